Background: an optimization exercise with open tools, aiming at a short achievable clock period and few clock cycles per item. Do not read the settings as production practice.
At most, simulation tests tie the RTL to the original design; equivalence was not proved.
The runs stand in the order in which they began. Some may have run side by side, so a run need not build on the results above it, and the first need not be the original design.
The series may have gaps, and a smaller design here may also do less where the tests do not look.
No functional check of the RTL was part of runs 2 to 5, 8, 9, 12, 15, 19 to 21, 27 and 28.
Power and IR drop assume default switching activity.

## flow/config.mk

```make
export PLATFORM = sky130hd
export DESIGN_NAME = gpio_bus_slave
export DESIGN_NICKNAME = gpio_bus_slave
export VERILOG_FILES = /design/flow/design.v
export SDC_FILE = /design/flow/constraint.sdc
export NUM_CORES = 4
export LEC_CHECK = 0
export CAP_MARGIN = 20
export CORE_MARGIN = 2
export CORE_UTILIZATION = 40
export SLEW_MARGIN = 20
```

## flow/constraint.sdc

```tcl
create_clock -name core_clock -period 4.0 [get_ports {BUS}]
set_input_delay 0.8000 -clock core_clock [delete_from_list [all_inputs] [get_ports {BUS}]]
set_output_delay 0.8000 -clock core_clock [all_outputs]
set_load 0.01 [all_outputs]
```

## flow/design.v

```verilog
package gpio_bus_pkg;
	localparam int ADDR_W        = 32;
	localparam int DATA_W        = 32;
	localparam int BYTE_OFFSET_W = 2;                    
	typedef logic [ADDR_W-1:0] addr_t;                   
	typedef logic [DATA_W-1:0] data_t;                   
	localparam int WORD_COUNT = 8;                       
	typedef logic [$clog2(WORD_COUNT)-1:0] word_index_t;
	typedef logic [WORD_COUNT*DATA_W-1:0]  gpio_vec_t;   
	localparam addr_t GPO_BASE = 32'h0100_0000;          
	localparam addr_t GPI_BASE = 32'h0100_0020;          
	localparam addr_t BANK_BYTES = addr_t'(WORD_COUNT * (DATA_W / 8));
	typedef enum logic [1:0] {
		REGION_GPO,
		REGION_GPI,
		REGION_NONE                                      
	} region_t;
	typedef logic [1:0] wait_count_t;
	localparam wait_count_t WRITE_WAIT = 2'd2;
	localparam wait_count_t READ_WAIT  = 2'd3;
endpackage
module gpio_addr_decode (
	input  gpio_bus_pkg::addr_t       addr,
	output gpio_bus_pkg::region_t     region,
	output gpio_bus_pkg::word_index_t word_index
);
	gpio_bus_pkg::addr_t gpo_offset;
	gpio_bus_pkg::addr_t gpi_offset;
	logic  aligned;
	logic  in_gpo;
	logic  in_gpi;
	assign gpo_offset = addr - gpio_bus_pkg::GPO_BASE;
	assign gpi_offset = addr - gpio_bus_pkg::GPI_BASE;
	assign in_gpo  = (gpo_offset < gpio_bus_pkg::BANK_BYTES);
	assign in_gpi  = (gpi_offset < gpio_bus_pkg::BANK_BYTES);
	assign aligned = (addr[gpio_bus_pkg::BYTE_OFFSET_W-1:0] == '0);  
	assign word_index = addr[gpio_bus_pkg::BYTE_OFFSET_W +: $clog2(gpio_bus_pkg::WORD_COUNT)];
	always_comb begin
		region = gpio_bus_pkg::REGION_NONE;                            
		if (aligned) begin
			if (in_gpo) begin
				region = gpio_bus_pkg::REGION_GPO;
			end
			else if (in_gpi) begin
				region = gpio_bus_pkg::REGION_GPI;
			end
		end
	end
endmodule
module bus_wait_timer (
	input  logic BUS,
	input  logic reset,
	input  logic valid,
	input  logic rnw,
	output logic ready,
	output logic done
);
	typedef enum logic [1:0] {
		ST_IDLE,                                         
		ST_WAIT,                                         
		ST_RECOVER                                       
	} state_t;
	state_t      state;
	gpio_bus_pkg::wait_count_t count;
	gpio_bus_pkg::wait_count_t target;
	assign target = rnw ? gpio_bus_pkg::READ_WAIT : gpio_bus_pkg::WRITE_WAIT;      
	assign done = (state == ST_WAIT) && (count == target);
	always_ff @(posedge BUS) begin
		if (reset) begin
			state <= ST_IDLE;
			count <= '0;
			ready <= 1'b0;
		end
		else begin
			ready <= 1'b0;                               
			case (state)
				ST_IDLE: begin
					if (valid) begin
						state <= ST_WAIT;
						count <= 2'd1;                               
					end
				end
				ST_WAIT: begin
					if (done) begin
						state <= ST_RECOVER;
						ready <= 1'b1;
					end
					else begin
						count <= count + 2'd1;
					end
				end
				default: begin
					state <= ST_IDLE;                    
					count <= '0;
				end
			endcase
		end
	end
endmodule
module gpo_register_bank (
	input  logic                                  BUS,
	input  logic                                  reset,
	input  logic                                  done,
	input  logic                                  rnw,
	input  gpio_bus_pkg::region_t                 region,
	input  gpio_bus_pkg::word_index_t             word_index,
	input  gpio_bus_pkg::data_t                   write_data,
	output gpio_bus_pkg::gpio_vec_t               gp_op,
	output logic [gpio_bus_pkg::WORD_COUNT-1:0]   gp_op_valid,
	output gpio_bus_pkg::data_t                   gpo_word
);
	logic write_hit;
	assign write_hit = done && !rnw && (region == gpio_bus_pkg::REGION_GPO);
	always_ff @(posedge BUS) begin
		if (reset) begin
			gp_op       <= '0;
			gp_op_valid <= '0;
		end
		else begin
			gp_op_valid <= '0;                           
			if (write_hit) begin
				gp_op[word_index*gpio_bus_pkg::DATA_W +: gpio_bus_pkg::DATA_W] <= write_data;
				gp_op_valid[word_index]            <= 1'b1;  
			end
		end
	end
	assign gpo_word = gp_op[word_index*gpio_bus_pkg::DATA_W +: gpio_bus_pkg::DATA_W];
endmodule
module bus_response_regs (
	input  logic                      BUS,
	input  logic                      reset,
	input  logic                      done,
	input  logic                      rnw,
	input  gpio_bus_pkg::region_t     region,
	input  gpio_bus_pkg::word_index_t word_index,
	input  gpio_bus_pkg::data_t       gpo_word,
	input  gpio_bus_pkg::gpio_vec_t   gp_ip,
	output gpio_bus_pkg::data_t       read_data,
	output logic                      error
);
	logic  read_err;
	logic  write_err;
	logic  read_ok;
	gpio_bus_pkg::data_t gpi_word;
	gpio_bus_pkg::data_t read_sel;
	assign read_err  = rnw && (region == gpio_bus_pkg::REGION_NONE);
	assign write_err = !rnw && (region != gpio_bus_pkg::REGION_GPO);  
	assign read_ok   = rnw && (region != gpio_bus_pkg::REGION_NONE);
	assign gpi_word = gp_ip[word_index*gpio_bus_pkg::DATA_W +: gpio_bus_pkg::DATA_W];
	assign read_sel = (region == gpio_bus_pkg::REGION_GPO) ? gpo_word : gpi_word;
	always_ff @(posedge BUS) begin
		if (reset) begin
			read_data <= '0;
			error     <= 1'b0;
		end
		else if (done) begin
			error <= read_err || write_err;              
			if (read_ok) begin
				read_data <= read_sel;
			end
		end
	end
endmodule
module gpio_bus_slave (
	input  logic                                BUS,
	input  logic                                reset,
	input  logic                                valid,
	input  logic                                rnw,
	input  gpio_bus_pkg::addr_t                 addr,
	input  gpio_bus_pkg::data_t                 write_data,
	input  gpio_bus_pkg::gpio_vec_t             gp_ip,
	output logic                                ready,
	output logic                                error,
	output gpio_bus_pkg::data_t                 read_data,
	output gpio_bus_pkg::gpio_vec_t             gp_op,
	output logic [gpio_bus_pkg::WORD_COUNT-1:0] gp_op_valid
);
	gpio_bus_pkg::region_t     region;                             
	gpio_bus_pkg::word_index_t word_index;
	logic        done;                               
	gpio_bus_pkg::data_t       gpo_word;                           
	gpio_addr_decode u_decode (
		.addr       (addr),
		.region     (region),
		.word_index (word_index)
	);
	bus_wait_timer u_timer (
		.BUS   (BUS),
		.reset (reset),
		.valid (valid),
		.rnw   (rnw),
		.ready (ready),
		.done  (done)
	);
	gpo_register_bank u_gpo (
		.BUS         (BUS),
		.reset       (reset),
		.done        (done),
		.rnw         (rnw),
		.region      (region),
		.word_index  (word_index),
		.write_data  (write_data),
		.gp_op       (gp_op),
		.gp_op_valid (gp_op_valid),
		.gpo_word    (gpo_word)
	);
	bus_response_regs u_resp (
		.BUS        (BUS),
		.reset      (reset),
		.done       (done),
		.rnw        (rnw),
		.region     (region),
		.word_index (word_index),
		.gpo_word   (gpo_word),
		.gp_ip      (gp_ip),
		.read_data  (read_data),
		.error      (error)
	);
endmodule
```

## flow/run.sh

```bash
#!/bin/bash
# synth_recipe.tcl (not shown) runs the flow's synth.tcl, then flattens the netlist and writes it again
# the make line also repeats each setting of config.mk as NAME=value (left out here)
make -C /OpenROAD-flow-scripts/flow DESIGN_CONFIG=/design/flow/config.mk WORK_HOME=/design/flow/orfs CLKGATE_MAP_FILE= SYNTH_SCRIPT=/design/flow/synth_recipe.tcl finish
```

==> flow_summary.yaml, run 1 <==
run_status:
  status: "complete, no violations"
synthesis:
  synth_most_common_cell: "nand2_1"
  yosys-top-cells-count: "nand2_1, dfxtp_1, nand3_1"
  syn_area_per_cell_um2: 7.637
  yosysTopAreaCell: "dfxtp_1"
  synth_seq_cells: 302
  synthDistinctLibCells: 47
  ys.warnings.count: 4
  yosys_most_used_dff: "dfxtp_1"
  synth.cell_area_um2: 14960
  ys_seq_area_frac: 0.4041
  synthCells: 1959
  async_flop_share: 0
  synth_edf_count: 0
  synth_nets: 2290
  synth.top_cell.area_share: 0.4041
  synth_area_leaders: "dfxtp_1, nand2_1, mux4_2"
floorplanning:
  core_um2: 36700
  fp-row-count: 70
  die_w_um: 197.4
  die_y_um: 197.4
  die_area_um2: 38970
  pin_count: 622
  start_util: 0.4077
critical_path:
  r2r_slack_ns: 1.17
  slowest_delay_ns: 0.55
  crit_fanout: 25
  worstSetupPathType: "input port to flip-flop"
  cp_top_family: "simple AND/OR/NAND/NOR gates"
  startpoint_type: "input port"
  slowest_stage: "or4_4"
  critPathCaptureType: "flip-flop"
  cp_num_buf_inv: 2
  cpMostUsedCell: "or3_1"
  crit_chain: "clkdlybuf4s50_1 > or4_4 > or3_1 > o41ai_1 > o2111ai_1 > o41a_1 > buf_12 > or3_1 > nand2_1"
  crit_arrival_ns: 3.98
  crit_required_ns: 4.51
worst_hold_path:
  holdCritPathClass: "flip-flop to flip-flop"
grt:
  grt_overflow: 0
  grt_pass1_wl_um: 110700
  grtUsageTotal: 0.3838
  grt_max_degree: 84
  grt_pass1_vias: 16750
  grt_antenna_before_repair: 16
detailed_routing:
  first_iter_violations: 1678
  via_per_inst: 5.867
  wirelength_um: 78030
  wl_per_cell_um: 25.68
  ant_nets: 0
  drc: 0
  first_pass_iters: 6
  num_vias: 17820
clock_tree:
  cts_hold_buf: 0
  htreeDepth: 1
  cts_made_buffers: 31
  path_clk_slew_ns: 0.06
  clkSinkCount: 302
  cts_root_buf: "clkbuf_16"
  cts_resized: 0
  clock_latency_ns: 0.57
  cts_buffer_depth: 3
  cts_tree: "done"
  postCtsSetupBuffers: 0
timing:
  tightestPinTransition_ns: 1.087
  fin_crit_sh: 0.8652
  rsz0062_at_grt: "false"
  slew_headroom: 0.2713
  final_max_slew_viol_count: 0
  hold_slack_ns: 0.4669
  period_minus_slack_ns: 3.461
  fin_tns_setup_ns: 0
  hold_violations: 0
  setup_viol: 0
  clock.fmax_mhz: 288.9
  finClkSkew_ns: 0.02217
  layout_setup_ws_ns: 0.5390
placement:
  place_ws_ns: -0.006217
  place.gp.congestion: 0.9473
  io_buffers: 621
  dp_hpwl_um: 58220
finish:
  final_nets: 2870
  fillers: 3222
  drive_above_1_share: 0.08668
  area_growth_pct: 54.35
power_and_ir_drop:
  p_leak_nw: 8.102
  p_total_w: 0.006874
  p_per_area_nw_per_um2: 297.6
  ir_drop_mv: 0.3462
job:
  maxCapViolations: 0
==> per-layer routing <==
metal / vias to the layer above / GRT usage / share of wire
met5: - / 0 / 0.00088
met4: 12 / 0.1933 / 0.057
met3: 236 / 0.06966 / 0.095
met2: 1144 / 0.6414 / 0.47
met1: 8463 / 0.4755 / 0.37
li1: 7968 / - / -
==> cells in the final DEF, fill, tap and decap left out, drive strengths merged, types with 3 or more instances in the layout <==
| master | instances |
|---|---|
| nand2 | 669 |
| clkdlybuf4s50 | 617 |
| dfxtp | 302 |
| nand3 | 149 |
| a21oi | 145 |
| o21ai | 125 |
| buf | 80 |
| mux4 | 63 |
| nor2 | 51 |
| clkbuf | 41 |
| o2111ai | 39 |
| nor2b | 33 |
| nand2b | 32 |
| nand4 | 24 |
| nor3b | 19 |
| a31oi | 19 |
| nor3 | 19 |
| or3 | 16 |
| inv | 14 |
| nand3b | 13 |
| and3 | 13 |
| o22ai | 12 |
| clkinv | 10 |
| diode | 9 |
| nor4 | 9 |
| ha | 7 |
| and2 | 4 |
| xnor2 | 4 |
| a22o | 3 |
| a2111oi | 3 |
| bufinv | 3 |
| a41oi | 3 |
==> area by class of cell <==
cell class	instances	area, um^2	share of cell area
clock inverter	14	153.9	0.006664
antenna	9	22.52	0.0009752
tap	468	585.6	0.02536
sequential	302	6046	0.2618
timing repair buffer	697	6903	0.2989
inverter	15	56.30	0.002438
multi-input combinational	1492	8453	0.3660
clock buffer	41	873.3	0.03782
==> stage by stage <==
step,utilization,cell area [um^2],instances
2_1_floorplan,-,14970,1959
3_3_place_gp,0.6007,22040,2974
3_5_place_dp,0.6007,22040,2974
4_1_cts,0.6287,23070,3029
5_1_grt,0.6292,23090,3037
6_report,0.6293,23090,3038
==> state kept, by name, summed over array words and instances (netlist names) <==
| register | flops |
|---|---|
| u_gpo.gp_op | 256 |
| u_gpo.gp_op_valid | 8 |
| u_resp.error | 1 |
| u_resp.read_data | 32 |
| u_timer.count | 2 |
| u_timer.ready | 1 |
| u_timer.state | 2 |
==> worst reg2reg max path: stages (launching register included) <==
cell       delay, ns
dfxtp_1         0.35
xnor2_1         0.31
nand3_1         0.39
a2111oi_0       0.44
nand4_1         0.25
o41a_1          0.41
buf_12          0.18
or3_1           0.39
nand2_1         0.08
==> worst paths after layout <==
kind,startpoint,endpoint,depth (start not counted)
max,addr[10],u_resp.read_data[18],9
min,u_gpo.gp_op[107],u_gpo.gp_op[107],2
max reg2reg,u_timer.count[0],u_resp.read_data[18],8
min reg2reg,u_gpo.gp_op[107],u_gpo.gp_op[107],2
==> kinds of logic after synthesis <==
| kind of cell | count (synthesis) | synth area share |
|---|---|---|
| simple gates | 1057 | 0.3120 |
| compound gates | 361 | 0.1390 |
| flops | 302 | 0.4041 |
| buf+inv | 165 | 0.04190 |
| mux | 63 | 0.09483 |
| fa+ha+maj | 7 | 0.005854 |
| xor+xnor | 4 | 0.002341 |
==> power breakdown <==
| group | total, W | switching [W] | internal (W) |
|---|---|---|---|
| Combinational | 0.000916 | 0.000446 | 0.000470 |
| Sequential | 0.00301 | 0.00000373 | 0.00301 |
| Clock | 0.00294 | 0.00123 | 0.00172 |
Testbench counts, summed over its fixed seeds: cycles 21,724, items 4,800.
==> inputs of run 2 (changes only) <==
==> flow/design.v (replaced) <==
package gpio_bus_pkg;
	localparam int ADDR_W        = 32;
	localparam int DATA_W        = 32;
	localparam int BYTE_OFFSET_W = 2;                    
	typedef logic [ADDR_W-1:0] addr_t;                   
	typedef logic [DATA_W-1:0] data_t;                   
	localparam int WORD_COUNT = 8;                       
	typedef logic [$clog2(WORD_COUNT)-1:0] word_index_t;
	typedef logic [WORD_COUNT*DATA_W-1:0]  gpio_vec_t;   
	localparam addr_t GPO_BASE = 32'h0100_0000;          
	localparam addr_t GPI_BASE = 32'h0100_0020;          
	localparam addr_t BANK_BYTES = addr_t'(WORD_COUNT * (DATA_W / 8));
	typedef enum logic [1:0] {
		REGION_GPO,
		REGION_GPI,
		REGION_NONE                                      
	} region_t;
	typedef logic [1:0] wait_count_t;
	localparam wait_count_t WRITE_WAIT = 2'd2;
	localparam wait_count_t READ_WAIT  = 2'd3;
endpackage
module gpio_addr_decode (
	input  gpio_bus_pkg::addr_t       addr,
	output logic                      in_gpo,
	output logic                      in_gpi,
	output gpio_bus_pkg::word_index_t word_index
);
	logic base_hit;                                      
	assign base_hit   = (addr[31:6] == gpio_bus_pkg::GPO_BASE[31:6]) && (addr[1:0] == 2'b00);
	assign in_gpo     = base_hit && !addr[5];
	assign in_gpi     = base_hit &&  addr[5];
	assign word_index = addr[4:2];
endmodule
module bus_wait_timer (
	input  logic BUS,
	input  logic reset,
	input  logic valid,
	output logic ready,
	output logic accept
);
	assign accept = valid && !ready;
	always_ff @(posedge BUS) begin
		if (reset) begin
			ready <= 1'b0;
		end
		else begin
			ready <= accept;
		end
	end
endmodule
module gpo_register_bank (
	input  logic                                  BUS,
	input  logic                                  reset,
	input  logic                                  accept,
	input  logic                                  rnw,
	input  logic                                  in_gpo,
	input  gpio_bus_pkg::word_index_t             word_index,
	input  gpio_bus_pkg::data_t                   write_data,
	output gpio_bus_pkg::gpio_vec_t               gp_op,
	output logic [gpio_bus_pkg::WORD_COUNT-1:0]   gp_op_valid
);
	logic write_hit;
	assign write_hit = accept && !rnw && in_gpo;
	always_ff @(posedge BUS) begin
		if (reset) begin
			gp_op       <= '0;
			gp_op_valid <= '0;
		end
		else begin
			gp_op_valid <= '0;
			if (write_hit) begin
				gp_op[word_index*gpio_bus_pkg::DATA_W +: gpio_bus_pkg::DATA_W] <= write_data;
				gp_op_valid[word_index]            <= 1'b1;
			end
		end
	end
endmodule
module bus_response_regs (
	input  logic                      BUS,
	input  logic                      reset,
	input  logic                      accept,
	input  logic                      rnw,
	input  logic                      in_gpo,
	input  logic                      in_gpi,
	input  logic [3:0]                read_index,        
	input  gpio_bus_pkg::gpio_vec_t   gp_op,
	input  gpio_bus_pkg::gpio_vec_t   gp_ip,
	output gpio_bus_pkg::data_t       read_data,
	output logic                      error
);
	logic [2*gpio_bus_pkg::WORD_COUNT*gpio_bus_pkg::DATA_W-1:0] all_words;
	logic read_ok;
	gpio_bus_pkg::data_t read_sel;
	assign all_words = {gp_ip, gp_op};
	assign read_ok   = rnw && (in_gpo || in_gpi);
	assign read_sel  = all_words[read_index*gpio_bus_pkg::DATA_W +: gpio_bus_pkg::DATA_W];
	always_ff @(posedge BUS) begin
		if (reset) begin
			read_data <= '0;
			error     <= 1'b0;
		end
		else if (accept) begin
			error <= rnw ? !(in_gpo || in_gpi) : !in_gpo;
			if (read_ok) begin
				read_data <= read_sel;
			end
		end
	end
endmodule
module gpio_bus_slave (
	input  logic                                BUS,
	input  logic                                reset,
	input  logic                                valid,
	input  logic                                rnw,
	input  gpio_bus_pkg::addr_t                 addr,
	input  gpio_bus_pkg::data_t                 write_data,
	input  gpio_bus_pkg::gpio_vec_t             gp_ip,
	output logic                                ready,
	output logic                                error,
	output gpio_bus_pkg::data_t                 read_data,
	output gpio_bus_pkg::gpio_vec_t             gp_op,
	output logic [gpio_bus_pkg::WORD_COUNT-1:0] gp_op_valid
);
	logic                      in_gpo;
	logic                      in_gpi;
	gpio_bus_pkg::word_index_t word_index;
	logic                      accept;               
	gpio_addr_decode u_decode (
		.addr       (addr),
		.in_gpo     (in_gpo),
		.in_gpi     (in_gpi),
		.word_index (word_index)
	);
	bus_wait_timer u_timer (
		.BUS    (BUS),
		.reset  (reset),
		.valid  (valid),
		.ready  (ready),
		.accept (accept)
	);
	gpo_register_bank u_gpo (
		.BUS         (BUS),
		.reset       (reset),
		.accept      (accept),
		.rnw         (rnw),
		.in_gpo      (in_gpo),
		.word_index  (word_index),
		.write_data  (write_data),
		.gp_op       (gp_op),
		.gp_op_valid (gp_op_valid)
	);
	bus_response_regs u_resp (
		.BUS        (BUS),
		.reset      (reset),
		.accept     (accept),
		.rnw        (rnw),
		.in_gpo     (in_gpo),
		.in_gpi     (in_gpi),
		.read_index ({addr[5], word_index}),
		.gp_op      (gp_op),
		.gp_ip      (gp_ip),
		.read_data  (read_data),
		.error      (error)
	);
endmodule
--- a/flow/config.mk
+++ b/flow/config.mk
@@ -5,7 +5,9 @@
 export SDC_FILE = /design/flow/constraint.sdc
 export NUM_CORES = 4
 export LEC_CHECK = 0
+export ABC_CLOCK_PERIOD_IN_PS = 1400
 export CAP_MARGIN = 20
 export CORE_MARGIN = 2
 export CORE_UTILIZATION = 40
+export SETUP_SLACK_MARGIN = 2.6
 export SLEW_MARGIN = 20
==> run 2 against run 1 <==
  * Synthesized cell count is 39% lower
  * Count of clock-buffer cells in the layout is 9 higher
  * Non-clock buffer count is 411 higher
  * Total power is 12% higher
  * Clock power is about 10% higher
  * Critical path type unchanged
  * Largest power group is now the clock network
==> flow_summary.yaml, run 2 <==
critical_path:
  endpoint: "u_gpo.gp_op[163]"
  crit_cells: 10
  critPathCaptureType: "flip-flop"
  startpoint_type: "input port"
  cp_num_buf_inv: 5
  rr_endpoint: "u_gpo.gp_op[163]"
  r2r_start: "u_timer.ready"
  crit_fanout: 10
  slowest_stage: "o311ai_2"
  crit_required_ns: 4.43
  reg2regPathDepth: 8
  critPathLaunch: "addr[2]"
  slowest_delay_ns: 0.52
  worstSetupPathType: "input port to flip-flop"
  crit_chain: "buf_16 > inv_8 > ha_4 > ha_4 > buf_6 > nand4b_1 > buf_6 > buf_12 > o311ai_2 > o21ai_2"
  cp_top_family: "buffers and inverters"
  crit_arrival_ns: 3.35
  r2r_slack_ns: 1.88
floorplanning:
  die_area_um2: 36360
  die_w_um: 190.7
  start_util: 0.4045
  fp-row-count: 68
  pin_count: 622
  core_um2: 34460
  die_y_um: 190.7
synthesis:
  synth_most_common_cell: "dfxtp_1"
  yosysTopAreaCell: "dfxtp_1"
  synth_nets: 1525
  yosys_most_used_dff: "dfxtp_1"
  yosys-top-cells-count: "dfxtp_1, mux4_2, clkbuf_1"
  synthCells: 1193
  ys.warnings.count: 3
  ys_seq_area_frac: 0.4280
  synthDistinctLibCells: 39
  synth.top_cell.area_share: 0.4280
  synth_seq_cells: 298
  synth_edf_count: 0
  synth_area_leaders: "dfxtp_1, mux4_2, a22o_1"
  synth.cell_area_um2: 13940
  syn_area_per_cell_um2: 11.68
  async_flop_share: 0
job:
  maxCapViolations: 0
clock_tree:
  clkSinkCount: 298
  cts_buffer_depth: 3
  cts_hold_buf: 0
  cts_tree: "done"
  clock_latency_ns: 0.56
  cts_made_buffers: 34
  path_clk_slew_ns: 0.07
  htreeDepth: 2
  cts_root_buf: "clkbuf_16"
power_and_ir_drop:
  ir_drop_mv: 0.2809
  p_leak_nw: 12.24
  p_per_area_nw_per_um2: 246.6
grt:
  grt_pass1_wl_um: 135500
  grt_max_degree: 72
  grt_antenna_before_repair: 15
  grt_overflow: 0
  grtUsageTotal: 0.5216
  grt_pass1_vias: 19060
timing:
  final_max_slew_viol_count: 0
  layout_setup_ws_ns: 1.076
  fin_tns_setup_ns: 0
  period_minus_slack_ns: 2.924
  setup_viol: 0
  finClkSkew_ns: 0.03471
  rsz0062_at_grt: "true"
  slew_headroom: 0.3306
  fin_crit_sh: 0.7309
  tightestPinTransition_ns: 1.004
  hold_violations: 0
  clock.fmax_mhz: 342.0
  hold_slack_ns: 0.4850
detailed_routing:
  wirelength_um: 116200
  first_pass_iters: 9
  first_iter_violations: 3061
  num_vias: 20240
  drc: 0
  wl_per_cell_um: 43.14
  via_per_inst: 7.513
  ant_nets: 0
placement:
  place_ws_ns: 0.5495
  io_buffers: 621
  dp_hpwl_um: 49620
  place.gp.congestion: 0.8969
  place_area_um2: 20960
finish:
  stdcell_area_um2: 31150
  seqCellArea_um2: 6546
  area_growth_pct: 123.5
  top_register: "u_gpo.gp_op"
  fillers: 1212
  final_common_cell: "buf_6"
  reg.largest.list: "u_gpo.gp_op (256), u_resp.read_data (32), u_gpo.gp_op_valid (8)"
  drive_above_1_share: 0.7453
  fin_util: 0.9040
  final_cell_mix: "buf_6, buf_4, clkdlybuf4s50_1"
  multi_input_area_um2: 10320
  largest_reg_flops: 256
  final_nets: 2534
worst_hold_path:
  holdCritPathClass: "flip-flop to flip-flop"
run_status:
  status: "complete, no violations"
run 2: changes by cell type in the layout (fill, tap and decap cells not counted), sizes merged, moves of 65 or more:
cell | previous run | this run
nand3 | 149 | 4
a21oi | 145 | 0
buf | 80 | 802
mux4 | 63 | 128
nand2 | 669 | 66
clkdlybuf4s50 | 617 | 288
run 2: kinds of logic (layout without fill, tap and decap cells):
logic type,Yosys count,count (layout),synth area share
fa+ha+maj,8,8,0.007181
mux,128,128,0.2068
flops,298,298,0.4280
simple gates,127,130,0.05080
compound gates,424,424,0.2457
other cells,0,13,0
buf+inv,208,1238,0.06157
run 2: stage by stage:
stage,power [W],cells
CTS,0.007264,2613
detailed placement,0.003939,2186
finish,0.007680,2694
global route,0.007733,2691
floorplan,0.003459,1193
global placement,0.003928,2185
run 2: timing repair:
item	in CTS	in global routing
setup buffers	310	61
pin swaps	151	130
resized for setup	2489	285
setup endpoints to repair	596	596
gates cloned	57	7
run 2: worst min path at each step:
stage                         startpoint                    to  slack [ns]  cells after the start
floorplan               u_gpo.gp_op[248]      u_gpo.gp_op[248]        0.50                      1
detailed placement  u_resp.read_data[10]  u_resp.read_data[10]        0.47                      1
global placement    u_resp.read_data[21]  u_resp.read_data[21]        0.46                      1
finish              u_resp.read_data[30]  u_resp.read_data[30]        0.48                      1
CTS                     u_gpo.gp_op[117]      u_gpo.gp_op[117]        0.48                      1
global route        u_resp.read_data[23]  u_resp.read_data[23]        0.50                      1
run 2: power by group:
| part | switching, W | internal, W | total [W] | leakage [nW] |
|---|---|---|---|---|
| Clock | 0.00146 | 0.00178 | 0.00324 | 0.527 |
| Combinational | 0.000775 | 0.000756 | 0.00153 | 9.14 |
| Sequential | 0.00000139 | 0.00291 | 0.00291 | 2.58 |
| Total | 0.00223 | 0.00545 | 0.00768 | 12.2 |
run 2: layout make-up:
class	instances	area share
diodes	13	0.001044
clock buffers	50	0.03149
clock inverters	10	0.003294
inverters	70	0.008917
multi-input cells	690	0.3315
flip-flops and latches	298	0.2102
well taps	455	0.01828
repair buffers	1108	0.3954
run 2: worst register-to-register path: cells and delay by family (launching register included):
family          cells  cell delay [ns]
buf+inv             4             0.72
compound gates      2             0.69
simple gates        2             0.27
flops               1             0.33
run 2: routing by layer:
metal	wire length, um	global-route usage	vias up
met4	16330	0.4914	20
met5	392	0	-
met2	46690	0.7992	2624
li1	-	-	6964
met1	32580	0.5407	9397
met3	20230	0.2148	1236
==> inputs of run 3 (changes only) <==
--- a/flow/design.v
+++ b/flow/design.v
@@ -20,16 +20,20 @@
 	localparam wait_count_t READ_WAIT  = 2'd3;
 endpackage
 module gpio_addr_decode (
-	input  gpio_bus_pkg::addr_t       addr,
-	output logic                      in_gpo,
-	output logic                      in_gpi,
-	output gpio_bus_pkg::word_index_t word_index
+	input  gpio_bus_pkg::addr_t                 addr,
+	output logic                                in_gpo,
+	output logic                                in_gpi,
+	output logic [gpio_bus_pkg::WORD_COUNT-1:0] word_sel      
 );
 	logic base_hit;                                      
-	assign base_hit   = (addr[31:6] == gpio_bus_pkg::GPO_BASE[31:6]) && (addr[1:0] == 2'b00);
-	assign in_gpo     = base_hit && !addr[5];
-	assign in_gpi     = base_hit &&  addr[5];
-	assign word_index = addr[4:2];
+	assign base_hit = (addr[31:6] == gpio_bus_pkg::GPO_BASE[31:6]) && (addr[1:0] == 2'b00);
+	assign in_gpo   = base_hit && !addr[5];
+	assign in_gpi   = base_hit &&  addr[5];
+	always_comb begin
+		for (int i = 0; i < gpio_bus_pkg::WORD_COUNT; i++) begin
+			word_sel[i] = (addr[4:2] == i[2:0]);
+		end
+	end
 endmodule
 module bus_wait_timer (
 	input  logic BUS,
@@ -54,46 +58,52 @@
 	input  logic                                  accept,
 	input  logic                                  rnw,
 	input  logic                                  in_gpo,
-	input  gpio_bus_pkg::word_index_t             word_index,
+	input  logic [gpio_bus_pkg::WORD_COUNT-1:0]   word_sel,
 	input  gpio_bus_pkg::data_t                   write_data,
 	output gpio_bus_pkg::gpio_vec_t               gp_op,
 	output logic [gpio_bus_pkg::WORD_COUNT-1:0]   gp_op_valid
 );
-	logic write_hit;
-	assign write_hit = accept && !rnw && in_gpo;
+	logic [gpio_bus_pkg::WORD_COUNT-1:0] write_hit;
+	assign write_hit = {gpio_bus_pkg::WORD_COUNT{accept && !rnw && in_gpo}} & word_sel;
 	always_ff @(posedge BUS) begin
 		if (reset) begin
 			gp_op       <= '0;
 			gp_op_valid <= '0;
 		end
 		else begin
-			gp_op_valid <= '0;
-			if (write_hit) begin
-				gp_op[word_index*gpio_bus_pkg::DATA_W +: gpio_bus_pkg::DATA_W] <= write_data;
-				gp_op_valid[word_index]            <= 1'b1;
+			gp_op_valid <= write_hit;                    
+			for (int i = 0; i < gpio_bus_pkg::WORD_COUNT; i++) begin
+				if (write_hit[i]) begin
+					gp_op[i*gpio_bus_pkg::DATA_W +: gpio_bus_pkg::DATA_W] <= write_data;
+				end
 			end
 		end
 	end
 endmodule
 module bus_response_regs (
-	input  logic                      BUS,
-	input  logic                      reset,
-	input  logic                      accept,
-	input  logic                      rnw,
-	input  logic                      in_gpo,
-	input  logic                      in_gpi,
-	input  logic [3:0]                read_index,        
-	input  gpio_bus_pkg::gpio_vec_t   gp_op,
-	input  gpio_bus_pkg::gpio_vec_t   gp_ip,
-	output gpio_bus_pkg::data_t       read_data,
-	output logic                      error
+	input  logic                                BUS,
+	input  logic                                reset,
+	input  logic                                accept,
+	input  logic                                rnw,
+	input  logic                                in_gpo,
+	input  logic                                in_gpi,
+	input  logic [gpio_bus_pkg::WORD_COUNT-1:0] word_sel,
+	input  gpio_bus_pkg::gpio_vec_t             gp_op,
+	input  gpio_bus_pkg::gpio_vec_t             gp_ip,
+	output gpio_bus_pkg::data_t                 read_data,
+	output logic                                error
 );
-	logic [2*gpio_bus_pkg::WORD_COUNT*gpio_bus_pkg::DATA_W-1:0] all_words;
 	logic read_ok;
 	gpio_bus_pkg::data_t read_sel;
-	assign all_words = {gp_ip, gp_op};
-	assign read_ok   = rnw && (in_gpo || in_gpi);
-	assign read_sel  = all_words[read_index*gpio_bus_pkg::DATA_W +: gpio_bus_pkg::DATA_W];
+	assign read_ok = rnw && (in_gpo || in_gpi);
+	always_comb begin
+		read_sel = '0;
+		for (int i = 0; i < gpio_bus_pkg::WORD_COUNT; i++) begin
+			read_sel = read_sel
+				| ({gpio_bus_pkg::DATA_W{word_sel[i] && in_gpo}} & gp_op[i*gpio_bus_pkg::DATA_W +: gpio_bus_pkg::DATA_W])
+				| ({gpio_bus_pkg::DATA_W{word_sel[i] && in_gpi}} & gp_ip[i*gpio_bus_pkg::DATA_W +: gpio_bus_pkg::DATA_W]);
+		end
+	end
 	always_ff @(posedge BUS) begin
 		if (reset) begin
 			read_data <= '0;
@@ -123,13 +133,13 @@
 );
 	logic                      in_gpo;
 	logic                      in_gpi;
-	gpio_bus_pkg::word_index_t word_index;
+	logic [gpio_bus_pkg::WORD_COUNT-1:0] word_sel;
 	logic                      accept;               
 	gpio_addr_decode u_decode (
 		.addr       (addr),
 		.in_gpo     (in_gpo),
 		.in_gpi     (in_gpi),
-		.word_index (word_index)
+		.word_sel    (word_sel)
 	);
 	bus_wait_timer u_timer (
 		.BUS    (BUS),
@@ -144,7 +154,7 @@
 		.accept      (accept),
 		.rnw         (rnw),
 		.in_gpo      (in_gpo),
-		.word_index  (word_index),
+		.word_sel    (word_sel),
 		.write_data  (write_data),
 		.gp_op       (gp_op),
 		.gp_op_valid (gp_op_valid)
@@ -156,7 +166,7 @@
 		.rnw        (rnw),
 		.in_gpo     (in_gpo),
 		.in_gpi     (in_gpi),
-		.read_index ({addr[5], word_index}),
+		.word_sel   (word_sel),
 		.gp_op      (gp_op),
 		.gp_ip      (gp_ip),
 		.read_data  (read_data),
==> run 3 against run 2 <==
  * Register-to-register slack improved by 0.08 ns
  * Still clean
  * Die area rose by 8.1%
  * Count of clock-buffer cells in the layout grew 2
  * Cell count rose by 15%
  * Global-route usage fell by 3.6 points
  * Largest cell class unchanged
  * Worst hold slack better by 0.023 ns
==> flow_summary.yaml, run 3 <==
floorplanning:
  core_um2: 37400
  pin_count: 622
  die_area_um2: 39320
  die_y_um: 198.3
  fp-row-count: 71
  die_w_um: 198.3
  start_util: 0.4037
critical_path:
  crit_required_ns: 4.37
  startpoint_type: "input port"
  crit_fanout: 7
  critPathCaptureType: "flip-flop"
  crit_arrival_ns: 2.97
  worstSetupPathType: "input port to flip-flop"
placement:
  place.gp.congestion: 0.9137
  dp_cells: 2650
  io_buffers: 621
  dp_hpwl_um: 62260
job:
  maxCapViolations: 0
synthesis:
  synthDistinctLibCells: 67
  synth_edf_count: 0
  async_flop_share: 0
  yosys_most_used_dff: "dfxtp_1"
  synth.top_cell.area_share: 0.3951
  synth_area_leaders: "dfxtp_1, mux2i_1, nor2_1"
  ys_seq_area_frac: 0.3951
  synth.cell_area_um2: 15100
  syn_area_per_cell_um2: 9.344
  yosys-top-cells-count: "dfxtp_1, nor2_1, mux2i_1"
  synth_nets: 1940
  synthCells: 1616
  synth_most_common_cell: "dfxtp_1"
  ys.warnings.count: 4
  synth_seq_cells: 298
  yosysTopAreaCell: "dfxtp_1"
finish:
  fillers: 2572
  fin_cells: 3099
  final_cell_mix: "buf_6, buf_4, nor2_1, clkdlybuf4s50_1, mux2i_1"
  reg.largest.list: "u_gpo.gp_op (256), u_resp.read_data (32), u_gpo.gp_op_valid (8)"
  final_nets: 2882
  drive_above_1_share: 0.4957
  area_growth_pct: 89.29
  top_register: "u_gpo.gp_op"
  final_common_cell: "buf_6"
  largest_reg_flops: 256
timing:
  clock.fmax_mhz: 384.9
  setup_viol: 0
  hold_violations: 0
  fin_crit_sh: 0.6495
  finClkSkew_ns: 0.02758
  period_minus_slack_ns: 2.598
  slew_headroom: 0.1970
  rsz0062_at_grt: "true"
  final_max_slew_viol_count: 0
  tightestPinTransition_ns: 1.203
  fin_tns_setup_ns: 0
detailed_routing:
  num_vias: 19130
  first_iter_violations: 2515
  first_pass_iters: 7
  wl_per_cell_um: 32.45
  via_per_inst: 6.172
  ant_nets: 0
  wirelength_um: 100600
  drc: 0
clock_tree:
  cts_tree: "done"
  cts_made_buffers: 34
  path_clk_slew_ns: 0.06
  cts_root_buf: "clkbuf_16"
  cts_buffer_depth: 3
  htreeDepth: 2
  clock_latency_ns: 0.53
  clkSinkCount: 298
power_and_ir_drop:
  seqPwrFrac: 0.407
  swShare: 0.2624
  p_sw_w: 0.001893
  clkPwrFrac: 0.457
  p_comb_frac: 0.136
  ir_drop_mv: 0.2589
  p_int_w: 0.005323
  p_per_area_nw_per_um2: 252.5
  p_leak_nw: 11.51
grt:
  grt_max_degree: 137
  grt_overflow: 0
  grtUsageTotal: 0.4854
  grt_antenna_before_repair: 8
  grt_pass1_wl_um: 135200
  grt_pass1_vias: 18510
worst_hold_path:
  holdCritPathClass: "flip-flop to flip-flop"
run_status:
  status: "complete, no violations"
run 3: cell count changes after synthesis, moves of 46 or more:
cell	change
a22o_1	-46
inv_1	-65
mux2i_1	+294
mux4_2	-125
nor2_1	+287
o2bb2ai_1	-56
o311ai_0	-62
o32ai_1	-64
run 3: metal layers:
layer / wire length [um] / vias up / global-route usage
met5: 67 / - / 0.008940
met4: 9008 / 6 / 0.3704
met3: 13860 / 526 / 0.1598
met2: 43010 / 1682 / 0.7303
met1: 34610 / 9104 / 0.5716
li1: - / 7809 / -
run 3: area by class of cell:
cell class                      instances  area [um^2]  area share
Inverter                                7        31.28    0.001094
Antenna cell                            6        15.01   0.0005253
Multi-Input combinational cell       1137         8895      0.3112
Timing Repair Buffer                 1080        11410      0.3992
Tap cell                              511        639.4     0.02237
Clock inverter                          8        92.59    0.003240
Clock buffer                           52         1052     0.03682
Sequential cell                       298         6446      0.2255
run 3: power by group through the flow:
stage	Clock [W]	Combinational (W)	Sequential (W)
after floorplan	0	0.000326	0.00304
after global placement	0	0.000896	0.00304
after detailed placement	0	0.000897	0.00304
after CTS	0.00325	0.000930	0.00294
after global routing	0.00339	0.000987	0.00293
final	0.00330	0.000984	0.00294
run 3: cell families after synthesis:
logic type | count (synthesis) | synth area share
AND/OR/NAND/NOR | 471 | 0.1497
buffers and inverters | 181 | 0.05991
multiplexers | 342 | 0.2329
flip-flops | 298 | 0.3951
AO/OA/AOI/OAI | 324 | 0.1624
run 3: repair_timing:
action	4_1_cts	5_1_grt
hold buffers	0	0
pin swaps	44	29
resized for setup	2178	73
endpoints found under the setup margin	595	595
cloned	32	4
setup buffers	298	49
run 3: path summary, 6_finish.rpt:
check	from	end	slack, ns	depth (start not counted)
worst max-delay path	addr[1]	u_gpo.gp_op[40]	1.40	10
worst max register to register	u_timer.ready	u_gpo.gp_op[122]	1.96	10
worst min register to register	u_resp.read_data[20]	u_resp.read_data[20]	0.51	2
worst min-delay path	u_resp.read_data[20]	u_resp.read_data[20]	0.51	2
run 3: critical path, cell delays in order:
cell and delay [ns]:
buf_6 0.09, or4_4 0.52, nand3b_4 0.24, buf_12 0.20, nor4b_4 0.32, buf_6 0.21
buf_12 0.12, buf_16 0.16, mux2i_1 0.23, nor2_1 0.06
run 3: per-stage QoR:
step / cell area (um^2) / worst slack [ns] / util / total power [W] / hold WS, ns
2_1_floorplan: 15310 / 1.341 / - / 0.003362 / 0.5132
3_3_place_gp: 21970 / 0.5268 / 0.5875 / 0.003932 / 0.4796
3_5_place_dp: 21970 / 0.4988 / 0.5875 / 0.003932 / 0.4882
4_1_cts: 27820 / 1.525 / 0.7439 / 0.007122 / 0.5011
5_1_grt: 28580 / 1.418 / 0.7641 / 0.007309 / 0.5277
6_report: 28580 / 1.402 / 0.7642 / 0.007217 / 0.5083
==> inputs of run 4 (changes only) <==
--- a/flow/config.mk
+++ b/flow/config.mk
@@ -5,7 +5,7 @@
 export SDC_FILE = /design/flow/constraint.sdc
 export NUM_CORES = 4
 export LEC_CHECK = 0
-export ABC_CLOCK_PERIOD_IN_PS = 1400
+export ABC_CLOCK_PERIOD_IN_PS = 400
 export CAP_MARGIN = 20
 export CORE_MARGIN = 2
 export CORE_UTILIZATION = 40
==> run 4 against run 3 <==
  * Highest routed layer unchanged
  * Flip-flop and latch count stayed put
  * Routed wire length stayed put
  * Die area unchanged
  * Sequential share of layout area unchanged
  * Cell count unchanged
  * Clock power about the same
  * Non-clock buffer count did not move
  * Worst hold slack unchanged
  * Critical endpoint unchanged
  * Total power unchanged
  * Register-to-register slack hardly changed
==> flow_summary.yaml, run 4 <==
clock_tree:
  cts_buffer_depth: 3
  cts_made_buffers: 34
  htreeDepth: 2
  clock_latency_ns: 0.53
  cts_tree: "done"
  clkSinkCount: 298
  path_clk_slew_ns: 0.06
  cts_root_buf: "clkbuf_16"
floorplanning:
  start_util: 0.4037
  core_um2: 37400
  die_w_um: 198.3
  die_area_um2: 39320
  pin_count: 622
  die_y_um: 198.3
  fp-row-count: 71
synthesis:
  ys_seq_area_frac: 0.3951
  ys.warnings.count: 4
  yosysTopAreaCell: "dfxtp_1"
  synth.cell_area_um2: 15100
  synth_area_leaders: "dfxtp_1, mux2i_1, nor2_1"
  synth_most_common_cell: "dfxtp_1"
  synth_seq_cells: 298
  yosys_most_used_dff: "dfxtp_1"
  synth_nets: 1940
  synth_edf_count: 0
  synth.top_cell.area_share: 0.3951
  syn_area_per_cell_um2: 9.344
  async_flop_share: 0
  yosys-top-cells-count: "dfxtp_1, nor2_1, mux2i_1"
  synthCells: 1616
  synthDistinctLibCells: 67
finish:
  stdcell_area_um2: 28580
  reg.largest.list: "u_gpo.gp_op (256), u_resp.read_data (32), u_gpo.gp_op_valid (8)"
  drive_above_1_share: 0.4957
  final_nets: 2882
  fin_util: 0.7642
  final_common_cell: "buf_6"
  seqCellArea_um2: 6446
  largest_reg_flops: 256
  fillers: 2572
  top_register: "u_gpo.gp_op"
  multi_input_area_um2: 8895
  final_cell_mix: "buf_6, buf_4, nor2_1, clkdlybuf4s50_1, mux2i_1"
  area_growth_pct: 89.29
timing:
  fin_tns_setup_ns: 0
  period_minus_slack_ns: 2.598
  hold_violations: 0
  tightestPinTransition_ns: 1.203
  final_max_slew_viol_count: 0
  setup_viol: 0
  slew_headroom: 0.1970
  fin_crit_sh: 0.6495
  finClkSkew_ns: 0.02758
  layout_setup_ws_ns: 1.402
  rsz0062_at_grt: "true"
  clock.fmax_mhz: 384.9
critical_path:
  r2r_slack_ns: 1.96
  r2r_start: "u_timer.ready"
  crit_fanout: 7
  critPathLaunch: "addr[1]"
  startpoint_type: "input port"
  worstSetupPathType: "input port to flip-flop"
  rr_endpoint: "u_gpo.gp_op[122]"
  reg2regPathDepth: 10
  crit_required_ns: 4.37
  crit_arrival_ns: 2.97
  endpoint: "u_gpo.gp_op[40]"
  critPathCaptureType: "flip-flop"
power_and_ir_drop:
  p_int_w: 0.005323
  clkPwrFrac: 0.457
  ir_drop_mv: 0.2589
  p_leak_nw: 11.51
  swShare: 0.2624
  p_per_area_nw_per_um2: 252.5
  seqPwrFrac: 0.407
  p_comb_frac: 0.136
  p_sw_w: 0.001893
run_status:
  status: "complete, no violations"
placement:
  place_ws_ns: 0.4988
  place_area_um2: 21970
  place.gp.congestion: 0.9137
  io_buffers: 621
  dp_hpwl_um: 62260
job:
  maxCapViolations: 0
grt:
  grt_pass1_vias: 18510
  grt_max_degree: 137
  grt_antenna_before_repair: 8
  grtUsageTotal: 0.4854
  grt_pass1_wl_um: 135200
  grt_overflow: 0
detailed_routing:
  ant_nets: 0
  first_pass_iters: 7
  first_iter_violations: 2515
  drc: 0
  wirelength_um: 100600
  via_per_inst: 6.172
  num_vias: 19130
  wl_per_cell_um: 32.45
worst_hold_path:
  holdCritPathClass: "flip-flop to flip-flop"
==> run 4: power groups by stage <==
| stage | Clock, W | Sequential [W] | Combinational (W) |
|---|---|---|---|
| floorplan | 0 | 0.00304 | 0.000326 |
| global placement | 0 | 0.00304 | 0.000896 |
| detailed placement | 0 | 0.00304 | 0.000897 |
| CTS | 0.00325 | 0.00294 | 0.000930 |
| global route | 0.00339 | 0.00293 | 0.000987 |
| finish | 0.00330 | 0.00294 | 0.000984 |
==> run 4: worst min path at each step <==
| stage | startpoint | cells past startpoint | endpoint | slack, ns |
|---|---|---|---|---|
| 2_1_floorplan | u_resp.read_data[22] | 2 | u_resp.read_data[22] | 0.51 |
| 3_3_place_gp | u_resp.read_data[17] | 2 | u_resp.read_data[17] | 0.48 |
| 3_5_place_dp | u_resp.read_data[17] | 2 | u_resp.read_data[17] | 0.49 |
| 4_1_cts | u_resp.read_data[17] | 2 | u_resp.read_data[17] | 0.50 |
| 5_1_grt | u_resp.read_data[20] | 2 | u_resp.read_data[20] | 0.53 |
| 6_report | u_resp.read_data[20] | 2 | u_resp.read_data[20] | 0.51 |
==> run 4: logic make-up after synthesis <==
group	synth area share
and+or+nand+nor	0.1497
DFF	0.3951
AOI/OAI and AO/OA	0.1624
buffers and inverters	0.05991
muxes	0.2329
==> run 4: area by class of cell <==
type | instances | area share
clock inverter | 8 | 0.003240
antenna | 6 | 0.0005253
timing repair buffer | 1080 | 0.3992
multi-input combinational | 1137 | 0.3112
clock buffer | 52 | 0.03682
tap | 511 | 0.02237
sequential | 298 | 0.2255
inverter | 7 | 0.001094
==> run 4: per-stage QoR <==
step	hold WS (ns)	total power [W]	instances
after floorplan	0.5132	0.003362	1616
after global placement	0.4796	0.003932	2650
after detailed placement	0.4882	0.003932	2650
after CTS	0.5011	0.007122	3040
after global routing	0.5277	0.007309	3097
final	0.5083	0.007217	3099
==> run 4: repair_timing <==
item,4_1_cts,5_1_grt
hold buffers,0,0
setup buffers,298,49
gates cloned,32,4
pin swaps,44,29
resized for setup,2178,73
setup endpoints to repair,595,595
==> run 4: worst max-delay path, cell delays in order <==
cell	delay [ns]
buf_6	0.09
or4_4	0.52
nand3b_4	0.24
buf_12	0.20
nor4b_4	0.32
buf_6	0.21
buf_12	0.12
buf_16	0.16
mux2i_1	0.23
nor2_1	0.06
==> run 4: routing by layer <==
metal	part of all wire	GRT usage	up-vias
met5	0.00067	0.008940	-
met4	0.090	0.3704	6
met3	0.14	0.1598	526
met2	0.43	0.7303	1682
met1	0.34	0.5716	9104
li1	-	-	7809
==> inputs of run 5 (changes only) <==
==> flow/design.v (replaced) <==
package gpio_bus_pkg;
	localparam int ADDR_W        = 32;
	localparam int DATA_W        = 32;
	localparam int BYTE_OFFSET_W = 2;                    
	typedef logic [ADDR_W-1:0] addr_t;                   
	typedef logic [DATA_W-1:0] data_t;                   
	localparam int WORD_COUNT = 8;                       
	typedef logic [$clog2(WORD_COUNT)-1:0] word_index_t;
	typedef logic [WORD_COUNT*DATA_W-1:0]  gpio_vec_t;   
	localparam addr_t GPO_BASE = 32'h0100_0000;          
	localparam addr_t GPI_BASE = 32'h0100_0020;          
	localparam addr_t BANK_BYTES = addr_t'(WORD_COUNT * (DATA_W / 8));
	typedef enum logic [1:0] {
		REGION_GPO,
		REGION_GPI,
		REGION_NONE                                      
	} region_t;
	typedef logic [1:0] wait_count_t;
	localparam wait_count_t WRITE_WAIT = 2'd2;
	localparam wait_count_t READ_WAIT  = 2'd3;
endpackage
module gpio_nor2 (input logic a, b, output logic y);
	assign y = !(a || b);
endmodule
module gpio_nor3 (input logic a, b, c, output logic y);
	assign y = !(a || b || c);
endmodule
module gpio_nor4 (input logic a, b, c, d, output logic y);
	assign y = !(a || b || c || d);
endmodule
module gpio_nand3 (input logic a, b, c, output logic y);
	assign y = !(a && b && c);
endmodule
module gpio_nand4 (input logic a, b, c, d, output logic y);
	assign y = !(a && b && c && d);
endmodule
module gpio_inv (input logic a, output logic y);
	assign y = !a;
endmodule
module gpio_addr_decode (
	input  gpio_bus_pkg::addr_t                 addr,
	input  logic                                valid,
	input  logic                                rnw,
	input  logic                                ready,        
	output logic [gpio_bus_pkg::WORD_COUNT-1:0] write_hit,    
	output logic                                accept,       
	output logic                                read_ok,      
	output logic                                bus_error,    
	output logic [3:0]                          read_index    
);
	logic [29:0] zero_in;
	logic [9:0]  zero_ok;                                
	logic [2:0]  base_n;                                 
	logic [2:0]  index_n;                                
	logic [gpio_bus_pkg::WORD_COUNT-1:0] word_n;         
	assign zero_in = {addr[31:25], addr[23:5], addr[1:0], rnw, ready};
	for (genvar k = 0; k < 10; k++) begin : g_zero
		gpio_nor3 u_nor (.a(zero_in[3*k]), .b(zero_in[3*k+1]), .c(zero_in[3*k+2]), .y(zero_ok[k]));
	end
	gpio_nand4 u_base0 (.a(zero_ok[0]), .b(zero_ok[1]), .c(zero_ok[2]), .d(zero_ok[3]), .y(base_n[0]));
	gpio_nand4 u_base1 (.a(zero_ok[4]), .b(zero_ok[5]), .c(zero_ok[6]), .d(zero_ok[7]), .y(base_n[1]));
	gpio_nand4 u_base2 (.a(zero_ok[8]), .b(zero_ok[9]), .c(valid),      .d(addr[24]),   .y(base_n[2]));
	for (genvar k = 0; k < 3; k++) begin : g_index
		gpio_inv u_inv (.a(addr[2+k]), .y(index_n[k]));
	end
	for (genvar i = 0; i < gpio_bus_pkg::WORD_COUNT; i++) begin : g_word
		gpio_nand3 u_sel (
			.a (((i / 1) % 2 == 1) ? addr[2] : index_n[0]),
			.b (((i / 2) % 2 == 1) ? addr[3] : index_n[1]),
			.c (((i / 4) % 2 == 1) ? addr[4] : index_n[2]),
			.y (word_n[i])
		);
		gpio_nor4 u_hit (.a(base_n[0]), .b(base_n[1]), .c(base_n[2]), .d(word_n[i]), .y(write_hit[i]));
	end
	logic base_hit;                                      
	assign base_hit   = (addr[31:6] == gpio_bus_pkg::GPO_BASE[31:6]) && (addr[1:0] == 2'b00);
	assign accept     = valid && !ready;
	assign read_ok    = accept && rnw && base_hit;
	assign bus_error  = !(base_hit && (rnw || !addr[5]));  
	assign read_index = addr[5:2];
endmodule
module bus_wait_timer (
	input  logic BUS,
	input  logic reset,
	input  logic accept,
	output logic ready
);
	always_ff @(posedge BUS) begin
		if (reset) begin
			ready <= 1'b0;
		end
		else begin
			ready <= accept;                             
		end
	end
endmodule
module gpo_register_bank (
	input  logic                                  BUS,
	input  logic                                  reset,
	input  logic [gpio_bus_pkg::WORD_COUNT-1:0]   write_hit,
	input  gpio_bus_pkg::data_t                   write_data,
	output gpio_bus_pkg::gpio_vec_t               gp_op,
	output logic [gpio_bus_pkg::WORD_COUNT-1:0]   gp_op_valid
);
	always_ff @(posedge BUS) begin
		if (reset) begin
			gp_op       <= '0;
			gp_op_valid <= '0;
		end
		else begin
			gp_op_valid <= write_hit;                    
			for (int i = 0; i < gpio_bus_pkg::WORD_COUNT; i++) begin
				if (write_hit[i]) begin
					gp_op[i*gpio_bus_pkg::DATA_W +: gpio_bus_pkg::DATA_W] <= write_data;
				end
			end
		end
	end
endmodule
module bus_response_regs (
	input  logic                                BUS,
	input  logic                                reset,
	input  logic                                accept,
	input  logic                                read_ok,
	input  logic                                bus_error,
	input  logic [3:0]                          read_index,    
	input  gpio_bus_pkg::gpio_vec_t             gp_op,
	input  gpio_bus_pkg::gpio_vec_t             gp_ip,
	output gpio_bus_pkg::data_t                 read_data,
	output logic                                error
);
	logic [2*gpio_bus_pkg::WORD_COUNT*gpio_bus_pkg::DATA_W-1:0] all_words;
	gpio_bus_pkg::data_t read_sel;
	assign all_words = {gp_ip, gp_op};
	always_comb begin
		read_sel = '0;
		for (int k = 0; k < 2*gpio_bus_pkg::WORD_COUNT; k++) begin
			read_sel = read_sel
				| ({gpio_bus_pkg::DATA_W{read_index == k[3:0]}} & all_words[k*gpio_bus_pkg::DATA_W +: gpio_bus_pkg::DATA_W]);
		end
	end
	always_ff @(posedge BUS) begin
		if (reset) begin
			read_data <= '0;
			error     <= 1'b0;
		end
		else begin
			if (accept) begin
				error <= bus_error;                      
			end
			if (read_ok) begin
				read_data <= read_sel;
			end
		end
	end
endmodule
module gpio_bus_slave (
	input  logic                                BUS,
	input  logic                                reset,
	input  logic                                valid,
	input  logic                                rnw,
	input  gpio_bus_pkg::addr_t                 addr,
	input  gpio_bus_pkg::data_t                 write_data,
	input  gpio_bus_pkg::gpio_vec_t             gp_ip,
	output logic                                ready,
	output logic                                error,
	output gpio_bus_pkg::data_t                 read_data,
	output gpio_bus_pkg::gpio_vec_t             gp_op,
	output logic [gpio_bus_pkg::WORD_COUNT-1:0] gp_op_valid
);
	logic [gpio_bus_pkg::WORD_COUNT-1:0] write_hit;      
	logic                                accept;         
	logic                                read_ok;
	logic                                bus_error;
	logic [3:0]                          read_index;
	gpio_addr_decode u_decode (
		.addr       (addr),
		.valid      (valid),
		.rnw        (rnw),
		.ready      (ready),
		.write_hit  (write_hit),
		.accept     (accept),
		.read_ok    (read_ok),
		.bus_error  (bus_error),
		.read_index (read_index)
	);
	bus_wait_timer u_timer (
		.BUS    (BUS),
		.reset  (reset),
		.accept (accept),
		.ready  (ready)
	);
	gpo_register_bank u_gpo (
		.BUS         (BUS),
		.reset       (reset),
		.write_hit   (write_hit),
		.write_data  (write_data),
		.gp_op       (gp_op),
		.gp_op_valid (gp_op_valid)
	);
	bus_response_regs u_resp (
		.BUS        (BUS),
		.reset      (reset),
		.accept     (accept),
		.read_ok    (read_ok),
		.bus_error  (bus_error),
		.read_index (read_index),
		.gp_op      (gp_op),
		.gp_ip      (gp_ip),
		.read_data  (read_data),
		.error      (error)
	);
endmodule
--- a/flow/config.mk
+++ b/flow/config.mk
@@ -5,9 +5,10 @@
 export SDC_FILE = /design/flow/constraint.sdc
 export NUM_CORES = 4
 export LEC_CHECK = 0
-export ABC_CLOCK_PERIOD_IN_PS = 400
 export CAP_MARGIN = 20
 export CORE_MARGIN = 2
 export CORE_UTILIZATION = 40
 export SETUP_SLACK_MARGIN = 2.6
 export SLEW_MARGIN = 20
+export SYNTH_HIERARCHICAL = 1
+export SYNTH_MINIMUM_KEEP_SIZE = 0
==> run 5 against run 4 <==
  * Still clean on timing, DRC and antenna
  * Non-clock buffer count down 28
  * Register-to-register slack worse by 0.34 ns
  * Worst setup slack better by 0.17 ns
  * Maximum frequency up 6.8%
  * First-iteration DRC count down 17%
  * Via count down 1.1%
  * Largest power group unchanged
==> flow_summary.yaml, run 5 <==
synthesis:
  synth_compound_area_frac: 0.1461
  ys.warnings.count: 9
  synth.cell_area_um2: 15800
  yosys_most_used_dff: "dfxtp_1"
  synth_most_common_cell: "mux2i_1"
  synthSimpleGateAreaFrac: 0.1462
  synthDistinctLibCells: 67
  synth_seq_cells: 298
  synth_xor_area_frac: 0
  synth_area_leaders: "dfxtp_1, mux2i_1, nor2_1"
  synth.top_cell.area_share: 0.3776
  synth_edf_count: 0
  synth_nets: 1976
  synth_mux_area_frac: 0.2348
  yosysTopAreaCell: "dfxtp_1"
  yosys-top-cells-count: "mux2i_1, nor2_1, dfxtp_1"
  ys_seq_area_frac: 0.3776
  synthAdderAreaFrac: 0
  synth_comb_area_leader: "multiplexers"
  async_flop_share: 0
  syn_area_per_cell_um2: 9.564
  synthCells: 1652
placement:
  io_buffers: 621
  place.gp.congestion: 0.9396
  place_ws_ns: 0.5873
  dp_hpwl_um: 61330
  place_area_um2: 21750
clock_tree:
  cts_made_buffers: 36
  cts_buffer_depth: 3
  path_clk_slew_ns: 0.06
  clock_latency_ns: 0.54
  cts_hold_buf: 0
  cts_root_buf: "clkbuf_16"
  clkSinkCount: 298
  htreeDepth: 2
  cts_tree: "done"
critical_path:
  crit_arrival_ns: 2.80
  cp_top_family: "simple AND/OR/NAND/NOR gates"
  crit_fanout: 8
  startpoint_type: "input port"
  worstSetupPathType: "input port to flip-flop"
  critPathCaptureType: "flip-flop"
  slowest_stage: "nor4_4"
  cp_num_buf_inv: 5
  slowest_delay_ns: 0.38
  crit_required_ns: 4.37
  crit_chain: "buf_8 > nor3_4 > nand4_1 > buf_12 > buf_6 > nor4_4 > buf_6 > buf_12 > mux2i_2 > nor2_1"
detailed_routing:
  wl_per_cell_um: 32.16
  wirelength_um: 100300
  first_iter_violations: 2090
  num_vias: 18910
  drc: 0
  ant_nets: 0
  first_pass_iters: 5
  via_per_inst: 6.063
grt:
  grt_pass1_vias: 18630
  grt_antenna_before_repair: 9
  grt_pass1_wl_um: 134700
  grtUsageTotal: 0.4578
  grt_overflow: 0
  grt_max_degree: 95
power_and_ir_drop:
  p_int_w: 0.005380
  p_comb_frac: 0.140
  swShare: 0.2648
  clkPwrFrac: 0.456
  seqPwrFrac: 0.404
  p_per_area_nw_per_um2: 256.3
  ir_drop_mv: 0.2850
  p_leak_nw: 11.40
  p_sw_w: 0.001938
finish:
  reg.largest.list: "u_gpo.gp_op (256), u_resp.read_data (32), u_gpo.gp_op_valid (8)"
  final_nets: 2896
  stdcell_area_um2: 28560
  largest_reg_flops: 256
  final_cell_mix: "mux2i_1, buf_6, nor2_1"
  drive_above_1_share: 0.4838
  area_growth_pct: 80.74
  top_register: "u_gpo.gp_op"
  final_common_cell: "mux2i_1"
timing:
  hold_slack_ns: 0.4911
  finClkSkew_ns: 0.009993
  clock.fmax_mhz: 411.1
  fin_crit_sh: 0.6081
  final_max_slew_viol_count: 0
  layout_setup_ws_ns: 1.567
  rsz0062_at_grt: "true"
  hold_violations: 0
  setup_viol: 0
  period_minus_slack_ns: 2.433
  slew_headroom: 0.4634
  fin_tns_setup_ns: 0
  tightestPinTransition_ns: 0.8014
floorplanning:
  pin_count: 622
  die_area_um2: 41110
  fp-row-count: 72
  core_um2: 38830
  die_w_um: 202.7
  die_y_um: 202.7
  start_util: 0.4069
job:
  maxCapViolations: 0
worst_hold_path:
  holdCritPathClass: "flip-flop to flip-flop"
run_status:
  status: "complete, no violations"
## run 5: cell count changes in the layout (fill, tap and decap cells not counted), moves of 18 or more
| cell | before | now |
|---|---|---|
| mux2i_1 | 279 | 355 |
| nor2_1 | 289 | 334 |
| mux2_2 | 45 | 5 |
| dfxtp_2 | 243 | 278 |
| dfxtp_4 | 47 | 15 |
| buf_4 | 329 | 302 |
| o22ai_1 | 8 | 34 |
| buf_12 | 39 | 58 |
| a21oi_1 | 38 | 20 |
## run 5: area by class of cell
class                   count  area, um^2
fillers                  2786       10270
clock inverters             7       88.84
clock buffers              53        1066
multi-input cells        1178        9002
well taps                 518       648.1
diodes                      7       17.52
inverters                   6       26.28
repair buffers           1052       11340
flip-flops and latches    298        6370
## run 5: metal layers
layer / wire length (um) / GRT usage
met4: 8432 / 0.2842
met5: 39 / 0
met1: 34230 / 0.5188
met2: 44280 / 0.7332
met3: 13330 / 0.1671
## run 5: timing repair
action | 4_1_cts | 5_1_grt
setup buffers | 293 | 47
endpoints found under the setup margin | 595 | 595
pin swaps | 50 | 70
resized for setup | 2201 | 146
gates cloned | 34 | 2
## run 5: metrics by stage
stage	power [W]	util	std cells
final	0.007318	0.7355	3119
after detailed placement	0.003942	0.5602	2676
after CTS	0.007223	0.7107	3063
after global routing	0.007424	0.7354	3117
after global placement	0.003943	0.5602	2676
after floorplan	0.003410	-	1652
## run 5: cells by family after synthesis
group,count (synthesis)
flip-flops,298
AND/OR/NAND/NOR,497
buffers and inverters,176
AO/OA/AOI/OAI,311
multiplexers,370
## run 5: final timing paths
kind | start | to | slack [ns] | cells past startpoint
max | addr[0] | u_gpo.gp_op[61] | 1.57 | 10
min | u_resp.read_data[9] | u_resp.read_data[9] | 0.49 | 2
max reg2reg | u_timer.ready | u_gpo.gp_op[61] | 1.62 | 9
min reg2reg | u_resp.read_data[9] | u_resp.read_data[9] | 0.49 | 2
## run 5: Yosys stat by module (local to each module, per instance), excerpt
module | cell area [um^2] | flops+latches
bus_response_regs | 5519 | 33
gpio_nand3 | 5.005 | 0
bus_wait_timer | 33.78 | 1
gpio_addr_decode | 121.4 | 0
gpio_nor3 | 10.01 | 0
gpio_nor4 | 12.51 | 0
gpio_nand4 | 6.256 | 0
gpo_register_bank | 9856 | 264
gpio_inv | 3.754 | 0
## run 5: worst min-delay path, delay by kind of cell (launching register included)
family | cells | cell delay [ns]
simple gates | 1 | 0.08
flops | 1 | 0.32
compound gates | 1 | 0.05
## run 5: power by group through the flow
| stage | Sequential [W] | Clock (W) | Combinational [W] |
|---|---|---|---|
| floorplan | 0.00304 | 0 | 0.000374 |
| global placement | 0.00304 | 0 | 0.000907 |
| detailed placement | 0.00304 | 0 | 0.000906 |
| CTS | 0.00296 | 0.00331 | 0.000954 |
| global route | 0.00296 | 0.00343 | 0.00103 |
| finish | 0.00296 | 0.00333 | 0.00103 |
==> inputs of run 6 (changes only) <==
--- a/flow/design.v
+++ b/flow/design.v
@@ -18,6 +18,7 @@
 	typedef logic [1:0] wait_count_t;
 	localparam wait_count_t WRITE_WAIT = 2'd2;
 	localparam wait_count_t READ_WAIT  = 2'd3;
+	localparam int WRITE_GROUPS = 4;
 endpackage
 module gpio_nor2 (input logic a, b, output logic y);
 	assign y = !(a || b);
@@ -27,6 +28,9 @@
 endmodule
 module gpio_nor4 (input logic a, b, c, d, output logic y);
 	assign y = !(a || b || c || d);
+endmodule
+module gpio_nand2 (input logic a, b, output logic y);
+	assign y = !(a && b);
 endmodule
 module gpio_nand3 (input logic a, b, c, output logic y);
 	assign y = !(a && b && c);
@@ -43,23 +47,34 @@
 	input  logic                                rnw,
 	input  logic                                ready,        
 	output logic [gpio_bus_pkg::WORD_COUNT-1:0] write_hit,    
+	output logic [gpio_bus_pkg::WORD_COUNT*gpio_bus_pkg::WRITE_GROUPS-1:0] write_en_n,  
 	output logic                                accept,       
-	output logic                                read_ok,      
+	output logic [gpio_bus_pkg::WRITE_GROUPS-1:0] read_ok,    
 	output logic                                bus_error,    
 	output logic [3:0]                          read_index    
 );
-	logic [29:0] zero_in;
-	logic [9:0]  zero_ok;                                
-	logic [2:0]  base_n;                                 
+	logic [26:0] zero_in;
+	logic [8:0]  zero_ok;                                
+	logic [1:0]  base_n;                                 
+	logic        write_z;                                
+	logic        read_z;                                 
+	logic        write_n;                                
+	logic        read_n;                                 
+	logic        write_ok;                               
 	logic [2:0]  index_n;                                
 	logic [gpio_bus_pkg::WORD_COUNT-1:0] word_n;         
-	assign zero_in = {addr[31:25], addr[23:5], addr[1:0], rnw, ready};
-	for (genvar k = 0; k < 10; k++) begin : g_zero
+	logic [gpio_bus_pkg::WORD_COUNT-1:0] word_ok;        
+	assign zero_in = {addr[31:25], addr[23:6], addr[1:0]};
+	for (genvar k = 0; k < 9; k++) begin : g_zero
 		gpio_nor3 u_nor (.a(zero_in[3*k]), .b(zero_in[3*k+1]), .c(zero_in[3*k+2]), .y(zero_ok[k]));
 	end
 	gpio_nand4 u_base0 (.a(zero_ok[0]), .b(zero_ok[1]), .c(zero_ok[2]), .d(zero_ok[3]), .y(base_n[0]));
 	gpio_nand4 u_base1 (.a(zero_ok[4]), .b(zero_ok[5]), .c(zero_ok[6]), .d(zero_ok[7]), .y(base_n[1]));
-	gpio_nand4 u_base2 (.a(zero_ok[8]), .b(zero_ok[9]), .c(valid),      .d(addr[24]),   .y(base_n[2]));
+	gpio_nor3  u_wz    (.a(ready), .b(rnw), .c(addr[5]), .y(write_z));
+	gpio_nand4 u_wn    (.a(zero_ok[8]), .b(write_z), .c(valid), .d(addr[24]), .y(write_n));
+	gpio_nor3  u_write (.a(base_n[0]), .b(base_n[1]), .c(write_n), .y(write_ok));
+	assign read_z = rnw && !ready;
+	gpio_nand4 u_rn    (.a(zero_ok[8]), .b(read_z), .c(valid), .d(addr[24]), .y(read_n));
 	for (genvar k = 0; k < 3; k++) begin : g_index
 		gpio_inv u_inv (.a(addr[2+k]), .y(index_n[k]));
 	end
@@ -70,13 +85,17 @@
 			.c (((i / 4) % 2 == 1) ? addr[4] : index_n[2]),
 			.y (word_n[i])
 		);
-		gpio_nor4 u_hit (.a(base_n[0]), .b(base_n[1]), .c(base_n[2]), .d(word_n[i]), .y(write_hit[i]));
-	end
-	logic base_hit;                                      
-	assign base_hit   = (addr[31:6] == gpio_bus_pkg::GPO_BASE[31:6]) && (addr[1:0] == 2'b00);
+		gpio_inv u_ok (.a(word_n[i]), .y(word_ok[i]));
+		assign write_hit[i] = write_ok && word_ok[i];
+		for (genvar g = 0; g < gpio_bus_pkg::WRITE_GROUPS; g++) begin : g_group
+			gpio_nand2 u_en (.a(write_ok), .b(word_ok[i]), .y(write_en_n[i*gpio_bus_pkg::WRITE_GROUPS+g]));
+		end
+	end
+	for (genvar g = 0; g < gpio_bus_pkg::WRITE_GROUPS; g++) begin : g_read
+		gpio_nor3 u_read (.a(base_n[0]), .b(base_n[1]), .c(read_n), .y(read_ok[g]));
+	end
 	assign accept     = valid && !ready;
-	assign read_ok    = accept && rnw && base_hit;
-	assign bus_error  = !(base_hit && (rnw || !addr[5]));  
+	assign bus_error  = base_n[0] || base_n[1] || !zero_ok[8] || !addr[24] || (!rnw && addr[5]);  
 	assign read_index = addr[5:2];
 endmodule
 module bus_wait_timer (
@@ -98,10 +117,12 @@
 	input  logic                                  BUS,
 	input  logic                                  reset,
 	input  logic [gpio_bus_pkg::WORD_COUNT-1:0]   write_hit,
+	input  logic [gpio_bus_pkg::WORD_COUNT*gpio_bus_pkg::WRITE_GROUPS-1:0] write_en_n,  
 	input  gpio_bus_pkg::data_t                   write_data,
 	output gpio_bus_pkg::gpio_vec_t               gp_op,
 	output logic [gpio_bus_pkg::WORD_COUNT-1:0]   gp_op_valid
 );
+	localparam int GROUP_W = gpio_bus_pkg::DATA_W / gpio_bus_pkg::WRITE_GROUPS;
 	always_ff @(posedge BUS) begin
 		if (reset) begin
 			gp_op       <= '0;
@@ -110,8 +131,10 @@
 		else begin
 			gp_op_valid <= write_hit;                    
 			for (int i = 0; i < gpio_bus_pkg::WORD_COUNT; i++) begin
-				if (write_hit[i]) begin
-					gp_op[i*gpio_bus_pkg::DATA_W +: gpio_bus_pkg::DATA_W] <= write_data;
+				for (int g = 0; g < gpio_bus_pkg::WRITE_GROUPS; g++) begin
+					if (!write_en_n[i*gpio_bus_pkg::WRITE_GROUPS+g]) begin
+						gp_op[i*gpio_bus_pkg::DATA_W+g*GROUP_W +: GROUP_W] <= write_data[g*GROUP_W +: GROUP_W];
+					end
 				end
 			end
 		end
@@ -121,7 +144,7 @@
 	input  logic                                BUS,
 	input  logic                                reset,
 	input  logic                                accept,
-	input  logic                                read_ok,
+	input  logic [gpio_bus_pkg::WRITE_GROUPS-1:0] read_ok,    
 	input  logic                                bus_error,
 	input  logic [3:0]                          read_index,    
 	input  gpio_bus_pkg::gpio_vec_t             gp_op,
@@ -139,6 +162,7 @@
 				| ({gpio_bus_pkg::DATA_W{read_index == k[3:0]}} & all_words[k*gpio_bus_pkg::DATA_W +: gpio_bus_pkg::DATA_W]);
 		end
 	end
+	localparam int GROUP_W = gpio_bus_pkg::DATA_W / gpio_bus_pkg::WRITE_GROUPS;
 	always_ff @(posedge BUS) begin
 		if (reset) begin
 			read_data <= '0;
@@ -148,8 +172,10 @@
 			if (accept) begin
 				error <= bus_error;                      
 			end
-			if (read_ok) begin
-				read_data <= read_sel;
+			for (int g = 0; g < gpio_bus_pkg::WRITE_GROUPS; g++) begin
+				if (read_ok[g]) begin
+					read_data[g*GROUP_W +: GROUP_W] <= read_sel[g*GROUP_W +: GROUP_W];
+				end
 			end
 		end
 	end
@@ -169,8 +195,9 @@
 	output logic [gpio_bus_pkg::WORD_COUNT-1:0] gp_op_valid
 );
 	logic [gpio_bus_pkg::WORD_COUNT-1:0] write_hit;      
+	logic [gpio_bus_pkg::WORD_COUNT*gpio_bus_pkg::WRITE_GROUPS-1:0] write_en_n;
 	logic                                accept;         
-	logic                                read_ok;
+	logic [gpio_bus_pkg::WRITE_GROUPS-1:0] read_ok;
 	logic                                bus_error;
 	logic [3:0]                          read_index;
 	gpio_addr_decode u_decode (
@@ -179,6 +206,7 @@
 		.rnw        (rnw),
 		.ready      (ready),
 		.write_hit  (write_hit),
+		.write_en_n (write_en_n),
 		.accept     (accept),
 		.read_ok    (read_ok),
 		.bus_error  (bus_error),
@@ -194,6 +222,7 @@
 		.BUS         (BUS),
 		.reset       (reset),
 		.write_hit   (write_hit),
+		.write_en_n  (write_en_n),
 		.write_data  (write_data),
 		.gp_op       (gp_op),
 		.gp_op_valid (gp_op_valid)
==> run 6 against run 5 <==
  * Flip-flop and latch count did not move
  * Count of clock-buffer cells in the layout fell by 2
  * First-iteration DRC count fell by 24%
==> flow_summary.yaml, run 6 <==
critical_path:
  crit_arrival_ns: 2.56
  crit_required_ns: 4.37
  startpoint_type: "input port"
  worstSetupPathType: "input port to flip-flop"
  crit_fanout: 8
  critPathCaptureType: "flip-flop"
detailed_routing:
  first_pass_iters: 5
  wirelength_um: 92470
  num_vias: 18520
  via_per_inst: 5.927
  drc: 0
  wl_per_cell_um: 29.60
  ant_nets: 0
  first_iter_violations: 1579
synthesis:
  yosys_most_used_dff: "dfxtp_1"
  synth_area_leaders: "dfxtp_1, mux2i_1, nor2_1"
  ys.warnings.count: 9
  synth.cell_area_um2: 15310
  synth_nets: 1966
  synth.top_cell.area_share: 0.3896
  synthCells: 1642
  yosys-top-cells-count: "nor2_1, mux2i_1, dfxtp_1"
  syn_area_per_cell_um2: 9.325
  ys_seq_area_frac: 0.3896
  synth_seq_cells: 298
  async_flop_share: 0
  synth_edf_count: 0
  synthDistinctLibCells: 64
  yosysTopAreaCell: "dfxtp_1"
  synth_most_common_cell: "nor2_1"
clock_tree:
  cts_made_buffers: 35
  clock_latency_ns: 0.52
  clkSinkCount: 298
  htreeDepth: 2
  cts_root_buf: "clkbuf_16"
  cts_buffer_depth: 3
  path_clk_slew_ns: 0.06
  cts_tree: "done"
grt:
  grt_overflow: 0
  grtUsageTotal: 0.4421
  grt_antenna_before_repair: 12
  grt_pass1_wl_um: 126600
  grt_max_degree: 142
  grt_pass1_vias: 18380
timing:
  period_minus_slack_ns: 2.194
  final_max_slew_viol_count: 0
  finClkSkew_ns: 0.01465
  rsz0062_at_grt: "true"
  slew_headroom: 0.4825
  layout_setup_ws_ns: 1.806
  tightestPinTransition_ns: 0.7763
  fin_crit_sh: 0.5485
  clock.fmax_mhz: 455.8
  fin_tns_setup_ns: 0
  hold_violations: 0
  setup_viol: 0
job:
  maxCapViolations: 0
placement:
  place_ws_ns: 0.6261
  io_buffers: 621
  place.gp.congestion: 0.9491
  dp_hpwl_um: 60470
finish:
  fillers: 2748
  final_nets: 2900
  final_cell_mix: "buf_6, buf_4, nor2_1"
  final_common_cell: "buf_6"
  area_growth_pct: 84.93
  top_register: "u_gpo.gp_op"
  reg.largest.list: "u_gpo.gp_op (256), u_resp.read_data (32), u_gpo.gp_op_valid (8)"
  seqCellArea_um2: 6436
  drive_above_1_share: 0.4954
  largest_reg_flops: 256
  multi_input_area_um2: 9378
power_and_ir_drop:
  ir_drop_mv: 0.2644
  p_leak_nw: 13.48
  p_int_w: 0.005374
  p_per_area_nw_per_um2: 257.0
  seqPwrFrac: 0.404
  swShare: 0.2616
  clkPwrFrac: 0.444
  p_comb_frac: 0.151
  p_sw_w: 0.001904
floorplanning:
  core_um2: 37670
  die_area_um2: 39860
  die_y_um: 199.7
  fp-row-count: 71
  pin_count: 622
  start_util: 0.4065
  die_w_um: 199.7
worst_hold_path:
  holdCritPathClass: "flip-flop to flip-flop"
run_status:
  status: "complete, no violations"
-- run 6: path summary, 6_finish.rpt --
check             slack, ns           startpoint                  end  cells after the start
setup reg to reg       1.95        u_timer.ready     u_gpo.gp_op[238]                      9
setup / recovery       1.81             addr[31]     u_gpo.gp_op[238]                     11
hold / removal         0.49  u_resp.read_data[8]  u_resp.read_data[8]                      2
hold reg to reg        0.49  u_resp.read_data[8]  u_resp.read_data[8]                      2
-- run 6: timing repair --
item	CTS	global route
cloned	13	1
endpoints found under the setup margin	596	595
resized for setup	2303	61
hold buffers	0	0
setup buffers	307	44
pin swaps	64	37
-- run 6: stage by stage --
stage          hold slack, ns  area, um^2  power [W]  utilization  cells
3_3_place_gp           0.4695       21680   0.003928       0.5755   2685
4_1_cts                0.4855       27720   0.007236       0.7359   3066
6_report               0.4884       28320   0.007278       0.7518   3124
2_1_floorplan          0.4959       15450   0.003374            -   1642
3_5_place_dp           0.4774       21680   0.003931       0.5755   2685
5_1_grt                0.5123       28310   0.007412       0.7517   3123
-- run 6: power by group through the flow --
| stage | Clock (W) | Sequential, W | Combinational [W] |
|---|---|---|---|
| 6_report | 0.00323 | 0.00294 | 0.00110 |
| 3_3_place_gp | 0 | 0.00304 | 0.000892 |
| 2_1_floorplan | 0 | 0.00304 | 0.000338 |
| 4_1_cts | 0.00323 | 0.00295 | 0.00106 |
| 5_1_grt | 0.00336 | 0.00294 | 0.00111 |
| 3_5_place_dp | 0 | 0.00304 | 0.000896 |
-- run 6: area by class of cell --
class                      instances  share of cell area
tap                              511             0.02258
antenna                           13            0.001149
sequential                       298              0.2273
inverter                          20            0.004153
clock inverter                    10            0.002651
timing repair buffer            1040              0.3733
multi-input combinational       1181              0.3312
clock buffer                      51             0.03773
-- run 6: modules after synthesis, one instance, submodules excluded, a selection --
module / cells / flops+latches / cell area (um^2) / times used
gpo_register_bank: 845 / 264 / 9389 / 1
bus_response_regs: 708 / 33 / 5404 / 1
gpio_addr_decode: 17 / 0 / 108.9 / 1
bus_wait_timer: 2 / 1 / 33.78 / 1
gpio_nor3: 1 / 0 / 10.01 / 15
gpio_nand4: 1 / 0 / 6.256 / 4
gpio_nand3: 1 / 0 / 5.005 / 8
gpio_inv: 1 / 0 / 3.754 / 11
gpio_nand2: 1 / 0 / 3.754 / 32
-- run 6: cells by family after synthesis --
family	after synthesis	synth area share
compound gates	341	0.1660
buf+inv	164	0.07207
flops	298	0.3896
mux	342	0.2254
simple gates	497	0.1470
-- run 6: worst max-delay path, stage by stage --
cell	delay (ns)
buf_6	0.10
nor3_4	0.18
buf_4	0.14
nand4_1	0.20
nor3_4	0.28
buf_6	0.17
buf_12	0.12
buf_16	0.16
nand2_8	0.12
mux2i_1	0.23
nor2_1	0.06
-- run 6: routing by layer --
metal	track usage	wire [um]	up-vias	part of all wire
li1	-	-	7850	-
met5	0	0	-	0
met2	0.6943	41330	1319	0.45
met4	0.3191	7703	0	0.083
met1	0.5180	33290	8948	0.36
met3	0.1229	10150	400	0.11
Testbench counts for the RTL of run 6, summed over its fixed seeds: cycles 9,600, items 4,800.
==> inputs of run 7 (changes only) <==
--- a/flow/config.mk
+++ b/flow/config.mk
@@ -8,6 +8,7 @@
 export CAP_MARGIN = 20
 export CORE_MARGIN = 2
 export CORE_UTILIZATION = 40
+export PLACE_DENSITY = 0.75
 export SETUP_SLACK_MARGIN = 2.6
 export SLEW_MARGIN = 20
 export SYNTH_HIERARCHICAL = 1
==> run 7 against run 6 <==
  * First-iteration DRC count increased by 22%
  * Clock skew is 0.0043 ns higher
  * Combinational power about the same
  * Worst hold slack better by 0.0023 ns
  * Critical path type unchanged
  * Worst setup slack worse by 0.090 ns
  * Critical endpoint is now u_gpo.gp_op[17]
  * Clock power increased by about 10%
  * Utilization increased by 1.2 points
  * Cell count grew 0.80%
==> flow_summary.yaml, run 7 <==
synthesis:
  synth_nets: 1966
  syn_area_per_cell_um2: 9.325
  ys_seq_area_frac: 0.3896
  synthDistinctLibCells: 64
  async_flop_share: 0
  synth_edf_count: 0
  yosys-top-cells-count: "nor2_1, mux2i_1, dfxtp_1"
  ys.warnings.count: 9
  synth.cell_area_um2: 15310
  synthCells: 1642
  synth_most_common_cell: "nor2_1"
  yosys_most_used_dff: "dfxtp_1"
  synth_area_leaders: "dfxtp_1, mux2i_1, nor2_1"
  synth_seq_cells: 298
  synth.top_cell.area_share: 0.3896
  yosysTopAreaCell: "dfxtp_1"
detailed_routing:
  wirelength_um: 96540
  num_vias: 19290
  via_per_inst: 6.126
  first_iter_violations: 1928
  ant_nets: 0
  drc: 0
  wl_per_cell_um: 30.66
  first_pass_iters: 6
clock_tree:
  clkSinkCount: 298
  htreeDepth: 2
  path_clk_slew_ns: 0.06
  cts_root_buf: "clkbuf_16"
  cts_hold_buf: 0
  cts_buffer_depth: 3
  clock_latency_ns: 0.53
  cts_tree: "done"
  cts_made_buffers: 35
timing:
  tightestPinTransition_ns: 0.7010
  finClkSkew_ns: 0.01896
  period_minus_slack_ns: 2.284
  setup_viol: 0
  fin_crit_sh: 0.5710
  fin_tns_setup_ns: 0
  slew_headroom: 0.5327
  hold_violations: 0
  final_max_slew_viol_count: 0
  rsz0062_at_grt: "true"
  clock.fmax_mhz: 437.8
finish:
  reg.largest.list: "u_gpo.gp_op (256), u_resp.read_data (32), u_gpo.gp_op_valid (8)"
  fillers: 2484
  top_register: "u_gpo.gp_op"
  area_growth_pct: 87.82
  final_common_cell: "buf_4"
  final_cell_mix: "buf_4, buf_6, nor2_1"
  drive_above_1_share: 0.5089
  final_nets: 2927
  largest_reg_flops: 256
  fin_util: 0.7635
floorplanning:
  die_area_um2: 39860
  core_um2: 37670
  fp-row-count: 71
  die_y_um: 199.7
  die_w_um: 199.7
  pin_count: 622
  start_util: 0.4065
power_and_ir_drop:
  p_int_w: 0.005672
  clkPwrFrac: 0.467
  p_comb_frac: 0.147
  p_total_w: 0.007623
  p_leak_nw: 13.49
  swShare: 0.2560
  ir_drop_mv: 0.2528
  seqPwrFrac: 0.386
  p_per_area_nw_per_um2: 265.1
  p_sw_w: 0.001951
run_status:
  status: "complete, no violations"
worst_hold_path:
  holdCritPathClass: "flip-flop to flip-flop"
placement:
  place.gp.congestion: 0.9534
  io_buffers: 621
  dp_hpwl_um: 59700
critical_path:
  critPathCaptureType: "flip-flop"
  crit_fanout: 8
  crit_required_ns: 4.40
  startpoint_type: "input port"
  worstSetupPathType: "input port to flip-flop"
  crit_arrival_ns: 2.68
grt:
  grtUsageTotal: 0.4507
  grt_pass1_vias: 19240
  grt_max_degree: 102
  grt_overflow: 0
  grt_antenna_before_repair: 9
  grt_pass1_wl_um: 129400
job:
  maxCapViolations: 0
## run 7: logic make-up after synthesis
| logic type | share of synthesized area |
|---|---|
| compound gates | 0.1660 |
| buf+inv | 0.07207 |
| flops | 0.3896 |
| mux | 0.2254 |
| simple gates | 0.1470 |
## run 7: repair_timing
item / 4_1_cts / 5_1_grt
setup buffers: 317 / 61
pin swaps: 55 / 81
cloned: 13 / 3
gates resized for setup: 2286 / 84
endpoints found under the setup margin: 596 / 596
## run 7: metrics by stage
step	area, um^2	worst slack (ns)	cells	hold WS (ns)
final	28760	1.716	3149	0.4907
after global placement	21640	0.5755	2683	0.4725
after floorplan	15450	1.319	1642	0.4959
after global routing	28750	1.726	3147	0.5170
after detailed placement	21640	0.4597	2683	0.4756
after CTS	27810	1.947	3076	0.4851
## run 7: layer usage
layer	track usage	wire length [um]	vias up
li1	-	-	7922
met1	0.5249	33250	9185
met2	0.7077	42590	1637
met3	0.1337	12030	545
met4	0.3207	8657	2
met5	0	13	-
## run 7: power by group through the flow
stage	registers [W]	clock network (W)	logic, W
floorplan	0.00304	0	0.000338
global placement	0.00304	0	0.000887
detailed placement	0.00304	0	0.000890
CTS	0.00295	0.00353	0.00103
global route	0.00294	0.00367	0.00113
finish	0.00294	0.00356	0.00112
## run 7: Yosys stat by module, one instance, submodules excluded, excerpt
module	area, um^2	flip-flops and latches
gpio_nor3	10.01	0
gpo_register_bank	9389	264
bus_response_regs	5404	33
gpio_nand4	6.256	0
gpio_addr_decode	108.9	0
gpio_nand3	5.005	0
bus_wait_timer	33.78	1
gpio_inv	3.754	0
gpio_nand2	3.754	0
## run 7: worst max-delay path, cell delays in order
cell and delay (ns):
buf_6 0.10, nor3_4 0.20, buf_4 0.14, nand4_1 0.19
nor3_4 0.25, buf_12 0.20, buf_12 0.12, buf_16 0.16
nand2_8 0.13, mux2i_1 0.29, nor2_1 0.08
## run 7: final timing paths
kind	from	depth (start not counted)	endpoint	slack (ns)
max	addr[29]	11	u_gpo.gp_op[17]	1.72
min	u_resp.read_data[8]	2	u_resp.read_data[8]	0.49
max reg2reg	u_timer.ready	9	u_gpo.gp_op[17]	1.92
min reg2reg	u_resp.read_data[8]	2	u_resp.read_data[8]	0.49
## run 7: layout make-up
cell class / instances / area, um^2 / share of cell area
diodes: 9 / 22.52 / 0.0007831
clock buffers: 49 / 1041 / 0.03620
clock inverters: 14 / 230.2 / 0.008005
inverters: 20 / 123.9 / 0.004307
multi-input cells: 1181 / 9510 / 0.3307
flip-flops and latches: 298 / 6426 / 0.2235
well taps: 511 / 639.4 / 0.02223
repair buffers: 1067 / 10770 / 0.3743
==> inputs of run 8 (changes only) <==
--- a/flow/design.v
+++ b/flow/design.v
@@ -61,6 +61,7 @@
 	logic        write_n;                                
 	logic        read_n;                                 
 	logic        write_ok;                               
+	logic [gpio_bus_pkg::WRITE_GROUPS-1:0] write_ok_g;  
 	logic [2:0]  index_n;                                
 	logic [gpio_bus_pkg::WORD_COUNT-1:0] word_n;         
 	logic [gpio_bus_pkg::WORD_COUNT-1:0] word_ok;        
@@ -75,6 +76,9 @@
 	gpio_nor3  u_write (.a(base_n[0]), .b(base_n[1]), .c(write_n), .y(write_ok));
 	assign read_z = rnw && !ready;
 	gpio_nand4 u_rn    (.a(zero_ok[8]), .b(read_z), .c(valid), .d(addr[24]), .y(read_n));
+	for (genvar g = 0; g < gpio_bus_pkg::WRITE_GROUPS; g++) begin : g_write
+		gpio_nor3 u_write (.a(base_n[0]), .b(base_n[1]), .c(write_n), .y(write_ok_g[g]));
+	end
 	for (genvar k = 0; k < 3; k++) begin : g_index
 		gpio_inv u_inv (.a(addr[2+k]), .y(index_n[k]));
 	end
@@ -88,7 +92,7 @@
 		gpio_inv u_ok (.a(word_n[i]), .y(word_ok[i]));
 		assign write_hit[i] = write_ok && word_ok[i];
 		for (genvar g = 0; g < gpio_bus_pkg::WRITE_GROUPS; g++) begin : g_group
-			gpio_nand2 u_en (.a(write_ok), .b(word_ok[i]), .y(write_en_n[i*gpio_bus_pkg::WRITE_GROUPS+g]));
+			gpio_nand2 u_en (.a(write_ok_g[g]), .b(word_ok[i]), .y(write_en_n[i*gpio_bus_pkg::WRITE_GROUPS+g]));
 		end
 	end
 	for (genvar g = 0; g < gpio_bus_pkg::WRITE_GROUPS; g++) begin : g_read
==> run 8 against run 7 <==
  * Sequential power about the same
  * Clock power decreased by 5%
  * Register-to-register slack improved by 0.04 ns
  * Total power decreased by 3.2%
  * Cell count about the same
  * Utilization decreased by 0.88 points
  * Routed wire length decreased by 1.3%
  * Worst setup slack improved by 0.066 ns
  * Global-route usage increased by 0.37 points
  * Worst hold slack improved by 0.0036 ns
  * Critical path type unchanged
  * Critical endpoint is now u_resp.read_data[0]
  * Largest cell class unchanged
  * Largest power group unchanged
  * Highest routed layer unchanged
==> flow_summary.yaml, run 8 <==
synthesis:
  yosys_most_used_dff: "dfxtp_1"
  synth.cell_area_um2: 15350
  async_flop_share: 0
  syn_area_per_cell_um2: 9.327
  synth_compound_area_frac: 0.1655
  synthDistinctLibCells: 64
  yosysTopAreaCell: "dfxtp_1"
  synth_edf_count: 0
  synthCells: 1646
  ys.warnings.count: 9
  synth.top_cell.area_share: 0.3886
  synth_nets: 1970
  synth_comb_area_leader: "multiplexers"
  synth_area_leaders: "dfxtp_1, mux2i_1, nor2_1"
  synthSimpleGateAreaFrac: 0.1492
  yosys-top-cells-count: "nor2_1, mux2i_1, dfxtp_1"
  synth_xor_area_frac: 0
  ys_seq_area_frac: 0.3886
  synthAdderAreaFrac: 0
  synth_mux_area_frac: 0.2248
  synth_seq_cells: 298
  synth_most_common_cell: "nor2_1"
critical_path:
  crit_fanout: 4
  r2r_slack_ns: 1.96
  startpoint_type: "input port"
  critPathLaunch: "rnw"
  worstSetupPathType: "input port to flip-flop"
  reg2regPathDepth: 11
  rr_endpoint: "u_resp.read_data[0]"
  r2r_start: "u_timer.ready"
  endpoint: "u_resp.read_data[0]"
  crit_arrival_ns: 2.60
  crit_required_ns: 4.38
  critPathCaptureType: "flip-flop"
floorplanning:
  die_area_um2: 39960
  pin_count: 622
  fp-row-count: 71
  start_util: 0.4066
  core_um2: 37760
  die_y_um: 199.9
  die_w_um: 199.9
detailed_routing:
  first_pass_iters: 6
  drc: 0
  via_per_inst: 6.041
  num_vias: 19020
  wirelength_um: 95290
  first_iter_violations: 1506
  wl_per_cell_um: 30.27
  ant_nets: 0
power_and_ir_drop:
  ir_drop_mv: 0.2235
  p_leak_nw: 13.52
  p_per_area_nw_per_um2: 259.0
grt:
  grt_pass1_wl_um: 130400
  grt_max_degree: 102
  grt_overflow: 0
  grt_pass1_vias: 19030
  grt_antenna_before_repair: 12
  grtUsageTotal: 0.4545
clock_tree:
  htreeDepth: 2
  clock_latency_ns: 0.52
  cts_hold_buf: 0
  cts_tree: "done"
  cts_root_buf: "clkbuf_16"
  cts_buffer_depth: 3
  clkSinkCount: 298
  cts_made_buffers: 35
  path_clk_slew_ns: 0.06
placement:
  place_ws_ns: 0.3563
  io_buffers: 621
  dp_hpwl_um: 60090
  place.gp.congestion: 0.9324
finish:
  reg.largest.list: "u_gpo.gp_op (256), u_resp.read_data (32), u_gpo.gp_op_valid (8)"
  largest_reg_flops: 256
  top_register: "u_gpo.gp_op"
  final_common_cell: "buf_6"
  final_nets: 2923
  drive_above_1_share: 0.4983
  final_cell_mix: "buf_6, buf_4, nor2_1"
  area_growth_pct: 85.61
timing:
  period_minus_slack_ns: 2.219
  slew_headroom: 0.4367
  fin_tns_setup_ns: 0
  finClkSkew_ns: 0.01070
  fin_crit_sh: 0.5546
  hold_violations: 0
  hold_slack_ns: 0.4943
  setup_viol: 0
  clock.fmax_mhz: 450.7
  final_max_slew_viol_count: 0
  layout_setup_ws_ns: 1.781
  rsz0062_at_grt: "true"
  tightestPinTransition_ns: 0.8440
run_status:
  status: "complete, no violations"
job:
  maxCapViolations: 0
worst_hold_path:
  holdCritPathClass: "flip-flop to flip-flop"
==> run 8: cell types whose count changed in the layout (fill, tap and decap cells not counted), moves of 8 or more <==
cell	before	now
buf_4	366	342
buf_6	342	352
nor2b_4	15	5
buf_12	25	33
clkinvlp_4	13	5
==> run 8: what timing repair did <==
action	in CTS	in global routing
endpoints found under the hold margin	0	0
resized for setup	2268	87
setup endpoints to repair	596	595
setup buffers	314	55
pin swaps	62	59
gates cloned	6	0
==> run 8: Yosys stat by module, one instance, submodules excluded, excerpt <==
| module | area (um^2) | copies in the design |
|---|---|---|
| bus_response_regs | 5404 | 1 |
| gpio_nand4 | 6.256 | 4 |
| gpio_nor3 | 10.01 | 19 |
| gpio_inv | 3.754 | 11 |
| gpio_nand3 | 5.005 | 8 |
| bus_wait_timer | 33.78 | 1 |
| gpo_register_bank | 9389 | 1 |
| gpio_nand2 | 3.754 | 32 |
| gpio_addr_decode | 108.9 | 1 |
==> run 8: layout make-up <==
cell class | count | area, um^2
Fill cell | 2515 | 9260
Inverter | 20 | 88.84
Clock inverter | 11 | 160.2
Multi-Input combinational cell | 1185 | 9442
Tap cell | 511 | 639.4
Antenna cell | 12 | 30.03
Sequential cell | 298 | 6424
Timing Repair Buffer | 1059 | 10680
Clock buffer | 52 | 1032
==> run 8: report_power, final <==
part | internal, W | leakage [nW] | total, W | switching (W)
Combinational | 0.000488 | 10.4 | 0.00106 | 0.000570
Sequential | 0.00294 | 2.56 | 0.00295 | 0.00000203
Clock | 0.00205 | 0.580 | 0.00337 | 0.00133
Total | 0.00548 | 13.5 | 0.00738 | 0.00190
==> run 8: kinds of logic after synthesis <==
group | count (synthesis)
buffers and inverters | 164
AO/OA/AOI/OAI | 341
flip-flops | 298
AND/OR/NAND/NOR | 501
multiplexers | 342
==> run 8: worst min path at each step <==
stage / start / to / slack, ns / cells past startpoint
2_1_floorplan: u_resp.read_data[8] / u_resp.read_data[8] / 0.50 / 2
3_3_place_gp: u_resp.read_data[8] / u_resp.read_data[8] / 0.47 / 2
3_5_place_dp: u_resp.read_data[8] / u_resp.read_data[8] / 0.47 / 2
4_1_cts: u_resp.read_data[8] / u_resp.read_data[8] / 0.49 / 2
5_1_grt: u_resp.read_data[17] / u_resp.read_data[17] / 0.51 / 2
6_report: u_resp.read_data[8] / u_resp.read_data[8] / 0.49 / 2
==> run 8: worst max-delay path, stage by stage <==
cell and delay (ns):
clkdlybuf4s15_2 0.22, nor2b_1 0.16, nand4_1 0.12, buf_6 0.17
nor3_4 0.18, buf_6 0.14, buf_12 0.10, clkinvlp_4 0.12
buf_4 0.16, buf_6 0.10, a211oi_2 0.19, a311oi_1 0.12
==> run 8: routing by layer <==
| metal | track usage | vias to the layer above | share of wire | wire length, um |
|---|---|---|---|---|
| met1 | 0.5166 | 9128 | 0.35 | 33580 |
| met2 | 0.7175 | 1511 | 0.45 | 42590 |
| met4 | 0.3314 | 2 | 0.082 | 7826 |
| li1 | - | 7911 | - | - |
| met5 | 0 | - | 0.00018 | 17 |
| met3 | 0.1485 | 464 | 0.12 | 11270 |
==> run 8: through the flow <==
step | total power (W) | area (um^2) | instances | utilization
6_report | 0.007379 | 28490 | 3148 | 0.7547
5_1_grt | 0.007506 | 28490 | 3145 | 0.7545
4_1_cts | 0.007296 | 27660 | 3081 | 0.7325
3_5_place_dp | 0.003924 | 21720 | 2698 | 0.5753
3_3_place_gp | 0.003920 | 21720 | 2698 | 0.5753
2_1_floorplan | 0.003368 | 15390 | 1646 | -
==> inputs of run 9 (changes only) <==
--- a/flow/design.v
+++ b/flow/design.v
@@ -54,31 +54,32 @@
 	output logic [3:0]                          read_index    
 );
 	logic [26:0] zero_in;
-	logic [8:0]  zero_ok;                                
-	logic [1:0]  base_n;                                 
+	logic [8:0]  write_zero;                             
+	logic [8:0]  read_zero;
+	logic [1:0]  write_base_n;                           
+	logic [1:0]  read_base_n;
 	logic        write_z;                                
 	logic        read_z;                                 
 	logic        write_n;                                
 	logic        read_n;                                 
 	logic        write_ok;                               
-	logic [gpio_bus_pkg::WRITE_GROUPS-1:0] write_ok_g;  
 	logic [2:0]  index_n;                                
 	logic [gpio_bus_pkg::WORD_COUNT-1:0] word_n;         
 	logic [gpio_bus_pkg::WORD_COUNT-1:0] word_ok;        
 	assign zero_in = {addr[31:25], addr[23:6], addr[1:0]};
 	for (genvar k = 0; k < 9; k++) begin : g_zero
-		gpio_nor3 u_nor (.a(zero_in[3*k]), .b(zero_in[3*k+1]), .c(zero_in[3*k+2]), .y(zero_ok[k]));
-	end
-	gpio_nand4 u_base0 (.a(zero_ok[0]), .b(zero_ok[1]), .c(zero_ok[2]), .d(zero_ok[3]), .y(base_n[0]));
-	gpio_nand4 u_base1 (.a(zero_ok[4]), .b(zero_ok[5]), .c(zero_ok[6]), .d(zero_ok[7]), .y(base_n[1]));
+		gpio_nor3 u_wnor (.a(zero_in[3*k]), .b(zero_in[3*k+1]), .c(zero_in[3*k+2]), .y(write_zero[k]));
+		gpio_nor3 u_rnor (.a(zero_in[3*k]), .b(zero_in[3*k+1]), .c(zero_in[3*k+2]), .y(read_zero[k]));
+	end
+	gpio_nand4 u_wbase0 (.a(write_zero[0]), .b(write_zero[1]), .c(write_zero[2]), .d(write_zero[3]), .y(write_base_n[0]));
+	gpio_nand4 u_wbase1 (.a(write_zero[4]), .b(write_zero[5]), .c(write_zero[6]), .d(write_zero[7]), .y(write_base_n[1]));
+	gpio_nand4 u_rbase0 (.a(read_zero[0]),  .b(read_zero[1]),  .c(read_zero[2]),  .d(read_zero[3]),  .y(read_base_n[0]));
+	gpio_nand4 u_rbase1 (.a(read_zero[4]),  .b(read_zero[5]),  .c(read_zero[6]),  .d(read_zero[7]),  .y(read_base_n[1]));
 	gpio_nor3  u_wz    (.a(ready), .b(rnw), .c(addr[5]), .y(write_z));
-	gpio_nand4 u_wn    (.a(zero_ok[8]), .b(write_z), .c(valid), .d(addr[24]), .y(write_n));
-	gpio_nor3  u_write (.a(base_n[0]), .b(base_n[1]), .c(write_n), .y(write_ok));
+	gpio_nand4 u_wn    (.a(write_zero[8]), .b(write_z), .c(valid), .d(addr[24]), .y(write_n));
+	gpio_nor3  u_write (.a(write_base_n[0]), .b(write_base_n[1]), .c(write_n), .y(write_ok));
 	assign read_z = rnw && !ready;
-	gpio_nand4 u_rn    (.a(zero_ok[8]), .b(read_z), .c(valid), .d(addr[24]), .y(read_n));
-	for (genvar g = 0; g < gpio_bus_pkg::WRITE_GROUPS; g++) begin : g_write
-		gpio_nor3 u_write (.a(base_n[0]), .b(base_n[1]), .c(write_n), .y(write_ok_g[g]));
-	end
+	gpio_nand4 u_rn    (.a(read_zero[8]), .b(read_z), .c(valid), .d(addr[24]), .y(read_n));
 	for (genvar k = 0; k < 3; k++) begin : g_index
 		gpio_inv u_inv (.a(addr[2+k]), .y(index_n[k]));
 	end
@@ -92,14 +93,14 @@
 		gpio_inv u_ok (.a(word_n[i]), .y(word_ok[i]));
 		assign write_hit[i] = write_ok && word_ok[i];
 		for (genvar g = 0; g < gpio_bus_pkg::WRITE_GROUPS; g++) begin : g_group
-			gpio_nand2 u_en (.a(write_ok_g[g]), .b(word_ok[i]), .y(write_en_n[i*gpio_bus_pkg::WRITE_GROUPS+g]));
+			gpio_nand2 u_en (.a(write_ok), .b(word_ok[i]), .y(write_en_n[i*gpio_bus_pkg::WRITE_GROUPS+g]));
 		end
 	end
 	for (genvar g = 0; g < gpio_bus_pkg::WRITE_GROUPS; g++) begin : g_read
-		gpio_nor3 u_read (.a(base_n[0]), .b(base_n[1]), .c(read_n), .y(read_ok[g]));
+		gpio_nor3 u_read (.a(read_base_n[0]), .b(read_base_n[1]), .c(read_n), .y(read_ok[g]));
 	end
 	assign accept     = valid && !ready;
-	assign bus_error  = base_n[0] || base_n[1] || !zero_ok[8] || !addr[24] || (!rnw && addr[5]);  
+	assign bus_error  = (addr[31:6] != gpio_bus_pkg::GPO_BASE[31:6]) || (addr[1:0] != 2'b00) || (!rnw && addr[5]);  
 	assign read_index = addr[5:2];
 endmodule
 module bus_wait_timer (
--- a/flow/config.mk
+++ b/flow/config.mk
@@ -8,7 +8,6 @@
 export CAP_MARGIN = 20
 export CORE_MARGIN = 2
 export CORE_UTILIZATION = 40
-export PLACE_DENSITY = 0.75
 export SETUP_SLACK_MARGIN = 2.6
 export SLEW_MARGIN = 20
 export SYNTH_HIERARCHICAL = 1
==> run 9 against run 8 <==
  * Largest cell class unchanged
  * Global-route usage shrank 1.5 points
  * First-iteration DRC count grew 13%
  * Still clean on timing, DRC and antenna
  * Routed wire length shrank 2.0%
  * Sequential share of layout area is essentially flat
  * Combinational power grew 4%
==> flow_summary.yaml, run 9 <==
detailed_routing:
  wl_met2_um: 43080
  first_pass_iters: 5
  wirelength_um: 93430
  drc: 0
  via_per_inst: 5.981
  m1WireLength_um: 33310
  wl_per_cell_um: 29.81
  wl_met3_um: 10070
  highest_layer: "met5"
  first_iter_violations: 1702
  num_vias: 18740
  ant_nets: 0
timing:
  period_minus_slack_ns: 2.172
  hold_slack_ns: 0.4948
  finClkSkew_ns: 0.01155
  tightestPinTransition_ns: 0.8164
  fin_crit_sh: 0.5431
  fin_tns_setup_ns: 0
  hold_violations: 0
  slew_headroom: 0.4551
  final_max_slew_viol_count: 0
  clock.fmax_mhz: 460.3
  layout_setup_ws_ns: 1.828
  rsz0062_at_grt: "true"
  setup_viol: 0
worst_hold_path:
  min_from: "u_resp.read_data[23]"
  holdCritPathClass: "flip-flop to flip-flop"
  min_to: "u_resp.read_data[23]"
  hold-path-cell-count: 2
critical_path:
  reg2regPathDepth: 10
  crit_required_ns: 4.40
  crit_arrival_ns: 2.57
  crit_fanout: 5
  rr_endpoint: "u_gpo.gp_op[106]"
  r2r_slack_ns: 1.90
  critPathCaptureType: "flip-flop"
  startpoint_type: "input port"
  worstSetupPathType: "input port to flip-flop"
  r2r_start: "u_timer.ready"
synthesis:
  synth_area_leaders: "dfxtp_1, mux2i_1, nor2_1"
  yosys-top-cells-count: "mux2i_1, nor2_1, dfxtp_1"
  synth.cell_area_um2: 15490
  synth.top_cell.area_share: 0.3850
  synthCells: 1662
  synth_nets: 1986
  yosysTopAreaCell: "dfxtp_1"
  synth_edf_count: 0
  ys.warnings.count: 9
  synth_seq_cells: 298
  syn_area_per_cell_um2: 9.323
  synthDistinctLibCells: 66
  yosys_most_used_dff: "dfxtp_1"
  async_flop_share: 0
  ys_seq_area_frac: 0.3850
placement:
  io_buffers: 621
  place_ws_ns: 0.4114
  dp_hpwl_um: 61260
  place_area_um2: 21910
  place.gp.congestion: 0.9885
power_and_ir_drop:
  p_comb_frac: 0.148
  p_int_w: 0.005518
  p_per_area_nw_per_um2: 260.8
  swShare: 0.2590
  clkPwrFrac: 0.456
  seqPwrFrac: 0.395
  ir_drop_mv: 0.2024
  p_leak_nw: 13.41
  p_sw_w: 0.001929
finish:
  reg.largest.list: "u_gpo.gp_op (256), u_resp.read_data (32), u_gpo.gp_op_valid (8)"
  multi_input_area_um2: 9726
  final_cell_mix: "buf_6, buf_4, nor2_1"
  drive_above_1_share: 0.4969
  final_common_cell: "buf_6"
  stdcell_area_um2: 28560
  area_growth_pct: 84.31
  largest_reg_flops: 256
  top_register: "u_gpo.gp_op"
  seqCellArea_um2: 6426
  fillers: 2809
  final_nets: 2906
grt:
  grt_antenna_before_repair: 10
  grt_max_degree: 117
  grt_pass1_vias: 18410
  grt_pass1_wl_um: 129700
  grtUsageTotal: 0.4400
  grt_overflow: 0
floorplanning:
  fp-row-count: 72
  pin_count: 622
  start_util: 0.4028
  die_w_um: 200.8
  core_um2: 38470
  die_area_um2: 40330
  die_y_um: 200.8
clock_tree:
  cts_made_buffers: 36
  clkSinkCount: 298
  cts_root_buf: "clkbuf_16"
  cts_tree: "done"
  clock_latency_ns: 0.52
  path_clk_slew_ns: 0.06
  cts_buffer_depth: 3
  htreeDepth: 2
run_status:
  status: "complete, no violations"
job:
  maxCapViolations: 0
## run 9: cell types whose count changed in the layout (fill, tap and decap cells not counted), moves of 6 or more
cell | previous run | this run
buf_6 | 352 | 343
buf_12 | 33 | 22
buf_2 | 17 | 9
mux2i_2 | 17 | 9
buf_16 | 5 | 14
mux2i_1 | 303 | 314
a22oi_2 | 4 | 11
o21ai_0 | 17 | 11
buf_4 | 342 | 331
a22oi_1 | 91 | 84
o21ai_1 | 7 | 13
## run 9: area by class of cell
cell class	count	area share
clock inverters	10	0.005345
well taps	518	0.02269
repair buffers	1024	0.3658
multi-input cells	1202	0.3405
inverters	20	0.003242
flip-flops and latches	298	0.2250
clock buffers	52	0.03650
diodes	10	0.0008762
## run 9: worst max-delay path by stage
stage          slack, ns  cells after the start  startpoint                    to
2_1_floorplan       1.54                      7    addr[30]        u_gpo.gp_op[0]
3_3_place_gp        0.42                     10    addr[14]   u_resp.read_data[4]
3_5_place_dp        0.41                     10    addr[14]   u_resp.read_data[4]
4_1_cts             1.92                     11    addr[19]  u_resp.read_data[26]
5_1_grt             1.79                     11    addr[15]   u_resp.read_data[1]
6_report            1.83                     11    addr[17]  u_resp.read_data[27]
## run 9: metrics by stage
stage | utilization | cells | power (W)
CTS | 0.7243 | 3081 | 0.007386
global route | 0.7423 | 3132 | 0.007578
detailed placement | 0.5696 | 2703 | 0.003948
floorplan | - | 1662 | 0.003396
global placement | 0.5696 | 2703 | 0.003946
finish | 0.7424 | 3134 | 0.007447
## run 9: per-module statistics from Yosys, one instance, submodules excluded, excerpt
module	cell area [um^2]	cells
gpio_nor3	10.01	1
gpio_addr_decode	188.9	26
gpio_inv	3.754	1
gpio_nand4	6.256	1
gpio_nand3	5.005	1
gpo_register_bank	9389	845
gpio_nand2	3.754	1
bus_wait_timer	33.78	2
bus_response_regs	5404	708
## run 9: kinds of logic after synthesis
logic type | count (synthesis) | share of synthesized area
AOI/OAI and AO/OA | 341 | 0.1638
muxes | 342 | 0.2227
DFF | 298 | 0.3850
and+or+nand+nor | 517 | 0.1573
buffers and inverters | 164 | 0.07122
## run 9: power groups by stage
stage / Combinational (W) / Sequential [W] / Clock [W]
floorplan: 0.000359 / 0.00304 / 0
global route: 0.00112 / 0.00294 / 0.00352
CTS: 0.00105 / 0.00295 / 0.00338
finish: 0.00110 / 0.00294 / 0.00340
global placement: 0.000911 / 0.00304 / 0
detailed placement: 0.000912 / 0.00304 / 0
## run 9: critical path, stage by stage
cell	delay [ns]
buf_8	0.11
nor3_4	0.18
nand4_1	0.11
buf_6	0.16
buf_6	0.11
nor3_4	0.26
buf_8	0.20
o31ai_4	0.09
a221oi_2	0.19
o21ai_1	0.10
o31a_1	0.25
## run 9: what timing repair did
item | in CTS | in global routing
setup buffers | 300 | 43
cloned | 16 | 0
pin swaps | 67 | 76
endpoints found under the hold margin | 0 | 0
setup endpoints to repair | 596 | 596
gates resized for setup | 2309 | 78
hold buffers | 0 | 0
## run 9: metal layers
layer | up-vias | global-route usage
li1 | 7939 | -
met1 | 9127 | 0.5059
met2 | 1317 | 0.7186
met3 | 358 | 0.1260
met4 | 2 | 0.2831
met5 | - | 0
==> inputs of run 10 (changes only) <==
--- a/flow/design.v
+++ b/flow/design.v
@@ -160,13 +160,11 @@
 	logic [2*gpio_bus_pkg::WORD_COUNT*gpio_bus_pkg::DATA_W-1:0] all_words;
 	gpio_bus_pkg::data_t read_sel;
 	assign all_words = {gp_ip, gp_op};
-	always_comb begin
-		read_sel = '0;
-		for (int k = 0; k < 2*gpio_bus_pkg::WORD_COUNT; k++) begin
-			read_sel = read_sel
-				| ({gpio_bus_pkg::DATA_W{read_index == k[3:0]}} & all_words[k*gpio_bus_pkg::DATA_W +: gpio_bus_pkg::DATA_W]);
-		end
-	end
+	gpio_read_mux u_mux (
+		.read_index (read_index),
+		.words      (all_words),
+		.read_sel   (read_sel)
+	);
 	localparam int GROUP_W = gpio_bus_pkg::DATA_W / gpio_bus_pkg::WRITE_GROUPS;
 	always_ff @(posedge BUS) begin
 		if (reset) begin
@@ -182,6 +180,19 @@
 					read_data[g*GROUP_W +: GROUP_W] <= read_sel[g*GROUP_W +: GROUP_W];
 				end
 			end
+		end
+	end
+endmodule
+module gpio_read_mux (
+	input  logic [3:0]                                              read_index,
+	input  logic [2*gpio_bus_pkg::WORD_COUNT*gpio_bus_pkg::DATA_W-1:0] words,
+	output gpio_bus_pkg::data_t                                     read_sel
+);
+	always_comb begin
+		read_sel = '0;
+		for (int k = 0; k < 2*gpio_bus_pkg::WORD_COUNT; k++) begin
+			read_sel = read_sel
+				| ({gpio_bus_pkg::DATA_W{read_index == k[3:0]}} & words[k*gpio_bus_pkg::DATA_W +: gpio_bus_pkg::DATA_W]);
 		end
 	end
 endmodule
==> run 10 against run 9 <==
  * Largest cell class unchanged
  * Critical endpoint is now u_gpo.gp_op[134]
  * Critical path depth fell by 1
  * Area after synthesis shrank 0.99%
  * Critical path type unchanged
  * Utilization increased by 0.73 points
  * Still clean
  * First-iteration DRC count down 5.9%
  * Worst setup slack improved by 0.067 ns
  * Global-route usage decreased by 1.3 points
  * Clock skew decreased by 0.00090 ns
  * Cell area fell by 0.89%
  * Cell count decreased by 3.6%
==> flow_summary.yaml, run 10 <==
timing:
  tightestPinTransition_ns: 0.8060
  finClkSkew_ns: 0.01065
  hold_slack_ns: 0.4995
  slew_headroom: 0.4621
  hold_violations: 0
  layout_setup_ws_ns: 1.895
  setup_viol: 0
  rsz0062_at_grt: "true"
  fin_crit_sh: 0.5263
  fin_tns_setup_ns: 0
  clock.fmax_mhz: 475.0
  period_minus_slack_ns: 2.105
  final_max_slew_viol_count: 0
finish:
  reg.largest.list: "u_gpo.gp_op (256), u_resp.read_data (32), u_gpo.gp_op_valid (8)"
  fin_cells: 3021
  area_growth_pct: 84.49
  largest_reg_flops: 256
  final_cell_mix: "buf_6, nor2_1, buf_4"
  final_nets: 2807
  drive_above_1_share: 0.5234
  top_register: "u_gpo.gp_op"
  final_common_cell: "buf_6"
critical_path:
  r2r_slack_ns: 1.97
  r2r_start: "u_timer.ready"
  critPathCaptureType: "flip-flop"
  rr_endpoint: "u_gpo.gp_op[134]"
  crit_required_ns: 4.42
  startpoint_type: "input port"
  crit_chain: "buf_8 > nor3_4 > nand4_1 > nor3_4 > buf_6 > buf_12 > buf_16 > nand2_8 > mux2i_1 > nor2_1"
  worstSetupPathType: "input port to flip-flop"
  cpMostUsedCell: "nor3_4"
  reg2regPathDepth: 9
  slowest_stage: "nor3_4"
  endpoint: "u_gpo.gp_op[134]"
  critPathLaunch: "addr[28]"
  crit_fanout: 8
  slowest_delay_ns: 0.26
  crit_arrival_ns: 2.53
grt:
  grt_pass1_wl_um: 122600
  grtUsageTotal: 0.4272
  grt_antenna_before_repair: 8
  grt_max_degree: 114
  grt_pass1_vias: 17640
  grt_overflow: 0
clock_tree:
  cts_root_buf: "clkbuf_16"
  clock_latency_ns: 0.52
  cts_tree: "done"
  path_clk_slew_ns: 0.06
  cts_buffer_depth: 3
  htreeDepth: 2
  clkSinkCount: 298
  cts_made_buffers: 35
synthesis:
  synth.cell_area_um2: 15340
  synthCells: 1580
  async_flop_share: 0
  synth_compound_area_frac: 0.1952
  synth_mux_area_frac: 0.2088
  synthAdderAreaFrac: 0
  yosys-top-cells-count: "nor2_1, mux2i_1, dfxtp_1"
  ys.warnings.count: 10
  syn_area_per_cell_um2: 9.710
  synth_edf_count: 0
  ys_seq_area_frac: 0.3888
  synthDistinctLibCells: 39
  yosysTopAreaCell: "dfxtp_1"
  synth.top_cell.area_share: 0.3888
  synth_comb_area_leader: "multiplexers"
  synth_most_common_cell: "nor2_1"
  yosys_most_used_dff: "dfxtp_1"
  synth_xor_area_frac: 0
  synth_area_leaders: "dfxtp_1, mux2i_1, nor2_1"
  synth_nets: 1904
  synth_seq_cells: 298
  synthSimpleGateAreaFrac: 0.1311
detailed_routing:
  wl_met2_um: 41150
  first_pass_iters: 7
  via_per_inst: 5.861
  wl_met3_um: 9283
  ant_nets: 0
  m1WireLength_um: 32070
  first_iter_violations: 1602
  wl_per_cell_um: 29.71
  num_vias: 17710
  wirelength_um: 89740
  highest_layer: "met5"
  drc: 0
power_and_ir_drop:
  p_int_w: 0.005388
  seqPwrFrac: 0.404
  p_sw_w: 0.001897
  p_leak_nw: 12.95
  swShare: 0.2604
  clkPwrFrac: 0.439
  p_comb_frac: 0.157
  ir_drop_mv: 0.2197
  p_per_area_nw_per_um2: 257.4
floorplanning:
  pin_count: 622
  start_util: 0.4064
  die_y_um: 199.8
  die_w_um: 199.8
  fp-row-count: 71
  die_area_um2: 39940
  core_um2: 37760
job:
  maxCapViolations: 0
worst_hold_path:
  holdCritPathClass: "flip-flop to flip-flop"
  hold-path-cell-count: 2
  min_from: "u_resp.read_data[19]"
placement:
  dp_cells: 2594
  place_ws_ns: 0.5776
  dp_hpwl_um: 55710
  io_buffers: 621
  place.gp.congestion: 0.9544
run_status:
  status: "complete, no violations"
[run 10: kinds of logic (layout without fill, tap and decap cells)]
logic type / after synthesis / in the layout
DFF: 298 / 298
other: 0 / 5
muxes: 320 / 320
and+or+nand+nor: 443 / 453
AOI/OAI and AO/OA: 353 / 353
buffers and inverters: 166 / 1081
[run 10: per-layer routing]
metal | global-route usage | vias up
met5 | 0 | -
met1 | 0.4893 | 8614
met2 | 0.6948 | 1092
li1 | - | 7635
met4 | 0.2889 | 6
met3 | 0.1206 | 358
[run 10: cell type report]
class / count / area [um^2]
repair buffers: 1010 / 10420
multi-input cells: 1126 / 9604
fillers: 2734 / 9450
flip-flops and latches: 298 / 6444
clock buffers: 44 / 992.2
well taps: 511 / 639.4
clock inverters: 15 / 130.1
inverters: 12 / 63.81
diodes: 5 / 12.51
[run 10: worst min-delay path by stage]
stage | end | slack (ns)
6_report | u_resp.read_data[19] | 0.50
5_1_grt | u_resp.read_data[26] | 0.52
4_1_cts | u_resp.read_data[19] | 0.50
3_5_place_dp | u_resp.read_data[30] | 0.48
3_3_place_gp | u_resp.read_data[1] | 0.47
2_1_floorplan | u_resp.error | 0.53
[run 10: timing repair]
| item | in CTS | in global routing |
|---|---|---|
| cloned | 28 | 1 |
| endpoints found under the setup margin | 595 | 595 |
| gates resized for setup | 2309 | 111 |
| pin swaps | 88 | 133 |
| hold buffers | 0 | 0 |
| setup buffers | 302 | 32 |
[run 10: power groups by stage]
stage | logic [W] | registers [W] | clock network [W]
finish | 0.00114 | 0.00294 | 0.00320
floorplan | 0.000347 | 0.00304 | 0
global placement | 0.000848 | 0.00304 | 0
CTS | 0.00106 | 0.00294 | 0.00319
global route | 0.00117 | 0.00294 | 0.00332
detailed placement | 0.000853 | 0.00304 | 0
[run 10: per-module statistics from Yosys (local to each module, per instance), excerpt]
module / cells / copies in the design / flops+latches
gpio_nor3: 1 / 24 / 0
gpio_inv: 1 / 11 / 0
gpo_register_bank: 845 / 1 / 264
gpio_nand4: 1 / 6 / 0
gpio_nand2: 1 / 32 / 0
gpio_nand3: 1 / 8 / 0
bus_response_regs: 107 / 1 / 33
bus_wait_timer: 2 / 1 / 1
gpio_read_mux: 519 / 1 / 0
gpio_addr_decode: 26 / 1 / 0
[run 10: worst max-delay path, delay by kind of cell]
kind,cells,cell delay [ns]
buf+inv,4,0.57
mux,1,0.19
simple gates,5,0.94
[run 10: stage by stage]
stage                     cell area (um^2)  total power, W    util
final                                28300        0.007284  0.7497
after global placement               21490        0.003884  0.5691
after detailed placement             21490        0.003888  0.5691
after CTS                            27500        0.007195  0.7283
after global routing                 28300        0.007423  0.7496
after floorplan                      15440        0.003383       -
Testbench counts for the RTL of run 10, summed over its fixed seeds: cycles 9,600, items 4,800.
==> inputs of run 11 (changes only) <==
--- a/flow/config.mk
+++ b/flow/config.mk
@@ -12,3 +12,4 @@
 export SLEW_MARGIN = 20
 export SYNTH_HIERARCHICAL = 1
 export SYNTH_MINIMUM_KEEP_SIZE = 0
+export TNS_END_PERCENT = 10
==> run 11 against run 10 <==
  * Largest cell class is now multi-input combinational cells
  * Synthesized cell count did not move
  * Critical path type unchanged
  * Still clean on timing, DRC and antenna
  * Count of clock-buffer cells in the layout rose by 12
  * Critical path depth did not move
  * Highest routed layer unchanged
==> flow_summary.yaml, run 11 <==
timing:
  tightestPinTransition_ns: 0.6619
  period_minus_slack_ns: 2.092
  finClkSkew_ns: 0.01853
  final_max_slew_viol_count: 0
  hold_violations: 0
  clock.fmax_mhz: 478.1
  fin_crit_sh: 0.5229
  setup_viol: 0
  slew_headroom: 0.5582
  layout_setup_ws_ns: 1.908
  rsz0062_at_grt: "true"
  fin_tns_setup_ns: 0
job:
  maxCapViolations: 0
detailed_routing:
  wirelength_um: 83780
  wl_per_cell_um: 30.56
  via_per_inst: 5.905
  first_pass_iters: 8
  drc: 0
  first_iter_violations: 1408
  num_vias: 16190
  ant_nets: 0
synthesis:
  synth.cell_area_um2: 15340
  synth_xor_area_frac: 0
  synth_nets: 1904
  syn_area_per_cell_um2: 9.710
  yosysTopAreaCell: "dfxtp_1"
  synth_edf_count: 0
  synth_most_common_cell: "nor2_1"
  yosys-top-cells-count: "nor2_1, mux2i_1, dfxtp_1"
  synth_seq_cells: 298
  ys_seq_area_frac: 0.3888
  synth_comb_area_leader: "multiplexers"
  synthAdderAreaFrac: 0
  async_flop_share: 0
  synthSimpleGateAreaFrac: 0.1311
  yosys_most_used_dff: "dfxtp_1"
  synthDistinctLibCells: 39
  synth_mux_area_frac: 0.2088
  synthCells: 1580
  synth_compound_area_frac: 0.1952
  synth.top_cell.area_share: 0.3888
  synth_area_leaders: "dfxtp_1, mux2i_1, nor2_1"
  ys.warnings.count: 10
floorplanning:
  core_um2: 37760
  die_y_um: 199.8
  fp-row-count: 71
  die_w_um: 199.8
  pin_count: 622
  start_util: 0.4064
  die_area_um2: 39940
grt:
  grt_antenna_before_repair: 13
  grt_pass1_vias: 15600
  grt_overflow: 0
  busiest_layer: "met2"
  grt_max_degree: 134
  grtUsageTotal: 0.4012
  grt_util_met3: 0.1095
  grt_pass1_wl_um: 114400
  grt_util_met1: 0.4802
  use_met2: 0.6516
critical_path:
  crit_arrival_ns: 2.45
  cp_top_family: "simple AND/OR/NAND/NOR gates"
  critPathCaptureType: "flip-flop"
  crit_required_ns: 4.36
  worstSetupPathType: "input port to flip-flop"
  startpoint_type: "input port"
  slowest_delay_ns: 0.24
  crit_fanout: 8
  crit_chain: "clkdlybuf4s15_2 > nor3_2 > nand4_1 > nor3_4 > buf_12 > buf_12 > buf_16 > nand2_8 > mux2i_1 > nor2_1"
  cpMostUsedCell: "buf_12"
  cp_num_buf_inv: 4
  slowest_stage: "nor3_4"
clock_tree:
  path_clk_slew_ns: 0.05
  htreeDepth: 2
  clkSinkCount: 298
  cts_buffer_depth: 3
  cts_root_buf: "clkbuf_16"
  clock_latency_ns: 0.52
  cts_tree: "done"
  cts_made_buffers: 35
placement:
  place_area_um2: 21420
  place.gp.congestion: 0.9300
  place_ws_ns: 0.4553
  dp_hpwl_um: 55460
  io_buffers: 621
  dp_cells: 2587
finish:
  stdcell_area_um2: 24490
  final_cell_mix: "nor2_1, mux2i_1, clkdlybuf4s50_1"
  drive_above_1_share: 0.1951
  fin_cells: 2742
  largest_reg_flops: 256
  reg.largest.list: "u_gpo.gp_op (256), u_resp.read_data (32), u_gpo.gp_op_valid (8)"
  final_common_cell: "nor2_1"
  area_growth_pct: 59.65
  top_register: "u_gpo.gp_op"
  final_nets: 2524
power_and_ir_drop:
  ir_drop_mv: 0.3088
  p_total_w: 0.007226
  p_leak_nw: 11.57
  p_per_area_nw_per_um2: 295.0
worst_hold_path:
  holdCritPathClass: "flip-flop to flip-flop"
run_status:
  status: "complete, no violations"
run 11: where the power goes:
part	total [W]	internal, W	switching, W
logic	0.00106	0.000520	0.000541
registers	0.00297	0.00297	0.00000106
clock network	0.00320	0.00191	0.00128
run 11: final timing paths:
| path | depth (start not counted) | slack (ns) | endpoint | start |
|---|---|---|---|---|
| min reg2reg | 2 | 0.49 | u_resp.read_data[17] | u_resp.read_data[17] |
| max | 10 | 1.91 | u_gpo.gp_op[207] | addr[8] |
| max reg2reg | 9 | 2.09 | u_gpo.gp_op[207] | u_timer.ready |
| min | 2 | 0.49 | u_resp.read_data[17] | u_resp.read_data[17] |
run 11: repair_timing:
action / CTS / global route
resized for setup: 802 / 30
hold buffers: 0 / 0
cloned: 24 / 2
pin swaps: 45 / 33
setup buffers: 51 / 10
endpoints found under the setup margin: 595 / 595
run 11: cells by family (layout without fill, tap and decap cells):
logic type | after synthesis | after routing
and+or+nand+nor | 443 | 453
DFF | 298 | 298
muxes | 320 | 320
other | 0 | 7
buffers and inverters | 166 | 800
AOI/OAI and AO/OA | 353 | 353
run 11: area by class of cell:
cell class | count | area (um^2)
sequential | 298 | 6026
antenna | 7 | 17.52
multi-input combinational | 1126 | 9091
timing repair buffer | 727 | 7496
clock buffer | 56 | 1117
clock inverter | 5 | 35.03
inverter | 12 | 71.32
tap | 511 | 639.4
fill | 3164 | 13260
run 11: per-stage QoR:
stage / hold slack (ns) / util
5_1_grt: 0.5151 / 0.6487
3_3_place_gp: 0.4725 / 0.5674
4_1_cts: 0.4920 / 0.6407
3_5_place_dp: 0.4835 / 0.5674
2_1_floorplan: 0.5292 / -
6_report: 0.4898 / 0.6487
run 11: routing by layer:
layer / part of all wire / vias to the layer above / wire, um
met2: 0.46 / 903 / 38550
li1: - / 7070 / -
met5: 0.00097 / - / 81
met3: 0.093 / 241 / 7761
met1: 0.38 / 7965 / 32000
met4: 0.064 / 12 / 5386
run 11: worst register-to-register path: stages (launching register included):
cell     delay [ns]
dfxtp_1        0.34
nor3_2         0.15
nand4_1        0.15
nor3_4         0.25
buf_12         0.19
buf_12         0.13
buf_16         0.15
nand2_8        0.11
mux2i_1        0.20
nor2_1         0.09
run 11: Yosys stat by module, one instance, submodules excluded, a selection:
module / flip-flops and latches / area [um^2] / cells / copies in the design
gpio_read_mux: 0 / 4049 / 519 / 1
gpio_nand2: 0 / 3.754 / 1 / 32
gpio_inv: 0 / 3.754 / 1 / 11
gpio_nand4: 0 / 6.256 / 1 / 6
bus_wait_timer: 1 / 33.78 / 2 / 1
gpio_nand3: 0 / 5.005 / 1 / 8
bus_response_regs: 33 / 1202 / 107 / 1
gpo_register_bank: 264 / 9389 / 845 / 1
gpio_addr_decode: 0 / 188.9 / 26 / 1
==> inputs of run 12 (changes only) <==
--- a/flow/design.v
+++ b/flow/design.v
@@ -29,6 +29,9 @@
 module gpio_nor4 (input logic a, b, c, d, output logic y);
 	assign y = !(a || b || c || d);
 endmodule
+module gpio_mux2i (input logic s, a0, a1, output logic y);
+	assign y = !(s ? a1 : a0);
+endmodule
 module gpio_nand2 (input logic a, b, output logic y);
 	assign y = !(a && b);
 endmodule
@@ -128,20 +131,32 @@
 	output logic [gpio_bus_pkg::WORD_COUNT-1:0]   gp_op_valid
 );
 	localparam int GROUP_W = gpio_bus_pkg::DATA_W / gpio_bus_pkg::WRITE_GROUPS;
+	localparam int GROUPS  = gpio_bus_pkg::WORD_COUNT * gpio_bus_pkg::WRITE_GROUPS;
+	gpio_bus_pkg::gpio_vec_t data_n;                     
+	gpio_bus_pkg::gpio_vec_t data;                       
+	gpio_bus_pkg::gpio_vec_t data_n_next;
+	logic [GROUPS-1:0]       cleared;                    
+	for (genvar b = 0; b < gpio_bus_pkg::WORD_COUNT*gpio_bus_pkg::DATA_W; b++) begin : g_bit
+		gpio_inv   u_true (.a(data_n[b]), .y(data[b]));
+		gpio_mux2i u_next (
+			.s  (write_en_n[b / GROUP_W]),               
+			.a0 (write_data[b % gpio_bus_pkg::DATA_W]),
+			.a1 (data[b]),
+			.y  (data_n_next[b])
+		);
+		gpio_nor2  u_out  (.a(data_n[b]), .b(cleared[b / GROUP_W]), .y(gp_op[b]));
+	end
+	always_ff @(posedge BUS) begin
+		data_n <= data_n_next;
+	end
 	always_ff @(posedge BUS) begin
 		if (reset) begin
-			gp_op       <= '0;
+			cleared     <= '1;
 			gp_op_valid <= '0;
 		end
 		else begin
+			cleared     <= cleared & write_en_n;         
 			gp_op_valid <= write_hit;                    
-			for (int i = 0; i < gpio_bus_pkg::WORD_COUNT; i++) begin
-				for (int g = 0; g < gpio_bus_pkg::WRITE_GROUPS; g++) begin
-					if (!write_en_n[i*gpio_bus_pkg::WRITE_GROUPS+g]) begin
-						gp_op[i*gpio_bus_pkg::DATA_W+g*GROUP_W +: GROUP_W] <= write_data[g*GROUP_W +: GROUP_W];
-					end
-				end
-			end
 		end
 	end
 endmodule
--- a/flow/config.mk
+++ b/flow/config.mk
@@ -12,4 +12,3 @@
 export SLEW_MARGIN = 20
 export SYNTH_HIERARCHICAL = 1
 export SYNTH_MINIMUM_KEEP_SIZE = 0
-export TNS_END_PERCENT = 10
==> run 12 against run 11 <==
  * Still clean on timing, DRC and antenna
  * Cell area increased by 37%
  * Register-to-register slack lost 0.35 ns
  * Total power increased by 12%
  * Maximum frequency down 12%
  * Worst setup slack worse by 0.29 ns
  * Die area up 8.5%
  * Area after synthesis increased by 8.7%
  * Clock skew rose by 0.0050 ns
  * Sequential share of layout area is 4.3 points lower
  * Non-clock buffer count grew 263
  * Clock power rose by 12%
  * Critical path type unchanged
  * Largest power group unchanged
==> flow_summary.yaml, run 12 <==
run_status:
  status: "complete, no violations"
finish:
  reg.largest.list: "u_gpo.data_n (256), u_gpo.cleared (32), u_resp.read_data (32)"
  largest_reg_flops: 256
  drive_above_1_share: 0.4696
  final_nets: 3143
  top_register: "u_gpo.data_n"
  seqCellArea_um2: 6795
  final_cell_mix: "buf_6, mux2i_1, clkdlybuf4s50_1"
  area_growth_pct: 100.8
  fin_util: 0.8164
  multi_input_area_um2: 12400
  fillers: 2283
  final_common_cell: "buf_6"
  fin_cells: 3381
clock_tree:
  path_clk_slew_ns: 0.07
  cts_made_buffers: 37
  cts_tree: "done"
  cts_root_buf: "clkbuf_16"
  htreeDepth: 2
  clkSinkCount: 330
  clock_latency_ns: 0.54
  cts_hold_buf: 0
  cts_buffer_depth: 3
detailed_routing:
  drc: 0
  first_iter_violations: 2289
  via_per_inst: 6.370
  ant_nets: 0
  num_vias: 21540
  wl_per_cell_um: 34.30
  wirelength_um: 116000
  first_pass_iters: 7
critical_path:
  rr_endpoint: "u_gpo.data_n[162]"
  startpoint_type: "input port"
  r2r_slack_ns: 1.74
  reg2regPathDepth: 8
  worstSetupPathType: "input port to flip-flop"
  crit_fanout: 15
  endpoint: "u_gpo.data_n[162]"
  crit_required_ns: 4.38
  crit_arrival_ns: 2.76
  critPathLaunch: "addr[5]"
  r2r_start: "u_timer.ready"
  critPathCaptureType: "flip-flop"
synthesis:
  syn_area_per_cell_um2: 9.047
  async_flop_share: 0
  yosys-top-cells-count: "dfxtp_1, nor2_1, mux2i_1"
  synth_seq_cells: 330
  synth_edf_count: 0
  synth_most_common_cell: "dfxtp_1"
  ys_seq_area_frac: 0.3962
  synth.top_cell.area_share: 0.3962
  synth.cell_area_um2: 16670
  synth_area_leaders: "dfxtp_1, mux2i_1, nor2_1"
  synth_nets: 2167
  synthDistinctLibCells: 40
  synthCells: 1843
  ys.warnings.count: 10
  yosysTopAreaCell: "dfxtp_1"
  yosys_most_used_dff: "dfxtp_1"
floorplanning:
  die_w_um: 208.2
  die_y_um: 208.2
  pin_count: 622
  core_um2: 41020
  fp-row-count: 74
  start_util: 0.4065
  die_area_um2: 43330
grt:
  grt_max_degree: 75
  grt_overflow: 0
  grt_antenna_before_repair: 5
  grtUsageTotal: 0.4708
  grt_pass1_wl_um: 148500
  grt_pass1_vias: 21030
timing:
  slew_headroom: 0.1380
  period_minus_slack_ns: 2.382
  fin_crit_sh: 0.5955
  hold_violations: 0
  clock.fmax_mhz: 419.8
  layout_setup_ws_ns: 1.618
  finClkSkew_ns: 0.02350
  setup_viol: 0
  tightestPinTransition_ns: 1.293
  fin_tns_setup_ns: 0
  final_max_slew_viol_count: 0
  rsz0062_at_grt: "true"
placement:
  place.gp.congestion: 0.9381
  dp_hpwl_um: 61240
  io_buffers: 621
  dp_cells: 2931
  place_ws_ns: 0.5669
worst_hold_path:
  min_from: "u_gpo.data_n[124]"
  holdCritPathClass: "flip-flop to flip-flop"
power_and_ir_drop:
  ir_drop_mv: 0.2614
  p_total_w: 0.008105
  p_leak_nw: 15.58
  p_per_area_nw_per_um2: 242.0
job:
  maxCapViolations: 0
-- run 12: through the flow --
step / area (um^2) / hold WS, ns
floorplan: 16840 / 0.4316
global placement: 23450 / 0.4397
detailed placement: 23450 / 0.4450
CTS: 31210 / 0.4606
global route: 33480 / 0.4906
finish: 33480 / 0.4726
-- run 12: worst min-delay path by stage --
stage,to,slack (ns),cells past startpoint
finish,u_gpo.data_n[124],0.47,2
floorplan,u_gpo.data_n[0],0.43,2
global placement,u_gpo.data_n[185],0.44,2
detailed placement,u_gpo.data_n[180],0.45,2
CTS,u_gpo.data_n[175],0.46,2
global route,u_gpo.data_n[115],0.49,2
-- run 12: final cells by class --
cell class | instances | area share
multi-input cells | 1192 | 0.3703
well taps | 532 | 0.01988
clock buffers | 53 | 0.03184
repair buffers | 990 | 0.3395
clock inverters | 12 | 0.004297
flip-flops and latches | 330 | 0.2029
diodes | 4 | 0.0002989
inverters | 268 | 0.03094
-- run 12: layer usage --
layer | GRT usage | routed length, um | vias up
li1 | - | - | 8456
met2 | 0.7410 | 49650 | 2047
met3 | 0.1438 | 15380 | 766
met5 | 0 | 46 | -
met4 | 0.3505 | 12070 | 8
met1 | 0.5405 | 38830 | 10260
-- run 12: cell families (layout without fill, tap and decap cells) --
logic type / count (synthesis) / in the layout / synth area share
mux: 320 / 320 / 0.1921
compound gates: 385 / 385 / 0.1940
flops: 330 / 330 / 0.3962
simple gates: 443 / 487 / 0.1207
buf+inv: 365 / 1323 / 0.09703
other cells: 0 / 4 / 0
-- run 12: power breakdown --
group	internal (W)	switching (W)	total (W)
Clock	0.00205	0.00152	0.00358
Combinational	0.000607	0.000660	0.00127
Sequential	0.00326	0.00000179	0.00326
Total	0.00592	0.00219	0.00810
-- run 12: critical path, stage by stage --
cell     delay [ns]
buf_12         0.14
buf_6          0.13
nor3_4         0.13
nand4_1        0.24
nor3_4         0.26
buf_6          0.17
buf_8          0.12
buf_16         0.20
nand2_8        0.11
mux2i_2        0.44
-- run 12: per-module statistics from Yosys, one instance, submodules excluded, a selection --
module	area, um^2	times used	cells inside	flip-flops and latches
bus_response_regs	1202	1	107	33
bus_wait_timer	33.78	1	2	1
gpio_addr_decode	188.9	1	26	0
gpio_inv	3.754	267	1	0
gpio_nand2	3.754	32	1	0
gpo_register_bank	6236	1	340	296
-- run 12: repair_timing --
item | in CTS | in global routing
cloned | 72 | 1
setup buffers | 184 | 124
endpoints found under the setup margin | 627 | 627
resized for setup | 2199 | 493
pin swaps | 253 | 196
hold endpoints to repair | 0 | 0
==> inputs of run 13 (changes only) <==
--- a/flow/design.v
+++ b/flow/design.v
@@ -29,9 +29,6 @@
 module gpio_nor4 (input logic a, b, c, d, output logic y);
 	assign y = !(a || b || c || d);
 endmodule
-module gpio_mux2i (input logic s, a0, a1, output logic y);
-	assign y = !(s ? a1 : a0);
-endmodule
 module gpio_nand2 (input logic a, b, output logic y);
 	assign y = !(a && b);
 endmodule
@@ -131,32 +128,20 @@
 	output logic [gpio_bus_pkg::WORD_COUNT-1:0]   gp_op_valid
 );
 	localparam int GROUP_W = gpio_bus_pkg::DATA_W / gpio_bus_pkg::WRITE_GROUPS;
-	localparam int GROUPS  = gpio_bus_pkg::WORD_COUNT * gpio_bus_pkg::WRITE_GROUPS;
-	gpio_bus_pkg::gpio_vec_t data_n;                     
-	gpio_bus_pkg::gpio_vec_t data;                       
-	gpio_bus_pkg::gpio_vec_t data_n_next;
-	logic [GROUPS-1:0]       cleared;                    
-	for (genvar b = 0; b < gpio_bus_pkg::WORD_COUNT*gpio_bus_pkg::DATA_W; b++) begin : g_bit
-		gpio_inv   u_true (.a(data_n[b]), .y(data[b]));
-		gpio_mux2i u_next (
-			.s  (write_en_n[b / GROUP_W]),               
-			.a0 (write_data[b % gpio_bus_pkg::DATA_W]),
-			.a1 (data[b]),
-			.y  (data_n_next[b])
-		);
-		gpio_nor2  u_out  (.a(data_n[b]), .b(cleared[b / GROUP_W]), .y(gp_op[b]));
-	end
-	always_ff @(posedge BUS) begin
-		data_n <= data_n_next;
-	end
 	always_ff @(posedge BUS) begin
 		if (reset) begin
-			cleared     <= '1;
+			gp_op       <= '0;
 			gp_op_valid <= '0;
 		end
 		else begin
-			cleared     <= cleared & write_en_n;         
 			gp_op_valid <= write_hit;                    
+			for (int i = 0; i < gpio_bus_pkg::WORD_COUNT; i++) begin
+				for (int g = 0; g < gpio_bus_pkg::WRITE_GROUPS; g++) begin
+					if (!write_en_n[i*gpio_bus_pkg::WRITE_GROUPS+g]) begin
+						gp_op[i*gpio_bus_pkg::DATA_W+g*GROUP_W +: GROUP_W] <= write_data[g*GROUP_W +: GROUP_W];
+					end
+				end
+			end
 		end
 	end
 endmodule
==> flow/flow/run.sh (new file) <==
#!/bin/bash
# The standard layout, with the delay cells kept out of timing repair so that
# input and output port buffers stay plain buffers. Synthesis is the standard one.
set -euo pipefail
# The platform's own don't-use list, then the delay cells
DONT_USE="sky130_fd_sc_hd__probe_p_8 sky130_fd_sc_hd__probec_p_8 sky130_fd_sc_hd__lpflow_bleeder_1 sky130_fd_sc_hd__lpflow_clkbufkapwr_1 sky130_fd_sc_hd__lpflow_clkbufkapwr_16 sky130_fd_sc_hd__lpflow_clkbufkapwr_2 sky130_fd_sc_hd__lpflow_clkbufkapwr_4 sky130_fd_sc_hd__lpflow_clkbufkapwr_8 sky130_fd_sc_hd__lpflow_clkinvkapwr_1 sky130_fd_sc_hd__lpflow_clkinvkapwr_16 sky130_fd_sc_hd__lpflow_clkinvkapwr_2 sky130_fd_sc_hd__lpflow_clkinvkapwr_4 sky130_fd_sc_hd__lpflow_clkinvkapwr_8 sky130_fd_sc_hd__lpflow_decapkapwr_12 sky130_fd_sc_hd__lpflow_decapkapwr_3 sky130_fd_sc_hd__lpflow_decapkapwr_4 sky130_fd_sc_hd__lpflow_decapkapwr_6 sky130_fd_sc_hd__lpflow_decapkapwr_8 sky130_fd_sc_hd__lpflow_inputiso0n_1 sky130_fd_sc_hd__lpflow_inputiso0p_1 sky130_fd_sc_hd__lpflow_inputiso1n_1 sky130_fd_sc_hd__lpflow_inputiso1p_1 sky130_fd_sc_hd__lpflow_inputisolatch_1 sky130_fd_sc_hd__lpflow_isobufsrc_1 sky130_fd_sc_hd__lpflow_isobufsrc_16 sky130_fd_sc_hd__lpflow_isobufsrc_2 sky130_fd_sc_hd__lpflow_isobufsrc_4 sky130_fd_sc_hd__lpflow_isobufsrc_8 sky130_fd_sc_hd__lpflow_isobufsrckapwr_16 sky130_fd_sc_hd__lpflow_lsbuf_lh_hl_isowell_tap_1 sky130_fd_sc_hd__lpflow_lsbuf_lh_hl_isowell_tap_2 sky130_fd_sc_hd__lpflow_lsbuf_lh_hl_isowell_tap_4 sky130_fd_sc_hd__lpflow_lsbuf_lh_isowell_4 sky130_fd_sc_hd__lpflow_lsbuf_lh_isowell_tap_1 sky130_fd_sc_hd__lpflow_lsbuf_lh_isowell_tap_2 sky130_fd_sc_hd__lpflow_lsbuf_lh_isowell_tap_4 sky130_fd_sc_hd__clkdlybuf4s15_1 sky130_fd_sc_hd__clkdlybuf4s15_2 sky130_fd_sc_hd__clkdlybuf4s18_1 sky130_fd_sc_hd__clkdlybuf4s18_2 sky130_fd_sc_hd__clkdlybuf4s25_1 sky130_fd_sc_hd__clkdlybuf4s25_2 sky130_fd_sc_hd__clkdlybuf4s50_1 sky130_fd_sc_hd__clkdlybuf4s50_2 sky130_fd_sc_hd__dlygate4sd1_1 sky130_fd_sc_hd__dlygate4sd2_1 sky130_fd_sc_hd__dlygate4sd3_1 sky130_fd_sc_hd__dlymetal6s2s_1 sky130_fd_sc_hd__dlymetal6s4s_1 sky130_fd_sc_hd__dlymetal6s6s_1"
bash standard.sh synth > synth.log 2>&1
bash standard.sh "DONT_USE_CELLS=$DONT_USE" finish > layout.log 2>&1
==> flow/standard.sh (new file) <==
#!/bin/bash
# synth_recipe.tcl (not shown) runs the flow's synth.tcl, then flattens the netlist and writes it again
# the make line also repeats each setting of config.mk as NAME=value (left out here)
make -C /OpenROAD-flow-scripts/flow DESIGN_CONFIG=/design/flow/config.mk WORK_HOME=/design/flow/orfs CLKGATE_MAP_FILE= SYNTH_SCRIPT=/design/flow/synth_recipe.tcl "${@:-finish}"
removed: flow/run.sh
==> run 13 against run 12 <==
  * Worst setup slack improved by 0.29 ns
  * First-iteration DRC count fell by 45%
  * Clock power fell by 9.2%
  * Highest routed layer unchanged
  * Area after synthesis fell by 8.0%
  * Sequential share of layout area rose by 4.9 points
  * Cell count fell by 8.5%
  * Combinational power fell by 27%
  * Cell area fell by 24%
==> flow_summary.yaml, run 13 <==
run_status:
  status: "complete, no violations"
timing:
  rsz0062_at_grt: "true"
  fin_crit_sh: 0.5228
  period_minus_slack_ns: 2.091
  setup_viol: 0
  slew_headroom: 0.4754
  final_max_slew_viol_count: 0
  tightestPinTransition_ns: 0.7870
  clock.fmax_mhz: 478.2
  fin_tns_setup_ns: 0
  hold_violations: 0
  layout_setup_ws_ns: 1.909
  finClkSkew_ns: 0.01641
placement:
  place_ws_ns: 0.5421
  place.gp.congestion: 0.9350
  dp_cells: 2593
  io_buffers: 621
  dp_hpwl_um: 50080
detailed_routing:
  first_pass_iters: 5
  num_vias: 17720
  via_per_inst: 5.728
  ant_nets: 0
  wirelength_um: 83010
  wl_per_cell_um: 26.84
  drc: 0
  first_iter_violations: 1253
floorplanning:
  start_util: 0.4064
  die_y_um: 199.8
  fp-row-count: 71
  pin_count: 622
  die_w_um: 199.8
  core_um2: 37760
  die_area_um2: 39940
synthesis:
  synth.cell_area_um2: 15340
  synth_seq_cells: 298
  synth_most_common_cell: "nor2_1"
  synth_area_leaders: "dfxtp_1, mux2i_1, nor2_1"
  synthDistinctLibCells: 39
  async_flop_share: 0
  yosys-top-cells-count: "nor2_1, mux2i_1, dfxtp_1"
  yosysTopAreaCell: "dfxtp_1"
  syn_area_per_cell_um2: 9.710
  yosys_most_used_dff: "dfxtp_1"
  synth_nets: 1904
  ys_seq_area_frac: 0.3888
  synth_edf_count: 0
  ys.warnings.count: 10
  synthCells: 1580
  synth.top_cell.area_share: 0.3888
grt:
  grt_pass1_vias: 17490
  grt_pass1_wl_um: 114800
  grtUsageTotal: 0.3959
  grt_antenna_before_repair: 3
  grt_max_degree: 110
  grt_overflow: 0
clock_tree:
  clkSinkCount: 298
  cts_buffer_depth: 3
  cts_made_buffers: 36
  cts_tree: "done"
  cts_root_buf: "clkbuf_16"
  path_clk_slew_ns: 0.06
  cts_hold_buf: 0
  clock_latency_ns: 0.51
  htreeDepth: 2
critical_path:
  r2r_start: "u_timer.ready"
  rr_endpoint: "u_gpo.gp_op[49]"
  crit_required_ns: 4.38
  reg2regPathDepth: 10
  startpoint_type: "input port"
  critPathCaptureType: "flip-flop"
  slowest_stage: "a221oi_2"
  slowest_delay_ns: 0.25
  crit_fanout: 6
  r2r_slack_ns: 2.02
  crit_arrival_ns: 2.47
  crit_chain: "buf_16 > buf_8 > nor3b_4 > buf_6 > buf_8 > buf_16 > a22o_1 > a221oi_2 > o2111ai_2 > mux2i_1 > nor2_1"
  worstSetupPathType: "input port to flip-flop"
finish:
  drive_above_1_share: 0.3893
  area_growth_pct: 65.95
  final_nets: 2880
  reg.largest.list: "u_gpo.gp_op (256), u_resp.read_data (32), u_gpo.gp_op_valid (8)"
  top_register: "u_gpo.gp_op"
  final_common_cell: "buf_1"
  fillers: 2967
  fin_util: 0.6744
  final_cell_mix: "buf_1, buf_6, nor2_1"
  largest_reg_flops: 256
  fin_cells: 3093
worst_hold_path:
  min_from: "u_resp.read_data[18]"
  hold-path-cell-count: 2
  min_to: "u_resp.read_data[18]"
  holdCritPathClass: "flip-flop to flip-flop"
power_and_ir_drop:
  ir_drop_mv: 0.2531
  p_total_w: 0.007121
  clkPwrFrac: 0.457
  swShare: 0.2649
  p_per_area_nw_per_um2: 279.7
  p_int_w: 0.005234
  p_sw_w: 0.001887
  p_leak_nw: 11.14
  seqPwrFrac: 0.414
  p_comb_frac: 0.129
job:
  maxCapViolations: 0
-- run 13: cell types whose count changed after synthesis --
cell     delta
dfxtp_1    -32
a21o_1     -32
buf_4      +40
inv_1     -256
buf_2       -3
buf_6      +20
-- run 13: critical path: cells and delay by family --
kind                   cells  cell delay, ns
AO/OA/AOI/OAI              3            0.63
buffers and inverters      5            0.63
multiplexers               1            0.19
AND/OR/NAND/NOR            2            0.21
-- run 13: kinds of logic after synthesis --
logic type / after synthesis / share of synthesized area
buffers and inverters: 166 / 0.07609
multiplexers: 320 / 0.2088
AO/OA/AOI/OAI: 353 / 0.1952
flip-flops: 298 / 0.3888
AND/OR/NAND/NOR: 443 / 0.1311
-- run 13: how the worst max path moves through the flow --
stage               startpoint             endpoint  slack (ns)  cells past startpoint
finish                 addr[2]  u_resp.read_data[0]        1.91                     11
global placement       addr[5]  u_resp.read_data[5]        0.60                      8
global route           addr[2]  u_resp.read_data[0]        1.87                     11
detailed placement     addr[5]  u_resp.read_data[5]        0.54                      8
CTS                   addr[28]     u_gpo.gp_op[202]        1.97                     11
floorplan             addr[30]       u_gpo.gp_op[0]        1.54                      7
-- run 13: power by group through the flow --
stage / logic, W / clock network [W] / registers, W
2_1_floorplan: 0.000348 / 0 / 0.00304
6_report: 0.000921 / 0.00325 / 0.00295
5_1_grt: 0.000945 / 0.00339 / 0.00295
3_5_place_dp: 0.000649 / 0 / 0.00304
3_3_place_gp: 0.000643 / 0 / 0.00304
4_1_cts: 0.000868 / 0.00326 / 0.00295
-- run 13: through the flow --
step / hold WS [ns] / cell area [um^2]
after CTS: 0.5006 / 24860
after global placement: 0.4754 / 17560
after global routing: 0.5239 / 25460
after detailed placement: 0.4834 / 17560
after floorplan: 0.5292 / 15450
final: 0.4955 / 25460
-- run 13: layout make-up --
type	count	area, um^2	share of cell area
Inverter	12	71.32	0.002801
Timing Repair Buffer	1082	7823	0.3072
Sequential cell	298	6421	0.2522
Clock inverter	13	122.6	0.004816
Clock buffer	48	1027	0.04035
Antenna cell	3	7.507	0.0002949
Tap cell	511	639.4	0.02511
Multi-Input combinational cell	1126	9349	0.3672
-- run 13: repair_timing --
action                                  in CTS  in global routing
endpoints found under the setup margin     595                595
gates cloned                                30                  0
setup buffers                              340                 66
gates resized for setup                   1393                 75
pin swaps                                  119                 73
-- run 13: per-module statistics from Yosys, one instance, submodules excluded, excerpt --
module | flip-flops and latches | cell area (um^2) | copies in the design | cells inside
gpio_nor3 | 0 | 10.01 | 24 | 1
gpio_addr_decode | 0 | 188.9 | 1 | 26
bus_wait_timer | 1 | 33.78 | 1 | 2
gpio_nand3 | 0 | 5.005 | 8 | 1
gpo_register_bank | 264 | 9389 | 1 | 845
gpio_inv | 0 | 3.754 | 11 | 1
gpio_nand4 | 0 | 6.256 | 6 | 1
gpio_read_mux | 0 | 4049 | 1 | 519
gpio_nand2 | 0 | 3.754 | 32 | 1
bus_response_regs | 33 | 1202 | 1 | 107
-- run 13: per-layer routing --
| layer | track usage | wire (um) |
|---|---|---|
| met3 | 0.1008 | 9150 |
| met5 | 0 | 15 |
| met2 | 0.6375 | 38050 |
| met4 | 0.2351 | 5337 |
| met1 | 0.4781 | 30450 |
Testbench counts for the RTL of run 13, summed over its fixed seeds: cycles 9,600, items 4,800.
==> inputs of run 14 (changes only) <==
--- a/flow/design.v
+++ b/flow/design.v
@@ -63,6 +63,7 @@
 	logic        write_n;                                
 	logic        read_n;                                 
 	logic        write_ok;                               
+	logic [gpio_bus_pkg::WRITE_GROUPS-1:0] write_ok_g;  
 	logic [2:0]  index_n;                                
 	logic [gpio_bus_pkg::WORD_COUNT-1:0] word_n;         
 	logic [gpio_bus_pkg::WORD_COUNT-1:0] word_ok;        
@@ -78,6 +79,9 @@
 	gpio_nor3  u_wz    (.a(ready), .b(rnw), .c(addr[5]), .y(write_z));
 	gpio_nand4 u_wn    (.a(write_zero[8]), .b(write_z), .c(valid), .d(addr[24]), .y(write_n));
 	gpio_nor3  u_write (.a(write_base_n[0]), .b(write_base_n[1]), .c(write_n), .y(write_ok));
+	for (genvar g = 0; g < gpio_bus_pkg::WRITE_GROUPS; g++) begin : g_write
+		gpio_nor3 u_write_g (.a(write_base_n[0]), .b(write_base_n[1]), .c(write_n), .y(write_ok_g[g]));
+	end
 	assign read_z = rnw && !ready;
 	gpio_nand4 u_rn    (.a(read_zero[8]), .b(read_z), .c(valid), .d(addr[24]), .y(read_n));
 	for (genvar k = 0; k < 3; k++) begin : g_index
@@ -93,7 +97,7 @@
 		gpio_inv u_ok (.a(word_n[i]), .y(word_ok[i]));
 		assign write_hit[i] = write_ok && word_ok[i];
 		for (genvar g = 0; g < gpio_bus_pkg::WRITE_GROUPS; g++) begin : g_group
-			gpio_nand2 u_en (.a(write_ok), .b(word_ok[i]), .y(write_en_n[i*gpio_bus_pkg::WRITE_GROUPS+g]));
+			gpio_nand2 u_en (.a(write_ok_g[g]), .b(word_ok[i]), .y(write_en_n[i*gpio_bus_pkg::WRITE_GROUPS+g]));
 		end
 	end
 	for (genvar g = 0; g < gpio_bus_pkg::WRITE_GROUPS; g++) begin : g_read
==> flow/run.sh (new file) <==
#!/bin/bash
# synth_recipe.tcl (not shown) runs the flow's synth.tcl, then flattens the netlist and writes it again
# the make line also repeats each setting of config.mk as NAME=value (left out here)
make -C /OpenROAD-flow-scripts/flow DESIGN_CONFIG=/design/flow/config.mk WORK_HOME=/design/flow/orfs CLKGATE_MAP_FILE= SYNTH_SCRIPT=/design/flow/synth_recipe.tcl finish
removed: flow/flow/run.sh
removed: flow/standard.sh
==> run 14 against run 13 <==
  * Count of clock-buffer cells in the layout is 2 higher
  * Flip-flop and latch count stayed put
  * Non-clock buffer count is 32 lower
  * Area after synthesis is 0.26% higher
  * Worst setup slack better by 0.12 ns
  * Maximum frequency is 6.0% higher
  * Total power hardly changed
  * Via count is 0.63% higher
  * Largest power group unchanged
==> flow_summary.yaml, run 14 <==
run_status:
  status: "complete, no violations"
finish:
  final_cell_mix: "buf_6, buf_4, nor2_1"
  fin_cells: 3064
  final_nets: 2850
  seqCellArea_um2: 6499
  largest_reg_flops: 256
  top_register: "u_gpo.gp_op"
  fin_util: 0.7559
  multi_input_area_um2: 9533
  area_growth_pct: 85.54
  reg.largest.list: "u_gpo.gp_op (256), u_resp.read_data (32), u_gpo.gp_op_valid (8)"
  drive_above_1_share: 0.5184
  fillers: 2627
  final_common_cell: "buf_6"
synthesis:
  synthDistinctLibCells: 39
  syn_area_per_cell_um2: 9.711
  synth_nets: 1908
  yosys_most_used_dff: "dfxtp_1"
  synth.cell_area_um2: 15380
  synth.top_cell.area_share: 0.3878
  synth_seq_cells: 298
  yosysTopAreaCell: "dfxtp_1"
  yosys-top-cells-count: "nor2_1, mux2i_1, dfxtp_1"
  async_flop_share: 0
  synthCells: 1584
  synth_area_leaders: "dfxtp_1, mux2i_1, nor2_1"
  synth_most_common_cell: "nor2_1"
  synth_edf_count: 0
  ys_seq_area_frac: 0.3878
  ys.warnings.count: 10
timing:
  period_minus_slack_ns: 1.972
  tightestPinTransition_ns: 0.8907
  fin_crit_sh: 0.4930
  setup_viol: 0
  final_max_slew_viol_count: 0
  hold_violations: 0
  layout_setup_ws_ns: 2.028
  finClkSkew_ns: 0.01116
  clock.fmax_mhz: 507.1
  hold_slack_ns: 0.5027
  slew_headroom: 0.4062
  rsz0062_at_grt: "true"
  fin_tns_setup_ns: 0
power_and_ir_drop:
  ir_drop_mv: 0.2244
  p_per_area_nw_per_um2: 249.5
  p_leak_nw: 13.18
critical_path:
  crit_chain: "buf_12 > nor3_2 > nand4_1 > buf_6 > nor3_4 > buf_12 > buf_8 > nand2_8 > mux2i_2 > nor2_1"
  slowest_delay_ns: 0.23
  critPathCaptureType: "flip-flop"
  crit_required_ns: 4.36
  worstSetupPathType: "input port to flip-flop"
  startpoint_type: "input port"
  cpMostUsedCell: "buf_12"
  crit_fanout: 8
  crit_arrival_ns: 2.34
  slowest_stage: "nor3_4"
clock_tree:
  cts_hold_buf: 0
  cts_root_buf: "clkbuf_16"
  clkSinkCount: 298
  clock_latency_ns: 0.52
  cts_made_buffers: 34
  cts_buffer_depth: 3
  htreeDepth: 2
  cts_tree: "done"
  path_clk_slew_ns: 0.06
floorplanning:
  core_um2: 37760
  start_util: 0.4074
  die_w_um: 200.1
  die_y_um: 200.1
  fp-row-count: 71
  die_area_um2: 40040
  pin_count: 622
detailed_routing:
  wl_per_cell_um: 29.11
  drc: 0
  num_vias: 17830
  wirelength_um: 89180
  first_pass_iters: 7
  first_iter_violations: 1623
  via_per_inst: 5.819
  ant_nets: 0
grt:
  grt_pass1_vias: 17790
  grt_overflow: 0
  grt_max_degree: 122
  grt_antenna_before_repair: 3
  grt_pass1_wl_um: 124100
  grtUsageTotal: 0.4154
placement:
  io_buffers: 621
  dp_hpwl_um: 55580
  dp_cells: 2596
  place.gp.congestion: 0.9336
  place_ws_ns: 0.3935
job:
  maxCapViolations: 0
worst_hold_path:
  holdCritPathClass: "flip-flop to flip-flop"
## run 14: changes by cell type in the layout (fill, tap and decap cells not counted), moves of 23 or more
cell and change:
buf_4 +322, buf_1 -624, clkdlybuf4s50_1 +288, dfxtp_4 +31, buf_12 +23, dfxtp_2 -31
## run 14: timing repair
item	in CTS	in global routing
gates cloned	14	4
setup endpoints to repair	595	595
gates resized for setup	2342	102
setup buffers	328	59
pin swaps	98	65
## run 14: final timing paths
path	cells after the start	slack, ns	start	to
hold / removal	2	0.50	u_resp.read_data[11]	u_resp.read_data[11]
setup / recovery	10	2.03	addr[5]	u_gpo.gp_op[169]
hold reg to reg	2	0.50	u_resp.read_data[11]	u_resp.read_data[11]
setup reg to reg	9	2.09	u_timer.ready	u_gpo.gp_op[169]
## run 14: cell families after synthesis
kind of cell           count (synthesis)  share of synthesized area
AND/OR/NAND/NOR                      447                     0.1334
AO/OA/AOI/OAI                        353                     0.1946
multiplexers                         320                     0.2082
flip-flops                           298                     0.3878
buffers and inverters                166                    0.07589
## run 14: area by class of cell
type / count / share of cell area
Tap cell: 511 / 0.02240
Multi-Input combinational cell: 1130 / 0.3340
Antenna cell: 3 / 0.0002630
Inverter: 12 / 0.002630
Clock inverter: 10 / 0.001841
Clock buffer: 50 / 0.03591
Sequential cell: 298 / 0.2277
Timing Repair Buffer: 1050 / 0.3752
## run 14: layer usage
layer / routed length, um / part of all wire / GRT usage / vias up
li1: - / - / - / 7718
met1: 32640 / 0.37 / 0.4852 / 8737
met2: 42150 / 0.47 / 0.6896 / 1095
met3: 8386 / 0.094 / 0.1043 / 279
met4: 6012 / 0.067 / 0.2460 / 0
met5: 0 / 0 / 0 / -
## run 14: worst max-delay path: cells and delay by family
family / cells / cell delay [ns]
and+or+nand+nor: 5 / 0.70
buffers and inverters: 4 / 0.59
muxes: 1 / 0.22
## run 14: per-module statistics from Yosys, one instance, submodules excluded, a selection
module | flops+latches | times used | cells inside | cell area [um^2]
gpio_nand2 | 0 | 32 | 1 | 3.754
gpio_nand3 | 0 | 8 | 1 | 5.005
gpio_read_mux | 0 | 1 | 519 | 4049
bus_wait_timer | 1 | 1 | 2 | 33.78
gpo_register_bank | 264 | 1 | 845 | 9389
gpio_nor3 | 0 | 28 | 1 | 10.01
bus_response_regs | 33 | 1 | 107 | 1202
gpio_nand4 | 0 | 6 | 1 | 6.256
gpio_addr_decode | 0 | 1 | 26 | 188.9
gpio_inv | 0 | 11 | 1 | 3.754
## run 14: metrics by stage
stage / total power [W] / instance area (um^2)
2_1_floorplan: 0.003382 / 15460
4_1_cts: 0.007022 / 27480
3_5_place_dp: 0.003884 / 21500
3_3_place_gp: 0.003880 / 21500
5_1_grt: 0.007270 / 28540
6_report: 0.007121 / 28540
## run 14: where the power goes
part / total (W) / leakage [nW] / internal, W / switching (W)
Combinational: 0.00111 / 10.1 / 0.000548 / 0.000558
Sequential: 0.00292 / 2.57 / 0.00292 / 0.00000137
Clock: 0.00309 / 0.537 / 0.00178 / 0.00131
Testbench counts for the RTL of run 14, summed over its fixed seeds: cycles 9,600, items 4,800.
==> inputs of run 15 (changes only) <==
--- a/flow/design.v
+++ b/flow/design.v
@@ -29,6 +29,9 @@
 module gpio_nor4 (input logic a, b, c, d, output logic y);
 	assign y = !(a || b || c || d);
 endmodule
+module gpio_a22oi (input logic a1, a2, b1, b2, output logic y);
+	assign y = !((a1 && a2) || (b1 && b2));
+endmodule
 module gpio_nand2 (input logic a, b, output logic y);
 	assign y = !(a && b);
 endmodule
@@ -187,17 +190,38 @@
 		end
 	end
 endmodule
+module gpio_predecode (
+	input  logic [1:0] sel,
+	output logic [3:0] hot
+);
+	always_comb begin
+		for (int k = 0; k < 4; k++) begin
+			hot[k] = (sel == k[1:0]);
+		end
+	end
+endmodule
 module gpio_read_mux (
 	input  logic [3:0]                                              read_index,
 	input  logic [2*gpio_bus_pkg::WORD_COUNT*gpio_bus_pkg::DATA_W-1:0] words,
 	output gpio_bus_pkg::data_t                                     read_sel
 );
-	always_comb begin
-		read_sel = '0;
-		for (int k = 0; k < 2*gpio_bus_pkg::WORD_COUNT; k++) begin
-			read_sel = read_sel
-				| ({gpio_bus_pkg::DATA_W{read_index == k[3:0]}} & words[k*gpio_bus_pkg::DATA_W +: gpio_bus_pkg::DATA_W]);
-		end
+	localparam int W = gpio_bus_pkg::DATA_W;
+	logic [3:0] lo_hot;                                  
+	logic [3:0] hi_hot;                                  
+	gpio_predecode u_lo (.sel(read_index[1:0]), .hot(lo_hot));
+	gpio_predecode u_hi (.sel(read_index[3:2]), .hot(hi_hot));
+	for (genvar b = 0; b < W; b++) begin : g_bit
+		logic [3:0] group_bit;                           
+		logic [7:0] pair_n;
+		logic [1:0] half_n;
+		for (genvar h = 0; h < 4; h++) begin : g_group
+			gpio_a22oi u_p0 (.a1(lo_hot[0]), .a2(words[(4*h+0)*W+b]), .b1(lo_hot[1]), .b2(words[(4*h+1)*W+b]), .y(pair_n[2*h]));
+			gpio_a22oi u_p1 (.a1(lo_hot[2]), .a2(words[(4*h+2)*W+b]), .b1(lo_hot[3]), .b2(words[(4*h+3)*W+b]), .y(pair_n[2*h+1]));
+			gpio_nand2 u_g  (.a(pair_n[2*h]), .b(pair_n[2*h+1]), .y(group_bit[h]));
+		end
+		gpio_a22oi u_h0 (.a1(hi_hot[0]), .a2(group_bit[0]), .b1(hi_hot[1]), .b2(group_bit[1]), .y(half_n[0]));
+		gpio_a22oi u_h1 (.a1(hi_hot[2]), .a2(group_bit[2]), .b1(hi_hot[3]), .b2(group_bit[3]), .y(half_n[1]));
+		gpio_nand2 u_sel (.a(half_n[0]), .b(half_n[1]), .y(read_sel[b]));
 	end
 endmodule
 module gpio_bus_slave (
==> run 15 against run 14 <==
  * Die area is 3.9% higher
  * Cell area rose by 2.9%
  * Maximum frequency decreased by 1.7%
  * Clock power grew 12%
  * Non-clock buffer count shrank 34
  * Count of clock-buffer cells in the layout grew 5
  * Worst hold slack lost 0.0087 ns
  * Flip-flop and latch count unchanged
  * Synthesized cell count shrank 2.0%
  * Combinational power increased by 9.9%
  * Via count fell by 3.6%
  * Total power increased by 6.9%
  * Critical endpoint is now u_gpo.gp_op[5]
  * Largest power group unchanged
==> flow_summary.yaml, run 15 <==
clock_tree:
  clock_latency_ns: 0.52
  cts_buffer_depth: 3
  cts_made_buffers: 35
  htreeDepth: 2
  cts_root_buf: "clkbuf_16"
  clkSinkCount: 298
  cts_tree: "done"
  path_clk_slew_ns: 0.06
detailed_routing:
  first_iter_violations: 1006
  num_vias: 17190
  ant_nets: 0
  drc: 0
  highest_layer: "met4"
  wl_per_cell_um: 26.86
  m1WireLength_um: 31020
  wl_met3_um: 6357
  wirelength_um: 83090
  via_per_inst: 5.556
  first_pass_iters: 5
  wl_met2_um: 41300
critical_path:
  critPathCaptureType: "flip-flop"
  crit_required_ns: 4.42
  r2r_start: "u_timer.ready"
  crit_fanout: 8
  slowest_delay_ns: 0.30
  r2r_slack_ns: 2.07
  reg2regPathDepth: 8
  startpoint_type: "input port"
  rr_endpoint: "u_gpo.gp_op[5]"
  crit_arrival_ns: 2.43
  worstSetupPathType: "input port to flip-flop"
  crit_chain: "buf_8 > nor3_4 > nand4_1 > buf_6 > nor3_4 > buf_6 > nand2_8 > mux2i_4 > nor2_2"
  slowest_stage: "nor3_4"
finish:
  final_cell_mix: "buf_6, a22oi_2, buf_4"
  largest_reg_flops: 256
  final_common_cell: "buf_6"
  fin_util: 0.7409
  fin_cells: 3094
  top_register: "u_gpo.gp_op"
  fillers: 2819
  final_nets: 2860
  area_growth_pct: 83.66
  reg.largest.list: "u_gpo.gp_op (256), u_resp.read_data (32), u_gpo.gp_op_valid (8)"
  drive_above_1_share: 0.5902
synthesis:
  async_flop_share: 0
  synth_area_leaders: "dfxtp_1, a22oi_2, mux2i_1"
  ys_seq_area_frac: 0.3731
  synth.cell_area_um2: 15990
  synth_edf_count: 0
  synth_most_common_cell: "a22oi_2"
  synthDistinctLibCells: 23
  yosys_most_used_dff: "dfxtp_1"
  synth_nets: 1877
  synth_seq_cells: 298
  synth.top_cell.area_share: 0.3731
  yosysTopAreaCell: "dfxtp_1"
  synthCells: 1553
  ys.warnings.count: 10
  syn_area_per_cell_um2: 10.30
  yosys-top-cells-count: "a22oi_2, dfxtp_1, mux2i_1, nor2_1, nand2_1"
worst_hold_path:
  min_from: "u_resp.read_data[18]"
  hold-path-cell-count: 2
  holdCritPathClass: "flip-flop to flip-flop"
  min_to: "u_resp.read_data[18]"
floorplanning:
  pin_count: 622
  die_area_um2: 41590
  core_um2: 39640
  die_w_um: 203.9
  start_util: 0.4034
  die_y_um: 203.9
  fp-row-count: 73
timing:
  finClkSkew_ns: 0.01230
  setup_viol: 0
  fin_crit_sh: 0.5016
  slew_headroom: 0.6194
  period_minus_slack_ns: 2.007
  tightestPinTransition_ns: 0.5709
  hold_violations: 0
  clock.fmax_mhz: 498.4
  rsz0062_at_grt: "true"
  final_max_slew_viol_count: 0
grt:
  grt_overflow: 0
  grt_pass1_wl_um: 113200
  grt_pass1_vias: 17400
  grt_antenna_before_repair: 7
  grtUsageTotal: 0.3656
  grt_max_degree: 107
placement:
  io_buffers: 621
  dp_hpwl_um: 47780
  place.gp.congestion: 0.8311
  dp_cells: 2651
power_and_ir_drop:
  p_comb_frac: 0.160
  ir_drop_mv: 0.2828
  p_sw_w: 0.001921
  clkPwrFrac: 0.454
  p_per_area_nw_per_um2: 259.3
  p_int_w: 0.005693
  swShare: 0.2522
  p_leak_nw: 13.58
  seqPwrFrac: 0.386
job:
  maxCapViolations: 0
run_status:
  status: "complete, no violations"
-- run 15: cell count changes after synthesis, moves of 30 or more --
cell	before	now
nor2_1	321	289
a22oi_2	0	320
o22a_1	64	0
nand2_1	37	193
a22o_1	63	0
mux2i_1	320	289
buf_2	40	1
o2111ai_1	32	0
a22oi_1	128	0
a221oi_2	30	0
-- run 15: cell families after synthesis --
| group | Yosys count | share of synthesized area |
|---|---|---|
| DFF | 298 | 0.3731 |
| AOI/OAI and AO/OA | 321 | 0.2507 |
| muxes | 289 | 0.1809 |
| buffers and inverters | 85 | 0.04304 |
| and+or+nand+nor | 560 | 0.1523 |
-- run 15: worst max-delay path by stage --
stage | from | to | slack (ns)
floorplan | addr[2] | u_resp.read_data[24] | -0.14
global placement | addr[14] | u_gpo.gp_op[11] | 0.46
detailed placement | addr[5] | u_gpo.gp_op[242] | 0.42
CTS | addr[3] | u_resp.read_data[24] | 2.16
global route | addr[25] | u_gpo.gp_op[5] | 2.01
finish | addr[25] | u_gpo.gp_op[5] | 1.99
-- run 15: stage by stage --
| stage | TNS [ns] | power, W | setup WS, ns | cell area (um^2) | hold WS (ns) |
|---|---|---|---|---|---|
| final | 0 | 0.007614 | 1.993 | 29370 | 0.4940 |
| after global routing | 0 | 0.007794 | 2.009 | 29370 | 0.5200 |
| after CTS | 0 | 0.007540 | 2.165 | 28510 | 0.4987 |
| after detailed placement | 0 | 0.003963 | 0.4242 | 22650 | 0.4845 |
| after global placement | 0 | 0.003957 | 0.4591 | 22650 | 0.4715 |
| after floorplan | -4.134 | 0.003434 | -0.1372 | 16180 | 0.5292 |
-- run 15: area by class of cell --
type | instances | area, um^2 | area share
antenna | 7 | 17.52 | 0.0005965
multi-input combinational | 1173 | 10120 | 0.3447
inverter | 12 | 75.07 | 0.002556
sequential | 298 | 6442 | 0.2194
tap | 525 | 656.9 | 0.02237
timing repair buffer | 1016 | 10800 | 0.3678
clock buffer | 55 | 1134 | 0.03860
clock inverter | 8 | 118.9 | 0.004047
-- run 15: repair_timing --
action	in CTS	in global routing
endpoints found under the setup margin	595	595
hold buffers	0	0
setup buffers	300	35
pin swaps	73	135
gates cloned	25	13
resized for setup	2298	57
-- run 15: per-module statistics from Yosys, one instance, submodules excluded, excerpt --
| module | cells inside | flops+latches | copies in the design | area [um^2] |
|---|---|---|---|---|
| gpo_register_bank | 845 | 264 | 1 | 9389 |
| gpio_addr_decode | 26 | 0 | 1 | 188.9 |
| bus_wait_timer | 2 | 1 | 1 | 33.78 |
| gpio_predecode | 4 | 0 | 2 | 26.28 |
| gpio_a22oi | 1 | 0 | 320 | 12.51 |
| gpio_nor3 | 1 | 0 | 28 | 10.01 |
| gpio_nand3 | 1 | 0 | 8 | 5.005 |
| gpio_inv | 1 | 0 | 11 | 3.754 |
-- run 15: metal layers --
layer / global-route usage / vias up
met2: 0.6379 / 826
li1: - / 7677
met4: 0.1884 / 0
met1: 0.4222 / 8474
met5: 0 / -
met3: 0.07526 / 213
-- run 15: critical path: cells and delay by family --
kind | cells | cell delay [ns]
simple gates | 5 | 0.89
buf+inv | 3 | 0.52
mux | 1 | 0.21
-- run 15: power groups by stage --
stage                     clock network [W]  logic (W)  registers, W
after global routing                0.00360    0.00126       0.00294
after global placement                    0   0.000921       0.00304
final                               0.00346    0.00122       0.00294
after detailed placement                  0   0.000927       0.00304
after CTS                           0.00346    0.00114       0.00294
after floorplan                           0   0.000397       0.00304
==> inputs of run 16 (changes only) <==
--- a/flow/design.v
+++ b/flow/design.v
@@ -59,13 +59,10 @@
 	logic [26:0] zero_in;
 	logic [8:0]  write_zero;                             
 	logic [8:0]  read_zero;
-	logic [1:0]  write_base_n;                           
 	logic [1:0]  read_base_n;
 	logic        write_z;                                
 	logic        read_z;                                 
-	logic        write_n;                                
 	logic        read_n;                                 
-	logic        write_ok;                               
 	logic [gpio_bus_pkg::WRITE_GROUPS-1:0] write_ok_g;  
 	logic [2:0]  index_n;                                
 	logic [gpio_bus_pkg::WORD_COUNT-1:0] word_n;         
@@ -75,15 +72,18 @@
 		gpio_nor3 u_wnor (.a(zero_in[3*k]), .b(zero_in[3*k+1]), .c(zero_in[3*k+2]), .y(write_zero[k]));
 		gpio_nor3 u_rnor (.a(zero_in[3*k]), .b(zero_in[3*k+1]), .c(zero_in[3*k+2]), .y(read_zero[k]));
 	end
-	gpio_nand4 u_wbase0 (.a(write_zero[0]), .b(write_zero[1]), .c(write_zero[2]), .d(write_zero[3]), .y(write_base_n[0]));
-	gpio_nand4 u_wbase1 (.a(write_zero[4]), .b(write_zero[5]), .c(write_zero[6]), .d(write_zero[7]), .y(write_base_n[1]));
 	gpio_nand4 u_rbase0 (.a(read_zero[0]),  .b(read_zero[1]),  .c(read_zero[2]),  .d(read_zero[3]),  .y(read_base_n[0]));
 	gpio_nand4 u_rbase1 (.a(read_zero[4]),  .b(read_zero[5]),  .c(read_zero[6]),  .d(read_zero[7]),  .y(read_base_n[1]));
 	gpio_nor3  u_wz    (.a(ready), .b(rnw), .c(addr[5]), .y(write_z));
-	gpio_nand4 u_wn    (.a(write_zero[8]), .b(write_z), .c(valid), .d(addr[24]), .y(write_n));
-	gpio_nor3  u_write (.a(write_base_n[0]), .b(write_base_n[1]), .c(write_n), .y(write_ok));
-	for (genvar g = 0; g < gpio_bus_pkg::WRITE_GROUPS; g++) begin : g_write
-		gpio_nor3 u_write_g (.a(write_base_n[0]), .b(write_base_n[1]), .c(write_n), .y(write_ok_g[g]));
+	for (genvar c = 0; c < 2; c++) begin : g_wcopy
+		logic [1:0] base_n;                              
+		logic       rest_n;                              
+		gpio_nand4 u_wbase0 (.a(write_zero[0]), .b(write_zero[1]), .c(write_zero[2]), .d(write_zero[3]), .y(base_n[0]));
+		gpio_nand4 u_wbase1 (.a(write_zero[4]), .b(write_zero[5]), .c(write_zero[6]), .d(write_zero[7]), .y(base_n[1]));
+		gpio_nand4 u_wn     (.a(write_zero[8]), .b(write_z), .c(valid), .d(addr[24]), .y(rest_n));
+		for (genvar g = c*gpio_bus_pkg::WRITE_GROUPS/2; g < (c+1)*gpio_bus_pkg::WRITE_GROUPS/2; g++) begin : g_write
+			gpio_nor3 u_write_g (.a(base_n[0]), .b(base_n[1]), .c(rest_n), .y(write_ok_g[g]));
+		end
 	end
 	assign read_z = rnw && !ready;
 	gpio_nand4 u_rn    (.a(read_zero[8]), .b(read_z), .c(valid), .d(addr[24]), .y(read_n));
@@ -98,7 +98,7 @@
 			.y (word_n[i])
 		);
 		gpio_inv u_ok (.a(word_n[i]), .y(word_ok[i]));
-		assign write_hit[i] = write_ok && word_ok[i];
+		assign write_hit[i] = !write_en_n[i*gpio_bus_pkg::WRITE_GROUPS];    
 		for (genvar g = 0; g < gpio_bus_pkg::WRITE_GROUPS; g++) begin : g_group
 			gpio_nand2 u_en (.a(write_ok_g[g]), .b(word_ok[i]), .y(write_en_n[i*gpio_bus_pkg::WRITE_GROUPS+g]));
 		end
==> flow/flow/run.sh (new file) <==
#!/bin/bash
# The standard synthesis and layout, except that timing repair may resize a
# cell to any drive strength (sky130hd otherwise only swaps cells of the same
# width before routing).
set -euo pipefail
bash standard.sh synth > synth.log 2>&1
bash standard.sh MATCH_CELL_FOOTPRINT=0 finish > layout.log 2>&1
==> flow/standard.sh (new file) <==
#!/bin/bash
# synth_recipe.tcl (not shown) runs the flow's synth.tcl, then flattens the netlist and writes it again
# the make line also repeats each setting of config.mk as NAME=value (left out here)
make -C /OpenROAD-flow-scripts/flow DESIGN_CONFIG=/design/flow/config.mk WORK_HOME=/design/flow/orfs CLKGATE_MAP_FILE= SYNTH_SCRIPT=/design/flow/synth_recipe.tcl "${@:-finish}"
removed: flow/run.sh
==> run 16 against run 15 <==
  * Critical path type unchanged
  * First-iteration DRC count up 7.6%
  * Critical path depth is 1 higher
  * Largest power group unchanged
  * Count of clock-buffer cells in the layout down 4
  * Utilization is 1.2 points lower
  * Global-route usage is 0.19 points lower
  * Worst setup slack gained 0.043 ns
  * Maximum frequency is 2.2% higher
  * Cell area decreased by 1.9%
  * Sequential power about the same
  * Area after synthesis about the same
  * Clock power fell by 11%
==> flow_summary.yaml, run 16 <==
run_status:
  status: "complete, no violations"
floorplanning:
  fp-row-count: 73
  pin_count: 622
  core_um2: 39550
  die_area_um2: 41560
  die_w_um: 203.9
  start_util: 0.4040
  die_y_um: 203.9
detailed_routing:
  wl_per_cell_um: 26.25
  wirelength_um: 80650
  ant_nets: 0
  num_vias: 17040
  drc: 0
  via_per_inst: 5.548
  first_iter_violations: 1082
  first_pass_iters: 5
synthesis:
  synthDistinctLibCells: 22
  synth_edf_count: 0
  synth_seq_cells: 298
  syn_area_per_cell_um2: 10.28
  synth_area_leaders: "dfxtp_1, a22oi_2, mux2i_1"
  yosysTopAreaCell: "dfxtp_1"
  synth.top_cell.area_share: 0.3733
  synth_nets: 1879
  async_flop_share: 0
  ys.warnings.count: 10
  synth.cell_area_um2: 15980
  synth_most_common_cell: "a22oi_2"
  yosys_most_used_dff: "dfxtp_1"
  ys_seq_area_frac: 0.3733
  yosys-top-cells-count: "a22oi_2, dfxtp_1, mux2i_1, nor2_1, nand2_1"
  synthCells: 1555
clock_tree:
  path_clk_slew_ns: 0.06
  htreeDepth: 2
  cts_root_buf: "clkbuf_16"
  cts_made_buffers: 35
  clkSinkCount: 298
  clock_latency_ns: 0.52
  cts_tree: "done"
  cts_hold_buf: 0
  cts_buffer_depth: 3
placement:
  io_buffers: 621
  dp_hpwl_um: 47260
  place_ws_ns: 0.5628
  place.gp.congestion: 0.8838
power_and_ir_drop:
  clkPwrFrac: 0.432
  p_leak_nw: 13.38
  p_total_w: 0.007140
  ir_drop_mv: 0.2801
  p_comb_frac: 0.157
  p_int_w: 0.005257
  swShare: 0.2638
  p_sw_w: 0.001884
  seqPwrFrac: 0.411
  p_per_area_nw_per_um2: 247.7
critical_path:
  cp_num_buf_inv: 4
  slowest_stage: "mux2i_1"
  crit_arrival_ns: 2.35
  crit_chain: "buf_8 > nor3_4 > nand4_1 > buf_6 > nor3_4 > buf_12 > buf_12 > nand2_8 > mux2i_1 > nor2_1"
  slowest_delay_ns: 0.23
  startpoint_type: "input port"
  crit_required_ns: 4.38
  critPathCaptureType: "flip-flop"
  worstSetupPathType: "input port to flip-flop"
  cp_top_family: "simple AND/OR/NAND/NOR gates"
  crit_fanout: 8
finish:
  fillers: 2912
  largest_reg_flops: 256
  area_growth_pct: 80.37
  final_common_cell: "buf_6"
  reg.largest.list: "u_gpo.gp_op (256), u_resp.read_data (32), u_gpo.gp_op_valid (8)"
  seqCellArea_um2: 6470
  final_nets: 2846
  multi_input_area_um2: 10260
  final_cell_mix: "buf_6, a22oi_2, buf_4"
  top_register: "u_gpo.gp_op"
  drive_above_1_share: 0.5845
job:
  maxCapViolations: 0
grt:
  grt_max_degree: 109
  grt_overflow: 0
  grtUsageTotal: 0.3637
  grt_pass1_wl_um: 112800
  grt_pass1_vias: 17230
  grt_antenna_before_repair: 3
timing:
  finClkSkew_ns: 0.01401
  hold_slack_ns: 0.4979
  fin_crit_sh: 0.4909
  setup_viol: 0
  layout_setup_ws_ns: 2.036
  tightestPinTransition_ns: 0.5873
  final_max_slew_viol_count: 0
  slew_headroom: 0.6085
  period_minus_slack_ns: 1.964
  hold_violations: 0
  clock.fmax_mhz: 509.2
  rsz0062_at_grt: "true"
worst_hold_path:
  holdCritPathClass: "flip-flop to flip-flop"
-- run 16: changes by cell type in the layout (fill, tap and decap cells not counted), moves of 9 or more --
cell,before,now
buf_16,28,5
dfxtp_2,255,244
nor3_4,8,20
dfxtp_4,42,53
buf_2,11,2
clkbuf_2,0,9
nor3_2,20,7
clkbuf_8,14,5
-- run 16: repair_timing --
action,CTS,global route
cloned,35,3
endpoints found under the setup margin,596,595
resized for setup,1981,64
setup buffers,275,48
pin swaps,99,97
-- run 16: final timing paths --
path                                              to  slack (ns)  cells after the start            startpoint
worst min register to register  u_resp.read_data[21]        0.50                      2  u_resp.read_data[21]
worst max register to register       u_gpo.gp_op[73]        2.13                      8         u_timer.ready
worst max-delay path                 u_gpo.gp_op[73]        2.04                     10              addr[25]
worst min-delay path            u_resp.read_data[21]        0.50                      2  u_resp.read_data[21]
-- run 16: kinds of logic (layout without fill, tap and decap cells) --
family	count (synthesis)	count (layout)	synth area share
muxes	289	289	0.1810
AOI/OAI and AO/OA	321	321	0.2509
buffers and inverters	93	1070	0.04495
other	0	3	0
DFF	298	298	0.3733
and+or+nand+nor	554	566	0.1498
-- run 16: metal layers --
metal / part of all wire / wire (um) / vias up / track usage
met5: 0 / 0 / - / 0
met4: 0.055 / 4458 / 0 / 0.1919
met3: 0.070 / 5662 / 214 / 0.07159
met2: 0.49 / 39580 / 839 / 0.6319
met1: 0.38 / 30960 / 8356 / 0.4224
li1: - / - / 7634 / -
-- run 16: through the flow --
step | utilization | area (um^2) | TNS [ns] | std cells
after floorplan | - | 16190 | -4.134 | 1555
after global placement | 0.5714 | 22600 | 0 | 2649
after detailed placement | 0.5714 | 22600 | 0 | 2649
after CTS | 0.7101 | 28090 | 0 | 3018
after global routing | 0.7287 | 28820 | 0 | 3072
final | 0.7287 | 28820 | 0 | 3072
-- run 16: cell type report --
class	count	area share
well taps	525	0.02279
flip-flops and latches	298	0.2245
diodes	3	0.0002605
multi-input cells	1176	0.3559
clock buffers	51	0.03568
repair buffers	991	0.3557
inverters	20	0.003647
clock inverters	8	0.001519
-- run 16: worst register-to-register path, cell delays in order, from the launching register on --
cell     delay, ns
dfxtp_4       0.37
nor3_4        0.17
nand4_1       0.23
nor3_4        0.23
buf_12        0.20
buf_12        0.14
nand2_8       0.09
mux2i_1       0.23
nor2_1        0.08
-- run 16: power by group through the flow --
| stage | sequential (W) | combinational, W | clock (W) |
|---|---|---|---|
| floorplan | 0.00304 | 0.000399 | 0 |
| global placement | 0.00304 | 0.000914 | 0 |
| detailed placement | 0.00304 | 0.000920 | 0 |
| CTS | 0.00294 | 0.00107 | 0.00309 |
| global route | 0.00293 | 0.00116 | 0.00322 |
| finish | 0.00293 | 0.00112 | 0.00309 |
-- run 16: modules after synthesis, one instance, submodules excluded, a selection --
module | cells | cell area, um^2 | flip-flops and latches
bus_response_regs | 107 | 1202 | 33
bus_wait_timer | 2 | 33.78 | 1
gpio_a22oi | 1 | 12.51 | 0
gpio_inv | 1 | 3.754 | 0
gpio_nand2 | 1 | 3.754 | 0
gpio_nand3 | 1 | 5.005 | 0
gpio_nand4 | 1 | 6.256 | 0
gpio_nor3 | 1 | 10.01 | 0
gpio_predecode | 4 | 26.28 | 0
gpo_register_bank | 845 | 9389 | 264
Testbench counts for the RTL of run 16, summed over its fixed seeds: cycles 9,600, items 4,800.
==> inputs of run 17 (changes only) <==
==> flow/run.sh (new file) <==
#!/bin/bash
# synth_recipe.tcl (not shown) runs the flow's synth.tcl, then flattens the netlist and writes it again
# the make line also repeats each setting of config.mk as NAME=value (left out here)
make -C /OpenROAD-flow-scripts/flow DESIGN_CONFIG=/design/flow/config.mk WORK_HOME=/design/flow/orfs CLKGATE_MAP_FILE= SYNTH_SCRIPT=/design/flow/synth_recipe.tcl finish
--- a/flow/config.mk
+++ b/flow/config.mk
@@ -8,7 +8,8 @@
 export CAP_MARGIN = 20
 export CORE_MARGIN = 2
 export CORE_UTILIZATION = 40
-export SETUP_SLACK_MARGIN = 2.6
+export SETUP_SLACK_MARGIN = 2.3
 export SLEW_MARGIN = 20
 export SYNTH_HIERARCHICAL = 1
 export SYNTH_MINIMUM_KEEP_SIZE = 0
+export TNS_END_PERCENT = 10
removed: flow/flow/run.sh
removed: flow/standard.sh
==> run 17 against run 16 <==
  * Still clean on timing, DRC and antenna
  * Highest routed layer is now met5
  * Sequential power hardly changed
  * Die area stayed put
  * Critical path type unchanged
  * Largest power group unchanged
  * Cell area fell by 12%
  * Total power rose by 2.5%
  * Flip-flop and latch count unchanged
  * Clock skew about the same
  * Area after synthesis unchanged
  * Synthesized cell count unchanged
  * Critical path depth decreased by 1
  * Utilization is 8.6 points lower
  * Critical endpoint is now u_gpo.gp_op[32]
  * Count of clock-buffer cells in the layout is the same
==> flow_summary.yaml, run 17 <==
placement:
  dp_hpwl_um: 46950
  place.gp.congestion: 0.8151
  io_buffers: 621
  dp_cells: 2682
power_and_ir_drop:
  p_leak_nw: 11.76
  p_total_w: 0.007318
  p_int_w: 0.005499
  ir_drop_mv: 0.2802
  p_sw_w: 0.001818
  clkPwrFrac: 0.446
  p_comb_frac: 0.149
  seqPwrFrac: 0.405
  swShare: 0.2485
  p_per_area_nw_per_um2: 287.8
critical_path:
  cp_num_buf_inv: 3
  r2r_slack_ns: 2.09
  endpoint: "u_gpo.gp_op[32]"
  reg2regPathDepth: 9
  cpMostUsedCell: "nor3_4"
  crit_chain: "buf_2 > nor3_4 > nand4_1 > nor3_4 > buf_6 > nand2_1 > buf_8 > mux2i_1 > nor2_1"
  crit_arrival_ns: 2.41
  rr_endpoint: "u_gpo.gp_op[127]"
  critPathCaptureType: "flip-flop"
  crit_cells: 9
  crit_required_ns: 4.36
  r2r_start: "u_timer.ready"
  cp_top_family: "simple AND/OR/NAND/NOR gates"
  worstSetupPathType: "input port to flip-flop"
  crit_fanout: 9
  slowest_stage: "nor3_4"
  critPathLaunch: "addr[18]"
  slowest_delay_ns: 0.35
  startpoint_type: "input port"
synthesis:
  synth.top_cell.area_share: 0.3733
  synth_nets: 1879
  synth_seq_cells: 298
  synthDistinctLibCells: 22
  yosys-top-cells-count: "a22oi_2, dfxtp_1, mux2i_1, nor2_1, nand2_1"
  ys.warnings.count: 10
  synth_most_common_cell: "a22oi_2"
  yosysTopAreaCell: "dfxtp_1"
  synth_area_leaders: "dfxtp_1, a22oi_2, mux2i_1"
  async_flop_share: 0
  yosys_most_used_dff: "dfxtp_1"
  synthCells: 1555
  syn_area_per_cell_um2: 10.28
  ys_seq_area_frac: 0.3733
  synth_edf_count: 0
  synth.cell_area_um2: 15980
detailed_routing:
  wl_per_cell_um: 25.78
  ant_nets: 0
  num_vias: 15380
  wirelength_um: 72400
  drc: 0
  via_per_inst: 5.477
  first_iter_violations: 785
  first_pass_iters: 5
clock_tree:
  path_clk_slew_ns: 0.06
  cts_tree: "done"
  htreeDepth: 2
  clkSinkCount: 298
  cts_made_buffers: 36
  cts_root_buf: "clkbuf_16"
  clock_latency_ns: 0.51
  cts_buffer_depth: 3
grt:
  grt_pass1_vias: 15390
  grt_max_degree: 145
  grt_pass1_wl_um: 103100
  grt_antenna_before_repair: 5
  grt_overflow: 0
  grtUsageTotal: 0.3348
timing:
  period_minus_slack_ns: 2.050
  final_max_slew_viol_count: 0
  slew_headroom: 0.3382
  hold_slack_ns: 0.4877
  fin_crit_sh: 0.5124
  clock.fmax_mhz: 487.9
  hold_violations: 0
  tightestPinTransition_ns: 0.9927
  setup_viol: 0
  finClkSkew_ns: 0.01419
  rsz0062_at_grt: "true"
floorplanning:
  die_w_um: 203.9
  pin_count: 622
  die_area_um2: 41560
  core_um2: 39550
  fp-row-count: 73
  die_y_um: 203.9
  start_util: 0.4040
finish:
  drive_above_1_share: 0.3875
  largest_reg_flops: 256
  fillers: 3261
  multi_input_area_um2: 9657
  final_common_cell: "a22oi_2"
  area_growth_pct: 59.12
  final_cell_mix: "a22oi_2, clkdlybuf4s50_1, nor2_1"
  reg.largest.list: "u_gpo.gp_op (256), u_resp.read_data (32), u_gpo.gp_op_valid (8)"
  seqCellArea_um2: 6093
  final_nets: 2583
  top_register: "u_gpo.gp_op"
  fin_cells: 2808
run_status:
  status: "complete, no violations"
worst_hold_path:
  holdCritPathClass: "flip-flop to flip-flop"
job:
  maxCapViolations: 0
[run 17: cell counts after synthesis]
No cell type changed its count.
[run 17: cells by family (layout without fill, tap and decap cells)]
logic type | after synthesis | count (layout) | synth area share
mux | 289 | 289 | 0.1810
simple gates | 554 | 556 | 0.1498
flops | 298 | 298 | 0.3733
other cells | 0 | 2 | 0
buf+inv | 93 | 817 | 0.04495
compound gates | 321 | 321 | 0.2509
[run 17: how the worst min path moves through the flow]
stage                                     from                    to  cells past startpoint
after global placement     u_resp.read_data[6]   u_resp.read_data[6]                      2
after floorplan                   u_resp.error          u_resp.error                      2
after detailed placement  u_resp.read_data[17]  u_resp.read_data[17]                      2
after CTS                 u_resp.read_data[17]  u_resp.read_data[17]                      2
final                     u_resp.read_data[17]  u_resp.read_data[17]                      2
after global routing      u_resp.read_data[29]  u_resp.read_data[29]                      2
[run 17: metrics by stage]
step	setup WS (ns)	util	cell area [um^2]	setup TNS, ns
global placement	0.6851	0.5765	22800	0
global route	1.848	0.6429	25430	0
detailed placement	0.6214	0.5765	22800	0
CTS	2.050	0.6375	25210	0
finish	1.950	0.6429	25430	0
floorplan	-0.1395	-	16000	-4.228
[run 17: area by class of cell]
class	instances	share of cell area
Multi-Input combinational cell	1166	0.3798
Timing Repair Buffer	737	0.3064
Sequential cell	298	0.2397
Clock buffer	51	0.03927
Tap cell	525	0.02584
Clock inverter	9	0.005856
Inverter	20	0.002953
Antenna cell	2	0.0001968
[run 17: routing by layer]
layer / share of wire / GRT usage / wire [um] / vias to the layer above
met1: 0.39 / 0.3920 / 28200 / 7514
met5: 0.00018 / 0 / 13 / -
li1: - / - / - / 7090
met2: 0.49 / 0.5870 / 35770 / 626
met3: 0.074 / 0.07972 / 5327 / 147
met4: 0.043 / 0.1337 / 3091 / 2
[run 17: tightest hold or removal path, cell delays in order (launching register included)]
cell     delay (ns)
dfxtp_1        0.32
mux2i_1        0.06
nor2_1         0.07
[run 17: modules after synthesis (local to each module, per instance), excerpt]
module	cell area [um^2]	cells inside	times used	flip-flops and latches
bus_response_regs	1202	107	1	33
bus_wait_timer	33.78	2	1	1
gpio_a22oi	12.51	1	320	0
gpio_addr_decode	168.9	26	1	0
gpio_inv	3.754	1	11	0
gpio_nand2	3.754	1	192	0
gpio_nand3	5.005	1	8	0
gpio_nand4	6.256	1	9	0
gpio_nor3	10.01	1	27	0
gpio_predecode	26.28	4	2	0
gpo_register_bank	9389	845	1	264
[run 17: power groups by stage]
stage / combinational (W) / clock, W / sequential (W)
floorplan: 0.000397 / 0 / 0.00304
finish: 0.00109 / 0.00327 / 0.00296
global route: 0.00114 / 0.00344 / 0.00296
detailed placement: 0.000926 / 0 / 0.00304
CTS: 0.00108 / 0.00330 / 0.00296
global placement: 0.000919 / 0 / 0.00304
[run 17: timing repair]
action | in CTS | in global routing
hold buffers | 0 | 0
pin swaps | 63 | 6
resized for setup | 1256 | 31
gates cloned | 23 | 0
endpoints found under the setup margin | 595 | 595
setup buffers | 36 | 5
==> inputs of run 18 (changes only) <==
--- a/flow/config.mk
+++ b/flow/config.mk
@@ -8,8 +8,7 @@
 export CAP_MARGIN = 20
 export CORE_MARGIN = 2
 export CORE_UTILIZATION = 40
-export SETUP_SLACK_MARGIN = 2.3
+export SETUP_SLACK_MARGIN = 2.6
 export SLEW_MARGIN = 20
 export SYNTH_HIERARCHICAL = 1
 export SYNTH_MINIMUM_KEEP_SIZE = 0
-export TNS_END_PERCENT = 10
==> run 18 against run 17 <==
  * Largest power group unchanged
  * Worst hold slack better by 0.0093 ns
  * First-iteration DRC count grew 26%
  * Synthesized cell count unchanged
  * Critical path type unchanged
  * Non-clock buffer count rose by 263
  * Still clean
  * Flip-flop and latch count did not move
  * Clock power decreased by 6%
==> flow_summary.yaml, run 18 <==
finish:
  top_register: "u_gpo.gp_op"
  final_cell_mix: "buf_6, a22oi_2, buf_4"
  largest_reg_flops: 256
  final_nets: 2854
  reg.largest.list: "u_gpo.gp_op (256), u_resp.read_data (32), u_gpo.gp_op_valid (8)"
  area_growth_pct: 80.58
  drive_above_1_share: 0.5874
  final_common_cell: "buf_6"
placement:
  place.gp.congestion: 0.8838
  place_ws_ns: 0.5628
  io_buffers: 621
  dp_hpwl_um: 47260
critical_path:
  crit_chain: "buf_8 > nor3_4 > nand4_1 > buf_6 > nor3_4 > buf_6 > buf_12 > nand2_8 > mux2i_1 > nor2_1"
  slowest_stage: "nor3_4"
  r2r_slack_ns: 2.12
  worstSetupPathType: "input port to flip-flop"
  slowest_delay_ns: 0.21
  startpoint_type: "input port"
  crit_required_ns: 4.38
  critPathCaptureType: "flip-flop"
  crit_arrival_ns: 2.30
  crit_fanout: 5
floorplanning:
  die_y_um: 203.9
  die_w_um: 203.9
  fp-row-count: 73
  start_util: 0.4040
  pin_count: 622
  core_um2: 39550
  die_area_um2: 41560
detailed_routing:
  drc: 0
  first_iter_violations: 989
  num_vias: 17100
  via_per_inst: 5.551
  ant_nets: 0
  wirelength_um: 80940
  wl_per_cell_um: 26.28
  first_pass_iters: 9
grt:
  grt_pass1_vias: 17350
  grt_overflow: 0
  grtUsageTotal: 0.3608
  grt_antenna_before_repair: 3
  grt_max_degree: 109
  grt_pass1_wl_um: 112200
power_and_ir_drop:
  ir_drop_mv: 0.2839
  clkPwrFrac: 0.431
  p_leak_nw: 13.37
  p_sw_w: 0.001887
  p_per_area_nw_per_um2: 248.0
  swShare: 0.2636
  seqPwrFrac: 0.410
  p_int_w: 0.005270
  p_comb_frac: 0.159
synthesis:
  yosysTopAreaCell: "dfxtp_1"
  synth_most_common_cell: "a22oi_2"
  synth_edf_count: 0
  async_flop_share: 0
  ys_seq_area_frac: 0.3733
  yosys-top-cells-count: "a22oi_2, dfxtp_1, mux2i_1, nor2_1, nand2_1"
  yosys_most_used_dff: "dfxtp_1"
  synthCells: 1555
  synth.cell_area_um2: 15980
  synth_area_leaders: "dfxtp_1, a22oi_2, mux2i_1"
  synth_seq_cells: 298
  syn_area_per_cell_um2: 10.28
  synth_nets: 1879
  synth.top_cell.area_share: 0.3733
  synthDistinctLibCells: 22
  ys.warnings.count: 10
run_status:
  status: "complete, no violations"
clock_tree:
  clock_latency_ns: 0.52
  path_clk_slew_ns: 0.06
  cts_buffer_depth: 3
  cts_tree: "done"
  cts_made_buffers: 35
  clkSinkCount: 298
  cts_root_buf: "clkbuf_16"
  htreeDepth: 2
timing:
  clock.fmax_mhz: 520.2
  rsz0062_at_grt: "true"
  final_max_slew_viol_count: 0
  tightestPinTransition_ns: 0.5442
  layout_setup_ws_ns: 2.078
  hold_slack_ns: 0.4970
  fin_crit_sh: 0.4806
  slew_headroom: 0.6372
  finClkSkew_ns: 0.01460
  setup_viol: 0
  period_minus_slack_ns: 1.922
  hold_violations: 0
job:
  maxCapViolations: 0
worst_hold_path:
  holdCritPathClass: "flip-flop to flip-flop"
run 18: cell counts after synthesis:
Identical to the previous run, type by type.
run 18: layout make-up:
type                            count  area, um^2
Clock buffer                       51        1028
Fill cell                        2893       10690
Tap cell                          525       656.9
Inverter                           20       110.1
Multi-Input combinational cell   1175       10240
Clock inverter                      8       43.79
Antenna cell                        3       7.507
Timing Repair Buffer             1000       10310
Sequential cell                   298        6460
run 18: kinds of logic (layout without fill, tap and decap cells):
group / after synthesis / after routing / share of synthesized area
buf+inv: 93 / 1079 / 0.04495
simple gates: 554 / 565 / 0.1498
flops: 298 / 298 / 0.3733
other cells: 0 / 3 / 0
compound gates: 321 / 321 / 0.2509
mux: 289 / 289 / 0.1810
run 18: worst paths after layout:
check,startpoint,endpoint,depth (start not counted)
max reg2reg,u_timer.ready,u_gpo.gp_op[57],8
min reg2reg,u_resp.read_data[23],u_resp.read_data[23],2
max,addr[9],u_gpo.gp_op[70],10
min,u_resp.read_data[23],u_resp.read_data[23],2
run 18: Yosys stat by module, one instance, submodules excluded, excerpt:
module | flip-flops and latches | copies in the design
gpo_register_bank | 264 | 1
gpio_predecode | 0 | 2
gpio_inv | 0 | 11
gpio_addr_decode | 0 | 1
gpio_nand2 | 0 | 192
gpio_a22oi | 0 | 320
bus_response_regs | 33 | 1
gpio_nand4 | 0 | 9
gpio_nand3 | 0 | 8
bus_wait_timer | 1 | 1
run 18: per-stage QoR:
step / power (W) / utilization / area, um^2 / TNS (ns) / std cells
floorplan: 0.003435 / - / 16190 / -4.134 / 1555
global route: 0.007329 / 0.7296 / 28860 / 0 / 3080
CTS: 0.007119 / 0.7144 / 28250 / 0 / 3027
finish: 0.007157 / 0.7296 / 28860 / 0 / 3080
detailed placement: 0.003956 / 0.5714 / 22600 / 0 / 2649
global placement: 0.003951 / 0.5714 / 22600 / 0 / 2649
run 18: what timing repair did:
action,in CTS,in global routing
endpoints found under the setup margin,596,595
hold buffers,0,0
endpoints found under the hold margin,0,0
setup buffers,291,43
cloned,28,7
resized for setup,2318,48
pin swaps,108,136
run 18: power groups by stage:
stage          registers [W]  clock network [W]  logic, W
2_1_floorplan        0.00304                  0  0.000399
3_3_place_gp         0.00304                  0  0.000914
3_5_place_dp         0.00304                  0  0.000920
4_1_cts              0.00294            0.00309   0.00109
5_1_grt              0.00293            0.00322   0.00118
6_report             0.00294            0.00308   0.00114
run 18: critical path: cells and delay by family:
kind / cells / cell delay, ns
buffers and inverters: 4 / 0.60
muxes: 1 / 0.18
and+or+nand+nor: 5 / 0.70
run 18: metal layers:
metal  vias up  global-route usage  wire length, um
met2       831              0.6310            39800
met3       213             0.07653             6359
met1      8408              0.4106            30110
met4         0              0.1947             4672
met5         -                   0                0
li1       7646                   -                -
==> inputs of run 19 (changes only) <==
--- a/flow/design.v
+++ b/flow/design.v
@@ -206,21 +206,24 @@
 	output gpio_bus_pkg::data_t                                     read_sel
 );
 	localparam int W = gpio_bus_pkg::DATA_W;
-	logic [3:0] lo_hot;                                  
-	logic [3:0] hi_hot;                                  
-	gpio_predecode u_lo (.sel(read_index[1:0]), .hot(lo_hot));
-	gpio_predecode u_hi (.sel(read_index[3:2]), .hot(hi_hot));
+	localparam int GROUP_W = W / gpio_bus_pkg::WRITE_GROUPS;
+	logic [gpio_bus_pkg::WRITE_GROUPS-1:0][3:0] lo_hot;  
+	logic [gpio_bus_pkg::WRITE_GROUPS-1:0][3:0] hi_hot;  
+	for (genvar g = 0; g < gpio_bus_pkg::WRITE_GROUPS; g++) begin : g_dec
+		gpio_predecode u_lo (.sel(read_index[1:0]), .hot(lo_hot[g]));
+		gpio_predecode u_hi (.sel(read_index[3:2]), .hot(hi_hot[g]));
+	end
 	for (genvar b = 0; b < W; b++) begin : g_bit
 		logic [3:0] group_bit;                           
 		logic [7:0] pair_n;
 		logic [1:0] half_n;
 		for (genvar h = 0; h < 4; h++) begin : g_group
-			gpio_a22oi u_p0 (.a1(lo_hot[0]), .a2(words[(4*h+0)*W+b]), .b1(lo_hot[1]), .b2(words[(4*h+1)*W+b]), .y(pair_n[2*h]));
-			gpio_a22oi u_p1 (.a1(lo_hot[2]), .a2(words[(4*h+2)*W+b]), .b1(lo_hot[3]), .b2(words[(4*h+3)*W+b]), .y(pair_n[2*h+1]));
+			gpio_a22oi u_p0 (.a1(lo_hot[b / GROUP_W][0]), .a2(words[(4*h+0)*W+b]), .b1(lo_hot[b / GROUP_W][1]), .b2(words[(4*h+1)*W+b]), .y(pair_n[2*h]));
+			gpio_a22oi u_p1 (.a1(lo_hot[b / GROUP_W][2]), .a2(words[(4*h+2)*W+b]), .b1(lo_hot[b / GROUP_W][3]), .b2(words[(4*h+3)*W+b]), .y(pair_n[2*h+1]));
 			gpio_nand2 u_g  (.a(pair_n[2*h]), .b(pair_n[2*h+1]), .y(group_bit[h]));
 		end
-		gpio_a22oi u_h0 (.a1(hi_hot[0]), .a2(group_bit[0]), .b1(hi_hot[1]), .b2(group_bit[1]), .y(half_n[0]));
-		gpio_a22oi u_h1 (.a1(hi_hot[2]), .a2(group_bit[2]), .b1(hi_hot[3]), .b2(group_bit[3]), .y(half_n[1]));
+		gpio_a22oi u_h0 (.a1(hi_hot[b / GROUP_W][0]), .a2(group_bit[0]), .b1(hi_hot[b / GROUP_W][1]), .b2(group_bit[1]), .y(half_n[0]));
+		gpio_a22oi u_h1 (.a1(hi_hot[b / GROUP_W][2]), .a2(group_bit[2]), .b1(hi_hot[b / GROUP_W][3]), .b2(group_bit[3]), .y(half_n[1]));
 		gpio_nand2 u_sel (.a(half_n[0]), .b(half_n[1]), .y(read_sel[b]));
 	end
 endmodule
==> run 19 against run 18 <==
  * Non-clock buffer count shrank 9
  * Area after synthesis grew 0.99%
  * Count of clock-buffer cells in the layout shrank 1
  * Routed wire length shrank 5.7%
  * Sequential share of layout area shrank 0.26 points
  * Worst setup slack lost 0.075 ns
  * Flip-flop and latch count is the same
  * Cell area grew 0.94%
  * Sequential power is essentially flat
  * Cell count grew 0.88%
  * Largest power group unchanged
==> flow_summary.yaml, run 19 <==
power_and_ir_drop:
  p_per_area_nw_per_um2: 254.2
  p_sw_w: 0.001862
  seqPwrFrac: 0.397
  p_int_w: 0.005541
  ir_drop_mv: 0.2362
  p_comb_frac: 0.155
  p_leak_nw: 13.64
  swShare: 0.2515
  clkPwrFrac: 0.448
grt:
  grt_overflow: 0
  grt_antenna_before_repair: 3
  grt_max_degree: 134
  grtUsageTotal: 0.3413
  grt_pass1_wl_um: 108100
  grt_pass1_vias: 17030
synthesis:
  ys.warnings.count: 10
  synth.cell_area_um2: 16140
  synth_nets: 1903
  synthCells: 1579
  synth_area_leaders: "dfxtp_1, a22oi_2, mux2i_1"
  synth_edf_count: 0
  syn_area_per_cell_um2: 10.22
  ys_seq_area_frac: 0.3697
  yosys_most_used_dff: "dfxtp_1"
  synthDistinctLibCells: 22
  yosys-top-cells-count: "a22oi_2, dfxtp_1, nor2_1"
  async_flop_share: 0
  yosysTopAreaCell: "dfxtp_1"
  synth_seq_cells: 298
  synth.top_cell.area_share: 0.3697
  synth_most_common_cell: "a22oi_2"
job:
  maxCapViolations: 0
detailed_routing:
  num_vias: 17050
  wirelength_um: 76300
  first_pass_iters: 5
  wl_per_cell_um: 24.56
  first_iter_violations: 1083
  drc: 0
  via_per_inst: 5.488
  ant_nets: 0
timing:
  tightestPinTransition_ns: 0.6948
  fin_tns_setup_ns: 0
  clock.fmax_mhz: 500.7
  finClkSkew_ns: 0.008092
  period_minus_slack_ns: 1.997
  rsz0062_at_grt: "true"
  final_max_slew_viol_count: 0
  setup_viol: 0
  slew_headroom: 0.5363
  hold_violations: 0
  fin_crit_sh: 0.4993
finish:
  final_common_cell: "buf_6"
  top_register: "u_gpo.gp_op"
  area_growth_pct: 80.50
  reg.largest.list: "u_gpo.gp_op (256), u_resp.read_data (32), u_gpo.gp_op_valid (8)"
  largest_reg_flops: 256
  fillers: 2861
  multi_input_area_um2: 10600
  final_nets: 2884
  final_cell_mix: "buf_6, a22oi_2, buf_4"
  seqCellArea_um2: 6445
  drive_above_1_share: 0.5897
  fin_util: 0.7331
clock_tree:
  clock_latency_ns: 0.51
  path_clk_slew_ns: 0.06
  htreeDepth: 2
  cts_buffer_depth: 3
  cts_made_buffers: 36
  clkSinkCount: 298
  cts_root_buf: "clkbuf_16"
  cts_tree: "done"
critical_path:
  cp_num_buf_inv: 5
  slowest_stage: "clkinvlp_4"
  startpoint_type: "input port"
  cp_top_family: "buffers and inverters"
  crit_arrival_ns: 2.36
  slowest_delay_ns: 0.38
  critPathCaptureType: "flip-flop"
  crit_chain: "buf_16 > buf_12 > buf_4 > nand3_1 > clkinvlp_4 > nand2_8 > buf_8 > mux2i_1 > nor2_1"
  crit_fanout: 9
  crit_required_ns: 4.36
  worstSetupPathType: "input port to flip-flop"
floorplanning:
  die_area_um2: 41960
  start_util: 0.4061
  core_um2: 39730
  die_y_um: 204.9
  pin_count: 622
  die_w_um: 204.9
  fp-row-count: 73
placement:
  place.gp.congestion: 0.8081
  dp_hpwl_um: 45120
  io_buffers: 621
worst_hold_path:
  holdCritPathClass: "flip-flop to flip-flop"
run_status:
  status: "complete, no violations"
run 19: area by class of cell:
class	instances	area share
clock buffer	50	0.03518
tap	525	0.02255
multi-input combinational	1213	0.3638
antenna	1	0.00008591
inverter	20	0.003222
clock inverter	9	0.005069
timing repair buffer	991	0.3489
sequential	298	0.2213
run 19: power by group through the flow:
stage | Combinational (W) | Sequential (W) | Clock [W]
floorplan | 0.000409 | 0.00304 | 0
global placement | 0.000903 | 0.00304 | 0
detailed placement | 0.000911 | 0.00304 | 0
CTS | 0.00110 | 0.00294 | 0.00334
global route | 0.00119 | 0.00294 | 0.00347
finish | 0.00115 | 0.00294 | 0.00331
run 19: what timing repair did:
action,4_1_cts,5_1_grt
hold endpoints to repair,0,0
pin swaps,119,68
setup endpoints to repair,595,595
cloned,38,6
resized for setup,2350,51
setup buffers,289,41
hold buffers,0,0
run 19: cell families (layout without fill, tap and decap cells):
family,count (synthesis),in the layout,synth area share
flops,298,298,0.3697
mux,289,289,0.1793
buf+inv,93,1070,0.04451
compound gates,321,321,0.2484
simple gates,578,603,0.1581
other cells,0,1,0
run 19: path summary, 6_finish.rpt:
path,slack (ns),end,start,cells after the start
setup / recovery,2.00,u_gpo.gp_op[198],addr[3],9
setup reg to reg,2.14,u_gpo.gp_op[4],u_timer.ready,10
hold reg to reg,0.50,u_resp.read_data[22],u_resp.read_data[22],2
hold / removal,0.50,u_resp.read_data[22],u_resp.read_data[22],2
run 19: through the flow:
step	power [W]	hold slack [ns]	area, um^2	std cells	setup slack [ns]
2_1_floorplan	0.003446	0.5292	16410	1579	1.780
3_5_place_dp	0.003947	0.4832	22700	2673	0.6398
5_1_grt	0.007598	0.5202	29130	3107	1.972
4_1_cts	0.007381	0.5010	28510	3059	2.033
6_report	0.007403	0.4981	29130	3107	2.003
3_3_place_gp	0.003939	0.4737	22690	2673	0.6473
run 19: layer usage:
layer  global-route usage  vias up  share of wire
li1                     -     7741              -
met1               0.4289     8386           0.40
met2               0.5788      749           0.48
met3              0.06650      174          0.075
met4               0.1254        2          0.040
met5                    0        -        0.00017
run 19: worst min-delay path, stage by stage, from the launching register on:
cell and delay, ns:
dfxtp_2 0.33, mux2i_1 0.06, nor2_1 0.07
run 19: Yosys stat by module (local to each module, per instance), excerpt:
module | cells | cell area (um^2)
bus_response_regs | 107 | 1202
gpio_nand4 | 1 | 6.256
gpio_nor3 | 1 | 10.01
gpio_addr_decode | 26 | 168.9
gpo_register_bank | 845 | 9389
gpio_nand2 | 1 | 3.754
bus_wait_timer | 2 | 33.78
gpio_predecode | 4 | 26.28
gpio_a22oi | 1 | 12.51
gpio_inv | 1 | 3.754
==> inputs of run 20 (changes only) <==
--- a/flow/design.v
+++ b/flow/design.v
@@ -75,15 +75,13 @@
 	gpio_nand4 u_rbase0 (.a(read_zero[0]),  .b(read_zero[1]),  .c(read_zero[2]),  .d(read_zero[3]),  .y(read_base_n[0]));
 	gpio_nand4 u_rbase1 (.a(read_zero[4]),  .b(read_zero[5]),  .c(read_zero[6]),  .d(read_zero[7]),  .y(read_base_n[1]));
 	gpio_nor3  u_wz    (.a(ready), .b(rnw), .c(addr[5]), .y(write_z));
-	for (genvar c = 0; c < 2; c++) begin : g_wcopy
+	for (genvar g = 0; g < gpio_bus_pkg::WRITE_GROUPS; g++) begin : g_wcopy
 		logic [1:0] base_n;                              
 		logic       rest_n;                              
 		gpio_nand4 u_wbase0 (.a(write_zero[0]), .b(write_zero[1]), .c(write_zero[2]), .d(write_zero[3]), .y(base_n[0]));
 		gpio_nand4 u_wbase1 (.a(write_zero[4]), .b(write_zero[5]), .c(write_zero[6]), .d(write_zero[7]), .y(base_n[1]));
 		gpio_nand4 u_wn     (.a(write_zero[8]), .b(write_z), .c(valid), .d(addr[24]), .y(rest_n));
-		for (genvar g = c*gpio_bus_pkg::WRITE_GROUPS/2; g < (c+1)*gpio_bus_pkg::WRITE_GROUPS/2; g++) begin : g_write
-			gpio_nor3 u_write_g (.a(base_n[0]), .b(base_n[1]), .c(rest_n), .y(write_ok_g[g]));
-		end
+		gpio_nor3  u_write_g (.a(base_n[0]), .b(base_n[1]), .c(rest_n), .y(write_ok_g[g]));
 	end
 	assign read_z = rnw && !ready;
 	gpio_nand4 u_rn    (.a(read_zero[8]), .b(read_z), .c(valid), .d(addr[24]), .y(read_n));
==> run 20 against run 19 <==
  * Routed wire length is 1.5% lower
  * Area after synthesis rose by 0.23%
  * Worst hold slack worse by 0.0011 ns
  * Worst setup slack got worse by 0.026 ns
  * Via count down 0.31%
  * Highest routed layer is now met4
==> flow_summary.yaml, run 20 <==
run_status:
  status: "complete, no violations"
grt:
  grt_max_degree: 113
  grt_pass1_vias: 17350
  grtUsageTotal: 0.3356
  busiest_layer: "met2"
  grt_util_met3: 0.06984
  grt_antenna_before_repair: 1
  grt_util_met1: 0.4282
  use_met2: 0.5606
  grt_pass1_wl_um: 107400
  grt_overflow: 0
timing:
  rsz0062_at_grt: "true"
  tightestPinTransition_ns: 0.7936
  slew_headroom: 0.4709
  finClkSkew_ns: 0.01180
  fin_crit_sh: 0.5059
  period_minus_slack_ns: 2.023
  fin_tns_setup_ns: 0
  setup_viol: 0
  hold_violations: 0
  clock.fmax_mhz: 494.2
  final_max_slew_viol_count: 0
  layout_setup_ws_ns: 1.977
critical_path:
  reg2regPathDepth: 8
  r2r_start: "u_timer.ready"
  r2r_slack_ns: 2.04
  cp_num_buf_inv: 3
  startpoint_type: "input port"
  worstSetupPathType: "input port to flip-flop"
  crit_fanout: 5
  slowest_stage: "mux2i_1"
  cpMostUsedCell: "nor3_4"
  crit_arrival_ns: 2.39
  cp_top_family: "simple AND/OR/NAND/NOR gates"
  slowest_delay_ns: 0.29
  rr_endpoint: "u_gpo.gp_op[135]"
  crit_required_ns: 4.36
  critPathCaptureType: "flip-flop"
  crit_chain: "buf_8 > nor3_4 > nand4_1 > nor3_4 > buf_6 > buf_16 > nand2_8 > mux2i_1 > nor2_1"
placement:
  io_buffers: 621
  place.gp.congestion: 0.8474
  dp_hpwl_um: 45380
  place_ws_ns: 0.6430
finish:
  seqCellArea_um2: 6401
  top_register: "u_gpo.gp_op"
  final_common_cell: "buf_6"
  largest_reg_flops: 256
  final_nets: 2894
  drive_above_1_share: 0.5954
  reg.largest.list: "u_gpo.gp_op (256), u_resp.read_data (32), u_gpo.gp_op_valid (8)"
  area_growth_pct: 80.03
  multi_input_area_um2: 10680
  fillers: 2923
  final_cell_mix: "buf_6, a22oi_2, buf_4"
clock_tree:
  clkSinkCount: 298
  cts_hold_buf: 0
  path_clk_slew_ns: 0.06
  cts_buffer_depth: 3
  htreeDepth: 2
  cts_made_buffers: 35
  cts_root_buf: "clkbuf_16"
  cts_tree: "done"
  clock_latency_ns: 0.51
synthesis:
  synth_nets: 1909
  yosys_most_used_dff: "dfxtp_1"
  synth.top_cell.area_share: 0.3688
  ys_seq_area_frac: 0.3688
  synthDistinctLibCells: 22
  async_flop_share: 0
  ys.warnings.count: 10
  synthCells: 1585
  yosysTopAreaCell: "dfxtp_1"
  synth_edf_count: 0
  syn_area_per_cell_um2: 10.20
  yosys-top-cells-count: "a22oi_2, dfxtp_1, nor2_1"
  synth_most_common_cell: "a22oi_2"
  synth_seq_cells: 298
  synth_area_leaders: "dfxtp_1, a22oi_2, mux2i_1"
  synth.cell_area_um2: 16170
floorplanning:
  start_util: 0.4062
  die_area_um2: 42060
  pin_count: 622
  core_um2: 39820
  fp-row-count: 73
  die_w_um: 205.1
  die_y_um: 205.1
worst_hold_path:
  holdCritPathClass: "flip-flop to flip-flop"
  hold-path-cell-count: 2
  min_to: "u_resp.read_data[20]"
  min_from: "u_resp.read_data[20]"
power_and_ir_drop:
  p_per_area_nw_per_um2: 251.4
  ir_drop_mv: 0.2747
  p_leak_nw: 13.52
detailed_routing:
  first_iter_violations: 1027
  drc: 0
  wirelength_um: 75180
  ant_nets: 0
  num_vias: 17000
  via_per_inst: 5.447
  first_pass_iters: 5
  wl_per_cell_um: 24.09
job:
  maxCapViolations: 0
-- run 20: modules after synthesis, one instance, submodules excluded, excerpt --
| module | cell area [um^2] | times used |
|---|---|---|
| gpio_nand2 | 3.754 | 192 |
| gpo_register_bank | 9389 | 1 |
| gpio_addr_decode | 168.9 | 1 |
| gpio_predecode | 26.28 | 8 |
| gpio_nand3 | 5.005 | 8 |
| bus_wait_timer | 33.78 | 1 |
| gpio_a22oi | 12.51 | 320 |
| gpio_inv | 3.754 | 11 |
| bus_response_regs | 1202 | 1 |
| gpio_nor3 | 10.01 | 27 |
| gpio_nand4 | 6.256 | 15 |
-- run 20: worst reg2reg max path, cell delays in order, from the launching register on --
cell and delay, ns:
dfxtp_4 0.36, nor3_4 0.21, nand4_1 0.17, nor3_4 0.26, buf_6 0.16, buf_16 0.14
nand2_8 0.09, mux2i_1 0.29, nor2_1 0.12
-- run 20: stage by stage --
stage	area (um^2)	power [W]	utilization	cells	hold WS [ns]
2_1_floorplan	16460	0.003448	-	1585	0.5292
6_report	29120	0.007321	0.7312	3121	0.4970
5_1_grt	29120	0.007523	0.7311	3120	0.5129
4_1_cts	28430	0.007298	0.7138	3074	0.4973
3_5_place_dp	22740	0.003951	0.5711	2681	0.4808
3_3_place_gp	22740	0.003942	0.5711	2681	0.4740
-- run 20: layout make-up --
class                           count  share of cell area
Antenna cell                        1          0.00008594
Tap cell                          525             0.02256
Multi-Input combinational cell   1216              0.3666
Sequential cell                   298              0.2198
Timing Repair Buffer              999              0.3478
Clock inverter                     10            0.004383
Inverter                           20            0.003609
Clock buffer                       52             0.03511
-- run 20: power by group --
group	switching, W	total [W]	internal, W
logic	0.000569	0.00112	0.000555
clock network	0.00128	0.00325	0.00196
registers	0.00000139	0.00295	0.00295
-- run 20: kinds of logic (layout without fill, tap and decap cells) --
| group | count (synthesis) | in the layout | share of synthesized area |
|---|---|---|---|
| buf+inv | 93 | 1081 | 0.04440 |
| other cells | 0 | 1 | 0 |
| simple gates | 584 | 606 | 0.1601 |
| flops | 298 | 298 | 0.3688 |
| compound gates | 321 | 321 | 0.2479 |
| mux | 289 | 289 | 0.1789 |
-- run 20: how the worst max path moves through the flow --
stage / from / endpoint / cells after the start
6_report: addr[30] / u_gpo.gp_op[135] / 9
5_1_grt: addr[16] / u_gpo.gp_op[135] / 9
4_1_cts: addr[30] / u_gpo.gp_op[138] / 9
3_5_place_dp: addr[4] / u_gpo.gp_op[228] / 7
3_3_place_gp: addr[3] / u_resp.read_data[19] / 9
2_1_floorplan: addr[3] / u_resp.read_data[24] / 8
-- run 20: routing by layer --
| metal | wire, um | share of wire |
|---|---|---|
| met1 | 30790 | 0.41 |
| met2 | 36130 | 0.48 |
| met3 | 5537 | 0.074 |
| met4 | 2726 | 0.036 |
| met5 | 0 | 0 |
-- run 20: timing repair --
item | in CTS | in global routing
pin swaps | 97 | 66
cloned | 31 | 5
resized for setup | 2318 | 66
setup buffers | 300 | 41
endpoints found under the setup margin | 595 | 595
==> inputs of run 21 (changes only) <==
--- a/flow/design.v
+++ b/flow/design.v
@@ -64,9 +64,6 @@
 	logic        read_z;                                 
 	logic        read_n;                                 
 	logic [gpio_bus_pkg::WRITE_GROUPS-1:0] write_ok_g;  
-	logic [2:0]  index_n;                                
-	logic [gpio_bus_pkg::WORD_COUNT-1:0] word_n;         
-	logic [gpio_bus_pkg::WORD_COUNT-1:0] word_ok;        
 	assign zero_in = {addr[31:25], addr[23:6], addr[1:0]};
 	for (genvar k = 0; k < 9; k++) begin : g_zero
 		gpio_nor3 u_wnor (.a(zero_in[3*k]), .b(zero_in[3*k+1]), .c(zero_in[3*k+2]), .y(write_zero[k]));
@@ -85,21 +82,24 @@
 	end
 	assign read_z = rnw && !ready;
 	gpio_nand4 u_rn    (.a(read_zero[8]), .b(read_z), .c(valid), .d(addr[24]), .y(read_n));
-	for (genvar k = 0; k < 3; k++) begin : g_index
-		gpio_inv u_inv (.a(addr[2+k]), .y(index_n[k]));
-	end
-	for (genvar i = 0; i < gpio_bus_pkg::WORD_COUNT; i++) begin : g_word
-		gpio_nand3 u_sel (
-			.a (((i / 1) % 2 == 1) ? addr[2] : index_n[0]),
-			.b (((i / 2) % 2 == 1) ? addr[3] : index_n[1]),
-			.c (((i / 4) % 2 == 1) ? addr[4] : index_n[2]),
-			.y (word_n[i])
-		);
-		gpio_inv u_ok (.a(word_n[i]), .y(word_ok[i]));
+	for (genvar g = 0; g < gpio_bus_pkg::WRITE_GROUPS; g++) begin : g_group
+		logic [2:0] index_n;                             
+		logic [gpio_bus_pkg::WORD_COUNT-1:0] word_ok;    
+		for (genvar k = 0; k < 3; k++) begin : g_index
+			gpio_inv u_inv (.a(addr[2+k]), .y(index_n[k]));
+		end
+		for (genvar i = 0; i < gpio_bus_pkg::WORD_COUNT; i++) begin : g_word
+			gpio_nor3 u_sel (
+				.a (((i / 1) % 2 == 1) ? index_n[0] : addr[2]),
+				.b (((i / 2) % 2 == 1) ? index_n[1] : addr[3]),
+				.c (((i / 4) % 2 == 1) ? index_n[2] : addr[4]),
+				.y (word_ok[i])
+			);
+			gpio_nand2 u_en (.a(write_ok_g[g]), .b(word_ok[i]), .y(write_en_n[i*gpio_bus_pkg::WRITE_GROUPS+g]));
+		end
+	end
+	for (genvar i = 0; i < gpio_bus_pkg::WORD_COUNT; i++) begin : g_hit
 		assign write_hit[i] = !write_en_n[i*gpio_bus_pkg::WRITE_GROUPS];    
-		for (genvar g = 0; g < gpio_bus_pkg::WRITE_GROUPS; g++) begin : g_group
-			gpio_nand2 u_en (.a(write_ok_g[g]), .b(word_ok[i]), .y(write_en_n[i*gpio_bus_pkg::WRITE_GROUPS+g]));
-		end
 	end
 	for (genvar g = 0; g < gpio_bus_pkg::WRITE_GROUPS; g++) begin : g_read
 		gpio_nor3 u_read (.a(read_base_n[0]), .b(read_base_n[1]), .c(read_n), .y(read_ok[g]));
==> run 21 against run 20 <==
  * Non-clock buffer count shrank 6
  * Critical path depth did not move
  * Routed wire length grew 2.0%
  * Critical endpoint is now u_gpo.gp_op[1]
  * Clock skew up 0.0032 ns
  * Still clean
  * Combinational power up 9%
  * Maximum frequency is 5.1% higher
  * Clock power barely moved
  * Sequential share of layout area fell by 0.12 points
  * Flip-flop and latch count unchanged
  * Area after synthesis increased by 1.8%
==> flow_summary.yaml, run 21 <==
synthesis:
  async_flop_share: 0
  synth.cell_area_um2: 16460
  syn_area_per_cell_um2: 10.22
  synth_edf_count: 0
  yosys-top-cells-count: "a22oi_2, dfxtp_1, nor2_1"
  synth_seq_cells: 298
  yosys_most_used_dff: "dfxtp_1"
  synth_area_leaders: "dfxtp_1, a22oi_2, mux2i_1"
  synth.top_cell.area_share: 0.3625
  synth_most_common_cell: "a22oi_2"
  ys.warnings.count: 10
  ys_seq_area_frac: 0.3625
  yosysTopAreaCell: "dfxtp_1"
  synth_nets: 1934
  synthDistinctLibCells: 21
  synthCells: 1610
finish:
  drive_above_1_share: 0.5940
  antenna_cells: 0
  final_nets: 2910
  reg.largest.list: "u_gpo.gp_op (256), u_resp.read_data (32), u_gpo.gp_op_valid (8)"
  largest_reg_flops: 256
  fin_cells: 3143
  area_growth_pct: 80.52
  final_common_cell: "buf_6"
  top_register: "u_gpo.gp_op"
  final_cell_mix: "buf_6, a22oi_2, clkdlybuf4s50_1"
clock_tree:
  clock_latency_ns: 0.52
  cts_tree: "done"
  htreeDepth: 2
  path_clk_slew_ns: 0.06
  cts_made_buffers: 34
  clkSinkCount: 298
  cts_hold_buf: 0
  cts_root_buf: "clkbuf_16"
  cts_buffer_depth: 3
floorplanning:
  die_y_um: 206.8
  core_um2: 40740
  die_area_um2: 42780
  start_util: 0.4040
  pin_count: 622
  die_w_um: 206.8
  fp-row-count: 74
placement:
  io_buffers: 621
  dp_hpwl_um: 45700
  dp_cells: 2716
  place.gp.congestion: 0.8480
  place_ws_ns: 0.7765
critical_path:
  startpoint_type: "input port"
  crit_fanout: 5
  worstSetupPathType: "input port to flip-flop"
  critPathCaptureType: "flip-flop"
  crit_arrival_ns: 2.31
  crit_required_ns: 4.38
timing:
  hold_violations: 0
  fin_crit_sh: 0.4813
  setup_viol: 0
  clock.fmax_mhz: 519.4
  fin_tns_setup_ns: 0
  rsz0062_at_grt: "true"
  tightestPinTransition_ns: 0.8038
  layout_setup_ws_ns: 2.075
  hold_slack_ns: 0.5023
  period_minus_slack_ns: 1.925
  slew_headroom: 0.4612
  final_max_slew_viol_count: 0
  finClkSkew_ns: 0.01504
power_and_ir_drop:
  clkPwrFrac: 0.441
  swShare: 0.2587
  p_int_w: 0.005492
  ir_drop_mv: 0.2387
  seqPwrFrac: 0.395
  p_sw_w: 0.001917
  p_total_w: 0.007409
  p_comb_frac: 0.164
  p_per_area_nw_per_um2: 249.4
  p_leak_nw: 13.65
detailed_routing:
  first_iter_violations: 1035
  wirelength_um: 76660
  drc: 0
  via_per_inst: 5.514
  first_pass_iters: 6
  ant_nets: 0
  wl_per_cell_um: 24.39
  num_vias: 17330
grt:
  grt_pass1_wl_um: 108100
  grt_antenna_before_repair: 1
  grt_pass1_vias: 17590
  grt_overflow: 0
  grtUsageTotal: 0.3364
  grt_max_degree: 95
run_status:
  status: "complete, no violations"
worst_hold_path:
  holdCritPathClass: "flip-flop to flip-flop"
job:
  maxCapViolations: 0
run 21: power groups by stage:
stage | clock network (W) | logic, W | registers, W
4_1_cts | 0.00329 | 0.00114 | 0.00293
6_report | 0.00327 | 0.00122 | 0.00293
5_1_grt | 0.00342 | 0.00127 | 0.00292
2_1_floorplan | 0 | 0.000426 | 0.00304
3_5_place_dp | 0 | 0.000952 | 0.00304
3_3_place_gp | 0 | 0.000940 | 0.00304
run 21: per-stage QoR:
step	util	cell area, um^2
floorplan	-	16750
global placement	0.5664	23070
detailed placement	0.5670	23100
CTS	0.7124	29020
global route	0.7293	29710
finish	0.7293	29710
run 21: cell families (layout without fill, tap and decap cells):
family                 after synthesis  count (layout)  synth area share
and+or+nand+nor                    608             628            0.1743
AOI/OAI and AO/OA                  321             321            0.2436
muxes                              289             289            0.1758
DFF                                298             298            0.3625
buffers and inverters               94            1075           0.04386
run 21: path summary, 6_finish.rpt:
kind | from | end | slack (ns) | depth (start not counted)
worst max-delay path | addr[12] | u_gpo.gp_op[1] | 2.07 | 9
worst min-delay path | u_resp.read_data[28] | u_resp.read_data[28] | 0.50 | 2
worst max register to register | u_timer.ready | u_gpo.gp_op[125] | 2.16 | 7
worst min register to register | u_resp.read_data[28] | u_resp.read_data[28] | 0.50 | 2
run 21: timing repair:
action                     4_1_cts  5_1_grt
setup buffers                  295       31
resized for setup             2365       66
setup endpoints to repair      595      595
pin swaps                      112      158
gates cloned                    30       10
run 21: layer usage:
layer / wire, um / GRT usage / up-vias / share of wire
met3: 6795 / 0.08257 / 148 / 0.089
met1: 30520 / 0.4185 / 8555 / 0.40
met2: 36240 / 0.5579 / 761 / 0.47
met4: 3090 / 0.1355 / 2 / 0.040
li1: - / - / 7865 / -
met5: 13 / 0 / - / 0.00017
run 21: cell type report:
type,count,area [um^2]
Fill cell,2959,11030
Multi-Input combinational cell,1238,10970
Timing Repair Buffer,993,10350
Sequential cell,298,6496
Clock buffer,49,1011
Tap cell,532,665.6
Clock inverter,12,137.6
Inverter,21,81.33
run 21: worst max-delay path, cell delays in order:
cell	delay (ns)
buf_12	0.11
nor3_4	0.22
nand4_1	0.19
nor3_4	0.25
buf_6	0.17
buf_16	0.17
nand2_8	0.11
mux2i_1	0.22
nor2_1	0.05
run 21: per-module statistics from Yosys, one instance, submodules excluded, a selection:
module | area (um^2) | copies in the design | cells inside
bus_wait_timer | 33.78 | 1 | 2
gpio_nand4 | 6.256 | 15 | 1
gpio_nor3 | 10.01 | 59 | 1
gpo_register_bank | 9389 | 1 | 845
gpio_inv | 3.754 | 12 | 1
gpio_predecode | 26.28 | 8 | 4
gpio_nand2 | 3.754 | 192 | 1
bus_response_regs | 1202 | 1 | 107
gpio_addr_decode | 168.9 | 1 | 26
gpio_a22oi | 12.51 | 320 | 1
==> inputs of run 22 (changes only) <==
--- a/flow/design.v
+++ b/flow/design.v
@@ -57,28 +57,35 @@
 	output logic [3:0]                          read_index    
 );
 	logic [26:0] zero_in;
-	logic [8:0]  write_zero;                             
 	logic [8:0]  read_zero;
 	logic [1:0]  read_base_n;
-	logic        write_z;                                
 	logic        read_z;                                 
 	logic        read_n;                                 
-	logic [gpio_bus_pkg::WRITE_GROUPS-1:0] write_ok_g;  
+	logic [gpio_bus_pkg::WRITE_GROUPS-1:0][1:0] write_half_ok;  
 	assign zero_in = {addr[31:25], addr[23:6], addr[1:0]};
 	for (genvar k = 0; k < 9; k++) begin : g_zero
-		gpio_nor3 u_wnor (.a(zero_in[3*k]), .b(zero_in[3*k+1]), .c(zero_in[3*k+2]), .y(write_zero[k]));
 		gpio_nor3 u_rnor (.a(zero_in[3*k]), .b(zero_in[3*k+1]), .c(zero_in[3*k+2]), .y(read_zero[k]));
 	end
 	gpio_nand4 u_rbase0 (.a(read_zero[0]),  .b(read_zero[1]),  .c(read_zero[2]),  .d(read_zero[3]),  .y(read_base_n[0]));
 	gpio_nand4 u_rbase1 (.a(read_zero[4]),  .b(read_zero[5]),  .c(read_zero[6]),  .d(read_zero[7]),  .y(read_base_n[1]));
-	gpio_nor3  u_wz    (.a(ready), .b(rnw), .c(addr[5]), .y(write_z));
+	logic [29:0] write_zero_in;
+	logic [15:0] write_pair_ok;                          
+	logic [3:0]  write_quad_n;                           
+	logic        valid_n;
+	logic        base_bit_n;
+	assign write_zero_in = {zero_in, ready, rnw, addr[5]};
+	for (genvar k = 0; k < 15; k++) begin : g_wpair
+		gpio_nor2 u_pair (.a(write_zero_in[2*k]), .b(write_zero_in[2*k+1]), .y(write_pair_ok[k]));
+	end
+	gpio_inv  u_valid_n (.a(valid),    .y(valid_n));
+	gpio_inv  u_base_n  (.a(addr[24]), .y(base_bit_n));
+	gpio_nor2 u_ones    (.a(valid_n),  .b(base_bit_n), .y(write_pair_ok[15]));
+	for (genvar q = 0; q < 4; q++) begin : g_wquad
+		gpio_nand4 u_quad (.a(write_pair_ok[4*q]), .b(write_pair_ok[4*q+1]), .c(write_pair_ok[4*q+2]), .d(write_pair_ok[4*q+3]), .y(write_quad_n[q]));
+	end
 	for (genvar g = 0; g < gpio_bus_pkg::WRITE_GROUPS; g++) begin : g_wcopy
-		logic [1:0] base_n;                              
-		logic       rest_n;                              
-		gpio_nand4 u_wbase0 (.a(write_zero[0]), .b(write_zero[1]), .c(write_zero[2]), .d(write_zero[3]), .y(base_n[0]));
-		gpio_nand4 u_wbase1 (.a(write_zero[4]), .b(write_zero[5]), .c(write_zero[6]), .d(write_zero[7]), .y(base_n[1]));
-		gpio_nand4 u_wn     (.a(write_zero[8]), .b(write_z), .c(valid), .d(addr[24]), .y(rest_n));
-		gpio_nor3  u_write_g (.a(base_n[0]), .b(base_n[1]), .c(rest_n), .y(write_ok_g[g]));
+		gpio_nor2 u_half0 (.a(write_quad_n[0]), .b(write_quad_n[1]), .y(write_half_ok[g][0]));
+		gpio_nor2 u_half1 (.a(write_quad_n[2]), .b(write_quad_n[3]), .y(write_half_ok[g][1]));
 	end
 	assign read_z = rnw && !ready;
 	gpio_nand4 u_rn    (.a(read_zero[8]), .b(read_z), .c(valid), .d(addr[24]), .y(read_n));
@@ -95,7 +102,7 @@
 				.c (((i / 4) % 2 == 1) ? index_n[2] : addr[4]),
 				.y (word_ok[i])
 			);
-			gpio_nand2 u_en (.a(write_ok_g[g]), .b(word_ok[i]), .y(write_en_n[i*gpio_bus_pkg::WRITE_GROUPS+g]));
+			gpio_nand3 u_en (.a(write_half_ok[g][0]), .b(write_half_ok[g][1]), .c(word_ok[i]), .y(write_en_n[i*gpio_bus_pkg::WRITE_GROUPS+g]));
 		end
 	end
 	for (genvar i = 0; i < gpio_bus_pkg::WORD_COUNT; i++) begin : g_hit
==> run 22 against run 21 <==
  * Flip-flop and latch count is the same
  * Cell count grew 0.48%
  * Worst hold slack lost 0.0017 ns
  * Combinational power shrank 4%
  * Cell area shrank 0.53%
  * Utilization shrank 0.22 points
  * Via count grew 0.83%
  * Clock skew shrank 0.0028 ns
  * Maximum frequency grew 3.0%
  * Sequential power is essentially flat
  * Routed wire length grew 1.4%
  * Non-clock buffer count grew 6
  * Critical endpoint is now u_gpo.gp_op[233]
  * Largest cell class unchanged
==> flow_summary.yaml, run 22 <==
critical_path:
  r2r_slack_ns: 2.16
  crit_required_ns: 4.37
  startpoint_type: "input port"
  slowest_delay_ns: 0.27
  critPathCaptureType: "flip-flop"
  rr_endpoint: "u_gpo.gp_op[233]"
  crit_chain: "buf_6 > buf_12 > nor2_4 > nand4_1 > buf_6 > nor2_4 > buf_6 > nand3_4 > mux2i_1 > nor2_1"
  cpMostUsedCell: "buf_6"
  reg2regPathDepth: 9
  slowest_stage: "mux2i_1"
  crit_arrival_ns: 2.24
  crit_fanout: 8
  r2r_start: "u_timer.ready"
  worstSetupPathType: "input port to flip-flop"
synthesis:
  synth_nets: 1938
  synth_area_leaders: "dfxtp_1, a22oi_2, mux2i_1"
  ys_seq_area_frac: 0.3636
  yosysTopAreaCell: "dfxtp_1"
  ys.warnings.count: 10
  yosys_most_used_dff: "dfxtp_1"
  syn_area_per_cell_um2: 10.16
  synth.top_cell.area_share: 0.3636
  synth_most_common_cell: "a22oi_2"
  synthDistinctLibCells: 22
  synth.cell_area_um2: 16410
  async_flop_share: 0
  yosys-top-cells-count: "a22oi_2, nor2_1, dfxtp_1"
  synth_seq_cells: 298
  synthCells: 1614
  synth_edf_count: 0
floorplanning:
  die_area_um2: 42650
  start_util: 0.4036
  core_um2: 40650
  die_w_um: 206.5
  fp-row-count: 74
  die_y_um: 206.5
  pin_count: 622
grt:
  busiest_layer: "met2"
  grt_util_met3: 0.07143
  grt_max_degree: 132
  use_met2: 0.5962
  grt_util_met1: 0.4177
  grt_overflow: 0
  grtUsageTotal: 0.3467
  grt_pass1_vias: 17590
  grt_antenna_before_repair: 3
  grt_pass1_wl_um: 111100
timing:
  final_max_slew_viol_count: 0
  fin_tns_setup_ns: 0
  fin_crit_sh: 0.4672
  hold_violations: 0
  rsz0062_at_grt: "true"
  clock.fmax_mhz: 535.1
  setup_viol: 0
  layout_setup_ws_ns: 2.131
  finClkSkew_ns: 0.01227
  tightestPinTransition_ns: 0.6810
  slew_headroom: 0.5455
  period_minus_slack_ns: 1.869
finish:
  fin_cells: 3158
  final_nets: 2924
  final_common_cell: "buf_6"
  top_register: "u_gpo.gp_op"
  largest_reg_flops: 256
  drive_above_1_share: 0.5979
  final_cell_mix: "buf_6, a22oi_2, buf_4"
  reg.largest.list: "u_gpo.gp_op (256), u_resp.read_data (32), u_gpo.gp_op_valid (8)"
  stdcell_area_um2: 29550
  area_growth_pct: 80.14
  fillers: 2930
placement:
  io_buffers: 621
  place_area_um2: 23230
  place_ws_ns: 0.6484
  place.gp.congestion: 0.8444
  dp_cells: 2724
  dp_hpwl_um: 47640
power_and_ir_drop:
  p_leak_nw: 13.62
  ir_drop_mv: 0.2466
  p_per_area_nw_per_um2: 247.6
worst_hold_path:
  holdCritPathClass: "flip-flop to flip-flop"
  hold-path-cell-count: 2
  min_from: "u_resp.read_data[14]"
  min_to: "u_resp.read_data[14]"
detailed_routing:
  wirelength_um: 77750
  wl_per_cell_um: 24.62
  via_per_inst: 5.533
  first_pass_iters: 5
  first_iter_violations: 1021
  num_vias: 17470
  ant_nets: 0
  drc: 0
clock_tree:
  cts_buffer_depth: 3
  cts_root_buf: "clkbuf_16"
  htreeDepth: 2
  cts_hold_buf: 0
  cts_tree: "done"
  clkSinkCount: 298
  path_clk_slew_ns: 0.06
  clock_latency_ns: 0.51
  cts_made_buffers: 35
job:
  maxCapViolations: 0
run_status:
  status: "complete, no violations"
[run 22: worst max-delay path by stage]
stage,start,to,cells after the start
2_1_floorplan,addr[3],u_resp.read_data[24],8
3_3_place_gp,addr[25],u_gpo.gp_op[170],7
3_5_place_dp,addr[20],u_gpo.gp_op[65],7
4_1_cts,u_gpo.gp_op[33],gp_op[33],1
5_1_grt,addr[11],u_gpo.gp_op[161],9
6_report,addr[5],u_gpo.gp_op[233],10
[run 22: area by class of cell]
type                    instances  area (um^2)  share of cell area
clock inverters                 9        72.57            0.002456
diodes                          2        5.005           0.0001693
multi-input cells            1243        10840              0.3667
repair buffers                999        10320              0.3491
inverters                      23        86.33            0.002921
well taps                     532        665.6             0.02252
clock buffers                  52         1072             0.03628
flip-flops and latches        298         6497              0.2199
[run 22: cells by family (layout without fill, tap and decap cells)]
family                 count (synthesis)  in the layout  synth area share
buffers and inverters                 96           1083           0.04446
other                                  0              2                 0
AND/OR/NAND/NOR                      610            633            0.1712
AO/OA/AOI/OAI                        321            321            0.2444
multiplexers                         289            289            0.1763
flip-flops                           298            298            0.3636
[run 22: what timing repair did]
action | CTS | global route
gates cloned | 37 | 1
gates resized for setup | 2288 | 73
pin swaps | 133 | 86
hold endpoints to repair | 0 | 0
endpoints found under the setup margin | 595 | 595
setup buffers | 298 | 35
[run 22: Yosys stat by module, one instance, submodules excluded, a selection]
module / flip-flops and latches / cells inside / area [um^2]
gpio_nor3: 0 / 1 / 10.01
gpio_a22oi: 0 / 1 / 12.51
gpio_nand2: 0 / 1 / 3.754
gpio_nand3: 0 / 1 / 5.005
gpio_nand4: 0 / 1 / 6.256
bus_response_regs: 33 / 107 / 1202
gpio_addr_decode: 0 / 26 / 168.9
gpo_register_bank: 264 / 845 / 9389
gpio_predecode: 0 / 4 / 26.28
gpio_nor2: 0 / 1 / 3.754
gpio_inv: 0 / 1 / 3.754
bus_wait_timer: 1 / 2 / 33.78
[run 22: power by group]
part           switching (W)  internal [W]
logic               0.000586      0.000589
clock network        0.00130       0.00192
registers         0.00000105       0.00292
total                0.00189       0.00543
[run 22: critical path: cells and delay by family]
family | cells | cell delay [ns]
and+or+nand+nor | 5 | 0.64
buffers and inverters | 4 | 0.52
muxes | 1 | 0.27
[run 22: metal layers]
layer	vias to the layer above	wire length [um]
li1	7902	-
met1	8558	30360
met2	812	38270
met3	200	5696
met4	2	3412
met5	-	12
[run 22: metrics by stage]
| stage | hold WS (ns) | utilization | power [W] |
|---|---|---|---|
| detailed placement | 0.4819 | 0.5716 | 0.003987 |
| floorplan | 0.5292 | - | 0.003463 |
| global route | 0.5243 | 0.7270 | 0.007519 |
| global placement | 0.4724 | 0.5715 | 0.003980 |
| finish | 0.5006 | 0.7271 | 0.007316 |
| CTS | 0.4981 | 0.7138 | 0.007296 |
Testbench counts for the RTL of run 22, summed over its fixed seeds: cycles 9,600, items 4,800.
==> inputs of run 23 (changes only) <==
--- a/flow/design.v
+++ b/flow/design.v
@@ -18,7 +18,7 @@
 	typedef logic [1:0] wait_count_t;
 	localparam wait_count_t WRITE_WAIT = 2'd2;
 	localparam wait_count_t READ_WAIT  = 2'd3;
-	localparam int WRITE_GROUPS = 4;
+	localparam int WRITE_GROUPS = 8;
 endpackage
 module gpio_nor2 (input logic a, b, output logic y);
 	assign y = !(a || b);
==> run 23 against run 22 <==
  * Worst setup slack improved by 0.041 ns
  * Utilization rose by 0.17 points
  * Worst hold slack got worse by 0.0043 ns
  * Synthesized cell count rose by 9.7%
  * Area after synthesis rose by 5.7%
  * Routed wire length rose by 7.2%
  * Clock power fell by 3%
  * Sequential power barely moved
  * Die area rose by 5.6%
  * Clock skew fell by 0.00059 ns
  * Flip-flop and latch count did not move
  * Critical endpoint is now u_gpo.gp_op[53]
  * Highest routed layer unchanged
==> flow_summary.yaml, run 23 <==
run_status:
  status: "complete, no violations"
timing:
  tightestPinTransition_ns: 0.7052
  final_max_slew_viol_count: 0
  fin_crit_sh: 0.4570
  period_minus_slack_ns: 1.828
  layout_setup_ws_ns: 2.172
  slew_headroom: 0.5299
  finClkSkew_ns: 0.01168
  setup_viol: 0
  clock.fmax_mhz: 547.0
  rsz0062_at_grt: "true"
  hold_violations: 0
  hold_slack_ns: 0.4963
  fin_tns_setup_ns: 0
finish:
  reg.largest.list: "u_gpo.gp_op (256), u_resp.read_data (32), u_gpo.gp_op_valid (8)"
  top_register: "u_gpo.gp_op"
  fin_util: 0.7288
  largest_reg_flops: 256
  final_cell_mix: "buf_6, a22oi_2, buf_4"
  area_growth_pct: 80.26
  drive_above_1_share: 0.6049
  final_nets: 3054
  final_common_cell: "buf_6"
synthesis:
  synth_most_common_cell: "nor2_1"
  ys_seq_area_frac: 0.3441
  yosys_most_used_dff: "dfxtp_1"
  ys.warnings.count: 10
  async_flop_share: 0
  synth.top_cell.area_share: 0.3441
  synthCells: 1770
  synth.cell_area_um2: 17340
  synth_seq_cells: 298
  synth_edf_count: 0
  yosysTopAreaCell: "dfxtp_1"
  synthDistinctLibCells: 22
  synth_area_leaders: "dfxtp_1, a22oi_2, mux2i_1"
  yosys-top-cells-count: "nor2_1, a22oi_2, dfxtp_1"
  syn_area_per_cell_um2: 9.796
  synth_nets: 2094
critical_path:
  crit_fanout: 8
  worstSetupPathType: "input port to flip-flop"
  critPathCaptureType: "flip-flop"
  r2r_start: "u_timer.ready"
  crit_arrival_ns: 2.19
  startpoint_type: "input port"
  critPathLaunch: "rnw"
  r2r_slack_ns: 2.20
  crit_required_ns: 4.36
clock_tree:
  clock_latency_ns: 0.52
  cts_hold_buf: 0
  htreeDepth: 2
  cts_buffer_depth: 3
  cts_made_buffers: 35
  cts_root_buf: "clkbuf_16"
  clkSinkCount: 298
  path_clk_slew_ns: 0.06
  cts_tree: "done"
detailed_routing:
  first_iter_violations: 1077
  ant_nets: 0
  drc: 0
  wl_per_cell_um: 24.93
  wirelength_um: 83350
  via_per_inst: 5.503
  first_pass_iters: 5
  num_vias: 18400
grt:
  grt_overflow: 0
  grt_pass1_wl_um: 118100
  grt_max_degree: 145
  grt_pass1_vias: 18750
  grt_antenna_before_repair: 11
  grtUsageTotal: 0.3493
power_and_ir_drop:
  p_per_area_nw_per_um2: 233.3
  ir_drop_mv: 0.3041
  p_leak_nw: 14.16
floorplanning:
  start_util: 0.4043
  core_um2: 42890
  die_w_um: 212.2
  die_area_um2: 45030
  pin_count: 622
  fp-row-count: 76
  die_y_um: 212.2
worst_hold_path:
  min_from: "u_resp.read_data[15]"
  holdCritPathClass: "flip-flop to flip-flop"
placement:
  io_buffers: 621
  place_ws_ns: 0.4742
  place.gp.congestion: 0.8635
  dp_hpwl_um: 52220
job:
  maxCapViolations: 0
-- run 23: changes by cell type after synthesis, sizes merged, moves of 12 or more --
cell,before,now
nor2,321,337
inv,23,35
nor3,45,81
buf,73,45
clkbuf,0,64
nand3,32,64
-- run 23: cells by family (layout without fill, tap and decap cells) --
logic type | after synthesis | after routing | synth area share
AOI/OAI and AO/OA | 321 | 321 | 0.2312
buffers and inverters | 144 | 1108 | 0.05232
muxes | 289 | 289 | 0.1668
DFF | 298 | 298 | 0.3441
other | 0 | 9 | 0
and+or+nand+nor | 718 | 733 | 0.2056
-- run 23: final timing paths --
path,to,cells past startpoint
worst max-delay path,u_gpo.gp_op[53],9
worst min-delay path,u_resp.read_data[15],2
worst max register to register,u_gpo.gp_op[53],9
worst min register to register,u_resp.read_data[15],2
-- run 23: power breakdown --
group / leakage (nW) / total, W / switching [W] / internal, W
Sequential: 2.58 / 0.00292 / 0.00000126 / 0.00292
Combinational: 11.1 / 0.00127 / 0.000634 / 0.000635
Clock: 0.532 / 0.00311 / 0.00129 / 0.00181
Total: 14.2 / 0.00729 / 0.00193 / 0.00537
-- run 23: stage by stage --
stage / cell area, um^2 / instances / power, W
final: 31260 / 3343 / 0.007292
after global routing: 31260 / 3343 / 0.007485
after CTS: 30700 / 3296 / 0.007257
after detailed placement: 23810 / 2881 / 0.004033
after global placement: 23810 / 2881 / 0.004025
after floorplan: 17520 / 1770 / 0.003503
-- run 23: per-module statistics from Yosys, one instance, submodules excluded, a selection --
module | cell area [um^2] | cells inside | times used | flops+latches
gpio_nand2 | 3.754 | 1 | 160 | 0
bus_response_regs | 1250 | 111 | 1 | 33
gpio_addr_decode | 168.9 | 26 | 1 | 0
gpio_nor3 | 10.01 | 1 | 81 | 0
gpio_inv | 3.754 | 1 | 26 | 0
bus_wait_timer | 33.78 | 2 | 1 | 1
gpio_nor2 | 3.754 | 1 | 32 | 0
gpio_predecode | 26.28 | 4 | 16 | 0
gpio_nand3 | 5.005 | 1 | 64 | 0
gpio_nand4 | 6.256 | 1 | 7 | 0
gpo_register_bank | 9469 | 877 | 1 | 264
gpio_a22oi | 12.51 | 1 | 320 | 0
-- run 23: what timing repair did --
action | CTS | global route
endpoints found under the setup margin | 596 | 596
pin swaps | 194 | 114
resized for setup | 2354 | 64
hold endpoints to repair | 0 | 0
gates cloned | 26 | 4
setup buffers | 333 | 34
-- run 23: area by class of cell --
cell class | count | area, um^2
flip-flops and latches | 298 | 6531
inverters | 35 | 135.1
well taps | 585 | 732.0
clock buffers | 49 | 1011
clock inverters | 7 | 60.06
diodes | 9 | 22.52
multi-input cells | 1343 | 12000
fillers | 3128 | 11630
repair buffers | 1017 | 10770
-- run 23: metal layers --
| layer | global-route usage | routed length (um) | vias up |
|---|---|---|---|
| met3 | 0.07991 | 6702 | 189 |
| met5 | 0 | 34 | - |
| met2 | 0.6210 | 41910 | 842 |
| met4 | 0.1520 | 3597 | 4 |
| li1 | - | - | 8340 |
| met1 | 0.3995 | 31100 | 9020 |
-- run 23: critical path: stages --
cell and delay, ns:
buf_4 0.14, nor2_4 0.12, nand4_1 0.16, buf_4 0.19, nor2_4 0.14, buf_12 0.17
nand3_4 0.12, mux2i_1 0.26, nor2_1 0.09
Testbench counts for the RTL of run 23, summed over its fixed seeds: cycles 9,600, items 4,800.
==> inputs of run 24 (changes only) <==
==> flow/flow/run.sh (new file) <==
#!/bin/bash
# The standard synthesis and layout, except that timing repair may resize a
# cell to any drive strength (sky130hd otherwise only swaps cells of the same
# width before routing).
set -euo pipefail
bash standard.sh synth > synth.log 2>&1
bash standard.sh MATCH_CELL_FOOTPRINT=0 finish > layout.log 2>&1
==> flow/standard.sh (new file) <==
#!/bin/bash
# synth_recipe.tcl (not shown) runs the flow's synth.tcl, then flattens the netlist and writes it again
# the make line also repeats each setting of config.mk as NAME=value (left out here)
make -C /OpenROAD-flow-scripts/flow DESIGN_CONFIG=/design/flow/config.mk WORK_HOME=/design/flow/orfs CLKGATE_MAP_FILE= SYNTH_SCRIPT=/design/flow/synth_recipe.tcl "${@:-finish}"
removed: flow/run.sh
==> run 24 against run 23 <==
  * Still clean on timing, DRC and antenna
  * Largest power group unchanged
  * Clock skew grew 0.0033 ns
  * Critical endpoint is now gp_op[10]
  * Flip-flop and latch count is the same
  * Total power grew 6.8%
==> flow_summary.yaml, run 24 <==
critical_path:
  crit_fanout: 3
  worstSetupPathType: "flip-flop to output pin"
  crit_arrival_ns: 1.02
  cp_top_family: "flip-flops"
  slowest_stage: "dfxtp_4"
  cp_num_buf_inv: 1
  startpoint_type: "flip-flop"
  crit_required_ns: 3.20
  crit_chain: "buf_6"
  slowest_delay_ns: 0.37
  critPathCaptureType: "output pin"
  r2r_slack_ns: 2.29
job:
  maxCapViolations: 0
floorplanning:
  core_um2: 42890
  fp-row-count: 76
  die_w_um: 212.2
  pin_count: 622
  die_y_um: 212.2
  die_area_um2: 45030
  start_util: 0.4043
synthesis:
  ys_seq_area_frac: 0.3441
  yosys-top-cells-count: "nor2_1, a22oi_2, dfxtp_1"
  synthCells: 1770
  ys.warnings.count: 10
  synthSimpleGateAreaFrac: 0.2056
  synth_edf_count: 0
  synth_most_common_cell: "nor2_1"
  synth_mux_area_frac: 0.1668
  synthAdderAreaFrac: 0
  synthDistinctLibCells: 22
  synth.top_cell.area_share: 0.3441
  synth.cell_area_um2: 17340
  synth_comb_area_leader: "compound AO/OA/AOI/OAI gates"
  yosys_most_used_dff: "dfxtp_1"
  synth_area_leaders: "dfxtp_1, a22oi_2, mux2i_1"
  synth_compound_area_frac: 0.2312
  synth_xor_area_frac: 0
  synth_nets: 2094
  async_flop_share: 0
  yosysTopAreaCell: "dfxtp_1"
  syn_area_per_cell_um2: 9.796
  synth_seq_cells: 298
power_and_ir_drop:
  p_per_area_nw_per_um2: 246.4
  p_comb_frac: 0.161
  ir_drop_mv: 0.2387
  swShare: 0.2541
  p_sw_w: 0.001979
  p_int_w: 0.005808
  p_leak_nw: 14.35
  p_total_w: 0.007786
  clkPwrFrac: 0.464
  seqPwrFrac: 0.375
timing:
  clock.fmax_mhz: 550.1
  rsz0062_at_grt: "true"
  final_max_slew_viol_count: 0
  hold_slack_ns: 0.4970
  fin_tns_setup_ns: 0
  setup_viol: 0
  slew_headroom: 0.4993
  period_minus_slack_ns: 1.818
  tightestPinTransition_ns: 0.7510
  fin_crit_sh: 0.4545
  layout_setup_ws_ns: 2.182
  finClkSkew_ns: 0.01502
  hold_violations: 0
finish:
  reg.largest.list: "u_gpo.gp_op (256), u_resp.read_data (32), u_gpo.gp_op_valid (8)"
  final_cell_mix: "buf_6, a22oi_2, buf_4"
  area_growth_pct: 82.24
  top_register: "u_gpo.gp_op"
  fillers: 3016
  seqCellArea_um2: 6516
  multi_input_area_um2: 11980
  final_nets: 3078
  final_common_cell: "buf_6"
  drive_above_1_share: 0.6120
  largest_reg_flops: 256
run_status:
  status: "complete, no violations"
clock_tree:
  cts_root_buf: "clkbuf_16"
  clock_latency_ns: 0.53
  cts_buffer_depth: 3
  cts_made_buffers: 36
  path_clk_slew_ns: 0.06
  cts_hold_buf: 0
  cts_tree: "done"
  clkSinkCount: 298
  htreeDepth: 2
placement:
  dp_hpwl_um: 51510
  io_buffers: 621
  place_ws_ns: 0.2508
  place.gp.congestion: 0.8794
detailed_routing:
  via_per_inst: 5.454
  ant_nets: 0
  wirelength_um: 82640
  wl_per_cell_um: 24.53
  drc: 0
  first_pass_iters: 5
  num_vias: 18370
  first_iter_violations: 952
grt:
  grt_overflow: 0
  grt_pass1_wl_um: 117400
  grtUsageTotal: 0.3457
  grt_max_degree: 137
  grt_antenna_before_repair: 4
  grt_pass1_vias: 18900
worst_hold_path:
  holdCritPathClass: "flip-flop to flip-flop"
-- run 24: cell counts after synthesis --
No cell type changed its count.
-- run 24: metal layers --
metal  wire [um]  global-route usage  vias up
met4        3755              0.1503        0
met2       40540              0.6087      837
met3        6971             0.09188      180
met5           0                   0        -
met1       31370              0.3924     8979
li1            -                   -     8378
-- run 24: power groups by stage --
stage,Clock (W),Sequential [W],Combinational (W)
2_1_floorplan,0,0.00304,0.000467
3_3_place_gp,0,0.00304,0.000987
3_5_place_dp,0,0.00304,0.000996
4_1_cts,0.00363,0.00292,0.00118
5_1_grt,0.00376,0.00292,0.00131
6_report,0.00361,0.00292,0.00126
-- run 24: stage by stage --
step                  util  area, um^2  std cells
CTS                 0.7176       30780       3310
global route        0.7368       31600       3369
detailed placement  0.5553       23820       2878
finish              0.7368       31600       3369
floorplan                -       17520       1770
global placement    0.5553       23820       2878
-- run 24: logic make-up (layout without fill, tap and decap cells) --
family	after synthesis	after routing
compound gates	321	321
flops	298	298
buf+inv	144	1140
simple gates	718	733
other cells	0	3
mux	289	289
-- run 24: cell type report --
type / count / area share
inverters: 35 / 0.004158
clock buffers: 48 / 0.03251
multi-input cells: 1343 / 0.3793
well taps: 585 / 0.02316
diodes: 3 / 0.0002376
flip-flops and latches: 298 / 0.2062
clock inverters: 17 / 0.008592
repair buffers: 1040 / 0.3459
-- run 24: what timing repair did --
| action | in CTS | in global routing |
|---|---|---|
| cloned | 29 | 5 |
| resized for setup | 2022 | 96 |
| setup buffers | 338 | 51 |
| endpoints found under the setup margin | 596 | 595 |
| pin swaps | 176 | 169 |
-- run 24: per-module statistics from Yosys (local to each module, per instance), excerpt --
module | times used | flops+latches | cells inside
gpio_predecode | 16 | 0 | 4
gpio_inv | 26 | 0 | 1
gpio_a22oi | 320 | 0 | 1
bus_wait_timer | 1 | 1 | 2
gpio_nor2 | 32 | 0 | 1
gpio_nand4 | 7 | 0 | 1
gpio_nand2 | 160 | 0 | 1
gpio_nand3 | 64 | 0 | 1
bus_response_regs | 1 | 33 | 111
gpio_nor3 | 81 | 0 | 1
gpo_register_bank | 1 | 264 | 877
gpio_addr_decode | 1 | 0 | 26
-- run 24: final timing paths --
path | from | to | cells past startpoint
max | u_gpo.gp_op[10] | gp_op[10] | 1
min | u_resp.read_data[24] | u_resp.read_data[24] | 2
max reg2reg | u_timer.ready | u_gpo.gp_op[69] | 9
min reg2reg | u_resp.read_data[24] | u_resp.read_data[24] | 2
==> inputs of run 25 (changes only) <==
--- a/flow/config.mk
+++ b/flow/config.mk
@@ -8,7 +8,7 @@
 export CAP_MARGIN = 20
 export CORE_MARGIN = 2
 export CORE_UTILIZATION = 40
-export SETUP_SLACK_MARGIN = 2.6
+export SETUP_SLACK_MARGIN = 2.3
 export SLEW_MARGIN = 20
 export SYNTH_HIERARCHICAL = 1
 export SYNTH_MINIMUM_KEEP_SIZE = 0
==> run 25 against run 24 <==
  * Clock skew down 0.0049 ns
  * Die area unchanged
  * First-iteration DRC count grew 0.63%
  * Sequential power is essentially flat
  * Register-to-register slack hardly changed
  * Combinational power decreased by 3%
  * Maximum frequency about the same
  * Via count fell by 0.78%
  * Utilization shrank 0.82 points
  * Cell area decreased by 1.1%
  * Routed wire length down 1.6%
  * Non-clock buffer count fell by 26
==> flow_summary.yaml, run 25 <==
detailed_routing:
  drc: 0
  via_per_inst: 5.457
  ant_nets: 0
  wl_per_cell_um: 24.35
  wirelength_um: 81350
  num_vias: 18230
  first_pass_iters: 5
  first_iter_violations: 958
synthesis:
  synthCells: 1770
  ys.warnings.count: 10
  synthDistinctLibCells: 22
  yosys-top-cells-count: "nor2_1, a22oi_2, dfxtp_1"
  synth.cell_area_um2: 17340
  syn_area_per_cell_um2: 9.796
  synth_most_common_cell: "nor2_1"
  synth_seq_cells: 298
  yosysTopAreaCell: "dfxtp_1"
  yosys_most_used_dff: "dfxtp_1"
  synth_edf_count: 0
  ys_seq_area_frac: 0.3441
  synth_area_leaders: "dfxtp_1, a22oi_2, mux2i_1"
  async_flop_share: 0
  synth_nets: 2094
  synth.top_cell.area_share: 0.3441
grt:
  grtUsageTotal: 0.3389
  grt_max_degree: 137
  grt_antenna_before_repair: 5
  grt_pass1_vias: 18570
  grt_pass1_wl_um: 115000
  grt_overflow: 0
timing:
  fin_tns_setup_ns: 0
  setup_viol: 0
  hold_violations: 0
  period_minus_slack_ns: 1.816
  clock.fmax_mhz: 550.6
  finClkSkew_ns: 0.01008
  final_max_slew_viol_count: 0
  fin_crit_sh: 0.4540
  tightestPinTransition_ns: 0.7001
  slew_headroom: 0.5333
  rsz0062_at_grt: "true"
power_and_ir_drop:
  swShare: 0.2530
  p_total_w: 0.007749
  seqPwrFrac: 0.377
  p_leak_nw: 14.21
  ir_drop_mv: 0.2388
  p_comb_frac: 0.157
  p_per_area_nw_per_um2: 248.0
  p_int_w: 0.005788
  clkPwrFrac: 0.466
  p_sw_w: 0.001961
finish:
  final_cell_mix: "buf_6, a22oi_2, nor2_1"
  largest_reg_flops: 256
  drive_above_1_share: 0.6048
  stdcell_area_um2: 31250
  final_common_cell: "buf_6"
  top_register: "u_gpo.gp_op"
  fin_cells: 3341
  reg.largest.list: "u_gpo.gp_op (256), u_resp.read_data (32), u_gpo.gp_op_valid (8)"
  fin_util: 0.7286
  area_growth_pct: 80.21
  final_nets: 3050
clock_tree:
  clkSinkCount: 298
  path_clk_slew_ns: 0.06
  cts_made_buffers: 36
  cts_tree: "done"
  cts_buffer_depth: 3
  clock_latency_ns: 0.52
  htreeDepth: 2
  cts_root_buf: "clkbuf_16"
placement:
  place.gp.congestion: 0.8794
  place_area_um2: 23820
  dp_cells: 2878
  dp_hpwl_um: 51510
  io_buffers: 621
critical_path:
  startpoint_type: "flip-flop"
  crit_chain: "buf_6"
  slowest_delay_ns: 0.36
  crit_required_ns: 3.20
  worstSetupPathType: "flip-flop to output pin"
  critPathCaptureType: "output pin"
  crit_arrival_ns: 1.02
  slowest_stage: "dfxtp_4"
  cp_top_family: "flip-flops"
  cp_num_buf_inv: 1
  crit_fanout: 2
floorplanning:
  start_util: 0.4043
  die_y_um: 212.2
  fp-row-count: 76
  pin_count: 622
  die_area_um2: 45030
  core_um2: 42890
  die_w_um: 212.2
run_status:
  status: "complete, no violations"
job:
  maxCapViolations: 0
worst_hold_path:
  holdCritPathClass: "flip-flop to flip-flop"
[run 25: path summary, 6_finish.rpt]
check,from,endpoint,slack (ns),cells past startpoint
max,u_gpo.gp_op[115],gp_op[115],2.18,1
min,u_resp.read_data[15],u_resp.read_data[15],0.50,2
max reg2reg,u_timer.ready,u_gpo.gp_op[246],2.29,9
min reg2reg,u_resp.read_data[15],u_resp.read_data[15],0.50,2
[run 25: through the flow]
stage	setup WS [ns]	hold WS, ns
after detailed placement	0.2508	0.4815
after CTS	2.174	0.4978
after global routing	2.139	0.5181
after global placement	0.3496	0.4735
after floorplan	1.917	0.5297
final	2.184	0.4979
[run 25: per-module statistics from Yosys, one instance, submodules excluded, a selection]
| module | area, um^2 | copies in the design | cells inside | flops+latches |
|---|---|---|---|---|
| bus_response_regs | 1250 | 1 | 111 | 33 |
| bus_wait_timer | 33.78 | 1 | 2 | 1 |
| gpio_a22oi | 12.51 | 320 | 1 | 0 |
| gpio_addr_decode | 168.9 | 1 | 26 | 0 |
| gpio_inv | 3.754 | 26 | 1 | 0 |
| gpio_nand3 | 5.005 | 64 | 1 | 0 |
| gpio_nor2 | 3.754 | 32 | 1 | 0 |
| gpio_nor3 | 10.01 | 81 | 1 | 0 |
| gpio_predecode | 26.28 | 16 | 4 | 0 |
[run 25: cell families after synthesis]
kind of cell	Yosys count	share of synthesized area
buffers and inverters	144	0.05232
AOI/OAI and AO/OA	321	0.2312
and+or+nand+nor	718	0.2056
DFF	298	0.3441
muxes	289	0.1668
[run 25: cell type report]
cell class / count / area [um^2]
multi-input cells: 1341 / 11880
well taps: 585 / 732.0
clock inverters: 17 / 271.5
diodes: 3 / 7.507
fillers: 3070 / 11640
inverters: 35 / 131.4
flip-flops and latches: 298 / 6511
repair buffers: 1014 / 10690
clock buffers: 48 / 1027
[run 25: layer usage]
metal / track usage / vias to the layer above / wire [um]
met1: 0.3852 / 8889 / 30790
met2: 0.5997 / 815 / 39740
met5: 0 / - / 14
met4: 0.1450 / 2 / 3888
met3: 0.08656 / 210 / 6909
li1: - / 8315 / -
[run 25: repair_timing]
action	4_1_cts	5_1_grt
cloned	23	9
setup buffers	319	44
hold buffers	0	0
resized for setup	1915	166
pin swaps	71	166
endpoints found under the setup margin	595	594
endpoints found under the hold margin	0	0
[run 25: power by group through the flow]
stage	Combinational [W]	Sequential [W]	Clock (W)
final	0.00122	0.00292	0.00361
after global routing	0.00128	0.00292	0.00376
after CTS	0.00113	0.00292	0.00363
after detailed placement	0.000996	0.00304	0
after global placement	0.000987	0.00304	0
after floorplan	0.000467	0.00304	0
==> inputs of run 26 (changes only) <==
--- a/flow/config.mk
+++ b/flow/config.mk
@@ -8,7 +8,8 @@
 export CAP_MARGIN = 20
 export CORE_MARGIN = 2
 export CORE_UTILIZATION = 40
-export SETUP_SLACK_MARGIN = 2.3
+export PLACE_DENSITY = 0.7
+export SETUP_SLACK_MARGIN = 2.6
 export SLEW_MARGIN = 20
 export SYNTH_HIERARCHICAL = 1
 export SYNTH_MINIMUM_KEEP_SIZE = 0
==> run 26 against run 25 <==
  * Utilization down 2.0 points
  * Count of clock-buffer cells in the layout up 1
  * Register-to-register slack worse by 0.09 ns
  * Clock power down 11%
  * Critical path type is now input port to flip-flop
==> flow_summary.yaml, run 26 <==
synthesis:
  synth_seq_cells: 298
  yosysTopAreaCell: "dfxtp_1"
  synth_most_common_cell: "nor2_1"
  ys_seq_area_frac: 0.3441
  async_flop_share: 0
  synthSimpleGateAreaFrac: 0.2056
  ys.warnings.count: 10
  synth_mux_area_frac: 0.1668
  synth.cell_area_um2: 17340
  syn_area_per_cell_um2: 9.796
  yosys_most_used_dff: "dfxtp_1"
  yosys-top-cells-count: "nor2_1, a22oi_2, dfxtp_1"
  synth_nets: 2094
  synth_compound_area_frac: 0.2312
  synth_area_leaders: "dfxtp_1, a22oi_2, mux2i_1"
  synthAdderAreaFrac: 0
  synthDistinctLibCells: 22
  synth_edf_count: 0
  synth_comb_area_leader: "compound AO/OA/AOI/OAI gates"
  synth_xor_area_frac: 0
  synth.top_cell.area_share: 0.3441
  synthCells: 1770
clock_tree:
  cts_hold_buf: 0
  cts_made_buffers: 34
  path_clk_slew_ns: 0.06
  clkSinkCount: 298
  htreeDepth: 2
  cts_tree: "done"
  cts_buffer_depth: 3
  cts_root_buf: "clkbuf_16"
  clock_latency_ns: 0.53
critical_path:
  crit_required_ns: 4.35
  startpoint_type: "input port"
  cp_num_buf_inv: 4
  crit_fanout: 8
  slowest_delay_ns: 0.22
  cpMostUsedCell: "buf_12"
  cp_top_family: "buffers and inverters"
  worstSetupPathType: "input port to flip-flop"
  crit_chain: "buf_2 > nor2_2 > nand4_1 > buf_4 > buf_12 > nor2_4 > buf_12 > nand3_4 > mux2i_2 > nor2_1"
  crit_arrival_ns: 2.22
  critPathCaptureType: "flip-flop"
  slowest_stage: "mux2i_2"
worst_hold_path:
  holdCritPathClass: "flip-flop to flip-flop"
floorplanning:
  die_y_um: 212.2
  core_um2: 42890
  die_area_um2: 45030
  die_w_um: 212.2
  start_util: 0.4043
  pin_count: 622
  fp-row-count: 76
timing:
  setup_viol: 0
  fin_tns_setup_ns: 0
  clock.fmax_mhz: 533.0
  slew_headroom: 0.3878
  hold_slack_ns: 0.4893
  final_max_slew_viol_count: 0
  finClkSkew_ns: 0.01939
  layout_setup_ws_ns: 2.124
  period_minus_slack_ns: 1.876
  fin_crit_sh: 0.4690
  rsz0062_at_grt: "true"
  tightestPinTransition_ns: 0.9184
  hold_violations: 0
finish:
  largest_reg_flops: 256
  fin_cells: 3292
  final_common_cell: "buf_6"
  final_cell_mix: "buf_6, a22oi_2, nor2_1"
  area_growth_pct: 75.27
  drive_above_1_share: 0.5995
  top_register: "u_gpo.gp_op"
  fillers: 3044
  seqCellArea_um2: 6467
  multi_input_area_um2: 11890
  final_nets: 3003
  reg.largest.list: "u_gpo.gp_op (256), u_resp.read_data (32), u_gpo.gp_op_valid (8)"
grt:
  grt_pass1_wl_um: 113000
  grt_overflow: 0
  grt_antenna_before_repair: 5
  grt_max_degree: 131
  grt_pass1_vias: 18660
  grtUsageTotal: 0.3277
power_and_ir_drop:
  p_leak_nw: 13.77
  p_comb_frac: 0.157
  p_sw_w: 0.001871
  ir_drop_mv: 0.3290
  seqPwrFrac: 0.403
  p_total_w: 0.007275
  p_per_area_nw_per_um2: 239.4
  p_int_w: 0.005405
  clkPwrFrac: 0.439
  swShare: 0.2571
placement:
  dp_cells: 2886
  place_ws_ns: -0.07662
  dp_hpwl_um: 50460
  place.gp.congestion: 0.8568
  io_buffers: 621
detailed_routing:
  wirelength_um: 76870
  ant_nets: 0
  first_iter_violations: 967
  wl_per_cell_um: 23.35
  num_vias: 18050
  via_per_inst: 5.484
  drc: 0
  first_pass_iters: 5
run_status:
  status: "complete, no violations"
job:
  maxCapViolations: 0
==> run 26: area by class of cell <==
cell class / instances / area share
antenna: 3 / 0.0002470
clock buffer: 49 / 0.03392
clock inverter: 12 / 0.003705
inverter: 35 / 0.004405
multi-input combinational: 1337 / 0.3913
sequential: 298 / 0.2128
tap: 585 / 0.02408
timing repair buffer: 973 / 0.3295
==> run 26: logic make-up (layout without fill, tap and decap cells) <==
group | Yosys count | after routing
other | 0 | 3
buffers and inverters | 144 | 1069
AOI/OAI and AO/OA | 321 | 321
DFF | 298 | 298
and+or+nand+nor | 718 | 727
muxes | 289 | 289
==> run 26: power by group through the flow <==
| stage | combinational [W] | clock, W | sequential [W] |
|---|---|---|---|
| floorplan | 0.000467 | 0 | 0.00304 |
| global placement | 0.000993 | 0 | 0.00304 |
| detailed placement | 0.00100 | 0 | 0.00304 |
| CTS | 0.00112 | 0.00323 | 0.00294 |
| global route | 0.00120 | 0.00337 | 0.00293 |
| finish | 0.00114 | 0.00320 | 0.00293 |
==> run 26: repair_timing <==
item                                    in CTS  in global routing
setup buffers                              283                 45
gates cloned                                14                  0
pin swaps                                  107                 58
gates resized for setup                   2030                 54
endpoints found under the setup margin     595                595
==> run 26: routing by layer <==
metal | global-route usage | wire [um]
met4 | 0.1433 | 3309
met3 | 0.07858 | 5868
met5 | 0 | 30
met2 | 0.5884 | 38980
met1 | 0.3676 | 28690
==> run 26: path summary, 6_finish.rpt <==
check,from,endpoint,slack (ns),cells after the start
max,addr[5],u_gpo.gp_op[30],2.12,10
min,u_resp.read_data[15],u_resp.read_data[15],0.49,2
max reg2reg,u_timer.ready,u_gpo.gp_op[30],2.20,9
min reg2reg,u_resp.read_data[15],u_resp.read_data[15],0.49,2
==> run 26: Yosys stat by module, one instance, submodules excluded, excerpt <==
module | area [um^2] | copies in the design | cells inside | flops+latches
gpo_register_bank | 9469 | 1 | 877 | 264
gpio_nand3 | 5.005 | 64 | 1 | 0
gpio_nor3 | 10.01 | 81 | 1 | 0
bus_response_regs | 1250 | 1 | 111 | 33
gpio_nand2 | 3.754 | 160 | 1 | 0
gpio_nor2 | 3.754 | 32 | 1 | 0
==> run 26: stage by stage <==
stage,instance area [um^2],util
global placement,23850,0.5561
finish,30390,0.7086
detailed placement,23850,0.5561
global route,30390,0.7086
floorplan,17520,-
CTS,29870,0.6965
==> run 26: worst min-delay path, stage by stage, from the launching register on <==
cell and delay (ns):
dfxtp_2 0.33, mux2i_1 0.06, nor2_1 0.07
==> inputs of run 27 (changes only) <==
--- a/flow/design.v
+++ b/flow/design.v
@@ -18,7 +18,7 @@
 	typedef logic [1:0] wait_count_t;
 	localparam wait_count_t WRITE_WAIT = 2'd2;
 	localparam wait_count_t READ_WAIT  = 2'd3;
-	localparam int WRITE_GROUPS = 8;
+	localparam int WRITE_GROUPS = 16;
 endpackage
 module gpio_nor2 (input logic a, b, output logic y);
 	assign y = !(a || b);
--- a/flow/config.mk
+++ b/flow/config.mk
@@ -8,7 +8,6 @@
 export CAP_MARGIN = 20
 export CORE_MARGIN = 2
 export CORE_UTILIZATION = 40
-export PLACE_DENSITY = 0.7
 export SETUP_SLACK_MARGIN = 2.6
 export SLEW_MARGIN = 20
 export SYNTH_HIERARCHICAL = 1
==> run 27 against run 26 <==
  * Critical path depth unchanged
  * Area after synthesis increased by 7.6%
  * Non-clock buffer count is 53 higher
  * Sequential power about the same
  * Worst setup slack worse by 0.020 ns
  * Largest power group unchanged
  * Highest routed layer is now met4
==> flow_summary.yaml, run 27 <==
timing:
  slew_headroom: 0.5662
  fin_tns_setup_ns: 0
  setup_viol: 0
  finClkSkew_ns: 0.01148
  hold_violations: 0
  tightestPinTransition_ns: 0.6501
  clock.fmax_mhz: 527.5
  period_minus_slack_ns: 1.896
  rsz0062_at_grt: "true"
  final_max_slew_viol_count: 0
  fin_crit_sh: 0.4739
grt:
  grtUsageTotal: 0.3497
  grt_overflow: 0
  grt_pass1_vias: 20470
  grt_max_degree: 119
  grt_antenna_before_repair: 5
  grt_pass1_wl_um: 127300
clock_tree:
  clkSinkCount: 298
  path_clk_slew_ns: 0.06
  cts_tree: "done"
  clock_latency_ns: 0.54
  cts_made_buffers: 36
  cts_buffer_depth: 3
  htreeDepth: 2
  cts_root_buf: "clkbuf_16"
detailed_routing:
  wl_per_cell_um: 25.10
  first_pass_iters: 5
  via_per_inst: 5.625
  first_iter_violations: 996
  wirelength_um: 90400
  num_vias: 20260
  ant_nets: 0
  drc: 0
finish:
  fin_cells: 3602
  top_register: "u_gpo.gp_op"
  drive_above_1_share: 0.6346
  final_common_cell: "buf_6"
  largest_reg_flops: 256
  final_nets: 3289
  area_growth_pct: 81.42
  final_cell_mix: "buf_6, a22oi_2, buf_4"
  reg.largest.list: "u_gpo.gp_op (256), u_resp.read_data (32), u_gpo.gp_op_valid (8)"
  fillers: 3301
power_and_ir_drop:
  p_total_w: 0.007482
  p_per_area_nw_per_um2: 221.1
  ir_drop_mv: 0.2336
  p_leak_nw: 14.78
placement:
  io_buffers: 621
  dp_cells: 3158
  place.gp.congestion: 0.8616
  dp_hpwl_um: 53290
synthesis:
  synth_nets: 2262
  synthSimpleGateAreaFrac: 0.2774
  synthDistinctLibCells: 24
  async_flop_share: 0
  yosys-top-cells-count: "nor2_1, a22oi_2, dfxtp_1"
  syn_area_per_cell_um2: 9.627
  ys_seq_area_frac: 0.3198
  synth.top_cell.area_share: 0.3198
  synth_most_common_cell: "nor2_1"
  synth_seq_cells: 298
  synthAdderAreaFrac: 0
  synth_area_leaders: "dfxtp_1, a22oi_2, mux2i_1"
  synthCells: 1938
  synth_edf_count: 0
  synth_compound_area_frac: 0.2149
  synth_comb_area_leader: "simple AND/OR/NAND/NOR gates"
  synth_mux_area_frac: 0.1551
  synth.cell_area_um2: 18660
  yosys_most_used_dff: "dfxtp_1"
  synth_xor_area_frac: 0
  yosysTopAreaCell: "dfxtp_1"
  ys.warnings.count: 10
critical_path:
  crit_arrival_ns: 2.30
  startpoint_type: "input port"
  crit_fanout: 8
  r2r_slack_ns: 2.14
  r2r_start: "u_timer.ready"
  crit_required_ns: 4.40
  rr_endpoint: "u_resp.read_data[20]"
  reg2regPathDepth: 8
  worstSetupPathType: "input port to flip-flop"
  critPathCaptureType: "flip-flop"
worst_hold_path:
  min_to: "u_resp.read_data[30]"
  hold-path-cell-count: 2
  holdCritPathClass: "flip-flop to flip-flop"
  min_from: "u_resp.read_data[30]"
run_status:
  status: "complete, no violations"
floorplanning:
  core_um2: 46260
  die_w_um: 220.0
  pin_count: 622
  start_util: 0.4033
  die_y_um: 220.0
  fp-row-count: 79
  die_area_um2: 48380
job:
  maxCapViolations: 0
[run 27: logic make-up after synthesis]
kind of cell,after synthesis
mux,289
flops,298
buf+inv,96
compound gates,321
simple gates,934
[run 27: Yosys stat by module (local to each module, per instance), excerpt]
module             times used  flip-flops and latches  cells inside
gpio_nand3                128                       0             1
gpio_predecode             32                       0             4
gpio_nand2                160                       0             1
gpio_a22oi                320                       0             1
bus_response_regs           1                      33           103
gpio_nor2                  48                       0             1
gpio_addr_decode            1                       0            26
gpio_nor3                 153                       0             1
gpio_inv                   50                       0             1
gpo_register_bank           1                     264           813
gpio_nand4                  7                       0             1
bus_wait_timer              1                       1             2
[run 27: worst max-delay path by stage]
stage / slack [ns] / end / from
2_1_floorplan: 1.51 / u_resp.read_data[20] / addr[11]
3_3_place_gp: 1.00 / u_gpo.gp_op[216] / addr[6]
3_5_place_dp: 0.93 / u_resp.read_data[16] / addr[2]
4_1_cts: 2.15 / gp_op[225] / u_gpo.gp_op[225]
5_1_grt: 2.10 / u_gpo.gp_op[83] / addr[17]
6_report: 2.10 / u_gpo.gp_op[82] / addr[23]
[run 27: per-layer routing]
layer | wire length, um | vias up | GRT usage
met1 | 34590 | 10030 | 0.4047
met4 | 4346 | 0 | 0.1700
li1 | - | 9150 | -
met5 | 0 | - | 0
met3 | 7030 | 216 | 0.08088
met2 | 44440 | 869 | 0.6055
[run 27: stage by stage]
step	instance area (um^2)	hold WS, ns	worst slack (ns)	utilization
final	33850	0.5012	2.104	0.7317
after global routing	33850	0.5181	2.098	0.7317
after CTS	32740	0.5038	2.147	0.7078
after detailed placement	25740	0.4896	0.9305	0.5564
after global placement	25740	0.4776	1.002	0.5564
after floorplan	18890	0.5312	1.512	-
[run 27: critical path, cell delays in order]
cell and delay [ns]:
buf_8 0.11, nor2_4 0.09, nand4_1 0.16, buf_4 0.18, clkbuf_16 0.19, nor2_4 0.18
buf_6 0.17, nand3_4 0.10, mux2i_2 0.21, nor2_1 0.07
[run 27: area by class of cell]
cell class / count / area, um^2 / area share
Multi-Input combinational cell: 1544 / 14330 / 0.4235
Timing Repair Buffer: 1026 / 10820 / 0.3197
Sequential cell: 298 / 6544 / 0.1933
Clock buffer: 54 / 1080 / 0.03190
Tap cell: 607 / 759.5 / 0.02244
Inverter: 59 / 221.5 / 0.006543
Clock inverter: 10 / 77.57 / 0.002292
Antenna cell: 4 / 10.01 / 0.0002957
[run 27: report_power, final]
part / internal (W) / switching [W] / total, W
Clock: 0.00193 / 0.00133 / 0.00326
Sequential: 0.00291 / 0.00000190 / 0.00291
Combinational: 0.000605 / 0.000702 / 0.00131
[run 27: timing repair]
item,CTS,global route
hold endpoints to repair,0,0
hold buffers,0,0
pin swaps,153,104
setup buffers,307,45
gates cloned,24,0
gates resized for setup,2242,120
setup endpoints to repair,595,595
==> inputs of run 28 (changes only) <==
--- a/flow/design.v
+++ b/flow/design.v
@@ -18,7 +18,7 @@
 	typedef logic [1:0] wait_count_t;
 	localparam wait_count_t WRITE_WAIT = 2'd2;
 	localparam wait_count_t READ_WAIT  = 2'd3;
-	localparam int WRITE_GROUPS = 16;
+	localparam int WRITE_GROUPS = 8;
 endpackage
 module gpio_nor2 (input logic a, b, output logic y);
 	assign y = !(a || b);
@@ -137,12 +137,18 @@
 	input  logic [gpio_bus_pkg::WORD_COUNT*gpio_bus_pkg::WRITE_GROUPS-1:0] write_en_n,  
 	input  gpio_bus_pkg::data_t                   write_data,
 	output gpio_bus_pkg::gpio_vec_t               gp_op,
+	output gpio_bus_pkg::gpio_vec_t               gp_op_copy,    
 	output logic [gpio_bus_pkg::WORD_COUNT-1:0]   gp_op_valid
 );
 	localparam int GROUP_W = gpio_bus_pkg::DATA_W / gpio_bus_pkg::WRITE_GROUPS;
+	gpio_bus_pkg::gpio_vec_t copy_n;                     
+	for (genvar b = 0; b < gpio_bus_pkg::WORD_COUNT*gpio_bus_pkg::DATA_W; b++) begin : g_copy
+		gpio_inv u_inv (.a(copy_n[b]), .y(gp_op_copy[b]));
+	end
 	always_ff @(posedge BUS) begin
 		if (reset) begin
 			gp_op       <= '0;
+			copy_n      <= '1;
 			gp_op_valid <= '0;
 		end
 		else begin
@@ -150,7 +156,8 @@
 			for (int i = 0; i < gpio_bus_pkg::WORD_COUNT; i++) begin
 				for (int g = 0; g < gpio_bus_pkg::WRITE_GROUPS; g++) begin
 					if (!write_en_n[i*gpio_bus_pkg::WRITE_GROUPS+g]) begin
-						gp_op[i*gpio_bus_pkg::DATA_W+g*GROUP_W +: GROUP_W] <= write_data[g*GROUP_W +: GROUP_W];
+						gp_op[i*gpio_bus_pkg::DATA_W+g*GROUP_W +: GROUP_W]      <= write_data[g*GROUP_W +: GROUP_W];
+						copy_n[i*gpio_bus_pkg::DATA_W+g*GROUP_W +: GROUP_W]     <= ~write_data[g*GROUP_W +: GROUP_W];
 					end
 				end
 			end
@@ -248,6 +255,7 @@
 );
 	logic [gpio_bus_pkg::WORD_COUNT-1:0] write_hit;      
 	logic [gpio_bus_pkg::WORD_COUNT*gpio_bus_pkg::WRITE_GROUPS-1:0] write_en_n;
+	gpio_bus_pkg::gpio_vec_t             gp_op_copy;     
 	logic                                accept;         
 	logic [gpio_bus_pkg::WRITE_GROUPS-1:0] read_ok;
 	logic                                bus_error;
@@ -277,6 +285,7 @@
 		.write_en_n  (write_en_n),
 		.write_data  (write_data),
 		.gp_op       (gp_op),
+		.gp_op_copy  (gp_op_copy),
 		.gp_op_valid (gp_op_valid)
 	);
 	bus_response_regs u_resp (
@@ -286,7 +295,7 @@
 		.read_ok    (read_ok),
 		.bus_error  (bus_error),
 		.read_index (read_index),
-		.gp_op      (gp_op),
+		.gp_op      (gp_op_copy),
 		.gp_ip      (gp_ip),
 		.read_data  (read_data),
 		.error      (error)
==> run 28 against run 27 <==
  * Via count up 23%
  * Clock skew rose by 0.012 ns
  * Maximum frequency is 4.6% lower
  * Cell area rose by 23%
  * Register-to-register slack got worse by 0.10 ns
  * Worst hold slack got worse by 0.036 ns
  * Routed wire length increased by 14%
  * Sequential power grew 89%
  * Clock power rose by 73%
  * Total power increased by 66%
  * Count of clock-buffer cells in the layout grew 37
  * Non-clock buffer count fell by 174
  * Critical endpoint is now u_gpo.copy_n[238]
  * Largest cell class unchanged
  * Largest power group unchanged
  * Highest routed layer unchanged
==> flow_summary.yaml, run 28 <==
detailed_routing:
  drc: 0
  wirelength_um: 103000
  first_iter_violations: 1764
  ant_nets: 0
  via_per_inst: 5.437
  wl_per_cell_um: 22.41
  num_vias: 24990
  first_pass_iters: 5
synthesis:
  ys_seq_area_frac: 0.4094
  ys.warnings.count: 10
  synth.cell_area_um2: 27090
  synthCells: 2887
  synth_edf_count: 0
  yosysTopAreaCell: "dfxtp_1"
  synthDistinctLibCells: 27
  synth_area_leaders: "dfxtp_1, a22oi_2, mux2i_1"
  syn_area_per_cell_um2: 9.384
  yosys_most_used_dff: "dfxtp_1"
  synth_seq_cells: 554
  synth_nets: 3211
  synth_most_common_cell: "nor2_1"
  async_flop_share: 0
  yosys-top-cells-count: "nor2_1, dfxtp_1, a22oi_2"
  synth.top_cell.area_share: 0.4094
critical_path:
  reg2regPathDepth: 8
  critPathCaptureType: "flip-flop"
  startpoint_type: "input port"
  rr_endpoint: "u_gpo.copy_n[238]"
  r2r_start: "u_timer.ready"
  crit_required_ns: 4.50
  worstSetupPathType: "input port to flip-flop"
  crit_fanout: 8
  crit_arrival_ns: 2.49
  r2r_slack_ns: 2.04
timing:
  clock.fmax_mhz: 503.1
  layout_setup_ws_ns: 2.012
  fin_tns_setup_ns: 0
  tightestPinTransition_ns: 0.9303
  fin_crit_sh: 0.4969
  setup_viol: 0
  hold_violations: 0
  period_minus_slack_ns: 1.988
  finClkSkew_ns: 0.02367
  final_max_slew_viol_count: 0
  slew_headroom: 0.3779
  rsz0062_at_grt: "true"
grt:
  grt_max_degree: 135
  grt_overflow: 0
  grtUsageTotal: 0.2847
  grt_antenna_before_repair: 0
  grt_pass1_wl_um: 156100
  grt_pass1_vias: 25580
placement:
  dp_hpwl_um: 60680
  dp_cells: 4220
  io_buffers: 621
  place.gp.congestion: 0.8352
  place_ws_ns: 0.2536
power_and_ir_drop:
  ir_drop_mv: 0.3446
  p_leak_nw: 19.28
  p_total_w: 0.01244
  p_per_area_nw_per_um2: 299.0
floorplanning:
  die_area_um2: 69830
  core_um2: 67160
  fp-row-count: 95
  start_util: 0.4034
  pin_count: 622
  die_w_um: 264.3
  die_y_um: 264.3
worst_hold_path:
  min_to: "u_gpo.copy_n[129]"
  min_from: "u_gpo.copy_n[129]"
  holdCritPathClass: "flip-flop to flip-flop"
  hold-path-cell-count: 1
clock_tree:
  cts_tree: "done"
  cts_buffer_depth: 3
  cts_root_buf: "clkbuf_16"
  cts_hold_buf: 0
  cts_made_buffers: 60
  clkSinkCount: 554
  path_clk_slew_ns: 0.06
  htreeDepth: 2
  clock_latency_ns: 0.63
finish:
  reg.largest.list: "u_gpo.copy_n (256), u_gpo.gp_op (256), u_resp.read_data (32)"
  drive_above_1_share: 0.4384
  final_common_cell: "nor2_1"
  antenna_cells: 0
  area_growth_pct: 53.55
  fin_cells: 4596
  final_cell_mix: "nor2_1, buf_6, a22oi_2"
  final_nets: 3998
  fin_util: 0.6195
job:
  maxCapViolations: 0
run_status:
  status: "complete, no violations"
run 28: changes by cell type after synthesis, moves of 72 or more:
| cell | previous run | this run |
|---|---|---|
| a211o_1 | 0 | 248 |
| buf_2 | 1 | 123 |
| dfxtp_1 | 298 | 554 |
| inv_1 | 59 | 291 |
| nor2_1 | 339 | 577 |
| nor3_2 | 153 | 81 |
run 28: metal layers:
layer / wire (um) / part of all wire / global-route usage
met1: 42410 / 0.41 / 0.3500
met2: 50990 / 0.50 / 0.4978
met3: 6546 / 0.064 / 0.05761
met4: 3060 / 0.030 / 0.09045
met5: 0 / 0 / 0
run 28: worst max path at each step:
stage                     startpoint                end  slack (ns)  cells past startpoint
floorplan                   addr[24]  u_gpo.copy_n[108]        1.70                      7
global placement             addr[8]  u_gpo.copy_n[118]        0.26                      7
detailed placement           addr[8]   u_gpo.copy_n[23]        0.25                      7
CTS                 u_gpo.gp_op[191]         gp_op[191]        2.05                      1
global route           u_timer.ready    u_gpo.gp_op[78]        1.96                      9
finish                       addr[5]  u_gpo.copy_n[238]        2.01                      9
run 28: timing repair:
item	4_1_cts	5_1_grt
cloned	78	2
setup buffers	159	26
pin swaps	125	91
setup endpoints to repair	852	852
gates resized for setup	2098	82
run 28: cell type report:
type	count	area (um^2)
Clock inverter	20	207.7
Sequential cell	554	11490
Timing Repair Buffer	852	9564
Tap cell	873	1092
Clock buffer	91	1808
Multi-Input combinational cell	1915	16350
Inverter	291	1092
Fill cell	5415	25560
run 28: modules after synthesis, one instance, submodules excluded, excerpt:
| module | flops+latches | times used | area [um^2] |
|---|---|---|---|
| gpio_nand4 | 0 | 7 | 6.256 |
| gpio_nand2 | 0 | 160 | 3.754 |
| gpio_a22oi | 0 | 320 | 12.51 |
| bus_wait_timer | 1 | 1 | 33.78 |
| gpio_nor2 | 0 | 32 | 3.754 |
| gpo_register_bank | 520 | 1 | 18260 |
| bus_response_regs | 33 | 1 | 1250 |
| gpio_predecode | 0 | 16 | 26.28 |
run 28: report_power, final:
| part | switching, W | total (W) | internal (W) |
|---|---|---|---|
| clock network | 0.00234 | 0.00564 | 0.00330 |
| registers | 0.00000147 | 0.00551 | 0.00551 |
| logic | 0.000730 | 0.00128 | 0.000554 |
| total | 0.00307 | 0.0124 | 0.00937 |
run 28: kinds of logic (layout without fill, tap and decap cells):
logic type	Yosys count	in the layout	synth area share
compound gates	585	585	0.2318
simple gates	982	1049	0.1696
mux	281	281	0.1038
flops	554	554	0.4094
buf+inv	485	1254	0.08535
run 28: per-stage QoR:
step / area [um^2] / hold WS (ns)
2_1_floorplan: 27280 / 0.4390
3_3_place_gp: 33650 / 0.4465
3_5_place_dp: 33650 / 0.4538
4_1_cts: 41020 / 0.4675
5_1_grt: 41600 / 0.4790
6_report: 41600 / 0.4649
run 28: critical path, cell delays in order:
cell	delay, ns
buf_2	0.12
nor2_2	0.15
nand4_1	0.23
buf_12	0.24
nor2_4	0.19
buf_12	0.13
clkbuf_16	0.16
nand3_4	0.15
a211o_1	0.31
==> inputs of run 29 (changes only) <==
--- a/flow/design.v
+++ b/flow/design.v
@@ -137,18 +137,12 @@
 	input  logic [gpio_bus_pkg::WORD_COUNT*gpio_bus_pkg::WRITE_GROUPS-1:0] write_en_n,  
 	input  gpio_bus_pkg::data_t                   write_data,
 	output gpio_bus_pkg::gpio_vec_t               gp_op,
-	output gpio_bus_pkg::gpio_vec_t               gp_op_copy,    
 	output logic [gpio_bus_pkg::WORD_COUNT-1:0]   gp_op_valid
 );
 	localparam int GROUP_W = gpio_bus_pkg::DATA_W / gpio_bus_pkg::WRITE_GROUPS;
-	gpio_bus_pkg::gpio_vec_t copy_n;                     
-	for (genvar b = 0; b < gpio_bus_pkg::WORD_COUNT*gpio_bus_pkg::DATA_W; b++) begin : g_copy
-		gpio_inv u_inv (.a(copy_n[b]), .y(gp_op_copy[b]));
-	end
 	always_ff @(posedge BUS) begin
 		if (reset) begin
 			gp_op       <= '0;
-			copy_n      <= '1;
 			gp_op_valid <= '0;
 		end
 		else begin
@@ -156,8 +150,7 @@
 			for (int i = 0; i < gpio_bus_pkg::WORD_COUNT; i++) begin
 				for (int g = 0; g < gpio_bus_pkg::WRITE_GROUPS; g++) begin
 					if (!write_en_n[i*gpio_bus_pkg::WRITE_GROUPS+g]) begin
-						gp_op[i*gpio_bus_pkg::DATA_W+g*GROUP_W +: GROUP_W]      <= write_data[g*GROUP_W +: GROUP_W];
-						copy_n[i*gpio_bus_pkg::DATA_W+g*GROUP_W +: GROUP_W]     <= ~write_data[g*GROUP_W +: GROUP_W];
+						gp_op[i*gpio_bus_pkg::DATA_W+g*GROUP_W +: GROUP_W] <= write_data[g*GROUP_W +: GROUP_W];
 					end
 				end
 			end
@@ -255,7 +248,6 @@
 );
 	logic [gpio_bus_pkg::WORD_COUNT-1:0] write_hit;      
 	logic [gpio_bus_pkg::WORD_COUNT*gpio_bus_pkg::WRITE_GROUPS-1:0] write_en_n;
-	gpio_bus_pkg::gpio_vec_t             gp_op_copy;     
 	logic                                accept;         
 	logic [gpio_bus_pkg::WRITE_GROUPS-1:0] read_ok;
 	logic                                bus_error;
@@ -285,7 +277,6 @@
 		.write_en_n  (write_en_n),
 		.write_data  (write_data),
 		.gp_op       (gp_op),
-		.gp_op_copy  (gp_op_copy),
 		.gp_op_valid (gp_op_valid)
 	);
 	bus_response_regs u_resp (
@@ -295,7 +286,7 @@
 		.read_ok    (read_ok),
 		.bus_error  (bus_error),
 		.read_index (read_index),
-		.gp_op      (gp_op_copy),
+		.gp_op      (gp_op),
 		.gp_ip      (gp_ip),
 		.read_data  (read_data),
 		.error      (error)
--- a/flow/config.mk
+++ b/flow/config.mk
@@ -7,7 +7,7 @@
 export LEC_CHECK = 0
 export CAP_MARGIN = 20
 export CORE_MARGIN = 2
-export CORE_UTILIZATION = 40
+export CORE_UTILIZATION = 48
 export SETUP_SLACK_MARGIN = 2.6
 export SLEW_MARGIN = 20
 export SYNTH_HIERARCHICAL = 1
==> run 29 against run 28 <==
  * Still clean
  * Flip-flop and latch count fell by 256
  * Combinational power fell by about 10%
  * Cell area fell by 26%
  * Critical path depth did not move
  * Worst hold slack improved by 0.032 ns
  * Cell count fell by 30%
  * First-iteration DRC count rose by 11%
  * Sequential share of layout area fell by 6.3 points
  * Clock skew fell by 0.0057 ns
  * Non-clock buffer count rose by 158
  * Routed wire length fell by 14%
  * Critical endpoint is now u_resp.read_data[10]
==> flow_summary.yaml, run 29 <==
timing:
  hold_violations: 0
  tightestPinTransition_ns: 0.6663
  fin_tns_setup_ns: 0
  rsz0062_at_grt: "true"
  setup_viol: 0
  fin_crit_sh: 0.5267
  finClkSkew_ns: 0.01797
  clock.fmax_mhz: 474.7
  final_max_slew_viol_count: 0
  slew_headroom: 0.5558
  layout_setup_ws_ns: 1.893
  period_minus_slack_ns: 2.107
placement:
  place.gp.congestion: 0.8999
  place_ws_ns: 0.3838
  dp_cells: 2755
  io_buffers: 621
  dp_hpwl_um: 48850
finish:
  final_common_cell: "buf_6"
  area_growth_pct: 76.62
  largest_reg_flops: 256
  final_nets: 3035
  final_cell_mix: "buf_6, buf_4, a22oi_2"
  fin_cells: 3201
  reg.largest.list: "u_gpo.gp_op (256), u_resp.read_data (32), u_gpo.gp_op_valid (8)"
  top_register: "u_gpo.gp_op"
  drive_above_1_share: 0.6100
synthesis:
  synth_mux_area_frac: 0.1668
  async_flop_share: 0
  syn_area_per_cell_um2: 9.796
  synth.cell_area_um2: 17340
  ys_seq_area_frac: 0.3441
  yosys_most_used_dff: "dfxtp_1"
  synth_area_leaders: "dfxtp_1, a22oi_2, mux2i_1"
  synthCells: 1770
  synth_compound_area_frac: 0.2312
  synthSimpleGateAreaFrac: 0.2056
  synthAdderAreaFrac: 0
  yosys-top-cells-count: "nor2_1, a22oi_2, dfxtp_1"
  synthDistinctLibCells: 22
  synth_comb_area_leader: "compound AO/OA/AOI/OAI gates"
  yosysTopAreaCell: "dfxtp_1"
  synth_edf_count: 0
  synth_nets: 2094
  ys.warnings.count: 10
  synth.top_cell.area_share: 0.3441
  synth_xor_area_frac: 0
  synth_most_common_cell: "nor2_1"
  synth_seq_cells: 298
power_and_ir_drop:
  p_per_area_nw_per_um2: 245.0
  p_leak_nw: 13.86
  ir_drop_mv: 0.2395
critical_path:
  worstSetupPathType: "input port to flip-flop"
  cp_top_family: "simple AND/OR/NAND/NOR gates"
  crit_fanout: 5
  crit_chain: "buf_12 > nor3_4 > nand4_1 > buf_6 > buf_8 > nor3_4 > buf_12 > mux2i_1 > nor2_1"
  crit_required_ns: 4.37
  startpoint_type: "input port"
  critPathCaptureType: "flip-flop"
  slowest_delay_ns: 0.36
  cp_num_buf_inv: 4
  slowest_stage: "nor3_4"
  crit_arrival_ns: 2.48
grt:
  grt_pass1_vias: 19470
  grtUsageTotal: 0.4028
  grt_overflow: 0
  grt_pass1_wl_um: 118400
  grt_max_degree: 134
  grt_antenna_before_repair: 4
job:
  maxCapViolations: 0
detailed_routing:
  highest_layer: "met5"
  wl_per_cell_um: 27.60
  wl_met2_um: 42610
  ant_nets: 0
  first_pass_iters: 6
  wirelength_um: 88350
  drc: 0
  m1WireLength_um: 29800
  wl_met3_um: 8186
  via_per_inst: 6.157
  first_iter_violations: 1954
  num_vias: 19710
floorplanning:
  pin_count: 622
  fp-row-count: 69
  start_util: 0.4875
  die_w_um: 194.1
  die_y_um: 194.1
  core_um2: 35570
  die_area_um2: 37660
run_status:
  status: "complete, no violations"
clock_tree:
  cts_root_buf: "clkbuf_16"
  cts_hold_buf: 0
  cts_buffer_depth: 3
  path_clk_slew_ns: 0.06
  clock_latency_ns: 0.53
  cts_tree: "done"
  clkSinkCount: 298
  htreeDepth: 2
  cts_made_buffers: 34
worst_hold_path:
  holdCritPathClass: "flip-flop to flip-flop"
-- run 29: cell types whose count changed after synthesis, moves of 16 or more --
cell and delta:
a211o_1 -248, buf_2 -122, clkbuf_2 +40, dfxtp_1 -256
inv_1 -256, nand2b_1 -16, nor2_1 -240
-- run 29: final cells by class --
type	count	area (um^2)
clock buffer	50	1055
clock inverter	11	155.1
tap	461	576.8
timing repair buffer	1010	10270
antenna	4	10.01
fill	1787	4945
inverter	35	133.9
sequential	298	6516
multi-input combinational	1332	11910
-- run 29: worst min-delay path, delay by kind of cell (launching register included) --
family,cells,cell delay [ns]
flops,1,0.33
mux,1,0.06
simple gates,1,0.07
-- run 29: what timing repair did --
action | in CTS | in global routing
pin swaps | 107 | 141
setup endpoints to repair | 595 | 595
gates resized for setup | 1980 | 136
setup buffers | 292 | 81
cloned | 5 | 3
-- run 29: path summary, 6_finish.rpt --
kind                             from                   end  slack (ns)  depth (start not counted)
hold / removal    u_resp.read_data[5]   u_resp.read_data[5]        0.50                          2
setup reg to reg        u_timer.ready        u_gpo.gp_op[0]        2.09                          9
hold reg to reg   u_resp.read_data[5]   u_resp.read_data[5]        0.50                          2
setup / recovery              addr[6]  u_resp.read_data[10]        1.89                          9
-- run 29: routing by layer --
metal | vias to the layer above | track usage
li1 | 8275 | -
met1 | 9458 | 0.4262
met2 | 1469 | 0.7078
met3 | 504 | 0.09445
met4 | 2 | 0.2786
met5 | - | 0
-- run 29: stage by stage --
stage	utilization	total power (W)	hold slack (ns)	area, um^2
finish	0.8610	0.007503	0.4971	30620
floorplan	-	0.003503	0.5297	17520
CTS	0.8321	0.007369	0.5001	29600
global route	0.8609	0.007659	0.5193	30620
detailed placement	0.6640	0.004017	0.4822	23620
global placement	0.6640	0.004005	0.4734	23620
-- run 29: kinds of logic after synthesis --
kind of cell,after synthesis
buffers and inverters,144
AND/OR/NAND/NOR,718
flip-flops,298
AO/OA/AOI/OAI,321
multiplexers,289
-- run 29: power breakdown --
part | switching [W] | leakage, nW | internal (W) | total [W]
Sequential | 0.00000185 | 2.57 | 0.00292 | 0.00292
Combinational | 0.000612 | 10.7 | 0.000534 | 0.00115
Clock | 0.00135 | 0.603 | 0.00209 | 0.00344
Total | 0.00196 | 13.9 | 0.00554 | 0.00750
-- run 29: per-module statistics from Yosys (local to each module, per instance), a selection --
| module | cell area, um^2 | flops+latches |
|---|---|---|
| gpio_predecode | 26.28 | 0 |
| gpio_nand3 | 5.005 | 0 |
| gpio_nor3 | 10.01 | 0 |
| gpo_register_bank | 9469 | 264 |
| gpio_nand2 | 3.754 | 0 |
| gpio_nor2 | 3.754 | 0 |
| bus_wait_timer | 33.78 | 1 |
Testbench counts for the RTL of run 29, summed over its fixed seeds: cycles 9,600, items 4,800.
==> inputs of run 30 (changes only) <==
--- a/flow/config.mk
+++ b/flow/config.mk
@@ -7,7 +7,7 @@
 export LEC_CHECK = 0
 export CAP_MARGIN = 20
 export CORE_MARGIN = 2
-export CORE_UTILIZATION = 48
+export CORE_UTILIZATION = 45
 export SETUP_SLACK_MARGIN = 2.6
 export SLEW_MARGIN = 20
 export SYNTH_HIERARCHICAL = 1
==> run 30 against run 29 <==
  * Area after synthesis unchanged
  * Utilization fell by 4.6 points
  * Sequential share of layout area is 0.13 points lower
  * Combinational power is 4% higher
  * Routed wire length decreased by 5.1%
  * Clock power grew 4%
  * Largest cell class unchanged
  * Largest power group unchanged
  * Highest routed layer unchanged
==> flow_summary.yaml, run 30 <==
clock_tree:
  path_clk_slew_ns: 0.06
  cts_tree: "done"
  cts_made_buffers: 34
  htreeDepth: 2
  cts_buffer_depth: 3
  clock_latency_ns: 0.52
  cts_root_buf: "clkbuf_16"
  clkSinkCount: 298
detailed_routing:
  wl_per_cell_um: 25.84
  drc: 0
  via_per_inst: 5.840
  wirelength_um: 83830
  ant_nets: 0
  num_vias: 18950
  first_pass_iters: 5
  first_iter_violations: 1450
placement:
  place.gp.congestion: 0.8792
  io_buffers: 621
  place_area_um2: 23690
  dp_hpwl_um: 49270
timing:
  slew_headroom: 0.5456
  hold_violations: 0
  rsz0062_at_grt: "true"
  period_minus_slack_ns: 2.131
  setup_viol: 0
  fin_crit_sh: 0.5326
  tightestPinTransition_ns: 0.6799
  fin_tns_setup_ns: 0
  final_max_slew_viol_count: 0
  clock.fmax_mhz: 469.4
  finClkSkew_ns: 0.01389
grt:
  grt_util_met1: 0.4156
  grt_util_met3: 0.09258
  grt_overflow: 0
  grt_max_degree: 156
  use_met2: 0.6570
  grt_pass1_wl_um: 117800
  busiest_layer: "met2"
  grt_pass1_vias: 19060
  grtUsageTotal: 0.3780
  grt_antenna_before_repair: 8
power_and_ir_drop:
  clkPwrFrac: 0.465
  p_comb_frac: 0.156
  ir_drop_mv: 0.2035
  p_sw_w: 0.001932
  p_total_w: 0.007700
  swShare: 0.2510
  seqPwrFrac: 0.379
  p_leak_nw: 13.99
  p_per_area_nw_per_um2: 249.5
  p_int_w: 0.005767
finish:
  stdcell_area_um2: 30860
  final_cell_mix: "buf_6, a22oi_2, nor2_1, buf_4, clkdlybuf4s50_1"
  area_growth_pct: 77.97
  largest_reg_flops: 256
  final_nets: 3027
  reg.largest.list: "u_gpo.gp_op (256), u_resp.read_data (32), u_gpo.gp_op_valid (8)"
  fin_util: 0.8154
  drive_above_1_share: 0.6040
  top_register: "u_gpo.gp_op"
  final_common_cell: "buf_6"
floorplanning:
  die_y_um: 200.3
  pin_count: 622
  die_area_um2: 40120
  fp-row-count: 71
  core_um2: 37840
  die_w_um: 200.3
  start_util: 0.4582
synthesis:
  syn_area_per_cell_um2: 9.796
  synth_seq_cells: 298
  synth_nets: 2094
  synth.top_cell.area_share: 0.3441
  yosys_most_used_dff: "dfxtp_1"
  synth_area_leaders: "dfxtp_1, a22oi_2, mux2i_1"
  synth.cell_area_um2: 17340
  synthDistinctLibCells: 22
  synth_edf_count: 0
  async_flop_share: 0
  synthCells: 1770
  yosysTopAreaCell: "dfxtp_1"
  ys_seq_area_frac: 0.3441
  ys.warnings.count: 10
  yosys-top-cells-count: "nor2_1, a22oi_2, dfxtp_1"
  synth_most_common_cell: "nor2_1"
critical_path:
  slowest_delay_ns: 0.41
  reg2regPathDepth: 9
  critPathLaunch: "addr[1]"
  crit_chain: "buf_6 > nor3_4 > nand4_1 > buf_6 > nor3_4 > buf_12 > mux2i_1 > nor2_1"
  critPathCaptureType: "flip-flop"
  endpoint: "u_resp.read_data[4]"
  r2r_start: "u_timer.ready"
  worstSetupPathType: "input port to flip-flop"
  startpoint_type: "input port"
  crit_fanout: 8
  r2r_slack_ns: 2.20
  crit_required_ns: 4.37
  crit_arrival_ns: 2.50
  rr_endpoint: "u_gpo.gp_op[167]"
  slowest_stage: "nor3_4"
run_status:
  status: "complete, no violations"
worst_hold_path:
  holdCritPathClass: "flip-flop to flip-flop"
job:
  maxCapViolations: 0
## run 30: cell counts after synthesis
Identical to the previous run, type by type.
## run 30: metrics by stage
stage / hold WS (ns) / worst slack (ns) / cells
floorplan: 0.5297 / 1.917 / 1770
global placement: 0.4733 / 0.1900 / 2802
detailed placement: 0.4832 / 0.2101 / 2802
CTS: 0.4985 / 2.173 / 3188
global route: 0.5145 / 1.780 / 3243
finish: 0.4941 / 1.869 / 3244
## run 30: logic make-up after synthesis
family                 synth area share
AO/OA/AOI/OAI                    0.2312
buffers and inverters           0.05232
flip-flops                       0.3441
multiplexers                     0.1668
AND/OR/NAND/NOR                  0.2056
## run 30: power by group through the flow
stage / Clock, W / Combinational [W] / Sequential (W)
2_1_floorplan: 0 / 0.000467 / 0.00304
3_5_place_dp: 0 / 0.000985 / 0.00304
5_1_grt: 0.00371 / 0.00125 / 0.00292
4_1_cts: 0.00359 / 0.00112 / 0.00292
6_report: 0.00358 / 0.00120 / 0.00292
3_3_place_gp: 0 / 0.000977 / 0.00304
## run 30: modules after synthesis, one instance, submodules excluded, excerpt
module	copies in the design	flops+latches
gpio_nor3	81	0
gpio_addr_decode	1	0
bus_response_regs	1	33
gpio_a22oi	320	0
gpio_inv	26	0
gpo_register_bank	1	264
gpio_nor2	32	0
## run 30: critical path, delay by kind of cell
kind,cells,cell delay [ns]
and+or+nand+nor,4,0.96
buffers and inverters,3,0.53
muxes,1,0.19
## run 30: repair_timing
item / in CTS / in global routing
endpoints found under the setup margin: 595 / 595
resized for setup: 2021 / 79
pin swaps: 123 / 71
endpoints found under the hold margin: 0 / 0
setup buffers: 307 / 47
hold buffers: 0 / 0
gates cloned: 19 / 3
## run 30: layer usage
| metal | part of all wire | wire [um] |
|---|---|---|
| met1 | 0.35 | 29640 |
| met2 | 0.48 | 40360 |
| met3 | 0.090 | 7517 |
| met4 | 0.075 | 6294 |
| met5 | 0.00027 | 23 |
## run 30: how the worst min path moves through the flow
stage,startpoint,to,slack [ns],depth (start not counted)
finish,u_resp.read_data[13],u_resp.read_data[13],0.49,2
global placement,u_resp.read_data[18],u_resp.read_data[18],0.47,2
detailed placement,u_resp.read_data[16],u_resp.read_data[16],0.48,2
floorplan,u_resp.error,u_resp.error,0.53,2
global route,u_resp.read_data[24],u_resp.read_data[24],0.51,2
CTS,u_resp.read_data[16],u_resp.read_data[16],0.50,2
## run 30: area by class of cell
type | count | area, um^2
Sequential cell | 298 | 6526
Clock buffer | 45 | 996.0
Clock inverter | 15 | 275.3
Multi-Input combinational cell | 1337 | 11890
Antenna cell | 6 | 15.01
Timing Repair Buffer | 997 | 10380
Fill cell | 2280 | 6985
Tap cell | 511 | 639.4
Inverter | 35 | 135.1

[separate check: timing with driven ports]
The flow's constraints put no driver on any port. The routed layouts listed below were extracted and timed again, unchanged, in two steps.
Step 1 assumes that a clkbuf_16 drives the clock port and a buf_2 every other input.
Step 2 adds t to the input delays and takes it off the output delays; t is the mean of the earliest and latest rising clock arrival at the registers after step 1. Input paths then give back, and output paths get back, about the clock's delay inside the block.
a / b / c = no drivers / after step 1 / after step 2; a / b = the first two.
run	t, ns	setup WS [ns]	latest minus earliest clock arrival (ns)	worst register clock-pin slew, ns	cell pins on the clock port's net
run 1	0.612	0.539 / 0.566 / -0.046	0.024 / 0.024	0.07 / 0.07	1
run 2	0.595	1.076 / 0.922 / 0.327	0.040 / 0.039	0.07 / 0.07	1
run 3	0.573	1.402 / 1.431 / 0.858	0.029 / 0.029	0.07 / 0.07	1
run 4	0.573	1.402 / 1.431 / 0.858	0.029 / 0.029	0.07 / 0.07	1
run 5	0.591	1.567 / 1.491 / 0.900	0.013 / 0.012	0.07 / 0.07	1
run 6	0.562	1.806 / 1.754 / 1.191	0.020 / 0.021	0.06 / 0.06	1
run 7	0.574	1.716 / 1.693 / 1.119	0.022 / 0.022	0.07 / 0.07	1
run 8	0.573	1.781 / 1.815 / 1.242	0.016 / 0.016	0.06 / 0.06	1
run 9	0.572	1.828 / 1.742 / 1.170	0.016 / 0.016	0.06 / 0.06	1
run 10	0.573	1.895 / 1.900 / 1.327	0.015 / 0.015	0.07 / 0.07	1
run 11	0.570	1.908 / 1.912 / 1.370	0.021 / 0.021	0.06 / 0.06	1
run 12	0.590	1.618 / 1.634 / 1.044	0.026 / 0.026	0.07 / 0.07	1
run 13	0.562	1.909 / 1.867 / 1.305	0.022 / 0.022	0.06 / 0.06	1
run 14	0.569	2.028 / 1.912 / 1.342	0.013 / 0.013	0.06 / 0.06	1
run 15	0.568	1.993 / 1.940 / 1.372	0.018 / 0.018	0.06 / 0.06	1
run 16	0.571	2.036 / 2.010 / 1.439	0.015 / 0.014	0.06 / 0.06	1
run 17	0.559	1.950 / 1.965 / 1.405	0.017 / 0.017	0.06 / 0.06	1
run 18	0.571	2.078 / 2.010 / 1.440	0.015 / 0.015	0.07 / 0.07	1
run 19	0.565	2.003 / 1.861 / 1.296	0.015 / 0.014	0.06 / 0.06	1
run 20	0.562	1.977 / 1.962 / 1.400	0.015 / 0.014	0.06 / 0.06	1
run 21	0.569	2.075 / 1.920 / 1.351	0.015 / 0.015	0.07 / 0.07	1
run 22	0.568	2.131 / 2.031 / 1.463	0.017 / 0.018	0.06 / 0.06	1
run 23	0.575	2.172 / 1.991 / 1.417	0.017 / 0.017	0.07 / 0.07	1
run 24	0.577	2.182 / 2.051 / 1.474	0.017 / 0.017	0.06 / 0.06	1
run 25	0.583	2.184 / 2.052 / 1.468	0.013 / 0.013	0.06 / 0.06	1
run 26	0.575	2.124 / 2.079 / 1.505	0.020 / 0.021	0.07 / 0.07	1
run 27	0.597	2.104 / 1.896 / 1.299	0.018 / 0.018	0.06 / 0.06	1
run 28	0.681	2.012 / 2.015 / 1.334	0.026 / 0.026	0.06 / 0.06	1
run 29	0.575	1.893 / 1.873 / 1.298	0.019 / 0.019	0.07 / 0.07	1
run 30	0.564	1.869 / 1.848 / 1.285	0.015 / 0.015	0.07 / 0.07	1
With both steps, setup timing fails in run 1, where it was met with ideal ports. The setup slack of run 27, which loses most, moves by -0.208 ns with the drivers and by -0.805 ns with both steps.
